Source: an optimization exercise on an open RTL-to-GDS flow (aim: small area, a short achievable clock period and few clock cycles per item). Production flows keep margins and buffers that such runs may drop. In this exercise RTL edits were held to simulation tests only and were not proved equivalent to the original. The runs stand in the order in which they began. Some may have run side by side, so a run need not build on the results above it, and the first need not be the original design. The series may have gaps, and a smaller design here may also do less where the tests do not look.

File: design/flow/constraint.sdc
create_clock -name core_clock -period 10.0 [get_ports {clk}]
set_input_delay 2.0000 -clock core_clock [delete_from_list [all_inputs] [get_ports {clk}]]
set_output_delay 2.0000 -clock core_clock [all_outputs]
set_load 0.01 [all_outputs]
File: design/flow/design.v
`default_nettype none
package msc_pkg;
	localparam int MAG_W   = 16;    
	localparam int SCALE_W = 10;
	localparam int SENS_W  = 16;
	localparam int GAIN_W  = 18;
	localparam int THR_W   = 16;
	localparam int BTN_W   = 8;
	localparam int OUT_W   = 32;
	localparam int LO_W    = 17;
	localparam int P1_W       = MAG_W + SCALE_W;       
	localparam int P2_W       = P1_W + SENS_W;         
	localparam int Q_W        = 27;                    
	localparam int P3_W       = Q_W + GAIN_W;          
	localparam int GAIN_SHIFT = 16;                    
	localparam int SUM_W      = 32;                    
	localparam int SAT_IN_W   = SUM_W + 1;
	localparam int DIV_NUM_W = P2_W;
	localparam int DIV_DEN_W = 16;
	localparam logic [DIV_DEN_W-1:0] SENS_UNITY = 16'd32792;
	localparam int ADDR_W = 5;
	localparam int DATA_W = 32;
	typedef enum logic [2:0] {
		REG_SCALE_X     = 3'd0,
		REG_SCALE_Y     = 3'd1,
		REG_SENSITIVITY = 3'd2,
		REG_GAIN_X      = 3'd3,
		REG_GAIN_Y      = 3'd4,
		REG_Y_THRESHOLD = 3'd5,
		REG_INVERT_Y    = 3'd6
	} reg_idx_t;
	typedef struct packed {
		logic [SCALE_W-1:0] scale_x;
		logic [SCALE_W-1:0] scale_y;
		logic [SENS_W-1:0]  sensitivity;
		logic [GAIN_W-1:0]  gain_x;
		logic [GAIN_W-1:0]  gain_y;
		logic [THR_W-1:0]   y_threshold;
		logic               invert_y;
	} cfg_t;
	localparam cfg_t CFG_RESET = {
		10'd32,      
		10'd48,      
		16'd32792,   
		18'd65536,   
		18'd65536,   
		16'd1,       
		1'b0         
	};
	typedef enum logic [1:0] {
		DIV_X   = 2'd0,
		DIV_Y   = 2'd1,
		DIV_MOD = 2'd2
	} div_sel_t;
	typedef struct packed {
		logic     capture;
		logic     mul1;
		logic     mul2;
		logic     div_start;
		div_sel_t div_sel;
		logic     take_qx;
		logic     take_qy;
		logic     mul3;
		logic     sum;
		logic     take_rem;
		logic     load_out;
	} ctrl_cmd_t;
	typedef struct packed {
		logic div_busy;
		logic div_done;
		logic out_free;
	} dp_status_t;
	localparam logic signed [SAT_IN_W-1:0] SAT_MAX = 33'sh0_7FFF_FFFF;
	localparam logic signed [SAT_IN_W-1:0] SAT_MIN = 33'sh1_8000_0000;
	function automatic logic signed [OUT_W-1:0] sat32(input logic signed [SAT_IN_W-1:0] v);
		logic signed [OUT_W-1:0] r;
		if (v > SAT_MAX) begin
			r = SAT_MAX[OUT_W-1:0];
		end else if (v < SAT_MIN) begin
			r = SAT_MIN[OUT_W-1:0];
		end else begin
			r = v[OUT_W-1:0];
		end
		sat32 = r;
	endfunction
endpackage
`default_nettype wire
`default_nettype none
module msc_div (
	input  wire logic                            clk,
	input  wire logic                            arst_n,
	input  wire logic                            start,
	input  wire logic [msc_pkg::DIV_NUM_W-1:0]   num,
	input  wire logic [msc_pkg::DIV_DEN_W-1:0]   den,
	output logic                                 busy,
	output logic                                 done,
	output logic [msc_pkg::DIV_NUM_W-1:0]        quo,
	output logic [msc_pkg::DIV_DEN_W-1:0]        rem
);
	localparam int NUM_W = msc_pkg::DIV_NUM_W;
	localparam int DEN_W = msc_pkg::DIV_DEN_W;
	localparam int STEPS = NUM_W / 2;
	localparam int CNT_W = $clog2(STEPS);
	logic [NUM_W-1:0] quo_q;
	logic [DEN_W-1:0] rem_q;
	logic [DEN_W-1:0] den_q;
	logic [CNT_W-1:0] cnt_q;
	logic             busy_q;
	logic             done_q;
	logic [DEN_W:0]   t0, t1;
	logic [DEN_W-1:0] r0, r1;
	logic             b0, b1;
	always_comb begin
		t0 = {rem_q, quo_q[NUM_W-1]};
		b0 = (t0 >= {1'b0, den_q});
		r0 = b0 ? DEN_W'(t0 - {1'b0, den_q}) : t0[DEN_W-1:0];
		t1 = {r0, quo_q[NUM_W-2]};
		b1 = (t1 >= {1'b0, den_q});
		r1 = b1 ? DEN_W'(t1 - {1'b0, den_q}) : t1[DEN_W-1:0];
	end
	always_ff @(posedge clk or negedge arst_n) begin
		if (!arst_n) begin
			busy_q <= 1'b0;
			done_q <= 1'b0;
			cnt_q  <= '0;
		end else begin
			done_q <= 1'b0;
			if (start) begin
				busy_q <= 1'b1;
				cnt_q  <= CNT_W'(STEPS - 1);
			end else if (busy_q) begin
				if (cnt_q == '0) begin
					busy_q <= 1'b0;
					done_q <= 1'b1;
				end else begin
					cnt_q <= cnt_q - 1'b1;
				end
			end
		end
	end
	always_ff @(posedge clk) begin
		if (start) begin
			quo_q <= num;
			rem_q <= '0;
			den_q <= den;
		end else if (busy_q) begin
			quo_q <= {quo_q[NUM_W-3:0], b0, b1};
			rem_q <= r1;
		end
	end
	assign busy = busy_q;
	assign done = done_q;
	assign quo  = quo_q;
	assign rem  = rem_q;
endmodule
`default_nettype wire
`default_nettype none
module msc_ctrl (
	input  wire logic                  clk,
	input  wire logic                  arst_n,
	input  wire logic                  in_valid,
	input  wire msc_pkg::dp_status_t   status,
	output msc_pkg::ctrl_cmd_t         cmd,
	output logic                       in_stall
);
	typedef enum logic [11:0] {
		S_IDLE = 12'b0000_0000_0001,
		S_MUL1 = 12'b0000_0000_0010,
		S_MUL2 = 12'b0000_0000_0100,
		S_XGO  = 12'b0000_0000_1000,
		S_XRUN = 12'b0000_0001_0000,
		S_YGO  = 12'b0000_0010_0000,
		S_YRUN = 12'b0000_0100_0000,
		S_MUL3 = 12'b0000_1000_0000,
		S_SUM  = 12'b0001_0000_0000,
		S_MGO  = 12'b0010_0000_0000,
		S_MRUN = 12'b0100_0000_0000,
		S_DONE = 12'b1000_0000_0000
	} state_t;
	state_t state_q, state_d;
	always_comb begin
		cmd     = '0;
		state_d = state_q;
		case (state_q)
			S_IDLE: begin
				if (in_valid) begin
					cmd.capture = 1'b1;
					state_d     = S_MUL1;
				end
			end
			S_MUL1: begin
				cmd.mul1 = 1'b1;
				state_d  = S_MUL2;
			end
			S_MUL2: begin
				cmd.mul2 = 1'b1;
				state_d  = S_XGO;
			end
			S_XGO: begin
				cmd.div_start = 1'b1;
				cmd.div_sel   = msc_pkg::DIV_X;
				state_d       = S_XRUN;
			end
			S_XRUN: begin
				if (status.div_done) begin
					cmd.take_qx = 1'b1;
					state_d     = S_YGO;
				end
			end
			S_YGO: begin
				cmd.div_start = 1'b1;
				cmd.div_sel   = msc_pkg::DIV_Y;
				state_d       = S_YRUN;
			end
			S_YRUN: begin
				if (status.div_done) begin
					cmd.take_qy = 1'b1;
					state_d     = S_MUL3;
				end
			end
			S_MUL3: begin
				cmd.mul3 = 1'b1;
				state_d  = S_SUM;
			end
			S_SUM: begin
				cmd.sum = 1'b1;
				state_d = S_MGO;
			end
			S_MGO: begin
				cmd.div_start = 1'b1;
				cmd.div_sel   = msc_pkg::DIV_MOD;
				state_d       = S_MRUN;
			end
			S_MRUN: begin
				if (status.div_done) begin
					cmd.take_rem = 1'b1;
					state_d      = S_DONE;
				end
			end
			S_DONE: begin
				if (status.out_free) begin
					cmd.load_out = 1'b1;
					state_d      = S_IDLE;
				end
			end
			default: begin
				state_d = S_IDLE;
			end
		endcase
	end
	always_ff @(posedge clk or negedge arst_n) begin
		if (!arst_n) begin
			state_q <= S_IDLE;
		end else begin
			state_q <= state_d;
		end
	end
	assign in_stall = (state_q != S_IDLE);
endmodule
`default_nettype wire
`default_nettype none
module msc_dp (
	input  wire logic                                clk,
	input  wire logic                                arst_n,
	input  wire msc_pkg::ctrl_cmd_t                  cmd,
	input  wire msc_pkg::cfg_t                       cfg,
	input  wire logic signed [msc_pkg::MAG_W-1:0]    delta_x,
	input  wire logic signed [msc_pkg::MAG_W-1:0]    delta_y,
	input  wire logic [msc_pkg::BTN_W-1:0]           button_bits,
	input  wire logic                                out_stall,
	output msc_pkg::dp_status_t                      status,
	output logic                                     out_valid,
	output logic signed [msc_pkg::OUT_W-1:0]         axis_x,
	output logic signed [msc_pkg::OUT_W-1:0]         axis_y,
	output logic [msc_pkg::BTN_W-1:0]                button_state
);
	localparam int MAG_W     = msc_pkg::MAG_W;
	localparam int P1_W      = msc_pkg::P1_W;
	localparam int P2_W      = msc_pkg::P2_W;
	localparam int Q_W       = msc_pkg::Q_W;
	localparam int P3_W      = msc_pkg::P3_W;
	localparam int SUM_W     = msc_pkg::SUM_W;
	localparam int LO_W      = msc_pkg::LO_W;
	localparam int NUM_W     = msc_pkg::DIV_NUM_W;
	localparam int DEN_W     = msc_pkg::DIV_DEN_W;
	localparam int SHIFT     = msc_pkg::GAIN_SHIFT;
	localparam int SAT_IN_W  = msc_pkg::SAT_IN_W;
	logic                        sgn_x_q, sgn_y_q;
	logic [MAG_W-1:0]            mag_x_q, mag_y_q;
	logic [msc_pkg::BTN_W-1:0]   btn_q;
	logic [P1_W-1:0]             p1_x_q, p1_y_q;
	logic [P2_W-1:0]             p2_x_q, p2_y_q;
	logic [Q_W-1:0]              qx_q, qy_q;
	logic [P3_W-1:0]             p3_x_q, p3_y_q;
	logic [SUM_W-1:0]            ax_q, ysum_q;
	logic [LO_W-1:0]             lo_q;
	logic                        out_valid_q;
	logic signed [msc_pkg::OUT_W-1:0] axis_x_q, axis_y_q;
	logic [msc_pkg::BTN_W-1:0]   btn_out_q;
	logic [MAG_W-1:0]            mag_x_d, mag_y_d;
	logic [SUM_W-1:0]            ax_mag, ay_mag, ax_val, ay_val, ysum_mag;
	logic [NUM_W-1:0]            div_num;
	logic [DEN_W-1:0]            div_den;
	logic                        div_busy, div_done;
	logic [NUM_W-1:0]            div_quo;
	logic [DEN_W-1:0]            div_rem;
	logic [LO_W-1:0]             rem_ext, lo_d;
	logic signed [SAT_IN_W-1:0]  x_wide, y_wide;
	always_comb begin
		mag_x_d = delta_x[MAG_W-1] ? (~delta_x + 1'b1) : delta_x;
		mag_y_d = delta_y[MAG_W-1] ? (~delta_y + 1'b1) : delta_y;
	end
	always_comb begin
		ysum_mag = ysum_q[SUM_W-1] ? (~ysum_q + 1'b1) : ysum_q;
		case (cmd.div_sel)
			msc_pkg::DIV_X: begin
				div_num = p2_x_q;
				div_den = msc_pkg::SENS_UNITY;
			end
			msc_pkg::DIV_Y: begin
				div_num = p2_y_q;
				div_den = msc_pkg::SENS_UNITY;
			end
			msc_pkg::DIV_MOD: begin
				div_num = NUM_W'(ysum_mag);
				div_den = cfg.y_threshold;
			end
			default: begin
				div_num = p2_x_q;
				div_den = msc_pkg::SENS_UNITY;
			end
		endcase
	end
	msc_div u_div (
		.clk    (clk),
		.arst_n (arst_n),
		.start  (cmd.div_start),
		.num    (div_num),
		.den    (div_den),
		.busy   (div_busy),
		.done   (div_done),
		.quo    (div_quo),
		.rem    (div_rem)
	);
	always_comb begin
		ax_mag = SUM_W'(p3_x_q[P3_W-1:SHIFT]);
		ay_mag = SUM_W'(p3_y_q[P3_W-1:SHIFT]);
		ax_val = sgn_x_q ? (~ax_mag + 1'b1) : ax_mag;
		ay_val = sgn_y_q ? (~ay_mag + 1'b1) : ay_mag;
	end
	always_comb begin
		rem_ext = {1'b0, div_rem};
		if (cfg.y_threshold == '0) begin
			lo_d = '0;
		end else if (ysum_q[SUM_W-1]) begin
			lo_d = ~rem_ext + 1'b1;
		end else begin
			lo_d = rem_ext;
		end
	end
	always_comb begin
		x_wide = {ax_q[SUM_W-1], ax_q};
		if (cfg.invert_y) begin
			y_wide = SAT_IN_W'(0) - {ysum_q[SUM_W-1], ysum_q};
		end else begin
			y_wide = {ysum_q[SUM_W-1], ysum_q};
		end
	end
	always_ff @(posedge clk) begin
		if (cmd.capture) begin
			sgn_x_q <= delta_x[MAG_W-1];
			sgn_y_q <= delta_y[MAG_W-1];
			mag_x_q <= mag_x_d;
			mag_y_q <= mag_y_d;
			btn_q   <= button_bits;
		end
		if (cmd.mul1) begin
			p1_x_q <= P1_W'(mag_x_q) * P1_W'(cfg.scale_x);
			p1_y_q <= P1_W'(mag_y_q) * P1_W'(cfg.scale_y);
		end
		if (cmd.mul2) begin
			p2_x_q <= P2_W'(p1_x_q) * P2_W'(cfg.sensitivity);
			p2_y_q <= P2_W'(p1_y_q) * P2_W'(cfg.sensitivity);
		end
		if (cmd.take_qx) begin
			qx_q <= div_quo[Q_W-1:0];
		end
		if (cmd.take_qy) begin
			qy_q <= div_quo[Q_W-1:0];
		end
		if (cmd.mul3) begin
			p3_x_q <= P3_W'(qx_q) * P3_W'(cfg.gain_x);
			p3_y_q <= P3_W'(qy_q) * P3_W'(cfg.gain_y);
		end
		if (cmd.sum) begin
			ax_q   <= ax_val;
			ysum_q <= ay_val + {{(SUM_W-LO_W){lo_q[LO_W-1]}}, lo_q};
		end
		if (cmd.load_out) begin
			axis_x_q  <= msc_pkg::sat32(x_wide);
			axis_y_q  <= msc_pkg::sat32(y_wide);
			btn_out_q <= btn_q;
		end
	end
	always_ff @(posedge clk or negedge arst_n) begin
		if (!arst_n) begin
			lo_q        <= '0;
			out_valid_q <= 1'b0;
		end else begin
			if (cmd.take_rem) begin
				lo_q <= lo_d;
			end
			if (cmd.load_out) begin
				out_valid_q <= 1'b1;
			end else if (out_valid_q && !out_stall) begin
				out_valid_q <= 1'b0;
			end
		end
	end
	assign status.div_busy = div_busy;
	assign status.div_done = div_done;
	assign status.out_free = !out_valid_q || !out_stall;
	assign out_valid    = out_valid_q;
	assign axis_x       = axis_x_q;
	assign axis_y       = axis_y_q;
	assign button_state = btn_out_q;
endmodule
`default_nettype wire
`default_nettype none
module mouse_delta_scaler (
	input  wire logic                                clk,
	input  wire logic                                arst_n,
	input  wire logic                                in_valid,
	output logic                                     in_stall,
	input  wire logic signed [msc_pkg::MAG_W-1:0]    delta_x,
	input  wire logic signed [msc_pkg::MAG_W-1:0]    delta_y,
	input  wire logic [msc_pkg::BTN_W-1:0]           button_bits,
	output logic                                     out_valid,
	input  wire logic                                out_stall,
	output logic signed [msc_pkg::OUT_W-1:0]         axis_x,
	output logic signed [msc_pkg::OUT_W-1:0]         axis_y,
	output logic [msc_pkg::BTN_W-1:0]                button_state,
	input  wire logic                                psel,
	input  wire logic                                penable,
	input  wire logic                                pwrite,
	input  wire logic [msc_pkg::ADDR_W-1:0]          paddr,
	input  wire logic [msc_pkg::DATA_W-1:0]          pwdata,
	output logic [msc_pkg::DATA_W-1:0]               prdata,
	output logic                                     pready
);
	localparam int DATA_W = msc_pkg::DATA_W;
	localparam int ADDR_W = msc_pkg::ADDR_W;
	msc_pkg::cfg_t       cfg_q;
	msc_pkg::ctrl_cmd_t  cmd;
	msc_pkg::dp_status_t st;
	msc_pkg::reg_idx_t   reg_idx;
	assign reg_idx = msc_pkg::reg_idx_t'(paddr[ADDR_W-1:2]);
	assign pready  = 1'b1;
	always_ff @(posedge clk or negedge arst_n) begin
		if (!arst_n) begin
			cfg_q <= msc_pkg::CFG_RESET;
		end else if (psel && penable && pwrite) begin
			case (reg_idx)
				msc_pkg::REG_SCALE_X:     cfg_q.scale_x     <= pwdata[msc_pkg::SCALE_W-1:0];
				msc_pkg::REG_SCALE_Y:     cfg_q.scale_y     <= pwdata[msc_pkg::SCALE_W-1:0];
				msc_pkg::REG_SENSITIVITY: cfg_q.sensitivity <= pwdata[msc_pkg::SENS_W-1:0];
				msc_pkg::REG_GAIN_X:      cfg_q.gain_x      <= pwdata[msc_pkg::GAIN_W-1:0];
				msc_pkg::REG_GAIN_Y:      cfg_q.gain_y      <= pwdata[msc_pkg::GAIN_W-1:0];
				msc_pkg::REG_Y_THRESHOLD: cfg_q.y_threshold <= pwdata[msc_pkg::THR_W-1:0];
				msc_pkg::REG_INVERT_Y:    cfg_q.invert_y    <= pwdata[0];
				default: begin
				end
			endcase
		end
	end
	always_comb begin
		case (reg_idx)
			msc_pkg::REG_SCALE_X:     prdata = DATA_W'(cfg_q.scale_x);
			msc_pkg::REG_SCALE_Y:     prdata = DATA_W'(cfg_q.scale_y);
			msc_pkg::REG_SENSITIVITY: prdata = DATA_W'(cfg_q.sensitivity);
			msc_pkg::REG_GAIN_X:      prdata = DATA_W'(cfg_q.gain_x);
			msc_pkg::REG_GAIN_Y:      prdata = DATA_W'(cfg_q.gain_y);
			msc_pkg::REG_Y_THRESHOLD: prdata = DATA_W'(cfg_q.y_threshold);
			msc_pkg::REG_INVERT_Y:    prdata = DATA_W'(cfg_q.invert_y);
			default:                  prdata = '0;
		endcase
	end
	msc_ctrl u_ctrl (
		.clk      (clk),
		.arst_n   (arst_n),
		.in_valid (in_valid),
		.status   (st),
		.cmd      (cmd),
		.in_stall (in_stall)
	);
	msc_dp u_dp (
		.clk          (clk),
		.arst_n       (arst_n),
		.cmd          (cmd),
		.cfg          (cfg_q),
		.delta_x      (delta_x),
		.delta_y      (delta_y),
		.button_bits  (button_bits),
		.out_stall    (out_stall),
		.status       (st),
		.out_valid    (out_valid),
		.axis_x       (axis_x),
		.axis_y       (axis_y),
		.button_state (button_state)
	);
endmodule
`default_nettype wire
File: design/flow/config.mk
export PLATFORM = sky130hd
export DESIGN_NAME = mouse_delta_scaler
export DESIGN_NICKNAME = mouse_delta_scaler
export VERILOG_FILES = /design/flow/design.v
export SDC_FILE = /design/flow/constraint.sdc
export NUM_CORES = 4
export LEC_CHECK = 0
export CAP_MARGIN = 20
export CORE_MARGIN = 2
export CORE_UTILIZATION = 40
export SLEW_MARGIN = 20
File: design/flow/run.sh
#!/bin/bash
# synth_recipe.tcl (not shown) runs the flow's synth.tcl, then flattens the netlist and writes it again
# the make line also repeats each setting of config.mk as NAME=value (left out here)
make -C /OpenROAD-flow-scripts/flow DESIGN_CONFIG=/design/flow/config.mk WORK_HOME=/design/flow/orfs CLKGATE_MAP_FILE= SYNTH_SCRIPT=/design/flow/synth_recipe.tcl finish
==> results by group, run 1 <==
STA
  • Max frequency: 122 MHz
  • RSZ-0062 raised after global routing: no
  • Endpoints failing hold: 0
  • Relative slew slack: 23.2%
  • Max Slew Vio Count: 0
  • Fin crit period: 8.23 ns
  • Worst slew pin tran: 1.15 ns
  • Min Hold Slack: 0.401 ns
  • Max Clock Skew: 0.0606 ns
  • Aggregate negative setup slack: 0 ns
  • Endpoints failing setup: 0
  • Part of the cycle the worst path needs: 82.3%

Floorplan
  • I/O pins: 191
  • Die ar.: 240000 um2
  • FP Rows: 178
  • Die Ht: 490 um
  • Initial Util: 40.2%
  • Core Box Area: 235000 um2
  • Die width: 490 um

Placement
  • Placer congestion estimate: 0.919
  • Final HPWL DP: 202 mm
  • Post-DP Area: 98800 um2
  • I/O Buffers: 159

Yosys
  • Post-synth top area share: 35.8%
  • Post-Syn Area per Cell: 9.56 um2
  • Top-count cell post-synth: inv_1
  • Post-synth ARST share: 20.1%
  • Seq/Total Area, Yosys: 19.1%
  • Top FF cell, synth: edfxtp_1
  • Synthesized area: 94400 um2
  • Post-synth EDFFs: 484
  • Post-synth top area cell: fa_1
  • Yosys cell types: 79
  • Syn Inst Count: 9882
  • Most frequent cells after synthesis: inv_1, fa_1, nand2_1, and2_1, ha_1
  • Synth warnings: 4
  • Top cells by area, synth: fa_1, edfxtp_1, ha_1
  • FF+latch count, synth: 626

Critical path
  • CP startpoint kind: flop
  • Crit path buf inv count: 5
  • Max stage delay on crit path: 0.86 ns
  • CP Class: flop to flop
  • Critical path's top delay family: adder cells
  • CP required: 10.47 ns
  • CP Max Fanout: 38
  • Critical path's slowest cell: dfrtp_1
  • Crit end category: flop
  • CP Cell Sequence: buf_4 -> and2_1 -> fa_1 -> inv_1 -> fa_1 -> fa_1 -> inv_1 -> fa_1 -> fa_1 -> inv_1 -> fa_1 -> inv_1 -> ha_1 -> a21oi_1 -> o21ai_0 -> or3_1 -> o211ai_1 -> o21ai_0 -> a221oi_1 -> a21oi_1 -> a41oi_1 -> a31oi_1 -> xor2_1
  • CP dominant cell by count: fa_1
  • WP data arrival: 8.70 ns

Layout
  • Design Area, Final: 101000 um2
  • Final #Nets: 12100
  • Share of post-route cells with drive strength above 1: 3.94%
  • # fillers: 22500
  • Synthesis-to-finish area growth: 7.38%

Detailed routing
  • DRT antenna net count: 0
  • Vias per cell: 5.22
  • Iter 0 DRT Violations: 4170
  • Routed WL: 264 mm
  • Routed wire per std cell: 20.5 um
  • DRT Pass-1 Iters: 8
  • Via count: 67300
  • Residual DRC: 0

Global route
  • First-pass GRT wire length: 415 mm
  • Vias in the first global route: 72100
  • GRT overflow: 0
  • Largest net degree at the start of global routing: 73
  • Initial antenna violation count: 3
  • Total GRT Usage: 22.2%

Clocking
  • TritonCTS buffer count: 73
  • Max clock buf depth: 3
  • Post_cts resized: 0
  • CTS sink count: 626
  • CTS tree: built
  • Post-CTS Setup Bufs: 0
  • Worst-skew pair later-pin latency: 0.73 ns
  • Worst-path clk slew: 0.08 ns
  • Cts hold-fix bufs: 0
  • CTS root buffer: clkbuf_16
  • Htree depth: 3

Min path
  • Hold crit path type: flop to flop

Job
  • Max_cap viols: 0

Run status
  • Status: timing/DRC/antenna clean
## path summary, 6_finish.rpt
check                                            start                              to  slack [ns]  cells after the start
min in group asynchronous                       arst_n    u_dp.out_valid_q$_DFFE_PN0P_        1.30                      1
worst min-delay path            u_dp.ax_q[3]$_DFFE_PP_  u_dp.axis_x_q[3]$_SDFFCE_PN1P_        0.40                      0
worst min register to register  u_dp.ax_q[3]$_DFFE_PP_  u_dp.axis_x_q[3]$_SDFFCE_PN1P_        0.40                      0
worst max-delay path             cfg_q[58]$_DFFE_PN0P_       u_dp.p2_x_q[40]$_DFFE_PP_        1.77                     23
worst max register to register   cfg_q[58]$_DFFE_PN0P_       u_dp.p2_x_q[40]$_DFFE_PP_        1.77                     23
max in group asynchronous                       arst_n           cfg_q[63]$_DFFE_PN0P_        7.27                      2
## worst register-to-register path: cells and delay by family, from the launching register on
kind	cells	cell delay (ns)
fa+ha+maj	7	3.15
compound gates	8	2.41
flops	1	0.86
buf+inv	5	0.80
simple gates	2	0.63
xor+xnor	1	0.16
## routing by layer
layer | GRT usage, % | up-vias | part of all wire, %
met5 | 0 | - | 0.0049
met4 | 9.00 | 2 | 4.3
met3 | 2.26 | 424 | 5.0
met2 | 39.4 | 1846 | 51
met1 | 27.6 | 35100 | 40
li1 | - | 30000 | -
## registers in the layout, summed over array words and instances, names as in the netlist, 32 cells and up
name,count
u_dp.ysum_q,32
u_dp.u_div.quo_q,42
u_dp.axis_y_q,32
u_dp.p2_x_q,42
cfg_q,89
u_dp.p2_y_q,42
u_dp.ax_q,32
u_dp.axis_x_q,32
## through the flow
| step | util, % | instances | worst slack (ns) |
|---|---|---|---|
| 2_1_floorplan | - | 9895 | 2.00 |
| 3_3_place_gp | 42.0 | 12800 | 1.89 |
| 3_5_place_dp | 42.0 | 12800 | 1.87 |
| 4_1_cts | 43.2 | 12900 | 1.89 |
| 5_1_grt | 43.2 | 12900 | 1.40 |
| 6_report | 43.2 | 12900 | 1.77 |
## cell usage in the layout (no fill, tap or decap), types with 15 or more instances in the layout
cell | Yosys | final
a221o_1 | 33 | 33
nand3_1 | 66 | 66
conb_1 | 2 | 15
or3_1 | 47 | 47
nor4_1 | 28 | 25
o41ai_1 | 19 | 19
o31ai_1 | 40 | 40
and3_1 | 40 | 39
dfrtp_2 | 0 | 15
mux2i_1 | 26 | 26
a21oi_1 | 222 | 219
dfxtp_1 | 16 | 16
a31oi_1 | 23 | 23
o22ai_1 | 16 | 16
o21a_1 | 29 | 29
ha_1 | 656 | 656
nor2_1 | 211 | 207
clkdlybuf4s50_1 | 0 | 157
and2_1 | 905 | 905
a21o_1 | 85 | 85
buf_4 | 15 | 91
nand2_1 | 1468 | 1467
nor2b_1 | 30 | 30
nand2b_1 | 47 | 47
o21bai_1 | 34 | 34
a221oi_1 | 28 | 28
nand4_1 | 19 | 19
a211oi_1 | 34 | 34
or2_2 | 17 | 17
xnor2_1 | 269 | 269
nor3_1 | 60 | 59
mux2_2 | 97 | 97
clkbuf_16 | 0 | 76
fa_1 | 1687 | 1687
edfxtp_1 | 484 | 484
inv_1 | 1978 | 1978
dfrtp_1 | 116 | 99
xor2_1 | 86 | 86
o21ai_0 | 265 | 264
## layout make-up
| type | instances | area, um2 | share of cell area [%] |
|---|---|---|---|
| Antenna cell | 2 | 5.00 | 0.00493 |
| Clock buffer | 93 | 2030 | 2.00 |
| Clock inverter | 42 | 587 | 0.579 |
| Inverter | 1980 | 7430 | 7.33 |
| Multi-Input combinational cell | 6756 | 67100 | 66.1 |
| Sequential cell | 626 | 18000 | 17.8 |
| Tap cell | 3150 | 3940 | 3.89 |
| Timing Repair Buffer | 253 | 2330 | 2.29 |
## cells by family after synthesis
logic type | count (synthesis) | share of synthesized area (%)
compound gates | 919 | 6.23
xor+xnor | 355 | 3.29
fa+ha+maj | 2343 | 44.4
buf+inv | 2513 | 10.1
flops | 626 | 19.1
mux | 127 | 1.53
other cells | 2 | 0.00795
simple gates | 2997 | 15.4
Testbench counts, summed over its fixed seeds: cycles 90,008, items 1,200.
Power of run 1 is not shown: default switching activity piles up to over one toggle a cycle in this logic, so the estimate is an artifact.
==> run 2: changes to the inputs <==
==> design/flow/design.v (replaced) <==
`default_nettype none
package msc_pkg;
	localparam int MAG_W  = 16;
	localparam int BTN_W  = 8;
	localparam int OUT_W  = 32;
	localparam int ADDR_W = 5;
	localparam int DATA_W = 32;
endpackage
`default_nettype wire
`default_nettype none
module msc_div (
	input  wire logic [40:0] p,
	output logic [25:0]      q
);
	logic [37:0] pp;
	logic [74:0] est;
	logic [26:0] q0;
	logic [13:0] r;
	always_comb begin
		pp  = p[40:3];
		est = (75'(pp) << 36) - (75'(pp) << 26) + (75'(pp) << 24) + (75'(pp) << 15) + (75'(pp) << 12);
		q0  = est[74:48];
		r   = pp[13:0] - 14'(q0 << 12) - 14'(q0 << 1) - 14'(q0);
		q   = r[13] ? 26'(q0 - 1'b1) : q0[25:0];
	end
endmodule
`default_nettype wire
`default_nettype none
module msc_ctrl (
	input  wire logic               clk,
	input  wire logic               arst_n,
	input  wire logic               start,
	input  wire logic [15:0]        thr,
	input  wire logic signed [16:0] lo,
	output logic                    busy,
	output logic [29:0]             recip,
	output logic                    lm_load,
	output logic [15:0]             lm_new
);
	function automatic logic [17:0] step2(input logic [15:0] rem, input logic [1:0] bits,
			input logic [15:0] d);
		logic [16:0] t0, t1;
		logic [15:0] r0, r1;
		logic        b0, b1;
		t0 = {rem, bits[1]};
		b0 = (t0 >= {1'b0, d});
		r0 = b0 ? 16'(t0 - {1'b0, d}) : t0[15:0];
		t1 = {r0, bits[0]};
		b1 = (t1 >= {1'b0, d});
		r1 = b1 ? 16'(t1 - {1'b0, d}) : t1[15:0];
		step2 = {b0, b1, r1};
	endfunction
	logic [29:0] quo_q;
	logic [15:0] rem_q;
	logic [15:0] lq_q;
	logic [15:0] lr_q;
	logic [3:0]  cnt_q;
	logic        busy_q, go_q;
	logic [17:0] sa, sb;
	logic [15:0] lmag;
	assign sa   = step2(rem_q, quo_q[29:28], thr);
	assign sb   = step2(lr_q, lq_q[15:14], thr);
	assign lmag = lo[16] ? 16'(-lo) : 16'(lo);
	always_ff @(posedge clk or negedge arst_n) begin
		if (!arst_n) begin
			quo_q  <= 30'h2000_0000;
			rem_q  <= '0;
			lq_q   <= '0;
			lr_q   <= '0;
			cnt_q  <= '0;
			busy_q <= 1'b0;
			go_q   <= 1'b0;
		end else begin
			go_q <= start;
			if (go_q) begin
				quo_q  <= 30'h2000_0000;
				rem_q  <= '0;
				lq_q   <= lmag;
				lr_q   <= '0;
				cnt_q  <= 4'd14;
				busy_q <= 1'b1;
			end else if (busy_q) begin
				quo_q <= {quo_q[27:0], sa[17:16]};
				rem_q <= sa[15:0];
				if (cnt_q > 4'd6) begin
					lq_q <= {lq_q[13:0], 2'b00};
					lr_q <= sb[15:0];
				end
				cnt_q <= cnt_q - 1'b1;
				if (cnt_q == '0) busy_q <= 1'b0;
			end
		end
	end
	assign lm_load = busy_q && cnt_q == 4'd6;
	assign lm_new  = (lo[16] && lr_q != 16'd0) ? 16'(thr - lr_q) : lr_q;
	assign busy    = busy_q || go_q || start;
	assign recip   = quo_q;
endmodule
`default_nettype wire
`default_nettype none
module msc_dp (
	input  wire logic               clk,
	input  wire logic               arst_n,
	input  wire logic               hold_in,
	input  wire logic [9:0]         scale_x,
	input  wire logic [9:0]         scale_y,
	input  wire logic [15:0]        sens,
	input  wire logic [17:0]        gain_x,
	input  wire logic [17:0]        gain_y,
	input  wire logic [15:0]        thr,
	input  wire logic               inv,
	input  wire logic [29:0]        recip,
	input  wire logic               lm_load,
	input  wire logic [15:0]        lm_new,
	output logic signed [16:0]      lo_out,
	input  wire logic               in_valid,
	output logic                    in_stall,
	input  wire logic signed [15:0] delta_x,
	input  wire logic signed [15:0] delta_y,
	input  wire logic [7:0]         button_bits,
	output logic                    out_valid,
	input  wire logic               out_stall,
	output logic signed [31:0]      axis_x,
	output logic signed [31:0]      axis_y,
	output logic [7:0]              button_state
);
	logic adv, take;
	logic in_stall_q;
	logic [25:0] kx_q, ky_q;
	always_ff @(posedge clk) begin
		kx_q <= 26'(scale_x) * 26'(sens);
		ky_q <= 26'(scale_y) * 26'(sens);
	end
	logic v0, sk_v, v1, v2, v3, v4, v5, v6, vo;
	assign adv  = !(vo && out_stall);
	assign take = in_valid && !in_stall_q;
	logic [15:0] d0x, d0y, skx, sky;
	logic [7:0]  b0, skb;
	always_ff @(posedge clk or negedge arst_n) begin
		if (!arst_n) begin
			v0         <= 1'b0;
			sk_v       <= 1'b0;
			in_stall_q <= 1'b1;
		end else begin
			if (adv) begin
				v0   <= sk_v || take;
				sk_v <= 1'b0;
			end else if (take) begin
				if (v0) sk_v <= 1'b1;
				else    v0   <= 1'b1;
			end
			in_stall_q <= hold_in || (!adv && take && v0) || (sk_v && !adv);
		end
	end
	always_ff @(posedge clk) begin
		if (adv) begin
			if (sk_v) begin
				d0x <= skx; d0y <= sky; b0 <= skb;
			end else begin
				d0x <= delta_x; d0y <= delta_y; b0 <= button_bits;
			end
		end else if (take) begin
			if (v0) begin
				skx <= delta_x; sky <= delta_y; skb <= button_bits;
			end else begin
				d0x <= delta_x; d0y <= delta_y; b0 <= button_bits;
			end
		end
	end
	assign in_stall = in_stall_q;
	logic [15:0] mx, my;
	logic [40:0] p1x, p1y;
	logic        s1x, s1y;
	logic [7:0]  b1;
	assign mx = d0x[15] ? 16'(-d0x) : d0x;
	assign my = d0y[15] ? 16'(-d0y) : d0y;
	always_ff @(posedge clk) begin
		if (adv) begin
			p1x <= 41'(mx) * 41'(kx_q);
			p1y <= 41'(my) * 41'(ky_q);
			s1x <= d0x[15];
			s1y <= d0y[15];
			b1  <= b0;
		end
	end
	logic [25:0] q1x, q1y, q2x, q2y;
	logic        s2x, s2y;
	logic [7:0]  b2;
	msc_div u_divx (.p(p1x), .q(q1x));
	msc_div u_divy (.p(p1y), .q(q1y));
	always_ff @(posedge clk) begin
		if (adv) begin
			q2x <= q1x;
			q2y <= q1y;
			s2x <= s1x;
			s2y <= s1y;
			b2  <= b1;
		end
	end
	logic [43:0] w3x, w3y;
	logic [27:0] u3x, u3y;
	logic        s3x, s3y;
	logic [7:0]  b3;
	assign w3x = 44'(q2x) * 44'(gain_x);
	assign w3y = 44'(q2y) * 44'(gain_y);
	always_ff @(posedge clk) begin
		if (adv) begin
			u3x <= w3x[43:16];
			u3y <= w3y[43:16];
			s3x <= s2x;
			s3y <= s2y;
			b3  <= b2;
		end
	end
	logic [57:0] e4;
	logic [28:0] qh4;
	logic [27:0] u4y;
	logic        s4y;
	logic [31:0] x4;
	logic [7:0]  b4;
	assign e4 = 58'(u3y) * 58'(recip);
	always_ff @(posedge clk) begin
		if (adv) begin
			qh4 <= e4[57:29];
			u4y <= u3y;
			s4y <= s3y;
			x4  <= s3x ? (32'd0 - 32'(u3x)) : 32'(u3x);
			b4  <= b3;
		end
	end
	logic [16:0] qt5;
	logic [16:0] rh5;
	logic [27:0] u5y;
	logic        s5y;
	logic [31:0] x5;
	logic [7:0]  b5;
	assign qt5 = 17'(qh4[16:0] * 17'(thr));
	always_ff @(posedge clk) begin
		if (adv) begin
			rh5 <= u4y[16:0] - qt5;
			u5y <= u4y;
			s5y <= s4y;
			x5  <= x4;
			b5  <= b4;
		end
	end
	logic [16:0] m6;
	logic [16:0] fm6;
	logic [31:0] y6;
	logic signed [18:0] c1_q, c2_q, c3_q;
	logic signed [31:0] yv_q;
	logic [31:0] x6;
	logic [7:0]  b6;
	always_comb begin
		m6  = (rh5 >= 17'(thr)) ? rh5 - 17'(thr) : rh5;
		fm6 = (s5y && m6 != 17'd0) ? 17'(thr) - m6 : m6;
		y6  = s5y ? (32'd0 - 32'(u5y)) : 32'(u5y);
	end
	always_ff @(posedge clk) begin
		if (adv) begin
			c1_q <= 19'(fm6);
			c2_q <= 19'(fm6) - 19'(thr);
			c3_q <= 19'(fm6) - 19'(thr) - 19'(thr);
			yv_q <= y6;
			x6   <= x5;
			b6   <= b5;
		end
	end
	logic signed [16:0] lo_q;
	logic [15:0] lm_q;
	logic signed [18:0] t1, t2, t3;
	logic signed [31:0] s7;
	logic signed [16:0] lo_d;
	logic [15:0] lm_d;
	logic [31:0] axis_x_q, axis_y_q;
	logic [7:0]  btn_q;
	always_comb begin
		t1   = c1_q + 19'(lm_q);    
		t2   = c2_q + 19'(lm_q);    
		t3   = c3_q + 19'(lm_q);    
		s7   = yv_q + 32'(lo_q);
		lm_d = t2[18] ? t1[15:0] : t2[15:0];
		if (thr == 16'd0) begin
			lo_d = '0;
		end else if (!s7[31]) begin
			lo_d = t2[18] ? 17'(t1) : 17'(t2);
		end else if (t2[18]) begin
			lo_d = (t1 == 19'sd0) ? 17'sd0 : 17'(t2);
		end else begin
			lo_d = (t2 == 19'sd0) ? 17'sd0 : 17'(t3);
		end
	end
	always_ff @(posedge clk) begin
		if (adv) begin
			axis_x_q <= x6;
			axis_y_q <= inv ? -s7 : s7;
			btn_q    <= b6;
		end
	end
	always_ff @(posedge clk or negedge arst_n) begin
		if (!arst_n) begin
			v1   <= 1'b0;
			v2   <= 1'b0;
			v3   <= 1'b0;
			v4   <= 1'b0;
			v5   <= 1'b0;
			v6   <= 1'b0;
			vo   <= 1'b0;
			lo_q <= '0;
			lm_q <= '0;
		end else begin
			if (adv) begin
				v1 <= v0;
				v2 <= v1;
				v3 <= v2;
				v4 <= v3;
				v5 <= v4;
				v6 <= v5;
				vo <= v6;
			end
			if (adv && v6) begin
				lo_q <= lo_d;
				lm_q <= lm_d;
			end else if (lm_load) begin
				lm_q <= lm_new;
			end
		end
	end
	assign lo_out = lo_q;
	assign out_valid    = vo;
	assign axis_x       = axis_x_q;
	assign axis_y       = axis_y_q;
	assign button_state = btn_q;
endmodule
`default_nettype wire
`default_nettype none
module mouse_delta_scaler (
	input  wire logic                                clk,
	input  wire logic                                arst_n,
	input  wire logic                                in_valid,
	output logic                                     in_stall,
	input  wire logic signed [msc_pkg::MAG_W-1:0]    delta_x,
	input  wire logic signed [msc_pkg::MAG_W-1:0]    delta_y,
	input  wire logic [msc_pkg::BTN_W-1:0]           button_bits,
	output logic                                     out_valid,
	input  wire logic                                out_stall,
	output logic signed [msc_pkg::OUT_W-1:0]         axis_x,
	output logic signed [msc_pkg::OUT_W-1:0]         axis_y,
	output logic [msc_pkg::BTN_W-1:0]                button_state,
	input  wire logic                                psel,
	input  wire logic                                penable,
	input  wire logic                                pwrite,
	input  wire logic [msc_pkg::ADDR_W-1:0]          paddr,
	input  wire logic [msc_pkg::DATA_W-1:0]          pwdata,
	output logic [msc_pkg::DATA_W-1:0]               prdata,
	output logic                                     pready
);
	logic [9:0]  scale_x_q, scale_y_q;
	logic [15:0] sens_q;
	logic [17:0] gain_x_q, gain_y_q;
	logic [15:0] thr_q;
	logic        inv_q;
	logic [2:0]  reg_idx;
	logic        wr;
	assign reg_idx = paddr[4:2];
	assign pready  = 1'b1;
	assign wr      = psel && penable && pwrite;
	always_ff @(posedge clk or negedge arst_n) begin
		if (!arst_n) begin
			scale_x_q <= 10'd32;
			scale_y_q <= 10'd48;
			sens_q    <= 16'd32792;
			gain_x_q  <= 18'd65536;
			gain_y_q  <= 18'd65536;
			thr_q     <= 16'd1;
			inv_q     <= 1'b0;
		end else if (wr) begin
			case (reg_idx)
				3'd0: scale_x_q <= pwdata[9:0];
				3'd1: scale_y_q <= pwdata[9:0];
				3'd2: sens_q    <= pwdata[15:0];
				3'd3: gain_x_q  <= pwdata[17:0];
				3'd4: gain_y_q  <= pwdata[17:0];
				3'd5: thr_q     <= pwdata[15:0];
				3'd6: inv_q     <= pwdata[0];
				default: begin
				end
			endcase
		end
	end
	always_comb begin
		case (reg_idx)
			3'd0:    prdata = {22'd0, scale_x_q};
			3'd1:    prdata = {22'd0, scale_y_q};
			3'd2:    prdata = {16'd0, sens_q};
			3'd3:    prdata = {14'd0, gain_x_q};
			3'd4:    prdata = {14'd0, gain_y_q};
			3'd5:    prdata = {16'd0, thr_q};
			3'd6:    prdata = {31'd0, inv_q};
			default: prdata = 32'd0;
		endcase
	end
	logic [29:0] recip;
	logic        recip_busy;
	logic        lm_load;
	logic [15:0] lm_new;
	logic signed [16:0] lo;
	msc_ctrl u_recip (
		.clk    (clk),
		.arst_n (arst_n),
		.start  (wr && reg_idx == 3'd5),
		.thr    (thr_q),
		.lo     (lo),
		.busy   (recip_busy),
		.recip  (recip),
		.lm_load(lm_load),
		.lm_new (lm_new)
	);
	msc_dp u_dp (
		.clk          (clk),
		.arst_n       (arst_n),
		.hold_in      (recip_busy),
		.scale_x      (scale_x_q),
		.scale_y      (scale_y_q),
		.sens         (sens_q),
		.gain_x       (gain_x_q),
		.gain_y       (gain_y_q),
		.thr          (thr_q),
		.inv          (inv_q),
		.recip        (recip),
		.lm_load      (lm_load),
		.lm_new       (lm_new),
		.lo_out       (lo),
		.in_valid     (in_valid),
		.in_stall     (in_stall),
		.delta_x      (delta_x),
		.delta_y      (delta_y),
		.button_bits  (button_bits),
		.out_valid    (out_valid),
		.out_stall    (out_stall),
		.axis_x       (axis_x),
		.axis_y       (axis_y),
		.button_state (button_state)
	);
endmodule
`default_nettype wire
==> results by group, run 2 <==
Yosys
  • Post-synth top area share: 34.9% (was 35.8%)
  • Top-count cell post-synth: inv_1 (unchanged)
  • Post-synth ARST share: 23.6% (was 20.1%)
  • Top cells by area, synth: fa_1, edfxtp_1, ha_1 (unchanged)
  • FF+latch count, synth: 915 (was 626)
  • Seq/Total Area, Yosys: 17.3% (was 19.1%)
  • Top FF cell, synth: edfxtp_1 (unchanged)
  • Most frequent cells after synthesis: inv_1, fa_1, nand2_1, ha_1, and2_1 (was inv_1, fa_1, nand2_1, and2_1, ha_1)
  • Synth warnings: 4 (unchanged)
  • Syn Inst Count: 15800 (was 9882)
  • Yosys cell types: 92 (was 79)
  • Post-synth EDFFs: 647 (was 484)
  • Post-synth top area cell: fa_1 (unchanged)
  • Synthesized area: 150000 um2 (was 94400 um2)
  • Post-Syn Area per Cell: 9.50 um2 (was 9.56 um2)

Clocking
  • CTS root buffer: clkbuf_16 (unchanged)
  • Worst-path clk slew: 0.06 ns (was 0.08 ns)
  • Max clock buf depth: 4 (was 3)
  • TritonCTS buffer count: 116 (was 73)
  • Cts hold-fix bufs: 0 (unchanged)
  • CTS tree: built (unchanged)
  • Worst-skew pair later-pin latency: 0.88 ns (was 0.73 ns)
  • CTS sink count: 915 (was 626)
  • Post-CTS Setup Bufs: 0 (unchanged)
  • Htree depth: 3 (unchanged)
  • Post_cts resized: 0 (unchanged)

STA
  • Aggregate negative setup slack: 0 ns (unchanged)
  • Fin crit period: 9.26 ns (was 8.23 ns)
  • Max Slew Vio Count: 0 (unchanged)
  • Worst slew pin tran: 1.22 ns (was 1.15 ns)
  • Part of the cycle the worst path needs: 92.6% (was 82.3%)
  • Max Clock Skew: 0.0640 ns (was 0.0606 ns)
  • Relative slew slack: 17.7% (was 23.2%)
  • Endpoints failing hold: 0 (unchanged)
  • Max frequency: 108 MHz (was 122 MHz)
  • RSZ-0062 raised after global routing: no (unchanged)
  • Endpoints failing setup: 0 (unchanged)

Critical path
  • WP data arrival: 9.83 ns (was 8.70 ns)
  • CP Max Fanout: 5 (was 38)
  • CP startpoint kind: flop (unchanged)
  • CP dominant cell by count: a21o_1 (was fa_1)
  • CP Class: flop to flop (unchanged)
  • R2r setup slk: 0.74 ns (was 1.77 ns)
  • Max stage delay on crit path: 0.57 ns (was 0.86 ns)
  • Critical path's slowest cell: fa_1 (was dfrtp_1)
  • Crit end category: flop (unchanged)
  • R2R depth: 34 (was 23)
  • CP required: 10.57 ns (was 10.47 ns)
  • Reg2reg end: u_dp.q2y[25]$_DFFE_PN_ (was u_dp.p2_x_q[40]$_DFFE_PP_)
  • Reg2reg start: u_dp.p1y[6]$_DFFE_PN_ (was cfg_q[58]$_DFFE_PN0P_)

Layout
  • Top Registers: u_dp.p1x (38), u_dp.p1y (38), u_dp.axis_y_q (32)
  • Share of post-route cells with drive strength above 1: 4.56% (was 3.94%)
  • Final #Nets: 19700 (was 12100)
  • Leading cell type in the layout, fill and taps excluded: inv_1 (unchanged)
  • Most frequent cells in the layout: inv_1, fa_1, nand2_1 (unchanged)
  • # fillers: 36400 (was 22500)
  • Synthesis-to-finish area growth: 7.65% (was 7.38%)

Detailed routing
  • Via count: 106000 (was 67300)
  • Iter 0 DRT Violations: 7065 (was 4170)
  • Routed wire per std cell: 18.9 um (was 20.5 um)
  • DRT antenna net count: 0 (unchanged)
  • Vias per cell: 5.13 (was 5.22)
  • Residual DRC: 0 (unchanged)
  • DRT Pass-1 Iters: 6 (was 8)
  • Routed WL: 390 mm (was 264 mm)

Floorplan
  • Die Ht: 616 um (was 490 um)
  • FP Rows: 224 (was 178)
  • Initial Util: 40.2% (about the same)
  • Core Box Area: 373000 um2 (was 235000 um2)
  • Die width: 616 um (was 490 um)
  • I/O pins: 191 (unchanged)
  • Die ar.: 380000 um2 (was 240000 um2)

Placement
  • Final HPWL DP: 307 mm (was 202 mm)
  • Placer congestion estimate: 0.899 (was 0.919)
  • I/O Buffers: 159 (unchanged)

Global route
  • GRT overflow: 0 (unchanged)
  • Initial antenna violation count: 32 (was 3)
  • First-pass GRT wire length: 630 mm (was 415 mm)
  • Largest net degree at the start of global routing: 125 (was 73)
  • Total GRT Usage: 21.0% (was 22.2%)
  • Vias in the first global route: 112000 (was 72100)

Min path
  • Worst Hold Depth: 0 (unchanged)
  • Hold_sp: u_dp.x4[10]$_DFFE_PN_ (was u_dp.ax_q[3]$_DFFE_PP_)
  • Hold EP: u_dp.x5[10]$_DFFE_PN_ (was u_dp.axis_x_q[3]$_SDFFCE_PN1P_)
  • Hold crit path type: flop to flop (unchanged)

Run status
  • Status: timing/DRC/antenna clean (unchanged)

Job
  • Max_cap viols: 0 (unchanged)
==> run 2: cell types whose count changed after synthesis, sizes merged, moves of 89 or more <==
cell	before	now
edfxtp	484	647
fa	1687	2616
inv	1978	3182
ha	656	1361
xnor2	269	481
a21oi	222	366
nand2	1468	2514
clkbuf	498	664
dfrtp	116	205
a21o	85	177
nor2	211	380
==> run 2: critical path, delay by kind of cell (launching register included) <==
kind | cells | cell delay, ns
buffers and inverters | 3 | 0.31
DFF | 1 | 0.50
and+or+nand+nor | 5 | 1.16
adders and majority gates | 7 | 2.98
xor gates and xnor gates | 3 | 0.86
AOI/OAI and AO/OA | 16 | 3.17
==> run 2: layout make-up <==
class	count	area, um2	area share, %
multi-input cells	11000	110000	68.0
flip-flops and latches	915	25900	16.1
inverters	3182	11900	7.40
well taps	4972	6220	3.86
repair buffers	413	3560	2.21
clock buffers	145	3130	1.94
clock inverters	69	848	0.526
diodes	15	37.5	0.0233
==> run 2: worst max path at each step <==
| stage | cells past startpoint | startpoint | slack, ns | endpoint |
|---|---|---|---|---|
| global placement | 34 | u_dp.p1y[6]$_DFFE_PN_ | 0.76 | u_dp.q2y[25]$_DFFE_PN_ |
| finish | 34 | u_dp.p1y[6]$_DFFE_PN_ | 0.74 | u_dp.q2y[25]$_DFFE_PN_ |
| CTS | 34 | u_dp.p1y[6]$_DFFE_PN_ | 0.70 | u_dp.q2y[25]$_DFFE_PN_ |
| detailed placement | 27 | u_dp.p1x[15]$_DFFE_PN_ | 0.76 | u_dp.q2x[25]$_DFFE_PN_ |
| floorplan | 36 | u_dp.d0y[0]$_DFFE_PP_ | 1.79 | u_dp.p1y[38]$_DFFE_PN_ |
| global route | 34 | u_dp.p1y[6]$_DFFE_PN_ | 0.26 | u_dp.q2y[25]$_DFFE_PN_ |
==> run 2: layer usage <==
metal / routed length (um) / up-vias / track usage [%]
met3: 20300 / 585 / 2.26
li1: - / 48800 / -
met4: 13400 / 4 / 6.81
met2: 189000 / 2621 / 35.9
met5: 27 / - / 0
met1: 168000 / 54200 / 27.8
==> run 2: kinds of logic (layout without fill, tap and decap cells) <==
group / count (synthesis) / after routing / share of synthesized area, %
multiplexers: 259 / 259 / 1.88
XOR/XNOR: 629 / 629 / 3.70
adder cells (fa/ha/maj): 3979 / 3979 / 46.3
buffers and inverters: 3895 / 3809 / 9.80
other: 2 / 30 / 0.00501
AND/OR/NAND/NOR: 4523 / 4523 / 14.0
flip-flops: 915 / 915 / 17.3
AO/OA/AOI/OAI: 1578 / 1578 / 7.01
==> run 2: per-stage QoR <==
step                      setup WS [ns]  cells  hold slack [ns]  cell area [um2]  utilization, %
final                             0.742  20700            0.404           161000            43.3
after global placement            0.758  20500            0.400           157000            42.2
after detailed placement          0.755  20500            0.405           157000            42.2
after floorplan                    1.79  15800            0.400           150000               -
after global routing              0.261  20700            0.410           161000            43.3
after CTS                         0.701  20700            0.398           161000            43.3
Testbench counts for the RTL of run 2, summed over its fixed seeds: cycles 1,360, items 1,200.
Power of run 2 is left out for the same reason.
## Run 3: large edit since run 2, in outline
design/flow/design.v: 446 -> 6266 lines; modules unchanged: 0
  msc_mul_d: new, 1261 lines, not shown
  msc_div_t: new, 456 lines
  msc_mul_g: new, 1816 lines, shown in part
  msc_mul_r: new, 1563 lines, not shown
  msc_mul_l: new, 572 lines, not shown
  msc_booth: new, 16 lines
  msc_ctrl: edited, 70 -> 119 lines
  msc_dp: edited, 234 -> 331 lines
  mouse_delta_scaler: edited, 109 -> 115 lines
  removed: msc_div
==> module msc_div_t as of run 3 <==
module msc_div_t (
	input  wire logic [40:0] p,
	output logic [38:0]      es,
	output logic [38:0]      ec
);
	wire t_0;
	wire t_1;
	wire t_2;
	wire t_3;
	wire t_4;
	wire t_5;
	wire t_6;
	wire t_7;
	wire t_8;
	wire t_9;
	wire t_10;
	wire t_11;
	wire t_12;
	wire t_13;
	wire t_14;
	wire t_15;
	wire t_16;
	wire t_17;
	wire t_18;
	wire t_19;
	wire t_20;
	wire t_21;
	wire t_22;
	wire t_23;
	wire t_24;
	wire t_25;
	wire t_26;
	wire t_27;
	wire t_28;
	wire t_29;
	wire t_30;
	wire t_31;
	wire t_32;
	wire t_33;
	wire t_34;
	wire t_35;
	wire t_36;
	wire t_37;
	wire t_38;
	wire t_39;
	wire t_40;
	wire t_41;
	wire t_42;
	wire t_43;
	wire t_44;
	wire t_45;
	wire t_46;
	wire t_47;
	wire t_48;
	wire t_49;
	wire t_50;
	wire t_51;
	wire t_52;
	wire t_53;
	wire t_54;
	wire t_55;
	wire t_56;
	wire t_57;
	wire t_58;
	wire t_59;
	wire t_60;
	wire t_61;
	wire t_62;
	wire t_63;
	wire t_64;
	wire t_65;
	wire t_66;
	wire t_67;
	wire t_68;
	wire t_69;
	wire t_70;
	wire t_71;
	wire t_72;
	wire t_73;
	wire t_74;
	wire t_75;
	wire t_76;
	wire t_77;
	wire t_78;
	wire t_79;
	wire t_80;
	wire t_81;
	wire t_82;
	wire t_83;
	wire t_84;
	wire t_85;
	wire t_86;
	wire t_87;
	wire t_88;
	wire t_89;
	wire t_90;
	wire t_91;
	wire t_92;
	wire t_93;
	wire t_94;
	wire t_95;
	wire t_96;
	wire t_97;
	wire t_98;
	wire t_99;
	wire t_100;
	wire t_101;
	wire t_102;
	wire t_103;
	wire t_104;
	wire t_105;
	wire t_106;
	wire t_107;
	wire t_108;
	wire t_109;
	wire t_110;
	wire t_111;
	wire t_112;
	wire t_113;
	wire t_114;
	wire t_115;
	wire t_116;
	wire t_117;
	wire t_118;
	wire t_119;
	wire t_120;
	wire t_121;
	wire t_122;
	wire t_123;
	wire t_124;
	wire t_125;
	wire t_126;
	wire t_127;
	wire t_128;
	wire t_129;
	wire t_130;
	wire t_131;
	wire t_132;
	wire t_133;
	wire t_134;
	wire t_135;
	wire t_136;
	wire t_137;
	wire t_138;
	wire t_139;
	wire t_140;
	wire t_141;
	wire t_142;
	wire t_143;
	wire t_144;
	wire t_145;
	wire t_146;
	wire t_147;
	wire t_148;
	wire t_149;
	wire t_150;
	wire t_151;
	wire t_152;
	wire t_153;
	wire t_154;
	wire t_155;
	wire t_156;
	wire t_157;
	wire t_158;
	wire t_159;
	wire t_160;
	wire t_161;
	wire t_162;
	wire t_163;
	wire t_164;
	wire t_165;
	wire t_166;
	wire t_167;
	wire t_168;
	wire t_169;
	wire t_170;
	wire t_171;
	wire t_172;
	wire t_173;
	wire t_174;
	wire t_175;
	wire t_176;
	wire t_177;
	wire t_178;
	wire t_179;
	wire t_180;
	wire t_181;
	wire t_182;
	wire t_183;
	wire t_184;
	wire t_185;
	wire t_186;
	wire t_187;
	wire t_188;
	wire t_189;
	wire t_190;
	wire t_191;
	wire t_192;
	wire t_193;
	wire t_194;
	wire t_195;
	wire t_196;
	wire t_197;
	wire t_198;
	wire t_199;
	wire t_200;
	wire t_201;
	wire t_202;
	wire t_203;
	wire t_204;
	wire t_205;
	wire t_206;
	wire t_207;
	wire t_208;
	wire t_209;
	wire t_210;
	wire t_211;
	wire t_212;
	wire t_213;
	wire t_214;
	wire t_215;
	wire t_216;
	wire t_217;
	wire t_218;
	wire t_219;
	wire t_220;
	wire t_221;
	wire t_222;
	wire t_223;
	assign t_0 = ~p[3];
	assign t_1 = ~p[4];
	assign t_2 = ~p[5];
	assign t_3 = ~p[6];
	assign t_4 = ~p[7];
	assign t_5 = ~p[8];
	assign t_6 = ~p[9];
	assign t_7 = ~p[10];
	assign t_8 = ~p[11];
	assign t_9 = ~p[12];
	assign t_10 = ~p[13];
	assign t_11 = ~p[14];
	assign t_12 = ~p[15];
	assign t_13 = ~p[16];
	assign t_14 = ~p[17];
	assign t_15 = ~p[18];
	assign t_16 = ~p[19];
	assign t_17 = ~p[20];
	assign t_18 = ~p[21];
	assign t_19 = ~p[22];
	assign t_20 = ~p[23];
	assign t_21 = ~p[24];
	assign t_22 = ~p[25];
	assign t_23 = ~p[26];
	assign t_24 = ~p[27];
	assign t_25 = ~p[28];
	assign t_26 = ~p[29];
	assign t_27 = ~p[30];
	assign t_28 = ~p[31];
	assign t_29 = ~p[32];
	assign t_30 = ~p[33];
	assign t_31 = ~p[34];
	assign t_32 = ~p[35];
	assign t_33 = ~p[36];
	assign t_34 = ~p[37];
	assign t_35 = ~p[38];
	assign t_36 = ~p[39];
	assign t_37 = ~p[40];
	assign t_38 = p[3] ^ p[15];
	assign t_39 = p[3] & p[15];
	assign t_40 = p[4] ^ p[16] ^ p[25];
	assign t_41 = (p[4] & p[16]) | (p[4] & p[25]) | (p[16] & p[25]);
	assign t_42 = p[5] ^ p[17] ^ p[26];
	assign t_43 = (p[5] & p[17]) | (p[5] & p[26]) | (p[17] & p[26]);
	assign t_44 = p[29] ^ t_12;
	assign t_45 = p[29] & t_12;
	assign t_46 = p[6] ^ p[18] ^ p[27];
	assign t_47 = (p[6] & p[18]) | (p[6] & p[27]) | (p[18] & p[27]);
	assign t_48 = p[30] ^ t_13;
	assign t_49 = p[30] & t_13;
	assign t_50 = p[7] ^ p[19] ^ p[28];
	assign t_51 = (p[7] & p[19]) | (p[7] & p[28]) | (p[19] & p[28]);
	assign t_52 = p[31] ^ t_14;
	assign t_53 = p[31] & t_14;
	assign t_54 = p[8] ^ p[20] ^ p[29];
	assign t_55 = (p[8] & p[20]) | (p[8] & p[29]) | (p[20] & p[29]);
	assign t_56 = p[32] ^ t_15;
	assign t_57 = p[32] & t_15;
	assign t_58 = p[9] ^ p[21] ^ p[30];
	assign t_59 = (p[9] & p[21]) | (p[9] & p[30]) | (p[21] & p[30]);
	assign t_60 = p[33] ^ t_16;
	assign t_61 = p[33] & t_16;
	assign t_62 = p[10] ^ p[22] ^ p[31];
	assign t_63 = (p[10] & p[22]) | (p[10] & p[31]) | (p[22] & p[31]);
	assign t_64 = p[34] ^ t_17;
	assign t_65 = p[34] & t_17;
	assign t_66 = p[11] ^ p[23] ^ p[32];
	assign t_67 = (p[11] & p[23]) | (p[11] & p[32]) | (p[23] & p[32]);
	assign t_68 = p[35] ^ t_18;
	assign t_69 = p[35] & t_18;
	assign t_70 = p[12] ^ p[24] ^ p[33];
	assign t_71 = (p[12] & p[24]) | (p[12] & p[33]) | (p[24] & p[33]);
	assign t_72 = p[36] ^ t_19;
	assign t_73 = p[36] & t_19;
	assign t_74 = p[13] ^ p[25] ^ p[34];
	assign t_75 = (p[13] & p[25]) | (p[13] & p[34]) | (p[25] & p[34]);
	assign t_76 = p[37] ^ t_20;
	assign t_77 = p[37] & t_20;
	assign t_78 = p[14] ^ p[26] ^ p[35];
	assign t_79 = (p[14] & p[26]) | (p[14] & p[35]) | (p[26] & p[35]);
	assign t_80 = p[38] ^ t_21;
	assign t_81 = p[38] & t_21;
	assign t_82 = p[15] ^ p[27] ^ p[36];
	assign t_83 = (p[15] & p[27]) | (p[15] & p[36]) | (p[27] & p[36]);
	assign t_84 = p[39] ^ t_22;
	assign t_85 = p[39] & t_22;
	assign t_86 = p[16] ^ p[28] ^ p[37];
	assign t_87 = (p[16] & p[28]) | (p[16] & p[37]) | (p[28] & p[37]);
	assign t_88 = p[40] ^ t_23;
	assign t_89 = p[40] & t_23;
	assign t_90 = p[17] ^ p[29] ^ p[38];
	assign t_91 = (p[17] & p[29]) | (p[17] & p[38]) | (p[29] & p[38]);
	assign t_92 = p[18] ^ p[30];
	assign t_93 = p[18] & p[30];
	assign t_94 = p[19] ^ p[31];
	assign t_95 = p[19] & p[31];
	assign t_96 = p[24] ^ p[27];
	assign t_97 = p[24] & p[27];
	assign t_98 = p[28] ^ t_11 ^ t_40;
	assign t_99 = (p[28] & t_11) | (p[28] & t_40) | (t_11 & t_40);
	assign t_100 = 1'b1 ^ t_42 ^ t_44;
	assign t_101 = (1'b1 & t_42) | (1'b1 & t_44) | (t_42 & t_44);
	assign t_102 = t_46 ^ t_48 ^ t_43;
	assign t_103 = (t_46 & t_48) | (t_46 & t_43) | (t_48 & t_43);
	assign t_104 = t_50 ^ t_52 ^ t_47;
	assign t_105 = (t_50 & t_52) | (t_50 & t_47) | (t_52 & t_47);
	assign t_106 = t_54 ^ t_56 ^ t_51;
	assign t_107 = (t_54 & t_56) | (t_54 & t_51) | (t_56 & t_51);
	assign t_108 = t_58 ^ t_60 ^ t_55;
	assign t_109 = (t_58 & t_60) | (t_58 & t_55) | (t_60 & t_55);
	assign t_110 = t_62 ^ t_64 ^ t_59;
	assign t_111 = (t_62 & t_64) | (t_62 & t_59) | (t_64 & t_59);
	assign t_112 = t_66 ^ t_68 ^ t_63;
	assign t_113 = (t_66 & t_68) | (t_66 & t_63) | (t_68 & t_63);
	assign t_114 = t_70 ^ t_72 ^ t_67;
	assign t_115 = (t_70 & t_72) | (t_70 & t_67) | (t_72 & t_67);
	assign t_116 = t_74 ^ t_76 ^ t_71;
	assign t_117 = (t_74 & t_76) | (t_74 & t_71) | (t_76 & t_71);
	assign t_118 = t_78 ^ t_80 ^ t_75;
	assign t_119 = (t_78 & t_80) | (t_78 & t_75) | (t_80 & t_75);
	assign t_120 = t_82 ^ t_84 ^ t_79;
	assign t_121 = (t_82 & t_84) | (t_82 & t_79) | (t_84 & t_79);
	assign t_122 = t_86 ^ t_88 ^ t_83;
	assign t_123 = (t_86 & t_88) | (t_86 & t_83) | (t_88 & t_83);
	assign t_124 = t_24 ^ t_90 ^ t_87;
	assign t_125 = (t_24 & t_90) | (t_24 & t_87) | (t_90 & t_87);
	assign t_126 = p[39] ^ t_25 ^ t_92;
	assign t_127 = (p[39] & t_25) | (p[39] & t_92) | (t_25 & t_92);
	assign t_128 = p[40] ^ t_26 ^ t_94;
	assign t_129 = (p[40] & t_26) | (p[40] & t_94) | (t_26 & t_94);
	assign t_130 = p[20] ^ p[32] ^ t_27;
	assign t_131 = (p[20] & p[32]) | (p[20] & t_27) | (p[32] & t_27);
	assign t_132 = p[21] ^ p[33];
	assign t_133 = p[21] & p[33];
	assign t_134 = p[22] ^ p[34];
	assign t_135 = p[22] & p[34];
	assign t_136 = p[23] ^ p[35];
	assign t_137 = p[23] & p[35];
	assign t_138 = p[24] ^ p[36];
	assign t_139 = p[24] & p[36];
	assign t_140 = p[25] ^ p[37];
	assign t_141 = p[25] & p[37];
	assign t_142 = p[26] ^ p[38];
	assign t_143 = p[26] & p[38];
	assign t_144 = p[27] ^ p[39];
	assign t_145 = p[27] & p[39];
	assign t_146 = p[28] ^ p[40];
	assign t_147 = p[28] & p[40];
	assign t_148 = t_10 ^ t_38;
	assign t_149 = t_10 & t_38;
	assign t_150 = t_39 ^ t_98 ^ t_97;
	assign t_151 = (t_39 & t_98) | (t_39 & t_97) | (t_98 & t_97);
	assign t_152 = t_41 ^ t_100 ^ t_99;
	assign t_153 = (t_41 & t_100) | (t_41 & t_99) | (t_100 & t_99);
	assign t_154 = t_45 ^ t_102 ^ t_101;
	assign t_155 = (t_45 & t_102) | (t_45 & t_101) | (t_102 & t_101);
	assign t_156 = t_49 ^ t_104 ^ t_103;
	assign t_157 = (t_49 & t_104) | (t_49 & t_103) | (t_104 & t_103);
	assign t_158 = t_53 ^ t_106 ^ t_105;
	assign t_159 = (t_53 & t_106) | (t_53 & t_105) | (t_106 & t_105);
	assign t_160 = t_57 ^ t_108 ^ t_107;
	assign t_161 = (t_57 & t_108) | (t_57 & t_107) | (t_108 & t_107);
	assign t_162 = t_61 ^ t_110 ^ t_109;
	assign t_163 = (t_61 & t_110) | (t_61 & t_109) | (t_110 & t_109);
	assign t_164 = t_65 ^ t_112 ^ t_111;
	assign t_165 = (t_65 & t_112) | (t_65 & t_111) | (t_112 & t_111);
	assign t_166 = t_69 ^ t_114 ^ t_113;
	assign t_167 = (t_69 & t_114) | (t_69 & t_113) | (t_114 & t_113);
	assign t_168 = t_73 ^ t_116 ^ t_115;
	assign t_169 = (t_73 & t_116) | (t_73 & t_115) | (t_116 & t_115);
	assign t_170 = t_77 ^ t_118 ^ t_117;
	assign t_171 = (t_77 & t_118) | (t_77 & t_117) | (t_118 & t_117);
	assign t_172 = t_81 ^ t_120 ^ t_119;
	assign t_173 = (t_81 & t_120) | (t_81 & t_119) | (t_120 & t_119);
	assign t_174 = t_85 ^ t_122 ^ t_121;
	assign t_175 = (t_85 & t_122) | (t_85 & t_121) | (t_122 & t_121);
	assign t_176 = t_89 ^ t_124 ^ t_123;
	assign t_177 = (t_89 & t_124) | (t_89 & t_123) | (t_124 & t_123);
	assign t_178 = t_91 ^ t_126 ^ t_125;
	assign t_179 = (t_91 & t_126) | (t_91 & t_125) | (t_126 & t_125);
	assign t_180 = t_93 ^ t_128 ^ t_127;
	assign t_181 = (t_93 & t_128) | (t_93 & t_127) | (t_128 & t_127);
	assign t_182 = t_95 ^ t_130 ^ t_129;
	assign t_183 = (t_95 & t_130) | (t_95 & t_129) | (t_130 & t_129);
	assign t_184 = t_28 ^ t_132 ^ t_131;
	assign t_185 = (t_28 & t_132) | (t_28 & t_131) | (t_132 & t_131);
	assign t_186 = t_29 ^ t_134 ^ t_133;
	assign t_187 = (t_29 & t_134) | (t_29 & t_133) | (t_134 & t_133);
	assign t_188 = t_30 ^ t_136 ^ t_135;
	assign t_189 = (t_30 & t_136) | (t_30 & t_135) | (t_136 & t_135);
	assign t_190 = t_31 ^ t_138 ^ t_137;
	assign t_191 = (t_31 & t_138) | (t_31 & t_137) | (t_138 & t_137);
	assign t_192 = t_32 ^ t_140 ^ t_139;
	assign t_193 = (t_32 & t_140) | (t_32 & t_139) | (t_140 & t_139);
	assign t_194 = t_33 ^ t_142 ^ t_141;
	assign t_195 = (t_33 & t_142) | (t_33 & t_141) | (t_142 & t_141);
	assign t_196 = t_34 ^ t_144 ^ t_143;
	assign t_197 = (t_34 & t_144) | (t_34 & t_143) | (t_144 & t_143);
	assign t_198 = t_35 ^ t_146 ^ t_145;
	assign t_199 = (t_35 & t_146) | (t_35 & t_145) | (t_146 & t_145);
	assign t_200 = p[29] ^ t_36 ^ t_147;
	assign t_201 = (p[29] & t_36) | (p[29] & t_147) | (t_36 & t_147);
	assign t_202 = p[30] ^ t_37;
	assign t_203 = p[30] & t_37;
	assign t_204 = p[31] ^ 1'b1;
	assign t_205 = p[31] & 1'b1;
	assign t_206 = p[32] ^ 1'b1;
	assign t_207 = p[32] & 1'b1;
	assign t_208 = p[33] ^ 1'b1;
	assign t_209 = p[33] & 1'b1;
	assign t_210 = p[34] ^ 1'b1;
	assign t_211 = p[34] & 1'b1;
	assign t_212 = p[35] ^ 1'b1;
	assign t_213 = p[35] & 1'b1;
	assign t_214 = p[36] ^ 1'b1;
	assign t_215 = p[36] & 1'b1;
	assign t_216 = p[37] ^ 1'b1;
	assign t_217 = p[37] & 1'b1;
	assign t_218 = p[38] ^ 1'b1;
	assign t_219 = p[38] & 1'b1;
	assign t_220 = p[39] ^ 1'b1;
	assign t_221 = p[39] & 1'b1;
	assign t_222 = p[40] ^ 1'b1;
	assign t_223 = p[40] & 1'b1;
	assign es = {1'b1, t_222, t_220, t_218, t_216, t_214, t_212, t_210, t_208, t_206, t_204, t_202, t_200, t_198, t_196, t_194, t_192, t_190, t_188, t_186, t_184, t_182, t_180, t_178, t_176, t_174, t_172, t_170, t_168, t_166, t_164, t_162, t_160, t_158, t_156, t_154, t_152, t_150, t_96};
	assign ec = {t_223, t_221, t_219, t_217, t_215, t_213, t_211, t_209, t_207, t_205, t_203, t_201, t_199, t_197, t_195, t_193, t_191, t_189, t_187, t_185, t_183, t_181, t_179, t_177, t_175, t_173, t_171, t_169, t_167, t_165, t_163, t_161, t_159, t_157, t_155, t_153, t_151, t_149, t_148};
endmodule
==> module msc_mul_g as of run 3, first 135 of 1816 lines <==
module msc_mul_g (
	input  wire logic [26:0] q0,
	input  wire logic        c,
	input  wire logic [17:0] g,
	input  wire logic [9:0]  bo,
	input  wire logic [9:0]  bt,
	input  wire logic [9:0]  bn,
	input  wire logic        neg,
	output logic [44:0]      ws,
	output logic [44:0]      wc
);
	wire t_0;
	wire t_1;
	wire t_2;
	wire t_3;
	wire t_4;
	wire t_5;
	wire t_6;
	wire t_7;
	wire t_8;
	wire t_9;
	wire t_10;
	wire t_11;
	wire t_12;
	wire t_13;
	wire t_14;
	wire t_15;
	wire t_16;
	wire t_17;
	wire t_18;
	wire t_19;
	wire t_20;
	wire t_21;
	wire t_22;
	wire t_23;
	wire t_24;
	wire t_25;
	wire t_26;
	wire t_27;
	wire t_28;
	wire t_29;
	wire t_30;
	wire t_31;
	wire t_32;
	wire t_33;
	wire t_34;
	wire t_35;
	wire t_36;
	wire t_37;
	wire t_38;
	wire t_39;
	wire t_40;
	wire t_41;
	wire t_42;
	wire t_43;
	wire t_44;
	wire t_45;
	wire t_46;
	wire t_47;
	wire t_48;
	wire t_49;
	wire t_50;
	wire t_51;
	wire t_52;
	wire t_53;
	wire t_54;
	wire t_55;
	wire t_56;
	wire t_57;
	wire t_58;
	wire t_59;
	wire t_60;
	wire t_61;
	wire t_62;
	wire t_63;
	wire t_64;
	wire t_65;
	wire t_66;
	wire t_67;
	wire t_68;
	wire t_69;
	wire t_70;
	wire t_71;
	wire t_72;
	wire t_73;
	wire t_74;
	wire t_75;
	wire t_76;
	wire t_77;
	wire t_78;
	wire t_79;
	wire t_80;
	wire t_81;
	wire t_82;
	wire t_83;
	wire t_84;
	wire t_85;
	wire t_86;
	wire t_87;
	wire t_88;
	wire t_89;
	wire t_90;
	wire t_91;
	wire t_92;
	wire t_93;
	wire t_94;
	wire t_95;
	wire t_96;
	wire t_97;
	wire t_98;
	wire t_99;
	wire t_100;
	wire t_101;
	wire t_102;
	wire t_103;
	wire t_104;
	wire t_105;
	wire t_106;
	wire t_107;
	wire t_108;
	wire t_109;
	wire t_110;
	wire t_111;
	wire t_112;
	wire t_113;
	wire t_114;
	wire t_115;
	wire t_116;
	wire t_117;
	wire t_118;
	wire t_119;
	wire t_120;
	wire t_121;
	wire t_122;
	wire t_123;
==> module msc_booth as of run 3 <==
module msc_booth #(parameter int W = 18, parameter int N = 10) (
	input  wire logic [W-1:0] v,
	output logic [N-1:0]      bo,
	output logic [N-1:0]      bt,
	output logic [N-1:0]      bn
);
	logic [2*N:0] x;
	assign x = {{(2*N+1-W-1){1'b0}}, v, 1'b0};
	always_comb begin
		for (int k = 0; k < N; k++) begin
			bo[k] = x[2*k+1] ^ x[2*k];
			bt[k] = (x[2*k+2] & ~x[2*k+1] & ~x[2*k]) | (~x[2*k+2] & x[2*k+1] & x[2*k]);
			bn[k] = x[2*k+2];
		end
	end
endmodule
==> module msc_ctrl as of run 3 <==
module msc_ctrl (
	input  wire logic               clk,
	input  wire logic               arst_n,
	input  wire logic               wr,
	input  wire logic [2:0]         idx,
	input  wire logic [9:0]         scale_x,
	input  wire logic [9:0]         scale_y,
	input  wire logic [15:0]        sens,
	input  wire logic [15:0]        thr,
	input  wire logic signed [16:0] lo,
	output logic                    hold,
	output logic [25:0]             kx,
	output logic [25:0]             ky,
	output logic [28:0]             recip,
	output logic                    lm_load,
	output logic [15:0]             lm_new
);
	function automatic logic [17:0] step4(input logic [15:0] rem, input logic [1:0] bits,
			input logic [15:0] d, input logic [17:0] d3);
		logic [17:0] t;
		logic [18:0] c1, c2, c3;
		t  = {rem, bits};
		c1 = {1'b0, t} - {3'b000, d};
		c2 = {1'b0, t} - {2'b00, d, 1'b0};
		c3 = {1'b0, t} - {1'b0, d3};
		if (!c3[18])      step4 = {2'd3, c3[15:0]};
		else if (!c2[18]) step4 = {2'd2, c2[15:0]};
		else if (!c1[18]) step4 = {2'd1, c1[15:0]};
		else              step4 = {2'd0, t[15:0]};
	endfunction
	logic       kbusy_q, kload_q;
	logic [2:0] kcnt_q;
	logic [9:0] sxs_q, sys_q;
	logic [25:0] kx_q, ky_q;
	always_ff @(posedge clk or negedge arst_n) begin
		if (!arst_n) begin
			kbusy_q <= 1'b0;
			kload_q <= 1'b0;
			kcnt_q  <= '0;
			sxs_q   <= '0;
			sys_q   <= '0;
			kx_q    <= 26'd1049344;
			ky_q    <= 26'd1574016;
		end else begin
			kload_q <= 1'b0;
			if (wr && idx <= 3'd2) begin
				kbusy_q <= 1'b1;
				kload_q <= 1'b1;
				kcnt_q  <= 3'd4;
				kx_q    <= '0;
				ky_q    <= '0;
			end else if (kbusy_q) begin
				if (kload_q) begin
					sxs_q <= scale_x;
					sys_q <= scale_y;
				end else begin
					kx_q   <= 26'({kx_q, 2'b00} + (sxs_q[9] ? {sens, 1'b0} : 17'd0) + (sxs_q[8] ? sens : 16'd0));
					ky_q   <= 26'({ky_q, 2'b00} + (sys_q[9] ? {sens, 1'b0} : 17'd0) + (sys_q[8] ? sens : 16'd0));
					sxs_q  <= {sxs_q[7:0], 2'b00};
					sys_q  <= {sys_q[7:0], 2'b00};
					kcnt_q <= kcnt_q - 1'b1;
					if (kcnt_q == '0) kbusy_q <= 1'b0;
				end
			end
		end
	end
	logic        rbusy_q, rwait_q;
	logic [3:0]  rcnt_q;
	logic [29:0] quo_q;
	logic [15:0] rem_q;
	logic [15:0] lq_q;
	logic [15:0] lr_q;
	logic [17:0] sa0, sb0;
	logic [17:0] d3;
	logic [15:0] lmag;
	always_ff @(posedge clk) begin
		d3 <= 18'(thr) + {1'b0, thr, 1'b0};
	end
	assign sa0  = step4(rem_q, quo_q[29:28], thr, d3);
	assign sb0  = step4(lr_q, lq_q[15:14], thr, d3);
	assign lmag = lo[16] ? 16'(17'd0 - lo) : 16'(lo);
	always_ff @(posedge clk or negedge arst_n) begin
		if (!arst_n) begin
			rbusy_q <= 1'b0;
			rwait_q <= 1'b0;
			rcnt_q  <= '0;
			quo_q   <= 30'h1fff_ffff;
			rem_q   <= '0;
			lq_q    <= '0;
			lr_q    <= '0;
		end else begin
			if (wr && idx == 3'd5) begin
				rbusy_q <= 1'b1;
				rwait_q <= 1'b1;
				rcnt_q  <= 4'd14;
				quo_q   <= 30'h1fff_ffff;
				rem_q   <= '0;
				lq_q    <= lmag;
				lr_q    <= '0;
			end else if (rwait_q) begin
				rwait_q <= 1'b0;
			end else if (rbusy_q) begin
				quo_q <= {quo_q[27:0], sa0[17:16]};
				rem_q <= sa0[15:0];
				lq_q  <= {lq_q[13:0], 2'b00};
				lr_q  <= sb0[15:0];
				rcnt_q <= rcnt_q - 1'b1;
				if (rcnt_q == '0) rbusy_q <= 1'b0;
			end
		end
	end
	assign lm_load = rbusy_q && !rwait_q && rcnt_q == 4'd6;
	assign lm_new  = (lo[16] && lr_q != 16'd0) ? 16'(thr - lr_q) : lr_q;
	assign hold  = (wr && (idx <= 3'd2 || idx == 3'd5)) || kbusy_q ||
		(rbusy_q && (rwait_q || rcnt_q > 4'd5));
	assign kx    = kx_q;
	assign ky    = ky_q;
	assign recip = quo_q[28:0];
endmodule
==> module msc_dp as of run 3 <==
module msc_dp (
	input  wire logic               clk,
	input  wire logic               arst_n,
	input  wire logic               hold_in,
	input  wire logic [17:0]        gain_x,
	input  wire logic [17:0]        gain_y,
	input  wire logic [15:0]        thr,
	input  wire logic               inv,
	input  wire logic [25:0]        kx,
	input  wire logic [25:0]        ky,
	input  wire logic [28:0]        recip,
	input  wire logic               lm_load,
	input  wire logic [15:0]        lm_new,
	output logic signed [16:0]      lo_out,
	input  wire logic               in_valid,
	output logic                    in_stall,
	input  wire logic [15:0]        delta_x,
	input  wire logic [15:0]        delta_y,
	input  wire logic [7:0]         button_bits,
	output logic                    out_valid,
	input  wire logic               out_stall,
	output logic [31:0]             axis_x,
	output logic [31:0]             axis_y,
	output logic [7:0]              button_state
);
	logic adv, take;
	logic in_stall_q;
	logic v0, vo, vsk;
	logic [9:1] vs;
	assign take = in_valid && !in_stall_q;
	logic [15:0] d0x, d0y;
	logic [7:0]  b0;
	always_ff @(posedge clk) begin
		if (adv) begin
			d0x <= delta_x;
			d0y <= delta_y;
			b0  <= button_bits;
		end
	end
	assign in_stall = in_stall_q;
	logic [9:0]  gyo, gyt, gyn, gxo, gxt, gxn, nto, ntt, ntn;
	logic [9:0]  gyo_q, gyt_q, gyn_q, gxo_q, gxt_q, gxn_q, nto_q, ntt_q, ntn_q;
	logic [14:0] rco, rct, rcn, rco_q, rct_q, rcn_q;
	msc_booth #(.W(18), .N(10)) u_bgy (.v(gain_y), .bo(gyo), .bt(gyt), .bn(gyn));
	msc_booth #(.W(18), .N(10)) u_bgx (.v(gain_x), .bo(gxo), .bt(gxt), .bn(gxn));
	msc_booth #(.W(18), .N(10)) u_bnt (.v(18'd0 - 18'(thr)), .bo(nto), .bt(ntt), .bn(ntn));
	msc_booth #(.W(29), .N(15)) u_brc (.v(recip), .bo(rco), .bt(rct), .bn(rcn));
	always_ff @(posedge clk) begin
		gyo_q <= gyo; gyt_q <= gyt; gyn_q <= gyn;
		gxo_q <= gxo; gxt_q <= gxt; gxn_q <= gxn;
		nto_q <= nto; ntt_q <= ntt; ntn_q <= ntn;
		rco_q <= rco; rct_q <= rct; rcn_q <= rcn;
	end
	logic [40:0] ps1y, pc1y, r1_psy, r1_pcy;
	logic        r1_sy;
	logic [15:0] r1_dx;
	logic [7:0]  r1_b;
	msc_mul_d u_m1y (.d(d0y), .k(ky), .ps(ps1y), .pc(pc1y));
	always_ff @(posedge clk) begin
		if (adv) begin
			r1_psy <= ps1y;
			r1_pcy <= pc1y;
			r1_sy  <= d0y[15];
			r1_dx  <= d0x;
			r1_b   <= b0;
		end
	end
	logic [40:0] p2y;
	logic [38:0] es2y, ec2y, r2_esy, r2_ecy;
	logic [13:0] r2_ply;
	logic        r2_sy;
	logic [15:0] r2_dx;
	logic [7:0]  r2_b;
	assign p2y = r1_psy + r1_pcy;
	msc_div_t u_dvy (.p(p2y), .es(es2y), .ec(ec2y));
	always_ff @(posedge clk) begin
		if (adv) begin
			r2_esy <= es2y;
			r2_ecy <= ec2y;
			r2_ply <= p2y[16:3];
			r2_sy  <= r1_sy;
			r2_dx  <= r1_dx;
			r2_b   <= r1_b;
		end
	end
	logic [38:0] e3y;
	logic [26:0] q03y, r3_q0y;
	logic [13:0] rm3y;
	logic        r3_cy, r3_sy;
	logic [15:0] r3_dx;
	logic [7:0]  r3_b;
	assign e3y  = r2_esy + r2_ecy;
	assign q03y = e3y[38:12];
	assign rm3y = r2_ply - 14'(q03y << 12) - 14'(q03y << 1) - 14'(q03y);
	always_ff @(posedge clk) begin
		if (adv) begin
			r3_q0y <= q03y;
			r3_cy  <= rm3y[13];
			r3_sy  <= r2_sy;
			r3_dx  <= r2_dx;
			r3_b   <= r2_b;
		end
	end
	logic [44:0] ws4y, wc4y, r4_wsy, r4_wcy;
	logic        r4_sy;
	logic [15:0] r4_dx;
	logic [7:0]  r4_b;
	msc_mul_g u_m2y (.q0(r3_q0y), .c(r3_cy), .g(gain_y), .bo(gyo_q), .bt(gyt_q), .bn(gyn_q),
		.neg(1'b0), .ws(ws4y), .wc(wc4y));
	always_ff @(posedge clk) begin
		if (adv) begin
			r4_wsy <= ws4y;
			r4_wcy <= wc4y;
			r4_sy  <= r3_sy;
			r4_dx  <= r3_dx;
			r4_b   <= r3_b;
		end
	end
	logic [44:0] w5y;
	logic [27:0] r5_uy;
	logic        r5_sy;
	logic [40:0] ps5x, pc5x, r5_psx, r5_pcx;
	logic        r5_sx;
	logic [7:0]  r5_b;
	assign w5y = r4_wsy + r4_wcy;
	msc_mul_d u_m1x (.d(r4_dx), .k(kx), .ps(ps5x), .pc(pc5x));
	always_ff @(posedge clk) begin
		if (adv) begin
			r5_uy  <= w5y[43:16];
			r5_sy  <= r4_sy;
			r5_psx <= ps5x;
			r5_pcx <= pc5x;
			r5_sx  <= r4_dx[15];
			r5_b   <= r4_b;
		end
	end
	logic [23:0] qs6, qc6, r6_qs, r6_qc;
	logic [27:0] r6_uy;
	logic        r6_sy;
	logic [40:0] p6x;
	logic [38:0] es6x, ec6x, r6_esx, r6_ecx;
	logic [13:0] r6_plx;
	logic        r6_sx;
	logic [7:0]  r6_b;
	msc_mul_r u_mr (.u(r5_uy), .bo(rco_q), .bt(rct_q), .bn(rcn_q), .qs(qs6), .qc(qc6));
	assign p6x = r5_psx + r5_pcx;
	msc_div_t u_dvx (.p(p6x), .es(es6x), .ec(ec6x));
	always_ff @(posedge clk) begin
		if (adv) begin
			r6_qs  <= qs6;
			r6_qc  <= qc6;
			r6_uy  <= r5_uy;
			r6_sy  <= r5_sy;
			r6_esx <= es6x;
			r6_ecx <= ec6x;
			r6_plx <= p6x[16:3];
			r6_sx  <= r5_sx;
			r6_b   <= r5_b;
		end
	end
	logic [23:0] q7;
	logic [17:0] r7_qh;
	logic [27:0] r7_uy;
	logic        r7_sy;
	logic [38:0] e7x;
	logic [26:0] q07x, r7_q0x;
	logic [13:0] rm7x;
	logic        r7_cx, r7_sx;
	logic [9:0]  r7_bnx;
	logic [7:0]  r7_b;
	assign q7   = r6_qs + r6_qc;
	assign e7x  = r6_esx + r6_ecx;
	assign q07x = e7x[38:12];
	assign rm7x = r6_plx - 14'(q07x << 12) - 14'(q07x << 1) - 14'(q07x);
	always_ff @(posedge clk) begin
		if (adv) begin
			r7_qh  <= q7[23:6];
			r7_uy  <= r6_uy;
			r7_sy  <= r6_sy;
			r7_q0x <= q07x;
			r7_cx  <= rm7x[13];
			r7_sx  <= r6_sx;
			r7_bnx <= gxn_q ^ {10{r6_sx}};
			r7_b   <= r6_b;
		end
	end
	logic [17:0] rs8, rc8, r8_rs, r8_rc;
	logic [27:0] r8_uy;
	logic        r8_sy;
	logic [44:0] ws8x, wc8x, r8_wsx, r8_wcx;
	logic [7:0]  r8_b;
	msc_mul_l u_ml (.u(r7_uy[17:0]), .qh(r7_qh), .bo(nto_q), .bt(ntt_q), .bn(ntn_q),
		.rs(rs8), .rc(rc8));
	msc_mul_g u_m2x (.q0(r7_q0x), .c(r7_cx), .g(gain_x), .bo(gxo_q), .bt(gxt_q), .bn(r7_bnx),
		.neg(r7_sx), .ws(ws8x), .wc(wc8x));
	always_ff @(posedge clk) begin
		if (adv) begin
			r8_rs  <= rs8;
			r8_rc  <= rc8;
			r8_uy  <= r7_uy;
			r8_sy  <= r7_sy;
			r8_wsx <= ws8x;
			r8_wcx <= wc8x;
			r8_b   <= r7_b;
		end
	end
	logic [17:0] rh9;
	logic [17:0] a9, e_a;
	logic [27:0] e_uy;
	logic        e_sy;
	logic [44:0] w9x;
	logic [28:0] e_x;
	logic [7:0]  e_b;
	assign rh9 = r8_rs + r8_rc;
	assign a9  = r8_sy ? (18'(thr) + 18'(thr) - rh9) : rh9;
	assign w9x = r8_wsx + r8_wcx;
	always_ff @(posedge clk) begin
		if (adv) begin
			e_a  <= a9;
			e_uy <= r8_uy;
			e_sy <= r8_sy;
			e_x  <= w9x[44:16];
			e_b  <= r8_b;
		end
	end
	logic signed [16:0] lo_q;
	logic [15:0] lm_q;
	logic [19:0] a_f, c0, c1, c2, c3;
	logic [19:0] thr20;
	logic signed [30:0] s_f;
	logic signed [16:0] lo_d;
	logic [15:0] lm_d;
	logic [15:0] fm;
	logic        fm_zero;
	logic signed [16:0] fm_m;
	logic [31:0] y_f;
	logic        ny;
	logic [31:0] axis_x_q, axis_y_q;
	logic [7:0]  btn_q;
	assign thr20 = 20'(thr);
	assign a_f   = 20'(e_a);
	assign c0    = a_f + 20'(lm_q);
	assign c1    = a_f + 20'(lm_q) - thr20;
	assign c2    = a_f + 20'(lm_q) - 20'(thr20 << 1);
	assign c3    = a_f + 20'(lm_q) - 20'(thr20 << 1) - thr20;
	assign s_f   = (e_sy ? 31'd0 - 31'(e_uy) : 31'(e_uy)) + 31'(lo_q);
	always_comb begin
		if (!c2[19]) begin
			fm   = c2[15:0];
			fm_m = 17'(c3);
		end else if (!c1[19]) begin
			fm   = c1[15:0];
			fm_m = 17'(c2);
		end else begin
			fm   = c0[15:0];
			fm_m = 17'(c1);
		end
		fm_zero = (fm == 16'd0);
		if (thr == 16'd0) begin
			lo_d = '0;
			lm_d = '0;
		end else begin
			lm_d = fm;
			if (!s_f[30] || fm_zero) lo_d = {1'b0, fm};
			else                     lo_d = fm_m;
		end
	end
	assign ny  = inv ^ e_sy;
	assign y_f = (ny ? ~(32'(e_uy)) : 32'(e_uy)) + (inv ? ~(32'(lo_q)) : 32'(lo_q)) + 32'(ny) + 32'(inv);
	logic [31:0] x_r, y_r, skx_q, sky_q;
	logic [7:0]  b_r, skb_q;
	logic        incoming, free, vsk_d;
	assign x_r      = {{3{e_x[28]}}, e_x};
	assign y_r      = y_f;
	assign b_r      = e_b;
	assign incoming = adv && vs[9];
	assign free     = !vo || !out_stall;
	always_comb begin
		if (free) vsk_d = 1'b0;
		else      vsk_d = vsk || incoming;
	end
	always_ff @(posedge clk) begin
		if (free) begin
			if (vsk) begin
				axis_x_q <= skx_q;
				axis_y_q <= sky_q;
				btn_q    <= skb_q;
			end else begin
				axis_x_q <= x_r;
				axis_y_q <= y_r;
				btn_q    <= b_r;
			end
		end else if (incoming) begin
			skx_q <= x_r;
			sky_q <= y_r;
			skb_q <= b_r;
		end
	end
	always_ff @(posedge clk or negedge arst_n) begin
		if (!arst_n) begin
			v0         <= 1'b0;
			vs         <= '0;
			vo         <= 1'b0;
			vsk        <= 1'b0;
			adv        <= 1'b1;
			in_stall_q <= 1'b1;
			lo_q       <= '0;
			lm_q       <= '0;
		end else begin
			if (adv) begin
				v0 <= take;
				vs <= {vs[8:1], v0};
			end
			if (free) vo <= vsk || incoming;
			vsk        <= vsk_d;
			adv        <= !vsk_d;
			in_stall_q <= vsk_d || hold_in;
			if (adv && vs[9]) begin
				lo_q <= lo_d;
				lm_q <= lm_d;
			end else if (lm_load) begin
				lm_q <= lm_new;
			end
		end
	end
	assign lo_out       = lo_q;
	assign out_valid    = vo;
	assign axis_x       = axis_x_q;
	assign axis_y       = axis_y_q;
	assign button_state = btn_q;
endmodule
==> module mouse_delta_scaler, changes in run 3 <==
@@ -65,31 +65,37 @@
 		endcase
 	end
-	logic [29:0] recip;
-	logic        recip_busy;
+	logic [25:0] kx, ky;
+	logic [28:0] recip;
+	logic        hold;
 	logic        lm_load;
 	logic [15:0] lm_new;
 	logic signed [16:0] lo;
-	msc_ctrl u_recip (
-		.clk    (clk),
-		.arst_n (arst_n),
-		.start  (wr && reg_idx == 3'd5),
-		.thr    (thr_q),
-		.lo     (lo),
-		.busy   (recip_busy),
-		.recip  (recip),
-		.lm_load(lm_load),
-		.lm_new (lm_new)
+	msc_ctrl u_ctrl (
+		.clk     (clk),
+		.arst_n  (arst_n),
+		.wr      (wr),
+		.idx     (reg_idx),
+		.scale_x (scale_x_q),
+		.scale_y (scale_y_q),
+		.sens    (sens_q),
+		.thr     (thr_q),
+		.lo      (lo),
+		.hold    (hold),
+		.kx      (kx),
+		.ky      (ky),
+		.recip   (recip),
+		.lm_load (lm_load),
+		.lm_new  (lm_new)
 	);
 	msc_dp u_dp (
 		.clk          (clk),
 		.arst_n       (arst_n),
-		.hold_in      (recip_busy),
-		.scale_x      (scale_x_q),
-		.scale_y      (scale_y_q),
-		.sens         (sens_q),
+		.hold_in      (hold),
 		.gain_x       (gain_x_q),
 		.gain_y       (gain_y_q),
 		.thr          (thr_q),
 		.inv          (inv_q),
+		.kx           (kx),
+		.ky           (ky),
 		.recip        (recip),
 		.lm_load      (lm_load),
==> results by group, run 3 <==
Run status
  • Status: timing/DRC/antenna clean (unchanged)

Yosys
  • Post-Syn Area per Cell: 10.7 um2 (was 9.50 um2)
  • Syn Inst Count: 12900 (was 15800)
  • Seq/Total Area, Yosys: 33.7% (was 17.3%)
  • Synth warnings: 5 (was 4)
  • Post-synth EDFFs: 1201 (was 647)
  • Post-synth top area cell: edfxtp_1 (was fa_1)
  • Yosys cell types: 93 (was 92)
  • Post-synth ARST share: 18.1% (was 23.6%)
  • Synthesized area: 138000 um2 (was 150000 um2)
  • Top cells by area, synth: edfxtp_1, fa_1, ha_1 (was fa_1, edfxtp_1, ha_1)
  • Post-synth top area share: 26.2% (was 34.9%)
  • Top FF cell, synth: edfxtp_1 (unchanged)
  • Most frequent cells after synthesis: inv_1, xnor2_1, fa_1, edfxtp_1, a22oi_1 (was inv_1, fa_1, nand2_1, ha_1, and2_1)
  • FF+latch count, synth: 1638 (was 915)
  • Top-count cell post-synth: inv_1 (unchanged)

Detailed routing
  • Routed WL: 362 mm (was 390 mm)
  • Iter 0 DRT Violations: 8024 (was 7065)
  • DRT antenna net count: 0 (unchanged)
  • DRT Pass-1 Iters: 8 (was 6)
  • Routed wire per std cell: 20.9 um (was 18.9 um)
  • Max layer used: met5 (unchanged)
  • Via count: 93600 (was 106000)
  • WL met2: 163 mm (was 189 mm)
  • Vias per cell: 5.40 (was 5.13)
  • Wl on met1: 160 mm (was 168 mm)
  • Residual DRC: 0 (unchanged)
  • Met3 Routed Length: 25.8 mm (was 20.3 mm)

Placement
  • Placer congestion estimate: 0.910 (was 0.899)
  • I/O Buffers: 159 (unchanged)
  • Placed cells: 17000 (was 20500)
  • Final HPWL DP: 254 mm (was 307 mm)

STA
  • Worst slew pin tran: 1.22 ns (about the same)
  • Relative slew slack: 18.4% (was 17.7%)
  • Aggregate negative setup slack: 0 ns (unchanged)
  • Min Hold Slack: 0.402 ns (was 0.404 ns)
  • Max Slew Vio Count: 0 (unchanged)
  • Part of the cycle the worst path needs: 70.6% (was 92.6%)
  • Endpoints failing hold: 0 (unchanged)
  • Max frequency: 142 MHz (was 108 MHz)
  • RSZ-0062 raised after global routing: no (unchanged)
  • Fin crit period: 7.06 ns (was 9.26 ns)
  • Endpoints failing setup: 0 (unchanged)
  • Max Clock Skew: 0.0883 ns (was 0.0640 ns)

Global route
  • Initial antenna violation count: 13 (was 32)
  • GRT overflow: 0 (unchanged)
  • Largest net degree at the start of global routing: 169 (was 125)
  • Vias in the first global route: 95000 (was 112000)
  • First-pass GRT wire length: 567 mm (was 630 mm)
  • Total GRT Usage: 20.7% (was 21.0%)

Floorplan
  • Initial Util: 40.1% (was 40.2%)
  • Die width: 590 um (was 616 um)
  • Die Ht: 590 um (was 616 um)
  • Core Box Area: 343000 um2 (was 373000 um2)
  • I/O pins: 191 (unchanged)
  • FP Rows: 215 (was 224)
  • Die ar.: 349000 um2 (was 380000 um2)

Min path
  • Hold crit path type: flop to flop (unchanged)
  • Worst Hold Depth: 0 (unchanged)

Layout
  • Final #Nets: 14900 (was 19700)
  • Leading cell type in the layout, fill and taps excluded: inv_1 (unchanged)
  • Fin util: 43.9% (was 43.3%)
  • Synthesis-to-finish area growth: 9.27% (was 7.65%)
  • Filler-free cell count of the finished design: 17300 (was 20700)
  • Share of post-route cells with drive strength above 1: 7.09% (was 4.56%)
  • Top Registers: u_dp.r8_wcx (45), u_dp.r8_wsx (45) (was u_dp.p1x (38), u_dp.p1y (38), u_dp.axis_y_q (32))
  • Most frequent cells in the layout: inv_1, xnor2_1, fa_1 (was inv_1, fa_1, nand2_1)

Critical path
  • CP Class: flop to flop (unchanged)
  • Critical path's slowest cell: nor3_4 (was fa_1)
  • CP Depth: 25 (was 34)
  • WP data arrival: 7.76 ns (was 9.83 ns)
  • CP startpoint kind: flop (unchanged)
  • Max stage delay on crit path: 0.51 ns (was 0.57 ns)
  • CP dominant cell by count: a21oi_1 (was a21o_1)
  • CP Max Fanout: 23 (was 5)
  • Critical path's top delay family: compound AO/OA/AOI/OAI gates (unchanged)
  • CP required: 10.70 ns (was 10.57 ns)
  • Crit path buf inv count: 2 (was 3)
  • Crit end category: flop (unchanged)
  • R2R depth: 25 (was 34)

Clocking
  • Post-CTS Setup Bufs: 0 (unchanged)
  • Cts hold-fix bufs: 0 (unchanged)
  • Worst-skew pair later-pin latency: 0.94 ns (was 0.88 ns)
  • CTS tree: built (unchanged)
  • TritonCTS buffer count: 193 (was 116)
  • Max clock buf depth: 4 (unchanged)
  • Post_cts resized: 0 (unchanged)
  • Htree depth: 4 (was 3)
  • CTS sink count: 1638 (was 915)
  • CTS root buffer: clkbuf_16 (unchanged)
  • Worst-path clk slew: 0.06 ns (about the same)

Job
  • Max_cap viols: 0 (unchanged)
## run 3: cell types whose count changed in the layout (fill, tap and decap cells not counted), sizes merged, moves of 781 or more
cell and delta:
xnor2 +781, and2 -858, a22oi +1109, inv -1600, fa -1407, nand2 -1796
## run 3: cell families (layout without fill, tap and decap cells)
logic type / after synthesis / count (layout) / share of synthesized area [%]
compound gates: 2692 / 2692 / 13.3
buf+inv: 2449 / 2349 / 6.76
fa+ha+maj: 2157 / 2157 / 26.2
xor+xnor: 1906 / 1906 / 12.1
simple gates: 1773 / 1773 / 5.98
flops: 1638 / 1638 / 33.7
mux: 246 / 246 / 1.97
other cells: 2 / 24 / 0.00546
## run 3: per-layer routing
layer  track usage [%]  vias up
li1                  -    43200
met1              28.7    46500
met2              32.9     3243
met3              3.29      671
met4              7.09        2
met5                 0        -
## run 3: stage by stage
stage / setup slack (ns) / cell area [um2]
finish: 2.94 / 150000
global route: 2.54 / 150000
CTS: 3.07 / 150000
detailed placement: 3.11 / 144000
global placement: 3.12 / 144000
floorplan: -1.92 / 138000
## run 3: path summary, 6_finish.rpt
check	from	end	slack, ns
max in group asynchronous	arst_n	u_dp.lm_q[8]$_DFFE_PN0P_	7.15
hold / removal	u_dp.r2_dx[15]$_DFFE_PP_	u_dp.r3_dx[15]$_DFFE_PP_	0.40
setup / recovery	u_dp.e_a[0]$_DFFE_PP_	u_dp.lo_q[1]$_DFFE_PN0P_	2.94
hold reg to reg	u_dp.r2_dx[15]$_DFFE_PP_	u_dp.r3_dx[15]$_DFFE_PP_	0.40
min in group asynchronous	arst_n	u_ctrl.rem_q[12]$_DFFE_PN0P_	0.98
setup reg to reg	u_dp.e_a[0]$_DFFE_PP_	u_dp.lo_q[1]$_DFFE_PN0P_	2.94
## run 3: cell type report
cell class	instances	area [um2]
Inverter	1592	5980
Tap cell	4557	5700
Multi-Input combinational cell	8789	82300
Clock inverter	106	1150
Antenna cell	9	22.5
Sequential cell	1638	46400
Fill cell	32200	192000
Clock buffer	246	5290
Timing Repair Buffer	405	3490
## run 3: worst register-to-register path, cell delays in order, from the launching register on
cell and delay (ns):
edfxtp_1 0.38, ha_1 0.26, fa_1 0.46, a21oi_1 0.21, nand4b_1 0.16, nand3b_1 0.14
a21o_1 0.21, a21oi_1 0.17, xnor2_1 0.27, ha_1 0.36, a21oi_1 0.28, a21boi_1 0.10
o21ai_0 0.15, a31oi_1 0.09, nand3_1 0.22, a311oi_4 0.22, nor3_4 0.51, buf_4 0.33
mux2_2 0.36, mux2i_1 0.42, nand4_1 0.25, o41ai_4 0.47, buf_4 0.38, a211oi_1 0.12
a21oi_1 0.27, o22ai_1 0.10
Testbench counts for the RTL of run 3, summed over its fixed seeds: cycles 1,336, items 1,200.
Power of run 3 is left out for the same reason.
==> run 4: changes to the inputs <==
--- a/design/flow/design.v
+++ b/design/flow/design.v
@@ -6024,6 +6024,5 @@
 	logic [17:0] rh9;
 	logic [17:0] a9, e_a;
-	logic [27:0] e_uy;
-	logic        e_sy;
+	logic signed [30:0] e_v;
 	logic [44:0] w9x;
 	logic [28:0] e_x;
@@ -6035,6 +6034,5 @@
 		if (adv) begin
 			e_a  <= a9;
-			e_uy <= r8_uy;
-			e_sy <= r8_sy;
+			e_v  <= r8_sy ? 31'd0 - 31'(r8_uy) : 31'(r8_uy);
 			e_x  <= w9x[44:16];
 			e_b  <= r8_b;
@@ -6043,6 +6041,9 @@
 	logic signed [16:0] lo_q;
 	logic [15:0] lm_q;
-	logic [19:0] a_f, c0, c1, c2, c3;
-	logic [19:0] thr20;
+	logic [19:0] a_f, l_f;
+	logic [19:0] k1_q, k2_q, k3_q;
+	logic        thr_zero_q;
+	logic [19:0] c0, c1, c2, c3;
+	logic        z0, z1, z2;
 	logic signed [30:0] s_f;
 	logic signed [16:0] lo_d;
@@ -6052,27 +6053,44 @@
 	logic signed [16:0] fm_m;
 	logic [31:0] y_f;
-	logic        ny;
 	logic [31:0] axis_x_q, axis_y_q;
 	logic [7:0]  btn_q;
-	assign thr20 = 20'(thr);
-	assign a_f   = 20'(e_a);
-	assign c0    = a_f + 20'(lm_q);
-	assign c1    = a_f + 20'(lm_q) - thr20;
-	assign c2    = a_f + 20'(lm_q) - 20'(thr20 << 1);
-	assign c3    = a_f + 20'(lm_q) - 20'(thr20 << 1) - thr20;
-	assign s_f   = (e_sy ? 31'd0 - 31'(e_uy) : 31'(e_uy)) + 31'(lo_q);
+	always_ff @(posedge clk) begin
+		k1_q       <= 20'd0 - 20'(thr);
+		k2_q       <= 20'd0 - {3'b000, thr, 1'b0};
+		k3_q       <= 20'd0 - 20'(thr) - {3'b000, thr, 1'b0};
+		thr_zero_q <= (thr == 16'd0);
+	end
+	function automatic logic [19:0] add3(input logic [19:0] x, input logic [19:0] y,
+			input logic [19:0] z);
+		logic [19:0] sm, cy;
+		sm   = x ^ y ^ z;
+		cy   = (x & y) | (x & z) | (y & z);
+		add3 = sm + {cy[18:0], 1'b0};
+	endfunction
+	assign a_f = 20'(e_a);
+	assign l_f = 20'(lm_q);
+	assign c0  = a_f + l_f;
+	assign c1  = add3(a_f, l_f, k1_q);
+	assign c2  = add3(a_f, l_f, k2_q);
+	assign c3  = add3(a_f, l_f, k3_q);
+	assign z0  = (c0 == 20'd0);
+	assign z1  = (c1 == 20'd0);
+	assign z2  = (c2 == 20'd0);
+	assign s_f = e_v + 31'(lo_q);
 	always_comb begin
 		if (!c2[19]) begin
-			fm   = c2[15:0];
-			fm_m = 17'(c3);
+			fm      = c2[15:0];
+			fm_m    = 17'(c3);
+			fm_zero = z2;
 		end else if (!c1[19]) begin
-			fm   = c1[15:0];
-			fm_m = 17'(c2);
+			fm      = c1[15:0];
+			fm_m    = 17'(c2);
+			fm_zero = z1;
 		end else begin
-			fm   = c0[15:0];
-			fm_m = 17'(c1);
+			fm      = c0[15:0];
+			fm_m    = 17'(c1);
+			fm_zero = z0;
 		end
-		fm_zero = (fm == 16'd0);
-		if (thr == 16'd0) begin
+		if (thr_zero_q) begin
 			lo_d = '0;
 			lm_d = '0;
@@ -6083,6 +6101,6 @@
 		end
 	end
-	assign ny  = inv ^ e_sy;
-	assign y_f = (ny ? ~(32'(e_uy)) : 32'(e_uy)) + (inv ? ~(32'(lo_q)) : 32'(lo_q)) + 32'(ny) + 32'(inv);
+	assign y_f = (inv ? ~(32'(e_v)) : 32'(e_v)) + (inv ? ~(32'(lo_q)) : 32'(lo_q)) +
+		{30'd0, inv, 1'b0};
 	logic [31:0] x_r, y_r, skx_q, sky_q;
 	logic [7:0]  b_r, skb_q;
@@ -6203,14 +6221,14 @@
 		end
 	end
-	always_comb begin
+	always_ff @(posedge clk) begin
 		case (reg_idx)
-			3'd0:    prdata = {22'd0, scale_x_q};
-			3'd1:    prdata = {22'd0, scale_y_q};
-			3'd2:    prdata = {16'd0, sens_q};
-			3'd3:    prdata = {14'd0, gain_x_q};
-			3'd4:    prdata = {14'd0, gain_y_q};
-			3'd5:    prdata = {16'd0, thr_q};
-			3'd6:    prdata = {31'd0, inv_q};
-			default: prdata = 32'd0;
+			3'd0:    prdata <= {22'd0, scale_x_q};
+			3'd1:    prdata <= {22'd0, scale_y_q};
+			3'd2:    prdata <= {16'd0, sens_q};
+			3'd3:    prdata <= {14'd0, gain_x_q};
+			3'd4:    prdata <= {14'd0, gain_y_q};
+			3'd5:    prdata <= {16'd0, thr_q};
+			3'd6:    prdata <= {31'd0, inv_q};
+			default: prdata <= 32'd0;
 		endcase
 	end
--- a/design/flow/config.mk
+++ b/design/flow/config.mk
@@ -8,4 +8,5 @@
 export CAP_MARGIN = 20
 export CORE_MARGIN = 2
-export CORE_UTILIZATION = 40
+export CORE_UTILIZATION = 55
+export SETUP_SLACK_MARGIN = 5
 export SLEW_MARGIN = 20
==> results by group, run 4 <==
Detailed routing
  • Routed wire per std cell: 24.5 um (was 20.9 um)
  • DRT antenna net count: 0 (unchanged)
  • Vias per cell: 5.99 (was 5.40)
  • Via count: 99700 (was 93600)
  • Max layer used: met4 (was met5)
  • WL met2: 191 mm (was 163 mm)
  • DRT Pass-1 Iters: 6 (was 8)
  • Wl on met1: 164 mm (was 160 mm)
  • Residual DRC: 0 (unchanged)
  • Iter 0 DRT Violations: 8632 (was 8024)
  • Met3 Routed Length: 30.3 mm (was 25.8 mm)
  • Routed WL: 408 mm (was 362 mm)

Yosys
  • Post-synth EDFFs: 1201 (unchanged)
  • Top-count cell post-synth: inv_1 (unchanged)
  • Simple-gate share of the synthesized area: 6.24% (was 5.98%)
  • Synthesized area: 140000 um2 (was 138000 um2)
  • Most frequent cells after synthesis: inv_1, xnor2_1, fa_1, edfxtp_1, a22oi_1 (unchanged)
  • Top cells by area, synth: edfxtp_1, fa_1, ha_1 (unchanged)
  • Top FF cell, synth: edfxtp_1 (unchanged)
  • Largest family of logic cells by synthesized area: adder cells (unchanged)
  • Syn Inst Count: 13200 (was 12900)
  • Post-Syn Area per Cell: 10.7 um2 (about the same)
  • Synth warnings: 5 (unchanged)
  • Post-synth top area share: 25.7% (was 26.2%)
  • Multiplexer share of the synthesized area: 1.92% (was 1.97%)
  • FF+latch count, synth: 1680 (was 1638)
  • Seq/Total Area, Yosys: 33.6% (was 33.7%)
  • Post-synth ARST share: 17.7% (was 18.1%)
  • Post-synth top area cell: edfxtp_1 (unchanged)
  • Complex-gate fraction of the synthesized area: 13.3% (about the same)
  • XOR/XNOR Fraction of Synth Area: 11.9% (was 12.1%)
  • Adder-cell share of the synthesized area: 26.4% (was 26.2%)
  • Yosys cell types: 98 (was 93)

Placement
  • I/O Buffers: 159 (unchanged)
  • Placer congestion estimate: 0.927 (was 0.910)
  • Final HPWL DP: 290 mm (was 254 mm)
  • DP Worst Slack: 3.76 ns (was 3.11 ns)

STA
  • Part of the cycle the worst path needs: 54.9% (was 70.6%)
  • Max Slew Vio Count: 11 (was 0)
  • Relative slew slack: -2.77% (was 18.4%)
  • Endpoints failing hold: 0 (unchanged)
  • Max frequency: 182 MHz (was 142 MHz)
  • Worst slew pin tran: 1.54 ns (was 1.22 ns)
  • Endpoints failing setup: 0 (unchanged)
  • Fin crit period: 5.49 ns (was 7.06 ns)
  • RSZ-0062 raised after global routing: yes (was no)
  • Setup WS post-layout: 4.51 ns (was 2.94 ns)
  • Max Clock Skew: 0.0486 ns (was 0.0883 ns)

Floorplan
  • FP Rows: 185 (was 215)
  • Core Box Area: 254000 um2 (was 343000 um2)
  • Initial Util: 55.3% (was 40.1%)
  • Die ar.: 259000 um2 (was 349000 um2)
  • Die width: 509 um (was 590 um)
  • Die Ht: 509 um (was 590 um)
  • I/O pins: 191 (unchanged)

Critical path
  • CP Max Fanout: 3 (was 23)
  • Critical path's top delay family: compound AO/OA/AOI/OAI gates (unchanged)
  • Crit end category: flop (unchanged)
  • CP Class: flop to flop (unchanged)
  • CP required: 10.60 ns (was 10.70 ns)
  • Critical path's slowest cell: fa_2 (was nor3_4)
  • Max stage delay on crit path: 0.42 ns (was 0.51 ns)
  • WP data arrival: 6.09 ns (was 7.76 ns)
  • CP startpoint kind: flop (unchanged)
  • Crit path buf inv count: 2 (unchanged)
  • Worst Setup SP: u_dp.r2_ecy[1]$_DFFE_PP_ (was u_dp.e_a[0]$_DFFE_PP_)
  • Reg2reg start: u_dp.r2_ecy[1]$_DFFE_PP_ (was u_dp.e_a[0]$_DFFE_PP_)

Global route
  • Largest net degree at the start of global routing: 169 (unchanged)
  • Total GRT Usage: 31.2% (was 20.7%)
  • Vias in the first global route: 102000 (was 95000)
  • GRT overflow: 0 (unchanged)
  • First-pass GRT wire length: 618 mm (was 567 mm)
  • Initial antenna violation count: 26 (was 13)

Run status
  • Status: finished with violations (was timing/DRC/antenna clean)
  • Layout Check Fail Reasons: capacitance limit, slew limit

Layout
  • Most frequent cells in the layout: inv_1, fa_1, xnor2_1 (was inv_1, xnor2_1, fa_1)
  • Leading cell type in the layout, fill and taps excluded: inv_1 (unchanged)
  • Register area: 47200 um2 (was 46400 um2)
  • Area occupied by multi-input gates: 85500 um2 (was 82300 um2)
  • Share of post-route cells with drive strength above 1: 8.50% (was 7.09%)
  • Synthesis-to-finish area growth: 9.38% (was 9.27%)
  • # fillers: 20900 (was 32200)
  • Final #Nets: 15300 (was 14900)
  • Top Registers: u_dp.r8_wcx (45), u_dp.r8_wsx (45) (unchanged)

Clocking
  • CTS root buffer: clkbuf_16 (unchanged)
  • Htree depth: 4 (unchanged)
  • Max clock buf depth: 4 (unchanged)
  • Cts hold-fix bufs: 0 (unchanged)
  • TritonCTS buffer count: 198 (was 193)
  • CTS tree: built (unchanged)
  • Worst-skew pair later-pin latency: 0.88 ns (was 0.94 ns)
  • Worst-path clk slew: 0.06 ns (about the same)
  • CTS sink count: 1680 (was 1638)

Min path
  • Hold_sp: u_dp.r6_uy[5]$_DFFE_PP_ (was u_dp.r2_dx[15]$_DFFE_PP_)
  • Hold crit path type: flop to flop (unchanged)

Job
  • Max_cap viols: 1 (was 0)
-- run 4: path summary, 6_finish.rpt --
kind                       slack, ns                           to  depth (start not counted)
min reg2reg                     0.41      u_dp.r7_uy[5]$_DFFE_PP_                          0
max in group asynchronous       7.22   u_ctrl.kx_q[0]$_DFFE_PN0P_                          2
min                             0.41      u_dp.r7_uy[5]$_DFFE_PP_                          0
max                             4.51         u_dp.r3_cy$_DFFE_PP_                         27
max reg2reg                     4.51         u_dp.r3_cy$_DFFE_PP_                         27
min in group asynchronous       1.11  u_ctrl.ky_q[22]$_DFFE_PN0P_                          1
-- run 4: cell families after synthesis --
family	Yosys count
mux	243
buf+inv	2456
xor+xnor	1914
other cells	2
flops	1680
fa+ha+maj	2205
simple gates	1924
compound gates	2745
-- run 4: area by class of cell --
type / count / share of cell area (%)
Antenna cell: 115 / 0.187
Clock buffer: 270 / 3.55
Clock inverter: 85 / 0.503
Inverter: 1597 / 3.91
Multi-Input combinational cell: 9049 / 55.7
Sequential cell: 1680 / 30.7
Tap cell: 3366 / 2.74
Timing Repair Buffer: 480 / 2.69
-- run 4: timing repair --
action,CTS,global route
pin swaps,60,95
endpoints found under the setup margin,125,108
cloned,0,3
resized for setup,114,104
setup buffers,37,45
-- run 4: stage by stage --
step	instances	instance area (um2)	setup TNS (ns)	util, %	hold WS, ns
after CTS	16500	152000	0	60.0	0.396
after floorplan	13200	141000	-85.86	-	0.345
final	16600	154000	0	60.5	0.414
after global placement	16100	145000	0	57.2	0.401
after global routing	16600	154000	0	60.5	0.404
after detailed placement	16100	145000	0	57.2	0.405
-- run 4: worst register-to-register path, stage by stage (launching register included) --
cell and delay (ns):
edfxtp_1 0.38, ha_1 0.31, a31o_4 0.23, a2111oi_4 0.40, nor4_4 0.08, or3_1 0.34
a21o_1 0.22, a21oi_2 0.17, buf_4 0.14, o21bai_1 0.09, a21oi_2 0.18, xnor2_2 0.16
ha_1 0.27, inv_1 0.09, fa_2 0.42, ha_1 0.21, a21o_1 0.16, a21o_1 0.17
a21o_1 0.18, a21oi_2 0.11, nor2b_1 0.05, o21ai_1 0.12, nand2b_1 0.07, a21oi_2 0.15
o41ai_2 0.09, xnor2_1 0.14, xnor2_1 0.14, xor2_1 0.15
-- run 4: metal layers --
layer	vias to the layer above	GRT usage, %
met4	0	16.1
met1	50000	40.7
met5	-	0
met3	946	5.15
met2	4210	50.3
li1	44500	-
Testbench counts for the RTL of run 4, summed over its fixed seeds: cycles 1,336, items 1,200.
Power of run 4 is left out for the same reason.
==> run 5: changes to the inputs <==
--- a/design/flow/config.mk
+++ b/design/flow/config.mk
@@ -6,4 +6,5 @@
 export NUM_CORES = 4
 export LEC_CHECK = 0
+export ABC_AREA = 1
 export CAP_MARGIN = 20
 export CORE_MARGIN = 2
==> results by group, run 5 <==
Critical path
  • Crit path buf inv count: 2 (unchanged)
  • CP required: 10.61 ns (was 10.60 ns)
  • Crit end category: flop (unchanged)
  • CP Depth: 8 (was 27)
  • Reg2reg end: u_dp.r6_qc[5]$_DFFE_PP_ (was u_dp.r3_cy$_DFFE_PP_)
  • CP dominant cell by count: fa_1
  • Reg2reg start: u_dp.rcn_q[13]$_DFF_P_ (was u_dp.r2_ecy[1]$_DFFE_PP_)
  • CP Max Fanout: 14 (was 3)
  • CP Cell Sequence: clkinv_2 -> xor2_1 -> fa_1 -> fa_1 -> fa_1 -> fa_1 -> inv_1 -> fa_1
  • R2r setup slk: 5.10 ns (was 4.51 ns)
  • Max stage delay on crit path: 0.93 ns (was 0.42 ns)
  • Critical path's top delay family: adder cells (was compound AO/OA/AOI/OAI gates)
  • CP Class: flop to flop (unchanged)
  • Critical path's slowest cell: dfxtp_1 (was fa_2)
  • CP startpoint kind: flop (unchanged)
  • R2R depth: 8 (was 27)
  • WP data arrival: 5.51 ns (was 6.09 ns)

Yosys
  • Top FF cell, synth: edfxtp_1 (unchanged)
  • Most frequent cells after synthesis: inv_1, nand2_1, xor2_1, fa_1, o22ai_1 (was inv_1, xnor2_1, fa_1, edfxtp_1, a22oi_1)
  • Yosys cell types: 76 (was 98)
  • Top cells by area, synth: edfxtp_1, fa_1, xor2_1 (was edfxtp_1, fa_1, ha_1)
  • Post-synth top area cell: edfxtp_1 (unchanged)
  • Seq/Total Area, Yosys: 32.5% (was 33.6%)
  • Post-synth ARST share: 17.7% (unchanged)
  • Synth warnings: 5 (unchanged)
  • Post-synth EDFFs: 1201 (unchanged)
  • FF+latch count, synth: 1680 (unchanged)
  • Top-count cell post-synth: inv_1 (unchanged)
  • Syn Inst Count: 15600 (was 13200)
  • Synthesized area: 145000 um2 (was 140000 um2)
  • Post-Syn Area per Cell: 9.29 um2 (was 10.7 um2)
  • Post-synth top area share: 24.9% (was 25.7%)

Layout
  • Top Registers: u_dp.r8_wcx (45), u_dp.r8_wsx (45) (unchanged)
  • Most frequent cells in the layout: inv_1, nand2_1, xor2_1 (was inv_1, fa_1, xnor2_1)
  • Fin util: 59.8% (was 60.5%)
  • # fillers: 22600 (was 20900)
  • Area occupied by multi-input gates: 85700 um2 (was 85500 um2)
  • Synthesis-to-finish area growth: 8.10% (was 9.38%)
  • Share of post-route cells with drive strength above 1: 4.29% (was 8.50%)
  • Register area: 47200 um2 (about the same)
  • Final #Nets: 17800 (was 15300)
  • Leading cell type in the layout, fill and taps excluded: inv_1 (unchanged)

Detailed routing
  • Routed WL: 456 mm (was 408 mm)
  • Via count: 114000 (was 99700)
  • DRT antenna net count: 0 (unchanged)
  • Iter 0 DRT Violations: 11400 (was 8632)
  • DRT Pass-1 Iters: 8 (was 6)
  • Routed wire per std cell: 23.7 um (was 24.5 um)
  • Residual DRC: 0 (unchanged)
  • Vias per cell: 5.95 (was 5.99)

Min path
  • Worst Hold Depth: 0 (unchanged)
  • Hold crit path type: flop to flop (unchanged)
  • Hold EP: u_dp.r4_sy$_DFFE_PP_ (was u_dp.r7_uy[5]$_DFFE_PP_)
  • Hold_sp: u_dp.r3_sy$_DFFE_PP_ (was u_dp.r6_uy[5]$_DFFE_PP_)

STA
  • Max frequency: 204 MHz (was 182 MHz)
  • Part of the cycle the worst path needs: 49.0% (was 54.9%)
  • Worst slew pin tran: 1.22 ns (was 1.54 ns)
  • RSZ-0062 raised after global routing: yes (unchanged)
  • Fin crit period: 4.90 ns (was 5.49 ns)
  • Relative slew slack: 18.9% (was -2.77%)
  • Endpoints failing hold: 0 (unchanged)
  • Max Slew Vio Count: 0 (was 11)
  • Endpoints failing setup: 0 (unchanged)
  • Max Clock Skew: 0.0906 ns (was 0.0486 ns)

Global route
  • Initial antenna violation count: 25 (was 26)
  • GRT overflow: 0 (unchanged)
  • First-pass GRT wire length: 692 mm (was 618 mm)
  • Vias in the first global route: 115000 (was 102000)
  • Largest net degree at the start of global routing: 183 (was 169)
  • Total GRT Usage: 33.5% (was 31.2%)

Clocking
  • CTS sink count: 1680 (unchanged)
  • TritonCTS buffer count: 191 (was 198)
  • CTS root buffer: clkbuf_16 (unchanged)
  • Max clock buf depth: 4 (unchanged)
  • Htree depth: 4 (unchanged)
  • Worst-path clk slew: 0.06 ns (about the same)
  • Worst-skew pair later-pin latency: 0.92 ns (was 0.88 ns)
  • CTS tree: built (unchanged)

Floorplan
  • Die width: 518 um (was 509 um)
  • Core Box Area: 262000 um2 (was 254000 um2)
  • I/O pins: 191 (unchanged)
  • FP Rows: 188 (was 185)
  • Die Ht: 518 um (was 509 um)
  • Die ar.: 268000 um2 (was 259000 um2)
  • Initial Util: 55.3% (about the same)

Placement
  • I/O Buffers: 159 (unchanged)
  • Placer congestion estimate: 0.992 (was 0.927)
  • Final HPWL DP: 341 mm (was 290 mm)

Run status
  • Status: timing/DRC/antenna clean (was finished with violations)

Job
  • Max_cap viols: 0 (was 1)
[run 5: cell types whose count changed after synthesis, sizes merged, moves of 383 or more]
cell | previous run | this run
a21oi | 482 | 865
a22oi | 1124 | 47
inv | 1588 | 2500
nand2 | 781 | 2116
o22ai | 16 | 1222
xnor2 | 1261 | 202
xor2 | 653 | 1535
[run 5: cell families (layout without fill, tap and decap cells)]
logic type | count (synthesis) | count (layout) | share of synthesized area [%]
AO/OA/AOI/OAI | 3209 | 3209 | 13.0
XOR/XNOR | 1738 | 1738 | 10.5
adder cells (fa/ha/maj) | 2205 | 2205 | 25.5
buffers and inverters | 3274 | 3324 | 8.58
flip-flops | 1680 | 1680 | 32.5
multiplexers | 6 | 6 | 0.0440
other | 2 | 19 | 0.00518
AND/OR/NAND/NOR | 3504 | 3504 | 9.82
[run 5: what timing repair did]
action                     4_1_cts  5_1_grt
hold buffers                     0        0
gates resized for setup         10       35
setup buffers                    0        4
setup endpoints to repair       67       89
pin swaps                        0        1
gates cloned                     0        1
[run 5: final cells by class]
type | instances | area share [%]
timing repair buffer | 310 | 1.79
antenna | 4 | 0.00638
tap | 3515 | 2.80
sequential | 1680 | 30.1
clock inverter | 91 | 0.696
multi-input combinational | 10700 | 54.7
timing repair inverter | 1 | 0.00319
clock buffer | 256 | 3.51
inverter | 2666 | 6.41
[run 5: how the worst max path moves through the flow]
stage | start | to | slack [ns]
2_1_floorplan | u_dp.adv$_DFF_PN1_ | u_dp.skb_q[0]$_DFFE_PP_ | -1.59
3_3_place_gp | paddr[3] | u_ctrl.lr_q[5]$_DFFE_PN0P_ | 4.64
3_5_place_dp | paddr[3] | u_ctrl.lr_q[5]$_DFFE_PN0P_ | 4.61
4_1_cts | u_dp.r4_dx[0]$_DFFE_PP_ | u_dp.r5_psx[23]$_DFFE_PP_ | 5.04
5_1_grt | u_dp.r1_pcy[2]$_DFFE_PP_ | u_dp.r2_esy[3]$_DFFE_PP_ | 4.90
6_report | u_dp.rcn_q[13]$_DFF_P_ | u_dp.r6_qc[5]$_DFFE_PP_ | 5.10
[run 5: per-stage QoR]
stage	setup TNS, ns	hold WS (ns)	instance area [um2]	worst slack, ns	cells
final	0	0.397	157000	5.10	19200
after global routing	0	0.402	157000	4.90	19200
after CTS	0	0.394	157000	5.04	19200
after detailed placement	0	0.403	150000	4.61	18800
after global placement	0	0.397	150000	4.64	18800
after floorplan	-110.02	0.368	145000	-1.59	15600
[run 5: per-layer routing]
layer	up-vias	GRT usage (%)	routed length [um]
met2	5454	52.5	205000
met3	1267	6.16	38700
li1	51700	-	-
met1	55900	44.7	186000
met4	24	16.8	25800
met5	-	0	209
[run 5: worst register-to-register path, cell delays in order, from the launching register on]
cell and delay (ns):
dfxtp_1 0.93, clkinv_2 0.63, xor2_1 0.38, fa_1 0.53, fa_1 0.60, fa_1 0.45
fa_1 0.55, inv_1 0.05, fa_1 0.48
Power of run 5 is left out for the same reason.
==> run 6: changes to the inputs <==
--- a/design/flow/design.v
+++ b/design/flow/design.v
@@ -3542,4 +3542,1597 @@
 	assign wc = {t_898, t_896, t_894, t_892, t_890, t_888, t_886, t_884, t_882, t_880, t_878, t_876, t_874, t_872, t_870, t_868, t_866, t_864, t_862, t_860, t_858, t_856, t_854, t_852, t_850, t_848, t_846, t_844, t_842, t_840, t_838, t_836, t_834, t_832, t_830, t_828, t_826, t_824, t_822, t_820, t_818, t_816, t_814, t_812, t_811};
 endmodule
+module msc_mul_gp (
+	input  wire logic [26:0] q0,
+	input  wire logic [9:0]  bo,
+	input  wire logic [9:0]  bt,
+	input  wire logic [9:0]  bn,
+	output logic [44:0]      ws,
+	output logic [44:0]      wc
+);
+	wire t_0;
+	wire t_1;
+	wire t_2;
+	wire t_3;
+	wire t_4;
+	wire t_5;
+	wire t_6;
+	wire t_7;
+	wire t_8;
+	wire t_9;
+	wire t_10;
+	wire t_11;
+	wire t_12;
+	wire t_13;
+	wire t_14;
+	wire t_15;
+	wire t_16;
+	wire t_17;
+	wire t_18;
+	wire t_19;
+	wire t_20;
+	wire t_21;
+	wire t_22;
+	wire t_23;
+	wire t_24;
+	wire t_25;
+	wire t_26;
+	wire t_27;
+	wire t_28;
+	wire t_29;
+	wire t_30;
+	wire t_31;
+	wire t_32;
+	wire t_33;
+	wire t_34;
+	wire t_35;
+	wire t_36;
+	wire t_37;
+	wire t_38;
+	wire t_39;
+	wire t_40;
+	wire t_41;
+	wire t_42;
+	wire t_43;
+	wire t_44;
+	wire t_45;
+	wire t_46;
+	wire t_47;
+	wire t_48;
+	wire t_49;
+	wire t_50;
+	wire t_51;
+	wire t_52;
+	wire t_53;
+	wire t_54;
+	wire t_55;
+	wire t_56;
+	wire t_57;
+	wire t_58;
+	wire t_59;
+	wire t_60;
+	wire t_61;
+	wire t_62;
+	wire t_63;
+	wire t_64;
+	wire t_65;
+	wire t_66;
+	wire t_67;
+	wire t_68;
+	wire t_69;
+	wire t_70;
+	wire t_71;
+	wire t_72;
+	wire t_73;
+	wire t_74;
+	wire t_75;
+	wire t_76;
+	wire t_77;
+	wire t_78;
+	wire t_79;
+	wire t_80;
+	wire t_81;
+	wire t_82;
+	wire t_83;
+	wire t_84;
+	wire t_85;
+	wire t_86;
+	wire t_87;
+	wire t_88;
+	wire t_89;
+	wire t_90;
+	wire t_91;
+	wire t_92;
+	wire t_93;
+	wire t_94;
+	wire t_95;
+	wire t_96;
+	wire t_97;
+	wire t_98;
+	wire t_99;
+	wire t_100;
+	wire t_101;
+	wire t_102;
+	wire t_103;
+	wire t_104;
+	wire t_105;
+	wire t_106;
+	wire t_107;
+	wire t_108;
+	wire t_109;
+	wire t_110;
+	wire t_111;
+	wire t_112;
+	wire t_113;
+	wire t_114;
+	wire t_115;
+	wire t_116;
+	wire t_117;
+	wire t_118;
+	wire t_119;
+	wire t_120;
+	wire t_121;
+	wire t_122;
+	wire t_123;
+	wire t_124;
+	wire t_125;
+	wire t_126;
+	wire t_127;
+	wire t_128;
+	wire t_129;
+	wire t_130;
+	wire t_131;
+	wire t_132;
+	wire t_133;
+	wire t_134;
+	wire t_135;
+	wire t_136;
+	wire t_137;
+	wire t_138;
+	wire t_139;
+	wire t_140;
+	wire t_141;
+	wire t_142;
+	wire t_143;
+	wire t_144;
+	wire t_145;
+	wire t_146;
+	wire t_147;
+	wire t_148;
+	wire t_149;
+	wire t_150;
+	wire t_151;
+	wire t_152;
+	wire t_153;
+	wire t_154;
+	wire t_155;
+	wire t_156;
+	wire t_157;
+	wire t_158;
+	wire t_159;
+	wire t_160;
+	wire t_161;
+	wire t_162;
+	wire t_163;
+	wire t_164;
+	wire t_165;
+	wire t_166;
+	wire t_167;
+	wire t_168;
+	wire t_169;
+	wire t_170;
+	wire t_171;
+	wire t_172;
+	wire t_173;
+	wire t_174;
+	wire t_175;
+	wire t_176;
+	wire t_177;
+	wire t_178;
+	wire t_179;
+	wire t_180;
+	wire t_181;
+	wire t_182;
+	wire t_183;
+	wire t_184;
+	wire t_185;
+	wire t_186;
+	wire t_187;
+	wire t_188;
+	wire t_189;
+	wire t_190;
+	wire t_191;
+	wire t_192;
+	wire t_193;
+	wire t_194;
+	wire t_195;
+	wire t_196;
+	wire t_197;
+	wire t_198;
+	wire t_199;
+	wire t_200;
+	wire t_201;
+	wire t_202;
+	wire t_203;
+	wire t_204;
+	wire t_205;
+	wire t_206;
+	wire t_207;
+	wire t_208;
+	wire t_209;
+	wire t_210;
+	wire t_211;
+	wire t_212;
+	wire t_213;
+	wire t_214;
+	wire t_215;
+	wire t_216;
+	wire t_217;
+	wire t_218;
+	wire t_219;
+	wire t_220;
+	wire t_221;
+	wire t_222;
+	wire t_223;
+	wire t_224;
+	wire t_225;
+	wire t_226;
+	wire t_227;
+	wire t_228;
+	wire t_229;
+	wire t_230;
+	wire t_231;
+	wire t_232;
+	wire t_233;
+	wire t_234;
+	wire t_235;
+	wire t_236;
+	wire t_237;
+	wire t_238;
+	wire t_239;
+	wire t_240;
+	wire t_241;
+	wire t_242;
+	wire t_243;
+	wire t_244;
+	wire t_245;
+	wire t_246;
+	wire t_247;
+	wire t_248;
+	wire t_249;
+	wire t_250;
+	wire t_251;
+	wire t_252;
+	wire t_253;
+	wire t_254;
+	wire t_255;
+	wire t_256;
+	wire t_257;
+	wire t_258;
+	wire t_259;
+	wire t_260;
+	wire t_261;
+	wire t_262;
+	wire t_263;
+	wire t_264;
+	wire t_265;
+	wire t_266;
+	wire t_267;
+	wire t_268;
+	wire t_269;
+	wire t_270;
+	wire t_271;
+	wire t_272;
+	wire t_273;
+	wire t_274;
+	wire t_275;
+	wire t_276;
+	wire t_277;
+	wire t_278;
+	wire t_279;
+	wire t_280;
+	wire t_281;
+	wire t_282;
+	wire t_283;
+	wire t_284;
+	wire t_285;
+	wire t_286;
+	wire t_287;
+	wire t_288;
+	wire t_289;
+	wire t_290;
+	wire t_291;
+	wire t_292;
+	wire t_293;
+	wire t_294;
+	wire t_295;
+	wire t_296;
+	wire t_297;
+	wire t_298;
+	wire t_299;
+	wire t_300;
+	wire t_301;
+	wire t_302;
+	wire t_303;
+	wire t_304;
+	wire t_305;
+	wire t_306;
+	wire t_307;
+	wire t_308;
+	wire t_309;
+	wire t_310;
+	wire t_311;
+	wire t_312;
+	wire t_313;
+	wire t_314;
+	wire t_315;
+	wire t_316;
+	wire t_317;
+	wire t_318;
+	wire t_319;
+	wire t_320;
+	wire t_321;
+	wire t_322;
+	wire t_323;
+	wire t_324;
+	wire t_325;
+	wire t_326;
+	wire t_327;
+	wire t_328;
+	wire t_329;
+	wire t_330;
+	wire t_331;
+	wire t_332;
+	wire t_333;
+	wire t_334;
+	wire t_335;
+	wire t_336;
+	wire t_337;
+	wire t_338;
+	wire t_339;
+	wire t_340;
+	wire t_341;
+	wire t_342;
+	wire t_343;
+	wire t_344;
+	wire t_345;
+	wire t_346;
+	wire t_347;
+	wire t_348;
+	wire t_349;
+	wire t_350;
+	wire t_351;
+	wire t_352;
+	wire t_353;
+	wire t_354;
+	wire t_355;
+	wire t_356;
+	wire t_357;
+	wire t_358;
+	wire t_359;
+	wire t_360;
+	wire t_361;
+	wire t_362;
+	wire t_363;
+	wire t_364;
+	wire t_365;
+	wire t_366;
+	wire t_367;
+	wire t_368;
+	wire t_369;
+	wire t_370;
+	wire t_371;
+	wire t_372;
+	wire t_373;
+	wire t_374;
+	wire t_375;
+	wire t_376;
+	wire t_377;
+	wire t_378;
+	wire t_379;
+	wire t_380;
+	wire t_381;
+	wire t_382;
+	wire t_383;
+	wire t_384;
+	wire t_385;
+	wire t_386;
+	wire t_387;
+	wire t_388;
+	wire t_389;
+	wire t_390;
+	wire t_391;
+	wire t_392;
+	wire t_393;
+	wire t_394;
+	wire t_395;
+	wire t_396;
+	wire t_397;
+	wire t_398;
+	wire t_399;
+	wire t_400;
+	wire t_401;
+	wire t_402;
+	wire t_403;
+	wire t_404;
+	wire t_405;
+	wire t_406;
+	wire t_407;
+	wire t_408;
+	wire t_409;
+	wire t_410;
+	wire t_411;
+	wire t_412;
+	wire t_413;
+	wire t_414;
+	wire t_415;
+	wire t_416;
+	wire t_417;
+	wire t_418;
+	wire t_419;
+	wire t_420;
+	wire t_421;
+	wire t_422;
+	wire t_423;
+	wire t_424;
+	wire t_425;
+	wire t_426;
+	wire t_427;
+	wire t_428;
+	wire t_429;
+	wire t_430;
+	wire t_431;
+	wire t_432;
+	wire t_433;
+	wire t_434;
+	wire t_435;
+	wire t_436;
+	wire t_437;
+	wire t_438;
+	wire t_439;
+	wire t_440;
+	wire t_441;
+	wire t_442;
+	wire t_443;
+	wire t_444;
+	wire t_445;
+	wire t_446;
+	wire t_447;
+	wire t_448;
+	wire t_449;
+	wire t_450;
+	wire t_451;
+	wire t_452;
+	wire t_453;
+	wire t_454;
+	wire t_455;
+	wire t_456;
+	wire t_457;
+	wire t_458;
+	wire t_459;
+	wire t_460;
+	wire t_461;
+	wire t_462;
+	wire t_463;
+	wire t_464;
+	wire t_465;
+	wire t_466;
+	wire t_467;
+	wire t_468;
+	wire t_469;
+	wire t_470;
+	wire t_471;
+	wire t_472;
+	wire t_473;
+	wire t_474;
+	wire t_475;
+	wire t_476;
+	wire t_477;
+	wire t_478;
+	wire t_479;
+	wire t_480;
+	wire t_481;
+	wire t_482;
+	wire t_483;
+	wire t_484;
+	wire t_485;
+	wire t_486;
+	wire t_487;
+	wire t_488;
+	wire t_489;
+	wire t_490;
+	wire t_491;
+	wire t_492;
+	wire t_493;
+	wire t_494;
+	wire t_495;
+	wire t_496;
+	wire t_497;
+	wire t_498;
+	wire t_499;
+	wire t_500;
+	wire t_501;
+	wire t_502;
+	wire t_503;
+	wire t_504;
+	wire t_505;
+	wire t_506;
+	wire t_507;
+	wire t_508;
+	wire t_509;
+	wire t_510;
+	wire t_511;
+	wire t_512;
+	wire t_513;
+	wire t_514;
+	wire t_515;
+	wire t_516;
+	wire t_517;
+	wire t_518;
+	wire t_519;
+	wire t_520;
+	wire t_521;
+	wire t_522;
+	wire t_523;
+	wire t_524;
+	wire t_525;
+	wire t_526;
+	wire t_527;
+	wire t_528;
+	wire t_529;
+	wire t_530;
+	wire t_531;
+	wire t_532;
+	wire t_533;
+	wire t_534;
+	wire t_535;
+	wire t_536;
+	wire t_537;
+	wire t_538;
+	wire t_539;
+	wire t_540;
+	wire t_541;
+	wire t_542;
+	wire t_543;
+	wire t_544;
+	wire t_545;
+	wire t_546;
+	wire t_547;
+	wire t_548;
+	wire t_549;
+	wire t_550;
+	wire t_551;
+	wire t_552;
+	wire t_553;
+	wire t_554;
+	wire t_555;
+	wire t_556;
+	wire t_557;
+	wire t_558;
+	wire t_559;
+	wire t_560;
+	wire t_561;
+	wire t_562;
+	wire t_563;
+	wire t_564;
+	wire t_565;
+	wire t_566;
+	wire t_567;
+	wire t_568;
+	wire t_569;
+	wire t_570;
+	wire t_571;
+	wire t_572;
+	wire t_573;
+	wire t_574;
+	wire t_575;
+	wire t_576;
+	wire t_577;
+	wire t_578;
+	wire t_579;
+	wire t_580;
+	wire t_581;
+	wire t_582;
+	wire t_583;
+	wire t_584;
+	wire t_585;
+	wire t_586;
+	wire t_587;
+	wire t_588;
+	wire t_589;
+	wire t_590;
+	wire t_591;
+	wire t_592;
+	wire t_593;
+	wire t_594;
+	wire t_595;
+	wire t_596;
+	wire t_597;
+	wire t_598;
+	wire t_599;
+	wire t_600;
+	wire t_601;
+	wire t_602;
+	wire t_603;
+	wire t_604;
+	wire t_605;
+	wire t_606;
+	wire t_607;
+	wire t_608;
+	wire t_609;
+	wire t_610;
+	wire t_611;
+	wire t_612;
+	wire t_613;
+	wire t_614;
+	wire t_615;
+	wire t_616;
+	wire t_617;
+	wire t_618;
+	wire t_619;
+	wire t_620;
+	wire t_621;
+	wire t_622;
+	wire t_623;
+	wire t_624;
+	wire t_625;
+	wire t_626;
+	wire t_627;
+	wire t_628;
+	wire t_629;
+	wire t_630;
+	wire t_631;
+	wire t_632;
+	wire t_633;
+	wire t_634;
+	wire t_635;
+	wire t_636;
+	wire t_637;
+	wire t_638;
+	wire t_639;
+	wire t_640;
+	wire t_641;
+	wire t_642;
+	wire t_643;
+	wire t_644;
+	wire t_645;
+	wire t_646;
+	wire t_647;
+	wire t_648;
+	wire t_649;
+	wire t_650;
+	wire t_651;
+	wire t_652;
+	wire t_653;
+	wire t_654;
+	wire t_655;
+	wire t_656;
+	wire t_657;
+	wire t_658;
+	wire t_659;
+	wire t_660;
+	wire t_661;
+	wire t_662;
+	wire t_663;
+	wire t_664;
+	wire t_665;
+	wire t_666;
+	wire t_667;
+	wire t_668;
+	wire t_669;
+	wire t_670;
+	wire t_671;
+	wire t_672;
+	wire t_673;
+	wire t_674;
+	wire t_675;
+	wire t_676;
+	wire t_677;
+	wire t_678;
+	wire t_679;
+	wire t_680;
+	wire t_681;
+	wire t_682;
+	wire t_683;
+	wire t_684;
+	wire t_685;
+	wire t_686;
+	wire t_687;
+	wire t_688;
+	wire t_689;
+	wire t_690;
+	wire t_691;
+	wire t_692;
+	wire t_693;
+	wire t_694;
+	wire t_695;
+	wire t_696;
+	wire t_697;
+	wire t_698;
+	wire t_699;
+	wire t_700;
+	wire t_701;
+	wire t_702;
+	wire t_703;
+	wire t_704;
+	wire t_705;
+	wire t_706;
+	wire t_707;
+	wire t_708;
+	wire t_709;
+	wire t_710;
+	wire t_711;
+	wire t_712;
+	wire t_713;
+	wire t_714;
+	wire t_715;
+	wire t_716;
+	wire t_717;
+	wire t_718;
+	wire t_719;
+	wire t_720;
+	wire t_721;
+	wire t_722;
+	wire t_723;
+	wire t_724;
+	wire t_725;
+	wire t_726;
+	wire t_727;
+	wire t_728;
+	wire t_729;
+	wire t_730;
+	wire t_731;
+	wire t_732;
+	wire t_733;
+	wire t_734;
+	wire t_735;
+	wire t_736;
+	wire t_737;
+	wire t_738;
+	wire t_739;
+	wire t_740;
+	wire t_741;
+	wire t_742;
+	wire t_743;
+	wire t_744;
+	wire t_745;
+	wire t_746;
+	wire t_747;
+	wire t_748;
+	wire t_749;
+	wire t_750;
+	wire t_751;
+	wire t_752;
+	wire t_753;
+	wire t_754;
+	wire t_755;
+	wire t_756;
+	wire t_757;
+	wire t_758;
+	wire t_759;
+	wire t_760;
+	wire t_761;
+	wire t_762;
+	wire t_763;
+	wire t_764;
+	wire t_765;
+	wire t_766;
+	wire t_767;
+	wire t_768;
+	wire t_769;
+	wire t_770;
+	wire t_771;
+	wire t_772;
+	wire t_773;
+	wire t_774;
+	wire t_775;
+	wire t_776;
+	wire t_777;
+	wire t_778;
+	wire t_779;
+	wire t_780;
+	wire t_781;
+	wire t_782;
+	wire t_783;
+	wire t_784;
+	wire t_785;
+	wire t_786;
+	wire t_787;
+	wire t_788;
+	wire t_789;
+	wire t_790;
+	assign t_0 = ((bo[0] & q0[0])) ^ bn[0];
+	assign t_1 = ((bo[0] & q0[1]) | (bt[0] & q0[0])) ^ bn[0];
+	assign t_2 = ((bo[0] & q0[2]) | (bt[0] & q0[1])) ^ bn[0];
+	assign t_3 = ((bo[0] & q0[3]) | (bt[0] & q0[2])) ^ bn[0];
+	assign t_4 = ((bo[0] & q0[4]) | (bt[0] & q0[3])) ^ bn[0];
+	assign t_5 = ((bo[0] & q0[5]) | (bt[0] & q0[4])) ^ bn[0];
+	assign t_6 = ((bo[0] & q0[6]) | (bt[0] & q0[5])) ^ bn[0];
+	assign t_7 = ((bo[0] & q0[7]) | (bt[0] & q0[6])) ^ bn[0];
+	assign t_8 = ((bo[0] & q0[8]) | (bt[0] & q0[7])) ^ bn[0];
+	assign t_9 = ((bo[0] & q0[9]) | (bt[0] & q0[8])) ^ bn[0];
+	assign t_10 = ((bo[0] & q0[10]) | (bt[0] & q0[9])) ^ bn[0];
+	assign t_11 = ((bo[0] & q0[11]) | (bt[0] & q0[10])) ^ bn[0];
+	assign t_12 = ((bo[0] & q0[12]) | (bt[0] & q0[11])) ^ bn[0];
+	assign t_13 = ((bo[0] & q0[13]) | (bt[0] & q0[12])) ^ bn[0];
+	assign t_14 = ((bo[0] & q0[14]) | (bt[0] & q0[13])) ^ bn[0];
+	assign t_15 = ((bo[0] & q0[15]) | (bt[0] & q0[14])) ^ bn[0];
+	assign t_16 = ((bo[0] & q0[16]) | (bt[0] & q0[15])) ^ bn[0];
+	assign t_17 = ((bo[0] & q0[17]) | (bt[0] & q0[16])) ^ bn[0];
+	assign t_18 = ((bo[0] & q0[18]) | (bt[0] & q0[17])) ^ bn[0];
+	assign t_19 = ((bo[0] & q0[19]) | (bt[0] & q0[18])) ^ bn[0];
+	assign t_20 = ((bo[0] & q0[20]) | (bt[0] & q0[19])) ^ bn[0];
+	assign t_21 = ((bo[0] & q0[21]) | (bt[0] & q0[20])) ^ bn[0];
+	assign t_22 = ((bo[0] & q0[22]) | (bt[0] & q0[21])) ^ bn[0];
+	assign t_23 = ((bo[0] & q0[23]) | (bt[0] & q0[22])) ^ bn[0];
+	assign t_24 = ((bo[0] & q0[24]) | (bt[0] & q0[23])) ^ bn[0];
+	assign t_25 = ((bo[0] & q0[25]) | (bt[0] & q0[24])) ^ bn[0];
+	assign t_26 = ((bo[0] & q0[26]) | (bt[0] & q0[25])) ^ bn[0];
+	assign t_27 = ((bt[0] & q0[26])) ^ bn[0];
+	assign t_28 = ~bn[0];
+	assign t_29 = ((bo[1] & q0[0])) ^ bn[1];
+	assign t_30 = ((bo[1] & q0[1]) | (bt[1] & q0[0])) ^ bn[1];
+	assign t_31 = ((bo[1] & q0[2]) | (bt[1] & q0[1])) ^ bn[1];
+	assign t_32 = ((bo[1] & q0[3]) | (bt[1] & q0[2])) ^ bn[1];
+	assign t_33 = ((bo[1] & q0[4]) | (bt[1] & q0[3])) ^ bn[1];
+	assign t_34 = ((bo[1] & q0[5]) | (bt[1] & q0[4])) ^ bn[1];
+	assign t_35 = ((bo[1] & q0[6]) | (bt[1] & q0[5])) ^ bn[1];
+	assign t_36 = ((bo[1] & q0[7]) | (bt[1] & q0[6])) ^ bn[1];
+	assign t_37 = ((bo[1] & q0[8]) | (bt[1] & q0[7])) ^ bn[1];
+	assign t_38 = ((bo[1] & q0[9]) | (bt[1] & q0[8])) ^ bn[1];
+	assign t_39 = ((bo[1] & q0[10]) | (bt[1] & q0[9])) ^ bn[1];
+	assign t_40 = ((bo[1] & q0[11]) | (bt[1] & q0[10])) ^ bn[1];
+	assign t_41 = ((bo[1] & q0[12]) | (bt[1] & q0[11])) ^ bn[1];
+	assign t_42 = ((bo[1] & q0[13]) | (bt[1] & q0[12])) ^ bn[1];
+	assign t_43 = ((bo[1] & q0[14]) | (bt[1] & q0[13])) ^ bn[1];
+	assign t_44 = ((bo[1] & q0[15]) | (bt[1] & q0[14])) ^ bn[1];
+	assign t_45 = ((bo[1] & q0[16]) | (bt[1] & q0[15])) ^ bn[1];
+	assign t_46 = ((bo[1] & q0[17]) | (bt[1] & q0[16])) ^ bn[1];
+	assign t_47 = ((bo[1] & q0[18]) | (bt[1] & q0[17])) ^ bn[1];
+	assign t_48 = ((bo[1] & q0[19]) | (bt[1] & q0[18])) ^ bn[1];
+	assign t_49 = ((bo[1] & q0[20]) | (bt[1] & q0[19])) ^ bn[1];
+	assign t_50 = ((bo[1] & q0[21]) | (bt[1] & q0[20])) ^ bn[1];
+	assign t_51 = ((bo[1] & q0[22]) | (bt[1] & q0[21])) ^ bn[1];
+	assign t_52 = ((bo[1] & q0[23]) | (bt[1] & q0[22])) ^ bn[1];
+	assign t_53 = ((bo[1] & q0[24]) | (bt[1] & q0[23])) ^ bn[1];
+	assign t_54 = ((bo[1] & q0[25]) | (bt[1] & q0[24])) ^ bn[1];
+	assign t_55 = ((bo[1] & q0[26]) | (bt[1] & q0[25])) ^ bn[1];
+	assign t_56 = ((bt[1] & q0[26])) ^ bn[1];
+	assign t_57 = ~bn[1];
+	assign t_58 = ((bo[2] & q0[0])) ^ bn[2];
+	assign t_59 = ((bo[2] & q0[1]) | (bt[2] & q0[0])) ^ bn[2];
+	assign t_60 = ((bo[2] & q0[2]) | (bt[2] & q0[1])) ^ bn[2];
+	assign t_61 = ((bo[2] & q0[3]) | (bt[2] & q0[2])) ^ bn[2];
+	assign t_62 = ((bo[2] & q0[4]) | (bt[2] & q0[3])) ^ bn[2];
+	assign t_63 = ((bo[2] & q0[5]) | (bt[2] & q0[4])) ^ bn[2];
+	assign t_64 = ((bo[2] & q0[6]) | (bt[2] & q0[5])) ^ bn[2];
+	assign t_65 = ((bo[2] & q0[7]) | (bt[2] & q0[6])) ^ bn[2];
+	assign t_66 = ((bo[2] & q0[8]) | (bt[2] & q0[7])) ^ bn[2];
+	assign t_67 = ((bo[2] & q0[9]) | (bt[2] & q0[8])) ^ bn[2];
+	assign t_68 = ((bo[2] & q0[10]) | (bt[2] & q0[9])) ^ bn[2];
+	assign t_69 = ((bo[2] & q0[11]) | (bt[2] & q0[10])) ^ bn[2];
+	assign t_70 = ((bo[2] & q0[12]) | (bt[2] & q0[11])) ^ bn[2];
+	assign t_71 = ((bo[2] & q0[13]) | (bt[2] & q0[12])) ^ bn[2];
+	assign t_72 = ((bo[2] & q0[14]) | (bt[2] & q0[13])) ^ bn[2];
+	assign t_73 = ((bo[2] & q0[15]) | (bt[2] & q0[14])) ^ bn[2];
+	assign t_74 = ((bo[2] & q0[16]) | (bt[2] & q0[15])) ^ bn[2];
+	assign t_75 = ((bo[2] & q0[17]) | (bt[2] & q0[16])) ^ bn[2];
+	assign t_76 = ((bo[2] & q0[18]) | (bt[2] & q0[17])) ^ bn[2];
+	assign t_77 = ((bo[2] & q0[19]) | (bt[2] & q0[18])) ^ bn[2];
+	assign t_78 = ((bo[2] & q0[20]) | (bt[2] & q0[19])) ^ bn[2];
+	assign t_79 = ((bo[2] & q0[21]) | (bt[2] & q0[20])) ^ bn[2];
+	assign t_80 = ((bo[2] & q0[22]) | (bt[2] & q0[21])) ^ bn[2];
+	assign t_81 = ((bo[2] & q0[23]) | (bt[2] & q0[22])) ^ bn[2];
+	assign t_82 = ((bo[2] & q0[24]) | (bt[2] & q0[23])) ^ bn[2];
+	assign t_83 = ((bo[2] & q0[25]) | (bt[2] & q0[24])) ^ bn[2];
+	assign t_84 = ((bo[2] & q0[26]) | (bt[2] & q0[25])) ^ bn[2];
+	assign t_85 = ((bt[2] & q0[26])) ^ bn[2];
+	assign t_86 = ~bn[2];
+	assign t_87 = ((bo[3] & q0[0])) ^ bn[3];
+	assign t_88 = ((bo[3] & q0[1]) | (bt[3] & q0[0])) ^ bn[3];
+	assign t_89 = ((bo[3] & q0[2]) | (bt[3] & q0[1])) ^ bn[3];
+	assign t_90 = ((bo[3] & q0[3]) | (bt[3] & q0[2])) ^ bn[3];
+	assign t_91 = ((bo[3] & q0[4]) | (bt[3] & q0[3])) ^ bn[3];
+	assign t_92 = ((bo[3] & q0[5]) | (bt[3] & q0[4])) ^ bn[3];
+	assign t_93 = ((bo[3] & q0[6]) | (bt[3] & q0[5])) ^ bn[3];
+	assign t_94 = ((bo[3] & q0[7]) | (bt[3] & q0[6])) ^ bn[3];
+	assign t_95 = ((bo[3] & q0[8]) | (bt[3] & q0[7])) ^ bn[3];
+	assign t_96 = ((bo[3] & q0[9]) | (bt[3] & q0[8])) ^ bn[3];
+	assign t_97 = ((bo[3] & q0[10]) | (bt[3] & q0[9])) ^ bn[3];
+	assign t_98 = ((bo[3] & q0[11]) | (bt[3] & q0[10])) ^ bn[3];
+	assign t_99 = ((bo[3] & q0[12]) | (bt[3] & q0[11])) ^ bn[3];
+	assign t_100 = ((bo[3] & q0[13]) | (bt[3] & q0[12])) ^ bn[3];
+	assign t_101 = ((bo[3] & q0[14]) | (bt[3] & q0[13])) ^ bn[3];
+	assign t_102 = ((bo[3] & q0[15]) | (bt[3] & q0[14])) ^ bn[3];
+	assign t_103 = ((bo[3] & q0[16]) | (bt[3] & q0[15])) ^ bn[3];
+	assign t_104 = ((bo[3] & q0[17]) | (bt[3] & q0[16])) ^ bn[3];
+	assign t_105 = ((bo[3] & q0[18]) | (bt[3] & q0[17])) ^ bn[3];
+	assign t_106 = ((bo[3] & q0[19]) | (bt[3] & q0[18])) ^ bn[3];
+	assign t_107 = ((bo[3] & q0[20]) | (bt[3] & q0[19])) ^ bn[3];
+	assign t_108 = ((bo[3] & q0[21]) | (bt[3] & q0[20])) ^ bn[3];
+	assign t_109 = ((bo[3] & q0[22]) | (bt[3] & q0[21])) ^ bn[3];
+	assign t_110 = ((bo[3] & q0[23]) | (bt[3] & q0[22])) ^ bn[3];
+	assign t_111 = ((bo[3] & q0[24]) | (bt[3] & q0[23])) ^ bn[3];
+	assign t_112 = ((bo[3] & q0[25]) | (bt[3] & q0[24])) ^ bn[3];
+	assign t_113 = ((bo[3] & q0[26]) | (bt[3] & q0[25])) ^ bn[3];
+	assign t_114 = ((bt[3] & q0[26])) ^ bn[3];
+	assign t_115 = ~bn[3];
+	assign t_116 = ((bo[4] & q0[0])) ^ bn[4];
+	assign t_117 = ((bo[4] & q0[1]) | (bt[4] & q0[0])) ^ bn[4];
+	assign t_118 = ((bo[4] & q0[2]) | (bt[4] & q0[1])) ^ bn[4];
+	assign t_119 = ((bo[4] & q0[3]) | (bt[4] & q0[2])) ^ bn[4];
+	assign t_120 = ((bo[4] & q0[4]) | (bt[4] & q0[3])) ^ bn[4];
+	assign t_121 = ((bo[4] & q0[5]) | (bt[4] & q0[4])) ^ bn[4];
+	assign t_122 = ((bo[4] & q0[6]) | (bt[4] & q0[5])) ^ bn[4];
+	assign t_123 = ((bo[4] & q0[7]) | (bt[4] & q0[6])) ^ bn[4];
+	assign t_124 = ((bo[4] & q0[8]) | (bt[4] & q0[7])) ^ bn[4];
+	assign t_125 = ((bo[4] & q0[9]) | (bt[4] & q0[8])) ^ bn[4];
+	assign t_126 = ((bo[4] & q0[10]) | (bt[4] & q0[9])) ^ bn[4];
+	assign t_127 = ((bo[4] & q0[11]) | (bt[4] & q0[10])) ^ bn[4];
+	assign t_128 = ((bo[4] & q0[12]) | (bt[4] & q0[11])) ^ bn[4];
+	assign t_129 = ((bo[4] & q0[13]) | (bt[4] & q0[12])) ^ bn[4];
+	assign t_130 = ((bo[4] & q0[14]) | (bt[4] & q0[13])) ^ bn[4];
+	assign t_131 = ((bo[4] & q0[15]) | (bt[4] & q0[14])) ^ bn[4];
+	assign t_132 = ((bo[4] & q0[16]) | (bt[4] & q0[15])) ^ bn[4];
+	assign t_133 = ((bo[4] & q0[17]) | (bt[4] & q0[16])) ^ bn[4];
+	assign t_134 = ((bo[4] & q0[18]) | (bt[4] & q0[17])) ^ bn[4];
+	assign t_135 = ((bo[4] & q0[19]) | (bt[4] & q0[18])) ^ bn[4];
+	assign t_136 = ((bo[4] & q0[20]) | (bt[4] & q0[19])) ^ bn[4];
+	assign t_137 = ((bo[4] & q0[21]) | (bt[4] & q0[20])) ^ bn[4];
+	assign t_138 = ((bo[4] & q0[22]) | (bt[4] & q0[21])) ^ bn[4];
+	assign t_139 = ((bo[4] & q0[23]) | (bt[4] & q0[22])) ^ bn[4];
+	assign t_140 = ((bo[4] & q0[24]) | (bt[4] & q0[23])) ^ bn[4];
+	assign t_141 = ((bo[4] & q0[25]) | (bt[4] & q0[24])) ^ bn[4];
+	assign t_142 = ((bo[4] & q0[26]) | (bt[4] & q0[25])) ^ bn[4];
+	assign t_143 = ((bt[4] & q0[26])) ^ bn[4];
+	assign t_144 = ~bn[4];
+	assign t_145 = ((bo[5] & q0[0])) ^ bn[5];
+	assign t_146 = ((bo[5] & q0[1]) | (bt[5] & q0[0])) ^ bn[5];
+	assign t_147 = ((bo[5] & q0[2]) | (bt[5] & q0[1])) ^ bn[5];
+	assign t_148 = ((bo[5] & q0[3]) | (bt[5] & q0[2])) ^ bn[5];
+	assign t_149 = ((bo[5] & q0[4]) | (bt[5] & q0[3])) ^ bn[5];
+	assign t_150 = ((bo[5] & q0[5]) | (bt[5] & q0[4])) ^ bn[5];
+	assign t_151 = ((bo[5] & q0[6]) | (bt[5] & q0[5])) ^ bn[5];
+	assign t_152 = ((bo[5] & q0[7]) | (bt[5] & q0[6])) ^ bn[5];
+	assign t_153 = ((bo[5] & q0[8]) | (bt[5] & q0[7])) ^ bn[5];
+	assign t_154 = ((bo[5] & q0[9]) | (bt[5] & q0[8])) ^ bn[5];
+	assign t_155 = ((bo[5] & q0[10]) | (bt[5] & q0[9])) ^ bn[5];
+	assign t_156 = ((bo[5] & q0[11]) | (bt[5] & q0[10])) ^ bn[5];
+	assign t_157 = ((bo[5] & q0[12]) | (bt[5] & q0[11])) ^ bn[5];
+	assign t_158 = ((bo[5] & q0[13]) | (bt[5] & q0[12])) ^ bn[5];
+	assign t_159 = ((bo[5] & q0[14]) | (bt[5] & q0[13])) ^ bn[5];
+	assign t_160 = ((bo[5] & q0[15]) | (bt[5] & q0[14])) ^ bn[5];
+	assign t_161 = ((bo[5] & q0[16]) | (bt[5] & q0[15])) ^ bn[5];
+	assign t_162 = ((bo[5] & q0[17]) | (bt[5] & q0[16])) ^ bn[5];
+	assign t_163 = ((bo[5] & q0[18]) | (bt[5] & q0[17])) ^ bn[5];
+	assign t_164 = ((bo[5] & q0[19]) | (bt[5] & q0[18])) ^ bn[5];
+	assign t_165 = ((bo[5] & q0[20]) | (bt[5] & q0[19])) ^ bn[5];
+	assign t_166 = ((bo[5] & q0[21]) | (bt[5] & q0[20])) ^ bn[5];
+	assign t_167 = ((bo[5] & q0[22]) | (bt[5] & q0[21])) ^ bn[5];
+	assign t_168 = ((bo[5] & q0[23]) | (bt[5] & q0[22])) ^ bn[5];
+	assign t_169 = ((bo[5] & q0[24]) | (bt[5] & q0[23])) ^ bn[5];
+	assign t_170 = ((bo[5] & q0[25]) | (bt[5] & q0[24])) ^ bn[5];
+	assign t_171 = ((bo[5] & q0[26]) | (bt[5] & q0[25])) ^ bn[5];
+	assign t_172 = ((bt[5] & q0[26])) ^ bn[5];
+	assign t_173 = ~bn[5];
+	assign t_174 = ((bo[6] & q0[0])) ^ bn[6];
+	assign t_175 = ((bo[6] & q0[1]) | (bt[6] & q0[0])) ^ bn[6];
+	assign t_176 = ((bo[6] & q0[2]) | (bt[6] & q0[1])) ^ bn[6];
+	assign t_177 = ((bo[6] & q0[3]) | (bt[6] & q0[2])) ^ bn[6];
+	assign t_178 = ((bo[6] & q0[4]) | (bt[6] & q0[3])) ^ bn[6];
+	assign t_179 = ((bo[6] & q0[5]) | (bt[6] & q0[4])) ^ bn[6];
+	assign t_180 = ((bo[6] & q0[6]) | (bt[6] & q0[5])) ^ bn[6];
+	assign t_181 = ((bo[6] & q0[7]) | (bt[6] & q0[6])) ^ bn[6];
+	assign t_182 = ((bo[6] & q0[8]) | (bt[6] & q0[7])) ^ bn[6];
+	assign t_183 = ((bo[6] & q0[9]) | (bt[6] & q0[8])) ^ bn[6];
+	assign t_184 = ((bo[6] & q0[10]) | (bt[6] & q0[9])) ^ bn[6];
+	assign t_185 = ((bo[6] & q0[11]) | (bt[6] & q0[10])) ^ bn[6];
+	assign t_186 = ((bo[6] & q0[12]) | (bt[6] & q0[11])) ^ bn[6];
+	assign t_187 = ((bo[6] & q0[13]) | (bt[6] & q0[12])) ^ bn[6];
+	assign t_188 = ((bo[6] & q0[14]) | (bt[6] & q0[13])) ^ bn[6];
+	assign t_189 = ((bo[6] & q0[15]) | (bt[6] & q0[14])) ^ bn[6];
+	assign t_190 = ((bo[6] & q0[16]) | (bt[6] & q0[15])) ^ bn[6];
+	assign t_191 = ((bo[6] & q0[17]) | (bt[6] & q0[16])) ^ bn[6];
+	assign t_192 = ((bo[6] & q0[18]) | (bt[6] & q0[17])) ^ bn[6];
+	assign t_193 = ((bo[6] & q0[19]) | (bt[6] & q0[18])) ^ bn[6];
+	assign t_194 = ((bo[6] & q0[20]) | (bt[6] & q0[19])) ^ bn[6];
+	assign t_195 = ((bo[6] & q0[21]) | (bt[6] & q0[20])) ^ bn[6];
+	assign t_196 = ((bo[6] & q0[22]) | (bt[6] & q0[21])) ^ bn[6];
+	assign t_197 = ((bo[6] & q0[23]) | (bt[6] & q0[22])) ^ bn[6];
+	assign t_198 = ((bo[6] & q0[24]) | (bt[6] & q0[23])) ^ bn[6];
+	assign t_199 = ((bo[6] & q0[25]) | (bt[6] & q0[24])) ^ bn[6];
+	assign t_200 = ((bo[6] & q0[26]) | (bt[6] & q0[25])) ^ bn[6];
+	assign t_201 = ((bt[6] & q0[26])) ^ bn[6];
+	assign t_202 = ~bn[6];
+	assign t_203 = ((bo[7] & q0[0])) ^ bn[7];
+	assign t_204 = ((bo[7] & q0[1]) | (bt[7] & q0[0])) ^ bn[7];
+	assign t_205 = ((bo[7] & q0[2]) | (bt[7] & q0[1])) ^ bn[7];
+	assign t_206 = ((bo[7] & q0[3]) | (bt[7] & q0[2])) ^ bn[7];
+	assign t_207 = ((bo[7] & q0[4]) | (bt[7] & q0[3])) ^ bn[7];
+	assign t_208 = ((bo[7] & q0[5]) | (bt[7] & q0[4])) ^ bn[7];
+	assign t_209 = ((bo[7] & q0[6]) | (bt[7] & q0[5])) ^ bn[7];
+	assign t_210 = ((bo[7] & q0[7]) | (bt[7] & q0[6])) ^ bn[7];
+	assign t_211 = ((bo[7] & q0[8]) | (bt[7] & q0[7])) ^ bn[7];
+	assign t_212 = ((bo[7] & q0[9]) | (bt[7] & q0[8])) ^ bn[7];
+	assign t_213 = ((bo[7] & q0[10]) | (bt[7] & q0[9])) ^ bn[7];
+	assign t_214 = ((bo[7] & q0[11]) | (bt[7] & q0[10])) ^ bn[7];
+	assign t_215 = ((bo[7] & q0[12]) | (bt[7] & q0[11])) ^ bn[7];
+	assign t_216 = ((bo[7] & q0[13]) | (bt[7] & q0[12])) ^ bn[7];
+	assign t_217 = ((bo[7] & q0[14]) | (bt[7] & q0[13])) ^ bn[7];
+	assign t_218 = ((bo[7] & q0[15]) | (bt[7] & q0[14])) ^ bn[7];
+	assign t_219 = ((bo[7] & q0[16]) | (bt[7] & q0[15])) ^ bn[7];
+	assign t_220 = ((bo[7] & q0[17]) | (bt[7] & q0[16])) ^ bn[7];
+	assign t_221 = ((bo[7] & q0[18]) | (bt[7] & q0[17])) ^ bn[7];
+	assign t_222 = ((bo[7] & q0[19]) | (bt[7] & q0[18])) ^ bn[7];
+	assign t_223 = ((bo[7] & q0[20]) | (bt[7] & q0[19])) ^ bn[7];
+	assign t_224 = ((bo[7] & q0[21]) | (bt[7] & q0[20])) ^ bn[7];
+	assign t_225 = ((bo[7] & q0[22]) | (bt[7] & q0[21])) ^ bn[7];
+	assign t_226 = ((bo[7] & q0[23]) | (bt[7] & q0[22])) ^ bn[7];
+	assign t_227 = ((bo[7] & q0[24]) | (bt[7] & q0[23])) ^ bn[7];
+	assign t_228 = ((bo[7] & q0[25]) | (bt[7] & q0[24])) ^ bn[7];
+	assign t_229 = ((bo[7] & q0[26]) | (bt[7] & q0[25])) ^ bn[7];
+	assign t_230 = ((bt[7] & q0[26])) ^ bn[7];
+	assign t_231 = ~bn[7];
+	assign t_232 = ((bo[8] & q0[0])) ^ bn[8];
+	assign t_233 = ((bo[8] & q0[1]) | (bt[8] & q0[0])) ^ bn[8];
+	assign t_234 = ((bo[8] & q0[2]) | (bt[8] & q0[1])) ^ bn[8];
+	assign t_235 = ((bo[8] & q0[3]) | (bt[8] & q0[2])) ^ bn[8];
+	assign t_236 = ((bo[8] & q0[4]) | (bt[8] & q0[3])) ^ bn[8];
+	assign t_237 = ((bo[8] & q0[5]) | (bt[8] & q0[4])) ^ bn[8];
+	assign t_238 = ((bo[8] & q0[6]) | (bt[8] & q0[5])) ^ bn[8];
+	assign t_239 = ((bo[8] & q0[7]) | (bt[8] & q0[6])) ^ bn[8];
+	assign t_240 = ((bo[8] & q0[8]) | (bt[8] & q0[7])) ^ bn[8];
+	assign t_241 = ((bo[8] & q0[9]) | (bt[8] & q0[8])) ^ bn[8];
+	assign t_242 = ((bo[8] & q0[10]) | (bt[8] & q0[9])) ^ bn[8];
+	assign t_243 = ((bo[8] & q0[11]) | (bt[8] & q0[10])) ^ bn[8];
+	assign t_244 = ((bo[8] & q0[12]) | (bt[8] & q0[11])) ^ bn[8];
+	assign t_245 = ((bo[8] & q0[13]) | (bt[8] & q0[12])) ^ bn[8];
+	assign t_246 = ((bo[8] & q0[14]) | (bt[8] & q0[13])) ^ bn[8];
+	assign t_247 = ((bo[8] & q0[15]) | (bt[8] & q0[14])) ^ bn[8];
+	assign t_248 = ((bo[8] & q0[16]) | (bt[8] & q0[15])) ^ bn[8];
+	assign t_249 = ((bo[8] & q0[17]) | (bt[8] & q0[16])) ^ bn[8];
+	assign t_250 = ((bo[8] & q0[18]) | (bt[8] & q0[17])) ^ bn[8];
+	assign t_251 = ((bo[8] & q0[19]) | (bt[8] & q0[18])) ^ bn[8];
+	assign t_252 = ((bo[8] & q0[20]) | (bt[8] & q0[19])) ^ bn[8];
+	assign t_253 = ((bo[8] & q0[21]) | (bt[8] & q0[20])) ^ bn[8];
+	assign t_254 = ((bo[8] & q0[22]) | (bt[8] & q0[21])) ^ bn[8];
+	assign t_255 = ((bo[8] & q0[23]) | (bt[8] & q0[22])) ^ bn[8];
+	assign t_256 = ((bo[8] & q0[24]) | (bt[8] & q0[23])) ^ bn[8];
+	assign t_257 = ((bo[8] & q0[25]) | (bt[8] & q0[24])) ^ bn[8];
+	assign t_258 = ((bo[8] & q0[26]) | (bt[8] & q0[25])) ^ bn[8];
+	assign t_259 = ((bt[8] & q0[26])) ^ bn[8];
+	assign t_260 = ~bn[8];
+	assign t_261 = ((bo[9] & q0[0])) ^ bn[9];
+	assign t_262 = ((bo[9] & q0[1]) | (bt[9] & q0[0])) ^ bn[9];
+	assign t_263 = ((bo[9] & q0[2]) | (bt[9] & q0[1])) ^ bn[9];
+	assign t_264 = ((bo[9] & q0[3]) | (bt[9] & q0[2])) ^ bn[9];
+	assign t_265 = ((bo[9] & q0[4]) | (bt[9] & q0[3])) ^ bn[9];
+	assign t_266 = ((bo[9] & q0[5]) | (bt[9] & q0[4])) ^ bn[9];
+	assign t_267 = ((bo[9] & q0[6]) | (bt[9] & q0[5])) ^ bn[9];
+	assign t_268 = ((bo[9] & q0[7]) | (bt[9] & q0[6])) ^ bn[9];
+	assign t_269 = ((bo[9] & q0[8]) | (bt[9] & q0[7])) ^ bn[9];
+	assign t_270 = ((bo[9] & q0[9]) | (bt[9] & q0[8])) ^ bn[9];
+	assign t_271 = ((bo[9] & q0[10]) | (bt[9] & q0[9])) ^ bn[9];
+	assign t_272 = ((bo[9] & q0[11]) | (bt[9] & q0[10])) ^ bn[9];
+	assign t_273 = ((bo[9] & q0[12]) | (bt[9] & q0[11])) ^ bn[9];
+	assign t_274 = ((bo[9] & q0[13]) | (bt[9] & q0[12])) ^ bn[9];
+	assign t_275 = ((bo[9] & q0[14]) | (bt[9] & q0[13])) ^ bn[9];
+	assign t_276 = ((bo[9] & q0[15]) | (bt[9] & q0[14])) ^ bn[9];
+	assign t_277 = ((bo[9] & q0[16]) | (bt[9] & q0[15])) ^ bn[9];
+	assign t_278 = ((bo[9] & q0[17]) | (bt[9] & q0[16])) ^ bn[9];
+	assign t_279 = ((bo[9] & q0[18]) | (bt[9] & q0[17])) ^ bn[9];
+	assign t_280 = ((bo[9] & q0[19]) | (bt[9] & q0[18])) ^ bn[9];
+	assign t_281 = ((bo[9] & q0[20]) | (bt[9] & q0[19])) ^ bn[9];
+	assign t_282 = ((bo[9] & q0[21]) | (bt[9] & q0[20])) ^ bn[9];
+	assign t_283 = ((bo[9] & q0[22]) | (bt[9] & q0[21])) ^ bn[9];
+	assign t_284 = ((bo[9] & q0[23]) | (bt[9] & q0[22])) ^ bn[9];
+	assign t_285 = ((bo[9] & q0[24]) | (bt[9] & q0[23])) ^ bn[9];
+	assign t_286 = ((bo[9] & q0[25]) | (bt[9] & q0[24])) ^ bn[9];
+	assign t_287 = ((bo[9] & q0[26]) | (bt[9] & q0[25])) ^ bn[9];
+	assign t_288 = ~bn[9];
+	assign t_289 = t_16 ^ t_43;
+	assign t_290 = t_16 & t_43;
+	assign t_291 = t_17 ^ t_44;
+	assign t_292 = t_17 & t_44;
+	assign t_293 = t_18 ^ t_45 ^ t_72;
+	assign t_294 = (t_18 & t_45) | (t_18 & t_72) | (t_45 & t_72);
+	assign t_295 = t_99 ^ t_126;
+	assign t_296 = t_99 & t_126;
+	assign t_297 = t_19 ^ t_46 ^ t_73;
+	assign t_298 = (t_19 & t_46) | (t_19 & t_73) | (t_46 & t_73);
+	assign t_299 = t_100 ^ t_127;
+	assign t_300 = t_100 & t_127;
+	assign t_301 = t_20 ^ t_47 ^ t_74;
+	assign t_302 = (t_20 & t_47) | (t_20 & t_74) | (t_47 & t_74);
+	assign t_303 = t_101 ^ t_128;
+	assign t_304 = t_101 & t_128;
+	assign t_305 = t_21 ^ t_48 ^ t_75;
+	assign t_306 = (t_21 & t_48) | (t_21 & t_75) | (t_48 & t_75);
+	assign t_307 = t_102 ^ t_129;
+	assign t_308 = t_102 & t_129;
+	assign t_309 = t_22 ^ t_49 ^ t_76;
+	assign t_310 = (t_22 & t_49) | (t_22 & t_76) | (t_49 & t_76);
+	assign t_311 = t_103 ^ t_130;
+	assign t_312 = t_103 & t_130;
+	assign t_313 = t_23 ^ t_50 ^ t_77;
+	assign t_314 = (t_23 & t_50) | (t_23 & t_77) | (t_50 & t_77);
+	assign t_315 = t_104 ^ t_131;
+	assign t_316 = t_104 & t_131;
+	assign t_317 = t_24 ^ t_51 ^ t_78;
+	assign t_318 = (t_24 & t_51) | (t_24 & t_78) | (t_51 & t_78);
+	assign t_319 = t_105 ^ t_132;
+	assign t_320 = t_105 & t_132;
+	assign t_321 = t_25 ^ t_52 ^ t_79;
+	assign t_322 = (t_25 & t_52) | (t_25 & t_79) | (t_52 & t_79);
+	assign t_323 = t_106 ^ t_133;
+	assign t_324 = t_106 & t_133;
+	assign t_325 = t_26 ^ t_53 ^ t_80;
+	assign t_326 = (t_26 & t_53) | (t_26 & t_80) | (t_53 & t_80);
+	assign t_327 = t_107 ^ t_134;
+	assign t_328 = t_107 & t_134;
+	assign t_329 = t_27 ^ t_54 ^ t_81;
+	assign t_330 = (t_27 & t_54) | (t_27 & t_81) | (t_54 & t_81);
+	assign t_331 = t_108 ^ t_135;
+	assign t_332 = t_108 & t_135;
+	assign t_333 = t_28 ^ t_55 ^ t_82;
+	assign t_334 = (t_28 & t_55) | (t_28 & t_82) | (t_55 & t_82);
+	assign t_335 = t_109 ^ t_136 ^ t_163;
+	assign t_336 = (t_109 & t_136) | (t_109 & t_163) | (t_136 & t_163);
+	assign t_337 = t_56 ^ t_83 ^ t_110;
+	assign t_338 = (t_56 & t_83) | (t_56 & t_110) | (t_83 & t_110);
+	assign t_339 = t_137 ^ t_164;
+	assign t_340 = t_137 & t_164;
+	assign t_341 = t_57 ^ t_84 ^ t_111;
+	assign t_342 = (t_57 & t_84) | (t_57 & t_111) | (t_84 & t_111);
+	assign t_343 = t_85 ^ t_112;
+	assign t_344 = t_85 & t_112;
+	assign t_345 = t_10 ^ t_37;
+	assign t_346 = t_10 & t_37;
+	assign t_347 = t_11 ^ t_38;
+	assign t_348 = t_11 & t_38;
+	assign t_349 = t_12 ^ t_39 ^ t_66;
+	assign t_350 = (t_12 & t_39) | (t_12 & t_66) | (t_39 & t_66);
+	assign t_351 = t_93 ^ t_120;
+	assign t_352 = t_93 & t_120;
+	assign t_353 = t_13 ^ t_40 ^ t_67;
+	assign t_354 = (t_13 & t_40) | (t_13 & t_67) | (t_40 & t_67);
+	assign t_355 = t_94 ^ t_121;
+	assign t_356 = t_94 & t_121;
+	assign t_357 = t_14 ^ t_41 ^ t_68;
+	assign t_358 = (t_14 & t_41) | (t_14 & t_68) | (t_41 & t_68);
+	assign t_359 = t_95 ^ t_122 ^ t_149;
+	assign t_360 = (t_95 & t_122) | (t_95 & t_149) | (t_122 & t_149);
+	assign t_361 = t_176 ^ t_203;
+	assign t_362 = t_176 & t_203;
+	assign t_363 = t_15 ^ t_42 ^ t_69;
+	assign t_364 = (t_15 & t_42) | (t_15 & t_69) | (t_42 & t_69);
+	assign t_365 = t_96 ^ t_123 ^ t_150;
+	assign t_366 = (t_96 & t_123) | (t_96 & t_150) | (t_123 & t_150);
+	assign t_367 = t_177 ^ t_204;
+	assign t_368 = t_177 & t_204;
+	assign t_369 = t_70 ^ t_97 ^ t_124;
+	assign t_370 = (t_70 & t_97) | (t_70 & t_124) | (t_97 & t_124);
+	assign t_371 = t_151 ^ t_178 ^ t_205;
+	assign t_372 = (t_151 & t_178) | (t_151 & t_205) | (t_178 & t_205);
+	assign t_373 = t_232 ^ bn[8] ^ t_289;
+	assign t_374 = (t_232 & bn[8]) | (t_232 & t_289) | (bn[8] & t_289);
+	assign t_375 = t_71 ^ t_98 ^ t_125;
+	assign t_376 = (t_71 & t_98) | (t_71 & t_125) | (t_98 & t_125);
+	assign t_377 = t_152 ^ t_179 ^ t_206;
+	assign t_378 = (t_152 & t_179) | (t_152 & t_206) | (t_179 & t_206);
+	assign t_379 = t_233 ^ t_291 ^ t_290;
+	assign t_380 = (t_233 & t_291) | (t_233 & t_290) | (t_291 & t_290);
+	assign t_381 = t_153 ^ t_180 ^ t_207;
+	assign t_382 = (t_153 & t_180) | (t_153 & t_207) | (t_180 & t_207);
+	assign t_383 = t_234 ^ t_261 ^ bn[9];
+	assign t_384 = (t_234 & t_261) | (t_234 & bn[9]) | (t_261 & bn[9]);
+	assign t_385 = t_293 ^ t_295 ^ t_292;
+	assign t_386 = (t_293 & t_295) | (t_293 & t_292) | (t_295 & t_292);
+	assign t_387 = t_154 ^ t_181 ^ t_208;
+	assign t_388 = (t_154 & t_181) | (t_154 & t_208) | (t_181 & t_208);
+	assign t_389 = t_235 ^ t_262 ^ t_297;
+	assign t_390 = (t_235 & t_262) | (t_235 & t_297) | (t_262 & t_297);
+	assign t_391 = t_299 ^ t_294 ^ t_296;
+	assign t_392 = (t_299 & t_294) | (t_299 & t_296) | (t_294 & t_296);
+	assign t_393 = t_155 ^ t_182 ^ t_209;
+	assign t_394 = (t_155 & t_182) | (t_155 & t_209) | (t_182 & t_209);
+	assign t_395 = t_236 ^ t_263 ^ t_301;
+	assign t_396 = (t_236 & t_263) | (t_236 & t_301) | (t_263 & t_301);
+	assign t_397 = t_303 ^ t_298 ^ t_300;
+	assign t_398 = (t_303 & t_298) | (t_303 & t_300) | (t_298 & t_300);
+	assign t_399 = t_156 ^ t_183 ^ t_210;
+	assign t_400 = (t_156 & t_183) | (t_156 & t_210) | (t_183 & t_210);
+	assign t_401 = t_237 ^ t_264 ^ t_305;
+	assign t_402 = (t_237 & t_264) | (t_237 & t_305) | (t_264 & t_305);
+	assign t_403 = t_307 ^ t_302 ^ t_304;
+	assign t_404 = (t_307 & t_302) | (t_307 & t_304) | (t_302 & t_304);
+	assign t_405 = t_157 ^ t_184 ^ t_211;
+	assign t_406 = (t_157 & t_184) | (t_157 & t_211) | (t_184 & t_211);
+	assign t_407 = t_238 ^ t_265 ^ t_309;
+	assign t_408 = (t_238 & t_265) | (t_238 & t_309) | (t_265 & t_309);
+	assign t_409 = t_311 ^ t_306 ^ t_308;
+	assign t_410 = (t_311 & t_306) | (t_311 & t_308) | (t_306 & t_308);
+	assign t_411 = t_158 ^ t_185 ^ t_212;
+	assign t_412 = (t_158 & t_185) | (t_158 & t_212) | (t_185 & t_212);
+	assign t_413 = t_239 ^ t_266 ^ t_313;
+	assign t_414 = (t_239 & t_266) | (t_239 & t_313) | (t_266 & t_313);
+	assign t_415 = t_315 ^ t_310 ^ t_312;
+	assign t_416 = (t_315 & t_310) | (t_315 & t_312) | (t_310 & t_312);
+	assign t_417 = t_159 ^ t_186 ^ t_213;
+	assign t_418 = (t_159 & t_186) | (t_159 & t_213) | (t_186 & t_213);
+	assign t_419 = t_240 ^ t_267 ^ t_317;
+	assign t_420 = (t_240 & t_267) | (t_240 & t_317) | (t_267 & t_317);
+	assign t_421 = t_319 ^ t_314 ^ t_316;
+	assign t_422 = (t_319 & t_314) | (t_319 & t_316) | (t_314 & t_316);
+	assign t_423 = t_160 ^ t_187 ^ t_214;
+	assign t_424 = (t_160 & t_187) | (t_160 & t_214) | (t_187 & t_214);
+	assign t_425 = t_241 ^ t_268 ^ t_321;
+	assign t_426 = (t_241 & t_268) | (t_241 & t_321) | (t_268 & t_321);
+	assign t_427 = t_323 ^ t_318 ^ t_320;
+	assign t_428 = (t_323 & t_318) | (t_323 & t_320) | (t_318 & t_320);
+	assign t_429 = t_161 ^ t_188 ^ t_215;
+	assign t_430 = (t_161 & t_188) | (t_161 & t_215) | (t_188 & t_215);
+	assign t_431 = t_242 ^ t_269 ^ t_325;
+	assign t_432 = (t_242 & t_269) | (t_242 & t_325) | (t_269 & t_325);
+	assign t_433 = t_327 ^ t_322 ^ t_324;
+	assign t_434 = (t_327 & t_322) | (t_327 & t_324) | (t_322 & t_324);
+	assign t_435 = t_162 ^ t_189 ^ t_216;
+	assign t_436 = (t_162 & t_189) | (t_162 & t_216) | (t_189 & t_216);
+	assign t_437 = t_243 ^ t_270 ^ t_329;
+	assign t_438 = (t_243 & t_270) | (t_243 & t_329) | (t_270 & t_329);
+	assign t_439 = t_331 ^ t_326 ^ t_328;
+	assign t_440 = (t_331 & t_326) | (t_331 & t_328) | (t_326 & t_328);
+	assign t_441 = t_190 ^ t_217 ^ t_244;
+	assign t_442 = (t_190 & t_217) | (t_190 & t_244) | (t_217 & t_244);
+	assign t_443 = t_271 ^ 1'b1 ^ t_333;
+	assign t_444 = (t_271 & 1'b1) | (t_271 & t_333) | (1'b1 & t_333);
+	assign t_445 = t_335 ^ t_330 ^ t_332;
+	assign t_446 = (t_335 & t_330) | (t_335 & t_332) | (t_330 & t_332);
+	assign t_447 = t_191 ^ t_218 ^ t_245;
+	assign t_448 = (t_191 & t_218) | (t_191 & t_245) | (t_218 & t_245);
+	assign t_449 = t_272 ^ 1'b1 ^ t_337;
+	assign t_450 = (t_272 & 1'b1) | (t_272 & t_337) | (1'b1 & t_337);
+	assign t_451 = t_339 ^ t_334 ^ t_336;
+	assign t_452 = (t_339 & t_334) | (t_339 & t_336) | (t_334 & t_336);
+	assign t_453 = t_138 ^ t_165 ^ t_192;
+	assign t_454 = (t_138 & t_165) | (t_138 & t_192) | (t_165 & t_192);
+	assign t_455 = t_219 ^ t_246 ^ t_273;
+	assign t_456 = (t_219 & t_246) | (t_219 & t_273) | (t_246 & t_273);
+	assign t_457 = t_341 ^ t_338 ^ t_340;
+	assign t_458 = (t_341 & t_338) | (t_341 & t_340) | (t_338 & t_340);
+	assign t_459 = t_139 ^ t_166 ^ t_193;
+	assign t_460 = (t_139 & t_166) | (t_139 & t_193) | (t_166 & t_193);
+	assign t_461 = t_220 ^ t_247 ^ t_274;
+	assign t_462 = (t_220 & t_247) | (t_220 & t_274) | (t_247 & t_274);
+	assign t_463 = 1'b1 ^ t_343 ^ t_342;
+	assign t_464 = (1'b1 & t_343) | (1'b1 & t_342) | (t_343 & t_342);
+	assign t_465 = t_86 ^ t_113 ^ t_140;
+	assign t_466 = (t_86 & t_113) | (t_86 & t_140) | (t_113 & t_140);
+	assign t_467 = t_167 ^ t_194 ^ t_221;
+	assign t_468 = (t_167 & t_194) | (t_167 & t_221) | (t_194 & t_221);
+	assign t_469 = t_248 ^ t_275 ^ t_344;
+	assign t_470 = (t_248 & t_275) | (t_248 & t_344) | (t_275 & t_344);
+	assign t_471 = t_114 ^ t_141 ^ t_168;
+	assign t_472 = (t_114 & t_141) | (t_114 & t_168) | (t_141 & t_168);
+	assign t_473 = t_195 ^ t_222 ^ t_249;
+	assign t_474 = (t_195 & t_222) | (t_195 & t_249) | (t_222 & t_249);
+	assign t_475 = t_276 ^ 1'b1;
+	assign t_476 = t_276 & 1'b1;
+	assign t_477 = t_115 ^ t_142 ^ t_169;
+	assign t_478 = (t_115 & t_142) | (t_115 & t_169) | (t_142 & t_169);
+	assign t_479 = t_196 ^ t_223 ^ t_250;
+	assign t_480 = (t_196 & t_223) | (t_196 & t_250) | (t_223 & t_250);
+	assign t_481 = t_143 ^ t_170 ^ t_197;
+	assign t_482 = (t_143 & t_170) | (t_143 & t_197) | (t_170 & t_197);
+	assign t_483 = t_224 ^ t_251;
+	assign t_484 = t_224 & t_251;
+	assign t_485 = t_144 ^ t_171 ^ t_198;
+	assign t_486 = (t_144 & t_171) | (t_144 & t_198) | (t_171 & t_198);
+	assign t_487 = t_172 ^ t_199;
+	assign t_488 = t_172 & t_199;
+	assign t_489 = t_6 ^ t_33;
+	assign t_490 = t_6 & t_33;
+	assign t_491 = t_7 ^ t_34;
+	assign t_492 = t_7 & t_34;
+	assign t_493 = t_8 ^ t_35 ^ t_62;
+	assign t_494 = (t_8 & t_35) | (t_8 & t_62) | (t_35 & t_62);
+	assign t_495 = t_89 ^ t_116;
+	assign t_496 = t_89 & t_116;
+	assign t_497 = t_9 ^ t_36 ^ t_63;
+	assign t_498 = (t_9 & t_36) | (t_9 & t_63) | (t_36 & t_63);
+	assign t_499 = t_90 ^ t_117;
+	assign t_500 = t_90 & t_117;
+	assign t_501 = t_64 ^ t_91 ^ t_118;
+	assign t_502 = (t_64 & t_91) | (t_64 & t_118) | (t_91 & t_118);
+	assign t_503 = t_145 ^ bn[5] ^ t_345;
+	assign t_504 = (t_145 & bn[5]) | (t_145 & t_345) | (bn[5] & t_345);
+	assign t_505 = t_65 ^ t_92 ^ t_119;
+	assign t_506 = (t_65 & t_92) | (t_65 & t_119) | (t_92 & t_119);
+	assign t_507 = t_146 ^ t_347 ^ t_346;
+	assign t_508 = (t_146 & t_347) | (t_146 & t_346) | (t_347 & t_346);
+	assign t_509 = t_147 ^ t_174 ^ bn[6];
+	assign t_510 = (t_147 & t_174) | (t_147 & bn[6]) | (t_174 & bn[6]);
+	assign t_511 = t_349 ^ t_351 ^ t_348;
+	assign t_512 = (t_349 & t_351) | (t_349 & t_348) | (t_351 & t_348);
+	assign t_513 = t_148 ^ t_175 ^ t_353;
+	assign t_514 = (t_148 & t_175) | (t_148 & t_353) | (t_175 & t_353);
+	assign t_515 = t_355 ^ t_350 ^ t_352;
+	assign t_516 = (t_355 & t_350) | (t_355 & t_352) | (t_350 & t_352);
+	assign t_517 = bn[7] ^ t_357 ^ t_359;
+	assign t_518 = (bn[7] & t_357) | (bn[7] & t_359) | (t_357 & t_359);
+	assign t_519 = t_361 ^ t_354 ^ t_356;
+	assign t_520 = (t_361 & t_354) | (t_361 & t_356) | (t_354 & t_356);
+	assign t_521 = t_363 ^ t_365 ^ t_367;
+	assign t_522 = (t_363 & t_365) | (t_363 & t_367) | (t_365 & t_367);
+	assign t_523 = t_358 ^ t_360 ^ t_362;
+	assign t_524 = (t_358 & t_360) | (t_358 & t_362) | (t_360 & t_362);
+	assign t_525 = t_369 ^ t_371 ^ t_373;
+	assign t_526 = (t_369 & t_371) | (t_369 & t_373) | (t_371 & t_373);
+	assign t_527 = t_364 ^ t_366 ^ t_368;
+	assign t_528 = (t_364 & t_366) | (t_364 & t_368) | (t_366 & t_368);
+	assign t_529 = t_375 ^ t_377 ^ t_379;
+	assign t_530 = (t_375 & t_377) | (t_375 & t_379) | (t_377 & t_379);
+	assign t_531 = t_370 ^ t_372 ^ t_374;
+	assign t_532 = (t_370 & t_372) | (t_370 & t_374) | (t_372 & t_374);
+	assign t_533 = t_381 ^ t_383 ^ t_385;
+	assign t_534 = (t_381 & t_383) | (t_381 & t_385) | (t_383 & t_385);
+	assign t_535 = t_376 ^ t_378 ^ t_380;
+	assign t_536 = (t_376 & t_378) | (t_376 & t_380) | (t_378 & t_380);
+	assign t_537 = t_387 ^ t_389 ^ t_391;
+	assign t_538 = (t_387 & t_389) | (t_387 & t_391) | (t_389 & t_391);
+	assign t_539 = t_382 ^ t_384 ^ t_386;
+	assign t_540 = (t_382 & t_384) | (t_382 & t_386) | (t_384 & t_386);
+	assign t_541 = t_393 ^ t_395 ^ t_397;
+	assign t_542 = (t_393 & t_395) | (t_393 & t_397) | (t_395 & t_397);
+	assign t_543 = t_388 ^ t_390 ^ t_392;
+	assign t_544 = (t_388 & t_390) | (t_388 & t_392) | (t_390 & t_392);
+	assign t_545 = t_399 ^ t_401 ^ t_403;
+	assign t_546 = (t_399 & t_401) | (t_399 & t_403) | (t_401 & t_403);
+	assign t_547 = t_394 ^ t_396 ^ t_398;
+	assign t_548 = (t_394 & t_396) | (t_394 & t_398) | (t_396 & t_398);
+	assign t_549 = t_405 ^ t_407 ^ t_409;
+	assign t_550 = (t_405 & t_407) | (t_405 & t_409) | (t_407 & t_409);
+	assign t_551 = t_400 ^ t_402 ^ t_404;
+	assign t_552 = (t_400 & t_402) | (t_400 & t_404) | (t_402 & t_404);
+	assign t_553 = t_411 ^ t_413 ^ t_415;
+	assign t_554 = (t_411 & t_413) | (t_411 & t_415) | (t_413 & t_415);
+	assign t_555 = t_406 ^ t_408 ^ t_410;
+	assign t_556 = (t_406 & t_408) | (t_406 & t_410) | (t_408 & t_410);
+	assign t_557 = t_417 ^ t_419 ^ t_421;
+	assign t_558 = (t_417 & t_419) | (t_417 & t_421) | (t_419 & t_421);
+	assign t_559 = t_412 ^ t_414 ^ t_416;
+	assign t_560 = (t_412 & t_414) | (t_412 & t_416) | (t_414 & t_416);
+	assign t_561 = t_423 ^ t_425 ^ t_427;
+	assign t_562 = (t_423 & t_425) | (t_423 & t_427) | (t_425 & t_427);
+	assign t_563 = t_418 ^ t_420 ^ t_422;
+	assign t_564 = (t_418 & t_420) | (t_418 & t_422) | (t_420 & t_422);
+	assign t_565 = t_429 ^ t_431 ^ t_433;
+	assign t_566 = (t_429 & t_431) | (t_429 & t_433) | (t_431 & t_433);
+	assign t_567 = t_424 ^ t_426 ^ t_428;
+	assign t_568 = (t_424 & t_426) | (t_424 & t_428) | (t_426 & t_428);
+	assign t_569 = t_435 ^ t_437 ^ t_439;
+	assign t_570 = (t_435 & t_437) | (t_435 & t_439) | (t_437 & t_439);
+	assign t_571 = t_430 ^ t_432 ^ t_434;
+	assign t_572 = (t_430 & t_432) | (t_430 & t_434) | (t_432 & t_434);
+	assign t_573 = t_441 ^ t_443 ^ t_445;
+	assign t_574 = (t_441 & t_443) | (t_441 & t_445) | (t_443 & t_445);
+	assign t_575 = t_436 ^ t_438 ^ t_440;
+	assign t_576 = (t_436 & t_438) | (t_436 & t_440) | (t_438 & t_440);
+	assign t_577 = t_447 ^ t_449 ^ t_451;
+	assign t_578 = (t_447 & t_449) | (t_447 & t_451) | (t_449 & t_451);
+	assign t_579 = t_442 ^ t_444 ^ t_446;
+	assign t_580 = (t_442 & t_444) | (t_442 & t_446) | (t_444 & t_446);
+	assign t_581 = t_453 ^ t_455 ^ t_457;
+	assign t_582 = (t_453 & t_455) | (t_453 & t_457) | (t_455 & t_457);
+	assign t_583 = t_448 ^ t_450 ^ t_452;
+	assign t_584 = (t_448 & t_450) | (t_448 & t_452) | (t_450 & t_452);
+	assign t_585 = t_459 ^ t_461 ^ t_463;
+	assign t_586 = (t_459 & t_461) | (t_459 & t_463) | (t_461 & t_463);
+	assign t_587 = t_454 ^ t_456 ^ t_458;
+	assign t_588 = (t_454 & t_456) | (t_454 & t_458) | (t_456 & t_458);
+	assign t_589 = t_465 ^ t_467 ^ t_469;
+	assign t_590 = (t_465 & t_467) | (t_465 & t_469) | (t_467 & t_469);
+	assign t_591 = t_460 ^ t_462 ^ t_464;
+	assign t_592 = (t_460 & t_462) | (t_460 & t_464) | (t_462 & t_464);
+	assign t_593 = t_471 ^ t_473 ^ t_475;
+	assign t_594 = (t_471 & t_473) | (t_471 & t_475) | (t_473 & t_475);
+	assign t_595 = t_466 ^ t_468 ^ t_470;
+	assign t_596 = (t_466 & t_468) | (t_466 & t_470) | (t_468 & t_470);
+	assign t_597 = t_277 ^ t_477 ^ t_479;
+	assign t_598 = (t_277 & t_477) | (t_277 & t_479) | (t_477 & t_479);
+	assign t_599 = t_472 ^ t_474 ^ t_476;
+	assign t_600 = (t_472 & t_474) | (t_472 & t_476) | (t_474 & t_476);
+	assign t_601 = t_278 ^ 1'b1 ^ t_481;
+	assign t_602 = (t_278 & 1'b1) | (t_278 & t_481) | (1'b1 & t_481);
+	assign t_603 = t_483 ^ t_478 ^ t_480;
+	assign t_604 = (t_483 & t_478) | (t_483 & t_480) | (t_478 & t_480);
+	assign t_605 = t_225 ^ t_252 ^ t_279;
+	assign t_606 = (t_225 & t_252) | (t_225 & t_279) | (t_252 & t_279);
+	assign t_607 = t_485 ^ t_482 ^ t_484;
+	assign t_608 = (t_485 & t_482) | (t_485 & t_484) | (t_482 & t_484);
+	assign t_609 = t_226 ^ t_253 ^ t_280;
+	assign t_610 = (t_226 & t_253) | (t_226 & t_280) | (t_253 & t_280);
+	assign t_611 = 1'b1 ^ t_487 ^ t_486;
+	assign t_612 = (1'b1 & t_487) | (1'b1 & t_486) | (t_487 & t_486);
+	assign t_613 = t_173 ^ t_200 ^ t_227;
+	assign t_614 = (t_173 & t_200) | (t_173 & t_227) | (t_200 & t_227);
+	assign t_615 = t_254 ^ t_281 ^ t_488;
+	assign t_616 = (t_254 & t_281) | (t_254 & t_488) | (t_281 & t_488);
+	assign t_617 = t_201 ^ t_228 ^ t_255;
+	assign t_618 = (t_201 & t_228) | (t_201 & t_255) | (t_228 & t_255);
+	assign t_619 = t_282 ^ 1'b1;
+	assign t_620 = t_282 & 1'b1;
+	assign t_621 = t_202 ^ t_229 ^ t_256;
+	assign t_622 = (t_202 & t_229) | (t_202 & t_256) | (t_229 & t_256);
+	assign t_623 = t_230 ^ t_257;
+	assign t_624 = t_230 & t_257;
+	assign t_625 = t_4 ^ t_31;
+	assign t_626 = t_4 & t_31;
+	assign t_627 = t_5 ^ t_32;
+	assign t_628 = t_5 & t_32;
+	assign t_629 = t_60 ^ t_87 ^ bn[3];
+	assign t_630 = (t_60 & t_87) | (t_60 & bn[3]) | (t_87 & bn[3]);
+	assign t_631 = t_61 ^ t_88 ^ t_491;
+	assign t_632 = (t_61 & t_88) | (t_61 & t_491) | (t_88 & t_491);
+	assign t_633 = bn[4] ^ t_493 ^ t_495;
+	assign t_634 = (bn[4] & t_493) | (bn[4] & t_495) | (t_493 & t_495);
+	assign t_635 = t_497 ^ t_499 ^ t_494;
+	assign t_636 = (t_497 & t_499) | (t_497 & t_494) | (t_499 & t_494);
+	assign t_637 = t_501 ^ t_503 ^ t_498;
+	assign t_638 = (t_501 & t_503) | (t_501 & t_498) | (t_503 & t_498);
+	assign t_639 = t_505 ^ t_507 ^ t_502;
+	assign t_640 = (t_505 & t_507) | (t_505 & t_502) | (t_507 & t_502);
+	assign t_641 = t_509 ^ t_511 ^ t_506;
+	assign t_642 = (t_509 & t_511) | (t_509 & t_506) | (t_511 & t_506);
+	assign t_643 = t_513 ^ t_515 ^ t_510;
+	assign t_644 = (t_513 & t_515) | (t_513 & t_510) | (t_515 & t_510);
+	assign t_645 = t_517 ^ t_519 ^ t_514;
+	assign t_646 = (t_517 & t_519) | (t_517 & t_514) | (t_519 & t_514);
+	assign t_647 = t_521 ^ t_523 ^ t_518;
+	assign t_648 = (t_521 & t_523) | (t_521 & t_518) | (t_523 & t_518);
+	assign t_649 = t_525 ^ t_527 ^ t_522;
+	assign t_650 = (t_525 & t_527) | (t_525 & t_522) | (t_527 & t_522);
+	assign t_651 = t_529 ^ t_531 ^ t_526;
+	assign t_652 = (t_529 & t_531) | (t_529 & t_526) | (t_531 & t_526);
+	assign t_653 = t_533 ^ t_535 ^ t_530;
+	assign t_654 = (t_533 & t_535) | (t_533 & t_530) | (t_535 & t_530);
+	assign t_655 = t_537 ^ t_539 ^ t_534;
+	assign t_656 = (t_537 & t_539) | (t_537 & t_534) | (t_539 & t_534);
+	assign t_657 = t_541 ^ t_543 ^ t_538;
+	assign t_658 = (t_541 & t_543) | (t_541 & t_538) | (t_543 & t_538);
+	assign t_659 = t_545 ^ t_547 ^ t_542;
+	assign t_660 = (t_545 & t_547) | (t_545 & t_542) | (t_547 & t_542);
+	assign t_661 = t_549 ^ t_551 ^ t_546;
+	assign t_662 = (t_549 & t_551) | (t_549 & t_546) | (t_551 & t_546);
+	assign t_663 = t_553 ^ t_555 ^ t_550;
+	assign t_664 = (t_553 & t_555) | (t_553 & t_550) | (t_555 & t_550);
+	assign t_665 = t_557 ^ t_559 ^ t_554;
+	assign t_666 = (t_557 & t_559) | (t_557 & t_554) | (t_559 & t_554);
+	assign t_667 = t_561 ^ t_563 ^ t_558;
+	assign t_668 = (t_561 & t_563) | (t_561 & t_558) | (t_563 & t_558);
+	assign t_669 = t_565 ^ t_567 ^ t_562;
+	assign t_670 = (t_565 & t_567) | (t_565 & t_562) | (t_567 & t_562);
+	assign t_671 = t_569 ^ t_571 ^ t_566;
+	assign t_672 = (t_569 & t_571) | (t_569 & t_566) | (t_571 & t_566);
+	assign t_673 = t_573 ^ t_575 ^ t_570;
+	assign t_674 = (t_573 & t_575) | (t_573 & t_570) | (t_575 & t_570);
+	assign t_675 = t_577 ^ t_579 ^ t_574;
+	assign t_676 = (t_577 & t_579) | (t_577 & t_574) | (t_579 & t_574);
+	assign t_677 = t_581 ^ t_583 ^ t_578;
+	assign t_678 = (t_581 & t_583) | (t_581 & t_578) | (t_583 & t_578);
+	assign t_679 = t_585 ^ t_587 ^ t_582;
+	assign t_680 = (t_585 & t_587) | (t_585 & t_582) | (t_587 & t_582);
+	assign t_681 = t_589 ^ t_591 ^ t_586;
+	assign t_682 = (t_589 & t_591) | (t_589 & t_586) | (t_591 & t_586);
+	assign t_683 = t_593 ^ t_595 ^ t_590;
+	assign t_684 = (t_593 & t_595) | (t_593 & t_590) | (t_595 & t_590);
+	assign t_685 = t_597 ^ t_599 ^ t_594;
+	assign t_686 = (t_597 & t_599) | (t_597 & t_594) | (t_599 & t_594);
+	assign t_687 = t_601 ^ t_603 ^ t_598;
+	assign t_688 = (t_601 & t_603) | (t_601 & t_598) | (t_603 & t_598);
+	assign t_689 = t_605 ^ t_607 ^ t_602;
+	assign t_690 = (t_605 & t_607) | (t_605 & t_602) | (t_607 & t_602);
+	assign t_691 = t_609 ^ t_611 ^ t_606;
+	assign t_692 = (t_609 & t_611) | (t_609 & t_606) | (t_611 & t_606);
+	assign t_693 = t_613 ^ t_615 ^ t_610;
+	assign t_694 = (t_613 & t_615) | (t_613 & t_610) | (t_615 & t_610);
+	assign t_695 = t_617 ^ t_619 ^ t_614;
+	assign t_696 = (t_617 & t_619) | (t_617 & t_614) | (t_619 & t_614);
+	assign t_697 = t_283 ^ t_621 ^ t_618;
+	assign t_698 = (t_283 & t_621) | (t_283 & t_618) | (t_621 & t_618);
+	assign t_699 = t_284 ^ 1'b1 ^ t_623;
+	assign t_700 = (t_284 & 1'b1) | (t_284 & t_623) | (1'b1 & t_623);
+	assign t_701 = t_231 ^ t_258 ^ t_285;
+	assign t_702 = (t_231 & t_258) | (t_231 & t_285) | (t_258 & t_285);
+	assign t_703 = t_259 ^ t_286;
+	assign t_704 = t_259 & t_286;
+	assign t_705 = t_2 ^ t_29;
+	assign t_706 = t_2 & t_29;
+	assign t_707 = t_3 ^ t_30;
+	assign t_708 = t_3 & t_30;
+	assign t_709 = t_58 ^ bn[2] ^ t_625;
+	assign t_710 = (t_58 & bn[2]) | (t_58 & t_625) | (bn[2] & t_625);
+	assign t_711 = t_59 ^ t_627 ^ t_626;
+	assign t_712 = (t_59 & t_627) | (t_59 & t_626) | (t_627 & t_626);
+	assign t_713 = t_489 ^ t_629 ^ t_628;
+	assign t_714 = (t_489 & t_629) | (t_489 & t_628) | (t_629 & t_628);
+	assign t_715 = t_490 ^ t_631 ^ t_630;
+	assign t_716 = (t_490 & t_631) | (t_490 & t_630) | (t_631 & t_630);
+	assign t_717 = t_492 ^ t_633 ^ t_632;
+	assign t_718 = (t_492 & t_633) | (t_492 & t_632) | (t_633 & t_632);
+	assign t_719 = t_496 ^ t_635 ^ t_634;
+	assign t_720 = (t_496 & t_635) | (t_496 & t_634) | (t_635 & t_634);
+	assign t_721 = t_500 ^ t_637 ^ t_636;
+	assign t_722 = (t_500 & t_637) | (t_500 & t_636) | (t_637 & t_636);
+	assign t_723 = t_504 ^ t_639 ^ t_638;
+	assign t_724 = (t_504 & t_639) | (t_504 & t_638) | (t_639 & t_638);
+	assign t_725 = t_508 ^ t_641 ^ t_640;
+	assign t_726 = (t_508 & t_641) | (t_508 & t_640) | (t_641 & t_640);
+	assign t_727 = t_512 ^ t_643 ^ t_642;
+	assign t_728 = (t_512 & t_643) | (t_512 & t_642) | (t_643 & t_642);
+	assign t_729 = t_516 ^ t_645 ^ t_644;
+	assign t_730 = (t_516 & t_645) | (t_516 & t_644) | (t_645 & t_644);
+	assign t_731 = t_520 ^ t_647 ^ t_646;
+	assign t_732 = (t_520 & t_647) | (t_520 & t_646) | (t_647 & t_646);
+	assign t_733 = t_524 ^ t_649 ^ t_648;
+	assign t_734 = (t_524 & t_649) | (t_524 & t_648) | (t_649 & t_648);
+	assign t_735 = t_528 ^ t_651 ^ t_650;
+	assign t_736 = (t_528 & t_651) | (t_528 & t_650) | (t_651 & t_650);
+	assign t_737 = t_532 ^ t_653 ^ t_652;
+	assign t_738 = (t_532 & t_653) | (t_532 & t_652) | (t_653 & t_652);
+	assign t_739 = t_536 ^ t_655 ^ t_654;
+	assign t_740 = (t_536 & t_655) | (t_536 & t_654) | (t_655 & t_654);
+	assign t_741 = t_540 ^ t_657 ^ t_656;
+	assign t_742 = (t_540 & t_657) | (t_540 & t_656) | (t_657 & t_656);
+	assign t_743 = t_544 ^ t_659 ^ t_658;
+	assign t_744 = (t_544 & t_659) | (t_544 & t_658) | (t_659 & t_658);
+	assign t_745 = t_548 ^ t_661 ^ t_660;
+	assign t_746 = (t_548 & t_661) | (t_548 & t_660) | (t_661 & t_660);
+	assign t_747 = t_552 ^ t_663 ^ t_662;
+	assign t_748 = (t_552 & t_663) | (t_552 & t_662) | (t_663 & t_662);
+	assign t_749 = t_556 ^ t_665 ^ t_664;
+	assign t_750 = (t_556 & t_665) | (t_556 & t_664) | (t_665 & t_664);
+	assign t_751 = t_560 ^ t_667 ^ t_666;
+	assign t_752 = (t_560 & t_667) | (t_560 & t_666) | (t_667 & t_666);
+	assign t_753 = t_564 ^ t_669 ^ t_668;
+	assign t_754 = (t_564 & t_669) | (t_564 & t_668) | (t_669 & t_668);
+	assign t_755 = t_568 ^ t_671 ^ t_670;
+	assign t_756 = (t_568 & t_671) | (t_568 & t_670) | (t_671 & t_670);
+	assign t_757 = t_572 ^ t_673 ^ t_672;
+	assign t_758 = (t_572 & t_673) | (t_572 & t_672) | (t_673 & t_672);
+	assign t_759 = t_576 ^ t_675 ^ t_674;
+	assign t_760 = (t_576 & t_675) | (t_576 & t_674) | (t_675 & t_674);
+	assign t_761 = t_580 ^ t_677 ^ t_676;
+	assign t_762 = (t_580 & t_677) | (t_580 & t_676) | (t_677 & t_676);
+	assign t_763 = t_584 ^ t_679 ^ t_678;
+	assign t_764 = (t_584 & t_679) | (t_584 & t_678) | (t_679 & t_678);
+	assign t_765 = t_588 ^ t_681 ^ t_680;
+	assign t_766 = (t_588 & t_681) | (t_588 & t_680) | (t_681 & t_680);
+	assign t_767 = t_592 ^ t_683 ^ t_682;
+	assign t_768 = (t_592 & t_683) | (t_592 & t_682) | (t_683 & t_682);
+	assign t_769 = t_596 ^ t_685 ^ t_684;
+	assign t_770 = (t_596 & t_685) | (t_596 & t_684) | (t_685 & t_684);
+	assign t_771 = t_600 ^ t_687 ^ t_686;
+	assign t_772 = (t_600 & t_687) | (t_600 & t_686) | (t_687 & t_686);
+	assign t_773 = t_604 ^ t_689 ^ t_688;
+	assign t_774 = (t_604 & t_689) | (t_604 & t_688) | (t_689 & t_688);
+	assign t_775 = t_608 ^ t_691 ^ t_690;
+	assign t_776 = (t_608 & t_691) | (t_608 & t_690) | (t_691 & t_690);
+	assign t_777 = t_612 ^ t_693 ^ t_692;
+	assign t_778 = (t_612 & t_693) | (t_612 & t_692) | (t_693 & t_692);
+	assign t_779 = t_616 ^ t_695 ^ t_694;
+	assign t_780 = (t_616 & t_695) | (t_616 & t_694) | (t_695 & t_694);
+	assign t_781 = t_620 ^ t_697 ^ t_696;
+	assign t_782 = (t_620 & t_697) | (t_620 & t_696) | (t_697 & t_696);
+	assign t_783 = t_622 ^ t_699 ^ t_698;
+	assign t_784 = (t_622 & t_699) | (t_622 & t_698) | (t_699 & t_698);
+	assign t_785 = t_624 ^ t_701 ^ t_700;
+	assign t_786 = (t_624 & t_701) | (t_624 & t_700) | (t_701 & t_700);
+	assign t_787 = 1'b1 ^ t_703 ^ t_702;
+	assign t_788 = (1'b1 & t_703) | (1'b1 & t_702) | (t_703 & t_702);
+	assign t_789 = t_260 ^ t_287 ^ t_704;
+	assign t_790 = (t_260 & t_287) | (t_260 & t_704) | (t_287 & t_704);
+	assign ws = {t_789, t_787, t_785, t_783, t_781, t_779, t_777, t_775, t_773, t_771, t_769, t_767, t_765, t_763, t_761, t_759, t_757, t_755, t_753, t_751, t_749, t_747, t_745, t_743, t_741, t_739, t_737, t_735, t_733, t_731, t_729, t_727, t_725, t_723, t_721, t_719, t_717, t_715, t_713, t_711, t_709, t_707, bn[1], t_1, t_0};
+	assign wc = {t_788, t_786, t_784, t_782, t_780, t_778, t_776, t_774, t_772, t_770, t_768, t_766, t_764, t_762, t_760, t_758, t_756, t_754, t_752, t_750, t_748, t_746, t_744, t_742, t_740, t_738, t_736, t_734, t_732, t_730, t_728, t_726, t_724, t_722, t_720, t_718, t_716, t_714, t_712, t_710, t_708, t_706, t_705, 1'b0, bn[0]};
+endmodule
 module msc_mul_r (
 	input  wire logic [27:0] u,
@@ -5869,4 +7462,11 @@
 		rco_q <= rco; rct_q <= rct; rcn_q <= rcn;
 	end
+	function automatic logic [44:0] csa_add(input logic [44:0] a, input logic [44:0] b,
+			input logic [44:0] c);
+		logic [44:0] sm, cy;
+		sm      = a ^ b ^ c;
+		cy      = (a & b) | (a & c) | (b & c);
+		csa_add = sm + {cy[43:0], 1'b0};
+	endfunction
 	logic [40:0] ps1y, pc1y, r1_psy, r1_pcy;
 	logic        r1_sy;
@@ -5903,15 +7503,14 @@
 	logic [38:0] e3y;
 	logic [26:0] q03y, r3_q0y;
-	logic [13:0] rm3y;
-	logic        r3_cy, r3_sy;
+	logic [13:0] r3_ply;
+	logic        r3_sy;
 	logic [15:0] r3_dx;
 	logic [7:0]  r3_b;
 	assign e3y  = r2_esy + r2_ecy;
 	assign q03y = e3y[38:12];
-	assign rm3y = r2_ply - 14'(q03y << 12) - 14'(q03y << 1) - 14'(q03y);
 	always_ff @(posedge clk) begin
 		if (adv) begin
 			r3_q0y <= q03y;
-			r3_cy  <= rm3y[13];
+			r3_ply <= r2_ply;
 			r3_sy  <= r2_sy;
 			r3_dx  <= r2_dx;
@@ -5920,9 +7519,10 @@
 	end
 	logic [44:0] ws4y, wc4y, r4_wsy, r4_wcy;
-	logic        r4_sy;
+	logic        r4_sy, r4_cy;
 	logic [15:0] r4_dx;
 	logic [7:0]  r4_b;
-	msc_mul_g u_m2y (.q0(r3_q0y), .c(r3_cy), .g(gain_y), .bo(gyo_q), .bt(gyt_q), .bn(gyn_q),
-		.neg(1'b0), .ws(ws4y), .wc(wc4y));
+	msc_mul_gp u_m2y (.q0(r3_q0y), .bo(gyo_q), .bt(gyt_q), .bn(gyn_q), .ws(ws4y), .wc(wc4y));
+	logic [13:0] rm4y;
+	assign rm4y = r3_ply - 14'(r3_q0y << 12) - 14'(r3_q0y << 1) - 14'(r3_q0y);
 	always_ff @(posedge clk) begin
 		if (adv) begin
@@ -5930,4 +7530,5 @@
 			r4_wcy <= wc4y;
 			r4_sy  <= r3_sy;
+			r4_cy  <= rm4y[13];
 			r4_dx  <= r3_dx;
 			r4_b   <= r3_b;
@@ -5940,5 +7541,12 @@
 	logic        r5_sx;
 	logic [7:0]  r5_b;
-	assign w5y = r4_wsy + r4_wcy;
+	logic [44:0] w5y0, w5y1;
+	logic [44:0] ngy_q;
+	always_ff @(posedge clk) begin
+		ngy_q <= 45'd0 - 45'(gain_y);
+	end
+	assign w5y0 = r4_wsy + r4_wcy;
+	assign w5y1 = csa_add(r4_wsy, r4_wcy, ngy_q);
+	assign w5y  = r4_cy ? w5y1 : w5y0;
 	msc_mul_d u_m1x (.d(r4_dx), .k(kx), .ps(ps5x), .pc(pc5x));
 	always_ff @(posedge clk) begin
--- a/design/flow/config.mk
+++ b/design/flow/config.mk
@@ -6,5 +6,4 @@
 export NUM_CORES = 4
 export LEC_CHECK = 0
-export ABC_AREA = 1
 export CAP_MARGIN = 20
 export CORE_MARGIN = 2
==> results by group, run 6 <==
Layout
  • Area occupied by multi-input gates: 87400 um2 (was 85700 um2)
  • Share of post-route cells with drive strength above 1: 8.37% (was 4.29%)
  • Top Registers: u_dp.r8_wcx (45), u_dp.r8_wsx (45), u_dp.r4_wsy (44) (was u_dp.r8_wcx (45), u_dp.r8_wsx (45))
  • Fin util: 60.5% (was 59.8%)
  • Leading cell type in the layout, fill and taps excluded: inv_1 (unchanged)
  • Register area: 48000 um2 (was 47200 um2)
  • Final #Nets: 15600 (was 17800)
  • # fillers: 21100 (was 22600)
  • Synthesis-to-finish area growth: 9.57% (was 8.10%)
  • Filler-free cell count of the finished design: 16800 (was 19200)
  • Most frequent cells in the layout: inv_1, fa_1, xnor2_1 (was inv_1, nand2_1, xor2_1)

STA
  • Max Clock Skew: 0.0766 ns (was 0.0906 ns)
  • Max frequency: 191 MHz (was 204 MHz)
  • Min Hold Slack: 0.390 ns (was 0.397 ns)
  • Aggregate negative setup slack: 0 ns (unchanged)
  • Endpoints failing setup: 0 (unchanged)
  • Part of the cycle the worst path needs: 52.3% (was 49.0%)
  • Max Slew Vio Count: 0 (unchanged)
  • Relative slew slack: 20.8% (was 18.9%)
  • RSZ-0062 raised after global routing: yes (unchanged)
  • Endpoints failing hold: 0 (unchanged)
  • Worst slew pin tran: 1.19 ns (was 1.22 ns)
  • Fin crit period: 5.23 ns (was 4.90 ns)

Placement
  • I/O Buffers: 159 (unchanged)
  • Final HPWL DP: 286 mm (was 341 mm)
  • Placer congestion estimate: 0.938 (was 0.992)
  • Placed cells: 16400 (was 18800)

Min path
  • Hold_sp: u_dp.r5_sx$_DFFE_PP_ (was u_dp.r3_sy$_DFFE_PP_)
  • Hold crit path type: flop to flop (unchanged)
  • Hold EP: u_dp.r6_sx$_DFFE_PP_ (was u_dp.r4_sy$_DFFE_PP_)
  • Worst Hold Depth: 0 (unchanged)

Yosys
  • Multiplexer share of the synthesized area: 1.97% (was 0.0440%)
  • Most frequent cells after synthesis: inv_1, xnor2_1, fa_1, edfxtp_1, a22oi_1 (was inv_1, nand2_1, xor2_1, fa_1, o22ai_1)
  • Yosys cell types: 99 (was 76)
  • Post-synth top area share: 25.5% (was 24.9%)
  • Syn Inst Count: 13400 (was 15600)
  • Synth warnings: 5 (unchanged)
  • Top-count cell post-synth: inv_1 (unchanged)
  • FF+latch count, synth: 1711 (was 1680)
  • Complex-gate fraction of the synthesized area: 13.5% (was 13.0%)
  • Top FF cell, synth: edfxtp_1 (unchanged)
  • Post-synth top area cell: edfxtp_1 (unchanged)
  • XOR/XNOR Fraction of Synth Area: 11.8% (was 10.5%)
  • Top cells by area, synth: edfxtp_1, fa_1, ha_1 (was edfxtp_1, fa_1, xor2_1)
  • Post-synth EDFFs: 1214 (was 1201)
  • Post-Syn Area per Cell: 10.7 um2 (was 9.29 um2)
  • Simple-gate share of the synthesized area: 6.30% (was 9.82%)
  • Post-synth ARST share: 17.4% (was 17.7%)
  • Largest family of logic cells by synthesized area: adder cells (unchanged)
  • Adder-cell share of the synthesized area: 26.4% (was 25.5%)
  • Synthesized area: 143000 um2 (was 145000 um2)
  • Seq/Total Area, Yosys: 33.5% (was 32.5%)

Global route
  • GRT overflow: 0 (unchanged)
  • First-pass GRT wire length: 622 mm (was 692 mm)
  • Total GRT Usage: 30.3% (was 33.5%)
  • Initial antenna violation count: 3 (was 25)
  • Vias in the first global route: 106000 (was 115000)
  • Largest net degree at the start of global routing: 159 (was 183)

Critical path
  • Reg2reg start: u_dp.e_a[1]$_DFFE_PP_ (was u_dp.rcn_q[13]$_DFF_P_)
  • CP required: 10.73 ns (was 10.61 ns)
  • CP startpoint kind: flop (unchanged)
  • CP Class: flop to flop (unchanged)
  • R2r setup slk: 4.77 ns (was 5.10 ns)
  • Crit end category: flop (unchanged)
  • WP data arrival: 5.96 ns (was 5.51 ns)
  • CP Max Fanout: 6 (was 14)
  • R2R depth: 18 (was 8)
  • Reg2reg end: u_dp.lo_q[12]$_DFFE_PN0P_ (was u_dp.r6_qc[5]$_DFFE_PP_)

Clocking
  • CTS tree: built (unchanged)
  • CTS sink count: 1711 (was 1680)
  • Worst-skew pair later-pin latency: 0.90 ns (was 0.92 ns)
  • Worst-path clk slew: 0.06 ns (about the same)
  • CTS root buffer: clkbuf_16 (unchanged)
  • Max clock buf depth: 4 (unchanged)
  • Htree depth: 4 (unchanged)
  • TritonCTS buffer count: 204 (was 191)
  • Cts hold-fix bufs: 0 (unchanged)

Detailed routing
  • Via count: 101000 (was 114000)
  • DRT Pass-1 Iters: 8 (unchanged)
  • Routed wire per std cell: 23.8 um (was 23.7 um)
  • Routed WL: 400 mm (was 456 mm)
  • Residual DRC: 0 (unchanged)
  • DRT antenna net count: 0 (unchanged)
  • Vias per cell: 5.99 (was 5.95)
  • Iter 0 DRT Violations: 8738 (was 11400)

Floorplan
  • FP Rows: 187 (was 188)
  • Die ar.: 264000 um2 (was 268000 um2)
  • Core Box Area: 259000 um2 (was 262000 um2)
  • Die Ht: 514 um (was 518 um)
  • Die width: 514 um (was 518 um)
  • Initial Util: 55.2% (was 55.3%)
  • I/O pins: 191 (unchanged)

Job
  • Max_cap viols: 0 (unchanged)

Run status
  • Status: timing/DRC/antenna clean (unchanged)
run 6: metal layers:
layer,vias up,wire (um),global-route usage [%]
met2,3811,187000,49.0
met1,50500,166000,40.2
met4,2,19200,13.5
met5,-,18,0
li1,45500,-,-
met3,909,28400,5.11
run 6: worst max path at each step:
| stage | slack (ns) | endpoint | cells past startpoint | from |
|---|---|---|---|---|
| 3_3_place_gp | 3.92 | u_dp.r6_esx[13]$_DFFE_PP_ | 15 | u_dp.r5_pcx[2]$_DFFE_PP_ |
| 5_1_grt | 4.69 | u_dp.lo_q[6]$_DFFE_PN0P_ | 18 | u_dp.lm_q[1]$_DFFE_PN0P_ |
| 2_1_floorplan | -1.63 | u_dp.skb_q[0]$_DFFE_PP_ | 3 | u_dp.adv$_DFF_PN1_ |
| 4_1_cts | 4.88 | u_dp.lo_q[14]$_DFFE_PN0P_ | 17 | u_dp.e_a[1]$_DFFE_PP_ |
| 6_report | 4.77 | u_dp.lo_q[12]$_DFFE_PN0P_ | 18 | u_dp.e_a[1]$_DFFE_PP_ |
| 3_5_place_dp | 3.82 | u_dp.r2_esy[13]$_DFFE_PP_ | 16 | u_dp.r1_pcy[2]$_DFFE_PP_ |
run 6: final cells by class:
| class | instances | area share (%) |
|---|---|---|
| repair buffers | 489 | 2.77 |
| well taps | 3402 | 2.72 |
| multi-input cells | 9254 | 55.8 |
| inverters | 1594 | 3.83 |
| diodes | 3 | 0.00479 |
| flip-flops and latches | 1711 | 30.6 |
| clock buffers | 268 | 3.56 |
| clock inverters | 103 | 0.735 |
run 6: cells by family (layout without fill, tap and decap cells):
group | count (synthesis) | in the layout
fa+ha+maj | 2251 | 2251
xor+xnor | 1935 | 1935
buf+inv | 2451 | 2454
flops | 1711 | 1711
compound gates | 2847 | 2847
mux | 254 | 254
other cells | 2 | 18
simple gates | 1952 | 1952
run 6: critical path: stages (launching register included):
cell and delay [ns]:
edfxtp_1 0.44, fa_1 0.52, ha_2 0.19, inv_2 0.04, fa_2 0.36, xor2_2 0.18
nand4b_1 0.24, a31oi_1 0.21, o21ai_1 0.12, or4_1 0.45, or4_4 0.44, or4_4 0.44
or4b_4 0.53, a2111oi_4 0.29, nor4_4 0.13, clkbuf_16 0.21, buf_12 0.13, o2111ai_2 0.05
o211ai_1 0.11
run 6: repair_timing:
action	CTS	global route
hold endpoints to repair	0	0
gates resized for setup	139	106
setup endpoints to repair	163	167
cloned	6	0
setup buffers	25	50
pin swaps	40	72
run 6: through the flow:
step                      instance area, um2  worst slack (ns)
after floorplan                       143000             -1.63
after global placement                148000              3.92
after detailed placement              148000              3.82
after CTS                             156000              4.88
after global routing                  157000              4.69
final                                 157000              4.77
Testbench counts for the RTL of run 6, summed over its fixed seeds: cycles 1,336, items 1,200.
Power of run 6 is left out for the same reason.
==> run 7: changes to the inputs <==
--- a/design/flow/config.mk
+++ b/design/flow/config.mk
@@ -6,7 +6,7 @@
 export NUM_CORES = 4
 export LEC_CHECK = 0
-export CAP_MARGIN = 20
+export CAP_MARGIN = 40
 export CORE_MARGIN = 2
 export CORE_UTILIZATION = 55
 export SETUP_SLACK_MARGIN = 5
-export SLEW_MARGIN = 20
+export SLEW_MARGIN = 40
==> results by group, run 7 <==
STA
  • Fin crit period: 5.23 ns (about the same)
  • Endpoints failing setup: 0 (unchanged)
  • Worst slew pin tran: 0.993 ns (was 1.19 ns)
  • RSZ-0062 raised after global routing: yes (unchanged)
  • Max Slew Vio Count: 0 (unchanged)
  • Max frequency: 191 MHz (about the same)
  • Max Clock Skew: 0.0892 ns (was 0.0766 ns)
  • Part of the cycle the worst path needs: 52.3% (about the same)
  • Endpoints failing hold: 0 (unchanged)
  • Relative slew slack: 33.7% (was 20.8%)

Yosys
  • Seq/Total Area, Yosys: 33.5% (unchanged)
  • Synthesized area: 143000 um2 (unchanged)
  • Post-synth top area cell: edfxtp_1 (unchanged)
  • Syn Inst Count: 13400 (unchanged)
  • Post-synth top area share: 25.5% (unchanged)
  • FF+latch count, synth: 1711 (unchanged)
  • Most frequent cells after synthesis: inv_1, xnor2_1, fa_1, edfxtp_1, a22oi_1 (unchanged)
  • Top-count cell post-synth: inv_1 (unchanged)
  • Post-Syn Area per Cell: 10.7 um2 (unchanged)
  • Yosys cell types: 99 (unchanged)
  • Post-synth EDFFs: 1214 (unchanged)
  • Synth warnings: 5 (unchanged)
  • Top FF cell, synth: edfxtp_1 (unchanged)
  • Top cells by area, synth: edfxtp_1, fa_1, ha_1 (unchanged)
  • Post-synth ARST share: 17.4% (unchanged)

Placement
  • I/O Buffers: 159 (unchanged)
  • Final HPWL DP: 287 mm (was 286 mm)
  • Placer congestion estimate: 0.938 (unchanged)

Min path
  • Hold crit path type: flop to flop (unchanged)
  • Hold EP: u_dp.r3_ply[5]$_DFFE_PP_ (was u_dp.r6_sx$_DFFE_PP_)
  • Hold_sp: u_dp.r2_ply[5]$_DFFE_PP_ (was u_dp.r5_sx$_DFFE_PP_)
  • Worst Hold Depth: 0 (unchanged)

Critical path
  • CP startpoint kind: flop (unchanged)
  • Crit path buf inv count: 2 (was 3)
  • Critical path's top delay family: simple AND/OR/NAND/NOR gates (unchanged)
  • CP Class: flop to flop (unchanged)
  • R2r setup slk: 4.77 ns (about the same)
  • WP data arrival: 5.97 ns (was 5.96 ns)
  • Reg2reg end: u_dp.lo_q[11]$_DFFE_PN0P_ (was u_dp.lo_q[12]$_DFFE_PN0P_)
  • CP Cell Sequence: fa_1 -> ha_2 -> inv_2 -> fa_2 -> xor2_2 -> nand4b_1 -> a31oi_1 -> o21ai_1 -> or4_4 -> or4_4 -> or4_4 -> or4b_4 -> a2111oi_4 -> nor4_4 -> buf_12 -> mux2i_4 -> nand2_1 (was fa_1 -> ha_2 -> inv_2 -> fa_2 -> xor2_2 -> nand4b_1 -> a31oi_1 -> o21ai_1 -> or4_1 -> or4_4 -> or4_4 -> or4b_4 -> a2111oi_4 -> nor4_4 -> clkbuf_16 -> buf_12 -> o2111ai_2 -> o211ai_1)
  • CP dominant cell by count: or4_4 (unchanged)
  • Max stage delay on crit path: 0.53 ns (about the same)
  • CP Max Fanout: 7 (was 6)
  • Critical path's slowest cell: fa_1 (was or4b_4)
  • Reg2reg start: u_dp.e_a[1]$_DFFE_PP_ (unchanged)
  • R2R depth: 17 (was 18)
  • CP required: 10.74 ns (was 10.73 ns)
  • Crit end category: flop (unchanged)

Detailed routing
  • Routed WL: 401 mm (was 400 mm)
  • Routed wire per std cell: 23.8 um (about the same)
  • Vias per cell: 5.98 (was 5.99)
  • Residual DRC: 0 (unchanged)
  • DRT Pass-1 Iters: 14 (was 8)
  • Iter 0 DRT Violations: 9267 (was 8738)
  • Via count: 101000 (about the same)
  • DRT antenna net count: 0 (unchanged)

Global route
  • Total GRT Usage: 30.4% (was 30.3%)
  • GRT overflow: 0 (unchanged)
  • Largest net degree at the start of global routing: 159 (unchanged)
  • Initial antenna violation count: 11 (was 3)
  • First-pass GRT wire length: 623 mm (was 622 mm)
  • Vias in the first global route: 106000 (about the same)

Floorplan
  • FP Rows: 187 (unchanged)
  • Die width: 514 um (unchanged)
  • Die Ht: 514 um (unchanged)
  • Die ar.: 264000 um2 (unchanged)
  • Core Box Area: 259000 um2 (unchanged)
  • I/O pins: 191 (unchanged)
  • Initial Util: 55.2% (unchanged)

Layout
  • Synthesis-to-finish area growth: 10.1% (was 9.57%)
  • Fin util: 60.8% (was 60.5%)
  • Final #Nets: 15600 (about the same)
  • Top Registers: u_dp.r8_wcx (45), u_dp.r8_wsx (45), u_dp.r4_wsy (44) (unchanged)
  • Share of post-route cells with drive strength above 1: 8.98% (was 8.37%)
  • Leading cell type in the layout, fill and taps excluded: inv_1 (unchanged)
  • Most frequent cells in the layout: inv_1, fa_1, xnor2_1 (unchanged)

Clocking
  • CTS tree: built (unchanged)
  • TritonCTS buffer count: 202 (was 204)
  • Worst-path clk slew: 0.06 ns (about the same)
  • Worst-skew pair later-pin latency: 0.92 ns (was 0.90 ns)
  • CTS sink count: 1711 (unchanged)
  • CTS root buffer: clkbuf_16 (unchanged)
  • Htree depth: 4 (unchanged)
  • Max clock buf depth: 4 (unchanged)
  • Cts hold-fix bufs: 0 (unchanged)

Run status
  • Status: timing/DRC/antenna clean (unchanged)

Job
  • Max_cap viols: 0 (unchanged)
run 7: timing repair:
| action | CTS | global route |
|---|---|---|
| gates cloned | 6 | 0 |
| setup endpoints to repair | 121 | 139 |
| pin swaps | 35 | 82 |
| setup buffers | 24 | 57 |
| endpoints found under the hold margin | 0 | 0 |
| resized for setup | 125 | 119 |
run 7: metal layers:
layer / up-vias / GRT usage [%] / share of wire, % / routed length [um]
met2: 3929 / 49.4 / 47 / 188000
met4: 4 / 13.2 / 4.8 / 19100
met3: 953 / 4.90 / 7.3 / 29200
met1: 50500 / 40.4 / 41 / 165000
met5: - / 0 / 0.0060 / 24
li1: 45500 / - / - / -
run 7: worst register-to-register path, cell delays in order (launching register included):
cell and delay (ns):
edfxtp_1 0.46, fa_1 0.53, ha_2 0.19, inv_2 0.04, fa_2 0.36, xor2_2 0.17
nand4b_1 0.23, a31oi_1 0.20, o21ai_1 0.14, or4_4 0.44, or4_4 0.44, or4_4 0.43
or4b_4 0.53, a2111oi_4 0.29, nor4_4 0.12, buf_12 0.19, mux2i_4 0.26, nand2_1 0.08
run 7: through the flow:
step	TNS (ns)	hold slack [ns]	cell area (um2)	setup slack, ns	instances
2_1_floorplan	-112.25	0.345	143000	-1.63	13400
3_3_place_gp	0	0.401	148000	3.92	16400
3_5_place_dp	0	0.405	148000	3.80	16400
4_1_cts	0	0.412	156000	4.82	16800
5_1_grt	0	0.415	157000	4.65	16900
6_report	0	0.405	157000	4.77	16900
run 7: cell families (layout without fill, tap and decap cells):
group           Yosys count  in the layout  synth area share (%)
mux                     254            254                  1.97
xor+xnor               1935           1935                  11.8
compound gates         2847           2847                  13.5
simple gates           1952           1952                  6.30
fa+ha+maj              2251           2251                  26.4
flops                  1711           1711                  33.5
buf+inv                2451           2491                  6.50
other cells               2             19               0.00525
run 7: how the worst max path moves through the flow:
stage	start	endpoint	slack, ns	cells past startpoint
finish	u_dp.e_a[1]$_DFFE_PP_	u_dp.lo_q[11]$_DFFE_PN0P_	4.77	17
global route	u_dp.e_a[1]$_DFFE_PP_	u_dp.lo_q[13]$_DFFE_PN0P_	4.65	18
CTS	u_dp.e_a[1]$_DFFE_PP_	u_dp.lo_q[0]$_DFFE_PN0P_	4.82	16
detailed placement	u_dp.r1_pcy[2]$_DFFE_PP_	u_dp.r2_esy[13]$_DFFE_PP_	3.80	16
global placement	u_dp.r5_pcx[2]$_DFFE_PP_	u_dp.r6_esx[13]$_DFFE_PP_	3.92	15
floorplan	u_dp.adv$_DFF_PN1_	u_dp.skb_q[0]$_DFFE_PP_	-1.63	3
run 7: final cells by class:
class	count	area, um2
Multi-Input combinational cell	9254	87600
Tap cell	3402	4260
Antenna cell	4	10.0
Sequential cell	1711	48000
Timing Repair Buffer	528	4880
Inverter	1594	6000
Clock buffer	253	5410
Fill cell	21200	102000
Clock inverter	116	1300
Power of run 7 is left out for the same reason.
==> run 8: changes to the inputs <==
--- a/design/flow/config.mk
+++ b/design/flow/config.mk
@@ -6,7 +6,8 @@
 export NUM_CORES = 4
 export LEC_CHECK = 0
-export CAP_MARGIN = 40
+export ABC_AREA = 1
+export CAP_MARGIN = 20
 export CORE_MARGIN = 2
 export CORE_UTILIZATION = 55
 export SETUP_SLACK_MARGIN = 5
-export SLEW_MARGIN = 40
+export SLEW_MARGIN = 20
==> results by group, run 8 <==
Detailed routing
  • DRT antenna net count: 0 (unchanged)
  • Vias per cell: 5.83 (was 5.98)
  • WL met2: 212 mm (was 188 mm)
  • Residual DRC: 0 (unchanged)
  • Routed WL: 473 mm (was 401 mm)
  • Met3 Routed Length: 41.0 mm (was 29.2 mm)
  • Max layer used: met5 (unchanged)
  • Wl on met1: 195 mm (was 165 mm)
  • DRT Pass-1 Iters: 8 (was 14)
  • Via count: 115000 (was 101000)
  • Routed wire per std cell: 23.9 um (was 23.8 um)
  • Iter 0 DRT Violations: 11100 (was 9267)

Floorplan
  • Initial Util: 55.3% (was 55.2%)
  • Die Ht: 524 um (was 514 um)
  • Die width: 524 um (was 514 um)
  • I/O pins: 191 (unchanged)
  • Core Box Area: 268000 um2 (was 259000 um2)
  • Die ar.: 274000 um2 (was 264000 um2)
  • FP Rows: 190 (was 187)

Critical path
  • CP required: 10.62 ns (was 10.74 ns)
  • CP Cell Sequence: clkinvlp_4 -> xor2_1 -> fa_1 -> fa_1 -> fa_1 -> fa_1 -> inv_1 -> fa_1 (was fa_1 -> ha_2 -> inv_2 -> fa_2 -> xor2_2 -> nand4b_1 -> a31oi_1 -> o21ai_1 -> or4_4 -> or4_4 -> or4_4 -> or4b_4 -> a2111oi_4 -> nor4_4 -> buf_12 -> mux2i_4 -> nand2_1)
  • Critical path's top delay family: adder cells (was simple AND/OR/NAND/NOR gates)
  • CP Class: flop to flop (unchanged)
  • Crit path buf inv count: 2 (unchanged)
  • Crit end category: flop (unchanged)
  • CP Max Fanout: 14 (was 7)
  • CP startpoint kind: flop (unchanged)
  • CP dominant cell by count: fa_1 (was or4_4)
  • Max stage delay on crit path: 0.89 ns (was 0.53 ns)
  • R2r setup slk: 5.10 ns (was 4.77 ns)
  • Critical path's slowest cell: dfxtp_1 (was fa_1)
  • WP data arrival: 5.52 ns (was 5.97 ns)

Layout
  • Leading cell type in the layout, fill and taps excluded: inv_1 (unchanged)
  • # fillers: 24000 (was 21200)
  • Share of post-route cells with drive strength above 1: 4.66% (was 8.98%)
  • Filler-free cell count of the finished design: 19800 (was 16900)
  • Final #Nets: 18400 (was 15600)
  • Synthesis-to-finish area growth: 8.10% (was 10.1%)
  • Most frequent cells in the layout: inv_1, nand2_1, xor2_1 (was inv_1, fa_1, xnor2_1)
  • Top Registers: u_dp.r8_wcx (45), u_dp.r8_wsx (45), u_dp.r4_wsy (44) (unchanged)

STA
  • Fin crit period: 4.90 ns (was 5.23 ns)
  • Endpoints failing setup: 0 (unchanged)
  • Max frequency: 204 MHz (was 191 MHz)
  • Relative slew slack: 22.5% (was 33.7%)
  • Max Clock Skew: 0.0779 ns (was 0.0892 ns)
  • Max Slew Vio Count: 0 (unchanged)
  • Endpoints failing hold: 0 (unchanged)
  • Worst slew pin tran: 1.16 ns (was 0.993 ns)
  • RSZ-0062 raised after global routing: yes (unchanged)
  • Part of the cycle the worst path needs: 49.0% (was 52.3%)
  • Setup WS post-layout: 5.10 ns (was 4.77 ns)

Job
  • Max_cap viols: 0 (unchanged)

Yosys
  • Top cells by area, synth: edfxtp_1, fa_1, xor2_1 (was edfxtp_1, fa_1, ha_1)
  • Post-synth EDFFs: 1214 (unchanged)
  • Post-synth ARST share: 17.4% (unchanged)
  • Post-Syn Area per Cell: 9.22 um2 (was 10.7 um2)
  • FF+latch count, synth: 1711 (unchanged)
  • Top FF cell, synth: edfxtp_1 (unchanged)
  • Syn Inst Count: 16100 (was 13400)
  • Post-synth top area cell: edfxtp_1 (unchanged)
  • Yosys cell types: 79 (was 99)
  • Post-synth top area share: 24.5% (was 25.5%)
  • Synth warnings: 5 (unchanged)
  • Top-count cell post-synth: inv_1 (unchanged)
  • Synthesized area: 149000 um2 (was 143000 um2)
  • Most frequent cells after synthesis: inv_1, nand2_1, xor2_1, fa_1 (was inv_1, xnor2_1, fa_1, edfxtp_1, a22oi_1)
  • Seq/Total Area, Yosys: 32.3% (was 33.5%)

Clocking
  • Worst-skew pair later-pin latency: 0.92 ns (about the same)
  • Htree depth: 4 (unchanged)
  • Max clock buf depth: 4 (unchanged)
  • CTS sink count: 1711 (unchanged)
  • CTS root buffer: clkbuf_16 (unchanged)
  • TritonCTS buffer count: 196 (was 202)
  • Worst-path clk slew: 0.07 ns (was 0.06 ns)
  • Cts hold-fix bufs: 0 (unchanged)
  • CTS tree: built (unchanged)

Global route
  • Total GRT Usage: 34.2% (was 30.4%)
  • Largest net degree at the start of global routing: 145 (was 159)
  • GRT overflow: 0 (unchanged)
  • Vias in the first global route: 113000 (was 106000)
  • First-pass GRT wire length: 708 mm (was 623 mm)
  • Initial antenna violation count: 27 (was 11)

Run status
  • Status: timing/DRC/antenna clean (unchanged)

Min path
  • Hold crit path type: flop to flop (unchanged)

Placement
  • DP Worst Slack: 3.94 ns (was 3.80 ns)
  • Placed cells: 19400 (was 16400)
  • I/O Buffers: 159 (unchanged)
  • Final HPWL DP: 366 mm (was 287 mm)
  • Placer congestion estimate: 0.978 (was 0.938)
[run 8: changes by cell type in the layout (fill, tap and decap cells not counted), sizes merged, moves of 885 or more]
cell   delta
nand2  +1488
xnor2  -1081
o22ai  +1202
inv     +948
a22oi  -1074
xor2    +885
[run 8: cell families (layout without fill, tap and decap cells)]
family	Yosys count	after routing	synth area share, %
simple gates	3713	3713	10.3
buf+inv	3302	3396	8.44
flops	1711	1711	32.3
other cells	2	25	0.00506
compound gates	3385	3385	13.3
fa+ha+maj	2250	2250	25.4
xor+xnor	1739	1739	10.3
mux	10	10	0.0741
[run 8: per-stage QoR]
| step | hold WS [ns] | area (um2) | utilization (%) | setup TNS, ns |
|---|---|---|---|---|
| 6_report | 0.377 | 161000 | 59.8 | 0 |
| 4_1_cts | 0.381 | 160000 | 59.7 | 0 |
| 2_1_floorplan | 0.347 | 149000 | - | -118.15 |
| 3_3_place_gp | 0.349 | 154000 | 57.3 | 0 |
| 3_5_place_dp | 0.367 | 154000 | 57.3 | 0 |
| 5_1_grt | 0.391 | 161000 | 59.8 | 0 |
[run 8: final cells by class]
class                           count  area [um2]  share of cell area [%]
Timing Repair Buffer              351        3100                    1.93
Antenna cell                       10        25.0                  0.0156
Sequential cell                  1711       48000                    29.9
Clock buffer                      241        5260                    3.28
Tap cell                         3552        4440                    2.77
Multi-Input combinational cell  11100       88400                    55.1
Inverter                         2685       10100                    6.31
Clock inverter                    118        1250                   0.777
Timing Repair inverter              1        5.00                 0.00312
[run 8: final timing paths]
kind	endpoint	cells past startpoint	start
setup / recovery	u_dp.r6_qs[4]$_DFFE_PP_	8	u_dp.rcn_q[13]$_DFF_P_
hold / removal	u_dp.ngy_q[0]$_DFF_P_	0	gain_y_q[0]$_DFFE_PN0P_
setup reg to reg	u_dp.r6_qs[4]$_DFFE_PP_	8	u_dp.rcn_q[13]$_DFF_P_
hold reg to reg	u_dp.ngy_q[0]$_DFF_P_	0	gain_y_q[0]$_DFFE_PN0P_
max in group asynchronous	gain_x_q[4]$_DFFE_PN0P_	3	arst_n
min in group asynchronous	u_dp.vs[4]$_DFFE_PN0P_	1	arst_n
[run 8: metal layers]
layer | vias up | track usage, %
met5 | - | 0
met4 | 18 | 15.9
met3 | 1087 | 6.59
met2 | 4788 | 53.8
met1 | 55900 | 45.9
li1 | 53500 | -
[run 8: timing repair]
action                     CTS  global route
cloned                       0             1
setup buffers                0             1
resized for setup            4            32
setup endpoints to repair   40           118
Power of run 8 is left out for the same reason.
==> run 9: changes to the inputs <==
--- a/design/flow/design.v
+++ b/design/flow/design.v
@@ -3542,1597 +3542,4 @@
 	assign wc = {t_898, t_896, t_894, t_892, t_890, t_888, t_886, t_884, t_882, t_880, t_878, t_876, t_874, t_872, t_870, t_868, t_866, t_864, t_862, t_860, t_858, t_856, t_854, t_852, t_850, t_848, t_846, t_844, t_842, t_840, t_838, t_836, t_834, t_832, t_830, t_828, t_826, t_824, t_822, t_820, t_818, t_816, t_814, t_812, t_811};
 endmodule
-module msc_mul_gp (
-	input  wire logic [26:0] q0,
-	input  wire logic [9:0]  bo,
-	input  wire logic [9:0]  bt,
-	input  wire logic [9:0]  bn,
-	output logic [44:0]      ws,
-	output logic [44:0]      wc
-);
-	wire t_0;
-	wire t_1;
-	wire t_2;
-	wire t_3;
-	wire t_4;
-	wire t_5;
-	wire t_6;
-	wire t_7;
-	wire t_8;
-	wire t_9;
-	wire t_10;
-	wire t_11;
-	wire t_12;
-	wire t_13;
-	wire t_14;
-	wire t_15;
-	wire t_16;
-	wire t_17;
-	wire t_18;
-	wire t_19;
-	wire t_20;
-	wire t_21;
-	wire t_22;
-	wire t_23;
-	wire t_24;
-	wire t_25;
-	wire t_26;
-	wire t_27;
-	wire t_28;
-	wire t_29;
-	wire t_30;
-	wire t_31;
-	wire t_32;
-	wire t_33;
-	wire t_34;
-	wire t_35;
-	wire t_36;
-	wire t_37;
-	wire t_38;
-	wire t_39;
-	wire t_40;
-	wire t_41;
-	wire t_42;
-	wire t_43;
-	wire t_44;
-	wire t_45;
-	wire t_46;
-	wire t_47;
-	wire t_48;
-	wire t_49;
-	wire t_50;
-	wire t_51;
-	wire t_52;
-	wire t_53;
-	wire t_54;
-	wire t_55;
-	wire t_56;
-	wire t_57;
-	wire t_58;
-	wire t_59;
-	wire t_60;
-	wire t_61;
-	wire t_62;
-	wire t_63;
-	wire t_64;
-	wire t_65;
-	wire t_66;
-	wire t_67;
-	wire t_68;
-	wire t_69;
-	wire t_70;
-	wire t_71;
-	wire t_72;
-	wire t_73;
-	wire t_74;
-	wire t_75;
-	wire t_76;
-	wire t_77;
-	wire t_78;
-	wire t_79;
-	wire t_80;
-	wire t_81;
-	wire t_82;
-	wire t_83;
-	wire t_84;
-	wire t_85;
-	wire t_86;
-	wire t_87;
-	wire t_88;
-	wire t_89;
-	wire t_90;
-	wire t_91;
-	wire t_92;
-	wire t_93;
-	wire t_94;
-	wire t_95;
-	wire t_96;
-	wire t_97;
-	wire t_98;
-	wire t_99;
-	wire t_100;
-	wire t_101;
-	wire t_102;
-	wire t_103;
-	wire t_104;
-	wire t_105;
-	wire t_106;
-	wire t_107;
-	wire t_108;
-	wire t_109;
-	wire t_110;
-	wire t_111;
-	wire t_112;
-	wire t_113;
-	wire t_114;
-	wire t_115;
-	wire t_116;
-	wire t_117;
-	wire t_118;
-	wire t_119;
-	wire t_120;
-	wire t_121;
-	wire t_122;
-	wire t_123;
-	wire t_124;
-	wire t_125;
-	wire t_126;
-	wire t_127;
-	wire t_128;
-	wire t_129;
-	wire t_130;
-	wire t_131;
-	wire t_132;
-	wire t_133;
-	wire t_134;
-	wire t_135;
-	wire t_136;
-	wire t_137;
-	wire t_138;
-	wire t_139;
-	wire t_140;
-	wire t_141;
-	wire t_142;
-	wire t_143;
-	wire t_144;
-	wire t_145;
-	wire t_146;
-	wire t_147;
-	wire t_148;
-	wire t_149;
-	wire t_150;
-	wire t_151;
-	wire t_152;
-	wire t_153;
-	wire t_154;
-	wire t_155;
-	wire t_156;
-	wire t_157;
-	wire t_158;
-	wire t_159;
-	wire t_160;
-	wire t_161;
-	wire t_162;
-	wire t_163;
-	wire t_164;
-	wire t_165;
-	wire t_166;
-	wire t_167;
-	wire t_168;
-	wire t_169;
-	wire t_170;
-	wire t_171;
-	wire t_172;
-	wire t_173;
-	wire t_174;
-	wire t_175;
-	wire t_176;
-	wire t_177;
-	wire t_178;
-	wire t_179;
-	wire t_180;
-	wire t_181;
-	wire t_182;
-	wire t_183;
-	wire t_184;
-	wire t_185;
-	wire t_186;
-	wire t_187;
-	wire t_188;
-	wire t_189;
-	wire t_190;
-	wire t_191;
-	wire t_192;
-	wire t_193;
-	wire t_194;
-	wire t_195;
-	wire t_196;
-	wire t_197;
-	wire t_198;
-	wire t_199;
-	wire t_200;
-	wire t_201;
-	wire t_202;
-	wire t_203;
-	wire t_204;
-	wire t_205;
-	wire t_206;
-	wire t_207;
-	wire t_208;
-	wire t_209;
-	wire t_210;
-	wire t_211;
-	wire t_212;
-	wire t_213;
-	wire t_214;
-	wire t_215;
-	wire t_216;
-	wire t_217;
-	wire t_218;
-	wire t_219;
-	wire t_220;
-	wire t_221;
-	wire t_222;
-	wire t_223;
-	wire t_224;
-	wire t_225;
-	wire t_226;
-	wire t_227;
-	wire t_228;
-	wire t_229;
-	wire t_230;
-	wire t_231;
-	wire t_232;
-	wire t_233;
-	wire t_234;
-	wire t_235;
-	wire t_236;
-	wire t_237;
-	wire t_238;
-	wire t_239;
-	wire t_240;
-	wire t_241;
-	wire t_242;
-	wire t_243;
-	wire t_244;
-	wire t_245;
-	wire t_246;
-	wire t_247;
-	wire t_248;
-	wire t_249;
-	wire t_250;
-	wire t_251;
-	wire t_252;
-	wire t_253;
-	wire t_254;
-	wire t_255;
-	wire t_256;
-	wire t_257;
-	wire t_258;
-	wire t_259;
-	wire t_260;
-	wire t_261;
-	wire t_262;
-	wire t_263;
-	wire t_264;
-	wire t_265;
-	wire t_266;
-	wire t_267;
-	wire t_268;
-	wire t_269;
-	wire t_270;
-	wire t_271;
-	wire t_272;
-	wire t_273;
-	wire t_274;
-	wire t_275;
-	wire t_276;
-	wire t_277;
-	wire t_278;
-	wire t_279;
-	wire t_280;
-	wire t_281;
-	wire t_282;
-	wire t_283;
-	wire t_284;
-	wire t_285;
-	wire t_286;
-	wire t_287;
-	wire t_288;
-	wire t_289;
-	wire t_290;
-	wire t_291;
-	wire t_292;
-	wire t_293;
-	wire t_294;
-	wire t_295;
-	wire t_296;
-	wire t_297;
-	wire t_298;
-	wire t_299;
-	wire t_300;
-	wire t_301;
-	wire t_302;
-	wire t_303;
-	wire t_304;
-	wire t_305;
-	wire t_306;
-	wire t_307;
-	wire t_308;
-	wire t_309;
-	wire t_310;
-	wire t_311;
-	wire t_312;
-	wire t_313;
-	wire t_314;
-	wire t_315;
-	wire t_316;
-	wire t_317;
-	wire t_318;
-	wire t_319;
-	wire t_320;
-	wire t_321;
-	wire t_322;
-	wire t_323;
-	wire t_324;
-	wire t_325;
-	wire t_326;
-	wire t_327;
-	wire t_328;
-	wire t_329;
-	wire t_330;
-	wire t_331;
-	wire t_332;
-	wire t_333;
-	wire t_334;
-	wire t_335;
-	wire t_336;
-	wire t_337;
-	wire t_338;
-	wire t_339;
-	wire t_340;
-	wire t_341;
-	wire t_342;
-	wire t_343;
-	wire t_344;
-	wire t_345;
-	wire t_346;
-	wire t_347;
-	wire t_348;
-	wire t_349;
-	wire t_350;
-	wire t_351;
-	wire t_352;
-	wire t_353;
-	wire t_354;
-	wire t_355;
-	wire t_356;
-	wire t_357;
-	wire t_358;
-	wire t_359;
-	wire t_360;
-	wire t_361;
-	wire t_362;
-	wire t_363;
-	wire t_364;
-	wire t_365;
-	wire t_366;
-	wire t_367;
-	wire t_368;
-	wire t_369;
-	wire t_370;
-	wire t_371;
-	wire t_372;
-	wire t_373;
-	wire t_374;
-	wire t_375;
-	wire t_376;
-	wire t_377;
-	wire t_378;
-	wire t_379;
-	wire t_380;
-	wire t_381;
-	wire t_382;
-	wire t_383;
-	wire t_384;
-	wire t_385;
-	wire t_386;
-	wire t_387;
-	wire t_388;
-	wire t_389;
-	wire t_390;
-	wire t_391;
-	wire t_392;
-	wire t_393;
-	wire t_394;
-	wire t_395;
-	wire t_396;
-	wire t_397;
-	wire t_398;
-	wire t_399;
-	wire t_400;
-	wire t_401;
-	wire t_402;
-	wire t_403;
-	wire t_404;
-	wire t_405;
-	wire t_406;
-	wire t_407;
-	wire t_408;
-	wire t_409;
-	wire t_410;
-	wire t_411;
-	wire t_412;
-	wire t_413;
-	wire t_414;
-	wire t_415;
-	wire t_416;
-	wire t_417;
-	wire t_418;
-	wire t_419;
-	wire t_420;
-	wire t_421;
-	wire t_422;
-	wire t_423;
-	wire t_424;
-	wire t_425;
-	wire t_426;
-	wire t_427;
-	wire t_428;
-	wire t_429;
-	wire t_430;
-	wire t_431;
-	wire t_432;
-	wire t_433;
-	wire t_434;
-	wire t_435;
-	wire t_436;
-	wire t_437;
-	wire t_438;
-	wire t_439;
-	wire t_440;
-	wire t_441;
-	wire t_442;
-	wire t_443;
-	wire t_444;
-	wire t_445;
-	wire t_446;
-	wire t_447;
-	wire t_448;
-	wire t_449;
-	wire t_450;
-	wire t_451;
-	wire t_452;
-	wire t_453;
-	wire t_454;
-	wire t_455;
-	wire t_456;
-	wire t_457;
-	wire t_458;
-	wire t_459;
-	wire t_460;
-	wire t_461;
-	wire t_462;
-	wire t_463;
-	wire t_464;
-	wire t_465;
-	wire t_466;
-	wire t_467;
-	wire t_468;
-	wire t_469;
-	wire t_470;
-	wire t_471;
-	wire t_472;
-	wire t_473;
-	wire t_474;
-	wire t_475;
-	wire t_476;
-	wire t_477;
-	wire t_478;
-	wire t_479;
-	wire t_480;
-	wire t_481;
-	wire t_482;
-	wire t_483;
-	wire t_484;
-	wire t_485;
-	wire t_486;
-	wire t_487;
-	wire t_488;
-	wire t_489;
-	wire t_490;
-	wire t_491;
-	wire t_492;
-	wire t_493;
-	wire t_494;
-	wire t_495;
-	wire t_496;
-	wire t_497;
-	wire t_498;
-	wire t_499;
-	wire t_500;
-	wire t_501;
-	wire t_502;
-	wire t_503;
-	wire t_504;
-	wire t_505;
-	wire t_506;
-	wire t_507;
-	wire t_508;
-	wire t_509;
-	wire t_510;
-	wire t_511;
-	wire t_512;
-	wire t_513;
-	wire t_514;
-	wire t_515;
-	wire t_516;
-	wire t_517;
-	wire t_518;
-	wire t_519;
-	wire t_520;
-	wire t_521;
-	wire t_522;
-	wire t_523;
-	wire t_524;
-	wire t_525;
-	wire t_526;
-	wire t_527;
-	wire t_528;
-	wire t_529;
-	wire t_530;
-	wire t_531;
-	wire t_532;
-	wire t_533;
-	wire t_534;
-	wire t_535;
-	wire t_536;
-	wire t_537;
-	wire t_538;
-	wire t_539;
-	wire t_540;
-	wire t_541;
-	wire t_542;
-	wire t_543;
-	wire t_544;
-	wire t_545;
-	wire t_546;
-	wire t_547;
-	wire t_548;
-	wire t_549;
-	wire t_550;
-	wire t_551;
-	wire t_552;
-	wire t_553;
-	wire t_554;
-	wire t_555;
-	wire t_556;
-	wire t_557;
-	wire t_558;
-	wire t_559;
-	wire t_560;
-	wire t_561;
-	wire t_562;
-	wire t_563;
-	wire t_564;
-	wire t_565;
-	wire t_566;
-	wire t_567;
-	wire t_568;
-	wire t_569;
-	wire t_570;
-	wire t_571;
-	wire t_572;
-	wire t_573;
-	wire t_574;
-	wire t_575;
-	wire t_576;
-	wire t_577;
-	wire t_578;
-	wire t_579;
-	wire t_580;
-	wire t_581;
-	wire t_582;
-	wire t_583;
-	wire t_584;
-	wire t_585;
-	wire t_586;
-	wire t_587;
-	wire t_588;
-	wire t_589;
-	wire t_590;
-	wire t_591;
-	wire t_592;
-	wire t_593;
-	wire t_594;
-	wire t_595;
-	wire t_596;
-	wire t_597;
-	wire t_598;
-	wire t_599;
-	wire t_600;
-	wire t_601;
-	wire t_602;
-	wire t_603;
-	wire t_604;
-	wire t_605;
-	wire t_606;
-	wire t_607;
-	wire t_608;
-	wire t_609;
-	wire t_610;
-	wire t_611;
-	wire t_612;
-	wire t_613;
-	wire t_614;
-	wire t_615;
-	wire t_616;
-	wire t_617;
-	wire t_618;
-	wire t_619;
-	wire t_620;
-	wire t_621;
-	wire t_622;
-	wire t_623;
-	wire t_624;
-	wire t_625;
-	wire t_626;
-	wire t_627;
-	wire t_628;
-	wire t_629;
-	wire t_630;
-	wire t_631;
-	wire t_632;
-	wire t_633;
-	wire t_634;
-	wire t_635;
-	wire t_636;
-	wire t_637;
-	wire t_638;
-	wire t_639;
-	wire t_640;
-	wire t_641;
-	wire t_642;
-	wire t_643;
-	wire t_644;
-	wire t_645;
-	wire t_646;
-	wire t_647;
-	wire t_648;
-	wire t_649;
-	wire t_650;
-	wire t_651;
-	wire t_652;
-	wire t_653;
-	wire t_654;
-	wire t_655;
-	wire t_656;
-	wire t_657;
-	wire t_658;
-	wire t_659;
-	wire t_660;
-	wire t_661;
-	wire t_662;
-	wire t_663;
-	wire t_664;
-	wire t_665;
-	wire t_666;
-	wire t_667;
-	wire t_668;
-	wire t_669;
-	wire t_670;
-	wire t_671;
-	wire t_672;
-	wire t_673;
-	wire t_674;
-	wire t_675;
-	wire t_676;
-	wire t_677;
-	wire t_678;
-	wire t_679;
-	wire t_680;
-	wire t_681;
-	wire t_682;
-	wire t_683;
-	wire t_684;
-	wire t_685;
-	wire t_686;
-	wire t_687;
-	wire t_688;
-	wire t_689;
-	wire t_690;
-	wire t_691;
-	wire t_692;
-	wire t_693;
-	wire t_694;
-	wire t_695;
-	wire t_696;
-	wire t_697;
-	wire t_698;
-	wire t_699;
-	wire t_700;
-	wire t_701;
-	wire t_702;
-	wire t_703;
-	wire t_704;
-	wire t_705;
-	wire t_706;
-	wire t_707;
-	wire t_708;
-	wire t_709;
-	wire t_710;
-	wire t_711;
-	wire t_712;
-	wire t_713;
-	wire t_714;
-	wire t_715;
-	wire t_716;
-	wire t_717;
-	wire t_718;
-	wire t_719;
-	wire t_720;
-	wire t_721;
-	wire t_722;
-	wire t_723;
-	wire t_724;
-	wire t_725;
-	wire t_726;
-	wire t_727;
-	wire t_728;
-	wire t_729;
-	wire t_730;
-	wire t_731;
-	wire t_732;
-	wire t_733;
-	wire t_734;
-	wire t_735;
-	wire t_736;
-	wire t_737;
-	wire t_738;
-	wire t_739;
-	wire t_740;
-	wire t_741;
-	wire t_742;
-	wire t_743;
-	wire t_744;
-	wire t_745;
-	wire t_746;
-	wire t_747;
-	wire t_748;
-	wire t_749;
-	wire t_750;
-	wire t_751;
-	wire t_752;
-	wire t_753;
-	wire t_754;
-	wire t_755;
-	wire t_756;
-	wire t_757;
-	wire t_758;
-	wire t_759;
-	wire t_760;
-	wire t_761;
-	wire t_762;
-	wire t_763;
-	wire t_764;
-	wire t_765;
-	wire t_766;
-	wire t_767;
-	wire t_768;
-	wire t_769;
-	wire t_770;
-	wire t_771;
-	wire t_772;
-	wire t_773;
-	wire t_774;
-	wire t_775;
-	wire t_776;
-	wire t_777;
-	wire t_778;
-	wire t_779;
-	wire t_780;
-	wire t_781;
-	wire t_782;
-	wire t_783;
-	wire t_784;
-	wire t_785;
-	wire t_786;
-	wire t_787;
-	wire t_788;
-	wire t_789;
-	wire t_790;
-	assign t_0 = ((bo[0] & q0[0])) ^ bn[0];
-	assign t_1 = ((bo[0] & q0[1]) | (bt[0] & q0[0])) ^ bn[0];
-	assign t_2 = ((bo[0] & q0[2]) | (bt[0] & q0[1])) ^ bn[0];
-	assign t_3 = ((bo[0] & q0[3]) | (bt[0] & q0[2])) ^ bn[0];
-	assign t_4 = ((bo[0] & q0[4]) | (bt[0] & q0[3])) ^ bn[0];
-	assign t_5 = ((bo[0] & q0[5]) | (bt[0] & q0[4])) ^ bn[0];
-	assign t_6 = ((bo[0] & q0[6]) | (bt[0] & q0[5])) ^ bn[0];
-	assign t_7 = ((bo[0] & q0[7]) | (bt[0] & q0[6])) ^ bn[0];
-	assign t_8 = ((bo[0] & q0[8]) | (bt[0] & q0[7])) ^ bn[0];
-	assign t_9 = ((bo[0] & q0[9]) | (bt[0] & q0[8])) ^ bn[0];
-	assign t_10 = ((bo[0] & q0[10]) | (bt[0] & q0[9])) ^ bn[0];
-	assign t_11 = ((bo[0] & q0[11]) | (bt[0] & q0[10])) ^ bn[0];
-	assign t_12 = ((bo[0] & q0[12]) | (bt[0] & q0[11])) ^ bn[0];
-	assign t_13 = ((bo[0] & q0[13]) | (bt[0] & q0[12])) ^ bn[0];
-	assign t_14 = ((bo[0] & q0[14]) | (bt[0] & q0[13])) ^ bn[0];
-	assign t_15 = ((bo[0] & q0[15]) | (bt[0] & q0[14])) ^ bn[0];
-	assign t_16 = ((bo[0] & q0[16]) | (bt[0] & q0[15])) ^ bn[0];
-	assign t_17 = ((bo[0] & q0[17]) | (bt[0] & q0[16])) ^ bn[0];
-	assign t_18 = ((bo[0] & q0[18]) | (bt[0] & q0[17])) ^ bn[0];
-	assign t_19 = ((bo[0] & q0[19]) | (bt[0] & q0[18])) ^ bn[0];
-	assign t_20 = ((bo[0] & q0[20]) | (bt[0] & q0[19])) ^ bn[0];
-	assign t_21 = ((bo[0] & q0[21]) | (bt[0] & q0[20])) ^ bn[0];
-	assign t_22 = ((bo[0] & q0[22]) | (bt[0] & q0[21])) ^ bn[0];
-	assign t_23 = ((bo[0] & q0[23]) | (bt[0] & q0[22])) ^ bn[0];
-	assign t_24 = ((bo[0] & q0[24]) | (bt[0] & q0[23])) ^ bn[0];
-	assign t_25 = ((bo[0] & q0[25]) | (bt[0] & q0[24])) ^ bn[0];
-	assign t_26 = ((bo[0] & q0[26]) | (bt[0] & q0[25])) ^ bn[0];
-	assign t_27 = ((bt[0] & q0[26])) ^ bn[0];
-	assign t_28 = ~bn[0];
-	assign t_29 = ((bo[1] & q0[0])) ^ bn[1];
-	assign t_30 = ((bo[1] & q0[1]) | (bt[1] & q0[0])) ^ bn[1];
-	assign t_31 = ((bo[1] & q0[2]) | (bt[1] & q0[1])) ^ bn[1];
-	assign t_32 = ((bo[1] & q0[3]) | (bt[1] & q0[2])) ^ bn[1];
-	assign t_33 = ((bo[1] & q0[4]) | (bt[1] & q0[3])) ^ bn[1];
-	assign t_34 = ((bo[1] & q0[5]) | (bt[1] & q0[4])) ^ bn[1];
-	assign t_35 = ((bo[1] & q0[6]) | (bt[1] & q0[5])) ^ bn[1];
-	assign t_36 = ((bo[1] & q0[7]) | (bt[1] & q0[6])) ^ bn[1];
-	assign t_37 = ((bo[1] & q0[8]) | (bt[1] & q0[7])) ^ bn[1];
-	assign t_38 = ((bo[1] & q0[9]) | (bt[1] & q0[8])) ^ bn[1];
-	assign t_39 = ((bo[1] & q0[10]) | (bt[1] & q0[9])) ^ bn[1];
-	assign t_40 = ((bo[1] & q0[11]) | (bt[1] & q0[10])) ^ bn[1];
-	assign t_41 = ((bo[1] & q0[12]) | (bt[1] & q0[11])) ^ bn[1];
-	assign t_42 = ((bo[1] & q0[13]) | (bt[1] & q0[12])) ^ bn[1];
-	assign t_43 = ((bo[1] & q0[14]) | (bt[1] & q0[13])) ^ bn[1];
-	assign t_44 = ((bo[1] & q0[15]) | (bt[1] & q0[14])) ^ bn[1];
-	assign t_45 = ((bo[1] & q0[16]) | (bt[1] & q0[15])) ^ bn[1];
-	assign t_46 = ((bo[1] & q0[17]) | (bt[1] & q0[16])) ^ bn[1];
-	assign t_47 = ((bo[1] & q0[18]) | (bt[1] & q0[17])) ^ bn[1];
-	assign t_48 = ((bo[1] & q0[19]) | (bt[1] & q0[18])) ^ bn[1];
-	assign t_49 = ((bo[1] & q0[20]) | (bt[1] & q0[19])) ^ bn[1];
-	assign t_50 = ((bo[1] & q0[21]) | (bt[1] & q0[20])) ^ bn[1];
-	assign t_51 = ((bo[1] & q0[22]) | (bt[1] & q0[21])) ^ bn[1];
-	assign t_52 = ((bo[1] & q0[23]) | (bt[1] & q0[22])) ^ bn[1];
-	assign t_53 = ((bo[1] & q0[24]) | (bt[1] & q0[23])) ^ bn[1];
-	assign t_54 = ((bo[1] & q0[25]) | (bt[1] & q0[24])) ^ bn[1];
-	assign t_55 = ((bo[1] & q0[26]) | (bt[1] & q0[25])) ^ bn[1];
-	assign t_56 = ((bt[1] & q0[26])) ^ bn[1];
-	assign t_57 = ~bn[1];
-	assign t_58 = ((bo[2] & q0[0])) ^ bn[2];
-	assign t_59 = ((bo[2] & q0[1]) | (bt[2] & q0[0])) ^ bn[2];
-	assign t_60 = ((bo[2] & q0[2]) | (bt[2] & q0[1])) ^ bn[2];
-	assign t_61 = ((bo[2] & q0[3]) | (bt[2] & q0[2])) ^ bn[2];
-	assign t_62 = ((bo[2] & q0[4]) | (bt[2] & q0[3])) ^ bn[2];
-	assign t_63 = ((bo[2] & q0[5]) | (bt[2] & q0[4])) ^ bn[2];
-	assign t_64 = ((bo[2] & q0[6]) | (bt[2] & q0[5])) ^ bn[2];
-	assign t_65 = ((bo[2] & q0[7]) | (bt[2] & q0[6])) ^ bn[2];
-	assign t_66 = ((bo[2] & q0[8]) | (bt[2] & q0[7])) ^ bn[2];
-	assign t_67 = ((bo[2] & q0[9]) | (bt[2] & q0[8])) ^ bn[2];
-	assign t_68 = ((bo[2] & q0[10]) | (bt[2] & q0[9])) ^ bn[2];
-	assign t_69 = ((bo[2] & q0[11]) | (bt[2] & q0[10])) ^ bn[2];
-	assign t_70 = ((bo[2] & q0[12]) | (bt[2] & q0[11])) ^ bn[2];
-	assign t_71 = ((bo[2] & q0[13]) | (bt[2] & q0[12])) ^ bn[2];
-	assign t_72 = ((bo[2] & q0[14]) | (bt[2] & q0[13])) ^ bn[2];
-	assign t_73 = ((bo[2] & q0[15]) | (bt[2] & q0[14])) ^ bn[2];
-	assign t_74 = ((bo[2] & q0[16]) | (bt[2] & q0[15])) ^ bn[2];
-	assign t_75 = ((bo[2] & q0[17]) | (bt[2] & q0[16])) ^ bn[2];
-	assign t_76 = ((bo[2] & q0[18]) | (bt[2] & q0[17])) ^ bn[2];
-	assign t_77 = ((bo[2] & q0[19]) | (bt[2] & q0[18])) ^ bn[2];
-	assign t_78 = ((bo[2] & q0[20]) | (bt[2] & q0[19])) ^ bn[2];
-	assign t_79 = ((bo[2] & q0[21]) | (bt[2] & q0[20])) ^ bn[2];
-	assign t_80 = ((bo[2] & q0[22]) | (bt[2] & q0[21])) ^ bn[2];
-	assign t_81 = ((bo[2] & q0[23]) | (bt[2] & q0[22])) ^ bn[2];
-	assign t_82 = ((bo[2] & q0[24]) | (bt[2] & q0[23])) ^ bn[2];
-	assign t_83 = ((bo[2] & q0[25]) | (bt[2] & q0[24])) ^ bn[2];
-	assign t_84 = ((bo[2] & q0[26]) | (bt[2] & q0[25])) ^ bn[2];
-	assign t_85 = ((bt[2] & q0[26])) ^ bn[2];
-	assign t_86 = ~bn[2];
-	assign t_87 = ((bo[3] & q0[0])) ^ bn[3];
-	assign t_88 = ((bo[3] & q0[1]) | (bt[3] & q0[0])) ^ bn[3];
-	assign t_89 = ((bo[3] & q0[2]) | (bt[3] & q0[1])) ^ bn[3];
-	assign t_90 = ((bo[3] & q0[3]) | (bt[3] & q0[2])) ^ bn[3];
-	assign t_91 = ((bo[3] & q0[4]) | (bt[3] & q0[3])) ^ bn[3];
-	assign t_92 = ((bo[3] & q0[5]) | (bt[3] & q0[4])) ^ bn[3];
-	assign t_93 = ((bo[3] & q0[6]) | (bt[3] & q0[5])) ^ bn[3];
-	assign t_94 = ((bo[3] & q0[7]) | (bt[3] & q0[6])) ^ bn[3];
-	assign t_95 = ((bo[3] & q0[8]) | (bt[3] & q0[7])) ^ bn[3];
-	assign t_96 = ((bo[3] & q0[9]) | (bt[3] & q0[8])) ^ bn[3];
-	assign t_97 = ((bo[3] & q0[10]) | (bt[3] & q0[9])) ^ bn[3];
-	assign t_98 = ((bo[3] & q0[11]) | (bt[3] & q0[10])) ^ bn[3];
-	assign t_99 = ((bo[3] & q0[12]) | (bt[3] & q0[11])) ^ bn[3];
-	assign t_100 = ((bo[3] & q0[13]) | (bt[3] & q0[12])) ^ bn[3];
-	assign t_101 = ((bo[3] & q0[14]) | (bt[3] & q0[13])) ^ bn[3];
-	assign t_102 = ((bo[3] & q0[15]) | (bt[3] & q0[14])) ^ bn[3];
-	assign t_103 = ((bo[3] & q0[16]) | (bt[3] & q0[15])) ^ bn[3];
-	assign t_104 = ((bo[3] & q0[17]) | (bt[3] & q0[16])) ^ bn[3];
-	assign t_105 = ((bo[3] & q0[18]) | (bt[3] & q0[17])) ^ bn[3];
-	assign t_106 = ((bo[3] & q0[19]) | (bt[3] & q0[18])) ^ bn[3];
-	assign t_107 = ((bo[3] & q0[20]) | (bt[3] & q0[19])) ^ bn[3];
-	assign t_108 = ((bo[3] & q0[21]) | (bt[3] & q0[20])) ^ bn[3];
-	assign t_109 = ((bo[3] & q0[22]) | (bt[3] & q0[21])) ^ bn[3];
-	assign t_110 = ((bo[3] & q0[23]) | (bt[3] & q0[22])) ^ bn[3];
-	assign t_111 = ((bo[3] & q0[24]) | (bt[3] & q0[23])) ^ bn[3];
-	assign t_112 = ((bo[3] & q0[25]) | (bt[3] & q0[24])) ^ bn[3];
-	assign t_113 = ((bo[3] & q0[26]) | (bt[3] & q0[25])) ^ bn[3];
-	assign t_114 = ((bt[3] & q0[26])) ^ bn[3];
-	assign t_115 = ~bn[3];
-	assign t_116 = ((bo[4] & q0[0])) ^ bn[4];
-	assign t_117 = ((bo[4] & q0[1]) | (bt[4] & q0[0])) ^ bn[4];
-	assign t_118 = ((bo[4] & q0[2]) | (bt[4] & q0[1])) ^ bn[4];
-	assign t_119 = ((bo[4] & q0[3]) | (bt[4] & q0[2])) ^ bn[4];
-	assign t_120 = ((bo[4] & q0[4]) | (bt[4] & q0[3])) ^ bn[4];
-	assign t_121 = ((bo[4] & q0[5]) | (bt[4] & q0[4])) ^ bn[4];
-	assign t_122 = ((bo[4] & q0[6]) | (bt[4] & q0[5])) ^ bn[4];
-	assign t_123 = ((bo[4] & q0[7]) | (bt[4] & q0[6])) ^ bn[4];
-	assign t_124 = ((bo[4] & q0[8]) | (bt[4] & q0[7])) ^ bn[4];
-	assign t_125 = ((bo[4] & q0[9]) | (bt[4] & q0[8])) ^ bn[4];
-	assign t_126 = ((bo[4] & q0[10]) | (bt[4] & q0[9])) ^ bn[4];
-	assign t_127 = ((bo[4] & q0[11]) | (bt[4] & q0[10])) ^ bn[4];
-	assign t_128 = ((bo[4] & q0[12]) | (bt[4] & q0[11])) ^ bn[4];
-	assign t_129 = ((bo[4] & q0[13]) | (bt[4] & q0[12])) ^ bn[4];
-	assign t_130 = ((bo[4] & q0[14]) | (bt[4] & q0[13])) ^ bn[4];
-	assign t_131 = ((bo[4] & q0[15]) | (bt[4] & q0[14])) ^ bn[4];
-	assign t_132 = ((bo[4] & q0[16]) | (bt[4] & q0[15])) ^ bn[4];
-	assign t_133 = ((bo[4] & q0[17]) | (bt[4] & q0[16])) ^ bn[4];
-	assign t_134 = ((bo[4] & q0[18]) | (bt[4] & q0[17])) ^ bn[4];
-	assign t_135 = ((bo[4] & q0[19]) | (bt[4] & q0[18])) ^ bn[4];
-	assign t_136 = ((bo[4] & q0[20]) | (bt[4] & q0[19])) ^ bn[4];
-	assign t_137 = ((bo[4] & q0[21]) | (bt[4] & q0[20])) ^ bn[4];
-	assign t_138 = ((bo[4] & q0[22]) | (bt[4] & q0[21])) ^ bn[4];
-	assign t_139 = ((bo[4] & q0[23]) | (bt[4] & q0[22])) ^ bn[4];
-	assign t_140 = ((bo[4] & q0[24]) | (bt[4] & q0[23])) ^ bn[4];
-	assign t_141 = ((bo[4] & q0[25]) | (bt[4] & q0[24])) ^ bn[4];
-	assign t_142 = ((bo[4] & q0[26]) | (bt[4] & q0[25])) ^ bn[4];
-	assign t_143 = ((bt[4] & q0[26])) ^ bn[4];
-	assign t_144 = ~bn[4];
-	assign t_145 = ((bo[5] & q0[0])) ^ bn[5];
-	assign t_146 = ((bo[5] & q0[1]) | (bt[5] & q0[0])) ^ bn[5];
-	assign t_147 = ((bo[5] & q0[2]) | (bt[5] & q0[1])) ^ bn[5];
-	assign t_148 = ((bo[5] & q0[3]) | (bt[5] & q0[2])) ^ bn[5];
-	assign t_149 = ((bo[5] & q0[4]) | (bt[5] & q0[3])) ^ bn[5];
-	assign t_150 = ((bo[5] & q0[5]) | (bt[5] & q0[4])) ^ bn[5];
-	assign t_151 = ((bo[5] & q0[6]) | (bt[5] & q0[5])) ^ bn[5];
-	assign t_152 = ((bo[5] & q0[7]) | (bt[5] & q0[6])) ^ bn[5];
-	assign t_153 = ((bo[5] & q0[8]) | (bt[5] & q0[7])) ^ bn[5];
-	assign t_154 = ((bo[5] & q0[9]) | (bt[5] & q0[8])) ^ bn[5];
-	assign t_155 = ((bo[5] & q0[10]) | (bt[5] & q0[9])) ^ bn[5];
-	assign t_156 = ((bo[5] & q0[11]) | (bt[5] & q0[10])) ^ bn[5];
-	assign t_157 = ((bo[5] & q0[12]) | (bt[5] & q0[11])) ^ bn[5];
-	assign t_158 = ((bo[5] & q0[13]) | (bt[5] & q0[12])) ^ bn[5];
-	assign t_159 = ((bo[5] & q0[14]) | (bt[5] & q0[13])) ^ bn[5];
-	assign t_160 = ((bo[5] & q0[15]) | (bt[5] & q0[14])) ^ bn[5];
-	assign t_161 = ((bo[5] & q0[16]) | (bt[5] & q0[15])) ^ bn[5];
-	assign t_162 = ((bo[5] & q0[17]) | (bt[5] & q0[16])) ^ bn[5];
-	assign t_163 = ((bo[5] & q0[18]) | (bt[5] & q0[17])) ^ bn[5];
-	assign t_164 = ((bo[5] & q0[19]) | (bt[5] & q0[18])) ^ bn[5];
-	assign t_165 = ((bo[5] & q0[20]) | (bt[5] & q0[19])) ^ bn[5];
-	assign t_166 = ((bo[5] & q0[21]) | (bt[5] & q0[20])) ^ bn[5];
-	assign t_167 = ((bo[5] & q0[22]) | (bt[5] & q0[21])) ^ bn[5];
-	assign t_168 = ((bo[5] & q0[23]) | (bt[5] & q0[22])) ^ bn[5];
-	assign t_169 = ((bo[5] & q0[24]) | (bt[5] & q0[23])) ^ bn[5];
-	assign t_170 = ((bo[5] & q0[25]) | (bt[5] & q0[24])) ^ bn[5];
-	assign t_171 = ((bo[5] & q0[26]) | (bt[5] & q0[25])) ^ bn[5];
-	assign t_172 = ((bt[5] & q0[26])) ^ bn[5];
-	assign t_173 = ~bn[5];
-	assign t_174 = ((bo[6] & q0[0])) ^ bn[6];
-	assign t_175 = ((bo[6] & q0[1]) | (bt[6] & q0[0])) ^ bn[6];
-	assign t_176 = ((bo[6] & q0[2]) | (bt[6] & q0[1])) ^ bn[6];
-	assign t_177 = ((bo[6] & q0[3]) | (bt[6] & q0[2])) ^ bn[6];
-	assign t_178 = ((bo[6] & q0[4]) | (bt[6] & q0[3])) ^ bn[6];
-	assign t_179 = ((bo[6] & q0[5]) | (bt[6] & q0[4])) ^ bn[6];
-	assign t_180 = ((bo[6] & q0[6]) | (bt[6] & q0[5])) ^ bn[6];
-	assign t_181 = ((bo[6] & q0[7]) | (bt[6] & q0[6])) ^ bn[6];
-	assign t_182 = ((bo[6] & q0[8]) | (bt[6] & q0[7])) ^ bn[6];
-	assign t_183 = ((bo[6] & q0[9]) | (bt[6] & q0[8])) ^ bn[6];
-	assign t_184 = ((bo[6] & q0[10]) | (bt[6] & q0[9])) ^ bn[6];
-	assign t_185 = ((bo[6] & q0[11]) | (bt[6] & q0[10])) ^ bn[6];
-	assign t_186 = ((bo[6] & q0[12]) | (bt[6] & q0[11])) ^ bn[6];
-	assign t_187 = ((bo[6] & q0[13]) | (bt[6] & q0[12])) ^ bn[6];
-	assign t_188 = ((bo[6] & q0[14]) | (bt[6] & q0[13])) ^ bn[6];
-	assign t_189 = ((bo[6] & q0[15]) | (bt[6] & q0[14])) ^ bn[6];
-	assign t_190 = ((bo[6] & q0[16]) | (bt[6] & q0[15])) ^ bn[6];
-	assign t_191 = ((bo[6] & q0[17]) | (bt[6] & q0[16])) ^ bn[6];
-	assign t_192 = ((bo[6] & q0[18]) | (bt[6] & q0[17])) ^ bn[6];
-	assign t_193 = ((bo[6] & q0[19]) | (bt[6] & q0[18])) ^ bn[6];
-	assign t_194 = ((bo[6] & q0[20]) | (bt[6] & q0[19])) ^ bn[6];
-	assign t_195 = ((bo[6] & q0[21]) | (bt[6] & q0[20])) ^ bn[6];
-	assign t_196 = ((bo[6] & q0[22]) | (bt[6] & q0[21])) ^ bn[6];
-	assign t_197 = ((bo[6] & q0[23]) | (bt[6] & q0[22])) ^ bn[6];
-	assign t_198 = ((bo[6] & q0[24]) | (bt[6] & q0[23])) ^ bn[6];
-	assign t_199 = ((bo[6] & q0[25]) | (bt[6] & q0[24])) ^ bn[6];
-	assign t_200 = ((bo[6] & q0[26]) | (bt[6] & q0[25])) ^ bn[6];
-	assign t_201 = ((bt[6] & q0[26])) ^ bn[6];
-	assign t_202 = ~bn[6];
-	assign t_203 = ((bo[7] & q0[0])) ^ bn[7];
-	assign t_204 = ((bo[7] & q0[1]) | (bt[7] & q0[0])) ^ bn[7];
-	assign t_205 = ((bo[7] & q0[2]) | (bt[7] & q0[1])) ^ bn[7];
-	assign t_206 = ((bo[7] & q0[3]) | (bt[7] & q0[2])) ^ bn[7];
-	assign t_207 = ((bo[7] & q0[4]) | (bt[7] & q0[3])) ^ bn[7];
-	assign t_208 = ((bo[7] & q0[5]) | (bt[7] & q0[4])) ^ bn[7];
-	assign t_209 = ((bo[7] & q0[6]) | (bt[7] & q0[5])) ^ bn[7];
-	assign t_210 = ((bo[7] & q0[7]) | (bt[7] & q0[6])) ^ bn[7];
-	assign t_211 = ((bo[7] & q0[8]) | (bt[7] & q0[7])) ^ bn[7];
-	assign t_212 = ((bo[7] & q0[9]) | (bt[7] & q0[8])) ^ bn[7];
-	assign t_213 = ((bo[7] & q0[10]) | (bt[7] & q0[9])) ^ bn[7];
-	assign t_214 = ((bo[7] & q0[11]) | (bt[7] & q0[10])) ^ bn[7];
-	assign t_215 = ((bo[7] & q0[12]) | (bt[7] & q0[11])) ^ bn[7];
-	assign t_216 = ((bo[7] & q0[13]) | (bt[7] & q0[12])) ^ bn[7];
-	assign t_217 = ((bo[7] & q0[14]) | (bt[7] & q0[13])) ^ bn[7];
-	assign t_218 = ((bo[7] & q0[15]) | (bt[7] & q0[14])) ^ bn[7];
-	assign t_219 = ((bo[7] & q0[16]) | (bt[7] & q0[15])) ^ bn[7];
-	assign t_220 = ((bo[7] & q0[17]) | (bt[7] & q0[16])) ^ bn[7];
-	assign t_221 = ((bo[7] & q0[18]) | (bt[7] & q0[17])) ^ bn[7];
-	assign t_222 = ((bo[7] & q0[19]) | (bt[7] & q0[18])) ^ bn[7];
-	assign t_223 = ((bo[7] & q0[20]) | (bt[7] & q0[19])) ^ bn[7];
-	assign t_224 = ((bo[7] & q0[21]) | (bt[7] & q0[20])) ^ bn[7];
-	assign t_225 = ((bo[7] & q0[22]) | (bt[7] & q0[21])) ^ bn[7];
-	assign t_226 = ((bo[7] & q0[23]) | (bt[7] & q0[22])) ^ bn[7];
-	assign t_227 = ((bo[7] & q0[24]) | (bt[7] & q0[23])) ^ bn[7];
-	assign t_228 = ((bo[7] & q0[25]) | (bt[7] & q0[24])) ^ bn[7];
-	assign t_229 = ((bo[7] & q0[26]) | (bt[7] & q0[25])) ^ bn[7];
-	assign t_230 = ((bt[7] & q0[26])) ^ bn[7];
-	assign t_231 = ~bn[7];
-	assign t_232 = ((bo[8] & q0[0])) ^ bn[8];
-	assign t_233 = ((bo[8] & q0[1]) | (bt[8] & q0[0])) ^ bn[8];
-	assign t_234 = ((bo[8] & q0[2]) | (bt[8] & q0[1])) ^ bn[8];
-	assign t_235 = ((bo[8] & q0[3]) | (bt[8] & q0[2])) ^ bn[8];
-	assign t_236 = ((bo[8] & q0[4]) | (bt[8] & q0[3])) ^ bn[8];
-	assign t_237 = ((bo[8] & q0[5]) | (bt[8] & q0[4])) ^ bn[8];
-	assign t_238 = ((bo[8] & q0[6]) | (bt[8] & q0[5])) ^ bn[8];
-	assign t_239 = ((bo[8] & q0[7]) | (bt[8] & q0[6])) ^ bn[8];
-	assign t_240 = ((bo[8] & q0[8]) | (bt[8] & q0[7])) ^ bn[8];
-	assign t_241 = ((bo[8] & q0[9]) | (bt[8] & q0[8])) ^ bn[8];
-	assign t_242 = ((bo[8] & q0[10]) | (bt[8] & q0[9])) ^ bn[8];
-	assign t_243 = ((bo[8] & q0[11]) | (bt[8] & q0[10])) ^ bn[8];
-	assign t_244 = ((bo[8] & q0[12]) | (bt[8] & q0[11])) ^ bn[8];
-	assign t_245 = ((bo[8] & q0[13]) | (bt[8] & q0[12])) ^ bn[8];
-	assign t_246 = ((bo[8] & q0[14]) | (bt[8] & q0[13])) ^ bn[8];
-	assign t_247 = ((bo[8] & q0[15]) | (bt[8] & q0[14])) ^ bn[8];
-	assign t_248 = ((bo[8] & q0[16]) | (bt[8] & q0[15])) ^ bn[8];
-	assign t_249 = ((bo[8] & q0[17]) | (bt[8] & q0[16])) ^ bn[8];
-	assign t_250 = ((bo[8] & q0[18]) | (bt[8] & q0[17])) ^ bn[8];
-	assign t_251 = ((bo[8] & q0[19]) | (bt[8] & q0[18])) ^ bn[8];
-	assign t_252 = ((bo[8] & q0[20]) | (bt[8] & q0[19])) ^ bn[8];
-	assign t_253 = ((bo[8] & q0[21]) | (bt[8] & q0[20])) ^ bn[8];
-	assign t_254 = ((bo[8] & q0[22]) | (bt[8] & q0[21])) ^ bn[8];
-	assign t_255 = ((bo[8] & q0[23]) | (bt[8] & q0[22])) ^ bn[8];
-	assign t_256 = ((bo[8] & q0[24]) | (bt[8] & q0[23])) ^ bn[8];
-	assign t_257 = ((bo[8] & q0[25]) | (bt[8] & q0[24])) ^ bn[8];
-	assign t_258 = ((bo[8] & q0[26]) | (bt[8] & q0[25])) ^ bn[8];
-	assign t_259 = ((bt[8] & q0[26])) ^ bn[8];
-	assign t_260 = ~bn[8];
-	assign t_261 = ((bo[9] & q0[0])) ^ bn[9];
-	assign t_262 = ((bo[9] & q0[1]) | (bt[9] & q0[0])) ^ bn[9];
-	assign t_263 = ((bo[9] & q0[2]) | (bt[9] & q0[1])) ^ bn[9];
-	assign t_264 = ((bo[9] & q0[3]) | (bt[9] & q0[2])) ^ bn[9];
-	assign t_265 = ((bo[9] & q0[4]) | (bt[9] & q0[3])) ^ bn[9];
-	assign t_266 = ((bo[9] & q0[5]) | (bt[9] & q0[4])) ^ bn[9];
-	assign t_267 = ((bo[9] & q0[6]) | (bt[9] & q0[5])) ^ bn[9];
-	assign t_268 = ((bo[9] & q0[7]) | (bt[9] & q0[6])) ^ bn[9];
-	assign t_269 = ((bo[9] & q0[8]) | (bt[9] & q0[7])) ^ bn[9];
-	assign t_270 = ((bo[9] & q0[9]) | (bt[9] & q0[8])) ^ bn[9];
-	assign t_271 = ((bo[9] & q0[10]) | (bt[9] & q0[9])) ^ bn[9];
-	assign t_272 = ((bo[9] & q0[11]) | (bt[9] & q0[10])) ^ bn[9];
-	assign t_273 = ((bo[9] & q0[12]) | (bt[9] & q0[11])) ^ bn[9];
-	assign t_274 = ((bo[9] & q0[13]) | (bt[9] & q0[12])) ^ bn[9];
-	assign t_275 = ((bo[9] & q0[14]) | (bt[9] & q0[13])) ^ bn[9];
-	assign t_276 = ((bo[9] & q0[15]) | (bt[9] & q0[14])) ^ bn[9];
-	assign t_277 = ((bo[9] & q0[16]) | (bt[9] & q0[15])) ^ bn[9];
-	assign t_278 = ((bo[9] & q0[17]) | (bt[9] & q0[16])) ^ bn[9];
-	assign t_279 = ((bo[9] & q0[18]) | (bt[9] & q0[17])) ^ bn[9];
-	assign t_280 = ((bo[9] & q0[19]) | (bt[9] & q0[18])) ^ bn[9];
-	assign t_281 = ((bo[9] & q0[20]) | (bt[9] & q0[19])) ^ bn[9];
-	assign t_282 = ((bo[9] & q0[21]) | (bt[9] & q0[20])) ^ bn[9];
-	assign t_283 = ((bo[9] & q0[22]) | (bt[9] & q0[21])) ^ bn[9];
-	assign t_284 = ((bo[9] & q0[23]) | (bt[9] & q0[22])) ^ bn[9];
-	assign t_285 = ((bo[9] & q0[24]) | (bt[9] & q0[23])) ^ bn[9];
-	assign t_286 = ((bo[9] & q0[25]) | (bt[9] & q0[24])) ^ bn[9];
-	assign t_287 = ((bo[9] & q0[26]) | (bt[9] & q0[25])) ^ bn[9];
-	assign t_288 = ~bn[9];
-	assign t_289 = t_16 ^ t_43;
-	assign t_290 = t_16 & t_43;
-	assign t_291 = t_17 ^ t_44;
-	assign t_292 = t_17 & t_44;
-	assign t_293 = t_18 ^ t_45 ^ t_72;
-	assign t_294 = (t_18 & t_45) | (t_18 & t_72) | (t_45 & t_72);
-	assign t_295 = t_99 ^ t_126;
-	assign t_296 = t_99 & t_126;
-	assign t_297 = t_19 ^ t_46 ^ t_73;
-	assign t_298 = (t_19 & t_46) | (t_19 & t_73) | (t_46 & t_73);
-	assign t_299 = t_100 ^ t_127;
-	assign t_300 = t_100 & t_127;
-	assign t_301 = t_20 ^ t_47 ^ t_74;
-	assign t_302 = (t_20 & t_47) | (t_20 & t_74) | (t_47 & t_74);
-	assign t_303 = t_101 ^ t_128;
-	assign t_304 = t_101 & t_128;
-	assign t_305 = t_21 ^ t_48 ^ t_75;
-	assign t_306 = (t_21 & t_48) | (t_21 & t_75) | (t_48 & t_75);
-	assign t_307 = t_102 ^ t_129;
-	assign t_308 = t_102 & t_129;
-	assign t_309 = t_22 ^ t_49 ^ t_76;
-	assign t_310 = (t_22 & t_49) | (t_22 & t_76) | (t_49 & t_76);
-	assign t_311 = t_103 ^ t_130;
-	assign t_312 = t_103 & t_130;
-	assign t_313 = t_23 ^ t_50 ^ t_77;
-	assign t_314 = (t_23 & t_50) | (t_23 & t_77) | (t_50 & t_77);
-	assign t_315 = t_104 ^ t_131;
-	assign t_316 = t_104 & t_131;
-	assign t_317 = t_24 ^ t_51 ^ t_78;
-	assign t_318 = (t_24 & t_51) | (t_24 & t_78) | (t_51 & t_78);
-	assign t_319 = t_105 ^ t_132;
-	assign t_320 = t_105 & t_132;
-	assign t_321 = t_25 ^ t_52 ^ t_79;
-	assign t_322 = (t_25 & t_52) | (t_25 & t_79) | (t_52 & t_79);
-	assign t_323 = t_106 ^ t_133;
-	assign t_324 = t_106 & t_133;
-	assign t_325 = t_26 ^ t_53 ^ t_80;
-	assign t_326 = (t_26 & t_53) | (t_26 & t_80) | (t_53 & t_80);
-	assign t_327 = t_107 ^ t_134;
-	assign t_328 = t_107 & t_134;
-	assign t_329 = t_27 ^ t_54 ^ t_81;
-	assign t_330 = (t_27 & t_54) | (t_27 & t_81) | (t_54 & t_81);
-	assign t_331 = t_108 ^ t_135;
-	assign t_332 = t_108 & t_135;
-	assign t_333 = t_28 ^ t_55 ^ t_82;
-	assign t_334 = (t_28 & t_55) | (t_28 & t_82) | (t_55 & t_82);
-	assign t_335 = t_109 ^ t_136 ^ t_163;
-	assign t_336 = (t_109 & t_136) | (t_109 & t_163) | (t_136 & t_163);
-	assign t_337 = t_56 ^ t_83 ^ t_110;
-	assign t_338 = (t_56 & t_83) | (t_56 & t_110) | (t_83 & t_110);
-	assign t_339 = t_137 ^ t_164;
-	assign t_340 = t_137 & t_164;
-	assign t_341 = t_57 ^ t_84 ^ t_111;
-	assign t_342 = (t_57 & t_84) | (t_57 & t_111) | (t_84 & t_111);
-	assign t_343 = t_85 ^ t_112;
-	assign t_344 = t_85 & t_112;
-	assign t_345 = t_10 ^ t_37;
-	assign t_346 = t_10 & t_37;
-	assign t_347 = t_11 ^ t_38;
-	assign t_348 = t_11 & t_38;
-	assign t_349 = t_12 ^ t_39 ^ t_66;
-	assign t_350 = (t_12 & t_39) | (t_12 & t_66) | (t_39 & t_66);
-	assign t_351 = t_93 ^ t_120;
-	assign t_352 = t_93 & t_120;
-	assign t_353 = t_13 ^ t_40 ^ t_67;
-	assign t_354 = (t_13 & t_40) | (t_13 & t_67) | (t_40 & t_67);
-	assign t_355 = t_94 ^ t_121;
-	assign t_356 = t_94 & t_121;
-	assign t_357 = t_14 ^ t_41 ^ t_68;
-	assign t_358 = (t_14 & t_41) | (t_14 & t_68) | (t_41 & t_68);
-	assign t_359 = t_95 ^ t_122 ^ t_149;
-	assign t_360 = (t_95 & t_122) | (t_95 & t_149) | (t_122 & t_149);
-	assign t_361 = t_176 ^ t_203;
-	assign t_362 = t_176 & t_203;
-	assign t_363 = t_15 ^ t_42 ^ t_69;
-	assign t_364 = (t_15 & t_42) | (t_15 & t_69) | (t_42 & t_69);
-	assign t_365 = t_96 ^ t_123 ^ t_150;
-	assign t_366 = (t_96 & t_123) | (t_96 & t_150) | (t_123 & t_150);
-	assign t_367 = t_177 ^ t_204;
-	assign t_368 = t_177 & t_204;
-	assign t_369 = t_70 ^ t_97 ^ t_124;
-	assign t_370 = (t_70 & t_97) | (t_70 & t_124) | (t_97 & t_124);
-	assign t_371 = t_151 ^ t_178 ^ t_205;
-	assign t_372 = (t_151 & t_178) | (t_151 & t_205) | (t_178 & t_205);
-	assign t_373 = t_232 ^ bn[8] ^ t_289;
-	assign t_374 = (t_232 & bn[8]) | (t_232 & t_289) | (bn[8] & t_289);
-	assign t_375 = t_71 ^ t_98 ^ t_125;
-	assign t_376 = (t_71 & t_98) | (t_71 & t_125) | (t_98 & t_125);
-	assign t_377 = t_152 ^ t_179 ^ t_206;
-	assign t_378 = (t_152 & t_179) | (t_152 & t_206) | (t_179 & t_206);
-	assign t_379 = t_233 ^ t_291 ^ t_290;
-	assign t_380 = (t_233 & t_291) | (t_233 & t_290) | (t_291 & t_290);
-	assign t_381 = t_153 ^ t_180 ^ t_207;
-	assign t_382 = (t_153 & t_180) | (t_153 & t_207) | (t_180 & t_207);
-	assign t_383 = t_234 ^ t_261 ^ bn[9];
-	assign t_384 = (t_234 & t_261) | (t_234 & bn[9]) | (t_261 & bn[9]);
-	assign t_385 = t_293 ^ t_295 ^ t_292;
-	assign t_386 = (t_293 & t_295) | (t_293 & t_292) | (t_295 & t_292);
-	assign t_387 = t_154 ^ t_181 ^ t_208;
-	assign t_388 = (t_154 & t_181) | (t_154 & t_208) | (t_181 & t_208);
-	assign t_389 = t_235 ^ t_262 ^ t_297;
-	assign t_390 = (t_235 & t_262) | (t_235 & t_297) | (t_262 & t_297);
-	assign t_391 = t_299 ^ t_294 ^ t_296;
-	assign t_392 = (t_299 & t_294) | (t_299 & t_296) | (t_294 & t_296);
-	assign t_393 = t_155 ^ t_182 ^ t_209;
-	assign t_394 = (t_155 & t_182) | (t_155 & t_209) | (t_182 & t_209);
-	assign t_395 = t_236 ^ t_263 ^ t_301;
-	assign t_396 = (t_236 & t_263) | (t_236 & t_301) | (t_263 & t_301);
-	assign t_397 = t_303 ^ t_298 ^ t_300;
-	assign t_398 = (t_303 & t_298) | (t_303 & t_300) | (t_298 & t_300);
-	assign t_399 = t_156 ^ t_183 ^ t_210;
-	assign t_400 = (t_156 & t_183) | (t_156 & t_210) | (t_183 & t_210);
-	assign t_401 = t_237 ^ t_264 ^ t_305;
-	assign t_402 = (t_237 & t_264) | (t_237 & t_305) | (t_264 & t_305);
-	assign t_403 = t_307 ^ t_302 ^ t_304;
-	assign t_404 = (t_307 & t_302) | (t_307 & t_304) | (t_302 & t_304);
-	assign t_405 = t_157 ^ t_184 ^ t_211;
-	assign t_406 = (t_157 & t_184) | (t_157 & t_211) | (t_184 & t_211);
-	assign t_407 = t_238 ^ t_265 ^ t_309;
-	assign t_408 = (t_238 & t_265) | (t_238 & t_309) | (t_265 & t_309);
-	assign t_409 = t_311 ^ t_306 ^ t_308;
-	assign t_410 = (t_311 & t_306) | (t_311 & t_308) | (t_306 & t_308);
-	assign t_411 = t_158 ^ t_185 ^ t_212;
-	assign t_412 = (t_158 & t_185) | (t_158 & t_212) | (t_185 & t_212);
-	assign t_413 = t_239 ^ t_266 ^ t_313;
-	assign t_414 = (t_239 & t_266) | (t_239 & t_313) | (t_266 & t_313);
-	assign t_415 = t_315 ^ t_310 ^ t_312;
-	assign t_416 = (t_315 & t_310) | (t_315 & t_312) | (t_310 & t_312);
-	assign t_417 = t_159 ^ t_186 ^ t_213;
-	assign t_418 = (t_159 & t_186) | (t_159 & t_213) | (t_186 & t_213);
-	assign t_419 = t_240 ^ t_267 ^ t_317;
-	assign t_420 = (t_240 & t_267) | (t_240 & t_317) | (t_267 & t_317);
-	assign t_421 = t_319 ^ t_314 ^ t_316;
-	assign t_422 = (t_319 & t_314) | (t_319 & t_316) | (t_314 & t_316);
-	assign t_423 = t_160 ^ t_187 ^ t_214;
-	assign t_424 = (t_160 & t_187) | (t_160 & t_214) | (t_187 & t_214);
-	assign t_425 = t_241 ^ t_268 ^ t_321;
-	assign t_426 = (t_241 & t_268) | (t_241 & t_321) | (t_268 & t_321);
-	assign t_427 = t_323 ^ t_318 ^ t_320;
-	assign t_428 = (t_323 & t_318) | (t_323 & t_320) | (t_318 & t_320);
-	assign t_429 = t_161 ^ t_188 ^ t_215;
-	assign t_430 = (t_161 & t_188) | (t_161 & t_215) | (t_188 & t_215);
-	assign t_431 = t_242 ^ t_269 ^ t_325;
-	assign t_432 = (t_242 & t_269) | (t_242 & t_325) | (t_269 & t_325);
-	assign t_433 = t_327 ^ t_322 ^ t_324;
-	assign t_434 = (t_327 & t_322) | (t_327 & t_324) | (t_322 & t_324);
-	assign t_435 = t_162 ^ t_189 ^ t_216;
-	assign t_436 = (t_162 & t_189) | (t_162 & t_216) | (t_189 & t_216);
-	assign t_437 = t_243 ^ t_270 ^ t_329;
-	assign t_438 = (t_243 & t_270) | (t_243 & t_329) | (t_270 & t_329);
-	assign t_439 = t_331 ^ t_326 ^ t_328;
-	assign t_440 = (t_331 & t_326) | (t_331 & t_328) | (t_326 & t_328);
-	assign t_441 = t_190 ^ t_217 ^ t_244;
-	assign t_442 = (t_190 & t_217) | (t_190 & t_244) | (t_217 & t_244);
-	assign t_443 = t_271 ^ 1'b1 ^ t_333;
-	assign t_444 = (t_271 & 1'b1) | (t_271 & t_333) | (1'b1 & t_333);
-	assign t_445 = t_335 ^ t_330 ^ t_332;
-	assign t_446 = (t_335 & t_330) | (t_335 & t_332) | (t_330 & t_332);
-	assign t_447 = t_191 ^ t_218 ^ t_245;
-	assign t_448 = (t_191 & t_218) | (t_191 & t_245) | (t_218 & t_245);
-	assign t_449 = t_272 ^ 1'b1 ^ t_337;
-	assign t_450 = (t_272 & 1'b1) | (t_272 & t_337) | (1'b1 & t_337);
-	assign t_451 = t_339 ^ t_334 ^ t_336;
-	assign t_452 = (t_339 & t_334) | (t_339 & t_336) | (t_334 & t_336);
-	assign t_453 = t_138 ^ t_165 ^ t_192;
-	assign t_454 = (t_138 & t_165) | (t_138 & t_192) | (t_165 & t_192);
-	assign t_455 = t_219 ^ t_246 ^ t_273;
-	assign t_456 = (t_219 & t_246) | (t_219 & t_273) | (t_246 & t_273);
-	assign t_457 = t_341 ^ t_338 ^ t_340;
-	assign t_458 = (t_341 & t_338) | (t_341 & t_340) | (t_338 & t_340);
-	assign t_459 = t_139 ^ t_166 ^ t_193;
-	assign t_460 = (t_139 & t_166) | (t_139 & t_193) | (t_166 & t_193);
-	assign t_461 = t_220 ^ t_247 ^ t_274;
-	assign t_462 = (t_220 & t_247) | (t_220 & t_274) | (t_247 & t_274);
-	assign t_463 = 1'b1 ^ t_343 ^ t_342;
-	assign t_464 = (1'b1 & t_343) | (1'b1 & t_342) | (t_343 & t_342);
-	assign t_465 = t_86 ^ t_113 ^ t_140;
-	assign t_466 = (t_86 & t_113) | (t_86 & t_140) | (t_113 & t_140);
-	assign t_467 = t_167 ^ t_194 ^ t_221;
-	assign t_468 = (t_167 & t_194) | (t_167 & t_221) | (t_194 & t_221);
-	assign t_469 = t_248 ^ t_275 ^ t_344;
-	assign t_470 = (t_248 & t_275) | (t_248 & t_344) | (t_275 & t_344);
-	assign t_471 = t_114 ^ t_141 ^ t_168;
-	assign t_472 = (t_114 & t_141) | (t_114 & t_168) | (t_141 & t_168);
-	assign t_473 = t_195 ^ t_222 ^ t_249;
-	assign t_474 = (t_195 & t_222) | (t_195 & t_249) | (t_222 & t_249);
-	assign t_475 = t_276 ^ 1'b1;
-	assign t_476 = t_276 & 1'b1;
-	assign t_477 = t_115 ^ t_142 ^ t_169;
-	assign t_478 = (t_115 & t_142) | (t_115 & t_169) | (t_142 & t_169);
-	assign t_479 = t_196 ^ t_223 ^ t_250;
-	assign t_480 = (t_196 & t_223) | (t_196 & t_250) | (t_223 & t_250);
-	assign t_481 = t_143 ^ t_170 ^ t_197;
-	assign t_482 = (t_143 & t_170) | (t_143 & t_197) | (t_170 & t_197);
-	assign t_483 = t_224 ^ t_251;
-	assign t_484 = t_224 & t_251;
-	assign t_485 = t_144 ^ t_171 ^ t_198;
-	assign t_486 = (t_144 & t_171) | (t_144 & t_198) | (t_171 & t_198);
-	assign t_487 = t_172 ^ t_199;
-	assign t_488 = t_172 & t_199;
-	assign t_489 = t_6 ^ t_33;
-	assign t_490 = t_6 & t_33;
-	assign t_491 = t_7 ^ t_34;
-	assign t_492 = t_7 & t_34;
-	assign t_493 = t_8 ^ t_35 ^ t_62;
-	assign t_494 = (t_8 & t_35) | (t_8 & t_62) | (t_35 & t_62);
-	assign t_495 = t_89 ^ t_116;
-	assign t_496 = t_89 & t_116;
-	assign t_497 = t_9 ^ t_36 ^ t_63;
-	assign t_498 = (t_9 & t_36) | (t_9 & t_63) | (t_36 & t_63);
-	assign t_499 = t_90 ^ t_117;
-	assign t_500 = t_90 & t_117;
-	assign t_501 = t_64 ^ t_91 ^ t_118;
-	assign t_502 = (t_64 & t_91) | (t_64 & t_118) | (t_91 & t_118);
-	assign t_503 = t_145 ^ bn[5] ^ t_345;
-	assign t_504 = (t_145 & bn[5]) | (t_145 & t_345) | (bn[5] & t_345);
-	assign t_505 = t_65 ^ t_92 ^ t_119;
-	assign t_506 = (t_65 & t_92) | (t_65 & t_119) | (t_92 & t_119);
-	assign t_507 = t_146 ^ t_347 ^ t_346;
-	assign t_508 = (t_146 & t_347) | (t_146 & t_346) | (t_347 & t_346);
-	assign t_509 = t_147 ^ t_174 ^ bn[6];
-	assign t_510 = (t_147 & t_174) | (t_147 & bn[6]) | (t_174 & bn[6]);
-	assign t_511 = t_349 ^ t_351 ^ t_348;
-	assign t_512 = (t_349 & t_351) | (t_349 & t_348) | (t_351 & t_348);
-	assign t_513 = t_148 ^ t_175 ^ t_353;
-	assign t_514 = (t_148 & t_175) | (t_148 & t_353) | (t_175 & t_353);
-	assign t_515 = t_355 ^ t_350 ^ t_352;
-	assign t_516 = (t_355 & t_350) | (t_355 & t_352) | (t_350 & t_352);
-	assign t_517 = bn[7] ^ t_357 ^ t_359;
-	assign t_518 = (bn[7] & t_357) | (bn[7] & t_359) | (t_357 & t_359);
-	assign t_519 = t_361 ^ t_354 ^ t_356;
-	assign t_520 = (t_361 & t_354) | (t_361 & t_356) | (t_354 & t_356);
-	assign t_521 = t_363 ^ t_365 ^ t_367;
-	assign t_522 = (t_363 & t_365) | (t_363 & t_367) | (t_365 & t_367);
-	assign t_523 = t_358 ^ t_360 ^ t_362;
-	assign t_524 = (t_358 & t_360) | (t_358 & t_362) | (t_360 & t_362);
-	assign t_525 = t_369 ^ t_371 ^ t_373;
-	assign t_526 = (t_369 & t_371) | (t_369 & t_373) | (t_371 & t_373);
-	assign t_527 = t_364 ^ t_366 ^ t_368;
-	assign t_528 = (t_364 & t_366) | (t_364 & t_368) | (t_366 & t_368);
-	assign t_529 = t_375 ^ t_377 ^ t_379;
-	assign t_530 = (t_375 & t_377) | (t_375 & t_379) | (t_377 & t_379);
-	assign t_531 = t_370 ^ t_372 ^ t_374;
-	assign t_532 = (t_370 & t_372) | (t_370 & t_374) | (t_372 & t_374);
-	assign t_533 = t_381 ^ t_383 ^ t_385;
-	assign t_534 = (t_381 & t_383) | (t_381 & t_385) | (t_383 & t_385);
-	assign t_535 = t_376 ^ t_378 ^ t_380;
-	assign t_536 = (t_376 & t_378) | (t_376 & t_380) | (t_378 & t_380);
-	assign t_537 = t_387 ^ t_389 ^ t_391;
-	assign t_538 = (t_387 & t_389) | (t_387 & t_391) | (t_389 & t_391);
-	assign t_539 = t_382 ^ t_384 ^ t_386;
-	assign t_540 = (t_382 & t_384) | (t_382 & t_386) | (t_384 & t_386);
-	assign t_541 = t_393 ^ t_395 ^ t_397;
-	assign t_542 = (t_393 & t_395) | (t_393 & t_397) | (t_395 & t_397);
-	assign t_543 = t_388 ^ t_390 ^ t_392;
-	assign t_544 = (t_388 & t_390) | (t_388 & t_392) | (t_390 & t_392);
-	assign t_545 = t_399 ^ t_401 ^ t_403;
-	assign t_546 = (t_399 & t_401) | (t_399 & t_403) | (t_401 & t_403);
-	assign t_547 = t_394 ^ t_396 ^ t_398;
-	assign t_548 = (t_394 & t_396) | (t_394 & t_398) | (t_396 & t_398);
-	assign t_549 = t_405 ^ t_407 ^ t_409;
-	assign t_550 = (t_405 & t_407) | (t_405 & t_409) | (t_407 & t_409);
-	assign t_551 = t_400 ^ t_402 ^ t_404;
-	assign t_552 = (t_400 & t_402) | (t_400 & t_404) | (t_402 & t_404);
-	assign t_553 = t_411 ^ t_413 ^ t_415;
-	assign t_554 = (t_411 & t_413) | (t_411 & t_415) | (t_413 & t_415);
-	assign t_555 = t_406 ^ t_408 ^ t_410;
-	assign t_556 = (t_406 & t_408) | (t_406 & t_410) | (t_408 & t_410);
-	assign t_557 = t_417 ^ t_419 ^ t_421;
-	assign t_558 = (t_417 & t_419) | (t_417 & t_421) | (t_419 & t_421);
-	assign t_559 = t_412 ^ t_414 ^ t_416;
-	assign t_560 = (t_412 & t_414) | (t_412 & t_416) | (t_414 & t_416);
-	assign t_561 = t_423 ^ t_425 ^ t_427;
-	assign t_562 = (t_423 & t_425) | (t_423 & t_427) | (t_425 & t_427);
-	assign t_563 = t_418 ^ t_420 ^ t_422;
-	assign t_564 = (t_418 & t_420) | (t_418 & t_422) | (t_420 & t_422);
-	assign t_565 = t_429 ^ t_431 ^ t_433;
-	assign t_566 = (t_429 & t_431) | (t_429 & t_433) | (t_431 & t_433);
-	assign t_567 = t_424 ^ t_426 ^ t_428;
-	assign t_568 = (t_424 & t_426) | (t_424 & t_428) | (t_426 & t_428);
-	assign t_569 = t_435 ^ t_437 ^ t_439;
-	assign t_570 = (t_435 & t_437) | (t_435 & t_439) | (t_437 & t_439);
-	assign t_571 = t_430 ^ t_432 ^ t_434;
-	assign t_572 = (t_430 & t_432) | (t_430 & t_434) | (t_432 & t_434);
-	assign t_573 = t_441 ^ t_443 ^ t_445;
-	assign t_574 = (t_441 & t_443) | (t_441 & t_445) | (t_443 & t_445);
-	assign t_575 = t_436 ^ t_438 ^ t_440;
-	assign t_576 = (t_436 & t_438) | (t_436 & t_440) | (t_438 & t_440);
-	assign t_577 = t_447 ^ t_449 ^ t_451;
-	assign t_578 = (t_447 & t_449) | (t_447 & t_451) | (t_449 & t_451);
-	assign t_579 = t_442 ^ t_444 ^ t_446;
-	assign t_580 = (t_442 & t_444) | (t_442 & t_446) | (t_444 & t_446);
-	assign t_581 = t_453 ^ t_455 ^ t_457;
-	assign t_582 = (t_453 & t_455) | (t_453 & t_457) | (t_455 & t_457);
-	assign t_583 = t_448 ^ t_450 ^ t_452;
-	assign t_584 = (t_448 & t_450) | (t_448 & t_452) | (t_450 & t_452);
-	assign t_585 = t_459 ^ t_461 ^ t_463;
-	assign t_586 = (t_459 & t_461) | (t_459 & t_463) | (t_461 & t_463);
-	assign t_587 = t_454 ^ t_456 ^ t_458;
-	assign t_588 = (t_454 & t_456) | (t_454 & t_458) | (t_456 & t_458);
-	assign t_589 = t_465 ^ t_467 ^ t_469;
-	assign t_590 = (t_465 & t_467) | (t_465 & t_469) | (t_467 & t_469);
-	assign t_591 = t_460 ^ t_462 ^ t_464;
-	assign t_592 = (t_460 & t_462) | (t_460 & t_464) | (t_462 & t_464);
-	assign t_593 = t_471 ^ t_473 ^ t_475;
-	assign t_594 = (t_471 & t_473) | (t_471 & t_475) | (t_473 & t_475);
-	assign t_595 = t_466 ^ t_468 ^ t_470;
-	assign t_596 = (t_466 & t_468) | (t_466 & t_470) | (t_468 & t_470);
-	assign t_597 = t_277 ^ t_477 ^ t_479;
-	assign t_598 = (t_277 & t_477) | (t_277 & t_479) | (t_477 & t_479);
-	assign t_599 = t_472 ^ t_474 ^ t_476;
-	assign t_600 = (t_472 & t_474) | (t_472 & t_476) | (t_474 & t_476);
-	assign t_601 = t_278 ^ 1'b1 ^ t_481;
-	assign t_602 = (t_278 & 1'b1) | (t_278 & t_481) | (1'b1 & t_481);
-	assign t_603 = t_483 ^ t_478 ^ t_480;
-	assign t_604 = (t_483 & t_478) | (t_483 & t_480) | (t_478 & t_480);
-	assign t_605 = t_225 ^ t_252 ^ t_279;
-	assign t_606 = (t_225 & t_252) | (t_225 & t_279) | (t_252 & t_279);
-	assign t_607 = t_485 ^ t_482 ^ t_484;
-	assign t_608 = (t_485 & t_482) | (t_485 & t_484) | (t_482 & t_484);
-	assign t_609 = t_226 ^ t_253 ^ t_280;
-	assign t_610 = (t_226 & t_253) | (t_226 & t_280) | (t_253 & t_280);
-	assign t_611 = 1'b1 ^ t_487 ^ t_486;
-	assign t_612 = (1'b1 & t_487) | (1'b1 & t_486) | (t_487 & t_486);
-	assign t_613 = t_173 ^ t_200 ^ t_227;
-	assign t_614 = (t_173 & t_200) | (t_173 & t_227) | (t_200 & t_227);
-	assign t_615 = t_254 ^ t_281 ^ t_488;
-	assign t_616 = (t_254 & t_281) | (t_254 & t_488) | (t_281 & t_488);
-	assign t_617 = t_201 ^ t_228 ^ t_255;
-	assign t_618 = (t_201 & t_228) | (t_201 & t_255) | (t_228 & t_255);
-	assign t_619 = t_282 ^ 1'b1;
-	assign t_620 = t_282 & 1'b1;
-	assign t_621 = t_202 ^ t_229 ^ t_256;
-	assign t_622 = (t_202 & t_229) | (t_202 & t_256) | (t_229 & t_256);
-	assign t_623 = t_230 ^ t_257;
-	assign t_624 = t_230 & t_257;
-	assign t_625 = t_4 ^ t_31;
-	assign t_626 = t_4 & t_31;
-	assign t_627 = t_5 ^ t_32;
-	assign t_628 = t_5 & t_32;
-	assign t_629 = t_60 ^ t_87 ^ bn[3];
-	assign t_630 = (t_60 & t_87) | (t_60 & bn[3]) | (t_87 & bn[3]);
-	assign t_631 = t_61 ^ t_88 ^ t_491;
-	assign t_632 = (t_61 & t_88) | (t_61 & t_491) | (t_88 & t_491);
-	assign t_633 = bn[4] ^ t_493 ^ t_495;
-	assign t_634 = (bn[4] & t_493) | (bn[4] & t_495) | (t_493 & t_495);
-	assign t_635 = t_497 ^ t_499 ^ t_494;
-	assign t_636 = (t_497 & t_499) | (t_497 & t_494) | (t_499 & t_494);
-	assign t_637 = t_501 ^ t_503 ^ t_498;
-	assign t_638 = (t_501 & t_503) | (t_501 & t_498) | (t_503 & t_498);
-	assign t_639 = t_505 ^ t_507 ^ t_502;
-	assign t_640 = (t_505 & t_507) | (t_505 & t_502) | (t_507 & t_502);
-	assign t_641 = t_509 ^ t_511 ^ t_506;
-	assign t_642 = (t_509 & t_511) | (t_509 & t_506) | (t_511 & t_506);
-	assign t_643 = t_513 ^ t_515 ^ t_510;
-	assign t_644 = (t_513 & t_515) | (t_513 & t_510) | (t_515 & t_510);
-	assign t_645 = t_517 ^ t_519 ^ t_514;
-	assign t_646 = (t_517 & t_519) | (t_517 & t_514) | (t_519 & t_514);
-	assign t_647 = t_521 ^ t_523 ^ t_518;
-	assign t_648 = (t_521 & t_523) | (t_521 & t_518) | (t_523 & t_518);
-	assign t_649 = t_525 ^ t_527 ^ t_522;
-	assign t_650 = (t_525 & t_527) | (t_525 & t_522) | (t_527 & t_522);
-	assign t_651 = t_529 ^ t_531 ^ t_526;
-	assign t_652 = (t_529 & t_531) | (t_529 & t_526) | (t_531 & t_526);
-	assign t_653 = t_533 ^ t_535 ^ t_530;
-	assign t_654 = (t_533 & t_535) | (t_533 & t_530) | (t_535 & t_530);
-	assign t_655 = t_537 ^ t_539 ^ t_534;
-	assign t_656 = (t_537 & t_539) | (t_537 & t_534) | (t_539 & t_534);
-	assign t_657 = t_541 ^ t_543 ^ t_538;
-	assign t_658 = (t_541 & t_543) | (t_541 & t_538) | (t_543 & t_538);
-	assign t_659 = t_545 ^ t_547 ^ t_542;
-	assign t_660 = (t_545 & t_547) | (t_545 & t_542) | (t_547 & t_542);
-	assign t_661 = t_549 ^ t_551 ^ t_546;
-	assign t_662 = (t_549 & t_551) | (t_549 & t_546) | (t_551 & t_546);
-	assign t_663 = t_553 ^ t_555 ^ t_550;
-	assign t_664 = (t_553 & t_555) | (t_553 & t_550) | (t_555 & t_550);
-	assign t_665 = t_557 ^ t_559 ^ t_554;
-	assign t_666 = (t_557 & t_559) | (t_557 & t_554) | (t_559 & t_554);
-	assign t_667 = t_561 ^ t_563 ^ t_558;
-	assign t_668 = (t_561 & t_563) | (t_561 & t_558) | (t_563 & t_558);
-	assign t_669 = t_565 ^ t_567 ^ t_562;
-	assign t_670 = (t_565 & t_567) | (t_565 & t_562) | (t_567 & t_562);
-	assign t_671 = t_569 ^ t_571 ^ t_566;
-	assign t_672 = (t_569 & t_571) | (t_569 & t_566) | (t_571 & t_566);
-	assign t_673 = t_573 ^ t_575 ^ t_570;
-	assign t_674 = (t_573 & t_575) | (t_573 & t_570) | (t_575 & t_570);
-	assign t_675 = t_577 ^ t_579 ^ t_574;
-	assign t_676 = (t_577 & t_579) | (t_577 & t_574) | (t_579 & t_574);
-	assign t_677 = t_581 ^ t_583 ^ t_578;
-	assign t_678 = (t_581 & t_583) | (t_581 & t_578) | (t_583 & t_578);
-	assign t_679 = t_585 ^ t_587 ^ t_582;
-	assign t_680 = (t_585 & t_587) | (t_585 & t_582) | (t_587 & t_582);
-	assign t_681 = t_589 ^ t_591 ^ t_586;
-	assign t_682 = (t_589 & t_591) | (t_589 & t_586) | (t_591 & t_586);
-	assign t_683 = t_593 ^ t_595 ^ t_590;
-	assign t_684 = (t_593 & t_595) | (t_593 & t_590) | (t_595 & t_590);
-	assign t_685 = t_597 ^ t_599 ^ t_594;
-	assign t_686 = (t_597 & t_599) | (t_597 & t_594) | (t_599 & t_594);
-	assign t_687 = t_601 ^ t_603 ^ t_598;
-	assign t_688 = (t_601 & t_603) | (t_601 & t_598) | (t_603 & t_598);
-	assign t_689 = t_605 ^ t_607 ^ t_602;
-	assign t_690 = (t_605 & t_607) | (t_605 & t_602) | (t_607 & t_602);
-	assign t_691 = t_609 ^ t_611 ^ t_606;
-	assign t_692 = (t_609 & t_611) | (t_609 & t_606) | (t_611 & t_606);
-	assign t_693 = t_613 ^ t_615 ^ t_610;
-	assign t_694 = (t_613 & t_615) | (t_613 & t_610) | (t_615 & t_610);
-	assign t_695 = t_617 ^ t_619 ^ t_614;
-	assign t_696 = (t_617 & t_619) | (t_617 & t_614) | (t_619 & t_614);
-	assign t_697 = t_283 ^ t_621 ^ t_618;
-	assign t_698 = (t_283 & t_621) | (t_283 & t_618) | (t_621 & t_618);
-	assign t_699 = t_284 ^ 1'b1 ^ t_623;
-	assign t_700 = (t_284 & 1'b1) | (t_284 & t_623) | (1'b1 & t_623);
-	assign t_701 = t_231 ^ t_258 ^ t_285;
-	assign t_702 = (t_231 & t_258) | (t_231 & t_285) | (t_258 & t_285);
-	assign t_703 = t_259 ^ t_286;
-	assign t_704 = t_259 & t_286;
-	assign t_705 = t_2 ^ t_29;
-	assign t_706 = t_2 & t_29;
-	assign t_707 = t_3 ^ t_30;
-	assign t_708 = t_3 & t_30;
-	assign t_709 = t_58 ^ bn[2] ^ t_625;
-	assign t_710 = (t_58 & bn[2]) | (t_58 & t_625) | (bn[2] & t_625);
-	assign t_711 = t_59 ^ t_627 ^ t_626;
-	assign t_712 = (t_59 & t_627) | (t_59 & t_626) | (t_627 & t_626);
-	assign t_713 = t_489 ^ t_629 ^ t_628;
-	assign t_714 = (t_489 & t_629) | (t_489 & t_628) | (t_629 & t_628);
-	assign t_715 = t_490 ^ t_631 ^ t_630;
-	assign t_716 = (t_490 & t_631) | (t_490 & t_630) | (t_631 & t_630);
-	assign t_717 = t_492 ^ t_633 ^ t_632;
-	assign t_718 = (t_492 & t_633) | (t_492 & t_632) | (t_633 & t_632);
-	assign t_719 = t_496 ^ t_635 ^ t_634;
-	assign t_720 = (t_496 & t_635) | (t_496 & t_634) | (t_635 & t_634);
-	assign t_721 = t_500 ^ t_637 ^ t_636;
-	assign t_722 = (t_500 & t_637) | (t_500 & t_636) | (t_637 & t_636);
-	assign t_723 = t_504 ^ t_639 ^ t_638;
-	assign t_724 = (t_504 & t_639) | (t_504 & t_638) | (t_639 & t_638);
-	assign t_725 = t_508 ^ t_641 ^ t_640;
-	assign t_726 = (t_508 & t_641) | (t_508 & t_640) | (t_641 & t_640);
-	assign t_727 = t_512 ^ t_643 ^ t_642;
-	assign t_728 = (t_512 & t_643) | (t_512 & t_642) | (t_643 & t_642);
-	assign t_729 = t_516 ^ t_645 ^ t_644;
-	assign t_730 = (t_516 & t_645) | (t_516 & t_644) | (t_645 & t_644);
-	assign t_731 = t_520 ^ t_647 ^ t_646;
-	assign t_732 = (t_520 & t_647) | (t_520 & t_646) | (t_647 & t_646);
-	assign t_733 = t_524 ^ t_649 ^ t_648;
-	assign t_734 = (t_524 & t_649) | (t_524 & t_648) | (t_649 & t_648);
-	assign t_735 = t_528 ^ t_651 ^ t_650;
-	assign t_736 = (t_528 & t_651) | (t_528 & t_650) | (t_651 & t_650);
-	assign t_737 = t_532 ^ t_653 ^ t_652;
-	assign t_738 = (t_532 & t_653) | (t_532 & t_652) | (t_653 & t_652);
-	assign t_739 = t_536 ^ t_655 ^ t_654;
-	assign t_740 = (t_536 & t_655) | (t_536 & t_654) | (t_655 & t_654);
-	assign t_741 = t_540 ^ t_657 ^ t_656;
-	assign t_742 = (t_540 & t_657) | (t_540 & t_656) | (t_657 & t_656);
-	assign t_743 = t_544 ^ t_659 ^ t_658;
-	assign t_744 = (t_544 & t_659) | (t_544 & t_658) | (t_659 & t_658);
-	assign t_745 = t_548 ^ t_661 ^ t_660;
-	assign t_746 = (t_548 & t_661) | (t_548 & t_660) | (t_661 & t_660);
-	assign t_747 = t_552 ^ t_663 ^ t_662;
-	assign t_748 = (t_552 & t_663) | (t_552 & t_662) | (t_663 & t_662);
-	assign t_749 = t_556 ^ t_665 ^ t_664;
-	assign t_750 = (t_556 & t_665) | (t_556 & t_664) | (t_665 & t_664);
-	assign t_751 = t_560 ^ t_667 ^ t_666;
-	assign t_752 = (t_560 & t_667) | (t_560 & t_666) | (t_667 & t_666);
-	assign t_753 = t_564 ^ t_669 ^ t_668;
-	assign t_754 = (t_564 & t_669) | (t_564 & t_668) | (t_669 & t_668);
-	assign t_755 = t_568 ^ t_671 ^ t_670;
-	assign t_756 = (t_568 & t_671) | (t_568 & t_670) | (t_671 & t_670);
-	assign t_757 = t_572 ^ t_673 ^ t_672;
-	assign t_758 = (t_572 & t_673) | (t_572 & t_672) | (t_673 & t_672);
-	assign t_759 = t_576 ^ t_675 ^ t_674;
-	assign t_760 = (t_576 & t_675) | (t_576 & t_674) | (t_675 & t_674);
-	assign t_761 = t_580 ^ t_677 ^ t_676;
-	assign t_762 = (t_580 & t_677) | (t_580 & t_676) | (t_677 & t_676);
-	assign t_763 = t_584 ^ t_679 ^ t_678;
-	assign t_764 = (t_584 & t_679) | (t_584 & t_678) | (t_679 & t_678);
-	assign t_765 = t_588 ^ t_681 ^ t_680;
-	assign t_766 = (t_588 & t_681) | (t_588 & t_680) | (t_681 & t_680);
-	assign t_767 = t_592 ^ t_683 ^ t_682;
-	assign t_768 = (t_592 & t_683) | (t_592 & t_682) | (t_683 & t_682);
-	assign t_769 = t_596 ^ t_685 ^ t_684;
-	assign t_770 = (t_596 & t_685) | (t_596 & t_684) | (t_685 & t_684);
-	assign t_771 = t_600 ^ t_687 ^ t_686;
-	assign t_772 = (t_600 & t_687) | (t_600 & t_686) | (t_687 & t_686);
-	assign t_773 = t_604 ^ t_689 ^ t_688;
-	assign t_774 = (t_604 & t_689) | (t_604 & t_688) | (t_689 & t_688);
-	assign t_775 = t_608 ^ t_691 ^ t_690;
-	assign t_776 = (t_608 & t_691) | (t_608 & t_690) | (t_691 & t_690);
-	assign t_777 = t_612 ^ t_693 ^ t_692;
-	assign t_778 = (t_612 & t_693) | (t_612 & t_692) | (t_693 & t_692);
-	assign t_779 = t_616 ^ t_695 ^ t_694;
-	assign t_780 = (t_616 & t_695) | (t_616 & t_694) | (t_695 & t_694);
-	assign t_781 = t_620 ^ t_697 ^ t_696;
-	assign t_782 = (t_620 & t_697) | (t_620 & t_696) | (t_697 & t_696);
-	assign t_783 = t_622 ^ t_699 ^ t_698;
-	assign t_784 = (t_622 & t_699) | (t_622 & t_698) | (t_699 & t_698);
-	assign t_785 = t_624 ^ t_701 ^ t_700;
-	assign t_786 = (t_624 & t_701) | (t_624 & t_700) | (t_701 & t_700);
-	assign t_787 = 1'b1 ^ t_703 ^ t_702;
-	assign t_788 = (1'b1 & t_703) | (1'b1 & t_702) | (t_703 & t_702);
-	assign t_789 = t_260 ^ t_287 ^ t_704;
-	assign t_790 = (t_260 & t_287) | (t_260 & t_704) | (t_287 & t_704);
-	assign ws = {t_789, t_787, t_785, t_783, t_781, t_779, t_777, t_775, t_773, t_771, t_769, t_767, t_765, t_763, t_761, t_759, t_757, t_755, t_753, t_751, t_749, t_747, t_745, t_743, t_741, t_739, t_737, t_735, t_733, t_731, t_729, t_727, t_725, t_723, t_721, t_719, t_717, t_715, t_713, t_711, t_709, t_707, bn[1], t_1, t_0};
-	assign wc = {t_788, t_786, t_784, t_782, t_780, t_778, t_776, t_774, t_772, t_770, t_768, t_766, t_764, t_762, t_760, t_758, t_756, t_754, t_752, t_750, t_748, t_746, t_744, t_742, t_740, t_738, t_736, t_734, t_732, t_730, t_728, t_726, t_724, t_722, t_720, t_718, t_716, t_714, t_712, t_710, t_708, t_706, t_705, 1'b0, bn[0]};
-endmodule
 module msc_mul_r (
 	input  wire logic [27:0] u,
@@ -7318,4 +5725,27 @@
 		else              step4 = {2'd0, t[15:0]};
 	endfunction
+	function automatic logic [18:0] step8(input logic [15:0] rem, input logic [2:0] bits,
+			input logic [18:0] m1, input logic [18:0] m2, input logic [18:0] m3,
+			input logic [18:0] m4, input logic [18:0] m5, input logic [18:0] m6,
+			input logic [18:0] m7);
+		logic [18:0] t;
+		logic [19:0] c1, c2, c3, c4, c5, c6, c7;
+		t  = {rem, bits};
+		c1 = {1'b0, t} - {1'b0, m1};
+		c2 = {1'b0, t} - {1'b0, m2};
+		c3 = {1'b0, t} - {1'b0, m3};
+		c4 = {1'b0, t} - {1'b0, m4};
+		c5 = {1'b0, t} - {1'b0, m5};
+		c6 = {1'b0, t} - {1'b0, m6};
+		c7 = {1'b0, t} - {1'b0, m7};
+		if (!c7[19])      step8 = {3'd7, c7[15:0]};
+		else if (!c6[19]) step8 = {3'd6, c6[15:0]};
+		else if (!c5[19]) step8 = {3'd5, c5[15:0]};
+		else if (!c4[19]) step8 = {3'd4, c4[15:0]};
+		else if (!c3[19]) step8 = {3'd3, c3[15:0]};
+		else if (!c2[19]) step8 = {3'd2, c2[15:0]};
+		else if (!c1[19]) step8 = {3'd1, c1[15:0]};
+		else              step8 = {3'd0, t[15:0]};
+	endfunction
 	logic       kbusy_q, kload_q;
 	logic [2:0] kcnt_q;
@@ -7360,12 +5790,16 @@
 	logic [15:0] lq_q;
 	logic [15:0] lr_q;
-	logic [17:0] sa0, sb0;
-	logic [17:0] d3;
+	logic [18:0] sa0;
+	logic [17:0] sb0;
+	logic [18:0] d3, d5, d7;
 	logic [15:0] lmag;
 	always_ff @(posedge clk) begin
-		d3 <= 18'(thr) + {1'b0, thr, 1'b0};
+		d3 <= 19'(thr) + {2'b00, thr, 1'b0};
+		d5 <= 19'(thr) + {1'b0, thr, 2'b00};
+		d7 <= {thr, 3'b000} - 19'(thr);
 	end
-	assign sa0  = step4(rem_q, quo_q[29:28], thr, d3);
-	assign sb0  = step4(lr_q, lq_q[15:14], thr, d3);
+	assign sa0  = step8(rem_q, quo_q[29:27], 19'(thr), {2'b00, thr, 1'b0}, d3,
+		{1'b0, thr, 2'b00}, d5, {d3[17:0], 1'b0}, d7);
+	assign sb0  = step4(lr_q, lq_q[15:14], thr, d3[17:0]);
 	assign lmag = lo[16] ? 16'(17'd0 - lo) : 16'(lo);
 	always_ff @(posedge clk or negedge arst_n) begin
@@ -7382,5 +5816,5 @@
 				rbusy_q <= 1'b1;
 				rwait_q <= 1'b1;
-				rcnt_q  <= 4'd14;
+				rcnt_q  <= 4'd9;
 				quo_q   <= 30'h1fff_ffff;
 				rem_q   <= '0;
@@ -7390,5 +5824,5 @@
 				rwait_q <= 1'b0;
 			end else if (rbusy_q) begin
-				quo_q <= {quo_q[27:0], sa0[17:16]};
+				quo_q <= {quo_q[26:0], sa0[18:16]};
 				rem_q <= sa0[15:0];
 				lq_q  <= {lq_q[13:0], 2'b00};
@@ -7399,5 +5833,5 @@
 		end
 	end
-	assign lm_load = rbusy_q && !rwait_q && rcnt_q == 4'd6;
+	assign lm_load = rbusy_q && !rwait_q && rcnt_q == 4'd1;
 	assign lm_new  = (lo[16] && lr_q != 16'd0) ? 16'(thr - lr_q) : lr_q;
 	assign hold  = (wr && (idx <= 3'd2 || idx == 3'd5)) || kbusy_q ||
@@ -7462,11 +5896,4 @@
 		rco_q <= rco; rct_q <= rct; rcn_q <= rcn;
 	end
-	function automatic logic [44:0] csa_add(input logic [44:0] a, input logic [44:0] b,
-			input logic [44:0] c);
-		logic [44:0] sm, cy;
-		sm      = a ^ b ^ c;
-		cy      = (a & b) | (a & c) | (b & c);
-		csa_add = sm + {cy[43:0], 1'b0};
-	endfunction
 	logic [40:0] ps1y, pc1y, r1_psy, r1_pcy;
 	logic        r1_sy;
@@ -7503,14 +5930,15 @@
 	logic [38:0] e3y;
 	logic [26:0] q03y, r3_q0y;
-	logic [13:0] r3_ply;
-	logic        r3_sy;
+	logic [13:0] rm3y;
+	logic        r3_cy, r3_sy;
 	logic [15:0] r3_dx;
 	logic [7:0]  r3_b;
 	assign e3y  = r2_esy + r2_ecy;
 	assign q03y = e3y[38:12];
+	assign rm3y = r2_ply - 14'(q03y << 12) - 14'(q03y << 1) - 14'(q03y);
 	always_ff @(posedge clk) begin
 		if (adv) begin
 			r3_q0y <= q03y;
-			r3_ply <= r2_ply;
+			r3_cy  <= rm3y[13];
 			r3_sy  <= r2_sy;
 			r3_dx  <= r2_dx;
@@ -7519,10 +5947,9 @@
 	end
 	logic [44:0] ws4y, wc4y, r4_wsy, r4_wcy;
-	logic        r4_sy, r4_cy;
+	logic        r4_sy;
 	logic [15:0] r4_dx;
 	logic [7:0]  r4_b;
-	msc_mul_gp u_m2y (.q0(r3_q0y), .bo(gyo_q), .bt(gyt_q), .bn(gyn_q), .ws(ws4y), .wc(wc4y));
-	logic [13:0] rm4y;
-	assign rm4y = r3_ply - 14'(r3_q0y << 12) - 14'(r3_q0y << 1) - 14'(r3_q0y);
+	msc_mul_g u_m2y (.q0(r3_q0y), .c(r3_cy), .g(gain_y), .bo(gyo_q), .bt(gyt_q), .bn(gyn_q),
+		.neg(1'b0), .ws(ws4y), .wc(wc4y));
 	always_ff @(posedge clk) begin
 		if (adv) begin
@@ -7530,5 +5957,4 @@
 			r4_wcy <= wc4y;
 			r4_sy  <= r3_sy;
-			r4_cy  <= rm4y[13];
 			r4_dx  <= r3_dx;
 			r4_b   <= r3_b;
@@ -7541,12 +5967,5 @@
 	logic        r5_sx;
 	logic [7:0]  r5_b;
-	logic [44:0] w5y0, w5y1;
-	logic [44:0] ngy_q;
-	always_ff @(posedge clk) begin
-		ngy_q <= 45'd0 - 45'(gain_y);
-	end
-	assign w5y0 = r4_wsy + r4_wcy;
-	assign w5y1 = csa_add(r4_wsy, r4_wcy, ngy_q);
-	assign w5y  = r4_cy ? w5y1 : w5y0;
+	assign w5y = r4_wsy + r4_wcy;
 	msc_mul_d u_m1x (.d(r4_dx), .k(kx), .ps(ps5x), .pc(pc5x));
 	always_ff @(posedge clk) begin
==> results by group, run 9 <==
Run status
  • Status: timing/DRC/antenna clean (unchanged)

Floorplan
  • Initial Util: 55.3% (about the same)
  • Die ar.: 277000 um2 (was 274000 um2)
  • Die width: 526 um (was 524 um)
  • Die Ht: 526 um (was 524 um)
  • Core Box Area: 271000 um2 (was 268000 um2)
  • I/O pins: 191 (unchanged)
  • FP Rows: 191 (was 190)

STA
  • Max frequency: 203 MHz (was 204 MHz)
  • Relative slew slack: 22.5% (about the same)
  • Min Hold Slack: 0.406 ns (was 0.377 ns)
  • Max Clock Skew: 0.0887 ns (was 0.0779 ns)
  • Worst slew pin tran: 1.15 ns (was 1.16 ns)
  • Part of the cycle the worst path needs: 49.2% (was 49.0%)
  • Max Slew Vio Count: 0 (unchanged)
  • RSZ-0062 raised after global routing: yes (unchanged)
  • Endpoints failing hold: 0 (unchanged)
  • Setup WS post-layout: 5.08 ns (was 5.10 ns)
  • Fin crit period: 4.92 ns (was 4.90 ns)
  • Endpoints failing setup: 0 (unchanged)

Placement
  • I/O Buffers: 159 (unchanged)
  • Post-DP Area: 155000 um2 (was 154000 um2)
  • Final HPWL DP: 338 mm (was 366 mm)
  • Placer congestion estimate: 0.981 (was 0.978)
  • DP Worst Slack: 4.35 ns (was 3.94 ns)

Global route
  • Vias in the first global route: 115000 (was 113000)
  • GRT overflow: 0 (unchanged)
  • Largest net degree at the start of global routing: 163 (was 145)
  • Initial antenna violation count: 16 (was 27)
  • First-pass GRT wire length: 693 mm (was 708 mm)
  • Total GRT Usage: 32.6% (was 34.2%)

Yosys
  • Syn Inst Count: 16300 (was 16100)
  • Synthesized area: 150000 um2 (was 149000 um2)
  • FF+latch count, synth: 1714 (was 1711)
  • Top cells by area, synth: edfxtp_1, fa_1, xor2_1 (unchanged)
  • Post-Syn Area per Cell: 9.18 um2 (was 9.22 um2)
  • Post-synth top area cell: edfxtp_1 (unchanged)
  • Top-count cell post-synth: inv_1 (unchanged)
  • Post-synth top area share: 24.1% (was 24.5%)
  • Top FF cell, synth: edfxtp_1 (unchanged)
  • Synth warnings: 5 (unchanged)
  • Post-synth EDFFs: 1201 (was 1214)
  • Seq/Total Area, Yosys: 32.0% (was 32.3%)
  • Most frequent cells after synthesis: inv_1, nand2_1, xor2_1, fa_1, o22ai_1 (was inv_1, nand2_1, xor2_1, fa_1)
  • Yosys cell types: 72 (was 79)
  • Post-synth ARST share: 17.3% (was 17.4%)

Min path
  • Hold crit path type: flop to flop (unchanged)

Clocking
  • Cts hold-fix bufs: 0 (unchanged)
  • Worst-path clk slew: 0.06 ns (was 0.07 ns)
  • Htree depth: 4 (unchanged)
  • Max clock buf depth: 4 (unchanged)
  • TritonCTS buffer count: 199 (was 196)
  • CTS tree: built (unchanged)
  • CTS sink count: 1714 (was 1711)
  • CTS root buffer: clkbuf_16 (unchanged)
  • Worst-skew pair later-pin latency: 0.92 ns (about the same)

Detailed routing
  • Via count: 116000 (was 115000)
  • Routed WL: 455 mm (was 473 mm)
  • DRT Pass-1 Iters: 6 (was 8)
  • Routed wire per std cell: 22.7 um (was 23.9 um)
  • Residual DRC: 0 (unchanged)
  • Vias per cell: 5.80 (was 5.83)
  • DRT antenna net count: 0 (unchanged)
  • Iter 0 DRT Violations: 10300 (was 11100)

Layout
  • Final #Nets: 18700 (was 18400)
  • Design Area, Final: 162000 um2 (was 161000 um2)
  • Most frequent cells in the layout: inv_1, nand2_1, xor2_1 (unchanged)
  • Top Registers: u_dp.r8_wcx (45), u_dp.r8_wsx (45) (was u_dp.r8_wcx (45), u_dp.r8_wsx (45), u_dp.r4_wsy (44))
  • Leading cell type in the layout, fill and taps excluded: inv_1 (unchanged)
  • Synthesis-to-finish area growth: 8.25% (was 8.10%)
  • Share of post-route cells with drive strength above 1: 4.58% (was 4.66%)

Job
  • Max_cap viols: 0 (unchanged)

Critical path
  • WP data arrival: 5.54 ns (was 5.52 ns)
  • CP startpoint kind: flop (unchanged)
  • Crit end category: flop (unchanged)
  • CP Max Fanout: 4 (was 14)
  • CP Class: flop to flop (unchanged)
  • CP required: 10.62 ns (about the same)
## run 9: changes by cell type after synthesis, sizes merged, moves of 32 or more
cell,previous run,this run
a21oi,947,979
a31oi,112,77
ha,975,1038
nand3,367,442
nor2,791,850
o21ai,720,665
xor2,1529,1587
## run 9: stage by stage
step	utilization [%]	cells	setup TNS, ns
2_1_floorplan	-	16300	-106.01
3_3_place_gp	57.3	19600	0
3_5_place_dp	57.3	19600	0
4_1_cts	59.8	20000	0
5_1_grt	59.9	20000	0
6_report	59.9	20000	0
## run 9: final cells by class
class                   instances  area (um2)
fillers                     24000      109000
multi-input cells           11300       89700
flip-flops and latches       1714       47900
inverters                    2712       10200
clock buffers                 254        5390
well taps                    3570        4470
repair buffers                359        3210
clock inverters               118        1330
diodes                          5        12.5
## run 9: repair_timing
item	CTS	global route
endpoints found under the setup margin	43	92
gates resized for setup	5	34
hold endpoints to repair	0	0
setup buffers	0	13
gates cloned	0	1
pin swaps	0	2
## run 9: layer usage
layer	vias up	routed length, um	GRT usage [%]
met2	4744	207000	51.8
li1	54100	-	-
met1	56100	188000	43.4
met3	1089	37200	6.04
met5	-	108	0
met4	16	23200	14.5
## run 9: cell families (layout without fill, tap and decap cells)
kind of cell / after synthesis / in the layout / synth area share, %
buffers and inverters: 3321 / 3443 / 8.44
xor gates and xnor gates: 1806 / 1806 / 10.6
AOI/OAI and AO/OA: 3353 / 3353 / 13.1
adders and majority gates: 2298 / 2298 / 25.5
DFF: 1714 / 1714 / 32.0
and+or+nand+nor: 3811 / 3812 / 10.4
other: 2 / 20 / 0.00501
muxes: 8 / 8 / 0.0593
## run 9: path summary, 6_finish.rpt
check	depth (start not counted)	to	start	slack [ns]
min in group asynchronous	1	u_dp.vs[3]$_DFFE_PN0P_	arst_n	1.04
hold reg to reg	0	u_dp.r2_dx[12]$_DFFE_PP_	u_dp.r1_dx[12]$_DFFE_PP_	0.41
setup / recovery	19	u_dp.r3_cy$_DFFE_PP_	u_dp.r2_ecy[11]$_DFFE_PP_	5.08
setup reg to reg	19	u_dp.r3_cy$_DFFE_PP_	u_dp.r2_ecy[11]$_DFFE_PP_	5.08
max in group asynchronous	3	u_ctrl.quo_q[13]$_DFFE_PN1P_	arst_n	7.10
hold / removal	0	u_dp.r2_dx[12]$_DFFE_PP_	u_dp.r1_dx[12]$_DFFE_PP_	0.41
## run 9: worst max-delay path: stages, from the launching register on
cell      delay, ns
edfxtp_1       0.37
ha_1           0.35
a21oi_1        0.23
o21ai_0        0.13
a21oi_1        0.14
nand2_1        0.17
a21boi_0       0.52
o21ai_1        0.25
xor2_1         0.34
fa_1           0.50
fa_1           0.56
inv_1          0.05
ha_1           0.30
nand2_1        0.09
inv_1          0.04
nand3_1        0.07
o221ai_1       0.12
a21oi_1        0.17
nand3b_1       0.13
nand2_1        0.09
Testbench counts for the RTL of run 9, summed over its fixed seeds: cycles 1,296, items 1,200.
Power of run 9 is left out for the same reason.

what the ideal ports hide:
The results above use ideal ports. As a check the final layouts listed here were re-extracted and re-timed, cells and wires unchanged. Step 1 (the two cells are an assumption about what drives the block):
set clk [get_ports {clk}]
set_driving_cell -lib_cell sky130_fd_sc_hd__clkbuf_16 $clk
set_driving_cell -lib_cell sky130_fd_sc_hd__buf_2 [delete_from_list [all_inputs] $clk]
Step 2, shift: input delay + t, output delay - t, t = (earliest + latest rising clock arrival at the registers) / 2. This alone moves slack from input paths to output paths. a / b / c = no drivers / after step 1 / after step 2; a / b = the first two.
| run | t, ns | setup slack, ns | latest minus earliest clock arrival (ns) |
|---|---|---|---|
| run 1 | 0.778 | 1.772 / 1.772 / 1.772 | 0.069 / 0.069 |
| run 2 | 0.965 | 0.742 / 0.742 / 0.742 | 0.069 / 0.068 |
| run 3 | 0.986 | 2.943 / 2.943 / 2.943 | 0.109 / 0.109 |
| run 4 | 0.949 | 4.508 / 4.508 / 4.491 | 0.052 / 0.052 |
| run 5 | 0.976 | 5.098 / 5.098 / 4.434 | 0.094 / 0.093 |
| run 6 | 0.969 | 4.770 / 4.770 / 4.391 | 0.079 / 0.079 |
| run 7 | 0.983 | 4.767 / 4.767 / 4.427 | 0.098 / 0.099 |
| run 8 | 0.998 | 5.098 / 5.098 / 4.237 | 0.082 / 0.082 |
| run 9 | 0.988 | 5.084 / 5.084 / 4.503 | 0.089 / 0.089 |
The setup slack of run 8, which loses most, moves by 0.000 ns with the drivers and by -0.861 ns with both steps.
